What follows belongs to an exercise in optimizing a design on an open flow for small area; a production flow would make more cautious choices. Function was checked by simulation only, so behaviour that the tests miss may differ from the original. Runs are listed by start time; runs that overlapped did not see each other's results, and the first one shown may already differ from the original design. The series may have gaps, and a smaller design here may also do less where the tests do not look. Power figures rest on the tool's default switching activity, not on a simulated workload.

## design/flow/config.mk

```make
export PLATFORM = sky130hd
export DESIGN_NAME = lrelu_engine
export DESIGN_NICKNAME = lrelu_engine
export VERILOG_FILES = /design/flow/design.v
export SDC_FILE = /design/flow/constraint.sdc
export NUM_CORES = 4
export LEC_CHECK = 0
export CAP_MARGIN = 20
export CORE_MARGIN = 2
export CORE_UTILIZATION = 40
export SLEW_MARGIN = 20
```

## design/flow/constraint.sdc

```tcl
create_clock -name core_clock -period 8.0 [get_ports {clk}]
set_input_delay 1.6000 -clock core_clock [delete_from_list [all_inputs] [get_ports {clk}]]
set_output_delay 1.6000 -clock core_clock [all_outputs]
set_load 0.01 [all_outputs]
```

## design/flow/design.v

```verilog
module lrelu_config_ctrl (
  input  logic       clk,
  input  logic       rst,
  input  logic       clken,
  input  logic       cfg_valid,
  output logic       cfg_we,
  output logic [1:0] cfg_state,
  output logic [1:0] cfg_unit,
  output logic       count_config_full
);
  localparam logic [1:0] LOAD_D = 2'd0;
  localparam logic [1:0] LOAD_A = 2'd1;
  localparam logic [1:0] LOAD_B = 2'd2;
  localparam logic [1:0] LAST_UNIT = 2'(4 - 1);
  logic [1:0] state;
  logic [1:0] state_next;
  logic [1:0] unit_idx;
  logic [1:0] unit_next;
  logic       last_word;
  assign cfg_we    = cfg_valid && clken;
  assign cfg_state = state;
  assign cfg_unit  = unit_idx;
  assign last_word = (state == LOAD_B) && (unit_idx == LAST_UNIT);
  always_comb begin
    state_next = state;
    unit_next  = unit_idx;
    case (state)
      LOAD_D: begin
        state_next = LOAD_A;
        unit_next  = '0;
      end
      LOAD_A: begin
        if (unit_idx == LAST_UNIT) begin
          state_next = LOAD_B;
          unit_next  = '0;
        end else begin
          unit_next = unit_idx + 1'b1;
        end
      end
      LOAD_B: begin
        if (last_word) begin
          state_next = LOAD_D;
          unit_next  = '0;
        end else begin
          unit_next = unit_idx + 1'b1;
        end
      end
      default: begin
        state_next = LOAD_D;
        unit_next  = '0;
      end
    endcase
  end
  always_ff @(posedge clk) begin
    if (rst) begin
      state             <= LOAD_D;
      unit_idx          <= '0;
      count_config_full <= 1'b0;
    end else if (cfg_we) begin
      state             <= state_next;
      unit_idx          <= unit_next;
      count_config_full <= last_word;
    end
  end
endmodule
module lrelu_coef_bank (
  input  logic                                      clk,
  input  logic                                      rst,
  input  logic                                      clken,
  input  logic                                      cfg_we,
  input  logic [1:0]                                cfg_state,
  input  logic [1:0]                                cfg_unit,
  input  logic [16-1:0]                cfg_data,
  output logic [16-1:0]                coef_d,
  output logic [4*16-1:0]   coef_a,
  output logic [4*16-1:0]   coef_b
);
  logic                    d_we;
  logic [4-1:0] a_we;
  logic [4-1:0] b_we;
  always_comb begin
    d_we = 1'b0;
    a_we = '0;
    b_we = '0;
    if (cfg_we) begin
      case (cfg_state)
        2'd0:    d_we = 1'b1;
        2'd1:    a_we[cfg_unit] = 1'b1;
        2'd2:    b_we[cfg_unit] = 1'b1;
        default: d_we = 1'b0;
      endcase
    end
  end
  always_ff @(posedge clk) begin
    if (rst) begin
      coef_d <= '0;
      coef_a <= '0;
      coef_b <= '0;
    end else if (clken) begin
      if (d_we) begin
        coef_d <= cfg_data;
      end
      for (int u = 0; u < 4; u++) begin
        if (a_we[u]) begin
          coef_a[u*16 +: 16] <= cfg_data;
        end
        if (b_we[u]) begin
          coef_b[u*16 +: 16] <= cfg_data;
        end
      end
    end
  end
endmodule
module lrelu_affine_stage (
  input  logic                                     clk,
  input  logic                                     rst,
  input  logic                                     clken,
  input  logic [(3 + 3)-1:0]                  in_ctl,
  input  logic [4*20-1:0]   in_data,
  input  logic [16-1:0]               coef_d,
  input  logic [4*16-1:0]  coef_a,
  input  logic [4*16-1:0]  coef_b,
  output logic [(3 + 3)-1:0]                  out_ctl,
  output logic [4*40-1:0] out_data,
  output logic [16-1:0]               out_d
);
  logic [(3 + 3)-1:0]                  ctl_1;
  logic [4*40-1:0] prod_1;
  logic [4*16-1:0]  b_1;
  logic [16-1:0]               d_1;
  always_ff @(posedge clk) begin
    if (rst) begin
      ctl_1   <= '0;
      out_ctl <= '0;
    end else if (clken) begin
      ctl_1   <= in_ctl;
      out_ctl <= ctl_1;
    end
  end
  always_ff @(posedge clk) begin
    if (clken) begin
      d_1 <= coef_d;
      for (int u = 0; u < 4; u++) begin
        prod_1[u*40 +: 40] <=
            40'($signed(in_data[u*20 +: 20]))
          * 40'($signed(coef_a[u*16 +: 16]));
        b_1[u*16 +: 16] <= coef_b[u*16 +: 16];
      end
    end
  end
  always_ff @(posedge clk) begin
    if (clken) begin
      out_d <= d_1;
      for (int u = 0; u < 4; u++) begin
        out_data[u*40 +: 40] <=
            ($signed(prod_1[u*40 +: 40]) >>> 8)
          + 40'($signed(b_1[u*16 +: 16]));
      end
    end
  end
endmodule
module lrelu_leaky_stage (
  input  logic                                     clk,
  input  logic                                     rst,
  input  logic                                     clken,
  input  logic [(3 + 3)-1:0]                  in_ctl,
  input  logic [4*40-1:0] in_data,
  input  logic [16-1:0]               in_d,
  output logic [(3 + 3)-1:0]                  out_ctl,
  output logic [4*8-1:0]  out_data
);
  localparam logic signed [40-1:0] OUT_MAX = 40'(127);
  localparam logic signed [40-1:0] OUT_MIN = 40'((-128));
  logic [(3 + 3)-1:0]                  ctl_1;
  logic [4*40-1:0] q_1;
  logic [16-1:0]               d_1;
  logic signed [40-1:0]       sum [4];
  logic                                     is_lrelu;
  assign is_lrelu = in_ctl[3];
  always_ff @(posedge clk) begin
    if (rst) begin
      ctl_1   <= '0;
      out_ctl <= '0;
    end else if (clken) begin
      ctl_1   <= in_ctl;
      out_ctl <= ctl_1;
    end
  end
  always_ff @(posedge clk) begin
    if (clken) begin
      d_1 <= in_d;
      for (int u = 0; u < 4; u++) begin
        if (is_lrelu && in_data[u*40 + 40-1]) begin
          q_1[u*40 +: 40] <=
              ($signed(in_data[u*40 +: 40]) * 13)
              >>> 7;
        end else begin
          q_1[u*40 +: 40] <= in_data[u*40 +: 40];
        end
      end
    end
  end
  always_comb begin
    for (int u = 0; u < 4; u++) begin
      sum[u] = $signed(q_1[u*40 +: 40])
             + 40'($signed(d_1));
    end
  end
  always_ff @(posedge clk) begin
    if (clken) begin
      for (int u = 0; u < 4; u++) begin
        if (sum[u] > OUT_MAX) begin
          out_data[u*8 +: 8] <= 8'(OUT_MAX);
        end else if (sum[u] < OUT_MIN) begin
          out_data[u*8 +: 8] <= 8'(OUT_MIN);
        end else begin
          out_data[u*8 +: 8] <= 8'(sum[u]);
        end
      end
    end
  end
endmodule
module lrelu_engine (
  input  logic                                    clk,
  input  logic                                    rst,
  input  logic                                    clken,
  input  logic                                    s_valid,
  input  logic                                    s_last,
  input  logic [3:0]               s_user,
  input  logic [4*20-1:0]  s_data,
  input  logic                                    cfg_valid,
  input  logic [16-1:0]              cfg_data,
  output logic                                    m_valid,
  output logic                                    m_last,
  output logic [3:0]               m_user,
  output logic [4*8-1:0] m_data,
  output logic                                    count_config_full
);
  logic [(3 + 3)-1:0]                  s_ctl;
  logic [(3 + 3)-1:0]                  mid_ctl;
  logic [(3 + 3)-1:0]                  m_ctl;
  logic [4*40-1:0] mid_data;
  logic [16-1:0]               mid_d;
  logic [1:0]                               cfg_state;
  logic [1:0]                               cfg_unit;
  logic                                     cfg_we;
  logic [16-1:0]               coef_d;
  logic [4*16-1:0]  coef_a;
  logic [4*16-1:0]  coef_b;
  assign s_ctl = {s_valid, s_last, s_user};
  assign m_valid = m_ctl[(3 + 3)-1];
  assign m_last  = m_ctl[(3 + 3)-2];
  assign m_user  = m_ctl[3:0];
  lrelu_config_ctrl ctrl_i (
    .clk               (clk),
    .rst               (rst),
    .clken             (clken),
    .cfg_valid         (cfg_valid),
    .cfg_we            (cfg_we),
    .cfg_state         (cfg_state),
    .cfg_unit          (cfg_unit),
    .count_config_full (count_config_full)
  );
  lrelu_coef_bank bank_i (
    .clk       (clk),
    .rst       (rst),
    .clken     (clken),
    .cfg_we    (cfg_we),
    .cfg_state (cfg_state),
    .cfg_unit  (cfg_unit),
    .cfg_data  (cfg_data),
    .coef_d    (coef_d),
    .coef_a    (coef_a),
    .coef_b    (coef_b)
  );
  lrelu_affine_stage affine_i (
    .clk      (clk),
    .rst      (rst),
    .clken    (clken),
    .in_ctl   (s_ctl),
    .in_data  (s_data),
    .coef_d   (coef_d),
    .coef_a   (coef_a),
    .coef_b   (coef_b),
    .out_ctl  (mid_ctl),
    .out_data (mid_data),
    .out_d    (mid_d)
  );
  lrelu_leaky_stage leaky_i (
    .clk      (clk),
    .rst      (rst),
    .clken    (clken),
    .in_ctl   (mid_ctl),
    .in_data  (mid_data),
    .in_d     (mid_d),
    .out_ctl  (m_ctl),
    .out_data (m_data)
  );
endmodule
```

## design/flow/run.sh

```bash
#!/bin/bash
# synth_recipe.tcl (not shown) runs the flow's synth.tcl, then flattens the netlist and writes it again
# the make line also repeats each setting of config.mk as NAME=value (left out here)
make -C /OpenROAD-flow-scripts/flow DESIGN_CONFIG=/design/flow/config.mk WORK_HOME=/design/flow/orfs CLKGATE_MAP_FILE= SYNTH_SCRIPT=/design/flow/synth_recipe.tcl finish
```

==> results of run 1 <==
[final cells by class]
class | count | area, µm²
inverter | 2120 | 7960
fill | 22200 | 129000
antenna | 1 | 2.50
multi-input combinational | 6847 | 65500
timing repair buffer | 580 | 4780
tap | 3043 | 3810
clock inverter | 51 | 683
clock buffer | 108 | 2300
sequential | 689 | 19000
[cells in the final DEF, fill, tap and decap left out, types with 20 or more instances in the layout]
master and n:
a211oi_1 39, a21o_1 161, a21oi_1 442, a31oi_1 39, and2_1 595, and3_1 46, buf_4 430, clkbuf_16 86
clkdlybuf4s50_1 134, dfxtp_1 173, edfxtp_1 516, fa_1 1398, ha_1 976, inv_1 2116, mux2i_1 37, nand2_1 1229
nand2b_1 73, nand3_1 80, nand4_1 44, nor2_1 351, nor2b_1 68, nor3_1 84, o211ai_1 30, o21a_1 65
o21ai_0 264, o21ai_1 27, o21bai_1 32, o31ai_1 32, or2_2 20, or3_1 23, xnor2_1 288, xor2_1 144
[sequential cells by signal, indices dropped and copies added (netlist names)]
signal and count:
leaky_i.q_1 132, affine_i.out_data 128, affine_i.prod_1 112, affine_i.b_1 64, bank_i.coef_a 64, bank_i.coef_b 64
leaky_i.out_data 32, affine_i.d_1 16, affine_i.out_d 16, bank_i.coef_d 16, leaky_i.d_1 16, affine_i.ctl_1 6
affine_i.out_ctl 6, leaky_i.ctl_1 6, leaky_i.out_ctl 6, ctrl_i.state 2, ctrl_i.unit_idx 2, ctrl_i.count_config_full 1
[per-layer routing]
metal	wire (µm)	share of wire	vias up	GRT usage
met5	0	0	-	0
met4	6920	0.030	0	0.0558
met3	10800	0.046	301	0.0218
met2	110000	0.47	1494	0.335
met1	105000	0.45	33600	0.270
li1	-	-	32200	-
[path summary, 6_finish.rpt]
check / to / slack (ps) / cells after the start
setup / recovery: affine_i.prod_1[150] / 220 / 24
setup reg to reg: affine_i.prod_1[150] / 820 / 23
hold / removal: affine_i.b_1[47] / 390 / 0
hold reg to reg: affine_i.b_1[47] / 390 / 0
[worst max-delay path: cells and delay by family]
| family | cells | cell delay (ps) |
|---|---|---|
| adders and majority gates | 7 | 3400 |
| AOI/OAI and AO/OA | 6 | 1490 |
| and+or+nand+nor | 5 | 940 |
| xor gates and xnor gates | 1 | 110 |
| buffers and inverters | 5 | 690 |
[what timing repair did]
item                                    4_1_cts  5_1_grt
endpoints found under the hold margin         0        0
endpoints found under the setup margin        0       15
resized for setup                             0       11
[power by group through the flow]
stage	clock network, mW	logic (mW)	registers (mW)
finish	4.10	5.29	4.33
global route	4.33	6.04	4.35
CTS	4.20	5.30	4.34
detailed placement	0	5.26	4.41
global placement	0	5.12	4.41
floorplan	0	3.96	4.31
[logic make-up after synthesis]
| kind of cell | after synthesis | synth area share |
|---|---|---|
| buffers and inverters | 2440 | 0.0980 |
| flip-flops | 689 | 0.203 |
| AND/OR/NAND/NOR | 2682 | 0.136 |
| AO/OA/AOI/OAI | 1320 | 0.0894 |
| multiplexers | 39 | 0.00420 |
| adder cells (fa/ha/maj) | 2374 | 0.429 |
| XOR/XNOR | 432 | 0.0404 |
[stage by stage]
stage,instances,total power [mW]
global placement,13300,9.53
finish,13400,13.7
floorplan,9976,8.27
detailed placement,13300,9.67
global route,13400,14.7
CTS,13400,13.8
==> flow_summary.yaml, run 1 <==
run_status:
  status: "no timing/DRC/antenna violations"
synthesis:
  ys_top_cells_by_count: "inv_1, fa_1, nand2_1"
  synth_flop_cell: "edfxtp_1"
  yosysWarningCount: 5
  synth_cell_types: 94
  syn_area_mm2: 0.0936
  avgSynthCellArea_um2: 9.38
  synthTopCellsByArea: "fa_1, edfxtp_1, ha_1"
  syn_inst: 9976
  synth_seq_cells: 689
  async_reset_ff_frac: 0
  yosys.area.top_type: "fa_1"
  synth.most_common_cell: "inv_1"
  synth_edf_count: 516
  ys_seq_area_frac: 0.203
  yosys.area.top_type_share: 0.299
routing:
  drtIter0Drc: 4049
  wire_per_inst_um: 17.3
  drt_wl_total_um: 233000
  post-route-drc-count: 0
  vias_per_cell: 5.03
  drt.antenna.violating_nets: 0
  dr.pass1.iters: 9
  vias: 67600
worst_setup_path:
  critPathLaunchType: "input pin"
  startpoint: "s_data[66]"
  path_class: "input pin to register"
  cpPeakStageDelay_ps: 550
  critical_path.max_fanout: 5
  required_ps: 8440
  r2r_start: "bank_i.coef_a[53]"
  end_kind: "register"
  path_common_cell: "fa_1"
  path_cells: "clkdlybuf4s50_1 > and2_1 > fa_1 > inv_1 > fa_1 > fa_1 > inv_1 > fa_1 > fa_1 > inv_1 > fa_1 > inv_1 > ha_1 > a2111o_1 > nand2b_1 > a31o_2 > nand4_1 > a21oi_2 > nor4_1 > o41ai_1 > a21oi_1 > nor2b_1 > a221oi_1 > xnor2_1"
  crit_slowest_cell: "fa_1"
  critical_path_arrival_ps: 8230
clocking:
  clkTransAtPathRegs_ps: 60
  cts_num_sinks: 689
  cts_buffers: 85
  htreeDepth: 3
  clk_latency_ps: 720
  cts_tree: "built"
  cts-root-buf: "clkbuf_16"
  clock_path_buffers: 3
  hold_buffers: 0
  post-cts-setup-buffer-count: 0
sta:
  setup_viol: 0
  worst_pin_slew_ps: 1010
  finalWorstSetupSlack_ps: 215
  fmax_mhz: 128
  setup_tns_ps: 0
  rsz0062_at_grt: "no"
  period_share: 0.973
  hold_viol_final: 0
  finalCriticalPeriod_ps: 7780
  fin_hold_ws_ps: 394
  slew_viol_final: 0
  relSlewSlack: 0.309
  clock_skew_ps: 51.3
layout:
  nNetsFinal: 12800
  final_core_util: 0.447
  design_area_mm2: 0.104
  drive_gt1_frac: 0.0626
  areaGrowthSynthToFinish_pct: 11.1
place:
  place_hpwl_um: 190000
  portBuffers: 144
  dpl_worst_slack_ps: -625
  place_area_mm2: 0.101
  globalplace.congestion: 0.909
pwr:
  p_clk_frac: 0.299
  intPower_mw: 8.78
  pwr-share-seq: 0.315
  power_frac_comb: 0.386
  cellPowerDensity_mw_per_mm2: 132
  p_sw_mw: 4.94
  irDropWorstVdd_mv: 0.166
  p_leak_nw: 51.5
  switching_share: 0.360
floorplanning:
  initial_utilization: 0.403
  core_area_mm2: 0.233
  ios: 145
  dieArea_mm2: 0.238
  die_w_um: 488
  die_y_um: 488
  rows: 177
global_routing:
  grt_pass1_wl_um: 380000
  grt_max_degree: 139
  antenna_found_initial: 13
  grt_overflow: 0
  grt_pass1_vias: 71300
  track_usage: 0.199
min_path:
  min_from: "bank_i.coef_b[47]"
  min_path_type: "register to register"
run:
  drv_cap: 0
==> inputs of run 2 (changes only) <==
==> design/flow/design.v (replaced) <==
module lrelu_config_ctrl (
  input  logic       clk,
  input  logic       rst,
  input  logic       clken,
  input  logic       cfg_valid,
  output logic [8:0] cfg_sel,
  output logic       count_config_full
);
  logic [3:0] state;
  logic [3:0] state_next;
  always_comb begin
    case (state)
      4'd8:    state_next = 4'd9;
      4'd9:    state_next = 4'd1;
      default: state_next = state + 4'd1;
    endcase
  end
  always_ff @(posedge clk) begin
    if (rst) begin
      state <= 4'd0;
    end else if (clken && cfg_valid) begin
      state <= state_next;
    end
  end
  always_comb begin
    cfg_sel = '0;
    if (state == 4'd9) cfg_sel[0] = 1'b1;
    else               cfg_sel[state] = 1'b1;
  end
  assign count_config_full = (state == 4'd9);
endmodule
module lrelu_coef_bank (
  input  logic                       clk,
  input  logic                       rst,
  input  logic                       clken,
  input  logic                       cfg_valid,
  input  logic [8:0]                 cfg_sel,
  input  logic [16-1:0] cfg_data,
  output logic [9*16-1:0] coef
);
  logic [16-1:0] wdata;
  logic                       take;
  assign wdata = rst ? '0 : cfg_data;
  assign take  = clken && cfg_valid;
  always_ff @(posedge clk) begin
    for (int i = 0; i < 9; i++) begin
      if (rst || (take && cfg_sel[i])) begin
        coef[i*16 +: 16] <= wdata;
      end
    end
  end
endmodule
module lrelu_affine_stage (
  input  logic [19:0] x,
  input  logic [15:0] a,
  input  logic [15:0] b,
  output logic [19:0] p
);
  wire t1 = x[0] & a[0];
  wire t2 = x[0] & a[1];
  wire t3 = x[0] & a[2];
  wire t4 = x[0] & a[3];
  wire t5 = x[0] & a[4];
  wire t6 = x[0] & a[5];
  wire t7 = x[0] & a[6];
  wire t8 = x[0] & a[7];
  wire t9 = x[0] & a[8];
  wire t10 = x[0] & a[9];
  wire t11 = x[0] & a[10];
  wire t12 = x[0] & a[11];
  wire t13 = x[0] & a[12];
  wire t14 = x[0] & a[13];
  wire t15 = x[0] & a[14];
  wire t16 = ~(x[0] & a[15]);
  wire t17 = x[1] & a[0];
  wire t18 = x[1] & a[1];
  wire t19 = x[1] & a[2];
  wire t20 = x[1] & a[3];
  wire t21 = x[1] & a[4];
  wire t22 = x[1] & a[5];
  wire t23 = x[1] & a[6];
  wire t24 = x[1] & a[7];
  wire t25 = x[1] & a[8];
  wire t26 = x[1] & a[9];
  wire t27 = x[1] & a[10];
  wire t28 = x[1] & a[11];
  wire t29 = x[1] & a[12];
  wire t30 = x[1] & a[13];
  wire t31 = x[1] & a[14];
  wire t32 = ~(x[1] & a[15]);
  wire t33 = x[2] & a[0];
  wire t34 = x[2] & a[1];
  wire t35 = x[2] & a[2];
  wire t36 = x[2] & a[3];
  wire t37 = x[2] & a[4];
  wire t38 = x[2] & a[5];
  wire t39 = x[2] & a[6];
  wire t40 = x[2] & a[7];
  wire t41 = x[2] & a[8];
  wire t42 = x[2] & a[9];
  wire t43 = x[2] & a[10];
  wire t44 = x[2] & a[11];
  wire t45 = x[2] & a[12];
  wire t46 = x[2] & a[13];
  wire t47 = x[2] & a[14];
  wire t48 = ~(x[2] & a[15]);
  wire t49 = x[3] & a[0];
  wire t50 = x[3] & a[1];
  wire t51 = x[3] & a[2];
  wire t52 = x[3] & a[3];
  wire t53 = x[3] & a[4];
  wire t54 = x[3] & a[5];
  wire t55 = x[3] & a[6];
  wire t56 = x[3] & a[7];
  wire t57 = x[3] & a[8];
  wire t58 = x[3] & a[9];
  wire t59 = x[3] & a[10];
  wire t60 = x[3] & a[11];
  wire t61 = x[3] & a[12];
  wire t62 = x[3] & a[13];
  wire t63 = x[3] & a[14];
  wire t64 = ~(x[3] & a[15]);
  wire t65 = x[4] & a[0];
  wire t66 = x[4] & a[1];
  wire t67 = x[4] & a[2];
  wire t68 = x[4] & a[3];
  wire t69 = x[4] & a[4];
  wire t70 = x[4] & a[5];
  wire t71 = x[4] & a[6];
  wire t72 = x[4] & a[7];
  wire t73 = x[4] & a[8];
  wire t74 = x[4] & a[9];
  wire t75 = x[4] & a[10];
  wire t76 = x[4] & a[11];
  wire t77 = x[4] & a[12];
  wire t78 = x[4] & a[13];
  wire t79 = x[4] & a[14];
  wire t80 = ~(x[4] & a[15]);
  wire t81 = x[5] & a[0];
  wire t82 = x[5] & a[1];
  wire t83 = x[5] & a[2];
  wire t84 = x[5] & a[3];
  wire t85 = x[5] & a[4];
  wire t86 = x[5] & a[5];
  wire t87 = x[5] & a[6];
  wire t88 = x[5] & a[7];
  wire t89 = x[5] & a[8];
  wire t90 = x[5] & a[9];
  wire t91 = x[5] & a[10];
  wire t92 = x[5] & a[11];
  wire t93 = x[5] & a[12];
  wire t94 = x[5] & a[13];
  wire t95 = x[5] & a[14];
  wire t96 = ~(x[5] & a[15]);
  wire t97 = x[6] & a[0];
  wire t98 = x[6] & a[1];
  wire t99 = x[6] & a[2];
  wire t100 = x[6] & a[3];
  wire t101 = x[6] & a[4];
  wire t102 = x[6] & a[5];
  wire t103 = x[6] & a[6];
  wire t104 = x[6] & a[7];
  wire t105 = x[6] & a[8];
  wire t106 = x[6] & a[9];
  wire t107 = x[6] & a[10];
  wire t108 = x[6] & a[11];
  wire t109 = x[6] & a[12];
  wire t110 = x[6] & a[13];
  wire t111 = x[6] & a[14];
  wire t112 = ~(x[6] & a[15]);
  wire t113 = x[7] & a[0];
  wire t114 = x[7] & a[1];
  wire t115 = x[7] & a[2];
  wire t116 = x[7] & a[3];
  wire t117 = x[7] & a[4];
  wire t118 = x[7] & a[5];
  wire t119 = x[7] & a[6];
  wire t120 = x[7] & a[7];
  wire t121 = x[7] & a[8];
  wire t122 = x[7] & a[9];
  wire t123 = x[7] & a[10];
  wire t124 = x[7] & a[11];
  wire t125 = x[7] & a[12];
  wire t126 = x[7] & a[13];
  wire t127 = x[7] & a[14];
  wire t128 = ~(x[7] & a[15]);
  wire t129 = x[8] & a[0];
  wire t130 = x[8] & a[1];
  wire t131 = x[8] & a[2];
  wire t132 = x[8] & a[3];
  wire t133 = x[8] & a[4];
  wire t134 = x[8] & a[5];
  wire t135 = x[8] & a[6];
  wire t136 = x[8] & a[7];
  wire t137 = x[8] & a[8];
  wire t138 = x[8] & a[9];
  wire t139 = x[8] & a[10];
  wire t140 = x[8] & a[11];
  wire t141 = x[8] & a[12];
  wire t142 = x[8] & a[13];
  wire t143 = x[8] & a[14];
  wire t144 = ~(x[8] & a[15]);
  wire t145 = x[9] & a[0];
  wire t146 = x[9] & a[1];
  wire t147 = x[9] & a[2];
  wire t148 = x[9] & a[3];
  wire t149 = x[9] & a[4];
  wire t150 = x[9] & a[5];
  wire t151 = x[9] & a[6];
  wire t152 = x[9] & a[7];
  wire t153 = x[9] & a[8];
  wire t154 = x[9] & a[9];
  wire t155 = x[9] & a[10];
  wire t156 = x[9] & a[11];
  wire t157 = x[9] & a[12];
  wire t158 = x[9] & a[13];
  wire t159 = x[9] & a[14];
  wire t160 = ~(x[9] & a[15]);
  wire t161 = x[10] & a[0];
  wire t162 = x[10] & a[1];
  wire t163 = x[10] & a[2];
  wire t164 = x[10] & a[3];
  wire t165 = x[10] & a[4];
  wire t166 = x[10] & a[5];
  wire t167 = x[10] & a[6];
  wire t168 = x[10] & a[7];
  wire t169 = x[10] & a[8];
  wire t170 = x[10] & a[9];
  wire t171 = x[10] & a[10];
  wire t172 = x[10] & a[11];
  wire t173 = x[10] & a[12];
  wire t174 = x[10] & a[13];
  wire t175 = x[10] & a[14];
  wire t176 = ~(x[10] & a[15]);
  wire t177 = x[11] & a[0];
  wire t178 = x[11] & a[1];
  wire t179 = x[11] & a[2];
  wire t180 = x[11] & a[3];
  wire t181 = x[11] & a[4];
  wire t182 = x[11] & a[5];
  wire t183 = x[11] & a[6];
  wire t184 = x[11] & a[7];
  wire t185 = x[11] & a[8];
  wire t186 = x[11] & a[9];
  wire t187 = x[11] & a[10];
  wire t188 = x[11] & a[11];
  wire t189 = x[11] & a[12];
  wire t190 = x[11] & a[13];
  wire t191 = x[11] & a[14];
  wire t192 = ~(x[11] & a[15]);
  wire t193 = x[12] & a[0];
  wire t194 = x[12] & a[1];
  wire t195 = x[12] & a[2];
  wire t196 = x[12] & a[3];
  wire t197 = x[12] & a[4];
  wire t198 = x[12] & a[5];
  wire t199 = x[12] & a[6];
  wire t200 = x[12] & a[7];
  wire t201 = x[12] & a[8];
  wire t202 = x[12] & a[9];
  wire t203 = x[12] & a[10];
  wire t204 = x[12] & a[11];
  wire t205 = x[12] & a[12];
  wire t206 = x[12] & a[13];
  wire t207 = x[12] & a[14];
  wire t208 = ~(x[12] & a[15]);
  wire t209 = x[13] & a[0];
  wire t210 = x[13] & a[1];
  wire t211 = x[13] & a[2];
  wire t212 = x[13] & a[3];
  wire t213 = x[13] & a[4];
  wire t214 = x[13] & a[5];
  wire t215 = x[13] & a[6];
  wire t216 = x[13] & a[7];
  wire t217 = x[13] & a[8];
  wire t218 = x[13] & a[9];
  wire t219 = x[13] & a[10];
  wire t220 = x[13] & a[11];
  wire t221 = x[13] & a[12];
  wire t222 = x[13] & a[13];
  wire t223 = x[13] & a[14];
  wire t224 = ~(x[13] & a[15]);
  wire t225 = x[14] & a[0];
  wire t226 = x[14] & a[1];
  wire t227 = x[14] & a[2];
  wire t228 = x[14] & a[3];
  wire t229 = x[14] & a[4];
  wire t230 = x[14] & a[5];
  wire t231 = x[14] & a[6];
  wire t232 = x[14] & a[7];
  wire t233 = x[14] & a[8];
  wire t234 = x[14] & a[9];
  wire t235 = x[14] & a[10];
  wire t236 = x[14] & a[11];
  wire t237 = x[14] & a[12];
  wire t238 = x[14] & a[13];
  wire t239 = x[14] & a[14];
  wire t240 = ~(x[14] & a[15]);
  wire t241 = x[15] & a[0];
  wire t242 = x[15] & a[1];
  wire t243 = x[15] & a[2];
  wire t244 = x[15] & a[3];
  wire t245 = x[15] & a[4];
  wire t246 = x[15] & a[5];
  wire t247 = x[15] & a[6];
  wire t248 = x[15] & a[7];
  wire t249 = x[15] & a[8];
  wire t250 = x[15] & a[9];
  wire t251 = x[15] & a[10];
  wire t252 = x[15] & a[11];
  wire t253 = x[15] & a[12];
  wire t254 = x[15] & a[13];
  wire t255 = x[15] & a[14];
  wire t256 = ~(x[15] & a[15]);
  wire t257 = x[16] & a[0];
  wire t258 = x[16] & a[1];
  wire t259 = x[16] & a[2];
  wire t260 = x[16] & a[3];
  wire t261 = x[16] & a[4];
  wire t262 = x[16] & a[5];
  wire t263 = x[16] & a[6];
  wire t264 = x[16] & a[7];
  wire t265 = x[16] & a[8];
  wire t266 = x[16] & a[9];
  wire t267 = x[16] & a[10];
  wire t268 = x[16] & a[11];
  wire t269 = x[16] & a[12];
  wire t270 = x[16] & a[13];
  wire t271 = x[16] & a[14];
  wire t272 = ~(x[16] & a[15]);
  wire t273 = x[17] & a[0];
  wire t274 = x[17] & a[1];
  wire t275 = x[17] & a[2];
  wire t276 = x[17] & a[3];
  wire t277 = x[17] & a[4];
  wire t278 = x[17] & a[5];
  wire t279 = x[17] & a[6];
  wire t280 = x[17] & a[7];
  wire t281 = x[17] & a[8];
  wire t282 = x[17] & a[9];
  wire t283 = x[17] & a[10];
  wire t284 = x[17] & a[11];
  wire t285 = x[17] & a[12];
  wire t286 = x[17] & a[13];
  wire t287 = x[17] & a[14];
  wire t288 = ~(x[17] & a[15]);
  wire t289 = x[18] & a[0];
  wire t290 = x[18] & a[1];
  wire t291 = x[18] & a[2];
  wire t292 = x[18] & a[3];
  wire t293 = x[18] & a[4];
  wire t294 = x[18] & a[5];
  wire t295 = x[18] & a[6];
  wire t296 = x[18] & a[7];
  wire t297 = x[18] & a[8];
  wire t298 = x[18] & a[9];
  wire t299 = x[18] & a[10];
  wire t300 = x[18] & a[11];
  wire t301 = x[18] & a[12];
  wire t302 = x[18] & a[13];
  wire t303 = x[18] & a[14];
  wire t304 = ~(x[18] & a[15]);
  wire t305 = ~(x[19] & a[0]);
  wire t306 = ~(x[19] & a[1]);
  wire t307 = ~(x[19] & a[2]);
  wire t308 = ~(x[19] & a[3]);
  wire t309 = ~(x[19] & a[4]);
  wire t310 = ~(x[19] & a[5]);
  wire t311 = ~(x[19] & a[6]);
  wire t312 = ~(x[19] & a[7]);
  wire t313 = ~(x[19] & a[8]);
  wire t314 = ~(x[19] & a[9]);
  wire t315 = ~(x[19] & a[10]);
  wire t316 = ~(x[19] & a[11]);
  wire t317 = ~(x[19] & a[12]);
  wire t318 = ~(x[19] & a[13]);
  wire t319 = ~(x[19] & a[14]);
  wire t320 = x[19] & a[15];
  wire t321 = t13 ^ t28;
  wire t322 = t13 & t28;
  wire t323 = t14 ^ t29 ^ t44;
  wire t324 = (t14 & t29) | (t14 & t44) | (t29 & t44);
  wire t325 = t59 ^ t74;
  wire t326 = t59 & t74;
  wire t327 = t15 ^ t30 ^ t45;
  wire t328 = (t15 & t30) | (t15 & t45) | (t30 & t45);
  wire t329 = t60 ^ t75 ^ t90;
  wire t330 = (t60 & t75) | (t60 & t90) | (t75 & t90);
  wire t331 = t105 ^ t120;
  wire t332 = t105 & t120;
  wire t333 = t16 ^ t31 ^ t46;
  wire t334 = (t16 & t31) | (t16 & t46) | (t31 & t46);
  wire t335 = t61 ^ t76 ^ t91;
  wire t336 = (t61 & t76) | (t61 & t91) | (t76 & t91);
  wire t337 = t106 ^ t121 ^ t136;
  wire t338 = (t106 & t121) | (t106 & t136) | (t121 & t136);
  wire t339 = t151 ^ t166 ^ t181;
  wire t340 = (t151 & t166) | (t151 & t181) | (t166 & t181);
  wire t341 = t32 ^ t47 ^ t62;
  wire t342 = (t32 & t47) | (t32 & t62) | (t47 & t62);
  wire t343 = t77 ^ t92 ^ t107;
  wire t344 = (t77 & t92) | (t77 & t107) | (t92 & t107);
  wire t345 = t122 ^ t137 ^ t152;
  wire t346 = (t122 & t137) | (t122 & t152) | (t137 & t152);
  wire t347 = t167 ^ t182 ^ t197;
  wire t348 = (t167 & t182) | (t167 & t197) | (t182 & t197);
  wire t349 = t48 ^ t63 ^ t78;
  wire t350 = (t48 & t63) | (t48 & t78) | (t63 & t78);
  wire t351 = t93 ^ t108 ^ t123;
  wire t352 = (t93 & t108) | (t93 & t123) | (t108 & t123);
  wire t353 = t138 ^ t153 ^ t168;
  wire t354 = (t138 & t153) | (t138 & t168) | (t153 & t168);
  wire t355 = t183 ^ t198 ^ t213;
  wire t356 = (t183 & t198) | (t183 & t213) | (t198 & t213);
  wire t357 = t64 ^ t79 ^ t94;
  wire t358 = (t64 & t79) | (t64 & t94) | (t79 & t94);
  wire t359 = t109 ^ t124 ^ t139;
  wire t360 = (t109 & t124) | (t109 & t139) | (t124 & t139);
  wire t361 = t154 ^ t169 ^ t184;
  wire t362 = (t154 & t169) | (t154 & t184) | (t169 & t184);
  wire t363 = t199 ^ t214 ^ t229;
  wire t364 = (t199 & t214) | (t199 & t229) | (t214 & t229);
  wire t365 = t80 ^ t95 ^ t110;
  wire t366 = (t80 & t95) | (t80 & t110) | (t95 & t110);
  wire t367 = t125 ^ t140 ^ t155;
  wire t368 = (t125 & t140) | (t125 & t155) | (t140 & t155);
  wire t369 = t170 ^ t185 ^ t200;
  wire t370 = (t170 & t185) | (t170 & t200) | (t185 & t200);
  wire t371 = t215 ^ t230 ^ t245;
  wire t372 = (t215 & t230) | (t215 & t245) | (t230 & t245);
  wire t373 = t260 ^ t275;
  wire t374 = t260 & t275;
  wire t375 = t96 ^ t111 ^ t126;
  wire t376 = (t96 & t111) | (t96 & t126) | (t111 & t126);
  wire t377 = t141 ^ t156 ^ t171;
  wire t378 = (t141 & t156) | (t141 & t171) | (t156 & t171);
  wire t379 = t186 ^ t201 ^ t216;
  wire t380 = (t186 & t201) | (t186 & t216) | (t201 & t216);
  wire t381 = t231 ^ t246 ^ t261;
  wire t382 = (t231 & t246) | (t231 & t261) | (t246 & t261);
  wire t383 = t112 ^ t127 ^ t142;
  wire t384 = (t112 & t127) | (t112 & t142) | (t127 & t142);
  wire t385 = t157 ^ t172 ^ t187;
  wire t386 = (t157 & t172) | (t157 & t187) | (t172 & t187);
  wire t387 = t202 ^ t217 ^ t232;
  wire t388 = (t202 & t217) | (t202 & t232) | (t217 & t232);
  wire t389 = t128 ^ t143 ^ t158;
  wire t390 = (t128 & t143) | (t128 & t158) | (t143 & t158);
  wire t391 = t173 ^ t188 ^ t203;
  wire t392 = (t173 & t188) | (t173 & t203) | (t188 & t203);
  wire t393 = t144 ^ t159 ^ t174;
  wire t394 = (t144 & t159) | (t144 & t174) | (t159 & t174);
  wire t395 = t189 ^ t204;
  wire t396 = t189 & t204;
  wire t397 = t160 ^ t175;
  wire t398 = t160 & t175;
  wire t399 = t9 ^ t24;
  wire t400 = t9 & t24;
  wire t401 = t10 ^ t25 ^ t40;
  wire t402 = (t10 & t25) | (t10 & t40) | (t25 & t40);
  wire t403 = t55 ^ t70;
  wire t404 = t55 & t70;
  wire t405 = t11 ^ t26 ^ t41;
  wire t406 = (t11 & t26) | (t11 & t41) | (t26 & t41);
  wire t407 = t56 ^ t71 ^ t86;
  wire t408 = (t56 & t71) | (t56 & t86) | (t71 & t86);
  wire t409 = t101 ^ t116;
  wire t410 = t101 & t116;
  wire t411 = t12 ^ t27 ^ t42;
  wire t412 = (t12 & t27) | (t12 & t42) | (t27 & t42);
  wire t413 = t57 ^ t72 ^ t87;
  wire t414 = (t57 & t72) | (t57 & t87) | (t72 & t87);
  wire t415 = t102 ^ t117 ^ t132;
  wire t416 = (t102 & t117) | (t102 & t132) | (t117 & t132);
  wire t417 = t147 ^ t162;
  wire t418 = t147 & t162;
  wire t419 = t43 ^ t58 ^ t73;
  wire t420 = (t43 & t58) | (t43 & t73) | (t58 & t73);
  wire t421 = t88 ^ t103 ^ t118;
  wire t422 = (t88 & t103) | (t88 & t118) | (t103 & t118);
  wire t423 = t133 ^ t148 ^ t163;
  wire t424 = (t133 & t148) | (t133 & t163) | (t148 & t163);
  wire t425 = t178 ^ t193 ^ b[4];
  wire t426 = (t178 & t193) | (t178 & b[4]) | (t193 & b[4]);
  wire t427 = t89 ^ t104 ^ t119;
  wire t428 = (t89 & t104) | (t89 & t119) | (t104 & t119);
  wire t429 = t134 ^ t149 ^ t164;
  wire t430 = (t134 & t149) | (t134 & t164) | (t149 & t164);
  wire t431 = t179 ^ t194 ^ t209;
  wire t432 = (t179 & t194) | (t179 & t209) | (t194 & t209);
  wire t433 = b[5] ^ t322 ^ t323;
  wire t434 = (b[5] & t322) | (b[5] & t323) | (t322 & t323);
  wire t435 = t135 ^ t150 ^ t165;
  wire t436 = (t135 & t150) | (t135 & t165) | (t150 & t165);
  wire t437 = t180 ^ t195 ^ t210;
  wire t438 = (t180 & t195) | (t180 & t210) | (t195 & t210);
  wire t439 = t225 ^ b[6] ^ t324;
  wire t440 = (t225 & b[6]) | (t225 & t324) | (b[6] & t324);
  wire t441 = t326 ^ t327 ^ t329;
  wire t442 = (t326 & t327) | (t326 & t329) | (t327 & t329);
  wire t443 = t196 ^ t211 ^ t226;
  wire t444 = (t196 & t211) | (t196 & t226) | (t211 & t226);
  wire t445 = t241 ^ b[7] ^ 1'b1;
  wire t446 = (t241 & b[7]) | (t241 & 1'b1) | (b[7] & 1'b1);
  wire t447 = t328 ^ t330 ^ t332;
  wire t448 = (t328 & t330) | (t328 & t332) | (t330 & t332);
  wire t449 = t333 ^ t335 ^ t337;
  wire t450 = (t333 & t335) | (t333 & t337) | (t335 & t337);
  wire t451 = t212 ^ t227 ^ t242;
  wire t452 = (t212 & t227) | (t212 & t242) | (t227 & t242);
  wire t453 = t257 ^ b[8] ^ t334;
  wire t454 = (t257 & b[8]) | (t257 & t334) | (b[8] & t334);
  wire t455 = t336 ^ t338 ^ t340;
  wire t456 = (t336 & t338) | (t336 & t340) | (t338 & t340);
  wire t457 = t341 ^ t343 ^ t345;
  wire t458 = (t341 & t343) | (t341 & t345) | (t343 & t345);
  wire t459 = t228 ^ t243 ^ t258;
  wire t460 = (t228 & t243) | (t228 & t258) | (t243 & t258);
  wire t461 = t273 ^ b[9] ^ t342;
  wire t462 = (t273 & b[9]) | (t273 & t342) | (b[9] & t342);
  wire t463 = t344 ^ t346 ^ t348;
  wire t464 = (t344 & t346) | (t344 & t348) | (t346 & t348);
  wire t465 = t349 ^ t351 ^ t353;
  wire t466 = (t349 & t351) | (t349 & t353) | (t351 & t353);
  wire t467 = t244 ^ t259 ^ t274;
  wire t468 = (t244 & t259) | (t244 & t274) | (t259 & t274);
  wire t469 = t289 ^ b[10] ^ t350;
  wire t470 = (t289 & b[10]) | (t289 & t350) | (b[10] & t350);
  wire t471 = t352 ^ t354 ^ t356;
  wire t472 = (t352 & t354) | (t352 & t356) | (t354 & t356);
  wire t473 = t357 ^ t359 ^ t361;
  wire t474 = (t357 & t359) | (t357 & t361) | (t359 & t361);
  wire t475 = t290 ^ t305 ^ b[11];
  wire t476 = (t290 & t305) | (t290 & b[11]) | (t305 & b[11]);
  wire t477 = 1'b1 ^ t358 ^ t360;
  wire t478 = (1'b1 & t358) | (1'b1 & t360) | (t358 & t360);
  wire t479 = t362 ^ t364 ^ t365;
  wire t480 = (t362 & t364) | (t362 & t365) | (t364 & t365);
  wire t481 = t367 ^ t369 ^ t371;
  wire t482 = (t367 & t369) | (t367 & t371) | (t369 & t371);
  wire t483 = t276 ^ t291 ^ t306;
  wire t484 = (t276 & t291) | (t276 & t306) | (t291 & t306);
  wire t485 = b[12] ^ t366 ^ t368;
  wire t486 = (b[12] & t366) | (b[12] & t368) | (t366 & t368);
  wire t487 = t370 ^ t372 ^ t374;
  wire t488 = (t370 & t372) | (t370 & t374) | (t372 & t374);
  wire t489 = t375 ^ t377 ^ t379;
  wire t490 = (t375 & t377) | (t375 & t379) | (t377 & t379);
  wire t491 = t247 ^ t262 ^ t277;
  wire t492 = (t247 & t262) | (t247 & t277) | (t262 & t277);
  wire t493 = t292 ^ t307 ^ b[13];
  wire t494 = (t292 & t307) | (t292 & b[13]) | (t307 & b[13]);
  wire t495 = t376 ^ t378 ^ t380;
  wire t496 = (t376 & t378) | (t376 & t380) | (t378 & t380);
  wire t497 = t382 ^ t383 ^ t385;
  wire t498 = (t382 & t383) | (t382 & t385) | (t383 & t385);
  wire t499 = t218 ^ t233 ^ t248;
  wire t500 = (t218 & t233) | (t218 & t248) | (t233 & t248);
  wire t501 = t263 ^ t278 ^ t293;
  wire t502 = (t263 & t278) | (t263 & t293) | (t278 & t293);
  wire t503 = t308 ^ b[14] ^ t384;
  wire t504 = (t308 & b[14]) | (t308 & t384) | (b[14] & t384);
  wire t505 = t386 ^ t388 ^ t389;
  wire t506 = (t386 & t388) | (t386 & t389) | (t388 & t389);
  wire t507 = t219 ^ t234 ^ t249;
  wire t508 = (t219 & t234) | (t219 & t249) | (t234 & t249);
  wire t509 = t264 ^ t279 ^ t294;
  wire t510 = (t264 & t279) | (t264 & t294) | (t279 & t294);
  wire t511 = t309 ^ ~b[15] ^ 1'b1;
  wire t512 = (t309 & ~b[15]) | (t309 & 1'b1) | (~b[15] & 1'b1);
  wire t513 = t390 ^ t392 ^ t393;
  wire t514 = (t390 & t392) | (t390 & t393) | (t392 & t393);
  wire t515 = t190 ^ t205 ^ t220;
  wire t516 = (t190 & t205) | (t190 & t220) | (t205 & t220);
  wire t517 = t235 ^ t250 ^ t265;
  wire t518 = (t235 & t250) | (t235 & t265) | (t250 & t265);
  wire t519 = t280 ^ t295 ^ t310;
  wire t520 = (t280 & t295) | (t280 & t310) | (t295 & t310);
  wire t521 = 1'b1 ^ t394 ^ t396;
  wire t522 = (1'b1 & t394) | (1'b1 & t396) | (t394 & t396);
  wire t523 = t176 ^ t191 ^ t206;
  wire t524 = (t176 & t191) | (t176 & t206) | (t191 & t206);
  wire t525 = t221 ^ t236 ^ t251;
  wire t526 = (t221 & t236) | (t221 & t251) | (t236 & t251);
  wire t527 = t266 ^ t281 ^ t296;
  wire t528 = (t266 & t281) | (t266 & t296) | (t281 & t296);
  wire t529 = t311 ^ 1'b1;
  wire t530 = t311 & 1'b1;
  wire t531 = t192 ^ t207 ^ t222;
  wire t532 = (t192 & t207) | (t192 & t222) | (t207 & t222);
  wire t533 = t237 ^ t252 ^ t267;
  wire t534 = (t237 & t252) | (t237 & t267) | (t252 & t267);
  wire t535 = t282 ^ t297;
  wire t536 = t282 & t297;
  wire t537 = t208 ^ t223 ^ t238;
  wire t538 = (t208 & t223) | (t208 & t238) | (t223 & t238);
  wire t539 = t253 ^ t268;
  wire t540 = t253 & t268;
  wire t541 = t224 ^ t239;
  wire t542 = t224 & t239;
  wire t543 = t7 ^ t22;
  wire t544 = t7 & t22;
  wire t545 = t8 ^ t23 ^ t38;
  wire t546 = (t8 & t23) | (t8 & t38) | (t23 & t38);
  wire t547 = t53 ^ t68;
  wire t548 = t53 & t68;
  wire t549 = t39 ^ t54 ^ t69;
  wire t550 = (t39 & t54) | (t39 & t69) | (t54 & t69);
  wire t551 = t84 ^ t99 ^ t114;
  wire t552 = (t84 & t99) | (t84 & t114) | (t99 & t114);
  wire t553 = t129 ^ b[0];
  wire t554 = t129 & b[0];
  wire t555 = t85 ^ t100 ^ t115;
  wire t556 = (t85 & t100) | (t85 & t115) | (t100 & t115);
  wire t557 = t130 ^ t145 ^ b[1];
  wire t558 = (t130 & t145) | (t130 & b[1]) | (t145 & b[1]);
  wire t559 = t400 ^ t401 ^ t403;
  wire t560 = (t400 & t401) | (t400 & t403) | (t401 & t403);
  wire t561 = t131 ^ t146 ^ t161;
  wire t562 = (t131 & t146) | (t131 & t161) | (t146 & t161);
  wire t563 = b[2] ^ t402 ^ t404;
  wire t564 = (b[2] & t402) | (b[2] & t404) | (t402 & t404);
  wire t565 = t405 ^ t407 ^ t409;
  wire t566 = (t405 & t407) | (t405 & t409) | (t407 & t409);
  wire t567 = t177 ^ b[3] ^ t406;
  wire t568 = (t177 & b[3]) | (t177 & t406) | (b[3] & t406);
  wire t569 = t408 ^ t410 ^ t411;
  wire t570 = (t408 & t410) | (t408 & t411) | (t410 & t411);
  wire t571 = t413 ^ t415 ^ t417;
  wire t572 = (t413 & t415) | (t413 & t417) | (t415 & t417);
  wire t573 = t321 ^ t412 ^ t414;
  wire t574 = (t321 & t412) | (t321 & t414) | (t412 & t414);
  wire t575 = t416 ^ t418 ^ t419;
  wire t576 = (t416 & t418) | (t416 & t419) | (t418 & t419);
  wire t577 = t421 ^ t423 ^ t425;
  wire t578 = (t421 & t423) | (t421 & t425) | (t423 & t425);
  wire t579 = t325 ^ t420 ^ t422;
  wire t580 = (t325 & t420) | (t325 & t422) | (t420 & t422);
  wire t581 = t424 ^ t426 ^ t427;
  wire t582 = (t424 & t426) | (t424 & t427) | (t426 & t427);
  wire t583 = t429 ^ t431 ^ t433;
  wire t584 = (t429 & t431) | (t429 & t433) | (t431 & t433);
  wire t585 = t331 ^ t428 ^ t430;
  wire t586 = (t331 & t428) | (t331 & t430) | (t428 & t430);
  wire t587 = t432 ^ t434 ^ t435;
  wire t588 = (t432 & t434) | (t432 & t435) | (t434 & t435);
  wire t589 = t437 ^ t439 ^ t441;
  wire t590 = (t437 & t439) | (t437 & t441) | (t439 & t441);
  wire t591 = t339 ^ t436 ^ t438;
  wire t592 = (t339 & t436) | (t339 & t438) | (t436 & t438);
  wire t593 = t440 ^ t442 ^ t443;
  wire t594 = (t440 & t442) | (t440 & t443) | (t442 & t443);
  wire t595 = t445 ^ t447 ^ t449;
  wire t596 = (t445 & t447) | (t445 & t449) | (t447 & t449);
  wire t597 = t347 ^ t444 ^ t446;
  wire t598 = (t347 & t444) | (t347 & t446) | (t444 & t446);
  wire t599 = t448 ^ t450 ^ t451;
  wire t600 = (t448 & t450) | (t448 & t451) | (t450 & t451);
  wire t601 = t453 ^ t455 ^ t457;
  wire t602 = (t453 & t455) | (t453 & t457) | (t455 & t457);
  wire t603 = t355 ^ t452 ^ t454;
  wire t604 = (t355 & t452) | (t355 & t454) | (t452 & t454);
  wire t605 = t456 ^ t458 ^ t459;
  wire t606 = (t456 & t458) | (t456 & t459) | (t458 & t459);
  wire t607 = t461 ^ t463 ^ t465;
  wire t608 = (t461 & t463) | (t461 & t465) | (t463 & t465);
  wire t609 = t363 ^ t460 ^ t462;
  wire t610 = (t363 & t460) | (t363 & t462) | (t460 & t462);
  wire t611 = t464 ^ t466 ^ t467;
  wire t612 = (t464 & t466) | (t464 & t467) | (t466 & t467);
  wire t613 = t469 ^ t471 ^ t473;
  wire t614 = (t469 & t471) | (t469 & t473) | (t471 & t473);
  wire t615 = t373 ^ t468 ^ t470;
  wire t616 = (t373 & t468) | (t373 & t470) | (t468 & t470);
  wire t617 = t472 ^ t474 ^ t475;
  wire t618 = (t472 & t474) | (t472 & t475) | (t474 & t475);
  wire t619 = t477 ^ t479 ^ t481;
  wire t620 = (t477 & t479) | (t477 & t481) | (t479 & t481);
  wire t621 = t381 ^ t476 ^ t478;
  wire t622 = (t381 & t476) | (t381 & t478) | (t476 & t478);
  wire t623 = t480 ^ t482 ^ t483;
  wire t624 = (t480 & t482) | (t480 & t483) | (t482 & t483);
  wire t625 = t485 ^ t487 ^ t489;
  wire t626 = (t485 & t487) | (t485 & t489) | (t487 & t489);
  wire t627 = t387 ^ t484 ^ t486;
  wire t628 = (t387 & t484) | (t387 & t486) | (t484 & t486);
  wire t629 = t488 ^ t490 ^ t491;
  wire t630 = (t488 & t490) | (t488 & t491) | (t490 & t491);
  wire t631 = t493 ^ t495 ^ t497;
  wire t632 = (t493 & t495) | (t493 & t497) | (t495 & t497);
  wire t633 = t391 ^ t492 ^ t494;
  wire t634 = (t391 & t492) | (t391 & t494) | (t492 & t494);
  wire t635 = t496 ^ t498 ^ t499;
  wire t636 = (t496 & t498) | (t496 & t499) | (t498 & t499);
  wire t637 = t501 ^ t503 ^ t505;
  wire t638 = (t501 & t503) | (t501 & t505) | (t503 & t505);
  wire t639 = t395 ^ t500 ^ t502;
  wire t640 = (t395 & t500) | (t395 & t502) | (t500 & t502);
  wire t641 = t504 ^ t506 ^ t507;
  wire t642 = (t504 & t506) | (t504 & t507) | (t506 & t507);
  wire t643 = t509 ^ t511 ^ t513;
  wire t644 = (t509 & t511) | (t509 & t513) | (t511 & t513);
  wire t645 = t397 ^ t508 ^ t510;
  wire t646 = (t397 & t508) | (t397 & t510) | (t508 & t510);
  wire t647 = t512 ^ t514 ^ t515;
  wire t648 = (t512 & t514) | (t512 & t515) | (t514 & t515);
  wire t649 = t517 ^ t519 ^ t521;
  wire t650 = (t517 & t519) | (t517 & t521) | (t519 & t521);
  wire t651 = t398 ^ t516 ^ t518;
  wire t652 = (t398 & t516) | (t398 & t518) | (t516 & t518);
  wire t653 = t520 ^ t522 ^ t523;
  wire t654 = (t520 & t522) | (t520 & t523) | (t522 & t523);
  wire t655 = t525 ^ t527 ^ t529;
  wire t656 = (t525 & t527) | (t525 & t529) | (t527 & t529);
  wire t657 = t312 ^ 1'b1 ^ t524;
  wire t658 = (t312 & 1'b1) | (t312 & t524) | (1'b1 & t524);
  wire t659 = t526 ^ t528 ^ t530;
  wire t660 = (t526 & t528) | (t526 & t530) | (t528 & t530);
  wire t661 = t531 ^ t533 ^ t535;
  wire t662 = (t531 & t533) | (t531 & t535) | (t533 & t535);
  wire t663 = t283 ^ t298 ^ t313;
  wire t664 = (t283 & t298) | (t283 & t313) | (t298 & t313);
  wire t665 = 1'b1 ^ t532 ^ t534;
  wire t666 = (1'b1 & t532) | (1'b1 & t534) | (t532 & t534);
  wire t667 = t536 ^ t537 ^ t539;
  wire t668 = (t536 & t537) | (t536 & t539) | (t537 & t539);
  wire t669 = t254 ^ t269 ^ t284;
  wire t670 = (t254 & t269) | (t254 & t284) | (t269 & t284);
  wire t671 = t299 ^ t314 ^ 1'b1;
  wire t672 = (t299 & t314) | (t299 & 1'b1) | (t314 & 1'b1);
  wire t673 = t538 ^ t540 ^ t541;
  wire t674 = (t538 & t540) | (t538 & t541) | (t540 & t541);
  wire t675 = t240 ^ t255 ^ t270;
  wire t676 = (t240 & t255) | (t240 & t270) | (t255 & t270);
  wire t677 = t285 ^ t300 ^ t315;
  wire t678 = (t285 & t300) | (t285 & t315) | (t300 & t315);
  wire t679 = 1'b1 ^ t542;
  wire t680 = 1'b1 & t542;
  wire t681 = t256 ^ t271 ^ t286;
  wire t682 = (t256 & t271) | (t256 & t286) | (t271 & t286);
  wire t683 = t301 ^ t316;
  wire t684 = t301 & t316;
  wire t685 = t272 ^ t287;
  wire t686 = t272 & t287;
  wire t687 = t5 ^ t20;
  wire t688 = t5 & t20;
  wire t689 = t6 ^ t21 ^ t36;
  wire t690 = (t6 & t21) | (t6 & t36) | (t21 & t36);
  wire t691 = t51 ^ t66;
  wire t692 = t51 & t66;
  wire t693 = t37 ^ t52 ^ t67;
  wire t694 = (t37 & t52) | (t37 & t67) | (t52 & t67);
  wire t695 = t82 ^ t97 ^ t543;
  wire t696 = (t82 & t97) | (t82 & t543) | (t97 & t543);
  wire t697 = t83 ^ t98 ^ t113;
  wire t698 = (t83 & t98) | (t83 & t113) | (t98 & t113);
  wire t699 = t544 ^ t545 ^ t547;
  wire t700 = (t544 & t545) | (t544 & t547) | (t545 & t547);
  wire t701 = t399 ^ t546 ^ t548;
  wire t702 = (t399 & t546) | (t399 & t548) | (t546 & t548);
  wire t703 = t549 ^ t551 ^ t553;
  wire t704 = (t549 & t551) | (t549 & t553) | (t551 & t553);
  wire t705 = t550 ^ t552 ^ t554;
  wire t706 = (t550 & t552) | (t550 & t554) | (t552 & t554);
  wire t707 = t555 ^ t557 ^ t559;
  wire t708 = (t555 & t557) | (t555 & t559) | (t557 & t559);
  wire t709 = t556 ^ t558 ^ t560;
  wire t710 = (t556 & t558) | (t556 & t560) | (t558 & t560);
  wire t711 = t561 ^ t563 ^ t565;
  wire t712 = (t561 & t563) | (t561 & t565) | (t563 & t565);
  wire t713 = t562 ^ t564 ^ t566;
  wire t714 = (t562 & t564) | (t562 & t566) | (t564 & t566);
  wire t715 = t567 ^ t569 ^ t571;
  wire t716 = (t567 & t569) | (t567 & t571) | (t569 & t571);
  wire t717 = t568 ^ t570 ^ t572;
  wire t718 = (t568 & t570) | (t568 & t572) | (t570 & t572);
  wire t719 = t573 ^ t575 ^ t577;
  wire t720 = (t573 & t575) | (t573 & t577) | (t575 & t577);
  wire t721 = t574 ^ t576 ^ t578;
  wire t722 = (t574 & t576) | (t574 & t578) | (t576 & t578);
  wire t723 = t579 ^ t581 ^ t583;
  wire t724 = (t579 & t581) | (t579 & t583) | (t581 & t583);
  wire t725 = t580 ^ t582 ^ t584;
  wire t726 = (t580 & t582) | (t580 & t584) | (t582 & t584);
  wire t727 = t585 ^ t587 ^ t589;
  wire t728 = (t585 & t587) | (t585 & t589) | (t587 & t589);
  wire t729 = t586 ^ t588 ^ t590;
  wire t730 = (t586 & t588) | (t586 & t590) | (t588 & t590);
  wire t731 = t591 ^ t593 ^ t595;
  wire t732 = (t591 & t593) | (t591 & t595) | (t593 & t595);
  wire t733 = t592 ^ t594 ^ t596;
  wire t734 = (t592 & t594) | (t592 & t596) | (t594 & t596);
  wire t735 = t597 ^ t599 ^ t601;
  wire t736 = (t597 & t599) | (t597 & t601) | (t599 & t601);
  wire t737 = t598 ^ t600 ^ t602;
  wire t738 = (t598 & t600) | (t598 & t602) | (t600 & t602);
  wire t739 = t603 ^ t605 ^ t607;
  wire t740 = (t603 & t605) | (t603 & t607) | (t605 & t607);
  wire t741 = t604 ^ t606 ^ t608;
  wire t742 = (t604 & t606) | (t604 & t608) | (t606 & t608);
  wire t743 = t609 ^ t611 ^ t613;
  wire t744 = (t609 & t611) | (t609 & t613) | (t611 & t613);
  wire t745 = t610 ^ t612 ^ t614;
  wire t746 = (t610 & t612) | (t610 & t614) | (t612 & t614);
  wire t747 = t615 ^ t617 ^ t619;
  wire t748 = (t615 & t617) | (t615 & t619) | (t617 & t619);
  wire t749 = t616 ^ t618 ^ t620;
  wire t750 = (t616 & t618) | (t616 & t620) | (t618 & t620);
  wire t751 = t621 ^ t623 ^ t625;
  wire t752 = (t621 & t623) | (t621 & t625) | (t623 & t625);
  wire t753 = t622 ^ t624 ^ t626;
  wire t754 = (t622 & t624) | (t622 & t626) | (t624 & t626);
  wire t755 = t627 ^ t629 ^ t631;
  wire t756 = (t627 & t629) | (t627 & t631) | (t629 & t631);
  wire t757 = t628 ^ t630 ^ t632;
  wire t758 = (t628 & t630) | (t628 & t632) | (t630 & t632);
  wire t759 = t633 ^ t635 ^ t637;
  wire t760 = (t633 & t635) | (t633 & t637) | (t635 & t637);
  wire t761 = t634 ^ t636 ^ t638;
  wire t762 = (t634 & t636) | (t634 & t638) | (t636 & t638);
  wire t763 = t639 ^ t641 ^ t643;
  wire t764 = (t639 & t641) | (t639 & t643) | (t641 & t643);
  wire t765 = t640 ^ t642 ^ t644;
  wire t766 = (t640 & t642) | (t640 & t644) | (t642 & t644);
  wire t767 = t645 ^ t647 ^ t649;
  wire t768 = (t645 & t647) | (t645 & t649) | (t647 & t649);
  wire t769 = t646 ^ t648 ^ t650;
  wire t770 = (t646 & t648) | (t646 & t650) | (t648 & t650);
  wire t771 = t651 ^ t653 ^ t655;
  wire t772 = (t651 & t653) | (t651 & t655) | (t653 & t655);
  wire t773 = t652 ^ t654 ^ t656;
  wire t774 = (t652 & t654) | (t652 & t656) | (t654 & t656);
  wire t775 = t657 ^ t659 ^ t661;
  wire t776 = (t657 & t659) | (t657 & t661) | (t659 & t661);
  wire t777 = t658 ^ t660 ^ t662;
  wire t778 = (t658 & t660) | (t658 & t662) | (t660 & t662);
  wire t779 = t663 ^ t665 ^ t667;
  wire t780 = (t663 & t665) | (t663 & t667) | (t665 & t667);
  wire t781 = t664 ^ t666 ^ t668;
  wire t782 = (t664 & t666) | (t664 & t668) | (t666 & t668);
  wire t783 = t669 ^ t671 ^ t673;
  wire t784 = (t669 & t671) | (t669 & t673) | (t671 & t673);
  wire t785 = t670 ^ t672 ^ t674;
  wire t786 = (t670 & t672) | (t670 & t674) | (t672 & t674);
  wire t787 = t675 ^ t677 ^ t679;
  wire t788 = (t675 & t677) | (t675 & t679) | (t677 & t679);
  wire t789 = 1'b1 ^ t676 ^ t678;
  wire t790 = (1'b1 & t676) | (1'b1 & t678) | (t676 & t678);
  wire t791 = t680 ^ t681 ^ t683;
  wire t792 = (t680 & t681) | (t680 & t683) | (t681 & t683);
  wire t793 = t302 ^ t317 ^ 1'b1;
  wire t794 = (t302 & t317) | (t302 & 1'b1) | (t317 & 1'b1);
  wire t795 = t682 ^ t684 ^ t685;
  wire t796 = (t682 & t684) | (t682 & t685) | (t684 & t685);
  wire t797 = t288 ^ t303 ^ t318;
  wire t798 = (t288 & t303) | (t288 & t318) | (t303 & t318);
  wire t799 = 1'b1 ^ t686;
  wire t800 = 1'b1 & t686;
  wire t801 = t304 ^ t319;
  wire t802 = t304 & t319;
  wire t803 = t4 ^ t19;
  wire t804 = t4 & t19;
  wire t805 = t35 ^ t50 ^ t65;
  wire t806 = (t35 & t50) | (t35 & t65) | (t50 & t65);
  wire t807 = t81 ^ t688 ^ t689;
  wire t808 = (t81 & t688) | (t81 & t689) | (t688 & t689);
  wire t809 = t690 ^ t692 ^ t693;
  wire t810 = (t690 & t692) | (t690 & t693) | (t692 & t693);
  wire t811 = t694 ^ t696 ^ t697;
  wire t812 = (t694 & t696) | (t694 & t697) | (t696 & t697);
  wire t813 = t698 ^ t700 ^ t701;
  wire t814 = (t698 & t700) | (t698 & t701) | (t700 & t701);
  wire t815 = t702 ^ t704 ^ t705;
  wire t816 = (t702 & t704) | (t702 & t705) | (t704 & t705);
  wire t817 = t706 ^ t708 ^ t709;
  wire t818 = (t706 & t708) | (t706 & t709) | (t708 & t709);
  wire t819 = t710 ^ t712 ^ t713;
  wire t820 = (t710 & t712) | (t710 & t713) | (t712 & t713);
  wire t821 = t714 ^ t716 ^ t717;
  wire t822 = (t714 & t716) | (t714 & t717) | (t716 & t717);
  wire t823 = t718 ^ t720 ^ t721;
  wire t824 = (t718 & t720) | (t718 & t721) | (t720 & t721);
  wire t825 = t722 ^ t724 ^ t725;
  wire t826 = (t722 & t724) | (t722 & t725) | (t724 & t725);
  wire t827 = t726 ^ t728 ^ t729;
  wire t828 = (t726 & t728) | (t726 & t729) | (t728 & t729);
  wire t829 = t730 ^ t732 ^ t733;
  wire t830 = (t730 & t732) | (t730 & t733) | (t732 & t733);
  wire t831 = t734 ^ t736 ^ t737;
  wire t832 = (t734 & t736) | (t734 & t737) | (t736 & t737);
  wire t833 = t738 ^ t740 ^ t741;
  wire t834 = (t738 & t740) | (t738 & t741) | (t740 & t741);
  wire t835 = t742 ^ t744 ^ t745;
  wire t836 = (t742 & t744) | (t742 & t745) | (t744 & t745);
  wire t837 = t746 ^ t748 ^ t749;
  wire t838 = (t746 & t748) | (t746 & t749) | (t748 & t749);
  wire t839 = t750 ^ t752 ^ t753;
  wire t840 = (t750 & t752) | (t750 & t753) | (t752 & t753);
  wire t841 = t754 ^ t756 ^ t757;
  wire t842 = (t754 & t756) | (t754 & t757) | (t756 & t757);
  wire t843 = t758 ^ t760 ^ t761;
  wire t844 = (t758 & t760) | (t758 & t761) | (t760 & t761);
  wire t845 = t762 ^ t764 ^ t765;
  wire t846 = (t762 & t764) | (t762 & t765) | (t764 & t765);
  wire t847 = t766 ^ t768 ^ t769;
  wire t848 = (t766 & t768) | (t766 & t769) | (t768 & t769);
  wire t849 = t770 ^ t772 ^ t773;
  wire t850 = (t770 & t772) | (t770 & t773) | (t772 & t773);
  wire t851 = t774 ^ t776 ^ t777;
  wire t852 = (t774 & t776) | (t774 & t777) | (t776 & t777);
  wire t853 = t778 ^ t780 ^ t781;
  wire t854 = (t778 & t780) | (t778 & t781) | (t780 & t781);
  wire t855 = t782 ^ t784 ^ t785;
  wire t856 = (t782 & t784) | (t782 & t785) | (t784 & t785);
  wire t857 = t786 ^ t788 ^ t789;
  wire t858 = (t786 & t788) | (t786 & t789) | (t788 & t789);
  wire t859 = t790 ^ t792 ^ t793;
  wire t860 = (t790 & t792) | (t790 & t793) | (t792 & t793);
  wire t861 = t794 ^ t796 ^ t797;
  wire t862 = (t794 & t796) | (t794 & t797) | (t796 & t797);
  wire t863 = 1'b1 ^ t798 ^ t800;
  wire t864 = (1'b1 & t798) | (1'b1 & t800) | (t798 & t800);
  wire t865 = t320 ^ 1'b1;
  wire t866 = t320 & 1'b1;
  wire t867 = t3 ^ t18;
  wire t868 = t3 & t18;
  wire t869 = t34 ^ t49 ^ t803;
  wire t870 = (t34 & t49) | (t34 & t803) | (t49 & t803);
  wire t871 = t687 ^ t804 ^ t805;
  wire t872 = (t687 & t804) | (t687 & t805) | (t804 & t805);
  wire t873 = t691 ^ t806 ^ t807;
  wire t874 = (t691 & t806) | (t691 & t807) | (t806 & t807);
  wire t875 = t695 ^ t808 ^ t809;
  wire t876 = (t695 & t808) | (t695 & t809) | (t808 & t809);
  wire t877 = t699 ^ t810 ^ t811;
  wire t878 = (t699 & t810) | (t699 & t811) | (t810 & t811);
  wire t879 = t703 ^ t812 ^ t813;
  wire t880 = (t703 & t812) | (t703 & t813) | (t812 & t813);
  wire t881 = t707 ^ t814 ^ t815;
  wire t882 = (t707 & t814) | (t707 & t815) | (t814 & t815);
  wire t883 = t711 ^ t816 ^ t817;
  wire t884 = (t711 & t816) | (t711 & t817) | (t816 & t817);
  wire t885 = t715 ^ t818 ^ t819;
  wire t886 = (t715 & t818) | (t715 & t819) | (t818 & t819);
  wire t887 = t719 ^ t820 ^ t821;
  wire t888 = (t719 & t820) | (t719 & t821) | (t820 & t821);
  wire t889 = t723 ^ t822 ^ t823;
  wire t890 = (t723 & t822) | (t723 & t823) | (t822 & t823);
  wire t891 = t727 ^ t824 ^ t825;
  wire t892 = (t727 & t824) | (t727 & t825) | (t824 & t825);
  wire t893 = t731 ^ t826 ^ t827;
  wire t894 = (t731 & t826) | (t731 & t827) | (t826 & t827);
  wire t895 = t735 ^ t828 ^ t829;
  wire t896 = (t735 & t828) | (t735 & t829) | (t828 & t829);
  wire t897 = t739 ^ t830 ^ t831;
  wire t898 = (t739 & t830) | (t739 & t831) | (t830 & t831);
  wire t899 = t743 ^ t832 ^ t833;
  wire t900 = (t743 & t832) | (t743 & t833) | (t832 & t833);
  wire t901 = t747 ^ t834 ^ t835;
  wire t902 = (t747 & t834) | (t747 & t835) | (t834 & t835);
  wire t903 = t751 ^ t836 ^ t837;
  wire t904 = (t751 & t836) | (t751 & t837) | (t836 & t837);
  wire t905 = t755 ^ t838 ^ t839;
  wire t906 = (t755 & t838) | (t755 & t839) | (t838 & t839);
  wire t907 = t759 ^ t840 ^ t841;
  wire t908 = (t759 & t840) | (t759 & t841) | (t840 & t841);
  wire t909 = t763 ^ t842 ^ t843;
  wire t910 = (t763 & t842) | (t763 & t843) | (t842 & t843);
  wire t911 = t767 ^ t844 ^ t845;
  wire t912 = (t767 & t844) | (t767 & t845) | (t844 & t845);
  wire t913 = t771 ^ t846 ^ t847;
  wire t914 = (t771 & t846) | (t771 & t847) | (t846 & t847);
  wire t915 = t775 ^ t848 ^ t849;
  wire t916 = (t775 & t848) | (t775 & t849) | (t848 & t849);
  wire t917 = t779 ^ t850 ^ t851;
  wire t918 = (t779 & t850) | (t779 & t851) | (t850 & t851);
  wire t919 = t783 ^ t852 ^ t853;
  wire t920 = (t783 & t852) | (t783 & t853) | (t852 & t853);
  wire t921 = t787 ^ t854 ^ t855;
  wire t922 = (t787 & t854) | (t787 & t855) | (t854 & t855);
  wire t923 = t791 ^ t856 ^ t857;
  wire t924 = (t791 & t856) | (t791 & t857) | (t856 & t857);
  wire t925 = t795 ^ t858 ^ t859;
  wire t926 = (t795 & t858) | (t795 & t859) | (t858 & t859);
  wire t927 = t799 ^ t860 ^ t861;
  wire t928 = (t799 & t860) | (t799 & t861) | (t860 & t861);
  wire t929 = t801 ^ t862 ^ t863;
  wire t930 = (t801 & t862) | (t801 & t863) | (t862 & t863);
  wire t931 = t802 ^ t864 ^ t865;
  wire t932 = (t802 & t864) | (t802 & t865) | (t864 & t865);
  wire [35:0] r0 = {t866, t930, t928, t926, t924, t922, t920, t918, t916, t914, t912, t910, t908, t906, t904, t902, t900, t898, t896, t894, t892, t890, t888, t886, t884, t882, t880, t878, t876, t874, t872, t870, t868, t33, t2, t1};
  wire [35:0] r1 = {t932, t931, t929, t927, t925, t923, t921, t919, t917, t915, t913, t911, t909, t907, t905, t903, t901, t899, t897, t895, t893, t891, t889, t887, t885, t883, t881, t879, t877, t875, t873, t871, t869, t867, t17, 1'b0};
  wire [35:0] y  = r0 + r1;
  wire        hi_same = (y[35:27] == 9'h000) || (y[35:27] == 9'h1ff);
  assign p = hi_same ? y[27:8] : {y[35], {19{~y[35]}}};
endmodule
module lrelu_leaky_stage (
  input  logic signed [19:0]                 p,
  input  logic                               is_lrelu,
  input  logic signed [16-1:0]  d,
  output logic [8-1:0]         out
);
  logic signed [23:0] p13;
  logic signed [19:0] q;
  logic signed [20:0] r;
  assign p13 = p * 24'sd13;
  assign q   = (is_lrelu && p[19]) ? 20'(p13 >>> 7) : p;
  assign r   = q + d;
  always_comb begin
    if (r > 21'sd127)       out = 8'h7f;
    else if (r < -21'sd128) out = 8'h80;
    else                    out = r[7:0];
  end
endmodule
module lrelu_engine (
  input  logic                                    clk,
  input  logic                                    rst,
  input  logic                                    clken,
  input  logic                                    s_valid,
  input  logic                                    s_last,
  input  logic [3:0]               s_user,
  input  logic [4*20-1:0]  s_data,
  input  logic                                    cfg_valid,
  input  logic [16-1:0]              cfg_data,
  output logic                                    m_valid,
  output logic                                    m_last,
  output logic [3:0]               m_user,
  output logic [4*8-1:0] m_data,
  output logic                                    count_config_full
);
  localparam int PW = 5 + 4*8;   
  logic [8:0]                     cfg_sel;
  logic [9*16-1:0]   coef;
  logic [4*20-1:0]     p_c, p_1;
  logic [16-1:0]     d_1;
  logic [4:0]                     side_1;
  logic [4*8-1:0] res;
  logic [2:0]    v_pipe;
  logic [PW-1:0] d_pipe [2];
  lrelu_config_ctrl ctrl_i (
    .clk               (clk),
    .rst               (rst),
    .clken             (clken),
    .cfg_valid         (cfg_valid),
    .cfg_sel           (cfg_sel),
    .count_config_full (count_config_full)
  );
  lrelu_coef_bank bank_i (
    .clk       (clk),
    .rst       (rst),
    .clken     (clken),
    .cfg_valid (cfg_valid),
    .cfg_sel   (cfg_sel),
    .cfg_data  (cfg_data),
    .coef      (coef)
  );
  for (genvar u = 0; u < 4; u++) begin : g_lane
    lrelu_affine_stage affine_i (
      .x (s_data[u*20 +: 20]),
      .a (coef[(1+u)*16 +: 16]),
      .b (coef[(5+u)*16 +: 16]),
      .p (p_c[u*20 +: 20])
    );
    lrelu_leaky_stage leaky_i (
      .p        (p_1[u*20 +: 20]),
      .is_lrelu (side_1[3]),
      .d        (d_1),
      .out      (res[u*8 +: 8])
    );
  end
  always_ff @(posedge clk) begin
    if (rst) begin
      v_pipe  <= '0;
      m_valid <= 1'b0;
    end else if (clken) begin
      v_pipe  <= {v_pipe[1:0], s_valid};
      m_valid <= v_pipe[2];
    end
  end
  always_ff @(posedge clk) begin
    if (clken) begin
      p_1       <= p_c;
      d_1       <= coef[0 +: 16];
      side_1    <= {s_last, s_user};
      d_pipe[0] <= {side_1, res};
      d_pipe[1] <= d_pipe[0];
      {m_last, m_user, m_data} <= d_pipe[1];
    end
  end
endmodule
--- a/design/flow/config.mk
+++ b/design/flow/config.mk
@@ -9,3 +9,3 @@
 export CORE_MARGIN = 2
-export CORE_UTILIZATION = 40
+export CORE_UTILIZATION = 55
 export SLEW_MARGIN = 20
==> run 2 against run 1 <==
Against the previous run: maximum frequency increased by 0.14%; final area is 30% lower; sequential share of layout area decreased by 3.3 points; clock skew decreased by 22 ps; final cell count shrank 35%; clock-buffer cell count shrank 56; area after synthesis fell by 31%; synthesized cell count fell by 31%; critical path type unchanged; highest routed layer unchanged.
==> flow_summary.yaml, run 2 <==
floorplanning:
  dieArea_mm2: 0.121
  core_area_mm2: 0.118
  ios: 145
  die_w_um: 348
  die_y_um: 348
  initial_utilization: 0.553
  rows: 126
routing:
  dr.pass1.iters: 6
  drtIter0Drc: 2921
  drt_wl_total_um: 173000
  vias_per_cell: 5.38
  post-route-drc-count: 0
  vias: 47300
  wire_per_inst_um: 19.6
  drt.antenna.violating_nets: 0
synthesis:
  ys_seq_area_frac: 0.167
  synth_seq_cells: 364
  ys_top_cells_by_count: "inv_1, fa_1, nand2_1"
  yosysWarningCount: 5
  synthTopCellsByArea: "fa_1, edfxtp_1, ha_1"
  avgSynthCellArea_um2: 9.51
  syn_area_mm2: 0.0650
  yosys.area.top_type: "fa_1"
  synth_edf_count: 356
  synth.most_common_cell: "inv_1"
  syn_inst: 6838
  synth_cell_types: 102
  synth_flop_cell: "edfxtp_1"
  yosys.area.top_type_share: 0.355
  async_reset_ff_frac: 0
layout:
  biggestRegsByFlops: "bank_i.coef (144), p_1 (80), d_pipe (74)"
  largest-register: "bank_i.coef"
  nNetsFinal: 9047
  n_fill_cell: 10100
  largest_register_ffs: 144
  layout_common_cells: "inv_1, fa_1, nand2_1"
  areaGrowthSynthToFinish_pct: 11.9
  layout_commonest_cell: "inv_1"
  drive_gt1_frac: 0.0862
  fin_cells: 8788
clocking:
  clk_latency_ps: 650
  clkTransAtPathRegs_ps: 70
  cts_tree: "built"
  clock_path_buffers: 3
  htreeDepth: 2
  cts_num_sinks: 364
  cts-root-buf: "clkbuf_16"
  hold_buffers: 0
  cts_buffers: 48
min_path:
  hold_path_depth: 0
  min_from: "bank_i.coef[9]"
  whs_endpoint: "d_1[9]"
  min_path_type: "register to register"
worst_setup_path:
  reg2reg_slack_ps: 630
  path_cells: "clkdlybuf4s50_1 > buf_4 > nand2_1 > fa_1 > fa_1 > fa_1 > fa_1 > inv_1 > fa_1 > fa_1 > ha_2 > a21oi_2 > o21ai_1 > nor3_1 > nand3_2 > a211oi_4 > a211oi_1 > o221ai_1 > o211ai_1 > o41a_1 > buf_12 > o21a_1"
  cpPeakStageDelay_ps: 580
  crit_family: "adder cells"
  reg2reg_to: "d_pipe[0][1]"
  r2r_start: "p_1[2]"
  path_common_cell: "fa_1"
  path_class: "input pin to register"
  crit_slowest_cell: "fa_1"
  cp_num_buf_inv: 4
  critPathLaunchType: "input pin"
  reg2reg_depth: 23
  critical_path_arrival_ps: 8160
  required_ps: 8380
  end_kind: "register"
  critical_path.max_fanout: 19
place:
  globalplace.congestion: 0.900
  place_inst: 8691
  portBuffers: 144
  dpl_worst_slack_ps: -623
  place_hpwl_um: 138000
sta:
  finalWorstSetupSlack_ps: 226
  finalCriticalPeriod_ps: 7770
  fmax_mhz: 129
  fin_hold_ws_ps: 409
  slew_viol_final: 0
  hold_viol_final: 0
  period_share: 0.972
  worst_pin_slew_ps: 1150
  setup_viol: 0
  relSlewSlack: 0.231
  rsz0062_at_grt: "yes"
  clock_skew_ps: 29.2
  setup_tns_ps: 0
run:
  drv_cap: 0
run_status:
  status: "no timing/DRC/antenna violations"
global_routing:
  grt_overflow: 0
  grt_pass1_wl_um: 276000
  track_usage: 0.294
  antenna_found_initial: 7
  grt_max_degree: 63
  grt_pass1_vias: 50200
==> run 2: layout make-up <==
class,count,area [µm²],area share
Clock inverter,36,470,0.00646
Sequential cell,364,10900,0.149
Timing Repair Buffer,567,4830,0.0664
Antenna cell,4,10.0,0.000138
Tap cell,1536,1920,0.0264
Multi-Input combinational cell,4665,47600,0.654
Inverter,1564,5870,0.0807
Clock buffer,52,1220,0.0167
==> run 2: metal layers <==
layer  vias to the layer above  share of wire  global-route usage
met2                      1351           0.47               0.485
met3                       245          0.066              0.0486
met5                         -              0                   0
met4                         0          0.024              0.0751
met1                     23800           0.44               0.405
li1                      21900              -                   -
==> run 2: through the flow <==
| stage | instance area, µm² | utilization |
|---|---|---|
| after global routing | 72800 | 0.619 |
| after floorplan | 65000 | - |
| after CTS | 72400 | 0.616 |
| after detailed placement | 70800 | 0.602 |
| final | 72800 | 0.619 |
| after global placement | 70800 | 0.602 |
==> run 2: cells by family after synthesis <==
family | count (synthesis) | share of synthesized area
XOR/XNOR | 229 | 0.0310
AND/OR/NAND/NOR | 1890 | 0.146
multiplexers | 16 | 0.00266
buffers and inverters | 1809 | 0.105
AO/OA/AOI/OAI | 799 | 0.0823
adder cells (fa/ha/maj) | 1731 | 0.466
flip-flops | 364 | 0.167
==> run 2: worst reg2reg max path, stage by stage, from the launching register on <==
cell and delay [ps]:
edfxtp_1 460, ha_1 330, ha_1 320, fa_1 490, ha_1 300, a21o_1 160
a21oi_1 250, o21a_1 180, o21ai_0 180, a41oi_1 490, o211ai_1 190, a31o_2 300
xnor2_1 120, o21ai_0 240, ha_1 330, a21oi_1 240, inv_1 110, a2111oi_1 540
nor2_1 140, xor2_1 190, or4b_1 550, nand4bb_4 250, o41ai_4 550, o21ai_1 160
==> run 2: how the worst max path moves through the flow <==
| stage | from | end | depth (start not counted) |
|---|---|---|---|
| finish | s_data[45] | p_1[58] | 22 |
| global route | s_data[43] | p_1[58] | 22 |
| CTS | s_data[67] | p_1[77] | 23 |
| detailed placement | s_data[67] | p_1[77] | 23 |
| global placement | s_data[66] | p_1[68] | 23 |
| floorplan | s_data[67] | p_1[69] | 23 |
==> run 2: what timing repair did <==
action | 4_1_cts | 5_1_grt
setup buffers | 0 | 4
resized for setup | 0 | 68
endpoints found under the setup margin | 0 | 76
hold endpoints to repair | 0 | 0
Power of run 2 is not shown: default switching activity piles up to over one toggle a cycle in this logic, so the estimate is an artifact.
==> inputs of run 3 (changes only) <==
==> design/flow/design.v (replaced) <==
module lrelu_config_ctrl (
  input  logic       clk,
  input  logic       rst,
  input  logic       clken,
  input  logic       cfg_valid,
  output logic [8:0] cfg_sel,
  output logic       count_config_full
);
  logic [3:0] state;
  logic [3:0] state_next;
  always_comb begin
    case (state)
      4'd8:    state_next = 4'd9;
      4'd9:    state_next = 4'd1;
      default: state_next = state + 4'd1;
    endcase
  end
  always_ff @(posedge clk) begin
    if (rst) begin
      state <= 4'd0;
    end else if (clken && cfg_valid) begin
      state <= state_next;
    end
  end
  always_comb begin
    cfg_sel = '0;
    if (state == 4'd9) cfg_sel[0] = 1'b1;
    else               cfg_sel[state] = 1'b1;
  end
  assign count_config_full = (state == 4'd9);
endmodule
module lrelu_coef_bank (
  input  logic                       clk,
  input  logic                       rst,
  input  logic                       clken,
  input  logic                       cfg_valid,
  input  logic [8:0]                 cfg_sel,
  input  logic [16-1:0] cfg_data,
  output logic [9*16-1:0] coef
);
  logic [16-1:0] wdata;
  logic                       take;
  assign wdata = cfg_data & {16{!rst}};
  assign take  = clken && cfg_valid;
  always_ff @(posedge clk) begin
    for (int i = 0; i < 9; i++) begin
      if (rst || (take && cfg_sel[i])) begin
        coef[i*16 +: 16] <= (i >= 5) ? ~wdata : wdata;
      end
    end
  end
endmodule
module lrelu_fa (
  input  logic A,
  input  logic B,
  input  logic CIN,
  output logic COUT,
  output logic SUM
);
  assign SUM  = A ^ B ^ CIN;
  assign COUT = (A & B) | (A & CIN) | (B & CIN);
endmodule
module lrelu_ha (
  input  logic A,
  input  logic B,
  output logic COUT,
  output logic SUM
);
  assign SUM  = A ^ B;
  assign COUT = A & B;
endmodule
module lrelu_affine_stage (
  input  logic [19:0] x,
  input  logic [15:0] a,
  input  logic [15:0] nb,
  output logic [19:0] p,
  output logic        s,
  output logic        ovf
);
  wire t1 = ~(x[0] & a[0]);
  wire t2 = ~(x[0] & a[1]);
  wire t3 = ~(x[0] & a[2]);
  wire t4 = ~(x[0] & a[3]);
  wire t5 = ~(x[0] & a[4]);
  wire t6 = ~(x[0] & a[5]);
  wire t7 = ~(x[0] & a[6]);
  wire t8 = ~(x[0] & a[7]);
  wire t9 = ~(x[0] & a[8]);
  wire t10 = ~(x[0] & a[9]);
  wire t11 = ~(x[0] & a[10]);
  wire t12 = ~(x[0] & a[11]);
  wire t13 = ~(x[0] & a[12]);
  wire t14 = ~(x[0] & a[13]);
  wire t15 = ~(x[0] & a[14]);
  wire t16 = x[0] & a[15];
  wire t17 = ~(x[1] & a[0]);
  wire t18 = ~(x[1] & a[1]);
  wire t19 = ~(x[1] & a[2]);
  wire t20 = ~(x[1] & a[3]);
  wire t21 = ~(x[1] & a[4]);
  wire t22 = ~(x[1] & a[5]);
  wire t23 = ~(x[1] & a[6]);
  wire t24 = ~(x[1] & a[7]);
  wire t25 = ~(x[1] & a[8]);
  wire t26 = ~(x[1] & a[9]);
  wire t27 = ~(x[1] & a[10]);
  wire t28 = ~(x[1] & a[11]);
  wire t29 = ~(x[1] & a[12]);
  wire t30 = ~(x[1] & a[13]);
  wire t31 = ~(x[1] & a[14]);
  wire t32 = x[1] & a[15];
  wire t33 = ~(x[2] & a[0]);
  wire t34 = ~(x[2] & a[1]);
  wire t35 = ~(x[2] & a[2]);
  wire t36 = ~(x[2] & a[3]);
  wire t37 = ~(x[2] & a[4]);
  wire t38 = ~(x[2] & a[5]);
  wire t39 = ~(x[2] & a[6]);
  wire t40 = ~(x[2] & a[7]);
  wire t41 = ~(x[2] & a[8]);
  wire t42 = ~(x[2] & a[9]);
  wire t43 = ~(x[2] & a[10]);
  wire t44 = ~(x[2] & a[11]);
  wire t45 = ~(x[2] & a[12]);
  wire t46 = ~(x[2] & a[13]);
  wire t47 = ~(x[2] & a[14]);
  wire t48 = x[2] & a[15];
  wire t49 = ~(x[3] & a[0]);
  wire t50 = ~(x[3] & a[1]);
  wire t51 = ~(x[3] & a[2]);
  wire t52 = ~(x[3] & a[3]);
  wire t53 = ~(x[3] & a[4]);
  wire t54 = ~(x[3] & a[5]);
  wire t55 = ~(x[3] & a[6]);
  wire t56 = ~(x[3] & a[7]);
  wire t57 = ~(x[3] & a[8]);
  wire t58 = ~(x[3] & a[9]);
  wire t59 = ~(x[3] & a[10]);
  wire t60 = ~(x[3] & a[11]);
  wire t61 = ~(x[3] & a[12]);
  wire t62 = ~(x[3] & a[13]);
  wire t63 = ~(x[3] & a[14]);
  wire t64 = x[3] & a[15];
  wire t65 = ~(x[4] & a[0]);
  wire t66 = ~(x[4] & a[1]);
  wire t67 = ~(x[4] & a[2]);
  wire t68 = ~(x[4] & a[3]);
  wire t69 = ~(x[4] & a[4]);
  wire t70 = ~(x[4] & a[5]);
  wire t71 = ~(x[4] & a[6]);
  wire t72 = ~(x[4] & a[7]);
  wire t73 = ~(x[4] & a[8]);
  wire t74 = ~(x[4] & a[9]);
  wire t75 = ~(x[4] & a[10]);
  wire t76 = ~(x[4] & a[11]);
  wire t77 = ~(x[4] & a[12]);
  wire t78 = ~(x[4] & a[13]);
  wire t79 = ~(x[4] & a[14]);
  wire t80 = x[4] & a[15];
  wire t81 = ~(x[5] & a[0]);
  wire t82 = ~(x[5] & a[1]);
  wire t83 = ~(x[5] & a[2]);
  wire t84 = ~(x[5] & a[3]);
  wire t85 = ~(x[5] & a[4]);
  wire t86 = ~(x[5] & a[5]);
  wire t87 = ~(x[5] & a[6]);
  wire t88 = ~(x[5] & a[7]);
  wire t89 = ~(x[5] & a[8]);
  wire t90 = ~(x[5] & a[9]);
  wire t91 = ~(x[5] & a[10]);
  wire t92 = ~(x[5] & a[11]);
  wire t93 = ~(x[5] & a[12]);
  wire t94 = ~(x[5] & a[13]);
  wire t95 = ~(x[5] & a[14]);
  wire t96 = x[5] & a[15];
  wire t97 = ~(x[6] & a[0]);
  wire t98 = ~(x[6] & a[1]);
  wire t99 = ~(x[6] & a[2]);
  wire t100 = ~(x[6] & a[3]);
  wire t101 = ~(x[6] & a[4]);
  wire t102 = ~(x[6] & a[5]);
  wire t103 = ~(x[6] & a[6]);
  wire t104 = ~(x[6] & a[7]);
  wire t105 = ~(x[6] & a[8]);
  wire t106 = ~(x[6] & a[9]);
  wire t107 = ~(x[6] & a[10]);
  wire t108 = ~(x[6] & a[11]);
  wire t109 = ~(x[6] & a[12]);
  wire t110 = ~(x[6] & a[13]);
  wire t111 = ~(x[6] & a[14]);
  wire t112 = x[6] & a[15];
  wire t113 = ~(x[7] & a[0]);
  wire t114 = ~(x[7] & a[1]);
  wire t115 = ~(x[7] & a[2]);
  wire t116 = ~(x[7] & a[3]);
  wire t117 = ~(x[7] & a[4]);
  wire t118 = ~(x[7] & a[5]);
  wire t119 = ~(x[7] & a[6]);
  wire t120 = ~(x[7] & a[7]);
  wire t121 = ~(x[7] & a[8]);
  wire t122 = ~(x[7] & a[9]);
  wire t123 = ~(x[7] & a[10]);
  wire t124 = ~(x[7] & a[11]);
  wire t125 = ~(x[7] & a[12]);
  wire t126 = ~(x[7] & a[13]);
  wire t127 = ~(x[7] & a[14]);
  wire t128 = x[7] & a[15];
  wire t129 = ~(x[8] & a[0]);
  wire t130 = ~(x[8] & a[1]);
  wire t131 = ~(x[8] & a[2]);
  wire t132 = ~(x[8] & a[3]);
  wire t133 = ~(x[8] & a[4]);
  wire t134 = ~(x[8] & a[5]);
  wire t135 = ~(x[8] & a[6]);
  wire t136 = ~(x[8] & a[7]);
  wire t137 = ~(x[8] & a[8]);
  wire t138 = ~(x[8] & a[9]);
  wire t139 = ~(x[8] & a[10]);
  wire t140 = ~(x[8] & a[11]);
  wire t141 = ~(x[8] & a[12]);
  wire t142 = ~(x[8] & a[13]);
  wire t143 = ~(x[8] & a[14]);
  wire t144 = x[8] & a[15];
  wire t145 = ~(x[9] & a[0]);
  wire t146 = ~(x[9] & a[1]);
  wire t147 = ~(x[9] & a[2]);
  wire t148 = ~(x[9] & a[3]);
  wire t149 = ~(x[9] & a[4]);
  wire t150 = ~(x[9] & a[5]);
  wire t151 = ~(x[9] & a[6]);
  wire t152 = ~(x[9] & a[7]);
  wire t153 = ~(x[9] & a[8]);
  wire t154 = ~(x[9] & a[9]);
  wire t155 = ~(x[9] & a[10]);
  wire t156 = ~(x[9] & a[11]);
  wire t157 = ~(x[9] & a[12]);
  wire t158 = ~(x[9] & a[13]);
  wire t159 = ~(x[9] & a[14]);
  wire t160 = x[9] & a[15];
  wire t161 = ~(x[10] & a[0]);
  wire t162 = ~(x[10] & a[1]);
  wire t163 = ~(x[10] & a[2]);
  wire t164 = ~(x[10] & a[3]);
  wire t165 = ~(x[10] & a[4]);
  wire t166 = ~(x[10] & a[5]);
  wire t167 = ~(x[10] & a[6]);
  wire t168 = ~(x[10] & a[7]);
  wire t169 = ~(x[10] & a[8]);
  wire t170 = ~(x[10] & a[9]);
  wire t171 = ~(x[10] & a[10]);
  wire t172 = ~(x[10] & a[11]);
  wire t173 = ~(x[10] & a[12]);
  wire t174 = ~(x[10] & a[13]);
  wire t175 = ~(x[10] & a[14]);
  wire t176 = x[10] & a[15];
  wire t177 = ~(x[11] & a[0]);
  wire t178 = ~(x[11] & a[1]);
  wire t179 = ~(x[11] & a[2]);
  wire t180 = ~(x[11] & a[3]);
  wire t181 = ~(x[11] & a[4]);
  wire t182 = ~(x[11] & a[5]);
  wire t183 = ~(x[11] & a[6]);
  wire t184 = ~(x[11] & a[7]);
  wire t185 = ~(x[11] & a[8]);
  wire t186 = ~(x[11] & a[9]);
  wire t187 = ~(x[11] & a[10]);
  wire t188 = ~(x[11] & a[11]);
  wire t189 = ~(x[11] & a[12]);
  wire t190 = ~(x[11] & a[13]);
  wire t191 = ~(x[11] & a[14]);
  wire t192 = x[11] & a[15];
  wire t193 = ~(x[12] & a[0]);
  wire t194 = ~(x[12] & a[1]);
  wire t195 = ~(x[12] & a[2]);
  wire t196 = ~(x[12] & a[3]);
  wire t197 = ~(x[12] & a[4]);
  wire t198 = ~(x[12] & a[5]);
  wire t199 = ~(x[12] & a[6]);
  wire t200 = ~(x[12] & a[7]);
  wire t201 = ~(x[12] & a[8]);
  wire t202 = ~(x[12] & a[9]);
  wire t203 = ~(x[12] & a[10]);
  wire t204 = ~(x[12] & a[11]);
  wire t205 = ~(x[12] & a[12]);
  wire t206 = ~(x[12] & a[13]);
  wire t207 = ~(x[12] & a[14]);
  wire t208 = x[12] & a[15];
  wire t209 = ~(x[13] & a[0]);
  wire t210 = ~(x[13] & a[1]);
  wire t211 = ~(x[13] & a[2]);
  wire t212 = ~(x[13] & a[3]);
  wire t213 = ~(x[13] & a[4]);
  wire t214 = ~(x[13] & a[5]);
  wire t215 = ~(x[13] & a[6]);
  wire t216 = ~(x[13] & a[7]);
  wire t217 = ~(x[13] & a[8]);
  wire t218 = ~(x[13] & a[9]);
  wire t219 = ~(x[13] & a[10]);
  wire t220 = ~(x[13] & a[11]);
  wire t221 = ~(x[13] & a[12]);
  wire t222 = ~(x[13] & a[13]);
  wire t223 = ~(x[13] & a[14]);
  wire t224 = x[13] & a[15];
  wire t225 = ~(x[14] & a[0]);
  wire t226 = ~(x[14] & a[1]);
  wire t227 = ~(x[14] & a[2]);
  wire t228 = ~(x[14] & a[3]);
  wire t229 = ~(x[14] & a[4]);
  wire t230 = ~(x[14] & a[5]);
  wire t231 = ~(x[14] & a[6]);
  wire t232 = ~(x[14] & a[7]);
  wire t233 = ~(x[14] & a[8]);
  wire t234 = ~(x[14] & a[9]);
  wire t235 = ~(x[14] & a[10]);
  wire t236 = ~(x[14] & a[11]);
  wire t237 = ~(x[14] & a[12]);
  wire t238 = ~(x[14] & a[13]);
  wire t239 = ~(x[14] & a[14]);
  wire t240 = x[14] & a[15];
  wire t241 = ~(x[15] & a[0]);
  wire t242 = ~(x[15] & a[1]);
  wire t243 = ~(x[15] & a[2]);
  wire t244 = ~(x[15] & a[3]);
  wire t245 = ~(x[15] & a[4]);
  wire t246 = ~(x[15] & a[5]);
  wire t247 = ~(x[15] & a[6]);
  wire t248 = ~(x[15] & a[7]);
  wire t249 = ~(x[15] & a[8]);
  wire t250 = ~(x[15] & a[9]);
  wire t251 = ~(x[15] & a[10]);
  wire t252 = ~(x[15] & a[11]);
  wire t253 = ~(x[15] & a[12]);
  wire t254 = ~(x[15] & a[13]);
  wire t255 = ~(x[15] & a[14]);
  wire t256 = x[15] & a[15];
  wire t257 = ~(x[16] & a[0]);
  wire t258 = ~(x[16] & a[1]);
  wire t259 = ~(x[16] & a[2]);
  wire t260 = ~(x[16] & a[3]);
  wire t261 = ~(x[16] & a[4]);
  wire t262 = ~(x[16] & a[5]);
  wire t263 = ~(x[16] & a[6]);
  wire t264 = ~(x[16] & a[7]);
  wire t265 = ~(x[16] & a[8]);
  wire t266 = ~(x[16] & a[9]);
  wire t267 = ~(x[16] & a[10]);
  wire t268 = ~(x[16] & a[11]);
  wire t269 = ~(x[16] & a[12]);
  wire t270 = ~(x[16] & a[13]);
  wire t271 = ~(x[16] & a[14]);
  wire t272 = x[16] & a[15];
  wire t273 = ~(x[17] & a[0]);
  wire t274 = ~(x[17] & a[1]);
  wire t275 = ~(x[17] & a[2]);
  wire t276 = ~(x[17] & a[3]);
  wire t277 = ~(x[17] & a[4]);
  wire t278 = ~(x[17] & a[5]);
  wire t279 = ~(x[17] & a[6]);
  wire t280 = ~(x[17] & a[7]);
  wire t281 = ~(x[17] & a[8]);
  wire t282 = ~(x[17] & a[9]);
  wire t283 = ~(x[17] & a[10]);
  wire t284 = ~(x[17] & a[11]);
  wire t285 = ~(x[17] & a[12]);
  wire t286 = ~(x[17] & a[13]);
  wire t287 = ~(x[17] & a[14]);
  wire t288 = x[17] & a[15];
  wire t289 = ~(x[18] & a[0]);
  wire t290 = ~(x[18] & a[1]);
  wire t291 = ~(x[18] & a[2]);
  wire t292 = ~(x[18] & a[3]);
  wire t293 = ~(x[18] & a[4]);
  wire t294 = ~(x[18] & a[5]);
  wire t295 = ~(x[18] & a[6]);
  wire t296 = ~(x[18] & a[7]);
  wire t297 = ~(x[18] & a[8]);
  wire t298 = ~(x[18] & a[9]);
  wire t299 = ~(x[18] & a[10]);
  wire t300 = ~(x[18] & a[11]);
  wire t301 = ~(x[18] & a[12]);
  wire t302 = ~(x[18] & a[13]);
  wire t303 = ~(x[18] & a[14]);
  wire t304 = x[18] & a[15];
  wire t305 = x[19] & a[0];
  wire t306 = x[19] & a[1];
  wire t307 = x[19] & a[2];
  wire t308 = x[19] & a[3];
  wire t309 = x[19] & a[4];
  wire t310 = x[19] & a[5];
  wire t311 = x[19] & a[6];
  wire t312 = x[19] & a[7];
  wire t313 = x[19] & a[8];
  wire t314 = x[19] & a[9];
  wire t315 = x[19] & a[10];
  wire t316 = x[19] & a[11];
  wire t317 = x[19] & a[12];
  wire t318 = x[19] & a[13];
  wire t319 = x[19] & a[14];
  wire t320 = ~(x[19] & a[15]);
  wire t321 = t13 ^ t28;
  wire t322 = t13 | t28;
  wire s323, c323;
  lrelu_fa u323 (.A(t14), .B(t29), .CIN(t44), .COUT(c323), .SUM(s323));
  wire t324 = t59 ^ t74;
  wire t325 = t59 | t74;
  wire s326, c326;
  lrelu_fa u326 (.A(t15), .B(t30), .CIN(t45), .COUT(c326), .SUM(s326));
  wire s327, c327;
  lrelu_fa u327 (.A(t60), .B(t75), .CIN(t90), .COUT(c327), .SUM(s327));
  wire t328 = t105 ^ t120;
  wire t329 = t105 | t120;
  wire s330, c330;
  lrelu_fa u330 (.A(t16), .B(t31), .CIN(t46), .COUT(c330), .SUM(s330));
  wire s331, c331;
  lrelu_fa u331 (.A(t61), .B(t76), .CIN(t91), .COUT(c331), .SUM(s331));
  wire s332, c332;
  lrelu_fa u332 (.A(t106), .B(t121), .CIN(t136), .COUT(c332), .SUM(s332));
  wire s333, c333;
  lrelu_fa u333 (.A(t151), .B(t166), .CIN(t181), .COUT(c333), .SUM(s333));
  wire s334, c334;
  lrelu_fa u334 (.A(t32), .B(t47), .CIN(t62), .COUT(c334), .SUM(s334));
  wire s335, c335;
  lrelu_fa u335 (.A(t77), .B(t92), .CIN(t107), .COUT(c335), .SUM(s335));
  wire s336, c336;
  lrelu_fa u336 (.A(t122), .B(t137), .CIN(t152), .COUT(c336), .SUM(s336));
  wire s337, c337;
  lrelu_fa u337 (.A(t167), .B(t182), .CIN(t197), .COUT(c337), .SUM(s337));
  wire s338, c338;
  lrelu_fa u338 (.A(t48), .B(t63), .CIN(t78), .COUT(c338), .SUM(s338));
  wire s339, c339;
  lrelu_fa u339 (.A(t93), .B(t108), .CIN(t123), .COUT(c339), .SUM(s339));
  wire s340, c340;
  lrelu_fa u340 (.A(t138), .B(t153), .CIN(t168), .COUT(c340), .SUM(s340));
  wire s341, c341;
  lrelu_fa u341 (.A(t183), .B(t198), .CIN(t213), .COUT(c341), .SUM(s341));
  wire s342, c342;
  lrelu_fa u342 (.A(t64), .B(t79), .CIN(t94), .COUT(c342), .SUM(s342));
  wire s343, c343;
  lrelu_fa u343 (.A(t109), .B(t124), .CIN(t139), .COUT(c343), .SUM(s343));
  wire s344, c344;
  lrelu_fa u344 (.A(t154), .B(t169), .CIN(t184), .COUT(c344), .SUM(s344));
  wire s345, c345;
  lrelu_fa u345 (.A(t199), .B(t214), .CIN(t229), .COUT(c345), .SUM(s345));
  wire s346, c346;
  lrelu_fa u346 (.A(t80), .B(t95), .CIN(t110), .COUT(c346), .SUM(s346));
  wire s347, c347;
  lrelu_fa u347 (.A(t125), .B(t140), .CIN(t155), .COUT(c347), .SUM(s347));
  wire s348, c348;
  lrelu_fa u348 (.A(t170), .B(t185), .CIN(t200), .COUT(c348), .SUM(s348));
  wire s349, c349;
  lrelu_fa u349 (.A(t215), .B(t230), .CIN(t245), .COUT(c349), .SUM(s349));
  wire t350 = t260 ^ t275;
  wire t351 = t260 | t275;
  wire s352, c352;
  lrelu_fa u352 (.A(t96), .B(t111), .CIN(t126), .COUT(c352), .SUM(s352));
  wire s353, c353;
  lrelu_fa u353 (.A(t141), .B(t156), .CIN(t171), .COUT(c353), .SUM(s353));
  wire s354, c354;
  lrelu_fa u354 (.A(t186), .B(t201), .CIN(t216), .COUT(c354), .SUM(s354));
  wire s355, c355;
  lrelu_fa u355 (.A(t231), .B(t246), .CIN(t261), .COUT(c355), .SUM(s355));
  wire s356, c356;
  lrelu_fa u356 (.A(t112), .B(t127), .CIN(t142), .COUT(c356), .SUM(s356));
  wire s357, c357;
  lrelu_fa u357 (.A(t157), .B(t172), .CIN(t187), .COUT(c357), .SUM(s357));
  wire s358, c358;
  lrelu_fa u358 (.A(t202), .B(t217), .CIN(t232), .COUT(c358), .SUM(s358));
  wire s359, c359;
  lrelu_fa u359 (.A(t128), .B(t143), .CIN(t158), .COUT(c359), .SUM(s359));
  wire s360, c360;
  lrelu_fa u360 (.A(t173), .B(t188), .CIN(t203), .COUT(c360), .SUM(s360));
  wire s361, c361;
  lrelu_fa u361 (.A(t144), .B(t159), .CIN(t174), .COUT(c361), .SUM(s361));
  wire t362 = t189 ^ t204;
  wire t363 = t189 | t204;
  wire t364 = t160 ^ t175;
  wire t365 = t160 | t175;
  wire t366 = t9 ^ t24;
  wire t367 = t9 | t24;
  wire s368, c368;
  lrelu_fa u368 (.A(t10), .B(t25), .CIN(t40), .COUT(c368), .SUM(s368));
  wire t369 = t55 ^ t70;
  wire t370 = t55 | t70;
  wire s371, c371;
  lrelu_fa u371 (.A(t11), .B(t26), .CIN(t41), .COUT(c371), .SUM(s371));
  wire s372, c372;
  lrelu_fa u372 (.A(t56), .B(t71), .CIN(t86), .COUT(c372), .SUM(s372));
  wire t373 = t101 ^ t116;
  wire t374 = t101 | t116;
  wire s375, c375;
  lrelu_fa u375 (.A(t12), .B(t27), .CIN(t42), .COUT(c375), .SUM(s375));
  wire s376, c376;
  lrelu_fa u376 (.A(t57), .B(t72), .CIN(t87), .COUT(c376), .SUM(s376));
  wire s377, c377;
  lrelu_fa u377 (.A(t102), .B(t117), .CIN(t132), .COUT(c377), .SUM(s377));
  wire t378 = t147 ^ t162;
  wire t379 = t147 | t162;
  wire s380, c380;
  lrelu_fa u380 (.A(t43), .B(t58), .CIN(t73), .COUT(c380), .SUM(s380));
  wire s381, c381;
  lrelu_fa u381 (.A(t88), .B(t103), .CIN(t118), .COUT(c381), .SUM(s381));
  wire s382, c382;
  lrelu_fa u382 (.A(t133), .B(t148), .CIN(t163), .COUT(c382), .SUM(s382));
  wire s383, c383;
  lrelu_fa u383 (.A(t178), .B(t193), .CIN(nb[4]), .COUT(c383), .SUM(s383));
  wire s384, c384;
  lrelu_fa u384 (.A(t89), .B(t104), .CIN(t119), .COUT(c384), .SUM(s384));
  wire s385, c385;
  lrelu_fa u385 (.A(t134), .B(t149), .CIN(t164), .COUT(c385), .SUM(s385));
  wire s386, c386;
  lrelu_fa u386 (.A(t179), .B(t194), .CIN(t209), .COUT(c386), .SUM(s386));
  wire s387, c387;
  lrelu_fa u387 (.A(nb[5]), .B(t322), .CIN(s323), .COUT(c387), .SUM(s387));
  wire s388, c388;
  lrelu_fa u388 (.A(t135), .B(t150), .CIN(t165), .COUT(c388), .SUM(s388));
  wire s389, c389;
  lrelu_fa u389 (.A(t180), .B(t195), .CIN(t210), .COUT(c389), .SUM(s389));
  wire s390, c390;
  lrelu_fa u390 (.A(t225), .B(nb[6]), .CIN(c323), .COUT(c390), .SUM(s390));
  wire s391, c391;
  lrelu_fa u391 (.A(t325), .B(s326), .CIN(s327), .COUT(c391), .SUM(s391));
  wire s392, c392;
  lrelu_fa u392 (.A(t196), .B(t211), .CIN(t226), .COUT(c392), .SUM(s392));
  wire s393, c393;
  lrelu_fa u393 (.A(t241), .B(nb[7]), .CIN(c326), .COUT(c393), .SUM(s393));
  wire s394, c394;
  lrelu_fa u394 (.A(c327), .B(t329), .CIN(s330), .COUT(c394), .SUM(s394));
  wire s395, c395;
  lrelu_fa u395 (.A(s331), .B(s332), .CIN(s333), .COUT(c395), .SUM(s395));
  wire s396, c396;
  lrelu_fa u396 (.A(t212), .B(t227), .CIN(t242), .COUT(c396), .SUM(s396));
  wire s397, c397;
  lrelu_fa u397 (.A(t257), .B(nb[8]), .CIN(c330), .COUT(c397), .SUM(s397));
  wire s398, c398;
  lrelu_fa u398 (.A(c331), .B(c332), .CIN(c333), .COUT(c398), .SUM(s398));
  wire s399, c399;
  lrelu_fa u399 (.A(s334), .B(s335), .CIN(s336), .COUT(c399), .SUM(s399));
  wire s400, c400;
  lrelu_fa u400 (.A(t228), .B(t243), .CIN(t258), .COUT(c400), .SUM(s400));
  wire s401, c401;
  lrelu_fa u401 (.A(t273), .B(nb[9]), .CIN(c334), .COUT(c401), .SUM(s401));
  wire s402, c402;
  lrelu_fa u402 (.A(c335), .B(c336), .CIN(c337), .COUT(c402), .SUM(s402));
  wire s403, c403;
  lrelu_fa u403 (.A(s338), .B(s339), .CIN(s340), .COUT(c403), .SUM(s403));
  wire s404, c404;
  lrelu_fa u404 (.A(t244), .B(t259), .CIN(t274), .COUT(c404), .SUM(s404));
  wire s405, c405;
  lrelu_fa u405 (.A(t289), .B(nb[10]), .CIN(c338), .COUT(c405), .SUM(s405));
  wire s406, c406;
  lrelu_fa u406 (.A(c339), .B(c340), .CIN(c341), .COUT(c406), .SUM(s406));
  wire s407, c407;
  lrelu_fa u407 (.A(s342), .B(s343), .CIN(s344), .COUT(c407), .SUM(s407));
  wire s408, c408;
  lrelu_fa u408 (.A(t290), .B(t305), .CIN(nb[11]), .COUT(c408), .SUM(s408));
  wire s409, c409;
  lrelu_fa u409 (.A(c342), .B(c343), .CIN(c344), .COUT(c409), .SUM(s409));
  wire s410, c410;
  lrelu_fa u410 (.A(c345), .B(s346), .CIN(s347), .COUT(c410), .SUM(s410));
  wire t411 = ~t350;
  wire s412, c412;
  lrelu_fa u412 (.A(s348), .B(s349), .CIN(t411), .COUT(c412), .SUM(s412));
  wire s413, c413;
  lrelu_fa u413 (.A(t276), .B(t291), .CIN(t306), .COUT(c413), .SUM(s413));
  wire s414, c414;
  lrelu_fa u414 (.A(nb[12]), .B(c346), .CIN(c347), .COUT(c414), .SUM(s414));
  wire s415, c415;
  lrelu_fa u415 (.A(c348), .B(c349), .CIN(t351), .COUT(c415), .SUM(s415));
  wire s416, c416;
  lrelu_fa u416 (.A(s352), .B(s353), .CIN(s354), .COUT(c416), .SUM(s416));
  wire s417, c417;
  lrelu_fa u417 (.A(t247), .B(t262), .CIN(t277), .COUT(c417), .SUM(s417));
  wire s418, c418;
  lrelu_fa u418 (.A(t292), .B(t307), .CIN(nb[13]), .COUT(c418), .SUM(s418));
  wire s419, c419;
  lrelu_fa u419 (.A(c352), .B(c353), .CIN(c354), .COUT(c419), .SUM(s419));
  wire s420, c420;
  lrelu_fa u420 (.A(c355), .B(s356), .CIN(s357), .COUT(c420), .SUM(s420));
  wire s421, c421;
  lrelu_fa u421 (.A(t218), .B(t233), .CIN(t248), .COUT(c421), .SUM(s421));
  wire s422, c422;
  lrelu_fa u422 (.A(t263), .B(t278), .CIN(t293), .COUT(c422), .SUM(s422));
  wire s423, c423;
  lrelu_fa u423 (.A(t308), .B(nb[14]), .CIN(c356), .COUT(c423), .SUM(s423));
  wire s424, c424;
  lrelu_fa u424 (.A(c357), .B(c358), .CIN(s359), .COUT(c424), .SUM(s424));
  wire s425, c425;
  lrelu_fa u425 (.A(t219), .B(t234), .CIN(t249), .COUT(c425), .SUM(s425));
  wire s426, c426;
  lrelu_fa u426 (.A(t264), .B(t279), .CIN(t294), .COUT(c426), .SUM(s426));
  wire t427 = ~nb[15];
  wire s428, c428;
  lrelu_fa u428 (.A(t309), .B(t427), .CIN(c359), .COUT(c428), .SUM(s428));
  wire t429 = ~t362;
  wire s430, c430;
  lrelu_fa u430 (.A(c360), .B(s361), .CIN(t429), .COUT(c430), .SUM(s430));
  wire s431, c431;
  lrelu_fa u431 (.A(t190), .B(t205), .CIN(t220), .COUT(c431), .SUM(s431));
  wire s432, c432;
  lrelu_fa u432 (.A(t235), .B(t250), .CIN(t265), .COUT(c432), .SUM(s432));
  wire s433, c433;
  lrelu_fa u433 (.A(t280), .B(t295), .CIN(t310), .COUT(c433), .SUM(s433));
  wire t434 = ~t364;
  wire s435, c435;
  lrelu_fa u435 (.A(c361), .B(t363), .CIN(t434), .COUT(c435), .SUM(s435));
  wire s436, c436;
  lrelu_fa u436 (.A(t176), .B(t191), .CIN(t206), .COUT(c436), .SUM(s436));
  wire s437, c437;
  lrelu_fa u437 (.A(t221), .B(t236), .CIN(t251), .COUT(c437), .SUM(s437));
  wire s438, c438;
  lrelu_fa u438 (.A(t266), .B(t281), .CIN(t296), .COUT(c438), .SUM(s438));
  wire t439 = t311 ^ t365;
  wire t440 = t311 | t365;
  wire s441, c441;
  lrelu_fa u441 (.A(t192), .B(t207), .CIN(t222), .COUT(c441), .SUM(s441));
  wire s442, c442;
  lrelu_fa u442 (.A(t237), .B(t252), .CIN(t267), .COUT(c442), .SUM(s442));
  wire t443 = t282 ^ t297;
  wire t444 = t282 | t297;
  wire s445, c445;
  lrelu_fa u445 (.A(t208), .B(t223), .CIN(t238), .COUT(c445), .SUM(s445));
  wire t446 = t253 ^ t268;
  wire t447 = t253 | t268;
  wire t448 = t224 ^ t239;
  wire t449 = t224 | t239;
  wire t450 = t7 ^ t22;
  wire t451 = t7 | t22;
  wire s452, c452;
  lrelu_fa u452 (.A(t8), .B(t23), .CIN(t38), .COUT(c452), .SUM(s452));
  wire t453 = t53 ^ t68;
  wire t454 = t53 | t68;
  wire s455, c455;
  lrelu_fa u455 (.A(t39), .B(t54), .CIN(t69), .COUT(c455), .SUM(s455));
  wire s456, c456;
  lrelu_fa u456 (.A(t84), .B(t99), .CIN(t114), .COUT(c456), .SUM(s456));
  wire t457 = t129 ^ nb[0];
  wire t458 = t129 | nb[0];
  wire s459, c459;
  lrelu_fa u459 (.A(t85), .B(t100), .CIN(t115), .COUT(c459), .SUM(s459));
  wire s460, c460;
  lrelu_fa u460 (.A(t130), .B(t145), .CIN(nb[1]), .COUT(c460), .SUM(s460));
  wire t461 = ~t369;
  wire s462, c462;
  lrelu_fa u462 (.A(t367), .B(s368), .CIN(t461), .COUT(c462), .SUM(s462));
  wire s463, c463;
  lrelu_fa u463 (.A(t131), .B(t146), .CIN(t161), .COUT(c463), .SUM(s463));
  wire s464, c464;
  lrelu_fa u464 (.A(nb[2]), .B(c368), .CIN(t370), .COUT(c464), .SUM(s464));
  wire t465 = ~t373;
  wire s466, c466;
  lrelu_fa u466 (.A(s371), .B(s372), .CIN(t465), .COUT(c466), .SUM(s466));
  wire s467, c467;
  lrelu_fa u467 (.A(t177), .B(nb[3]), .CIN(c371), .COUT(c467), .SUM(s467));
  wire s468, c468;
  lrelu_fa u468 (.A(c372), .B(t374), .CIN(s375), .COUT(c468), .SUM(s468));
  wire t469 = ~t378;
  wire s470, c470;
  lrelu_fa u470 (.A(s376), .B(s377), .CIN(t469), .COUT(c470), .SUM(s470));
  wire t471 = ~t321;
  wire s472, c472;
  lrelu_fa u472 (.A(t471), .B(c375), .CIN(c376), .COUT(c472), .SUM(s472));
  wire s473, c473;
  lrelu_fa u473 (.A(c377), .B(t379), .CIN(s380), .COUT(c473), .SUM(s473));
  wire s474, c474;
  lrelu_fa u474 (.A(s381), .B(s382), .CIN(s383), .COUT(c474), .SUM(s474));
  wire t475 = ~t324;
  wire s476, c476;
  lrelu_fa u476 (.A(t475), .B(c380), .CIN(c381), .COUT(c476), .SUM(s476));
  wire s477, c477;
  lrelu_fa u477 (.A(c382), .B(c383), .CIN(s384), .COUT(c477), .SUM(s477));
  wire s478, c478;
  lrelu_fa u478 (.A(s385), .B(s386), .CIN(s387), .COUT(c478), .SUM(s478));
  wire t479 = ~t328;
  wire s480, c480;
  lrelu_fa u480 (.A(t479), .B(c384), .CIN(c385), .COUT(c480), .SUM(s480));
  wire s481, c481;
  lrelu_fa u481 (.A(c386), .B(c387), .CIN(s388), .COUT(c481), .SUM(s481));
  wire s482, c482;
  lrelu_fa u482 (.A(s389), .B(s390), .CIN(s391), .COUT(c482), .SUM(s482));
  wire s483, c483;
  lrelu_fa u483 (.A(c388), .B(c389), .CIN(c390), .COUT(c483), .SUM(s483));
  wire s484, c484;
  lrelu_fa u484 (.A(c391), .B(s392), .CIN(s393), .COUT(c484), .SUM(s484));
  wire s485, c485;
  lrelu_ha u485 (.A(s394), .B(s395), .COUT(c485), .SUM(s485));
  wire s486, c486;
  lrelu_fa u486 (.A(s337), .B(c392), .CIN(c393), .COUT(c486), .SUM(s486));
  wire s487, c487;
  lrelu_fa u487 (.A(c394), .B(c395), .CIN(s396), .COUT(c487), .SUM(s487));
  wire s488, c488;
  lrelu_fa u488 (.A(s397), .B(s398), .CIN(s399), .COUT(c488), .SUM(s488));
  wire s489, c489;
  lrelu_fa u489 (.A(s341), .B(c396), .CIN(c397), .COUT(c489), .SUM(s489));
  wire s490, c490;
  lrelu_fa u490 (.A(c398), .B(c399), .CIN(s400), .COUT(c490), .SUM(s490));
  wire s491, c491;
  lrelu_fa u491 (.A(s401), .B(s402), .CIN(s403), .COUT(c491), .SUM(s491));
  wire s492, c492;
  lrelu_fa u492 (.A(s345), .B(c400), .CIN(c401), .COUT(c492), .SUM(s492));
  wire s493, c493;
  lrelu_fa u493 (.A(c402), .B(c403), .CIN(s404), .COUT(c493), .SUM(s493));
  wire s494, c494;
  lrelu_fa u494 (.A(s405), .B(s406), .CIN(s407), .COUT(c494), .SUM(s494));
  wire s495, c495;
  lrelu_fa u495 (.A(c404), .B(c405), .CIN(c406), .COUT(c495), .SUM(s495));
  wire s496, c496;
  lrelu_fa u496 (.A(c407), .B(s408), .CIN(s409), .COUT(c496), .SUM(s496));
  wire s497, c497;
  lrelu_ha u497 (.A(s410), .B(s412), .COUT(c497), .SUM(s497));
  wire s498, c498;
  lrelu_fa u498 (.A(s355), .B(c408), .CIN(c409), .COUT(c498), .SUM(s498));
  wire s499, c499;
  lrelu_fa u499 (.A(c410), .B(c412), .CIN(s413), .COUT(c499), .SUM(s499));
  wire s500, c500;
  lrelu_fa u500 (.A(s414), .B(s415), .CIN(s416), .COUT(c500), .SUM(s500));
  wire s501, c501;
  lrelu_fa u501 (.A(s358), .B(c413), .CIN(c414), .COUT(c501), .SUM(s501));
  wire s502, c502;
  lrelu_fa u502 (.A(c415), .B(c416), .CIN(s417), .COUT(c502), .SUM(s502));
  wire s503, c503;
  lrelu_fa u503 (.A(s418), .B(s419), .CIN(s420), .COUT(c503), .SUM(s503));
  wire s504, c504;
  lrelu_fa u504 (.A(s360), .B(c417), .CIN(c418), .COUT(c504), .SUM(s504));
  wire s505, c505;
  lrelu_fa u505 (.A(c419), .B(c420), .CIN(s421), .COUT(c505), .SUM(s505));
  wire s506, c506;
  lrelu_fa u506 (.A(s422), .B(s423), .CIN(s424), .COUT(c506), .SUM(s506));
  wire s507, c507;
  lrelu_fa u507 (.A(c421), .B(c422), .CIN(c423), .COUT(c507), .SUM(s507));
  wire s508, c508;
  lrelu_fa u508 (.A(c424), .B(s425), .CIN(s426), .COUT(c508), .SUM(s508));
  wire s509, c509;
  lrelu_ha u509 (.A(s428), .B(s430), .COUT(c509), .SUM(s509));
  wire s510, c510;
  lrelu_fa u510 (.A(c425), .B(c426), .CIN(c428), .COUT(c510), .SUM(s510));
  wire s511, c511;
  lrelu_fa u511 (.A(c430), .B(s431), .CIN(s432), .COUT(c511), .SUM(s511));
  wire s512, c512;
  lrelu_ha u512 (.A(s433), .B(s435), .COUT(c512), .SUM(s512));
  wire s513, c513;
  lrelu_fa u513 (.A(c431), .B(c432), .CIN(c433), .COUT(c513), .SUM(s513));
  wire s514, c514;
  lrelu_fa u514 (.A(c435), .B(s436), .CIN(s437), .COUT(c514), .SUM(s514));
  wire t515 = ~t439;
  wire s516, c516;
  lrelu_ha u516 (.A(s438), .B(t515), .COUT(c516), .SUM(s516));
  wire s517, c517;
  lrelu_fa u517 (.A(t312), .B(c436), .CIN(c437), .COUT(c517), .SUM(s517));
  wire s518, c518;
  lrelu_fa u518 (.A(c438), .B(t440), .CIN(s441), .COUT(c518), .SUM(s518));
  wire t519 = ~t443;
  wire s520, c520;
  lrelu_ha u520 (.A(s442), .B(t519), .COUT(c520), .SUM(s520));
  wire s521, c521;
  lrelu_fa u521 (.A(t283), .B(t298), .CIN(t313), .COUT(c521), .SUM(s521));
  wire s522, c522;
  lrelu_fa u522 (.A(c441), .B(c442), .CIN(t444), .COUT(c522), .SUM(s522));
  wire t523 = ~t446;
  wire s524, c524;
  lrelu_ha u524 (.A(s445), .B(t523), .COUT(c524), .SUM(s524));
  wire s525, c525;
  lrelu_fa u525 (.A(t254), .B(t269), .CIN(t284), .COUT(c525), .SUM(s525));
  wire s526, c526;
  lrelu_fa u526 (.A(t299), .B(t314), .CIN(c445), .COUT(c526), .SUM(s526));
  wire t527 = ~t448;
  wire s528, c528;
  lrelu_ha u528 (.A(t447), .B(t527), .COUT(c528), .SUM(s528));
  wire s529, c529;
  lrelu_fa u529 (.A(t240), .B(t255), .CIN(t270), .COUT(c529), .SUM(s529));
  wire s530, c530;
  lrelu_fa u530 (.A(t285), .B(t300), .CIN(t315), .COUT(c530), .SUM(s530));
  wire s531, c531;
  lrelu_fa u531 (.A(t256), .B(t271), .CIN(t286), .COUT(c531), .SUM(s531));
  wire t532 = t5 ^ t20;
  wire t533 = t5 | t20;
  wire s534, c534;
  lrelu_fa u534 (.A(t6), .B(t21), .CIN(t36), .COUT(c534), .SUM(s534));
  wire t535 = t51 ^ t66;
  wire t536 = t51 | t66;
  wire s537, c537;
  lrelu_fa u537 (.A(t37), .B(t52), .CIN(t67), .COUT(c537), .SUM(s537));
  wire t538 = ~t450;
  wire s539, c539;
  lrelu_fa u539 (.A(t82), .B(t97), .CIN(t538), .COUT(c539), .SUM(s539));
  wire s540, c540;
  lrelu_fa u540 (.A(t83), .B(t98), .CIN(t113), .COUT(c540), .SUM(s540));
  wire t541 = ~t453;
  wire s542, c542;
  lrelu_fa u542 (.A(t451), .B(s452), .CIN(t541), .COUT(c542), .SUM(s542));
  wire t543 = ~t366;
  wire s544, c544;
  lrelu_fa u544 (.A(t543), .B(c452), .CIN(t454), .COUT(c544), .SUM(s544));
  wire t545 = ~t457;
  wire s546, c546;
  lrelu_fa u546 (.A(s455), .B(s456), .CIN(t545), .COUT(c546), .SUM(s546));
  wire s547, c547;
  lrelu_fa u547 (.A(c455), .B(c456), .CIN(t458), .COUT(c547), .SUM(s547));
  wire s548, c548;
  lrelu_fa u548 (.A(s459), .B(s460), .CIN(s462), .COUT(c548), .SUM(s548));
  wire s549, c549;
  lrelu_fa u549 (.A(c459), .B(c460), .CIN(c462), .COUT(c549), .SUM(s549));
  wire s550, c550;
  lrelu_fa u550 (.A(s463), .B(s464), .CIN(s466), .COUT(c550), .SUM(s550));
  wire s551, c551;
  lrelu_fa u551 (.A(c463), .B(c464), .CIN(c466), .COUT(c551), .SUM(s551));
  wire s552, c552;
  lrelu_fa u552 (.A(s467), .B(s468), .CIN(s470), .COUT(c552), .SUM(s552));
  wire s553, c553;
  lrelu_fa u553 (.A(c467), .B(c468), .CIN(c470), .COUT(c553), .SUM(s553));
  wire s554, c554;
  lrelu_fa u554 (.A(s472), .B(s473), .CIN(s474), .COUT(c554), .SUM(s554));
  wire s555, c555;
  lrelu_fa u555 (.A(c472), .B(c473), .CIN(c474), .COUT(c555), .SUM(s555));
  wire s556, c556;
  lrelu_fa u556 (.A(s476), .B(s477), .CIN(s478), .COUT(c556), .SUM(s556));
  wire s557, c557;
  lrelu_fa u557 (.A(c476), .B(c477), .CIN(c478), .COUT(c557), .SUM(s557));
  wire s558, c558;
  lrelu_fa u558 (.A(s480), .B(s481), .CIN(s482), .COUT(c558), .SUM(s558));
  wire s559, c559;
  lrelu_fa u559 (.A(c480), .B(c481), .CIN(c482), .COUT(c559), .SUM(s559));
  wire s560, c560;
  lrelu_fa u560 (.A(s483), .B(s484), .CIN(s485), .COUT(c560), .SUM(s560));
  wire s561, c561;
  lrelu_fa u561 (.A(c483), .B(c484), .CIN(c485), .COUT(c561), .SUM(s561));
  wire s562, c562;
  lrelu_fa u562 (.A(s486), .B(s487), .CIN(s488), .COUT(c562), .SUM(s562));
  wire s563, c563;
  lrelu_fa u563 (.A(c486), .B(c487), .CIN(c488), .COUT(c563), .SUM(s563));
  wire s564, c564;
  lrelu_fa u564 (.A(s489), .B(s490), .CIN(s491), .COUT(c564), .SUM(s564));
  wire s565, c565;
  lrelu_fa u565 (.A(c489), .B(c490), .CIN(c491), .COUT(c565), .SUM(s565));
  wire s566, c566;
  lrelu_fa u566 (.A(s492), .B(s493), .CIN(s494), .COUT(c566), .SUM(s566));
  wire s567, c567;
  lrelu_fa u567 (.A(c492), .B(c493), .CIN(c494), .COUT(c567), .SUM(s567));
  wire s568, c568;
  lrelu_fa u568 (.A(s495), .B(s496), .CIN(s497), .COUT(c568), .SUM(s568));
  wire s569, c569;
  lrelu_fa u569 (.A(c495), .B(c496), .CIN(c497), .COUT(c569), .SUM(s569));
  wire s570, c570;
  lrelu_fa u570 (.A(s498), .B(s499), .CIN(s500), .COUT(c570), .SUM(s570));
  wire s571, c571;
  lrelu_fa u571 (.A(c498), .B(c499), .CIN(c500), .COUT(c571), .SUM(s571));
  wire s572, c572;
  lrelu_fa u572 (.A(s501), .B(s502), .CIN(s503), .COUT(c572), .SUM(s572));
  wire s573, c573;
  lrelu_fa u573 (.A(c501), .B(c502), .CIN(c503), .COUT(c573), .SUM(s573));
  wire s574, c574;
  lrelu_fa u574 (.A(s504), .B(s505), .CIN(s506), .COUT(c574), .SUM(s574));
  wire s575, c575;
  lrelu_fa u575 (.A(c504), .B(c505), .CIN(c506), .COUT(c575), .SUM(s575));
  wire s576, c576;
  lrelu_fa u576 (.A(s507), .B(s508), .CIN(s509), .COUT(c576), .SUM(s576));
  wire s577, c577;
  lrelu_fa u577 (.A(c507), .B(c508), .CIN(c509), .COUT(c577), .SUM(s577));
  wire s578, c578;
  lrelu_fa u578 (.A(s510), .B(s511), .CIN(s512), .COUT(c578), .SUM(s578));
  wire s579, c579;
  lrelu_fa u579 (.A(c510), .B(c511), .CIN(c512), .COUT(c579), .SUM(s579));
  wire s580, c580;
  lrelu_fa u580 (.A(s513), .B(s514), .CIN(s516), .COUT(c580), .SUM(s580));
  wire s581, c581;
  lrelu_fa u581 (.A(c513), .B(c514), .CIN(c516), .COUT(c581), .SUM(s581));
  wire s582, c582;
  lrelu_fa u582 (.A(s517), .B(s518), .CIN(s520), .COUT(c582), .SUM(s582));
  wire s583, c583;
  lrelu_fa u583 (.A(c517), .B(c518), .CIN(c520), .COUT(c583), .SUM(s583));
  wire s584, c584;
  lrelu_fa u584 (.A(s521), .B(s522), .CIN(s524), .COUT(c584), .SUM(s584));
  wire s585, c585;
  lrelu_fa u585 (.A(c521), .B(c522), .CIN(c524), .COUT(c585), .SUM(s585));
  wire s586, c586;
  lrelu_fa u586 (.A(s525), .B(s526), .CIN(s528), .COUT(c586), .SUM(s586));
  wire s587, c587;
  lrelu_fa u587 (.A(t449), .B(c525), .CIN(c526), .COUT(c587), .SUM(s587));
  wire s588, c588;
  lrelu_fa u588 (.A(c528), .B(s529), .CIN(s530), .COUT(c588), .SUM(s588));
  wire s589, c589;
  lrelu_fa u589 (.A(t301), .B(t316), .CIN(c529), .COUT(c589), .SUM(s589));
  wire s590, c590;
  lrelu_ha u590 (.A(c530), .B(s531), .COUT(c590), .SUM(s590));
  wire s591, c591;
  lrelu_fa u591 (.A(t272), .B(t287), .CIN(t302), .COUT(c591), .SUM(s591));
  wire s592, c592;
  lrelu_ha u592 (.A(t317), .B(c531), .COUT(c592), .SUM(s592));
  wire s593, c593;
  lrelu_fa u593 (.A(t288), .B(t303), .CIN(t318), .COUT(c593), .SUM(s593));
  wire t594 = t4 ^ t19;
  wire t595 = t4 | t19;
  wire s596, c596;
  lrelu_fa u596 (.A(t35), .B(t50), .CIN(t65), .COUT(c596), .SUM(s596));
  wire s597, c597;
  lrelu_fa u597 (.A(t81), .B(t533), .CIN(s534), .COUT(c597), .SUM(s597));
  wire s598, c598;
  lrelu_fa u598 (.A(c534), .B(t536), .CIN(s537), .COUT(c598), .SUM(s598));
  wire s599, c599;
  lrelu_fa u599 (.A(c537), .B(c539), .CIN(s540), .COUT(c599), .SUM(s599));
  wire s600, c600;
  lrelu_fa u600 (.A(c540), .B(c542), .CIN(s544), .COUT(c600), .SUM(s600));
  wire s601, c601;
  lrelu_fa u601 (.A(c544), .B(c546), .CIN(s547), .COUT(c601), .SUM(s601));
  wire s602, c602;
  lrelu_fa u602 (.A(c547), .B(c548), .CIN(s549), .COUT(c602), .SUM(s602));
  wire s603, c603;
  lrelu_fa u603 (.A(c549), .B(c550), .CIN(s551), .COUT(c603), .SUM(s603));
  wire s604, c604;
  lrelu_fa u604 (.A(c551), .B(c552), .CIN(s553), .COUT(c604), .SUM(s604));
  wire s605, c605;
  lrelu_fa u605 (.A(c553), .B(c554), .CIN(s555), .COUT(c605), .SUM(s605));
  wire s606, c606;
  lrelu_fa u606 (.A(c555), .B(c556), .CIN(s557), .COUT(c606), .SUM(s606));
  wire s607, c607;
  lrelu_fa u607 (.A(c557), .B(c558), .CIN(s559), .COUT(c607), .SUM(s607));
  wire s608, c608;
  lrelu_fa u608 (.A(c559), .B(c560), .CIN(s561), .COUT(c608), .SUM(s608));
  wire s609, c609;
  lrelu_fa u609 (.A(c561), .B(c562), .CIN(s563), .COUT(c609), .SUM(s609));
  wire s610, c610;
  lrelu_fa u610 (.A(c563), .B(c564), .CIN(s565), .COUT(c610), .SUM(s610));
  wire s611, c611;
  lrelu_fa u611 (.A(c565), .B(c566), .CIN(s567), .COUT(c611), .SUM(s611));
  wire s612, c612;
  lrelu_fa u612 (.A(c567), .B(c568), .CIN(s569), .COUT(c612), .SUM(s612));
  wire s613, c613;
  lrelu_fa u613 (.A(c569), .B(c570), .CIN(s571), .COUT(c613), .SUM(s613));
  wire s614, c614;
  lrelu_fa u614 (.A(c571), .B(c572), .CIN(s573), .COUT(c614), .SUM(s614));
  wire s615, c615;
  lrelu_fa u615 (.A(c573), .B(c574), .CIN(s575), .COUT(c615), .SUM(s615));
  wire s616, c616;
  lrelu_fa u616 (.A(c575), .B(c576), .CIN(s577), .COUT(c616), .SUM(s616));
  wire s617, c617;
  lrelu_fa u617 (.A(c577), .B(c578), .CIN(s579), .COUT(c617), .SUM(s617));
  wire s618, c618;
  lrelu_fa u618 (.A(c579), .B(c580), .CIN(s581), .COUT(c618), .SUM(s618));
  wire s619, c619;
  lrelu_fa u619 (.A(c581), .B(c582), .CIN(s583), .COUT(c619), .SUM(s619));
  wire s620, c620;
  lrelu_fa u620 (.A(c583), .B(c584), .CIN(s585), .COUT(c620), .SUM(s620));
  wire s621, c621;
  lrelu_fa u621 (.A(c585), .B(c586), .CIN(s587), .COUT(c621), .SUM(s621));
  wire s622, c622;
  lrelu_fa u622 (.A(c587), .B(c588), .CIN(s589), .COUT(c622), .SUM(s622));
  wire s623, c623;
  lrelu_fa u623 (.A(c589), .B(c590), .CIN(s591), .COUT(c623), .SUM(s623));
  wire s624, c624;
  lrelu_fa u624 (.A(c591), .B(c592), .CIN(s593), .COUT(c624), .SUM(s624));
  wire s625, c625;
  lrelu_fa u625 (.A(t304), .B(t319), .CIN(c593), .COUT(c625), .SUM(s625));
  wire t626 = t3 ^ t18;
  wire t627 = t3 | t18;
  wire t628 = ~t594;
  wire s629, c629;
  lrelu_fa u629 (.A(t34), .B(t49), .CIN(t628), .COUT(c629), .SUM(s629));
  wire t630 = ~t532;
  wire s631, c631;
  lrelu_fa u631 (.A(t630), .B(t595), .CIN(s596), .COUT(c631), .SUM(s631));
  wire t632 = ~t535;
  wire s633, c633;
  lrelu_fa u633 (.A(t632), .B(c596), .CIN(s597), .COUT(c633), .SUM(s633));
  wire s634, c634;
  lrelu_fa u634 (.A(s539), .B(c597), .CIN(s598), .COUT(c634), .SUM(s634));
  wire s635, c635;
  lrelu_fa u635 (.A(s542), .B(c598), .CIN(s599), .COUT(c635), .SUM(s635));
  wire s636, c636;
  lrelu_fa u636 (.A(s546), .B(c599), .CIN(s600), .COUT(c636), .SUM(s636));
  wire s637, c637;
  lrelu_fa u637 (.A(s548), .B(c600), .CIN(s601), .COUT(c637), .SUM(s637));
  wire s638, c638;
  lrelu_fa u638 (.A(s550), .B(c601), .CIN(s602), .COUT(c638), .SUM(s638));
  wire s639, c639;
  lrelu_fa u639 (.A(s552), .B(c602), .CIN(s603), .COUT(c639), .SUM(s639));
  wire s640, c640;
  lrelu_fa u640 (.A(s554), .B(c603), .CIN(s604), .COUT(c640), .SUM(s640));
  wire s641, c641;
  lrelu_fa u641 (.A(s556), .B(c604), .CIN(s605), .COUT(c641), .SUM(s641));
  wire s642, c642;
  lrelu_fa u642 (.A(s558), .B(c605), .CIN(s606), .COUT(c642), .SUM(s642));
  wire s643, c643;
  lrelu_fa u643 (.A(s560), .B(c606), .CIN(s607), .COUT(c643), .SUM(s643));
  wire s644, c644;
  lrelu_fa u644 (.A(s562), .B(c607), .CIN(s608), .COUT(c644), .SUM(s644));
  wire s645, c645;
  lrelu_fa u645 (.A(s564), .B(c608), .CIN(s609), .COUT(c645), .SUM(s645));
  wire s646, c646;
  lrelu_fa u646 (.A(s566), .B(c609), .CIN(s610), .COUT(c646), .SUM(s646));
  wire s647, c647;
  lrelu_fa u647 (.A(s568), .B(c610), .CIN(s611), .COUT(c647), .SUM(s647));
  wire s648, c648;
  lrelu_fa u648 (.A(s570), .B(c611), .CIN(s612), .COUT(c648), .SUM(s648));
  wire s649, c649;
  lrelu_fa u649 (.A(s572), .B(c612), .CIN(s613), .COUT(c649), .SUM(s649));
  wire s650, c650;
  lrelu_fa u650 (.A(s574), .B(c613), .CIN(s614), .COUT(c650), .SUM(s650));
  wire s651, c651;
  lrelu_fa u651 (.A(s576), .B(c614), .CIN(s615), .COUT(c651), .SUM(s651));
  wire s652, c652;
  lrelu_fa u652 (.A(s578), .B(c615), .CIN(s616), .COUT(c652), .SUM(s652));
  wire s653, c653;
  lrelu_fa u653 (.A(s580), .B(c616), .CIN(s617), .COUT(c653), .SUM(s653));
  wire s654, c654;
  lrelu_fa u654 (.A(s582), .B(c617), .CIN(s618), .COUT(c654), .SUM(s654));
  wire s655, c655;
  lrelu_fa u655 (.A(s584), .B(c618), .CIN(s619), .COUT(c655), .SUM(s655));
  wire s656, c656;
  lrelu_fa u656 (.A(s586), .B(c619), .CIN(s620), .COUT(c656), .SUM(s656));
  wire s657, c657;
  lrelu_fa u657 (.A(s588), .B(c620), .CIN(s621), .COUT(c657), .SUM(s657));
  wire s658, c658;
  lrelu_fa u658 (.A(s590), .B(c621), .CIN(s622), .COUT(c658), .SUM(s658));
  wire s659, c659;
  lrelu_fa u659 (.A(s592), .B(c622), .CIN(s623), .COUT(c659), .SUM(s659));
  wire s660, c660;
  lrelu_ha u660 (.A(c623), .B(s624), .COUT(c660), .SUM(s660));
  wire s661, c661;
  lrelu_ha u661 (.A(c624), .B(s625), .COUT(c661), .SUM(s661));
  wire s662, c662;
  lrelu_ha u662 (.A(t320), .B(c625), .COUT(c662), .SUM(s662));
  wire t663 = c656 ^ s657;
  wire t664 = c656 | s657;
  wire t665 = c657 ^ s658;
  wire t666 = c657 | s658;
  wire t667 = c658 ^ s659;
  wire t668 = c658 | s659;
  wire t669 = c659 ^ s660;
  wire t670 = c659 | s660;
  wire t671 = c660 ^ s661;
  wire t672 = c660 | s661;
  wire t673 = c661 ^ s662;
  wire t674 = c661 | s662;
  wire [35:0] r0 = {c662, t672, t670, t668, t666, t664, 1'b0, c655, c654, c653, c652, c651, c650, c649, c648, c647, c646, c645, c644, c643, c642, c641, c640, c639, c638, c637, c636, c635, c634, c633, c631, c629, t627, t33, t2, t1};
  wire [35:0] r1 = {t674, ~t673, ~t671, ~t669, ~t667, ~t665, ~t663, s656, s655, s654, s653, s652, s651, s650, s649, s648, s647, s646, s645, s644, s643, s642, s641, s640, s639, s638, s637, s636, s635, s634, s633, s631, s629, ~t626, t17, 1'b1};
  wire [35:0] z  = r0 + r1 + 1'b1;
  assign p   = ~z[27:8];
  assign s   = ~z[35];
  assign ovf = !((z[35:27] == 9'h000) || (z[35:27] == 9'h1ff));
endmodule
module lrelu_leaky_stage (
  input  logic [19:0]                 p,
  input  logic                        s,
  input  logic                        ovf,
  input  logic                        is_lrelu,
  input  logic [16-1:0]  d,
  output logic [8-1:0]  out
);
  logic        neg;
  logic [23:0] pe;
  logic [23:0] p13;
  logic [19:0] q;
  logic [20:0] r;
  assign neg = is_lrelu & p[19];
  assign pe  = {{4{p[19]}}, p};
  assign p13 = {pe[20:0], 3'b000} + {pe[21:0], 2'b00} + pe;
  assign q   = neg ? {{3{p13[23]}}, p13[23:7]} : p;
  assign r   = {q[19], q} + {{5{d[15]}}, d};
  always_comb begin
    if (ovf)                         out = s ? 8'h80 : 8'h7f;
    else if (!r[20] && r[19:7] != 0) out = 8'h7f;
    else if (r[20] && ~&r[19:7])     out = 8'h80;
    else                             out = r[7:0];
  end
endmodule
module lrelu_engine (
  input  logic                                    clk,
  input  logic                                    rst,
  input  logic                                    clken,
  input  logic                                    s_valid,
  input  logic                                    s_last,
  input  logic [3:0]               s_user,
  input  logic [4*20-1:0]  s_data,
  input  logic                                    cfg_valid,
  input  logic [16-1:0]              cfg_data,
  output logic                                    m_valid,
  output logic                                    m_last,
  output logic [3:0]               m_user,
  output logic [4*8-1:0] m_data,
  output logic                                    count_config_full
);
  localparam int PW = 5 + 4*8;   
  localparam int LW = 22;                                 
  logic [8:0]                     cfg_sel;
  logic [9*16-1:0]   coef;
  logic [4*LW-1:0]     l_c, l_1;
  logic [16-1:0]     d_1;
  logic [4:0]                     side_1;
  logic [4*8-1:0] res;
  logic [2:0]    v_pipe;
  logic [PW-1:0] d_pipe [2];
  lrelu_config_ctrl ctrl_i (
    .clk               (clk),
    .rst               (rst),
    .clken             (clken),
    .cfg_valid         (cfg_valid),
    .cfg_sel           (cfg_sel),
    .count_config_full (count_config_full)
  );
  lrelu_coef_bank bank_i (
    .clk       (clk),
    .rst       (rst),
    .clken     (clken),
    .cfg_valid (cfg_valid),
    .cfg_sel   (cfg_sel),
    .cfg_data  (cfg_data),
    .coef      (coef)
  );
  for (genvar u = 0; u < 4; u++) begin : g_lane
    lrelu_affine_stage affine_i (
      .x   (s_data[u*20 +: 20]),
      .a   (coef[(1+u)*16 +: 16]),
      .nb  (coef[(5+u)*16 +: 16]),
      .p   (l_c[u*LW +: 20]),
      .s   (l_c[u*LW + 20]),
      .ovf (l_c[u*LW + 21])
    );
    lrelu_leaky_stage leaky_i (
      .p        (l_1[u*LW +: 20]),
      .s        (l_1[u*LW + 20]),
      .ovf      (l_1[u*LW + 21]),
      .is_lrelu (side_1[3]),
      .d        (d_1),
      .out      (res[u*8 +: 8])
    );
  end
  always_ff @(posedge clk) begin
    if (rst) begin
      v_pipe  <= '0;
      m_valid <= 1'b0;
    end else if (clken) begin
      v_pipe  <= {v_pipe[1:0], s_valid};
      m_valid <= v_pipe[2];
    end
  end
  always_ff @(posedge clk) begin
    if (clken) begin
      l_1       <= l_c;
      d_1       <= coef[0 +: 16];
      side_1    <= {s_last, s_user};
      d_pipe[0] <= {side_1, res};
      d_pipe[1] <= d_pipe[0];
      {m_last, m_user, m_data} <= d_pipe[1];
    end
  end
endmodule
==> design/flow/flow/run.sh (new file) <==
#!/bin/bash
# Standard layout, except that synthesis maps the design's explicit adder
# cells (lrelu_fa, lrelu_ha) straight onto the library's full and half adders.
set -euo pipefail
WORK=$(pwd)
bash standard.sh SYNTH_CANONICALIZE_TCL="$WORK/flow/fa_map.tcl" finish > "$WORK/orfs_make.log" 2>&1
==> design/flow/flow/fa_map.tcl (new file) <==
# Map the design's explicit adder cells onto the library's full and half adders.
chtype -map lrelu_fa sky130_fd_sc_hd__fa_1
chtype -map lrelu_ha sky130_fd_sc_hd__ha_1
hierarchy -top $::env(DESIGN_NAME)
==> design/flow/standard.sh (new file) <==
#!/bin/bash
# synth_recipe.tcl (not shown) runs the flow's synth.tcl, then flattens the netlist and writes it again
# the make line also repeats each setting of config.mk as NAME=value (left out here)
make -C /OpenROAD-flow-scripts/flow DESIGN_CONFIG=/design/flow/config.mk WORK_HOME=/design/flow/orfs CLKGATE_MAP_FILE= SYNTH_SCRIPT=/design/flow/synth_recipe.tcl "${@:-finish}"
removed: design/flow/run.sh
==> run 3 against run 2 <==
Against the previous run: die area down 14%; via count down 16%; still clean on timing, DRC and antenna; worst hold slack better by 1.9 ps; first-iteration DRC count down 5.6%; highest routed layer is now met5; global-route usage up 0.71 points; routed wire length down 12%; flip-flop and latch count up 8; maximum frequency up 1.4%.
==> flow_summary.yaml, run 3 <==
clocking:
  cts-root-buf: "clkbuf_16"
  clk_latency_ps: 610
  htreeDepth: 2
  post-cts-setup-buffer-count: 0
  clock_path_buffers: 3
  cts_buffers: 45
  cts_tree: "built"
  clkTransAtPathRegs_ps: 70
  cts_num_sinks: 372
synthesis:
  yosysWarningCount: 5
  syn_inst: 5262
  synth.most_common_cell: "fa_1"
  ys_top_cells_by_count: "fa_1, nand2_1, ha_1"
  synth_edf_count: 364
  synth_flop_cell: "edfxtp_1"
  ys_seq_area_frac: 0.198
  synthTopCellsByArea: "fa_1, edfxtp_1, ha_1"
  yosys.area.top_type_share: 0.407
  synth_cell_types: 81
  avgSynthCellArea_um2: 10.7
  syn_area_mm2: 0.0561
  yosys.area.top_type: "fa_1"
  async_reset_ff_frac: 0
  synth_seq_cells: 372
sta:
  fmax_mhz: 130
  hold_viol_final: 0
  fin_hold_ws_ps: 411
  worst_pin_slew_ps: 1120
  clock_skew_ps: 19.4
  finalCriticalPeriod_ps: 7670
  setup_viol: 0
  slew_viol_final: 0
  rsz0062_at_grt: "no"
  relSlewSlack: 0.251
  period_share: 0.959
place:
  globalplace.congestion: 0.897
  place_hpwl_um: 122000
  place_inst: 6876
  portBuffers: 144
global_routing:
  grt_use_met3: 0.0487
  grt_max_degree: 83
  use_met1: 0.412
  antenna_found_initial: 14
  grt_pass1_vias: 42500
  grt_overflow: 0
  met2_usage: 0.493
  grt_pass1_wl_um: 238000
  top_usage_layer: "met2"
  track_usage: 0.301
worst_setup_path:
  r2r_start: "l_1[26]"
  critPathLaunchType: "input pin"
  critical_path_arrival_ps: 8010
  path_class: "input pin to register"
  startpoint: "s_data[65]"
  required_ps: 8340
  end_kind: "register"
  critical_path.max_fanout: 7
floorplanning:
  dieArea_mm2: 0.105
  core_area_mm2: 0.101
  die_w_um: 323
  ios: 145
  rows: 117
  die_y_um: 323
  initial_utilization: 0.553
routing:
  drtIter0Drc: 2758
  dr.pass1.iters: 5
  post-route-drc-count: 0
  vias_per_cell: 5.67
  wire_per_inst_um: 21.7
  drt.antenna.violating_nets: 0
  drt_wl_total_um: 151000
  vias: 39500
layout:
  final_core_util: 0.617
  nNetsFinal: 7250
  areaGrowthSynthToFinish_pct: 11.5
  drive_gt1_frac: 0.0800
  layout_common_cells: "fa_1, nand2_1, ha_1"
  largest-register: "bank_i.coef"
  largest_register_ffs: 144
  layout_commonest_cell: "fa_1"
  biggestRegsByFlops: "bank_i.coef (144), l_1 (88), d_pipe (74)"
  fin_cells: 6970
min_path:
  min_from: "d_pipe[1][14]"
  min_path_type: "register to register"
run:
  drv_cap: 0
run_status:
  status: "no timing/DRC/antenna violations"
## run 3: cell types whose count changed after synthesis, sizes merged, moves of 18 or more
cell    previous run  this run
xor2              94        74
o21ai            172       122
inv             1563       435
nand2b            29        54
a21oi            197       142
o21a              86        31
o22ai             21         3
ha               578       449
nand2            827      1134
and2             644       282
## run 3: final cells by class
type                            instances  area [µm²]
Antenna cell                           12        30.0
Clock buffer                           47        1130
Clock inverter                         35         373
Fill cell                            8507       38900
Inverter                              435        1630
Multi-Input combinational cell       4222       42500
Sequential cell                       372       11100
Tap cell                             1368        1710
Timing Repair Buffer                  479        4070
## run 3: path summary, 6_finish.rpt
check	to	cells past startpoint	slack, ps
hold reg to reg	m_data[14]	0	410
setup / recovery	l_1[87]	22	330
hold / removal	m_data[14]	0	410
setup reg to reg	d_pipe[0][14]	29	800
## run 3: per-stage QoR
stage                     setup TNS (ps)  worst slack [ps]  cell area [µm²]
after global placement              -534              -237            61000
after detailed placement            -848              -353            61000
final                                  0               329            62600
after CTS                              0               277            62500
after global routing                   0              32.8            62600
after floorplan                        0               302            56100
## run 3: critical path: stages
cell and delay [ps]:
clkdlybuf4s50_1 520, buf_4 210, nand2_1 90, fa_1 480, fa_1 520, fa_1 430
fa_1 400, fa_1 550, fa_1 420, ha_1 310, nand4_1 110, a2111o_1 410
o2111ai_1 160, a41o_1 260, a211oi_2 100, o311a_1 360, nor2_1 150, nor2_1 80
o31ai_1 280, xnor2_1 200, nor4b_1 260, mux2i_1 110
## run 3: what timing repair did
action / CTS / global route
gates resized for setup: 0 / 2
hold buffers: 0 / 0
endpoints found under the setup margin: 0 / 1
## run 3: cell families after synthesis
logic type | count (synthesis) | share of synthesized area
adders and majority gates | 1589 | 0.507
and+or+nand+nor | 1852 | 0.150
DFF | 372 | 0.198
AOI/OAI and AO/OA | 560 | 0.0660
xor gates and xnor gates | 205 | 0.0320
buffers and inverters | 668 | 0.0447
muxes | 16 | 0.00301
## run 3: routing by layer
layer  routed length [µm]  vias up
li1                     -    17700
met1                62800    20200
met2                72300     1370
met3                11000      270
met4                 5060        2
met5                   11        -
Power of run 3 is left out for the same reason.
==> run 4: too many edits to list; what changed since run 3 <==
design/flow/design.v: 1145 -> 1722 lines; modules unchanged: 5
  lrelu_nand2: new, 7 lines
  lrelu_a22oi: new, 9 lines
  lrelu_xor2: new, 7 lines
  lrelu_xnor2: new, 7 lines
  lrelu_affine_stage: edited, 968 -> 1286 lines, shown in part
  lrelu_leaky_stage: edited, 25 -> 254 lines
==> module lrelu_nand2 as of run 4 <==
module lrelu_nand2 (
  input  logic A,
  input  logic B,
  output logic Y
);
  assign Y = ~(A & B);
endmodule
==> module lrelu_a22oi as of run 4 <==
module lrelu_a22oi (
  input  logic A1,
  input  logic A2,
  input  logic B1,
  input  logic B2,
  output logic Y
);
  assign Y = ~((A1 & A2) | (B1 & B2));
endmodule
==> module lrelu_xor2 as of run 4 <==
module lrelu_xor2 (
  input  logic A,
  input  logic B,
  output logic X
);
  assign X = A ^ B;
endmodule
==> module lrelu_xnor2 as of run 4 <==
module lrelu_xnor2 (
  input  logic A,
  input  logic B,
  output logic Y
);
  assign Y = ~(A ^ B);
endmodule
==> module lrelu_affine_stage as of run 4, first 55 of 1286 lines <==
module lrelu_affine_stage (
  input  logic [19:0] x,
  input  logic [15:0] a,
  input  logic [15:0] nb,
  output logic [19:0] p,
  output logic        s,
  output logic        ovf
);
  wire t1 = a[0] ^ 1'b0;
  wire t2 = (a[1] & ~a[0] & ~1'b0) | (~a[1] & a[0] & 1'b0);
  wire g3;
  lrelu_nand2 u3 (.A(x[0]), .B(t1), .Y(g3));
  wire g4;
  lrelu_xor2 u4 (.A(g3), .B(a[1]), .X(g4));
  wire g5;
  lrelu_a22oi u5 (.A1(x[1]), .A2(t1), .B1(x[0]), .B2(t2), .Y(g5));
  wire g6;
  lrelu_xor2 u6 (.A(g5), .B(a[1]), .X(g6));
  wire g7;
  lrelu_a22oi u7 (.A1(x[2]), .A2(t1), .B1(x[1]), .B2(t2), .Y(g7));
  wire g8;
  lrelu_xor2 u8 (.A(g7), .B(a[1]), .X(g8));
  wire g9;
  lrelu_a22oi u9 (.A1(x[3]), .A2(t1), .B1(x[2]), .B2(t2), .Y(g9));
  wire g10;
  lrelu_xor2 u10 (.A(g9), .B(a[1]), .X(g10));
  wire g11;
  lrelu_a22oi u11 (.A1(x[4]), .A2(t1), .B1(x[3]), .B2(t2), .Y(g11));
  wire g12;
  lrelu_xor2 u12 (.A(g11), .B(a[1]), .X(g12));
  wire g13;
  lrelu_a22oi u13 (.A1(x[5]), .A2(t1), .B1(x[4]), .B2(t2), .Y(g13));
  wire g14;
  lrelu_xor2 u14 (.A(g13), .B(a[1]), .X(g14));
  wire g15;
  lrelu_a22oi u15 (.A1(x[6]), .A2(t1), .B1(x[5]), .B2(t2), .Y(g15));
  wire g16;
  lrelu_xor2 u16 (.A(g15), .B(a[1]), .X(g16));
  wire g17;
  lrelu_a22oi u17 (.A1(x[7]), .A2(t1), .B1(x[6]), .B2(t2), .Y(g17));
  wire g18;
  lrelu_xor2 u18 (.A(g17), .B(a[1]), .X(g18));
  wire g19;
  lrelu_a22oi u19 (.A1(x[8]), .A2(t1), .B1(x[7]), .B2(t2), .Y(g19));
  wire g20;
  lrelu_xor2 u20 (.A(g19), .B(a[1]), .X(g20));
  wire g21;
  lrelu_a22oi u21 (.A1(x[9]), .A2(t1), .B1(x[8]), .B2(t2), .Y(g21));
  wire g22;
  lrelu_xor2 u22 (.A(g21), .B(a[1]), .X(g22));
  wire g23;
  lrelu_a22oi u23 (.A1(x[10]), .A2(t1), .B1(x[9]), .B2(t2), .Y(g23));
  wire g24;
  lrelu_xor2 u24 (.A(g23), .B(a[1]), .X(g24));
  wire g25;
==> module lrelu_leaky_stage as of run 4 <==
module lrelu_leaky_stage (
  input  logic [19:0] p,
  input  logic        s,
  input  logic        ovf,
  input  logic        is_lrelu,
  input  logic [15:0] d,
  output logic [7:0]  out
);
  wire        neg = is_lrelu & p[19];
  wire [19:0] pp  = {~p[19], p[18:0]};
  wire [15:0] dd  = {~d[15], d[14:0]};
  wire s1, c1;
  lrelu_ha u1 (.A(pp[2]), .B(pp[0]), .COUT(c1), .SUM(s1));
  wire s2, c2;
  lrelu_fa u2 (.A(pp[3]), .B(pp[1]), .CIN(pp[0]), .COUT(c2), .SUM(s2));
  wire s3, c3;
  lrelu_fa u3 (.A(pp[4]), .B(pp[2]), .CIN(pp[1]), .COUT(c3), .SUM(s3));
  wire s4, c4;
  lrelu_fa u4 (.A(pp[5]), .B(pp[3]), .CIN(pp[2]), .COUT(c4), .SUM(s4));
  wire s5, c5;
  lrelu_fa u5 (.A(pp[6]), .B(pp[4]), .CIN(pp[3]), .COUT(c5), .SUM(s5));
  wire s6, c6;
  lrelu_fa u6 (.A(pp[7]), .B(pp[5]), .CIN(pp[4]), .COUT(c6), .SUM(s6));
  wire s7, c7;
  lrelu_fa u7 (.A(pp[8]), .B(pp[6]), .CIN(pp[5]), .COUT(c7), .SUM(s7));
  wire s8, c8;
  lrelu_fa u8 (.A(pp[9]), .B(pp[7]), .CIN(pp[6]), .COUT(c8), .SUM(s8));
  wire s9, c9;
  lrelu_fa u9 (.A(pp[10]), .B(pp[8]), .CIN(pp[7]), .COUT(c9), .SUM(s9));
  wire s10, c10;
  lrelu_fa u10 (.A(pp[11]), .B(pp[9]), .CIN(pp[8]), .COUT(c10), .SUM(s10));
  wire s11, c11;
  lrelu_fa u11 (.A(pp[12]), .B(pp[10]), .CIN(pp[9]), .COUT(c11), .SUM(s11));
  wire s12, c12;
  lrelu_fa u12 (.A(pp[13]), .B(pp[11]), .CIN(pp[10]), .COUT(c12), .SUM(s12));
  wire s13, c13;
  lrelu_fa u13 (.A(pp[14]), .B(pp[12]), .CIN(pp[11]), .COUT(c13), .SUM(s13));
  wire s14, c14;
  lrelu_fa u14 (.A(pp[15]), .B(pp[13]), .CIN(pp[12]), .COUT(c14), .SUM(s14));
  wire s15, c15;
  lrelu_fa u15 (.A(pp[16]), .B(pp[14]), .CIN(pp[13]), .COUT(c15), .SUM(s15));
  wire s16, c16;
  lrelu_fa u16 (.A(pp[17]), .B(pp[15]), .CIN(pp[14]), .COUT(c16), .SUM(s16));
  wire s17, c17;
  lrelu_fa u17 (.A(pp[18]), .B(pp[16]), .CIN(pp[15]), .COUT(c17), .SUM(s17));
  wire s18, c18;
  lrelu_fa u18 (.A(pp[19]), .B(pp[17]), .CIN(pp[16]), .COUT(c18), .SUM(s18));
  wire s19, c19;
  lrelu_ha u19 (.A(pp[18]), .B(pp[17]), .COUT(c19), .SUM(s19));
  wire s20, c20;
  lrelu_ha u20 (.A(pp[19]), .B(pp[18]), .COUT(c20), .SUM(s20));
  wire t21 = s2 & c1;
  wire t22 = (s3 & c2) | (t21 & (s3 | c2));
  wire t23 = (s4 & c3) | (t22 & (s4 | c3));
  wire t24 = (s5 & c4) | (t23 & (s5 | c4));
  wire t25 = neg ? s6 : pp[0];
  wire t26 = neg ? s7 : pp[1];
  wire t27 = neg ? s8 : pp[2];
  wire t28 = neg ? s9 : pp[3];
  wire t29 = neg ? s10 : pp[4];
  wire t30 = neg ? s11 : pp[5];
  wire t31 = neg ? s12 : pp[6];
  wire t32 = neg ? s13 : pp[7];
  wire t33 = neg ? s14 : pp[8];
  wire t34 = neg ? s15 : pp[9];
  wire t35 = neg ? s16 : pp[10];
  wire t36 = neg ? s17 : pp[11];
  wire t37 = neg ? s18 : pp[12];
  wire t38 = neg ? s19 : pp[13];
  wire t39 = neg ? s20 : pp[14];
  wire t40 = neg ? pp[19] : pp[15];
  wire t41 = ~neg & pp[16];
  wire t42 = ~neg & pp[17];
  wire t43 = ~neg & pp[18];
  wire t44 = ~neg & pp[19];
  wire t45 = neg & c5;
  wire t46 = neg & c6;
  wire t47 = neg & c7;
  wire t48 = neg & c8;
  wire t49 = neg & c9;
  wire t50 = neg & c10;
  wire t51 = neg & c11;
  wire t52 = neg & c12;
  wire t53 = neg & c13;
  wire t54 = neg & c14;
  wire t55 = neg & c15;
  wire t56 = neg & c16;
  wire t57 = neg & c17;
  wire t58 = neg & c18;
  wire t59 = neg & c19;
  wire t60 = neg & c20;
  wire s61, c61;
  lrelu_fa u61 (.A(t25), .B(t45), .CIN(dd[0]), .COUT(c61), .SUM(s61));
  wire s62, c62;
  lrelu_fa u62 (.A(t26), .B(t46), .CIN(dd[1]), .COUT(c62), .SUM(s62));
  wire s63, c63;
  lrelu_fa u63 (.A(t27), .B(t47), .CIN(dd[2]), .COUT(c63), .SUM(s63));
  wire s64, c64;
  lrelu_fa u64 (.A(t28), .B(t48), .CIN(dd[3]), .COUT(c64), .SUM(s64));
  wire s65, c65;
  lrelu_fa u65 (.A(t29), .B(t49), .CIN(dd[4]), .COUT(c65), .SUM(s65));
  wire s66, c66;
  lrelu_fa u66 (.A(t30), .B(t50), .CIN(dd[5]), .COUT(c66), .SUM(s66));
  wire s67, c67;
  lrelu_fa u67 (.A(t31), .B(t51), .CIN(dd[6]), .COUT(c67), .SUM(s67));
  wire s68, c68;
  lrelu_fa u68 (.A(t32), .B(t52), .CIN(dd[7]), .COUT(c68), .SUM(s68));
  wire s69, c69;
  lrelu_fa u69 (.A(t33), .B(t53), .CIN(dd[8]), .COUT(c69), .SUM(s69));
  wire s70, c70;
  lrelu_fa u70 (.A(t34), .B(t54), .CIN(dd[9]), .COUT(c70), .SUM(s70));
  wire s71, c71;
  lrelu_fa u71 (.A(t35), .B(t55), .CIN(dd[10]), .COUT(c71), .SUM(s71));
  wire s72, c72;
  lrelu_fa u72 (.A(t36), .B(t56), .CIN(dd[11]), .COUT(c72), .SUM(s72));
  wire s73, c73;
  lrelu_fa u73 (.A(t37), .B(t57), .CIN(dd[12]), .COUT(c73), .SUM(s73));
  wire s74, c74;
  lrelu_fa u74 (.A(t38), .B(t58), .CIN(dd[13]), .COUT(c74), .SUM(s74));
  wire s75, c75;
  lrelu_fa u75 (.A(t39), .B(t59), .CIN(dd[14]), .COUT(c75), .SUM(s75));
  wire s76, c76;
  lrelu_fa u76 (.A(t40), .B(t60), .CIN(dd[15]), .COUT(c76), .SUM(s76));
  wire t77 = neg & t24;
  wire s78, c78;
  lrelu_ha u78 (.A(s62), .B(c61), .COUT(c78), .SUM(s78));
  wire s79, c79;
  lrelu_ha u79 (.A(s63), .B(c62), .COUT(c79), .SUM(s79));
  wire s80, c80;
  lrelu_ha u80 (.A(s64), .B(c63), .COUT(c80), .SUM(s80));
  wire s81, c81;
  lrelu_ha u81 (.A(s65), .B(c64), .COUT(c81), .SUM(s81));
  wire s82, c82;
  lrelu_ha u82 (.A(s66), .B(c65), .COUT(c82), .SUM(s82));
  wire s83, c83;
  lrelu_ha u83 (.A(s67), .B(c66), .COUT(c83), .SUM(s83));
  wire s84, c84;
  lrelu_ha u84 (.A(s68), .B(c67), .COUT(c84), .SUM(s84));
  wire s85, c85;
  lrelu_ha u85 (.A(s69), .B(c68), .COUT(c85), .SUM(s85));
  wire s86, c86;
  lrelu_ha u86 (.A(s70), .B(c69), .COUT(c86), .SUM(s86));
  wire s87, c87;
  lrelu_ha u87 (.A(s71), .B(c70), .COUT(c87), .SUM(s87));
  wire s88, c88;
  lrelu_ha u88 (.A(s72), .B(c71), .COUT(c88), .SUM(s88));
  wire s89, c89;
  lrelu_ha u89 (.A(s73), .B(c72), .COUT(c89), .SUM(s89));
  wire s90, c90;
  lrelu_ha u90 (.A(s74), .B(c73), .COUT(c90), .SUM(s90));
  wire s91, c91;
  lrelu_ha u91 (.A(s75), .B(c74), .COUT(c91), .SUM(s91));
  wire s92, c92;
  lrelu_ha u92 (.A(s76), .B(c75), .COUT(c92), .SUM(s92));
  wire s93, c93;
  lrelu_ha u93 (.A(t41), .B(c76), .COUT(c93), .SUM(s93));
  wire t94 = 1'b0 | (s61 & t77);
  wire t95 = c78 | (s78 & t94);
  wire t96 = s78 & s61;
  wire t97 = c80 | (s80 & c79);
  wire t98 = s80 & s79;
  wire t99 = c82 | (s82 & c81);
  wire t100 = s82 & s81;
  wire t101 = c84 | (s84 & c83);
  wire t102 = s84 & s83;
  wire t103 = c86 | (s86 & c85);
  wire t104 = s86 & s85;
  wire t105 = c88 | (s88 & c87);
  wire t106 = s88 & s87;
  wire t107 = c90 | (s90 & c89);
  wire t108 = s90 & s89;
  wire t109 = c92 | (s92 & c91);
  wire t110 = s92 & s91;
  wire t111 = 1'b0 | (t42 & c93);
  wire t112 = t42 & s93;
  wire t113 = 1'b0 | (t44 & 1'b0);
  wire t114 = t44 & t43;
  wire t115 = t97 | (t98 & t95);
  wire t116 = t98 & t96;
  wire t117 = t101 | (t102 & t99);
  wire t118 = t102 & t100;
  wire t119 = t105 | (t106 & t103);
  wire t120 = t106 & t104;
  wire t121 = t109 | (t110 & t107);
  wire t122 = t110 & t108;
  wire t123 = t113 | (t114 & t111);
  wire t124 = t114 & t112;
  wire t125 = t117 | (t118 & t115);
  wire t126 = t118 & t116;
  wire t127 = t121 | (t122 & t119);
  wire t128 = t122 & t120;
  wire t129 = t127 | (t128 & t125);
  wire t130 = t128 & t126;
  wire t131 = t119 | (t120 & t125);
  wire t132 = t120 & t126;
  wire t133 = t123 | (t124 & t129);
  wire t134 = t124 & t130;
  wire t135 = t99 | (t100 & t115);
  wire t136 = t100 & t116;
  wire t137 = t103 | (t104 & t125);
  wire t138 = t104 & t126;
  wire t139 = t107 | (t108 & t131);
  wire t140 = t108 & t132;
  wire t141 = t111 | (t112 & t129);
  wire t142 = t112 & t130;
  wire t143 = c79 | (s79 & t95);
  wire t144 = s79 & t96;
  wire t145 = c81 | (s81 & t115);
  wire t146 = s81 & t116;
  wire t147 = c83 | (s83 & t135);
  wire t148 = s83 & t136;
  wire t149 = c85 | (s85 & t125);
  wire t150 = s85 & t126;
  wire t151 = c87 | (s87 & t137);
  wire t152 = s87 & t138;
  wire t153 = c89 | (s89 & t131);
  wire t154 = s89 & t132;
  wire t155 = c91 | (s91 & t139);
  wire t156 = s91 & t140;
  wire t157 = c93 | (s93 & t129);
  wire t158 = s93 & t130;
  wire t159 = 1'b0 | (t43 & t141);
  wire t160 = t43 & t142;
  wire t161 = 1'b0 | (1'b0 & t133);
  wire t162 = 1'b0 & t134;
  wire t163 = s61 ^ t77;
  wire t164 = s78 ^ t94;
  wire t165 = s79 ^ t95;
  wire t166 = s80 ^ t143;
  wire t167 = s81 ^ t115;
  wire t168 = s82 ^ t145;
  wire t169 = s83 ^ t135;
  wire t170 = s84 ^ t147;
  wire t171 = s85 ^ t125;
  wire t172 = s86 ^ t149;
  wire t173 = s87 ^ t137;
  wire t174 = s88 ^ t151;
  wire t175 = s89 ^ t131;
  wire t176 = s90 ^ t153;
  wire t177 = s91 ^ t139;
  wire t178 = s92 ^ t155;
  wire t179 = s93 ^ t129;
  wire t180 = t42 ^ t157;
  wire t181 = t43 ^ t141;
  wire t182 = t44 ^ t159;
  wire t183 = 1'b0 ^ t133;
  wire [20:0] u = {t183, t182, t181, t180, t179, t178, t177, t176, t175, t174, t173, t172, t171, t170, t169, t168, t167, t166, t165, t164, t163};
  wire [13:0] k   = neg ? 14'd672 : 14'd4352;
  wire [13:0] uh  = u[20:7];
  wire        in  = (uh == k) || (uh == k - 14'd1);
  wire        pos = uh > k;
  assign out = ovf ? (s ? 8'h80 : 8'h7f) :
               in  ? u[7:0] : (pos ? 8'h7f : 8'h80);
endmodule
==> design/flow/flow/run.sh (replaced) <==
#!/bin/bash
# Standard layout, except that synthesis maps the design's explicit adder
# cell modules (lrelu_fa, lrelu_ha, ...) straight onto the library cells, and
# skips the extraction of further adder cells from the remaining logic.
set -euo pipefail
WORK=$(pwd)
bash standard.sh SYNTH_CANONICALIZE_TCL="$WORK/flow/fa_map.tcl" ADDER_MAP_FILE= finish > "$WORK/orfs_make.log" 2>&1
==> design/flow/flow/fa_map.tcl (replaced) <==
# Map the design's explicit cell modules onto the library cells of the same
# function and port names.
foreach {m c} {lrelu_fa fa_1 lrelu_ha ha_1 lrelu_nand2 nand2_1 lrelu_a22oi a22oi_1
               lrelu_xor2 xor2_1 lrelu_xnor2 xnor2_1} {
  chtype -map $m sky130_fd_sc_hd__$c
}
hierarchy -top $::env(DESIGN_NAME)
==> run 4 against run 3 <==
Against the previous run: still clean; maximum frequency is 5.6% higher; area after synthesis down 13%; critical path depth is 2 lower; worst hold slack hardly changed; routed wire length is 4.5% lower; die area is 13% lower; clock skew rose by 16 ps; critical endpoint is now l_1[65].
==> flow_summary.yaml, run 4 <==
run_status:
  status: "no timing/DRC/antenna violations"
routing:
  drtIter0Drc: 3576
  vias_per_cell: 6.23
  drt.antenna.violating_nets: 0
  vias: 37500
  wire_per_inst_um: 24.0
  drt_wl_total_um: 144000
  post-route-drc-count: 0
  dr.pass1.iters: 7
floorplanning:
  die_y_um: 302
  dieArea_mm2: 0.0911
  ios: 145
  core_area_mm2: 0.0881
  rows: 109
  die_w_um: 302
  initial_utilization: 0.554
global_routing:
  grt_use_met3: 0.0563
  grt_pass1_vias: 37700
  track_usage: 0.322
  grt_max_degree: 78
  use_met1: 0.453
  grt_overflow: 0
  antenna_found_initial: 7
  met2_usage: 0.510
  grt_pass1_wl_um: 225000
  top_usage_layer: "met2"
synthesis:
  avgSynthCellArea_um2: 11.0
  yosysWarningCount: 4
  syn_area_mm2: 0.0488
  async_reset_ff_frac: 0
  yosys.area.top_type_share: 0.258
  ys_seq_area_frac: 0.227
  synth_edf_count: 364
  synth_cell_types: 91
  yosys.area.top_type: "fa_1"
  synthTopCellsByArea: "fa_1, edfxtp_1, xor2_1"
  syn_inst: 4435
  ys_top_cells_by_count: "xor2_1, a22oi_1, fa_1"
  synth_flop_cell: "edfxtp_1"
  synth_seq_cells: 372
  synth.most_common_cell: "xor2_1"
sta:
  slew_viol_final: 0
  clock_skew_ps: 35.0
  fmax_mhz: 138
  setup_viol: 0
  relSlewSlack: 0.267
  finalCriticalPeriod_ps: 7260
  worst_pin_slew_ps: 1090
  rsz0062_at_grt: "no"
  period_share: 0.908
  setup_tns_ps: 0
  hold_viol_final: 0
layout:
  biggestRegsByFlops: "bank_i.coef (144), l_1 (88), d_pipe (74)"
  layout_commonest_cell: "xor2_1"
  drive_gt1_frac: 0.0984
  layout_common_cells: "xor2_1, a22oi_1, fa_1"
  final_core_util: 0.623
  nNetsFinal: 5775
  insertedDiodeCount: 0
  largest-register: "bank_i.coef"
  design_area_mm2: 0.0549
  largest_register_ffs: 144
  areaGrowthSynthToFinish_pct: 12.5
clocking:
  cts-root-buf: "clkbuf_16"
  post-cts-setup-buffer-count: 0
  cts_buffers: 47
  clk_latency_ps: 620
  cts_tree: "built"
  htreeDepth: 2
  clock_path_buffers: 3
  hold_buffers: 0
  clkTransAtPathRegs_ps: 60
  cts-resized-gates: 0
  cts_num_sinks: 372
worst_setup_path:
  critPathLaunchType: "input pin"
  crit_slowest_cell: "clkdlybuf4s50_1"
  reg2reg_slack_ps: 950
  path_class: "input pin to register"
  critical_path_arrival_ps: 7620
  end_kind: "register"
  required_ps: 8360
  cpPeakStageDelay_ps: 680
  path_common_cell: "fa_1"
  critical_path.max_fanout: 11
  reg2reg_to: "l_1[65]"
  reg2reg_depth: 22
  path_cells: "clkdlybuf4s50_1 > a22oi_1 > xor2_1 > xor2_1 > fa_1 > inv_1 > fa_1 > fa_1 > fa_1 > ha_1 > nor2b_1 > o41ai_1 > o31ai_2 > buf_4 > a311oi_1 > buf_4 > xor2_1 > nor3_1 > nand2_1 > a32o_1"
  r2r_start: "bank_i.coef[53]"
place:
  globalplace.congestion: 0.956
  place_area_mm2: 0.0532
  portBuffers: 144
  place_hpwl_um: 110000
min_path:
  whs_endpoint: "d_pipe[1][25]"
  hold_path_depth: 0
  min_path_type: "register to register"
  min_from: "d_pipe[0][25]"
run:
  drv_cap: 0
## run 4: changes by cell type after synthesis, sizes merged, moves of 84 or more
cell	before	now
clkbuf	229	45
or2	14	120
a22oi	2	646
fa	1140	628
xor2	74	756
ha	449	232
nand2	1134	326
inv	435	130
and2	282	21
xnor2	131	215
## run 4: logic make-up (layout without fill, tap and decap cells)
family,after synthesis,in the layout,synth area share
buf+inv,179,592,0.0140
flops,372,372,0.227
xor+xnor,971,971,0.174
simple gates,933,933,0.0976
compound gates,1104,1104,0.166
fa+ha+maj,860,860,0.317
mux,16,16,0.00333
## run 4: worst max-delay path, delay by kind of cell
family / cells / cell delay, ps
XOR/XNOR: 3 / 660
adder cells (fa/ha/maj): 5 / 2180
AO/OA/AOI/OAI: 5 / 1460
buffers and inverters: 4 / 1120
AND/OR/NAND/NOR: 3 / 600
## run 4: per-layer routing
metal | routed length (µm) | up-vias
li1 | - | 17000
met1 | 61600 | 18700
met2 | 66600 | 1523
met3 | 11500 | 269
met4 | 4710 | 0
met5 | 0 | -
## run 4: how the worst max path moves through the flow
stage	start	end	slack [ps]	depth (start not counted)
after floorplan	bank_i.coef[69]	l_1[87]	690	20
after global placement	s_data[68]	l_1[87]	240	19
after detailed placement	s_data[68]	l_1[87]	160	19
after CTS	s_data[68]	l_1[87]	800	19
after global routing	s_data[68]	l_1[87]	460	19
final	s_data[53]	l_1[65]	740	20
## run 4: final cells by class
| cell class | count | area (µm²) |
|---|---|---|
| clock buffer | 57 | 1280 |
| clock inverter | 31 | 367 |
| fill | 7410 | 33200 |
| inverter | 130 | 488 |
| multi-input combinational | 3884 | 37000 |
| sequential | 372 | 11100 |
| tap | 1165 | 1460 |
| timing repair buffer | 374 | 3170 |
## run 4: metrics by stage
stage	std cells	hold WS, ps	worst slack, ps
finish	6013	411	738
global route	6013	419	459
CTS	6013	412	802
detailed placement	5925	405	158
global placement	5925	401	242
floorplan	4435	400	688
Power of run 4 is left out for the same reason.
==> inputs of run 5 (changes only) <==
==> design/flow/flow/run.sh (replaced) <==
#!/bin/bash
# Standard layout, except that synthesis maps the design's explicit cell
# modules (lrelu_fa, lrelu_ha, ...) straight onto the library cells and skips
# the extraction of further adder cells from the remaining logic, and the
# port buffers are the smallest buffer.
set -euo pipefail
WORK=$(pwd)
bash standard.sh SYNTH_CANONICALIZE_TCL="$WORK/flow/fa_map.tcl" ADDER_MAP_FILE= \
  "BUFFER_PORTS_ARGS=-buffer_cell sky130_fd_sc_hd__buf_1" finish > "$WORK/orfs_make.log" 2>&1
--- a/design/flow/config.mk
+++ b/design/flow/config.mk
@@ -9,3 +9,5 @@
 export CORE_MARGIN = 2
-export CORE_UTILIZATION = 55
+export CORE_UTILIZATION = 60
+export CTS_BUF_LIST = sky130_fd_sc_hd__clkbuf_4
+export GPL_TIMING_DRIVEN = 0
 export SLEW_MARGIN = 20
==> run 5 against run 4 <==
Against the previous run: via count is 2.3% higher; critical path depth is 1 higher; critical endpoint is now l_1[87]; critical path type is now register to register; worst hold slack worse by 33 ps; clock skew is 64 ps higher.
==> flow_summary.yaml, run 5 <==
sta:
  fmax_mhz: 130
  period_share: 0.961
  finalWorstSetupSlack_ps: 315
  relSlewSlack: 0.154
  clock_skew_ps: 99.1
  finalCriticalPeriod_ps: 7680
  rsz0062_at_grt: "no"
  fin_hold_ws_ps: 379
  slew_viol_final: 0
  hold_viol_final: 0
  setup_viol: 0
  worst_pin_slew_ps: 1270
floorplanning:
  rows: 104
  ios: 145
  dieArea_mm2: 0.0836
  core_area_mm2: 0.0805
  initial_utilization: 0.606
  die_w_um: 289
  die_y_um: 289
global_routing:
  track_usage: 0.350
  grt_overflow: 0
  grt_pass1_vias: 38700
  grt_pass1_wl_um: 223000
  grt_max_degree: 33
  antenna_found_initial: 8
layout:
  largest-register: "bank_i.coef"
  areaGrowthSynthToFinish_pct: 11.3
  biggestRegsByFlops: "bank_i.coef (144), l_1 (88), d_pipe (74)"
  nNetsFinal: 5756
  layout_commonest_cell: "xor2_1"
  drive_gt1_frac: 0.102
  layout_common_cells: "xor2_1, a22oi_1, fa_1"
  final_core_util: 0.674
  largest_register_ffs: 144
  fin_cells: 5934
worst_setup_path:
  critical_path_arrival_ps: 8350
  cp_num_buf_inv: 1
  critPathLaunchType: "register"
  crit_family: "compound AO/OA/AOI/OAI gates"
  crit_slowest_cell: "edfxtp_1"
  path_class: "register to register"
  path_common_cell: "fa_1"
  end_kind: "register"
  required_ps: 8660
  critical_path.max_fanout: 20
  path_cells: "inv_1 > or3_1 > o21ai_4 > a22oi_1 > xor2_1 > fa_1 > fa_1 > fa_1 > fa_1 > ha_1 > a21o_1 > a21oi_1 > nor2b_1 > o41ai_1 > o31ai_2 > a311oi_2 > o31ai_1 > and3_1 > or3b_1 > a41o_1 > o22ai_1"
  cpPeakStageDelay_ps: 750
place:
  place_hpwl_um: 107000
  place_inst: 5748
  globalplace.congestion: 0.918
  dpl_worst_slack_ps: -412
  portBuffers: 143
clocking:
  cts_num_sinks: 372
  hold_buffers: 0
  htreeDepth: 3
  clk_latency_ps: 920
  clkTransAtPathRegs_ps: 90
  cts_tree: "built"
  cts_buffers: 97
  cts-root-buf: "clkbuf_4"
  clock_path_buffers: 3
synthesis:
  async_reset_ff_frac: 0
  syn_inst: 4435
  synth_seq_cells: 372
  yosys.area.top_type_share: 0.258
  synth_edf_count: 364
  yosys.area.top_type: "fa_1"
  synthTopCellsByArea: "fa_1, edfxtp_1, xor2_1"
  synth_cell_types: 91
  yosysWarningCount: 4
  ys_seq_area_frac: 0.227
  syn_area_mm2: 0.0488
  avgSynthCellArea_um2: 11.0
  synth.most_common_cell: "xor2_1"
  ys_top_cells_by_count: "xor2_1, a22oi_1, fa_1"
  synth_flop_cell: "edfxtp_1"
routing:
  vias: 38300
  drt_wl_total_um: 145000
  drt.antenna.violating_nets: 0
  post-route-drc-count: 0
  vias_per_cell: 6.46
  wire_per_inst_um: 24.4
  drtIter0Drc: 3778
  dr.pass1.iters: 6
run_status:
  status: "no timing/DRC/antenna violations"
min_path:
  min_path_type: "register to register"
run:
  drv_cap: 0
run 5: cell counts after synthesis:
Identical to the previous run, type by type.
run 5: cell families after synthesis:
family,share of synthesized area
xor+xnor,0.174
buf+inv,0.0140
compound gates,0.166
simple gates,0.0976
fa+ha+maj,0.317
mux,0.00333
flops,0.227
run 5: area by class of cell:
cell class	instances	area, µm²
flip-flops and latches	372	11100
multi-input cells	3884	37600
diodes	7	17.5
repair buffers	256	2260
plain buffers	49	193
clock inverters	44	329
fillers	6378	26300
clock buffers	132	991
inverters	130	488
well taps	1060	1330
run 5: per-stage QoR:
step	TNS (ps)	instance area (µm²)
5_1_grt	0	54300
4_1_cts	0	54200
6_report	0	54300
3_5_place_dp	-436	52900
2_1_floorplan	0	48800
3_3_place_gp	-1381080	50600
run 5: metal layers:
layer	vias up	global-route usage	wire length, µm
met2	2014	0.547	66200
met3	355	0.0787	14000
li1	17000	-	-
met5	-	0	62
met4	10	0.135	5450
met1	19000	0.480	59000
run 5: path summary, 6_finish.rpt:
kind / from / to / slack (ps) / depth (start not counted)
worst min register to register: bank_i.coef[11] / d_1[11] / 380 / 0
worst max-delay path: bank_i.coef[75] / l_1[87] / 320 / 21
worst min-delay path: bank_i.coef[11] / d_1[11] / 380 / 0
worst max register to register: bank_i.coef[75] / l_1[87] / 320 / 21
run 5: timing repair:
item / in CTS / in global routing
endpoints found under the setup margin: 0 / 1
setup buffers: 0 / 3
gates resized for setup: 0 / 1
Power of run 5 is left out for the same reason.
==> inputs of run 6 (changes only) <==
--- a/design/flow/design.v
+++ b/design/flow/design.v
@@ -105,5 +105,3 @@
   input  logic [15:0] nb,
-  output logic [19:0] p,
-  output logic        s,
-  output logic        ovf
+  output logic [19:0] p
 );
@@ -1211,177 +1209,191 @@
   lrelu_ha u610 (.A(c549), .B(s550), .COUT(c610), .SUM(s610));
-  wire s611, c611;
-  lrelu_ha u611 (.A(t560), .B(t579), .COUT(c611), .SUM(s611));
-  wire s612, c612;
-  lrelu_ha u612 (.A(t562), .B(t580), .COUT(c612), .SUM(s612));
-  wire s613, c613;
-  lrelu_ha u613 (.A(t564), .B(t581), .COUT(c613), .SUM(s613));
-  wire s614, c614;
-  lrelu_ha u614 (.A(t566), .B(t582), .COUT(c614), .SUM(s614));
-  wire s615, c615;
-  lrelu_ha u615 (.A(t568), .B(t583), .COUT(c615), .SUM(s615));
-  wire s616, c616;
-  lrelu_ha u616 (.A(t570), .B(s571), .COUT(c616), .SUM(s616));
-  wire s617, c617;
-  lrelu_ha u617 (.A(g352), .B(c571), .COUT(c617), .SUM(s617));
-  wire t618 = c584 | s584;
-  wire t619 = g6 | (t585 & t618);
-  wire t620 = t585 & s584;
-  wire t621 = c587 | (s587 & c586);
-  wire t622 = s587 & s586;
-  wire t623 = c589 | (s589 & c588);
-  wire t624 = s589 & s588;
-  wire t625 = c591 | (s591 & c590);
-  wire t626 = s591 & s590;
-  wire t627 = c593 | (s593 & c592);
-  wire t628 = s593 & s592;
-  wire t629 = c595 | (s595 & c594);
-  wire t630 = s595 & s594;
-  wire t631 = c597 | (s597 & c596);
-  wire t632 = s597 & s596;
-  wire t633 = c599 | (s599 & c598);
-  wire t634 = s599 & s598;
-  wire t635 = c601 | (s601 & c600);
-  wire t636 = s601 & s600;
-  wire t637 = c603 | (s603 & c602);
-  wire t638 = s603 & s602;
-  wire t639 = c605 | (s605 & c604);
-  wire t640 = s605 & s604;
-  wire t641 = c607 | (s607 & c606);
-  wire t642 = s607 & s606;
-  wire t643 = c609 | (s609 & c608);
-  wire t644 = s609 & s608;
-  wire t645 = 1'b0 | (t578 & c610);
-  wire t646 = t578 & s610;
-  wire t647 = c612 | (s612 & c611);
-  wire t648 = s612 & s611;
-  wire t649 = c614 | (s614 & c613);
-  wire t650 = s614 & s613;
-  wire t651 = c616 | (s616 & c615);
-  wire t652 = s616 & s615;
-  wire t653 = 1'b0 | (1'b1 & c617);
-  wire t654 = 1'b1 & s617;
-  wire t655 = t621 | (t622 & t619);
-  wire t656 = t622 & t620;
-  wire t657 = t625 | (t626 & t623);
-  wire t658 = t626 & t624;
-  wire t659 = t629 | (t630 & t627);
-  wire t660 = t630 & t628;
-  wire t661 = t633 | (t634 & t631);
-  wire t662 = t634 & t632;
-  wire t663 = t637 | (t638 & t635);
-  wire t664 = t638 & t636;
-  wire t665 = t641 | (t642 & t639);
-  wire t666 = t642 & t640;
-  wire t667 = t645 | (t646 & t643);
-  wire t668 = t646 & t644;
-  wire t669 = t649 | (t650 & t647);
-  wire t670 = t650 & t648;
-  wire t671 = t653 | (t654 & t651);
-  wire t672 = t654 & t652;
-  wire t673 = t657 | (t658 & t655);
-  wire t674 = t658 & t656;
-  wire t675 = t661 | (t662 & t659);
-  wire t676 = t662 & t660;
-  wire t677 = t665 | (t666 & t663);
-  wire t678 = t666 & t664;
-  wire t679 = t669 | (t670 & t667);
-  wire t680 = t670 & t668;
-  wire t681 = t675 | (t676 & t673);
-  wire t682 = t676 & t674;
-  wire t683 = t679 | (t680 & t677);
-  wire t684 = t680 & t678;
-  wire t685 = t683 | (t684 & t681);
-  wire t686 = t684 & t682;
-  wire t687 = t677 | (t678 & t681);
-  wire t688 = t678 & t682;
-  wire t689 = t659 | (t660 & t673);
-  wire t690 = t660 & t674;
-  wire t691 = t663 | (t664 & t681);
-  wire t692 = t664 & t682;
-  wire t693 = t667 | (t668 & t687);
-  wire t694 = t668 & t688;
-  wire t695 = t671 | (t672 & t685);
-  wire t696 = t672 & t686;
-  wire t697 = t623 | (t624 & t655);
-  wire t698 = t624 & t656;
-  wire t699 = t627 | (t628 & t673);
-  wire t700 = t628 & t674;
-  wire t701 = t631 | (t632 & t689);
-  wire t702 = t632 & t690;
-  wire t703 = t635 | (t636 & t681);
-  wire t704 = t636 & t682;
-  wire t705 = t639 | (t640 & t691);
-  wire t706 = t640 & t692;
-  wire t707 = t643 | (t644 & t687);
-  wire t708 = t644 & t688;
-  wire t709 = t647 | (t648 & t693);
-  wire t710 = t648 & t694;
-  wire t711 = t651 | (t652 & t685);
-  wire t712 = t652 & t686;
-  wire t713 = c586 | (s586 & t619);
-  wire t714 = s586 & t620;
-  wire t715 = c588 | (s588 & t655);
-  wire t716 = s588 & t656;
-  wire t717 = c590 | (s590 & t697);
-  wire t718 = s590 & t698;
-  wire t719 = c592 | (s592 & t673);
-  wire t720 = s592 & t674;
-  wire t721 = c594 | (s594 & t699);
-  wire t722 = s594 & t700;
-  wire t723 = c596 | (s596 & t689);
-  wire t724 = s596 & t690;
-  wire t725 = c598 | (s598 & t701);
-  wire t726 = s598 & t702;
-  wire t727 = c600 | (s600 & t681);
-  wire t728 = s600 & t682;
-  wire t729 = c602 | (s602 & t703);
-  wire t730 = s602 & t704;
-  wire t731 = c604 | (s604 & t691);
-  wire t732 = s604 & t692;
-  wire t733 = c606 | (s606 & t705);
-  wire t734 = s606 & t706;
-  wire t735 = c608 | (s608 & t687);
-  wire t736 = s608 & t688;
-  wire t737 = c610 | (s610 & t707);
-  wire t738 = s610 & t708;
-  wire t739 = c611 | (s611 & t693);
-  wire t740 = s611 & t694;
-  wire t741 = c613 | (s613 & t709);
-  wire t742 = s613 & t710;
-  wire t743 = c615 | (s615 & t685);
-  wire t744 = s615 & t686;
-  wire t745 = c617 | (s617 & t711);
-  wire t746 = s617 & t712;
-  wire t747 = ~(s592 ^ t673);
-  wire t748 = ~(s593 ^ t719);
-  wire t749 = ~(s594 ^ t699);
-  wire t750 = ~(s595 ^ t721);
-  wire t751 = ~(s596 ^ t689);
-  wire t752 = ~(s597 ^ t723);
-  wire t753 = ~(s598 ^ t701);
-  wire t754 = ~(s599 ^ t725);
-  wire t755 = ~(s600 ^ t681);
-  wire t756 = ~(s601 ^ t727);
-  wire t757 = ~(s602 ^ t703);
-  wire t758 = ~(s603 ^ t729);
-  wire t759 = ~(s604 ^ t691);
-  wire t760 = ~(s605 ^ t731);
-  wire t761 = ~(s606 ^ t705);
-  wire t762 = ~(s607 ^ t733);
-  wire t763 = ~(s608 ^ t687);
-  wire t764 = ~(s609 ^ t735);
-  wire t765 = ~(s610 ^ t707);
-  wire t766 = ~(t578 ^ t737);
-  wire t767 = ~(s611 ^ t693);
-  wire t768 = ~(s612 ^ t739);
-  wire t769 = ~(s613 ^ t709);
-  wire t770 = ~(s614 ^ t741);
-  wire t771 = ~(s615 ^ t685);
-  wire t772 = ~(s616 ^ t743);
-  wire t773 = ~(s617 ^ t711);
-  wire t774 = ~(1'b1 ^ t745);
-  wire [35:8] y = {t774, t773, t772, t771, t770, t769, t768, t767, t766, t765, t764, t763, t762, t761, t760, t759, t758, t757, t756, t755, t754, t753, t752, t751, t750, t749, t748, t747};
-  assign p   = y[27:8];
-  assign s   = y[35];
-  assign ovf = !((y[35:27] == 9'h000) || (y[35:27] == 9'h1ff));
+  wire t611 = c584 | s584;
+  wire t612 = g6 | (t585 & t611);
+  wire t613 = t585 & s584;
+  wire t614 = c587 | (s587 & c586);
+  wire t615 = s587 & s586;
+  wire t616 = c589 | (s589 & c588);
+  wire t617 = s589 & s588;
+  wire t618 = c591 | (s591 & c590);
+  wire t619 = s591 & s590;
+  wire t620 = c593 | (s593 & c592);
+  wire t621 = s593 & s592;
+  wire t622 = c595 | (s595 & c594);
+  wire t623 = s595 & s594;
+  wire t624 = c597 | (s597 & c596);
+  wire t625 = s597 & s596;
+  wire t626 = c599 | (s599 & c598);
+  wire t627 = s599 & s598;
+  wire t628 = c601 | (s601 & c600);
+  wire t629 = s601 & s600;
+  wire t630 = c603 | (s603 & c602);
+  wire t631 = s603 & s602;
+  wire t632 = c605 | (s605 & c604);
+  wire t633 = s605 & s604;
+  wire t634 = c607 | (s607 & c606);
+  wire t635 = s607 & s606;
+  wire t636 = c609 | (s609 & c608);
+  wire t637 = s609 & s608;
+  wire t638 = 1'b0 | (t578 & c610);
+  wire t639 = t578 & s610;
+  wire t640 = t614 | (t615 & t612);
+  wire t641 = t615 & t613;
+  wire t642 = t618 | (t619 & t616);
+  wire t643 = t619 & t617;
+  wire t644 = t622 | (t623 & t620);
+  wire t645 = t623 & t621;
+  wire t646 = t626 | (t627 & t624);
+  wire t647 = t627 & t625;
+  wire t648 = t630 | (t631 & t628);
+  wire t649 = t631 & t629;
+  wire t650 = t634 | (t635 & t632);
+  wire t651 = t635 & t633;
+  wire t652 = t638 | (t639 & t636);
+  wire t653 = t639 & t637;
+  wire t654 = t642 | (t643 & t640);
+  wire t655 = t643 & t641;
+  wire t656 = t646 | (t647 & t644);
+  wire t657 = t647 & t645;
+  wire t658 = t650 | (t651 & t648);
+  wire t659 = t651 & t649;
+  wire t660 = t656 | (t657 & t654);
+  wire t661 = t657 & t655;
+  wire t662 = t658 | (t659 & t660);
+  wire t663 = t659 & t661;
+  wire t664 = t644 | (t645 & t654);
+  wire t665 = t645 & t655;
+  wire t666 = t648 | (t649 & t660);
+  wire t667 = t649 & t661;
+  wire t668 = t652 | (t653 & t662);
+  wire t669 = t653 & t663;
+  wire t670 = t616 | (t617 & t640);
+  wire t671 = t617 & t641;
+  wire t672 = t620 | (t621 & t654);
+  wire t673 = t621 & t655;
+  wire t674 = t624 | (t625 & t664);
+  wire t675 = t625 & t665;
+  wire t676 = t628 | (t629 & t660);
+  wire t677 = t629 & t661;
+  wire t678 = t632 | (t633 & t666);
+  wire t679 = t633 & t667;
+  wire t680 = t636 | (t637 & t662);
+  wire t681 = t637 & t663;
+  wire t682 = c586 | (s586 & t612);
+  wire t683 = s586 & t613;
+  wire t684 = c588 | (s588 & t640);
+  wire t685 = s588 & t641;
+  wire t686 = c590 | (s590 & t670);
+  wire t687 = s590 & t671;
+  wire t688 = c592 | (s592 & t654);
+  wire t689 = s592 & t655;
+  wire t690 = c594 | (s594 & t672);
+  wire t691 = s594 & t673;
+  wire t692 = c596 | (s596 & t664);
+  wire t693 = s596 & t665;
+  wire t694 = c598 | (s598 & t674);
+  wire t695 = s598 & t675;
+  wire t696 = c600 | (s600 & t660);
+  wire t697 = s600 & t661;
+  wire t698 = c602 | (s602 & t676);
+  wire t699 = s602 & t677;
+  wire t700 = c604 | (s604 & t666);
+  wire t701 = s604 & t667;
+  wire t702 = c606 | (s606 & t678);
+  wire t703 = s606 & t679;
+  wire t704 = c608 | (s608 & t662);
+  wire t705 = s608 & t663;
+  wire t706 = c610 | (s610 & t680);
+  wire t707 = s610 & t681;
+  wire t708 = s584;
+  wire t709 = ~(t585 ^ t611);
+  wire t710 = ~(s586 ^ t612);
+  wire t711 = ~(s587 ^ t682);
+  wire t712 = ~(s588 ^ t640);
+  wire t713 = ~(s589 ^ t684);
+  wire t714 = ~(s590 ^ t670);
+  wire t715 = ~(s591 ^ t686);
+  wire t716 = ~(s592 ^ t654);
+  wire t717 = ~(s593 ^ t688);
+  wire t718 = ~(s594 ^ t672);
+  wire t719 = ~(s595 ^ t690);
+  wire t720 = ~(s596 ^ t664);
+  wire t721 = ~(s597 ^ t692);
+  wire t722 = ~(s598 ^ t674);
+  wire t723 = ~(s599 ^ t694);
+  wire t724 = ~(s600 ^ t660);
+  wire t725 = ~(s601 ^ t696);
+  wire t726 = ~(s602 ^ t676);
+  wire t727 = ~(s603 ^ t698);
+  wire t728 = ~(s604 ^ t666);
+  wire t729 = ~(s605 ^ t700);
+  wire t730 = ~(s606 ^ t678);
+  wire t731 = ~(s607 ^ t702);
+  wire t732 = ~(s608 ^ t662);
+  wire t733 = ~(s609 ^ t704);
+  wire t734 = ~(s610 ^ t680);
+  wire t735 = ~(t578 ^ t706);
+  wire s736, c736;
+  lrelu_ha u736 (.A(c548), .B(s549), .COUT(c736), .SUM(s736));
+  wire s737, c737;
+  lrelu_ha u737 (.A(c549), .B(s550), .COUT(c737), .SUM(s737));
+  wire s738, c738;
+  lrelu_ha u738 (.A(t560), .B(t579), .COUT(c738), .SUM(s738));
+  wire s739, c739;
+  lrelu_ha u739 (.A(t562), .B(t580), .COUT(c739), .SUM(s739));
+  wire s740, c740;
+  lrelu_ha u740 (.A(t564), .B(t581), .COUT(c740), .SUM(s740));
+  wire s741, c741;
+  lrelu_ha u741 (.A(t566), .B(t582), .COUT(c741), .SUM(s741));
+  wire s742, c742;
+  lrelu_ha u742 (.A(t568), .B(t583), .COUT(c742), .SUM(s742));
+  wire s743, c743;
+  lrelu_ha u743 (.A(t570), .B(s571), .COUT(c743), .SUM(s743));
+  wire s744, c744;
+  lrelu_ha u744 (.A(g352), .B(c571), .COUT(c744), .SUM(s744));
+  wire t745 = c736 | s736;
+  wire t746 = c737 | (s737 & t745);
+  wire t747 = s737 & s736;
+  wire t748 = c738 | (s738 & 1'b0);
+  wire t749 = s738 & t578;
+  wire t750 = c740 | (s740 & c739);
+  wire t751 = s740 & s739;
+  wire t752 = c742 | (s742 & c741);
+  wire t753 = s742 & s741;
+  wire t754 = c744 | (s744 & c743);
+  wire t755 = s744 & s743;
+  wire t756 = t748 | (t749 & t746);
+  wire t757 = t749 & t747;
+  wire t758 = t752 | (t753 & t750);
+  wire t759 = t753 & t751;
+  wire t760 = t758 | (t759 & t756);
+  wire t761 = t759 & t757;
+  wire t762 = t750 | (t751 & t756);
+  wire t763 = t751 & t757;
+  wire t764 = t754 | (t755 & t760);
+  wire t765 = t755 & t761;
+  wire t766 = 1'b0 | (t578 & t746);
+  wire t767 = t578 & t747;
+  wire t768 = c739 | (s739 & t756);
+  wire t769 = s739 & t757;
+  wire t770 = c741 | (s741 & t762);
+  wire t771 = s741 & t763;
+  wire t772 = c743 | (s743 & t760);
+  wire t773 = s743 & t761;
+  wire t774 = 1'b0 | (1'b1 & t764);
+  wire t775 = 1'b1 & t765;
+  wire t776 = s736;
+  wire t777 = ~(s737 ^ t745);
+  wire t778 = ~(t578 ^ t746);
+  wire t779 = ~(s738 ^ t766);
+  wire t780 = ~(s739 ^ t756);
+  wire t781 = ~(s740 ^ t768);
+  wire t782 = ~(s741 ^ t762);
+  wire t783 = ~(s742 ^ t770);
+  wire t784 = ~(s743 ^ t760);
+  wire t785 = ~(s744 ^ t772);
+  wire t786 = ~(1'b1 ^ t764);
+  wire [27:8] y = {t735, t734, t733, t732, t731, t730, t729, t728, t727, t726, t725, t724, t723, t722, t721, t720, t719, t718, t717, t716};
+  wire [35:25] e = {t786, t785, t784, t783, t782, t781, t780, t779, t778, t777, t776};
+  wire ovf = e[35] ? (e[34:27] != 8'hff) : (e[34:26] != 9'h000);
+  assign p = ovf ? {e[35], ~e[35], ~e[35], y[24:8]} : y[27:8];
 endmodule
@@ -1389,4 +1401,2 @@
   input  logic [19:0] p,
-  input  logic        s,
-  input  logic        ovf,
   input  logic        is_lrelu,
@@ -1638,4 +1648,3 @@
   wire        pos = uh > k;
-  assign out = ovf ? (s ? 8'h80 : 8'h7f) :
-               in  ? u[7:0] : (pos ? 8'h7f : 8'h80);
+  assign out = in ? u[7:0] : (pos ? 8'h7f : 8'h80);
 endmodule
@@ -1658,3 +1667,3 @@
   localparam int PW = 5 + 4*8;   
-  localparam int LW = 22;                                 
+  localparam int LW = 20;                                 
   logic [8:0]                     cfg_sel;
@@ -1689,5 +1698,3 @@
       .nb  (coef[(5+u)*16 +: 16]),
-      .p   (l_c[u*LW +: 20]),
-      .s   (l_c[u*LW + 20]),
-      .ovf (l_c[u*LW + 21])
+      .p   (l_c[u*LW +: 20])
     );
@@ -1695,4 +1702,2 @@
       .p        (l_1[u*LW +: 20]),
-      .s        (l_1[u*LW + 20]),
-      .ovf      (l_1[u*LW + 21]),
       .is_lrelu (side_1[3]),
==> run 6 against run 5 <==
Against the previous run: worst setup slack gained 160 ps; clock skew shrank 21 ps; final cell count shrank 1.8%; routed wire length shrank 3.6%; synthesized cell count shrank 1.8%; via count shrank 2.9%; largest cell class unchanged.
==> flow_summary.yaml, run 6 <==
sta:
  worst_pin_slew_ps: 1220
  relSlewSlack: 0.188
  hold_viol_final: 0
  rsz0062_at_grt: "no"
  finalCriticalPeriod_ps: 7520
  clock_skew_ps: 78.1
  setup_tns_ps: 0
  period_share: 0.940
  fmax_mhz: 133
  setup_viol: 0
  slew_viol_final: 0
layout:
  biggestRegsByFlops: "bank_i.coef (144), l_1 (80), d_pipe (74)"
  drive_gt1_frac: 0.106
  areaGrowthSynthToFinish_pct: 11.0
  fin_cells: 5828
  largest_register_ffs: 144
  largest-register: "bank_i.coef"
  final_core_util: 0.669
  layout_common_cells: "xor2_1, a22oi_1, fa_1"
  n_fill_cell: 6522
  nNetsFinal: 5680
  layout_commonest_cell: "xor2_1"
clocking:
  clkTransAtPathRegs_ps: 70
  cts_num_sinks: 364
  cts_tree: "built"
  hold_buffers: 0
  cts-root-buf: "clkbuf_4"
  post-cts-setup-buffer-count: 0
  clock_path_buffers: 3
  htreeDepth: 3
  cts-resized-gates: 0
  clk_latency_ps: 860
  cts_buffers: 93
place:
  globalplace.congestion: 0.925
  place_hpwl_um: 104000
  place_inst: 5670
  portBuffers: 143
synthesis:
  yosysWarningCount: 4
  synth_flop_cell: "edfxtp_1"
  synth_seq_cells: 364
  ys_seq_area_frac: 0.225
  syn_inst: 4353
  synth_cell_types: 86
  ys_top_cells_by_count: "xor2_1, a22oi_1, fa_1"
  async_reset_ff_frac: 0
  syn_area_mm2: 0.0483
  synthTopCellsByArea: "fa_1, edfxtp_1, xor2_1"
  yosys.area.top_type_share: 0.260
  yosys.area.top_type: "fa_1"
  synth.most_common_cell: "xor2_1"
  avgSynthCellArea_um2: 11.1
  synth_edf_count: 356
min_path:
  hold_path_depth: 0
  min_path_type: "register to register"
routing:
  drt_wl_total_um: 140000
  wire_per_inst_um: 23.9
  met2WireLength_um: 64800
  vias: 37200
  post-route-drc-count: 0
  wl_met3_um: 11500
  drtIter0Drc: 3416
  drt.antenna.violating_nets: 0
  dr.pass1.iters: 6
  top_layer_used: "met5"
  vias_per_cell: 6.39
  wl_met1_um: 58100
global_routing:
  grt_max_degree: 33
  grt_overflow: 0
  antenna_found_initial: 17
  grt_pass1_wl_um: 218000
  grt_pass1_vias: 37900
  track_usage: 0.342
floorplanning:
  core_area_mm2: 0.0802
  ios: 145
  initial_utilization: 0.603
  dieArea_mm2: 0.0828
  die_w_um: 288
  die_y_um: 288
  rows: 104
worst_setup_path:
  critPathLaunchType: "register"
  required_ps: 8560
  end_kind: "register"
  reg2reg_depth: 23
  critical_path_arrival_ps: 8080
  path_class: "register to register"
  critical_path.max_fanout: 15
run_status:
  status: "no timing/DRC/antenna violations"
run:
  drv_cap: 0
run 6: metal layers:
layer | vias to the layer above | global-route usage
met3 | 303 | 0.0569
met2 | 1756 | 0.537
met5 | - | 0
met1 | 18500 | 0.482
met4 | 4 | 0.124
li1 | 16700 | -
run 6: final timing paths:
check / from / end / slack [ps]
setup / recovery: bank_i.coef[33] / l_1[38] / 480
hold / removal: bank_i.coef[13] / d_1[13] / 360
setup reg to reg: bank_i.coef[33] / l_1[38] / 480
hold reg to reg: bank_i.coef[13] / d_1[13] / 360
run 6: cells by family (layout without fill, tap and decap cells):
| logic type | after synthesis | count (layout) | share of synthesized area |
|---|---|---|---|
| muxes | 56 | 56 | 0.0124 |
| DFF | 364 | 364 | 0.225 |
| and+or+nand+nor | 856 | 856 | 0.0917 |
| buffers and inverters | 142 | 554 | 0.0112 |
| AOI/OAI and AO/OA | 1102 | 1102 | 0.163 |
| xor gates and xnor gates | 965 | 965 | 0.175 |
| adders and majority gates | 868 | 868 | 0.322 |
| other | 0 | 3 | 0 |
run 6: metrics by stage:
stage	hold WS, ps	area (µm²)	worst slack, ps
6_report	362	53600	477
2_1_floorplan	400	48300	854
3_3_place_gp	400	50200	-5970
4_1_cts	352	53600	435
5_1_grt	356	53600	116
3_5_place_dp	405	52400	-117
run 6: final cells by class:
class	count	area [µm²]	area share
Multi-Input combinational cell	3847	37400	0.698
Sequential cell	364	10900	0.202
Timing Repair Buffer	258	2300	0.0430
Tap cell	1060	1330	0.0247
Clock buffer	129	968	0.0181
Inverter	99	372	0.00693
Clock inverter	25	180	0.00336
Buffer	43	169	0.00315
Antenna cell	3	7.51	0.000140
run 6: critical path: stages, from the launching register on:
cell and delay (ps):
edfxtp_1 820, buf_8 270, xor2_2 440, buf_8 220
a22oi_1 110, xor2_1 250, or2_2 310, fa_1 410
fa_1 450, fa_1 460, fa_1 620, ha_1 270
o21a_1 220, o211a_1 240, o21ai_0 190, a21boi_0 140
o21ai_0 160, nand2b_1 80, and2_1 180, o21ai_0 160
nand2b_1 130, and3_1 190, nor3_1 660, o21ai_0 230
Power of run 6 is left out for the same reason.
==> inputs of run 7 (changes only) <==
--- a/design/flow/config.mk
+++ b/design/flow/config.mk
@@ -7,3 +7,3 @@
 export LEC_CHECK = 0
-export CAP_MARGIN = 20
+export CAP_MARGIN = 0
 export CORE_MARGIN = 2
@@ -12,2 +12,2 @@
 export GPL_TIMING_DRIVEN = 0
-export SLEW_MARGIN = 20
+export SLEW_MARGIN = 0
==> run 7 against run 6 <==
Against the previous run: worst hold slack improved by 51 ps; largest cell class unchanged; synthesized cell count unchanged; sequential share of layout area about the same; routed wire length increased by 1.6%; utilization about the same; clock skew increased by 7.1 ps; worst setup slack improved by 27 ps; maximum frequency increased by 0.36%; non-clock buffer count unchanged; critical path depth unchanged.
==> flow_summary.yaml, run 7 <==
worst_setup_path:
  startpoint: "bank_i.coef[55]"
  reg2reg_slack_ps: 500
  reg2reg_to: "l_1[59]"
  path_class: "register to register"
  crit_end: "l_1[59]"
  r2r_start: "bank_i.coef[55]"
  critical_path_arrival_ps: 8080
  reg2reg_depth: 23
  required_ps: 8580
  critPathLaunchType: "register"
  critical_path.max_fanout: 15
  end_kind: "register"
synthesis:
  async_reset_ff_frac: 0
  syn_inst: 4353
  synth.most_common_cell: "xor2_1"
  synth_edf_count: 356
  synth_flop_cell: "edfxtp_1"
  syn_area_mm2: 0.0483
  synth_cell_types: 86
  yosysWarningCount: 4
  ys_top_cells_by_count: "xor2_1, a22oi_1, fa_1"
  synth_seq_cells: 364
  yosys.area.top_type: "fa_1"
  avgSynthCellArea_um2: 11.1
  yosys.area.top_type_share: 0.260
  ys_seq_area_frac: 0.225
  synthTopCellsByArea: "fa_1, edfxtp_1, xor2_1"
global_routing:
  antenna_found_initial: 11
  grt_overflow: 0
  met2_usage: 0.547
  grt_max_degree: 43
  grt_pass1_wl_um: 220000
  grt_use_met3: 0.0682
  top_usage_layer: "met2"
  use_met1: 0.477
  track_usage: 0.346
  grt_pass1_vias: 38200
layout:
  layout_commonest_cell: "xor2_1"
  final_core_util: 0.669
  drive_gt1_frac: 0.103
  biggestRegsByFlops: "bank_i.coef (144), l_1 (80), d_pipe (74)"
  nNetsFinal: 5679
  layout_common_cells: "xor2_1, a22oi_1, fa_1"
  largest_register_ffs: 144
  largest-register: "bank_i.coef"
  fin_cells: 5843
  areaGrowthSynthToFinish_pct: 11.0
place:
  portBuffers: 143
  place_hpwl_um: 105000
  dpl_worst_slack_ps: -145
  place_inst: 5648
  globalplace.congestion: 0.925
sta:
  finalCriticalPeriod_ps: 7500
  clock_skew_ps: 85.2
  finalWorstSetupSlack_ps: 504
  relSlewSlack: 0.0416
  hold_viol_final: 0
  setup_viol: 0
  fmax_mhz: 133
  period_share: 0.937
  setup_tns_ps: 0
  worst_pin_slew_ps: 1440
  rsz0062_at_grt: "no"
  slew_viol_final: 0
floorplanning:
  die_y_um: 288
  die_w_um: 288
  dieArea_mm2: 0.0828
  core_area_mm2: 0.0802
  ios: 145
  rows: 104
  initial_utilization: 0.603
min_path:
  min_path_type: "register to register"
clocking:
  clkTransAtPathRegs_ps: 70
  cts-root-buf: "clkbuf_4"
  clock_path_buffers: 3
  htreeDepth: 3
  cts_buffers: 92
  clk_latency_ps: 850
  cts_num_sinks: 364
  cts_tree: "built"
run_status:
  status: "no timing/DRC/antenna violations"
routing:
  wire_per_inst_um: 24.2
  drtIter0Drc: 3866
  vias_per_cell: 6.40
  drt_wl_total_um: 142000
  vias: 37400
  dr.pass1.iters: 6
  post-route-drc-count: 0
  drt.antenna.violating_nets: 0
run:
  drv_cap: 0
run 7: changes by cell type in the layout (fill, tap and decap cells not counted), moves of 5 or more:
cell      before  now
buf_4          1   20
buf_8         74   53
clkinv_1      13   23
xor2_2        13   28
diode_2        3   12
buf_6         21   10
clkbuf_2       5    0
xor2_4        15    0
buf_1        142  147
buf_16        10   28
run 7: layer usage:
| layer | up-vias | part of all wire |
|---|---|---|
| met1 | 18700 | 0.41 |
| li1 | 16700 | - |
| met5 | - | 0.00011 |
| met2 | 1758 | 0.47 |
| met3 | 310 | 0.085 |
| met4 | 2 | 0.032 |
run 7: repair_timing:
item                                    in CTS  in global routing
setup buffers                                3                 16
endpoints found under the setup margin       3                  4
hold buffers                                 0                  0
gates resized for setup                      0                  1
run 7: how the worst min path moves through the flow:
stage / from / end / cells past startpoint
after global placement: bank_i.coef[12] / d_1[12] / 0
final: d_pipe[0][21] / d_pipe[1][21] / 0
after floorplan: bank_i.coef[0] / d_1[0] / 0
after detailed placement: bank_i.coef[11] / d_1[11] / 0
after global routing: side_1[4] / d_pipe[0][36] / 0
after CTS: bank_i.coef[0] / d_1[0] / 0
run 7: final cells by class:
class	count	area [µm²]
multi-input cells	3847	37300
fillers	6518	26600
flip-flops and latches	364	10900
repair buffers	258	2460
well taps	1060	1330
clock buffers	125	938
inverters	99	372
clock inverters	35	194
plain buffers	43	169
diodes	12	30.0
run 7: logic make-up after synthesis:
group | after synthesis | synth area share
adder cells (fa/ha/maj) | 868 | 0.322
XOR/XNOR | 965 | 0.175
AO/OA/AOI/OAI | 1102 | 0.163
multiplexers | 56 | 0.0124
AND/OR/NAND/NOR | 856 | 0.0917
buffers and inverters | 142 | 0.0112
flip-flops | 364 | 0.225
run 7: critical path, cell delays in order, from the launching register on:
cell and delay, ps:
edfxtp_1 920, buf_16 250, inv_1 90, or3_1 380
o21ai_2 270, buf_8 240, a22oi_1 90, xor2_1 250
fa_1 510, fa_1 430, fa_1 530, fa_1 440
ha_1 380, a21oi_1 190, nor2b_1 70, o21ai_0 150
o311a_1 220, a21oi_1 100, nor2_1 170, a21oi_1 170
o41ai_1 760, o2111ai_1 250, xnor2_1 170, a21o_1 200
run 7: per-stage QoR:
step	hold WS, ps	cell area (µm²)
after global routing	421	53600
after floorplan	400	48300
after global placement	400	50200
final	413	53600
after detailed placement	405	52200
after CTS	393	53300
Power of run 7 is left out for the same reason.
==> inputs of run 8 (changes only) <==
--- a/design/flow/design.v
+++ b/design/flow/design.v
@@ -1452,71 +1452,74 @@
   wire t24 = (s5 & c4) | (t23 & (s5 | c4));
-  wire t25 = neg ? s6 : pp[0];
-  wire t26 = neg ? s7 : pp[1];
-  wire t27 = neg ? s8 : pp[2];
-  wire t28 = neg ? s9 : pp[3];
-  wire t29 = neg ? s10 : pp[4];
-  wire t30 = neg ? s11 : pp[5];
-  wire t31 = neg ? s12 : pp[6];
-  wire t32 = neg ? s13 : pp[7];
-  wire t33 = neg ? s14 : pp[8];
-  wire t34 = neg ? s15 : pp[9];
-  wire t35 = neg ? s16 : pp[10];
-  wire t36 = neg ? s17 : pp[11];
-  wire t37 = neg ? s18 : pp[12];
-  wire t38 = neg ? s19 : pp[13];
-  wire t39 = neg ? s20 : pp[14];
-  wire t40 = neg ? pp[19] : pp[15];
-  wire t41 = ~neg & pp[16];
-  wire t42 = ~neg & pp[17];
-  wire t43 = ~neg & pp[18];
-  wire t44 = ~neg & pp[19];
-  wire t45 = neg & c5;
-  wire t46 = neg & c6;
-  wire t47 = neg & c7;
-  wire t48 = neg & c8;
-  wire t49 = neg & c9;
-  wire t50 = neg & c10;
-  wire t51 = neg & c11;
-  wire t52 = neg & c12;
-  wire t53 = neg & c13;
-  wire t54 = neg & c14;
-  wire t55 = neg & c15;
-  wire t56 = neg & c16;
-  wire t57 = neg & c17;
-  wire t58 = neg & c18;
-  wire t59 = neg & c19;
-  wire t60 = neg & c20;
+  wire t25 = neg ? s6 : p[0];
+  wire t26 = neg ? s7 : p[1];
+  wire t27 = neg ? s8 : p[2];
+  wire t28 = neg ? s9 : p[3];
+  wire t29 = neg ? s10 : p[4];
+  wire t30 = neg ? s11 : p[5];
+  wire t31 = neg ? s12 : p[6];
+  wire t32 = neg ? s13 : p[7];
+  wire t33 = neg ? s14 : p[8];
+  wire t34 = neg ? s15 : p[9];
+  wire t35 = neg ? s16 : p[10];
+  wire t36 = neg ? s17 : p[11];
+  wire t37 = neg ? s18 : p[12];
+  wire t38 = neg ? s19 : p[13];
+  wire t39 = neg ? s20 : p[14];
+  wire t40 = neg ? pp[19] : p[15];
+  wire t41 = ~neg & ~p[16];
+  wire t42 = neg & c5;
+  wire t43 = neg & c6;
+  wire t44 = neg & c7;
+  wire t45 = neg & c8;
+  wire t46 = neg & c9;
+  wire t47 = neg & c10;
+  wire t48 = neg & c11;
+  wire t49 = neg & c12;
+  wire t50 = neg & c13;
+  wire t51 = neg & c14;
+  wire t52 = neg & c15;
+  wire t53 = neg & c16;
+  wire t54 = neg & c17;
+  wire t55 = neg & c18;
+  wire t56 = neg & c19;
+  wire t57 = neg & c20;
+  wire s58, c58;
+  lrelu_fa u58 (.A(t25), .B(t42), .CIN(dd[0]), .COUT(c58), .SUM(s58));
+  wire s59, c59;
+  lrelu_fa u59 (.A(t26), .B(t43), .CIN(dd[1]), .COUT(c59), .SUM(s59));
+  wire s60, c60;
+  lrelu_fa u60 (.A(t27), .B(t44), .CIN(dd[2]), .COUT(c60), .SUM(s60));
   wire s61, c61;
-  lrelu_fa u61 (.A(t25), .B(t45), .CIN(dd[0]), .COUT(c61), .SUM(s61));
+  lrelu_fa u61 (.A(t28), .B(t45), .CIN(dd[3]), .COUT(c61), .SUM(s61));
   wire s62, c62;
-  lrelu_fa u62 (.A(t26), .B(t46), .CIN(dd[1]), .COUT(c62), .SUM(s62));
+  lrelu_fa u62 (.A(t29), .B(t46), .CIN(dd[4]), .COUT(c62), .SUM(s62));
   wire s63, c63;
-  lrelu_fa u63 (.A(t27), .B(t47), .CIN(dd[2]), .COUT(c63), .SUM(s63));
+  lrelu_fa u63 (.A(t30), .B(t47), .CIN(dd[5]), .COUT(c63), .SUM(s63));
   wire s64, c64;
-  lrelu_fa u64 (.A(t28), .B(t48), .CIN(dd[3]), .COUT(c64), .SUM(s64));
+  lrelu_fa u64 (.A(t31), .B(t48), .CIN(dd[6]), .COUT(c64), .SUM(s64));
   wire s65, c65;
-  lrelu_fa u65 (.A(t29), .B(t49), .CIN(dd[4]), .COUT(c65), .SUM(s65));
+  lrelu_fa u65 (.A(t32), .B(t49), .CIN(dd[7]), .COUT(c65), .SUM(s65));
   wire s66, c66;
-  lrelu_fa u66 (.A(t30), .B(t50), .CIN(dd[5]), .COUT(c66), .SUM(s66));
+  lrelu_fa u66 (.A(t33), .B(t50), .CIN(dd[8]), .COUT(c66), .SUM(s66));
   wire s67, c67;
-  lrelu_fa u67 (.A(t31), .B(t51), .CIN(dd[6]), .COUT(c67), .SUM(s67));
+  lrelu_fa u67 (.A(t34), .B(t51), .CIN(dd[9]), .COUT(c67), .SUM(s67));
   wire s68, c68;
-  lrelu_fa u68 (.A(t32), .B(t52), .CIN(dd[7]), .COUT(c68), .SUM(s68));
+  lrelu_fa u68 (.A(t35), .B(t52), .CIN(dd[10]), .COUT(c68), .SUM(s68));
   wire s69, c69;
-  lrelu_fa u69 (.A(t33), .B(t53), .CIN(dd[8]), .COUT(c69), .SUM(s69));
+  lrelu_fa u69 (.A(t36), .B(t53), .CIN(dd[11]), .COUT(c69), .SUM(s69));
   wire s70, c70;
-  lrelu_fa u70 (.A(t34), .B(t54), .CIN(dd[9]), .COUT(c70), .SUM(s70));
+  lrelu_fa u70 (.A(t37), .B(t54), .CIN(dd[12]), .COUT(c70), .SUM(s70));
   wire s71, c71;
-  lrelu_fa u71 (.A(t35), .B(t55), .CIN(dd[10]), .COUT(c71), .SUM(s71));
+  lrelu_fa u71 (.A(t38), .B(t55), .CIN(dd[13]), .COUT(c71), .SUM(s71));
   wire s72, c72;
-  lrelu_fa u72 (.A(t36), .B(t56), .CIN(dd[11]), .COUT(c72), .SUM(s72));
+  lrelu_fa u72 (.A(t39), .B(t56), .CIN(dd[14]), .COUT(c72), .SUM(s72));
   wire s73, c73;
-  lrelu_fa u73 (.A(t37), .B(t57), .CIN(dd[12]), .COUT(c73), .SUM(s73));
-  wire s74, c74;
-  lrelu_fa u74 (.A(t38), .B(t58), .CIN(dd[13]), .COUT(c74), .SUM(s74));
+  lrelu_fa u73 (.A(t40), .B(t57), .CIN(dd[15]), .COUT(c73), .SUM(s73));
+  wire t74 = neg & t24;
   wire s75, c75;
-  lrelu_fa u75 (.A(t39), .B(t59), .CIN(dd[14]), .COUT(c75), .SUM(s75));
+  lrelu_ha u75 (.A(s59), .B(c58), .COUT(c75), .SUM(s75));
   wire s76, c76;
-  lrelu_fa u76 (.A(t40), .B(t60), .CIN(dd[15]), .COUT(c76), .SUM(s76));
-  wire t77 = neg & t24;
+  lrelu_ha u76 (.A(s60), .B(c59), .COUT(c76), .SUM(s76));
+  wire s77, c77;
+  lrelu_ha u77 (.A(s61), .B(c60), .COUT(c77), .SUM(s77));
   wire s78, c78;
@@ -1546,105 +1549,88 @@
   wire s90, c90;
-  lrelu_ha u90 (.A(s74), .B(c73), .COUT(c90), .SUM(s90));
-  wire s91, c91;
-  lrelu_ha u91 (.A(s75), .B(c74), .COUT(c91), .SUM(s91));
-  wire s92, c92;
-  lrelu_ha u92 (.A(s76), .B(c75), .COUT(c92), .SUM(s92));
-  wire s93, c93;
-  lrelu_ha u93 (.A(t41), .B(c76), .COUT(c93), .SUM(s93));
-  wire t94 = 1'b0 | (s61 & t77);
-  wire t95 = c78 | (s78 & t94);
-  wire t96 = s78 & s61;
-  wire t97 = c80 | (s80 & c79);
-  wire t98 = s80 & s79;
-  wire t99 = c82 | (s82 & c81);
-  wire t100 = s82 & s81;
-  wire t101 = c84 | (s84 & c83);
-  wire t102 = s84 & s83;
-  wire t103 = c86 | (s86 & c85);
-  wire t104 = s86 & s85;
-  wire t105 = c88 | (s88 & c87);
-  wire t106 = s88 & s87;
-  wire t107 = c90 | (s90 & c89);
-  wire t108 = s90 & s89;
-  wire t109 = c92 | (s92 & c91);
-  wire t110 = s92 & s91;
-  wire t111 = 1'b0 | (t42 & c93);
-  wire t112 = t42 & s93;
-  wire t113 = 1'b0 | (t44 & 1'b0);
-  wire t114 = t44 & t43;
-  wire t115 = t97 | (t98 & t95);
-  wire t116 = t98 & t96;
-  wire t117 = t101 | (t102 & t99);
-  wire t118 = t102 & t100;
-  wire t119 = t105 | (t106 & t103);
-  wire t120 = t106 & t104;
-  wire t121 = t109 | (t110 & t107);
-  wire t122 = t110 & t108;
-  wire t123 = t113 | (t114 & t111);
-  wire t124 = t114 & t112;
-  wire t125 = t117 | (t118 & t115);
-  wire t126 = t118 & t116;
-  wire t127 = t121 | (t122 & t119);
-  wire t128 = t122 & t120;
-  wire t129 = t127 | (t128 & t125);
-  wire t130 = t128 & t126;
-  wire t131 = t119 | (t120 & t125);
-  wire t132 = t120 & t126;
-  wire t133 = t123 | (t124 & t129);
-  wire t134 = t124 & t130;
-  wire t135 = t99 | (t100 & t115);
-  wire t136 = t100 & t116;
-  wire t137 = t103 | (t104 & t125);
-  wire t138 = t104 & t126;
-  wire t139 = t107 | (t108 & t131);
-  wire t140 = t108 & t132;
-  wire t141 = t111 | (t112 & t129);
-  wire t142 = t112 & t130;
-  wire t143 = c79 | (s79 & t95);
-  wire t144 = s79 & t96;
-  wire t145 = c81 | (s81 & t115);
-  wire t146 = s81 & t116;
-  wire t147 = c83 | (s83 & t135);
-  wire t148 = s83 & t136;
-  wire t149 = c85 | (s85 & t125);
-  wire t150 = s85 & t126;
-  wire t151 = c87 | (s87 & t137);
-  wire t152 = s87 & t138;
-  wire t153 = c89 | (s89 & t131);
-  wire t154 = s89 & t132;
-  wire t155 = c91 | (s91 & t139);
-  wire t156 = s91 & t140;
-  wire t157 = c93 | (s93 & t129);
-  wire t158 = s93 & t130;
-  wire t159 = 1'b0 | (t43 & t141);
-  wire t160 = t43 & t142;
-  wire t161 = 1'b0 | (1'b0 & t133);
-  wire t162 = 1'b0 & t134;
-  wire t163 = s61 ^ t77;
-  wire t164 = s78 ^ t94;
-  wire t165 = s79 ^ t95;
-  wire t166 = s80 ^ t143;
-  wire t167 = s81 ^ t115;
-  wire t168 = s82 ^ t145;
-  wire t169 = s83 ^ t135;
-  wire t170 = s84 ^ t147;
-  wire t171 = s85 ^ t125;
-  wire t172 = s86 ^ t149;
-  wire t173 = s87 ^ t137;
-  wire t174 = s88 ^ t151;
-  wire t175 = s89 ^ t131;
-  wire t176 = s90 ^ t153;
-  wire t177 = s91 ^ t139;
-  wire t178 = s92 ^ t155;
-  wire t179 = s93 ^ t129;
-  wire t180 = t42 ^ t157;
-  wire t181 = t43 ^ t141;
-  wire t182 = t44 ^ t159;
-  wire t183 = 1'b0 ^ t133;
-  wire [20:0] u = {t183, t182, t181, t180, t179, t178, t177, t176, t175, t174, t173, t172, t171, t170, t169, t168, t167, t166, t165, t164, t163};
-  wire [13:0] k   = neg ? 14'd672 : 14'd4352;
-  wire [13:0] uh  = u[20:7];
-  wire        in  = (uh == k) || (uh == k - 14'd1);
+  lrelu_ha u90 (.A(t41), .B(c73), .COUT(c90), .SUM(s90));
+  wire t91 = 1'b0 | (s58 & t74);
+  wire t92 = c75 | (s75 & t91);
+  wire t93 = s75 & s58;
+  wire t94 = c77 | (s77 & c76);
+  wire t95 = s77 & s76;
+  wire t96 = c79 | (s79 & c78);
+  wire t97 = s79 & s78;
+  wire t98 = c81 | (s81 & c80);
+  wire t99 = s81 & s80;
+  wire t100 = c83 | (s83 & c82);
+  wire t101 = s83 & s82;
+  wire t102 = c85 | (s85 & c84);
+  wire t103 = s85 & s84;
+  wire t104 = c87 | (s87 & c86);
+  wire t105 = s87 & s86;
+  wire t106 = c89 | (s89 & c88);
+  wire t107 = s89 & s88;
+  wire t108 = 1'b0 | (1'b0 & c90);
+  wire t109 = 1'b0 & s90;
+  wire t110 = t94 | (t95 & t92);
+  wire t111 = t95 & t93;
+  wire t112 = t98 | (t99 & t96);
+  wire t113 = t99 & t97;
+  wire t114 = t102 | (t103 & t100);
+  wire t115 = t103 & t101;
+  wire t116 = t106 | (t107 & t104);
+  wire t117 = t107 & t105;
+  wire t118 = t112 | (t113 & t110);
+  wire t119 = t113 & t111;
+  wire t120 = t116 | (t117 & t114);
+  wire t121 = t117 & t115;
+  wire t122 = t120 | (t121 & t118);
+  wire t123 = t121 & t119;
+  wire t124 = t114 | (t115 & t118);
+  wire t125 = t115 & t119;
+  wire t126 = t96 | (t97 & t110);
+  wire t127 = t97 & t111;
+  wire t128 = t100 | (t101 & t118);
+  wire t129 = t101 & t119;
+  wire t130 = t104 | (t105 & t124);
+  wire t131 = t105 & t125;
+  wire t132 = t108 | (t109 & t122);
+  wire t133 = t109 & t123;
+  wire t134 = c76 | (s76 & t92);
+  wire t135 = s76 & t93;
+  wire t136 = c78 | (s78 & t110);
+  wire t137 = s78 & t111;
+  wire t138 = c80 | (s80 & t126);
+  wire t139 = s80 & t127;
+  wire t140 = c82 | (s82 & t118);
+  wire t141 = s82 & t119;
+  wire t142 = c84 | (s84 & t128);
+  wire t143 = s84 & t129;
+  wire t144 = c86 | (s86 & t124);
+  wire t145 = s86 & t125;
+  wire t146 = c88 | (s88 & t130);
+  wire t147 = s88 & t131;
+  wire t148 = c90 | (s90 & t122);
+  wire t149 = s90 & t123;
+  wire t150 = s58 ^ t74;
+  wire t151 = s75 ^ t91;
+  wire t152 = s76 ^ t92;
+  wire t153 = s77 ^ t134;
+  wire t154 = s78 ^ t110;
+  wire t155 = s79 ^ t136;
+  wire t156 = s80 ^ t126;
+  wire t157 = s81 ^ t138;
+  wire t158 = s82 ^ t118;
+  wire t159 = s83 ^ t140;
+  wire t160 = s84 ^ t128;
+  wire t161 = s85 ^ t142;
+  wire t162 = s86 ^ t124;
+  wire t163 = s87 ^ t144;
+  wire t164 = s88 ^ t130;
+  wire t165 = s89 ^ t146;
+  wire t166 = s90 ^ t122;
+  wire t167 = 1'b0 ^ t148;
+  wire [17:0] u = {t167, t166, t165, t164, t163, t162, t161, t160, t159, t158, t157, t156, t155, t154, t153, t152, t151, t150};
+  wire [10:0] k   = neg ? 11'd672 : 11'd768;
+  wire [10:0] uh  = u[17:7];
+  wire        in  = (uh == k) || (uh == k - 11'd1);
   wire        pos = uh > k;
-  assign out = in ? u[7:0] : (pos ? 8'h7f : 8'h80);
+  wire        big = !neg && (p[19:16] != 4'h0) && (p[19:16] != 4'hf);
+  assign out = big ? (p[19] ? 8'h80 : 8'h7f) :
+               in  ? u[7:0] : (pos ? 8'h7f : 8'h80);
 endmodule
--- a/design/flow/config.mk
+++ b/design/flow/config.mk
@@ -7,7 +7,10 @@
 export LEC_CHECK = 0
-export CAP_MARGIN = 0
+export ABC_AREA = 1
+export CAP_MARGIN = 20
 export CORE_MARGIN = 2
-export CORE_UTILIZATION = 60
-export CTS_BUF_LIST = sky130_fd_sc_hd__clkbuf_4
+export CORE_UTILIZATION = 65
+export CTS_BUF_LIST = sky130_fd_sc_hd__clkbuf_16
+export CTS_CLUSTER_DIAMETER = 100
+export CTS_CLUSTER_SIZE = 25
 export GPL_TIMING_DRIVEN = 0
-export SLEW_MARGIN = 0
+export SLEW_MARGIN = 20
==> run 8 against run 7 <==
Against the previous run: sequential share of layout area up 0.54 points; first-iteration DRC count up 2.2%; still clean; flip-flop and latch count unchanged; maximum frequency up 0.39%.
==> flow_summary.yaml, run 8 <==
clocking:
  cts_buffers: 24
  post-cts-setup-buffer-count: 0
  clkTransAtPathRegs_ps: 100
  clk_latency_ps: 620
  hold_buffers: 0
  cts_num_sinks: 364
  cts-root-buf: "clkbuf_16"
  clock_path_buffers: 3
  htreeDepth: 1
  cts-resized-gates: 0
  cts_tree: "built"
place:
  globalplace.congestion: 0.907
  portBuffers: 144
  dpl_worst_slack_ps: -29.5
  place_inst: 6061
  place_hpwl_um: 102000
synthesis:
  synth_flop_cell: "edfxtp_1"
  synthTopCellsByArea: "fa_1, edfxtp_1, xor2_1"
  async_reset_ff_frac: 0
  yosys.area.top_type: "fa_1"
  ys_seq_area_frac: 0.227
  synth_cell_types: 39
  synth_seq_cells: 364
  yosys.area.top_type_share: 0.263
  syn_area_mm2: 0.0478
  avgSynthCellArea_um2: 9.84
  synth.most_common_cell: "nand2_1"
  syn_inst: 4863
  ys_top_cells_by_count: "nand2_1, xor2_1, a22oi_1"
  yosysWarningCount: 4
  synth_edf_count: 356
global_routing:
  grt_overflow: 0
  track_usage: 0.360
  grt_pass1_vias: 37700
  grt_max_degree: 38
  grt_pass1_wl_um: 211000
  antenna_found_initial: 8
worst_setup_path:
  path_class: "input pin to register"
  cpPeakStageDelay_ps: 780
  cp_num_buf_inv: 1
  end_kind: "register"
  reg2reg_slack_ps: 640
  critical_path_arrival_ps: 7790
  path_common_cell: "nand2_1"
  crit_family: "adder cells"
  critical_path.max_fanout: 24
  crit_slowest_cell: "buf_1"
  critPathLaunchType: "input pin"
  required_ps: 8320
layout:
  layout_commonest_cell: "nand2_1"
  areaGrowthSynthToFinish_pct: 9.10
  nNetsFinal: 6103
  drive_gt1_frac: 0.0738
  layout_common_cells: "nand2_1, xor2_1, a22oi_1"
  largest_register_ffs: 144
  biggestRegsByFlops: "bank_i.coef (144), l_1 (80), d_pipe (74)"
  largest-register: "bank_i.coef"
  n_fill_cell: 5576
  fin_cells: 6111
routing:
  drtIter0Drc: 3950
  drt.antenna.violating_nets: 0
  drt_wl_total_um: 135000
  wire_per_inst_um: 22.1
  vias: 38200
  dr.pass1.iters: 8
  vias_per_cell: 6.25
  post-route-drc-count: 0
sta:
  finalCriticalPeriod_ps: 7470
  period_share: 0.933
  slew_viol_final: 0
  worst_pin_slew_ps: 1230
  relSlewSlack: 0.181
  hold_viol_final: 0
  fmax_mhz: 134
  finalWorstSetupSlack_ps: 533
  clock_skew_ps: 38.6
  rsz0062_at_grt: "no"
  setup_viol: 0
floorplanning:
  rows: 99
  dieArea_mm2: 0.0758
  die_y_um: 275
  ios: 145
  die_w_um: 275
  core_area_mm2: 0.0730
  initial_utilization: 0.656
run_status:
  status: "no timing/DRC/antenna violations"
min_path:
  min_path_type: "register to register"
run:
  drv_cap: 0
run 8: cells by family (layout without fill, tap and decap cells):
logic type | after synthesis | after routing | share of synthesized area
compound gates | 897 | 897 | 0.131
mux | 8 | 8 | 0.00188
flops | 364 | 364 | 0.227
xor+xnor | 806 | 806 | 0.148
other cells | 0 | 6 | 0
fa+ha+maj | 868 | 868 | 0.326
simple gates | 1561 | 1561 | 0.139
buf+inv | 359 | 642 | 0.0282
run 8: stage by stage:
step | hold WS (ps) | instance area (µm²) | TNS (ps) | util
detailed placement | 405 | 51300 | -49.7 | 0.703
finish | 408 | 52200 | 0 | 0.715
global placement | 400 | 49600 | -1550790 | 0.680
floorplan | 400 | 47800 | 0 | -
CTS | 396 | 52200 | 0 | 0.715
global route | 413 | 52200 | 0 | 0.715
run 8: layout make-up:
| cell class | count | area, µm² | share of cell area |
|---|---|---|---|
| clock inverter | 19 | 267 | 0.00511 |
| clock buffer | 24 | 601 | 0.0115 |
| tap | 959 | 1200 | 0.0230 |
| sequential | 364 | 10900 | 0.208 |
| inverter | 336 | 1260 | 0.0242 |
| multi-input combinational | 4140 | 35900 | 0.687 |
| antenna | 6 | 15.0 | 0.000288 |
| buffer | 23 | 86.3 | 0.00165 |
| timing repair buffer | 240 | 2050 | 0.0392 |
run 8: path summary, 6_finish.rpt:
| kind | from | endpoint | cells past startpoint |
|---|---|---|---|
| setup / recovery | s_data[59] | l_1[57] | 25 |
| hold / removal | d_pipe[1][15] | m_data[15] | 0 |
| setup reg to reg | bank_i.coef[17] | l_1[19] | 27 |
| hold reg to reg | d_pipe[1][15] | m_data[15] | 0 |
run 8: per-layer routing:
metal | up-vias | track usage | part of all wire | wire, µm
met3 | 348 | 0.0639 | 0.094 | 12800
met5 | - | 0 | 0.00027 | 36
met1 | 18600 | 0.504 | 0.41 | 54800
met4 | 6 | 0.144 | 0.043 | 5820
met2 | 2001 | 0.562 | 0.46 | 61800
li1 | 17300 | - | - | -
Power of run 8 is left out for the same reason.
==> inputs of run 9 (changes only) <==
--- a/design/flow/config.mk
+++ b/design/flow/config.mk
@@ -10,3 +10,3 @@
 export CORE_MARGIN = 2
-export CORE_UTILIZATION = 65
+export CORE_UTILIZATION = 75
 export CTS_BUF_LIST = sky130_fd_sc_hd__clkbuf_16
==> run 9 against run 8 <==
Against the previous run: synthesized cell count did not move; final area is 0.45% lower; utilization is 11 points higher; area after synthesis did not move; clock-buffer cell count grew 1; routed wire length up 0.85%; worst setup slack worse by 41 ps; maximum frequency shrank 0.54%; clock skew down 11 ps; die area is 13% lower; highest routed layer unchanged.
==> flow_summary.yaml, run 9 <==
run_status:
  status: "no timing/DRC/antenna violations"
synthesis:
  avgSynthCellArea_um2: 9.84
  synth_edf_count: 356
  syn_area_mm2: 0.0478
  synthTopCellsByArea: "fa_1, edfxtp_1, xor2_1"
  synth_flop_cell: "edfxtp_1"
  synth_cell_types: 39
  synth.most_common_cell: "nand2_1"
  yosys.area.top_type_share: 0.263
  ys_top_cells_by_count: "nand2_1, xor2_1, a22oi_1"
  yosysWarningCount: 4
  synth_seq_cells: 364
  syn_inst: 4863
  async_reset_ff_frac: 0
  ys_seq_area_frac: 0.227
  yosys.area.top_type: "fa_1"
clocking:
  clk_latency_ps: 590
  cts-resized-gates: 0
  cts_tree: "built"
  post-cts-setup-buffer-count: 0
  cts-root-buf: "clkbuf_16"
  hold_buffers: 0
  clock_path_buffers: 3
  clkTransAtPathRegs_ps: 90
  cts_buffers: 24
  cts_num_sinks: 364
  htreeDepth: 1
worst_setup_path:
  end_kind: "register"
  critical_path_arrival_ps: 7780
  reg2reg_slack_ps: 580
  required_ps: 8270
  startpoint: "s_data[59]"
  cpPeakStageDelay_ps: 750
  reg2reg_to: "l_1[58]"
  path_class: "input pin to register"
  critPathLaunchType: "input pin"
  reg2reg_depth: 27
  r2r_start: "bank_i.coef[55]"
  path_common_cell: "nand2_1"
  critical_path.max_fanout: 24
  crit_slowest_cell: "buf_1"
global_routing:
  grt_pass1_vias: 39900
  track_usage: 0.417
  antenna_found_initial: 12
  grt_overflow: 0
  grt_pass1_wl_um: 215000
  grt_max_degree: 38
sta:
  period_share: 0.938
  clock_skew_ps: 27.5
  rsz0062_at_grt: "no"
  setup_tns_ps: 0
  worst_pin_slew_ps: 1190
  setup_viol: 0
  finalCriticalPeriod_ps: 7510
  relSlewSlack: 0.208
  hold_viol_final: 0
  fmax_mhz: 133
  slew_viol_final: 0
floorplanning:
  dieArea_mm2: 0.0658
  rows: 92
  ios: 145
  die_w_um: 257
  initial_utilization: 0.758
  die_y_um: 257
  core_area_mm2: 0.0631
layout:
  n_fill_cell: 3916
  nNetsFinal: 6100
  biggestRegsByFlops: "bank_i.coef (144), l_1 (80), d_pipe (74)"
  areaGrowthSynthToFinish_pct: 8.62
  layout_common_cells: "nand2_1, xor2_1, a22oi_1"
  drive_gt1_frac: 0.0741
  largest_register_ffs: 144
  layout_commonest_cell: "nand2_1"
  largest-register: "bank_i.coef"
routing:
  drtIter0Drc: 5648
  dr.pass1.iters: 10
  vias: 39600
  post-route-drc-count: 0
  drt.antenna.violating_nets: 0
  drt_wl_total_um: 136000
  wire_per_inst_um: 22.7
  vias_per_cell: 6.60
place:
  place_hpwl_um: 102000
  portBuffers: 144
  globalplace.congestion: 0.933
min_path:
  whs_endpoint: "m_data[14]"
  min_path_type: "register to register"
  min_from: "d_pipe[1][14]"
  hold_path_depth: 0
run:
  drv_cap: 0
[run 9: cell counts after synthesis]
Identical to the previous run, type by type.
[run 9: layer usage]
metal	wire length, µm	vias to the layer above	global-route usage
li1	-	17300	-
met5	119	-	0
met3	16500	634	0.103
met4	8200	14	0.216
met1	50400	18900	0.553
met2	61200	2814	0.641
[run 9: critical path, delay by kind of cell]
kind                       cells  cell delay [ps]
xor gates and xnor gates       2              400
buffers and inverters          1              750
adders and majority gates      5             2190
and+or+nand+nor               12             1460
AOI/OAI and AO/OA              5             1390
[run 9: worst max path at each step]
stage	end	slack, ps	depth (start not counted)
floorplan	l_1[19]	1270	26
finish	l_1[58]	490	25
detailed placement	l_1[57]	100	25
global placement	bank_i.coef[128]	-7150	3
CTS	l_1[17]	410	28
global route	l_1[58]	210	25
[run 9: cell type report]
cell class	count	area, µm²	share of cell area
Timing Repair Buffer	237	1990	0.0384
Tap cell	846	1060	0.0204
Clock inverter	18	203	0.00390
Multi-Input combinational cell	4140	35900	0.690
Sequential cell	364	10900	0.209
Clock buffer	25	626	0.0120
Inverter	336	1260	0.0243
Buffer	23	86.3	0.00166
Antenna cell	11	27.5	0.000530
[run 9: cell families (layout without fill, tap and decap cells)]
kind of cell	after synthesis	count (layout)	share of synthesized area
xor gates and xnor gates	806	806	0.148
and+or+nand+nor	1561	1561	0.139
adders and majority gates	868	868	0.326
muxes	8	8	0.00188
DFF	364	364	0.227
other	0	11	0
AOI/OAI and AO/OA	897	897	0.131
buffers and inverters	359	639	0.0282
[run 9: stage by stage]
stage / instances / instance area, µm² / hold WS, ps / setup WS [ps] / utilization
2_1_floorplan: 4863 / 47800 / 400 / 1270 / -
3_3_place_gp: 5853 / 49400 / 401 / -7150 / 0.784
3_5_place_dp: 5945 / 51100 / 405 / 100 / 0.810
4_1_cts: 5988 / 51900 / 426 / 413 / 0.823
5_1_grt: 5991 / 51900 / 428 / 209 / 0.823
6_report: 6000 / 52000 / 424 / 493 / 0.824
Power of run 9 is left out for the same reason.
==> inputs of run 10 (changes only) <==
--- a/design/flow/design.v
+++ b/design/flow/design.v
@@ -105,3 +105,3 @@
   input  logic [15:0] nb,
-  output logic [19:0] p
+  output logic [19:0] np
 );
@@ -1306,30 +1306,30 @@
   wire t707 = s610 & t681;
-  wire t708 = s584;
-  wire t709 = ~(t585 ^ t611);
-  wire t710 = ~(s586 ^ t612);
-  wire t711 = ~(s587 ^ t682);
-  wire t712 = ~(s588 ^ t640);
-  wire t713 = ~(s589 ^ t684);
-  wire t714 = ~(s590 ^ t670);
-  wire t715 = ~(s591 ^ t686);
-  wire t716 = ~(s592 ^ t654);
-  wire t717 = ~(s593 ^ t688);
-  wire t718 = ~(s594 ^ t672);
-  wire t719 = ~(s595 ^ t690);
-  wire t720 = ~(s596 ^ t664);
-  wire t721 = ~(s597 ^ t692);
-  wire t722 = ~(s598 ^ t674);
-  wire t723 = ~(s599 ^ t694);
-  wire t724 = ~(s600 ^ t660);
-  wire t725 = ~(s601 ^ t696);
-  wire t726 = ~(s602 ^ t676);
-  wire t727 = ~(s603 ^ t698);
-  wire t728 = ~(s604 ^ t666);
-  wire t729 = ~(s605 ^ t700);
-  wire t730 = ~(s606 ^ t678);
-  wire t731 = ~(s607 ^ t702);
-  wire t732 = ~(s608 ^ t662);
-  wire t733 = ~(s609 ^ t704);
-  wire t734 = ~(s610 ^ t680);
-  wire t735 = ~(t578 ^ t706);
+  wire t708 = ~s584;
+  wire t709 = t585 ^ t611;
+  wire t710 = s586 ^ t612;
+  wire t711 = s587 ^ t682;
+  wire t712 = s588 ^ t640;
+  wire t713 = s589 ^ t684;
+  wire t714 = s590 ^ t670;
+  wire t715 = s591 ^ t686;
+  wire t716 = s592 ^ t654;
+  wire t717 = s593 ^ t688;
+  wire t718 = s594 ^ t672;
+  wire t719 = s595 ^ t690;
+  wire t720 = s596 ^ t664;
+  wire t721 = s597 ^ t692;
+  wire t722 = s598 ^ t674;
+  wire t723 = s599 ^ t694;
+  wire t724 = s600 ^ t660;
+  wire t725 = s601 ^ t696;
+  wire t726 = s602 ^ t676;
+  wire t727 = s603 ^ t698;
+  wire t728 = s604 ^ t666;
+  wire t729 = s605 ^ t700;
+  wire t730 = s606 ^ t678;
+  wire t731 = s607 ^ t702;
+  wire t732 = s608 ^ t662;
+  wire t733 = s609 ^ t704;
+  wire t734 = s610 ^ t680;
+  wire t735 = t578 ^ t706;
   wire s736, c736;
@@ -1383,20 +1383,20 @@
   wire t775 = 1'b1 & t765;
-  wire t776 = s736;
-  wire t777 = ~(s737 ^ t745);
-  wire t778 = ~(t578 ^ t746);
-  wire t779 = ~(s738 ^ t766);
-  wire t780 = ~(s739 ^ t756);
-  wire t781 = ~(s740 ^ t768);
-  wire t782 = ~(s741 ^ t762);
-  wire t783 = ~(s742 ^ t770);
-  wire t784 = ~(s743 ^ t760);
-  wire t785 = ~(s744 ^ t772);
-  wire t786 = ~(1'b1 ^ t764);
-  wire [27:8] y = {t735, t734, t733, t732, t731, t730, t729, t728, t727, t726, t725, t724, t723, t722, t721, t720, t719, t718, t717, t716};
-  wire [35:25] e = {t786, t785, t784, t783, t782, t781, t780, t779, t778, t777, t776};
+  wire t776 = ~s736;
+  wire t777 = s737 ^ t745;
+  wire t778 = t578 ^ t746;
+  wire t779 = s738 ^ t766;
+  wire t780 = s739 ^ t756;
+  wire t781 = s740 ^ t768;
+  wire t782 = s741 ^ t762;
+  wire t783 = s742 ^ t770;
+  wire t784 = s743 ^ t760;
+  wire t785 = s744 ^ t772;
+  wire t786 = 1'b1 ^ t764;
+  wire [27:8] z = {t735, t734, t733, t732, t731, t730, t729, t728, t727, t726, t725, t724, t723, t722, t721, t720, t719, t718, t717, t716};   
+  wire [35:25] e = ~{t786, t785, t784, t783, t782, t781, t780, t779, t778, t777, t776};
   wire ovf = e[35] ? (e[34:27] != 8'hff) : (e[34:26] != 9'h000);
-  assign p = ovf ? {e[35], ~e[35], ~e[35], y[24:8]} : y[27:8];
+  assign np = ovf ? {~e[35], e[35], e[35], z[24:8]} : z[27:8];
 endmodule
 module lrelu_leaky_stage (
-  input  logic [19:0] p,
+  input  logic [19:0] np,
   input  logic        is_lrelu,
@@ -1405,121 +1405,116 @@
 );
+  wire [19:0] p   = ~np;
   wire        neg = is_lrelu & p[19];
-  wire [19:0] pp  = {~p[19], p[18:0]};
+  wire [19:0] npp = {~np[19], np[18:0]};   
   wire [15:0] dd  = {~d[15], d[14:0]};
-  wire s1, c1;
-  lrelu_ha u1 (.A(pp[2]), .B(pp[0]), .COUT(c1), .SUM(s1));
-  wire s2, c2;
-  lrelu_fa u2 (.A(pp[3]), .B(pp[1]), .CIN(pp[0]), .COUT(c2), .SUM(s2));
+  wire t1 = ~(npp[2] ^ npp[0]);
+  wire t2 = npp[2] | npp[0];
   wire s3, c3;
-  lrelu_fa u3 (.A(pp[4]), .B(pp[2]), .CIN(pp[1]), .COUT(c3), .SUM(s3));
+  lrelu_fa u3 (.A(npp[3]), .B(npp[1]), .CIN(npp[0]), .COUT(c3), .SUM(s3));
   wire s4, c4;
-  lrelu_fa u4 (.A(pp[5]), .B(pp[3]), .CIN(pp[2]), .COUT(c4), .SUM(s4));
+  lrelu_fa u4 (.A(npp[4]), .B(npp[2]), .CIN(npp[1]), .COUT(c4), .SUM(s4));
   wire s5, c5;
-  lrelu_fa u5 (.A(pp[6]), .B(pp[4]), .CIN(pp[3]), .COUT(c5), .SUM(s5));
+  lrelu_fa u5 (.A(npp[5]), .B(npp[3]), .CIN(npp[2]), .COUT(c5), .SUM(s5));
   wire s6, c6;
-  lrelu_fa u6 (.A(pp[7]), .B(pp[5]), .CIN(pp[4]), .COUT(c6), .SUM(s6));
+  lrelu_fa u6 (.A(npp[6]), .B(npp[4]), .CIN(npp[3]), .COUT(c6), .SUM(s6));
   wire s7, c7;
-  lrelu_fa u7 (.A(pp[8]), .B(pp[6]), .CIN(pp[5]), .COUT(c7), .SUM(s7));
+  lrelu_fa u7 (.A(npp[7]), .B(npp[5]), .CIN(npp[4]), .COUT(c7), .SUM(s7));
   wire s8, c8;
-  lrelu_fa u8 (.A(pp[9]), .B(pp[7]), .CIN(pp[6]), .COUT(c8), .SUM(s8));
+  lrelu_fa u8 (.A(npp[8]), .B(npp[6]), .CIN(npp[5]), .COUT(c8), .SUM(s8));
   wire s9, c9;
-  lrelu_fa u9 (.A(pp[10]), .B(pp[8]), .CIN(pp[7]), .COUT(c9), .SUM(s9));
+  lrelu_fa u9 (.A(npp[9]), .B(npp[7]), .CIN(npp[6]), .COUT(c9), .SUM(s9));
   wire s10, c10;
-  lrelu_fa u10 (.A(pp[11]), .B(pp[9]), .CIN(pp[8]), .COUT(c10), .SUM(s10));
+  lrelu_fa u10 (.A(npp[10]), .B(npp[8]), .CIN(npp[7]), .COUT(c10), .SUM(s10));
   wire s11, c11;
-  lrelu_fa u11 (.A(pp[12]), .B(pp[10]), .CIN(pp[9]), .COUT(c11), .SUM(s11));
+  lrelu_fa u11 (.A(npp[11]), .B(npp[9]), .CIN(npp[8]), .COUT(c11), .SUM(s11));
   wire s12, c12;
-  lrelu_fa u12 (.A(pp[13]), .B(pp[11]), .CIN(pp[10]), .COUT(c12), .SUM(s12));
+  lrelu_fa u12 (.A(npp[12]), .B(npp[10]), .CIN(npp[9]), .COUT(c12), .SUM(s12));
   wire s13, c13;
-  lrelu_fa u13 (.A(pp[14]), .B(pp[12]), .CIN(pp[11]), .COUT(c13), .SUM(s13));
+  lrelu_fa u13 (.A(npp[13]), .B(npp[11]), .CIN(npp[10]), .COUT(c13), .SUM(s13));
   wire s14, c14;
-  lrelu_fa u14 (.A(pp[15]), .B(pp[13]), .CIN(pp[12]), .COUT(c14), .SUM(s14));
+  lrelu_fa u14 (.A(npp[14]), .B(npp[12]), .CIN(npp[11]), .COUT(c14), .SUM(s14));
   wire s15, c15;
-  lrelu_fa u15 (.A(pp[16]), .B(pp[14]), .CIN(pp[13]), .COUT(c15), .SUM(s15));
+  lrelu_fa u15 (.A(npp[15]), .B(npp[13]), .CIN(npp[12]), .COUT(c15), .SUM(s15));
   wire s16, c16;
-  lrelu_fa u16 (.A(pp[17]), .B(pp[15]), .CIN(pp[14]), .COUT(c16), .SUM(s16));
+  lrelu_fa u16 (.A(npp[16]), .B(npp[14]), .CIN(npp[13]), .COUT(c16), .SUM(s16));
   wire s17, c17;
-  lrelu_fa u17 (.A(pp[18]), .B(pp[16]), .CIN(pp[15]), .COUT(c17), .SUM(s17));
+  lrelu_fa u17 (.A(npp[17]), .B(npp[15]), .CIN(npp[14]), .COUT(c17), .SUM(s17));
   wire s18, c18;
-  lrelu_fa u18 (.A(pp[19]), .B(pp[17]), .CIN(pp[16]), .COUT(c18), .SUM(s18));
+  lrelu_fa u18 (.A(npp[18]), .B(npp[16]), .CIN(npp[15]), .COUT(c18), .SUM(s18));
   wire s19, c19;
-  lrelu_ha u19 (.A(pp[18]), .B(pp[17]), .COUT(c19), .SUM(s19));
-  wire s20, c20;
-  lrelu_ha u20 (.A(pp[19]), .B(pp[18]), .COUT(c20), .SUM(s20));
-  wire t21 = s2 & c1;
-  wire t22 = (s3 & c2) | (t21 & (s3 | c2));
-  wire t23 = (s4 & c3) | (t22 & (s4 | c3));
-  wire t24 = (s5 & c4) | (t23 & (s5 | c4));
-  wire t25 = neg ? s6 : p[0];
-  wire t26 = neg ? s7 : p[1];
-  wire t27 = neg ? s8 : p[2];
-  wire t28 = neg ? s9 : p[3];
-  wire t29 = neg ? s10 : p[4];
-  wire t30 = neg ? s11 : p[5];
-  wire t31 = neg ? s12 : p[6];
-  wire t32 = neg ? s13 : p[7];
-  wire t33 = neg ? s14 : p[8];
-  wire t34 = neg ? s15 : p[9];
-  wire t35 = neg ? s16 : p[10];
-  wire t36 = neg ? s17 : p[11];
-  wire t37 = neg ? s18 : p[12];
-  wire t38 = neg ? s19 : p[13];
-  wire t39 = neg ? s20 : p[14];
-  wire t40 = neg ? pp[19] : p[15];
-  wire t41 = ~neg & ~p[16];
-  wire t42 = neg & c5;
-  wire t43 = neg & c6;
-  wire t44 = neg & c7;
-  wire t45 = neg & c8;
-  wire t46 = neg & c9;
-  wire t47 = neg & c10;
-  wire t48 = neg & c11;
-  wire t49 = neg & c12;
-  wire t50 = neg & c13;
-  wire t51 = neg & c14;
-  wire t52 = neg & c15;
-  wire t53 = neg & c16;
-  wire t54 = neg & c17;
-  wire t55 = neg & c18;
-  wire t56 = neg & c19;
-  wire t57 = neg & c20;
-  wire s58, c58;
-  lrelu_fa u58 (.A(t25), .B(t42), .CIN(dd[0]), .COUT(c58), .SUM(s58));
-  wire s59, c59;
-  lrelu_fa u59 (.A(t26), .B(t43), .CIN(dd[1]), .COUT(c59), .SUM(s59));
-  wire s60, c60;
-  lrelu_fa u60 (.A(t27), .B(t44), .CIN(dd[2]), .COUT(c60), .SUM(s60));
+  lrelu_fa u19 (.A(npp[19]), .B(npp[17]), .CIN(npp[16]), .COUT(c19), .SUM(s19));
+  wire t20 = ~(npp[18] ^ npp[17]);
+  wire t21 = npp[18] | npp[17];
+  wire t22 = ~(npp[19] ^ npp[18]);
+  wire t23 = npp[19] | npp[18];
+  wire t24 = ~s3 & ~t2;
+  wire t25 = (~s4 & ~c3) | (t24 & (~s4 | ~c3));
+  wire t26 = (~s5 & ~c4) | (t25 & (~s5 | ~c4));
+  wire t27 = (~s6 & ~c5) | (t26 & (~s6 | ~c5));
+  wire t28 = neg ? ~s7 : ~np[0];
+  wire t29 = neg ? ~s8 : ~np[1];
+  wire t30 = neg ? ~s9 : ~np[2];
+  wire t31 = neg ? ~s10 : ~np[3];
+  wire t32 = neg ? ~s11 : ~np[4];
+  wire t33 = neg ? ~s12 : ~np[5];
+  wire t34 = neg ? ~s13 : ~np[6];
+  wire t35 = neg ? ~s14 : ~np[7];
+  wire t36 = neg ? ~s15 : ~np[8];
+  wire t37 = neg ? ~s16 : ~np[9];
+  wire t38 = neg ? ~s17 : ~np[10];
+  wire t39 = neg ? ~s18 : ~np[11];
+  wire t40 = neg ? ~s19 : ~np[12];
+  wire t41 = neg ? ~t20 : ~np[13];
+  wire t42 = neg ? ~t22 : ~np[14];
+  wire t43 = neg ? ~npp[19] : ~np[15];
+  wire t44 = ~neg & np[16];
+  wire t45 = neg & ~c6;
+  wire t46 = neg & ~c7;
+  wire t47 = neg & ~c8;
+  wire t48 = neg & ~c9;
+  wire t49 = neg & ~c10;
+  wire t50 = neg & ~c11;
+  wire t51 = neg & ~c12;
+  wire t52 = neg & ~c13;
+  wire t53 = neg & ~c14;
+  wire t54 = neg & ~c15;
+  wire t55 = neg & ~c16;
+  wire t56 = neg & ~c17;
+  wire t57 = neg & ~c18;
+  wire t58 = neg & ~c19;
+  wire t59 = neg & ~t21;
+  wire t60 = neg & ~t23;
   wire s61, c61;
-  lrelu_fa u61 (.A(t28), .B(t45), .CIN(dd[3]), .COUT(c61), .SUM(s61));
+  lrelu_fa u61 (.A(t28), .B(t45), .CIN(dd[0]), .COUT(c61), .SUM(s61));
   wire s62, c62;
-  lrelu_fa u62 (.A(t29), .B(t46), .CIN(dd[4]), .COUT(c62), .SUM(s62));
+  lrelu_fa u62 (.A(t29), .B(t46), .CIN(dd[1]), .COUT(c62), .SUM(s62));
   wire s63, c63;
-  lrelu_fa u63 (.A(t30), .B(t47), .CIN(dd[5]), .COUT(c63), .SUM(s63));
+  lrelu_fa u63 (.A(t30), .B(t47), .CIN(dd[2]), .COUT(c63), .SUM(s63));
   wire s64, c64;
-  lrelu_fa u64 (.A(t31), .B(t48), .CIN(dd[6]), .COUT(c64), .SUM(s64));
+  lrelu_fa u64 (.A(t31), .B(t48), .CIN(dd[3]), .COUT(c64), .SUM(s64));
   wire s65, c65;
-  lrelu_fa u65 (.A(t32), .B(t49), .CIN(dd[7]), .COUT(c65), .SUM(s65));
+  lrelu_fa u65 (.A(t32), .B(t49), .CIN(dd[4]), .COUT(c65), .SUM(s65));
   wire s66, c66;
-  lrelu_fa u66 (.A(t33), .B(t50), .CIN(dd[8]), .COUT(c66), .SUM(s66));
+  lrelu_fa u66 (.A(t33), .B(t50), .CIN(dd[5]), .COUT(c66), .SUM(s66));
   wire s67, c67;
-  lrelu_fa u67 (.A(t34), .B(t51), .CIN(dd[9]), .COUT(c67), .SUM(s67));
+  lrelu_fa u67 (.A(t34), .B(t51), .CIN(dd[6]), .COUT(c67), .SUM(s67));
   wire s68, c68;
-  lrelu_fa u68 (.A(t35), .B(t52), .CIN(dd[10]), .COUT(c68), .SUM(s68));
+  lrelu_fa u68 (.A(t35), .B(t52), .CIN(dd[7]), .COUT(c68), .SUM(s68));
   wire s69, c69;
-  lrelu_fa u69 (.A(t36), .B(t53), .CIN(dd[11]), .COUT(c69), .SUM(s69));
+  lrelu_fa u69 (.A(t36), .B(t53), .CIN(dd[8]), .COUT(c69), .SUM(s69));
   wire s70, c70;
-  lrelu_fa u70 (.A(t37), .B(t54), .CIN(dd[12]), .COUT(c70), .SUM(s70));
+  lrelu_fa u70 (.A(t37), .B(t54), .CIN(dd[9]), .COUT(c70), .SUM(s70));
   wire s71, c71;
-  lrelu_fa u71 (.A(t38), .B(t55), .CIN(dd[13]), .COUT(c71), .SUM(s71));
+  lrelu_fa u71 (.A(t38), .B(t55), .CIN(dd[10]), .COUT(c71), .SUM(s71));
   wire s72, c72;
-  lrelu_fa u72 (.A(t39), .B(t56), .CIN(dd[14]), .COUT(c72), .SUM(s72));
+  lrelu_fa u72 (.A(t39), .B(t56), .CIN(dd[11]), .COUT(c72), .SUM(s72));
   wire s73, c73;
-  lrelu_fa u73 (.A(t40), .B(t57), .CIN(dd[15]), .COUT(c73), .SUM(s73));
-  wire t74 = neg & t24;
+  lrelu_fa u73 (.A(t40), .B(t57), .CIN(dd[12]), .COUT(c73), .SUM(s73));
+  wire s74, c74;
+  lrelu_fa u74 (.A(t41), .B(t58), .CIN(dd[13]), .COUT(c74), .SUM(s74));
   wire s75, c75;
-  lrelu_ha u75 (.A(s59), .B(c58), .COUT(c75), .SUM(s75));
+  lrelu_fa u75 (.A(t42), .B(t59), .CIN(dd[14]), .COUT(c75), .SUM(s75));
   wire s76, c76;
-  lrelu_ha u76 (.A(s60), .B(c59), .COUT(c76), .SUM(s76));
-  wire s77, c77;
-  lrelu_ha u77 (.A(s61), .B(c60), .COUT(c77), .SUM(s77));
+  lrelu_fa u76 (.A(t43), .B(t60), .CIN(dd[15]), .COUT(c76), .SUM(s76));
+  wire t77 = neg & t27;
   wire s78, c78;
@@ -1549,81 +1544,87 @@
   wire s90, c90;
-  lrelu_ha u90 (.A(t41), .B(c73), .COUT(c90), .SUM(s90));
-  wire t91 = 1'b0 | (s58 & t74);
-  wire t92 = c75 | (s75 & t91);
-  wire t93 = s75 & s58;
-  wire t94 = c77 | (s77 & c76);
-  wire t95 = s77 & s76;
-  wire t96 = c79 | (s79 & c78);
-  wire t97 = s79 & s78;
-  wire t98 = c81 | (s81 & c80);
-  wire t99 = s81 & s80;
-  wire t100 = c83 | (s83 & c82);
-  wire t101 = s83 & s82;
-  wire t102 = c85 | (s85 & c84);
-  wire t103 = s85 & s84;
-  wire t104 = c87 | (s87 & c86);
-  wire t105 = s87 & s86;
-  wire t106 = c89 | (s89 & c88);
-  wire t107 = s89 & s88;
-  wire t108 = 1'b0 | (1'b0 & c90);
-  wire t109 = 1'b0 & s90;
-  wire t110 = t94 | (t95 & t92);
-  wire t111 = t95 & t93;
-  wire t112 = t98 | (t99 & t96);
-  wire t113 = t99 & t97;
-  wire t114 = t102 | (t103 & t100);
-  wire t115 = t103 & t101;
-  wire t116 = t106 | (t107 & t104);
-  wire t117 = t107 & t105;
-  wire t118 = t112 | (t113 & t110);
-  wire t119 = t113 & t111;
-  wire t120 = t116 | (t117 & t114);
-  wire t121 = t117 & t115;
-  wire t122 = t120 | (t121 & t118);
-  wire t123 = t121 & t119;
-  wire t124 = t114 | (t115 & t118);
-  wire t125 = t115 & t119;
-  wire t126 = t96 | (t97 & t110);
-  wire t127 = t97 & t111;
-  wire t128 = t100 | (t101 & t118);
-  wire t129 = t101 & t119;
-  wire t130 = t104 | (t105 & t124);
-  wire t131 = t105 & t125;
-  wire t132 = t108 | (t109 & t122);
-  wire t133 = t109 & t123;
-  wire t134 = c76 | (s76 & t92);
-  wire t135 = s76 & t93;
-  wire t136 = c78 | (s78 & t110);
-  wire t137 = s78 & t111;
-  wire t138 = c80 | (s80 & t126);
-  wire t139 = s80 & t127;
-  wire t140 = c82 | (s82 & t118);
-  wire t141 = s82 & t119;
-  wire t142 = c84 | (s84 & t128);
-  wire t143 = s84 & t129;
-  wire t144 = c86 | (s86 & t124);
-  wire t145 = s86 & t125;
-  wire t146 = c88 | (s88 & t130);
-  wire t147 = s88 & t131;
-  wire t148 = c90 | (s90 & t122);
-  wire t149 = s90 & t123;
-  wire t150 = s58 ^ t74;
-  wire t151 = s75 ^ t91;
-  wire t152 = s76 ^ t92;
-  wire t153 = s77 ^ t134;
-  wire t154 = s78 ^ t110;
-  wire t155 = s79 ^ t136;
-  wire t156 = s80 ^ t126;
-  wire t157 = s81 ^ t138;
-  wire t158 = s82 ^ t118;
-  wire t159 = s83 ^ t140;
-  wire t160 = s84 ^ t128;
-  wire t161 = s85 ^ t142;
-  wire t162 = s86 ^ t124;
-  wire t163 = s87 ^ t144;
-  wire t164 = s88 ^ t130;
-  wire t165 = s89 ^ t146;
-  wire t166 = s90 ^ t122;
-  wire t167 = 1'b0 ^ t148;
-  wire [17:0] u = {t167, t166, t165, t164, t163, t162, t161, t160, t159, t158, t157, t156, t155, t154, t153, t152, t151, t150};
+  lrelu_ha u90 (.A(s74), .B(c73), .COUT(c90), .SUM(s90));
+  wire s91, c91;
+  lrelu_ha u91 (.A(s75), .B(c74), .COUT(c91), .SUM(s91));
+  wire s92, c92;
+  lrelu_ha u92 (.A(s76), .B(c75), .COUT(c92), .SUM(s92));
+  wire s93, c93;
+  lrelu_ha u93 (.A(t44), .B(c76), .COUT(c93), .SUM(s93));
+  wire t94 = 1'b0 | (s61 & t77);
+  wire t95 = c78 | (s78 & t94);
+  wire t96 = s78 & s61;
+  wire t97 = c80 | (s80 & c79);
+  wire t98 = s80 & s79;
+  wire t99 = c82 | (s82 & c81);
+  wire t100 = s82 & s81;
+  wire t101 = c84 | (s84 & c83);
+  wire t102 = s84 & s83;
+  wire t103 = c86 | (s86 & c85);
+  wire t104 = s86 & s85;
+  wire t105 = c88 | (s88 & c87);
+  wire t106 = s88 & s87;
+  wire t107 = c90 | (s90 & c89);
+  wire t108 = s90 & s89;
+  wire t109 = c92 | (s92 & c91);
+  wire t110 = s92 & s91;
+  wire t111 = 1'b0 | (1'b0 & c93);
+  wire t112 = 1'b0 & s93;
+  wire t113 = t97 | (t98 & t95);
+  wire t114 = t98 & t96;
+  wire t115 = t101 | (t102 & t99);
+  wire t116 = t102 & t100;
+  wire t117 = t105 | (t106 & t103);
+  wire t118 = t106 & t104;
+  wire t119 = t109 | (t110 & t107);
+  wire t120 = t110 & t108;
+  wire t121 = t115 | (t116 & t113);
+  wire t122 = t116 & t114;
+  wire t123 = t119 | (t120 & t117);
+  wire t124 = t120 & t118;
+  wire t125 = t123 | (t124 & t121);
+  wire t126 = t124 & t122;
+  wire t127 = t117 | (t118 & t121);
+  wire t128 = t118 & t122;
+  wire t129 = t99 | (t100 & t113);
+  wire t130 = t100 & t114;
+  wire t131 = t103 | (t104 & t121);
+  wire t132 = t104 & t122;
+  wire t133 = t107 | (t108 & t127);
+  wire t134 = t108 & t128;
+  wire t135 = t111 | (t112 & t125);
+  wire t136 = t112 & t126;
+  wire t137 = c79 | (s79 & t95);
+  wire t138 = s79 & t96;
+  wire t139 = c81 | (s81 & t113);
+  wire t140 = s81 & t114;
+  wire t141 = c83 | (s83 & t129);
+  wire t142 = s83 & t130;
+  wire t143 = c85 | (s85 & t121);
+  wire t144 = s85 & t122;
+  wire t145 = c87 | (s87 & t131);
+  wire t146 = s87 & t132;
+  wire t147 = c89 | (s89 & t127);
+  wire t148 = s89 & t128;
+  wire t149 = c91 | (s91 & t133);
+  wire t150 = s91 & t134;
+  wire t151 = c93 | (s93 & t125);
+  wire t152 = s93 & t126;
+  wire t153 = s61 ^ t77;
+  wire t154 = s78 ^ t94;
+  wire t155 = s79 ^ t95;
+  wire t156 = s80 ^ t137;
+  wire t157 = s81 ^ t113;
+  wire t158 = s82 ^ t139;
+  wire t159 = s83 ^ t129;
+  wire t160 = s84 ^ t141;
+  wire t161 = s85 ^ t121;
+  wire t162 = s86 ^ t143;
+  wire t163 = s87 ^ t131;
+  wire t164 = s88 ^ t145;
+  wire t165 = s89 ^ t127;
+  wire t166 = s90 ^ t147;
+  wire t167 = s91 ^ t133;
+  wire t168 = s92 ^ t149;
+  wire t169 = s93 ^ t125;
+  wire t170 = 1'b0 ^ t151;
+  wire [17:0] u = {t170, t169, t168, t167, t166, t165, t164, t163, t162, t161, t160, t159, t158, t157, t156, t155, t154, t153};
   wire [10:0] k   = neg ? 11'd672 : 11'd768;
@@ -1684,6 +1685,6 @@
       .nb  (coef[(5+u)*16 +: 16]),
-      .p   (l_c[u*LW +: 20])
+      .np  (l_c[u*LW +: 20])
     );
     lrelu_leaky_stage leaky_i (
-      .p        (l_1[u*LW +: 20]),
+      .np       (l_1[u*LW +: 20]),
       .is_lrelu (side_1[3]),
--- a/design/flow/config.mk
+++ b/design/flow/config.mk
@@ -10,3 +10,3 @@
 export CORE_MARGIN = 2
-export CORE_UTILIZATION = 75
+export CORE_UTILIZATION = 70
 export CTS_BUF_LIST = sky130_fd_sc_hd__clkbuf_16
==> run 10 against run 9 <==
Against the previous run: maximum frequency is 0.50% higher; sequential share of layout area grew 0.091 points; utilization is 5.5 points lower; routed wire length decreased by 4.7%; clock-buffer cell count decreased by 4; die area grew 6.4%.
==> flow_summary.yaml, run 10 <==
clocking:
  clk_latency_ps: 570
  cts_num_sinks: 364
  htreeDepth: 1
  cts-root-buf: "clkbuf_16"
  clock_path_buffers: 3
  cts_tree: "built"
  cts_buffers: 21
  hold_buffers: 0
  clkTransAtPathRegs_ps: 100
layout:
  design_area_mm2: 0.0517
  biggestRegsByFlops: "bank_i.coef (144), l_1 (80), d_pipe (74)"
  largest_register_ffs: 144
  drive_gt1_frac: 0.0847
  layout_common_cells: "nand2_1, xor2_1, a22oi_1"
  layout_commonest_cell: "nand2_1"
  largest-register: "bank_i.coef"
  areaGrowthSynthToFinish_pct: 8.75
  nNetsFinal: 5976
place:
  place_area_mm2: 0.0509
  globalplace.congestion: 0.926
  portBuffers: 144
  place_hpwl_um: 98900
floorplanning:
  die_w_um: 265
  dieArea_mm2: 0.0701
  die_y_um: 265
  core_area_mm2: 0.0673
  ios: 145
  initial_utilization: 0.707
  rows: 95
worst_setup_path:
  crit_slowest_cell: "clkdlybuf4s15_1"
  critical_path.max_fanout: 16
  required_ps: 8280
  end_kind: "register"
  cpPeakStageDelay_ps: 670
  critical_path_arrival_ps: 7750
  path_class: "input pin to register"
  path_common_cell: "nand2_1"
  critPathLaunchType: "input pin"
synthesis:
  syn_area_mm2: 0.0476
  synth_cell_types: 51
  yosys.area.top_type: "fa_1"
  ys_seq_area_frac: 0.228
  syn_inst: 4736
  yosysWarningCount: 4
  synth.most_common_cell: "nand2_1"
  yosys.area.top_type_share: 0.264
  async_reset_ff_frac: 0
  avgSynthCellArea_um2: 10.0
  ys_top_cells_by_count: "nand2_1, xor2_1, a22oi_1"
  synth_flop_cell: "edfxtp_1"
  synth_seq_cells: 364
  synth_edf_count: 356
  synthTopCellsByArea: "fa_1, edfxtp_1, xor2_1"
run_status:
  status: "no timing/DRC/antenna violations"
routing:
  dr.pass1.iters: 9
  drt_wl_total_um: 130000
  post-route-drc-count: 0
  vias: 37700
  drtIter0Drc: 4547
  wire_per_inst_um: 22.0
  vias_per_cell: 6.40
  drt.antenna.violating_nets: 0
sta:
  relSlewSlack: 0.203
  setup_viol: 0
  worst_pin_slew_ps: 1200
  fmax_mhz: 134
  hold_viol_final: 0
  finalCriticalPeriod_ps: 7470
  slew_viol_final: 0
  rsz0062_at_grt: "no"
  clock_skew_ps: 43.5
  period_share: 0.934
global_routing:
  grt_overflow: 0
  grt_max_degree: 38
  track_usage: 0.377
  antenna_found_initial: 3
  grt_pass1_vias: 37900
  grt_pass1_wl_um: 208000
min_path:
  min_path_type: "register to register"
run:
  drv_cap: 0
==> run 10: cell count changes after synthesis, sizes merged, moves of 7 or more <==
cell,before,now
ha,240,228
a21oi,149,159
o21ai,46,53
nand4,32,23
a31oi,7,0
xnor2,89,80
clkbuf,21,12
nand2,976,871
or2,132,139
a21o,26,9
mux2i,0,52
nand3,97,85
inv,336,291
==> run 10: area by class of cell <==
type	count	area (µm²)
sequential	364	10900
inverter	292	1100
buffer	18	68.8
timing repair buffer	252	2140
clock buffer	21	526
fill	4657	15500
multi-input combinational	4065	35800
antenna	2	5.00
clock inverter	8	139
tap	873	1090
==> run 10: cell families (layout without fill, tap and decap cells) <==
family / after synthesis / in the layout / share of synthesized area
AO/OA/AOI/OAI: 899 / 899 / 0.131
XOR/XNOR: 793 / 793 / 0.146
adder cells (fa/ha/maj): 856 / 856 / 0.324
buffers and inverters: 310 / 591 / 0.0245
flip-flops: 364 / 364 / 0.228
multiplexers: 60 / 60 / 0.0128
other: 1 / 6 / 0.0000788
AND/OR/NAND/NOR: 1453 / 1453 / 0.133
==> run 10: worst max-delay path: cells and delay by family <==
kind	cells	cell delay, ps
compound gates	4	1300
xor+xnor	1	220
simple gates	17	1660
fa+ha+maj	5	2160
buf+inv	2	790
==> run 10: path summary, 6_finish.rpt <==
path / from / cells past startpoint / endpoint / slack, ps
max: s_data[56] / 29 / l_1[57] / 530
min: bank_i.coef[5] / 0 / d_1[5] / 410
max reg2reg: bank_i.coef[49] / 31 / l_1[57] / 590
min reg2reg: bank_i.coef[5] / 0 / d_1[5] / 410
==> run 10: timing repair <==
action,4_1_cts,5_1_grt
endpoints found under the setup margin,0,4
resized for setup,0,8
setup buffers,0,7
==> run 10: metal layers <==
layer,vias up,global-route usage,wire length (µm)
li1,16900,-,-
met1,18200,0.520,51000
met2,2221,0.594,58900
met3,386,0.0800,14200
met4,2,0.140,5760
met5,-,0,54
==> run 10: through the flow <==
| stage | setup TNS (ps) | hold WS, ps | utilization | instances | setup slack, ps |
|---|---|---|---|---|---|
| floorplan | 0 | 400 | - | 4739 | 1190 |
| global placement | -1310410 | 400 | 0.732 | 5756 | -6440 |
| detailed placement | -581 | 405 | 0.757 | 5855 | -207 |
| CTS | 0 | 412 | 0.767 | 5884 | 189 |
| global route | 0 | 418 | 0.769 | 5893 | 32.0 |
| finish | 0 | 412 | 0.769 | 5895 | 530 |
Power of run 10 is left out for the same reason.
==> inputs of run 11 (changes only) <==
--- a/design/flow/config.mk
+++ b/design/flow/config.mk
@@ -15,2 +15,3 @@
 export GPL_TIMING_DRIVEN = 0
+export PLACE_DENSITY = 0.85
 export SLEW_MARGIN = 20
==> run 11 against run 10 <==
Against the previous run: maximum frequency shrank 0.17%; worst hold slack gained 5.0 ps; area after synthesis is the same; flip-flop and latch count is the same.
==> flow_summary.yaml, run 11 <==
clocking:
  cts-resized-gates: 0
  cts-root-buf: "clkbuf_16"
  cts_buffers: 22
  clock_path_buffers: 3
  hold_buffers: 0
  cts_tree: "built"
  cts_num_sinks: 364
  clkTransAtPathRegs_ps: 90
  clk_latency_ps: 580
  htreeDepth: 1
  post-cts-setup-buffer-count: 0
synthesis:
  synth_seq_cells: 364
  ys_top_cells_by_count: "nand2_1, xor2_1, a22oi_1"
  yosysWarningCount: 4
  synth_cell_types: 51
  synth_flop_cell: "edfxtp_1"
  ys_seq_area_frac: 0.228
  synth_edf_count: 356
  yosys.area.top_type: "fa_1"
  yosys.area.top_type_share: 0.264
  async_reset_ff_frac: 0
  avgSynthCellArea_um2: 10.0
  synthTopCellsByArea: "fa_1, edfxtp_1, xor2_1"
  synth.most_common_cell: "nand2_1"
  syn_area_mm2: 0.0476
  syn_inst: 4736
worst_setup_path:
  path_class: "input pin to register"
  crit_slowest_cell: "buf_1"
  critPathLaunchType: "input pin"
  end_kind: "register"
  r2r_start: "bank_i.coef[59]"
  required_ps: 8400
  cpPeakStageDelay_ps: 780
  crit_family: "adder cells"
  path_common_cell: "nand2_1"
  reg2reg_depth: 32
  reg2reg_to: "l_1[59]"
  critical_path.max_fanout: 24
  cp_num_buf_inv: 3
  critical_path_arrival_ps: 7880
  reg2reg_slack_ps: 610
sta:
  hold_viol_final: 0
  relSlewSlack: 0.230
  setup_tns_ps: 0
  setup_viol: 0
  rsz0062_at_grt: "no"
  fmax_mhz: 134
  slew_viol_final: 0
  finalCriticalPeriod_ps: 7480
  worst_pin_slew_ps: 1150
  clock_skew_ps: 43.1
  period_share: 0.935
routing:
  wl_met1_um: 48900
  met2WireLength_um: 60200
  top_layer_used: "met5"
  vias_per_cell: 6.56
  vias: 38700
  wire_per_inst_um: 22.5
  drt_wl_total_um: 133000
  drtIter0Drc: 5261
  wl_met3_um: 15500
  post-route-drc-count: 0
  drt.antenna.violating_nets: 0
  dr.pass1.iters: 7
global_routing:
  grt_pass1_vias: 39000
  track_usage: 0.383
  antenna_found_initial: 6
  grt_overflow: 0
  grt_pass1_wl_um: 211000
  grt_max_degree: 34
layout:
  layout_common_cells: "nand2_1, xor2_1, a22oi_1"
  largest_register_ffs: 144
  design_area_mm2: 0.0517
  layout_commonest_cell: "nand2_1"
  nNetsFinal: 5966
  largest-register: "bank_i.coef"
  final_core_util: 0.768
  drive_gt1_frac: 0.0829
  areaGrowthSynthToFinish_pct: 8.62
  biggestRegsByFlops: "bank_i.coef (144), l_1 (80), d_pipe (74)"
place:
  place_area_mm2: 0.0509
  portBuffers: 144
  globalplace.congestion: 0.955
  place_hpwl_um: 101000
floorplanning:
  core_area_mm2: 0.0673
  initial_utilization: 0.707
  dieArea_mm2: 0.0701
  rows: 95
  die_y_um: 265
  ios: 145
  die_w_um: 265
run:
  drv_cap: 0
min_path:
  whs_endpoint: "m_data[19]"
  min_path_type: "register to register"
  min_from: "d_pipe[1][19]"
  hold_path_depth: 0
run_status:
  status: "no timing/DRC/antenna violations"
-- run 11: through the flow --
stage	setup slack (ps)	hold slack, ps	std cells
2_1_floorplan	1190	400	4739
3_3_place_gp	-6710	401	5756
3_5_place_dp	64.8	405	5852
4_1_cts	650	424	5889
5_1_grt	91.1	423	5890
6_report	517	417	5891
-- run 11: per-layer routing --
layer,GRT usage,up-vias
met5,0,-
met4,0.185,12
met3,0.0895,581
met2,0.604,2558
met1,0.506,18600
li1,-,17000
-- run 11: cell families after synthesis --
kind of cell,share of synthesized area
flops,0.228
xor+xnor,0.146
mux,0.0128
fa+ha+maj,0.324
simple gates,0.133
other cells,0.0000788
buf+inv,0.0245
compound gates,0.131
-- run 11: worst max-delay path by stage --
| stage | start | to | slack, ps | depth (start not counted) |
|---|---|---|---|---|
| detailed placement | s_data[59] | l_1[59] | 60 | 30 |
| global route | s_data[59] | l_1[59] | 90 | 31 |
| finish | s_data[59] | l_1[59] | 520 | 31 |
| global placement | clken | bank_i.coef[110] | -6710 | 5 |
| CTS | s_data[59] | l_1[59] | 650 | 30 |
| floorplan | bank_i.coef[67] | l_1[79] | 1190 | 30 |
-- run 11: layout make-up --
| cell class | count | area (µm²) |
|---|---|---|
| fill | 4437 | 15600 |
| clock inverter | 14 | 166 |
| tap | 873 | 1090 |
| buffer | 18 | 68.8 |
| timing repair buffer | 241 | 2030 |
| antenna | 1 | 2.50 |
| inverter | 292 | 1100 |
| multi-input combinational | 4065 | 35800 |
| sequential | 364 | 10900 |
| clock buffer | 23 | 576 |
Power of run 11 is left out for the same reason.
--- run 12: outline of the changes from run 11 ---
design/flow/design.v: 1714 -> 1646 lines; modules unchanged: 9
  lrelu_affine_stage: edited, 1298 -> 1266 lines, shown in part
  lrelu_leaky_stage: edited, 238 -> 202 lines
==> module lrelu_affine_stage, changes in run 12, first 56 of 1048 lines <==
@@ -694,13 +694,13 @@
   lrelu_xnor2 u352 (.A(g351), .B(a[15]), .Y(g352));
-  wire t353 = g32 ^ g72;
+  wire t353 = ~(g32 ^ g72);
   wire t354 = g32 | g72;
-  wire t355 = g34 ^ g74;
+  wire t355 = ~(g34 ^ g74);
   wire t356 = g34 | g74;
-  wire t357 = g36 ^ g76;
+  wire t357 = ~(g36 ^ g76);
   wire t358 = g36 | g76;
-  wire t359 = g38 ^ g78;
+  wire t359 = ~(g38 ^ g78);
   wire t360 = g38 | g78;
-  wire t361 = g40 ^ g80;
+  wire t361 = ~(g40 ^ g80);
   wire t362 = g40 | g80;
-  wire t363 = g42 ^ g82;
+  wire t363 = ~(g42 ^ g82);
   wire t364 = g42 | g82;
@@ -708,7 +708,7 @@
   lrelu_fa u365 (.A(g44), .B(g84), .CIN(g124), .COUT(c365), .SUM(s365));
-  wire t366 = g86 ^ g126;
+  wire t366 = ~(g86 ^ g126);
   wire t367 = g86 | g126;
-  wire t368 = g20 ^ g60;
+  wire t368 = ~(g20 ^ g60);
   wire t369 = g20 | g60;
-  wire t370 = g22 ^ g62;
+  wire t370 = ~(g22 ^ g62);
   wire t371 = g22 | g62;
@@ -716,3 +716,3 @@
   lrelu_fa u372 (.A(g24), .B(g64), .CIN(g104), .COUT(c372), .SUM(s372));
-  wire t373 = g144 ^ g184;
+  wire t373 = ~(g144 ^ g184);
   wire t374 = g144 | g184;
@@ -720,3 +720,3 @@
   lrelu_fa u375 (.A(g26), .B(g66), .CIN(g106), .COUT(c375), .SUM(s375));
-  wire t376 = g146 ^ g186;
+  wire t376 = ~(g146 ^ g186);
   wire t377 = g146 | g186;
@@ -727,3 +727,3 @@
   wire t380 = ~a[13];
-  wire t381 = g268 ^ t380;
+  wire t381 = ~(g268 ^ t380);
   wire t382 = g268 | t380;
@@ -733,3 +733,3 @@
   lrelu_fa u384 (.A(g150), .B(g190), .CIN(g230), .COUT(c384), .SUM(s384));
-  wire t385 = g270 ^ nb[5];
+  wire t385 = ~(g270 ^ nb[5]);
   wire t386 = g270 | nb[5];
@@ -739,5 +739,5 @@
   lrelu_fa u388 (.A(g232), .B(g272), .CIN(g312), .COUT(c388), .SUM(s388));
-  wire t389 = ~nb[6];
+  wire t389 = ~a[15];
   wire s390, c390;
==> module lrelu_leaky_stage as of run 12 <==
module lrelu_leaky_stage (
  input  logic [19:0] np,
  input  logic        is_lrelu,
  input  logic [15:0] d,
  output logic [7:0]  out
);
  wire [19:0] p   = ~np;
  wire        neg = is_lrelu & p[19];
  wire [19:0] npp = {~np[19], np[18:0]};   
  wire [15:0] dd  = {~d[15], d[14:0]};
  wire t1 = ~(npp[2] ^ npp[0]);
  wire t2 = npp[2] | npp[0];
  wire s3, c3;
  lrelu_fa u3 (.A(npp[3]), .B(npp[1]), .CIN(npp[0]), .COUT(c3), .SUM(s3));
  wire s4, c4;
  lrelu_fa u4 (.A(npp[4]), .B(npp[2]), .CIN(npp[1]), .COUT(c4), .SUM(s4));
  wire s5, c5;
  lrelu_fa u5 (.A(npp[5]), .B(npp[3]), .CIN(npp[2]), .COUT(c5), .SUM(s5));
  wire s6, c6;
  lrelu_fa u6 (.A(npp[6]), .B(npp[4]), .CIN(npp[3]), .COUT(c6), .SUM(s6));
  wire s7, c7;
  lrelu_fa u7 (.A(npp[7]), .B(npp[5]), .CIN(npp[4]), .COUT(c7), .SUM(s7));
  wire s8, c8;
  lrelu_fa u8 (.A(npp[8]), .B(npp[6]), .CIN(npp[5]), .COUT(c8), .SUM(s8));
  wire s9, c9;
  lrelu_fa u9 (.A(npp[9]), .B(npp[7]), .CIN(npp[6]), .COUT(c9), .SUM(s9));
  wire s10, c10;
  lrelu_fa u10 (.A(npp[10]), .B(npp[8]), .CIN(npp[7]), .COUT(c10), .SUM(s10));
  wire s11, c11;
  lrelu_fa u11 (.A(npp[11]), .B(npp[9]), .CIN(npp[8]), .COUT(c11), .SUM(s11));
  wire s12, c12;
  lrelu_fa u12 (.A(npp[12]), .B(npp[10]), .CIN(npp[9]), .COUT(c12), .SUM(s12));
  wire s13, c13;
  lrelu_fa u13 (.A(npp[13]), .B(npp[11]), .CIN(npp[10]), .COUT(c13), .SUM(s13));
  wire s14, c14;
  lrelu_fa u14 (.A(npp[14]), .B(npp[12]), .CIN(npp[11]), .COUT(c14), .SUM(s14));
  wire s15, c15;
  lrelu_fa u15 (.A(npp[15]), .B(npp[13]), .CIN(npp[12]), .COUT(c15), .SUM(s15));
  wire s16, c16;
  lrelu_fa u16 (.A(npp[16]), .B(npp[14]), .CIN(npp[13]), .COUT(c16), .SUM(s16));
  wire s17, c17;
  lrelu_fa u17 (.A(npp[17]), .B(npp[15]), .CIN(npp[14]), .COUT(c17), .SUM(s17));
  wire s18, c18;
  lrelu_fa u18 (.A(npp[18]), .B(npp[16]), .CIN(npp[15]), .COUT(c18), .SUM(s18));
  wire s19, c19;
  lrelu_fa u19 (.A(npp[19]), .B(npp[17]), .CIN(npp[16]), .COUT(c19), .SUM(s19));
  wire t20 = ~(npp[18] ^ npp[17]);
  wire t21 = npp[18] | npp[17];
  wire t22 = ~(npp[19] ^ npp[18]);
  wire t23 = npp[19] | npp[18];
  wire t24 = ~s3 & ~t2;
  wire t25 = (~s4 & ~c3) | (t24 & (~s4 | ~c3));
  wire t26 = (~s5 & ~c4) | (t25 & (~s5 | ~c4));
  wire t27 = (~s6 & ~c5) | (t26 & (~s6 | ~c5));
  wire t28 = neg ? ~s7 : ~np[0];
  wire t29 = neg ? ~s8 : ~np[1];
  wire t30 = neg ? ~s9 : ~np[2];
  wire t31 = neg ? ~s10 : ~np[3];
  wire t32 = neg ? ~s11 : ~np[4];
  wire t33 = neg ? ~s12 : ~np[5];
  wire t34 = neg ? ~s13 : ~np[6];
  wire t35 = neg ? ~s14 : ~np[7];
  wire t36 = neg ? ~s15 : ~np[8];
  wire t37 = neg ? ~s16 : ~np[9];
  wire t38 = neg ? ~s17 : ~np[10];
  wire t39 = neg ? ~s18 : ~np[11];
  wire t40 = neg ? ~s19 : ~np[12];
  wire t41 = neg ? ~t20 : ~np[13];
  wire t42 = neg ? ~t22 : ~np[14];
  wire t43 = neg ? ~npp[19] : ~np[15];
  wire t44 = ~neg & np[16];
  wire t45 = neg & ~c6;
  wire t46 = neg & ~c7;
  wire t47 = neg & ~c8;
  wire t48 = neg & ~c9;
  wire t49 = neg & ~c10;
  wire t50 = neg & ~c11;
  wire t51 = neg & ~c12;
  wire t52 = neg & ~c13;
  wire t53 = neg & ~c14;
  wire t54 = neg & ~c15;
  wire t55 = neg & ~c16;
  wire t56 = neg & ~c17;
  wire t57 = neg & ~c18;
  wire t58 = neg & ~c19;
  wire t59 = neg & ~t21;
  wire t60 = neg & ~t23;
  wire s61, c61;
  lrelu_fa u61 (.A(t28), .B(t45), .CIN(dd[0]), .COUT(c61), .SUM(s61));
  wire s62, c62;
  lrelu_fa u62 (.A(t29), .B(t46), .CIN(dd[1]), .COUT(c62), .SUM(s62));
  wire s63, c63;
  lrelu_fa u63 (.A(t30), .B(t47), .CIN(dd[2]), .COUT(c63), .SUM(s63));
  wire s64, c64;
  lrelu_fa u64 (.A(t31), .B(t48), .CIN(dd[3]), .COUT(c64), .SUM(s64));
  wire s65, c65;
  lrelu_fa u65 (.A(t32), .B(t49), .CIN(dd[4]), .COUT(c65), .SUM(s65));
  wire s66, c66;
  lrelu_fa u66 (.A(t33), .B(t50), .CIN(dd[5]), .COUT(c66), .SUM(s66));
  wire s67, c67;
  lrelu_fa u67 (.A(t34), .B(t51), .CIN(dd[6]), .COUT(c67), .SUM(s67));
  wire s68, c68;
  lrelu_fa u68 (.A(t35), .B(t52), .CIN(dd[7]), .COUT(c68), .SUM(s68));
  wire s69, c69;
  lrelu_fa u69 (.A(t36), .B(t53), .CIN(dd[8]), .COUT(c69), .SUM(s69));
  wire s70, c70;
  lrelu_fa u70 (.A(t37), .B(t54), .CIN(dd[9]), .COUT(c70), .SUM(s70));
  wire s71, c71;
  lrelu_fa u71 (.A(t38), .B(t55), .CIN(dd[10]), .COUT(c71), .SUM(s71));
  wire s72, c72;
  lrelu_fa u72 (.A(t39), .B(t56), .CIN(dd[11]), .COUT(c72), .SUM(s72));
  wire s73, c73;
  lrelu_fa u73 (.A(t40), .B(t57), .CIN(dd[12]), .COUT(c73), .SUM(s73));
  wire s74, c74;
  lrelu_fa u74 (.A(t41), .B(t58), .CIN(dd[13]), .COUT(c74), .SUM(s74));
  wire s75, c75;
  lrelu_fa u75 (.A(t42), .B(t59), .CIN(dd[14]), .COUT(c75), .SUM(s75));
  wire s76, c76;
  lrelu_fa u76 (.A(t43), .B(t60), .CIN(dd[15]), .COUT(c76), .SUM(s76));
  wire t77 = neg & t27;
  wire s78, c78;
  lrelu_ha u78 (.A(s61), .B(t77), .COUT(c78), .SUM(s78));
  wire s79, c79;
  lrelu_fa u79 (.A(s62), .B(c61), .CIN(c78), .COUT(c79), .SUM(s79));
  wire s80, c80;
  lrelu_fa u80 (.A(s63), .B(c62), .CIN(c79), .COUT(c80), .SUM(s80));
  wire s81, c81;
  lrelu_fa u81 (.A(s64), .B(c63), .CIN(c80), .COUT(c81), .SUM(s81));
  wire s82, c82;
  lrelu_fa u82 (.A(s65), .B(c64), .CIN(c81), .COUT(c82), .SUM(s82));
  wire s83, c83;
  lrelu_fa u83 (.A(s66), .B(c65), .CIN(c82), .COUT(c83), .SUM(s83));
  wire s84, c84;
  lrelu_fa u84 (.A(s67), .B(c66), .CIN(c83), .COUT(c84), .SUM(s84));
  wire s85, c85;
  lrelu_fa u85 (.A(s68), .B(c67), .CIN(c84), .COUT(c85), .SUM(s85));
  wire s86, c86;
  lrelu_ha u86 (.A(s69), .B(c68), .COUT(c86), .SUM(s86));
  wire s87, c87;
  lrelu_ha u87 (.A(s70), .B(c69), .COUT(c87), .SUM(s87));
  wire s88, c88;
  lrelu_ha u88 (.A(s71), .B(c70), .COUT(c88), .SUM(s88));
  wire s89, c89;
  lrelu_ha u89 (.A(s72), .B(c71), .COUT(c89), .SUM(s89));
  wire s90, c90;
  lrelu_ha u90 (.A(s73), .B(c72), .COUT(c90), .SUM(s90));
  wire s91, c91;
  lrelu_ha u91 (.A(s74), .B(c73), .COUT(c91), .SUM(s91));
  wire s92, c92;
  lrelu_ha u92 (.A(s75), .B(c74), .COUT(c92), .SUM(s92));
  wire s93, c93;
  lrelu_ha u93 (.A(s76), .B(c75), .COUT(c93), .SUM(s93));
  wire s94, c94;
  lrelu_ha u94 (.A(t44), .B(c76), .COUT(c94), .SUM(s94));
  wire t95 = c86 | (s86 & c85);
  wire t96 = c87 | (s87 & t95);
  wire t97 = s87 & s86;
  wire t98 = c89 | (s89 & c88);
  wire t99 = s89 & s88;
  wire t100 = c91 | (s91 & c90);
  wire t101 = s91 & s90;
  wire t102 = c93 | (s93 & c92);
  wire t103 = s93 & s92;
  wire t104 = 1'b0 | (1'b0 & c94);
  wire t105 = 1'b0 & s94;
  wire t106 = t98 | (t99 & t96);
  wire t107 = t99 & t97;
  wire t108 = t102 | (t103 & t100);
  wire t109 = t103 & t101;
  wire t110 = t108 | (t109 & t106);
  wire t111 = t109 & t107;
  wire t112 = t100 | (t101 & t106);
  wire t113 = t101 & t107;
  wire t114 = t104 | (t105 & t110);
  wire t115 = t105 & t111;
  wire t116 = c88 | (s88 & t96);
  wire t117 = s88 & t97;
  wire t118 = c90 | (s90 & t106);
  wire t119 = s90 & t107;
  wire t120 = c92 | (s92 & t112);
  wire t121 = s92 & t113;
  wire t122 = c94 | (s94 & t110);
  wire t123 = s94 & t111;
  wire t124 = s86 ^ c85;
  wire t125 = s87 ^ t95;
  wire t126 = s88 ^ t96;
  wire t127 = s89 ^ t116;
  wire t128 = s90 ^ t106;
  wire t129 = s91 ^ t118;
  wire t130 = s92 ^ t112;
  wire t131 = s93 ^ t120;
  wire t132 = s94 ^ t110;
  wire t133 = 1'b0 ^ t122;
  wire [17:0] u = {t133, t132, t131, t130, t129, t128, t127, t126, t125, t124, s85, s84, s83, s82, s81, s80, s79, s78};
  wire [10:0] k   = neg ? 11'd672 : 11'd768;
  wire [10:0] uh  = u[17:7];
  wire        in  = (uh == k) || (uh == k - 11'd1);
  wire        pos = uh > k;
  wire        big = !neg && (p[19:16] != 4'h0) && (p[19:16] != 4'hf);
  assign out = big ? (p[19] ? 8'h80 : 8'h7f) :
               in  ? u[7:0] : (pos ? 8'h7f : 8'h80);
endmodule
==> run 12 against run 11 <==
Against the previous run: global-route usage is 0.16 points higher; via count is 0.18% lower; maximum frequency is 0.72% higher; clock-buffer cell count stayed put; utilization hardly changed; final cell count is 1.7% lower; register-to-register slack worse by 40 ps; die area is 0.41% lower; critical endpoint is now d_pipe[0][16].
==> flow_summary.yaml, run 12 <==
run_status:
  status: "no timing/DRC/antenna violations"
clocking:
  cts-root-buf: "clkbuf_16"
  post-cts-setup-buffer-count: 0
  cts_num_sinks: 364
  clk_latency_ps: 600
  cts_tree: "built"
  cts-resized-gates: 0
  cts_buffers: 23
  hold_buffers: 0
  clock_path_buffers: 3
  htreeDepth: 1
  clkTransAtPathRegs_ps: 90
synthesis:
  avgSynthCellArea_um2: 10.2
  ys_seq_area_frac: 0.229
  synth_edf_count: 356
  synth_flop_cell: "edfxtp_1"
  async_reset_ff_frac: 0
  ys_top_cells_by_count: "nand2_1, xor2_1, fa_1"
  synth_cell_types: 48
  syn_area_mm2: 0.0474
  synth.most_common_cell: "nand2_1"
  synth_seq_cells: 364
  yosys.area.top_type: "fa_1"
  yosysWarningCount: 4
  syn_inst: 4627
  yosys.area.top_type_share: 0.277
  synthTopCellsByArea: "fa_1, edfxtp_1, xor2_1"
worst_setup_path:
  crit_slowest_cell: "fa_1"
  crit_cells: 32
  cpPeakStageDelay_ps: 440
  reg2reg_depth: 32
  end_kind: "register"
  required_ps: 8290
  critical_path.max_fanout: 10
  crit_family: "adder cells"
  critPathLaunchType: "register"
  critical_path_arrival_ps: 7720
  path_class: "register to register"
  cp_num_buf_inv: 3
place:
  place_area_mm2: 0.0507
  portBuffers: 144
  place_inst: 5746
  globalplace.congestion: 0.967
  place_hpwl_um: 102000
floorplanning:
  die_y_um: 264
  initial_utilization: 0.707
  die_w_um: 264
  ios: 145
  dieArea_mm2: 0.0698
  rows: 95
  core_area_mm2: 0.0670
layout:
  n_fill_cell: 4351
  fin_cells: 5790
  largest-register: "bank_i.coef"
  areaGrowthSynthToFinish_pct: 8.71
  layout_common_cells: "nand2_1, xor2_1, fa_1"
  layout_commonest_cell: "nand2_1"
  design_area_mm2: 0.0515
  drive_gt1_frac: 0.0859
  nNetsFinal: 5867
  final_core_util: 0.768
  biggestRegsByFlops: "bank_i.coef (144), l_1 (80), d_pipe (74)"
  largest_register_ffs: 144
sta:
  clock_skew_ps: 24.8
  hold_viol_final: 0
  slew_viol_final: 0
  relSlewSlack: 0.244
  fmax_mhz: 135
  finalCriticalPeriod_ps: 7430
  worst_pin_slew_ps: 1130
  fin_hold_ws_ps: 422
  rsz0062_at_grt: "no"
  period_share: 0.929
  setup_viol: 0
global_routing:
  grt_pass1_vias: 39200
  track_usage: 0.385
  grt_overflow: 0
  grt_pass1_wl_um: 212000
  antenna_found_initial: 7
  grt_max_degree: 35
run:
  drv_cap: 0
routing:
  vias: 38600
  post-route-drc-count: 0
  dr.pass1.iters: 8
  drt_wl_total_um: 134000
  drtIter0Drc: 5517
  wire_per_inst_um: 23.2
  vias_per_cell: 6.67
  drt.antenna.violating_nets: 0
min_path:
  min_path_type: "register to register"
  hold_path_depth: 0
run 12: kinds of logic (layout without fill, tap and decap cells):
logic type | count (synthesis) | count (layout) | share of synthesized area
flip-flops | 364 | 364 | 0.229
multiplexers | 56 | 56 | 0.0118
AO/OA/AOI/OAI | 853 | 853 | 0.127
buffers and inverters | 301 | 586 | 0.0243
other | 1 | 6 | 0.0000791
XOR/XNOR | 774 | 774 | 0.143
AND/OR/NAND/NOR | 1418 | 1418 | 0.133
adder cells (fa/ha/maj) | 860 | 860 | 0.331
run 12: stage by stage:
step	TNS, ps	worst slack, ps
2_1_floorplan	0	1690
3_3_place_gp	-1441240	-6950
3_5_place_dp	0	687
4_1_cts	0	649
5_1_grt	0	255
6_report	0	571
run 12: per-layer routing:
layer	global-route usage	wire, µm
met3	0.0915	16600
met1	0.498	47600
met2	0.610	61300
met4	0.197	8590
met5	0	78
run 12: path summary, 6_finish.rpt:
kind / from / to / slack (ps)
hold / removal: side_1[1] / d_pipe[0][33] / 420
setup reg to reg: side_1[3] / d_pipe[0][16] / 570
hold reg to reg: side_1[1] / d_pipe[0][33] / 420
setup / recovery: side_1[3] / d_pipe[0][16] / 570
run 12: area by class of cell:
class	count	area (µm²)	area share
Buffer	19	92.6	0.00180
Inverter	282	1060	0.0205
Clock inverter	16	181	0.00352
Clock buffer	23	576	0.0112
Sequential cell	364	10900	0.211
Timing Repair Buffer	246	2020	0.0392
Multi-Input combinational cell	3965	35600	0.692
Tap cell	873	1090	0.0212
Antenna cell	2	5.00	0.0000972
Power of run 12 is left out for the same reason.
==> inputs of run 13 (changes only) <==
==> design/flow/flow/run.sh (replaced) <==
#!/bin/bash
# Standard layout, except that synthesis maps the design's explicit cell
# modules (lrelu_fa, lrelu_ha, ...) straight onto the library cells and skips
# the extraction of further adder cells from the remaining logic, and the
# port buffers are the smallest buffer, and gates off the critical paths are
# downsized after global routing.
set -euo pipefail
WORK=$(pwd)
bash standard.sh SYNTH_CANONICALIZE_TCL="$WORK/flow/fa_map.tcl" ADDER_MAP_FILE= \
  "BUFFER_PORTS_ARGS=-buffer_cell sky130_fd_sc_hd__buf_1" RECOVER_POWER=100 finish > "$WORK/orfs_make.log" 2>&1
==> run 13 against run 12 <==
Against the previous run: the layout now fails its checks (capacitance limit, slew limit); sequential share of layout area grew 0.11 points; clock skew about the same; first-iteration DRC count down 0.96%; final cell count rose by 0.10%; non-clock buffer count unchanged; flip-flop and latch count unchanged; worst setup slack got worse by 67 ps; utilization is 0.40 points lower.
==> flow_summary.yaml, run 13 <==
worst_setup_path:
  crit_family: "adder cells"
  r2r_start: "side_1[3]"
  startpoint: "side_1[3]"
  critical_path_arrival_ps: 7840
  cp_num_buf_inv: 5
  critPathLaunchType: "register"
  crit_slowest_cell: "clkbuf_1"
  path_common_cell: "fa_1"
  end_kind: "register"
  required_ps: 8350
  path_class: "register to register"
  cpPeakStageDelay_ps: 490
  critical_path.max_fanout: 10
synthesis:
  yosys.area.top_type_share: 0.277
  yosysWarningCount: 4
  synth.most_common_cell: "nand2_1"
  syn_area_mm2: 0.0474
  synthTopCellsByArea: "fa_1, edfxtp_1, xor2_1"
  synth_seq_cells: 364
  ys_top_cells_by_count: "nand2_1, xor2_1, fa_1"
  yosys.area.top_type: "fa_1"
  synth_flop_cell: "edfxtp_1"
  async_reset_ff_frac: 0
  ys_seq_area_frac: 0.229
  avgSynthCellArea_um2: 10.2
  synth_cell_types: 48
  syn_inst: 4627
  synth_edf_count: 356
routing:
  wire_per_inst_um: 23.2
  dr.pass1.iters: 7
  vias_per_cell: 6.67
  post-route-drc-count: 0
  vias: 38700
  drt.antenna.violating_nets: 0
  drt_wl_total_um: 134000
  drtIter0Drc: 5464
sta:
  period_share: 0.937
  rsz0062_at_grt: "no"
  fin_hold_ws_ps: 421
  worst_pin_slew_ps: 1990
  finalCriticalPeriod_ps: 7500
  relSlewSlack: -0.338
  clock_skew_ps: 25.2
  hold_viol_final: 0
  setup_viol: 0
  fmax_mhz: 133
  setup_tns_ps: 0
  slew_viol_final: 222
run:
  drv_cap: 12
layout:
  layout_common_cells: "nand2_1, xor2_1, fa_1"
  largest_register_ffs: 144
  nNetsFinal: 5867
  largest-register: "bank_i.coef"
  n_fill_cell: 4397
  areaGrowthSynthToFinish_pct: 8.15
  seq_area_mm2: 0.0109
  design_area_mm2: 0.0512
  drive_gt1_frac: 0.0777
  multi_input_area_mm2: 0.0355
  biggestRegsByFlops: "bank_i.coef (144), l_1 (80), d_pipe (74)"
  layout_commonest_cell: "nand2_1"
floorplanning:
  die_w_um: 264
  die_y_um: 264
  dieArea_mm2: 0.0698
  initial_utilization: 0.707
  ios: 145
  core_area_mm2: 0.0670
  rows: 95
place:
  place_area_mm2: 0.0507
  globalplace.congestion: 0.967
  portBuffers: 144
  place_hpwl_um: 102000
run_status:
  failed_checks: "capacitance limit, slew limit"
  status: "complete, but fails checks"
clocking:
  clkTransAtPathRegs_ps: 100
  cts-root-buf: "clkbuf_16"
  cts_tree: "built"
  clock_path_buffers: 3
  clk_latency_ps: 600
  cts_buffers: 23
  post-cts-setup-buffer-count: 0
  cts-resized-gates: 0
  hold_buffers: 0
  htreeDepth: 1
  cts_num_sinks: 364
min_path:
  min_path_type: "register to register"
  min_from: "side_1[4]"
global_routing:
  grt_overflow: 0
  grt_pass1_wl_um: 212000
  antenna_found_initial: 7
  grt_max_degree: 35
  track_usage: 0.385
  grt_pass1_vias: 39200
## run 13: cells by family after synthesis
kind of cell,after synthesis,synth area share
multiplexers,56,0.0118
flip-flops,364,0.229
AND/OR/NAND/NOR,1418,0.133
buffers and inverters,301,0.0243
AO/OA/AOI/OAI,853,0.127
other,1,0.0000791
XOR/XNOR,774,0.143
adder cells (fa/ha/maj),860,0.331
## run 13: area by class of cell
type	instances	area share
Multi-Input combinational cell	3965	0.693
Sequential cell	364	0.212
Timing Repair Buffer	246	0.0360
Tap cell	873	0.0213
Inverter	282	0.0207
Clock buffer	23	0.0112
Clock inverter	16	0.00354
Buffer	19	0.00178
Antenna cell	8	0.000391
## run 13: metal layers
layer,track usage,routed length (µm)
met5,0,59
met3,0.0915,16600
met2,0.610,61600
met1,0.498,47700
met4,0.197,8400
## run 13: path summary, 6_finish.rpt
kind                            slack [ps]  cells past startpoint             to
worst max-delay path                   500                     33  d_pipe[0][27]
worst min-delay path                   420                      0  d_pipe[0][36]
worst max register to register         500                     33  d_pipe[0][27]
worst min register to register         420                      0  d_pipe[0][36]
## run 13: per-stage QoR
stage / setup slack [ps] / cells / utilization
6_report: 504 / 5796 / 0.764
5_1_grt: 136 / 5788 / 0.764
4_1_cts: 649 / 5785 / 0.767
3_5_place_dp: 687 / 5746 / 0.756
3_3_place_gp: -6950 / 5647 / 0.731
2_1_floorplan: 1690 / 4630 / -
Power of run 13 is left out for the same reason.
==> inputs of run 14 (changes only) <==
--- a/design/flow/design.v
+++ b/design/flow/design.v
@@ -1124,242 +1124,242 @@
   wire t551 = ~a[1];
-  wire s552, c552;
-  lrelu_ha u552 (.A(g4), .B(t551), .COUT(c552), .SUM(s552));
-  wire t553 = ~g6;
-  wire s554, c554;
-  lrelu_ha u554 (.A(t550), .B(t503), .COUT(c554), .SUM(s554));
-  wire s555, c555;
-  lrelu_ha u555 (.A(t504), .B(t505), .COUT(c555), .SUM(s555));
-  wire s556, c556;
-  lrelu_ha u556 (.A(t506), .B(s508), .COUT(c556), .SUM(s556));
-  wire s557, c557;
-  lrelu_ha u557 (.A(c508), .B(s509), .COUT(c557), .SUM(s557));
-  wire s558, c558;
-  lrelu_ha u558 (.A(c509), .B(s510), .COUT(c558), .SUM(s558));
-  wire s559, c559;
-  lrelu_ha u559 (.A(c510), .B(s511), .COUT(c559), .SUM(s559));
-  wire s560, c560;
-  lrelu_ha u560 (.A(c511), .B(s512), .COUT(c560), .SUM(s560));
-  wire s561, c561;
-  lrelu_ha u561 (.A(c512), .B(s513), .COUT(c561), .SUM(s561));
-  wire s562, c562;
-  lrelu_ha u562 (.A(c513), .B(s514), .COUT(c562), .SUM(s562));
-  wire s563, c563;
-  lrelu_ha u563 (.A(c514), .B(s515), .COUT(c563), .SUM(s563));
-  wire s564, c564;
-  lrelu_ha u564 (.A(c515), .B(s516), .COUT(c564), .SUM(s564));
-  wire s565, c565;
-  lrelu_ha u565 (.A(c516), .B(s517), .COUT(c565), .SUM(s565));
-  wire s566, c566;
-  lrelu_ha u566 (.A(c517), .B(s518), .COUT(c566), .SUM(s566));
-  wire s567, c567;
-  lrelu_ha u567 (.A(c518), .B(s519), .COUT(c567), .SUM(s567));
-  wire s568, c568;
-  lrelu_ha u568 (.A(c519), .B(s520), .COUT(c568), .SUM(s568));
-  wire s569, c569;
-  lrelu_ha u569 (.A(c520), .B(s521), .COUT(c569), .SUM(s569));
-  wire s570, c570;
-  lrelu_ha u570 (.A(c521), .B(s522), .COUT(c570), .SUM(s570));
-  wire s571, c571;
-  lrelu_ha u571 (.A(c522), .B(s523), .COUT(c571), .SUM(s571));
-  wire s572, c572;
-  lrelu_ha u572 (.A(c523), .B(s524), .COUT(c572), .SUM(s572));
-  wire s573, c573;
-  lrelu_ha u573 (.A(c524), .B(s525), .COUT(c573), .SUM(s573));
-  wire s574, c574;
-  lrelu_ha u574 (.A(c525), .B(s526), .COUT(c574), .SUM(s574));
-  wire s575, c575;
-  lrelu_ha u575 (.A(c526), .B(s527), .COUT(c575), .SUM(s575));
-  wire s576, c576;
-  lrelu_ha u576 (.A(c527), .B(s528), .COUT(c576), .SUM(s576));
-  wire s577, c577;
-  lrelu_ha u577 (.A(c528), .B(s529), .COUT(c577), .SUM(s577));
-  wire s578, c578;
-  lrelu_ha u578 (.A(c529), .B(s530), .COUT(c578), .SUM(s578));
-  wire t579 = c552 | s552;
-  wire t580 = g6 | (t553 & t579);
-  wire t581 = t553 & s552;
-  wire t582 = c555 | (s555 & c554);
-  wire t583 = s555 & s554;
-  wire t584 = c557 | (s557 & c556);
-  wire t585 = s557 & s556;
-  wire t586 = c559 | (s559 & c558);
-  wire t587 = s559 & s558;
-  wire t588 = c561 | (s561 & c560);
-  wire t589 = s561 & s560;
-  wire t590 = c563 | (s563 & c562);
-  wire t591 = s563 & s562;
-  wire t592 = c565 | (s565 & c564);
-  wire t593 = s565 & s564;
-  wire t594 = c567 | (s567 & c566);
-  wire t595 = s567 & s566;
-  wire t596 = c569 | (s569 & c568);
-  wire t597 = s569 & s568;
-  wire t598 = c571 | (s571 & c570);
-  wire t599 = s571 & s570;
-  wire t600 = c573 | (s573 & c572);
-  wire t601 = s573 & s572;
-  wire t602 = c575 | (s575 & c574);
-  wire t603 = s575 & s574;
-  wire t604 = c577 | (s577 & c576);
-  wire t605 = s577 & s576;
-  wire t606 = 1'b0 | (t537 & c578);
-  wire t607 = t537 & s578;
-  wire t608 = t582 | (t583 & t580);
-  wire t609 = t583 & t581;
-  wire t610 = t586 | (t587 & t584);
-  wire t611 = t587 & t585;
-  wire t612 = t590 | (t591 & t588);
-  wire t613 = t591 & t589;
-  wire t614 = t594 | (t595 & t592);
-  wire t615 = t595 & t593;
-  wire t616 = t598 | (t599 & t596);
-  wire t617 = t599 & t597;
-  wire t618 = t602 | (t603 & t600);
-  wire t619 = t603 & t601;
-  wire t620 = t606 | (t607 & t604);
-  wire t621 = t607 & t605;
-  wire t622 = t610 | (t611 & t608);
-  wire t623 = t611 & t609;
-  wire t624 = t614 | (t615 & t612);
-  wire t625 = t615 & t613;
-  wire t626 = t618 | (t619 & t616);
-  wire t627 = t619 & t617;
-  wire t628 = t624 | (t625 & t622);
-  wire t629 = t625 & t623;
-  wire t630 = t626 | (t627 & t628);
-  wire t631 = t627 & t629;
-  wire t632 = t612 | (t613 & t622);
-  wire t633 = t613 & t623;
-  wire t634 = t616 | (t617 & t628);
-  wire t635 = t617 & t629;
-  wire t636 = t620 | (t621 & t630);
-  wire t637 = t621 & t631;
-  wire t638 = t584 | (t585 & t608);
-  wire t639 = t585 & t609;
-  wire t640 = t588 | (t589 & t622);
-  wire t641 = t589 & t623;
-  wire t642 = t592 | (t593 & t632);
-  wire t643 = t593 & t633;
-  wire t644 = t596 | (t597 & t628);
-  wire t645 = t597 & t629;
-  wire t646 = t600 | (t601 & t634);
-  wire t647 = t601 & t635;
-  wire t648 = t604 | (t605 & t630);
-  wire t649 = t605 & t631;
-  wire t650 = c554 | (s554 & t580);
-  wire t651 = s554 & t581;
-  wire t652 = c556 | (s556 & t608);
-  wire t653 = s556 & t609;
-  wire t654 = c558 | (s558 & t638);
-  wire t655 = s558 & t639;
-  wire t656 = c560 | (s560 & t622);
-  wire t657 = s560 & t623;
-  wire t658 = c562 | (s562 & t640);
-  wire t659 = s562 & t641;
-  wire t660 = c564 | (s564 & t632);
-  wire t661 = s564 & t633;
-  wire t662 = c566 | (s566 & t642);
-  wire t663 = s566 & t643;
-  wire t664 = c568 | (s568 & t628);
-  wire t665 = s568 & t629;
-  wire t666 = c570 | (s570 & t644);
-  wire t667 = s570 & t645;
-  wire t668 = c572 | (s572 & t634);
-  wire t669 = s572 & t635;
-  wire t670 = c574 | (s574 & t646);
-  wire t671 = s574 & t647;
-  wire t672 = c576 | (s576 & t630);
-  wire t673 = s576 & t631;
-  wire t674 = c578 | (s578 & t648);
-  wire t675 = s578 & t649;
-  wire t676 = ~s552;
-  wire t677 = t553 ^ t579;
-  wire t678 = s554 ^ t580;
-  wire t679 = s555 ^ t650;
-  wire t680 = s556 ^ t608;
-  wire t681 = s557 ^ t652;
-  wire t682 = s558 ^ t638;
-  wire t683 = s559 ^ t654;
-  wire t684 = s560 ^ t622;
-  wire t685 = s561 ^ t656;
-  wire t686 = s562 ^ t640;
-  wire t687 = s563 ^ t658;
-  wire t688 = s564 ^ t632;
-  wire t689 = s565 ^ t660;
-  wire t690 = s566 ^ t642;
-  wire t691 = s567 ^ t662;
-  wire t692 = s568 ^ t628;
-  wire t693 = s569 ^ t664;
-  wire t694 = s570 ^ t644;
-  wire t695 = s571 ^ t666;
-  wire t696 = s572 ^ t634;
-  wire t697 = s573 ^ t668;
-  wire t698 = s574 ^ t646;
-  wire t699 = s575 ^ t670;
-  wire t700 = s576 ^ t630;
-  wire t701 = s577 ^ t672;
-  wire t702 = s578 ^ t648;
-  wire t703 = t537 ^ t674;
-  wire s704, c704;
-  lrelu_ha u704 (.A(c528), .B(s529), .COUT(c704), .SUM(s704));
-  wire s705, c705;
-  lrelu_ha u705 (.A(c529), .B(s530), .COUT(c705), .SUM(s705));
-  wire s706, c706;
-  lrelu_ha u706 (.A(t538), .B(t539), .COUT(c706), .SUM(s706));
-  wire s707, c707;
-  lrelu_ha u707 (.A(t540), .B(t541), .COUT(c707), .SUM(s707));
-  wire s708, c708;
-  lrelu_ha u708 (.A(t542), .B(t543), .COUT(c708), .SUM(s708));
-  wire s709, c709;
-  lrelu_ha u709 (.A(t544), .B(t545), .COUT(c709), .SUM(s709));
-  wire s710, c710;
-  lrelu_ha u710 (.A(t546), .B(t547), .COUT(c710), .SUM(s710));
-  wire s711, c711;
-  lrelu_ha u711 (.A(t548), .B(s549), .COUT(c711), .SUM(s711));
-  wire s712, c712;
-  lrelu_ha u712 (.A(g352), .B(c549), .COUT(c712), .SUM(s712));
-  wire t713 = c704 | s704;
-  wire t714 = c705 | (s705 & t713);
-  wire t715 = s705 & s704;
-  wire t716 = c706 | (s706 & 1'b0);
-  wire t717 = s706 & t537;
-  wire t718 = c708 | (s708 & c707);
-  wire t719 = s708 & s707;
-  wire t720 = c710 | (s710 & c709);
-  wire t721 = s710 & s709;
-  wire t722 = c712 | (s712 & c711);
-  wire t723 = s712 & s711;
-  wire t724 = t716 | (t717 & t714);
-  wire t725 = t717 & t715;
-  wire t726 = t720 | (t721 & t718);
-  wire t727 = t721 & t719;
-  wire t728 = t726 | (t727 & t724);
-  wire t729 = t727 & t725;
-  wire t730 = t718 | (t719 & t724);
-  wire t731 = t719 & t725;
-  wire t732 = t722 | (t723 & t728);
-  wire t733 = t723 & t729;
-  wire t734 = 1'b0 | (t537 & t714);
-  wire t735 = t537 & t715;
-  wire t736 = c707 | (s707 & t724);
-  wire t737 = s707 & t725;
-  wire t738 = c709 | (s709 & t730);
-  wire t739 = s709 & t731;
-  wire t740 = c711 | (s711 & t728);
-  wire t741 = s711 & t729;
-  wire t742 = 1'b0 | (1'b1 & t732);
-  wire t743 = 1'b1 & t733;
-  wire t744 = ~s704;
-  wire t745 = s705 ^ t713;
-  wire t746 = t537 ^ t714;
-  wire t747 = s706 ^ t734;
-  wire t748 = s707 ^ t724;
-  wire t749 = s708 ^ t736;
-  wire t750 = s709 ^ t730;
-  wire t751 = s710 ^ t738;
-  wire t752 = s711 ^ t728;
-  wire t753 = s712 ^ t740;
-  wire t754 = 1'b1 ^ t732;
-  wire [27:8] z = {t703, t702, t701, t700, t699, t698, t697, t696, t695, t694, t693, t692, t691, t690, t689, t688, t687, t686, t685, t684};   
-  wire [35:25] e = ~{t754, t753, t752, t751, t750, t749, t748, t747, t746, t745, t744};
+  wire t552 = g4 ^ t551;
+  wire t553 = g4 & t551;
+  wire t554 = ~g6;
+  wire t555 = t550 ^ t503;
+  wire t556 = t550 & t503;
+  wire t557 = t504 ^ t505;
+  wire t558 = t504 & t505;
+  wire t559 = t506 ^ s508;
+  wire t560 = t506 & s508;
+  wire t561 = c508 ^ s509;
+  wire t562 = c508 & s509;
+  wire t563 = c509 ^ s510;
+  wire t564 = c509 & s510;
+  wire t565 = c510 ^ s511;
+  wire t566 = c510 & s511;
+  wire t567 = c511 ^ s512;
+  wire t568 = c511 & s512;
+  wire t569 = c512 ^ s513;
+  wire t570 = c512 & s513;
+  wire t571 = c513 ^ s514;
+  wire t572 = c513 & s514;
+  wire t573 = c514 ^ s515;
+  wire t574 = c514 & s515;
+  wire t575 = c515 ^ s516;
+  wire t576 = c515 & s516;
+  wire t577 = c516 ^ s517;
+  wire t578 = c516 & s517;
+  wire t579 = c517 ^ s518;
+  wire t580 = c517 & s518;
+  wire t581 = c518 ^ s519;
+  wire t582 = c518 & s519;
+  wire t583 = c519 ^ s520;
+  wire t584 = c519 & s520;
+  wire t585 = c520 ^ s521;
+  wire t586 = c520 & s521;
+  wire t587 = c521 ^ s522;
+  wire t588 = c521 & s522;
+  wire t589 = c522 ^ s523;
+  wire t590 = c522 & s523;
+  wire t591 = c523 ^ s524;
+  wire t592 = c523 & s524;
+  wire t593 = c524 ^ s525;
+  wire t594 = c524 & s525;
+  wire t595 = c525 ^ s526;
+  wire t596 = c525 & s526;
+  wire t597 = c526 ^ s527;
+  wire t598 = c526 & s527;
+  wire t599 = c527 ^ s528;
+  wire t600 = c527 & s528;
+  wire t601 = c528 ^ s529;
+  wire t602 = c528 & s529;
+  wire t603 = c529 ^ s530;
+  wire t604 = c529 & s530;
+  wire t605 = t553 | t552;
+  wire t606 = g6 | (t554 & t605);
+  wire t607 = t554 & t552;
+  wire t608 = t558 | (t557 & t556);
+  wire t609 = t557 & t555;
+  wire t610 = t562 | (t561 & t560);
+  wire t611 = t561 & t559;
+  wire t612 = t566 | (t565 & t564);
+  wire t613 = t565 & t563;
+  wire t614 = t570 | (t569 & t568);
+  wire t615 = t569 & t567;
+  wire t616 = t574 | (t573 & t572);
+  wire t617 = t573 & t571;
+  wire t618 = t578 | (t577 & t576);
+  wire t619 = t577 & t575;
+  wire t620 = t582 | (t581 & t580);
+  wire t621 = t581 & t579;
+  wire t622 = t586 | (t585 & t584);
+  wire t623 = t585 & t583;
+  wire t624 = t590 | (t589 & t588);
+  wire t625 = t589 & t587;
+  wire t626 = t594 | (t593 & t592);
+  wire t627 = t593 & t591;
+  wire t628 = t598 | (t597 & t596);
+  wire t629 = t597 & t595;
+  wire t630 = t602 | (t601 & t600);
+  wire t631 = t601 & t599;
+  wire t632 = 1'b0 | (t537 & t604);
+  wire t633 = t537 & t603;
+  wire t634 = t608 | (t609 & t606);
+  wire t635 = t609 & t607;
+  wire t636 = t612 | (t613 & t610);
+  wire t637 = t613 & t611;
+  wire t638 = t616 | (t617 & t614);
+  wire t639 = t617 & t615;
+  wire t640 = t620 | (t621 & t618);
+  wire t641 = t621 & t619;
+  wire t642 = t624 | (t625 & t622);
+  wire t643 = t625 & t623;
+  wire t644 = t628 | (t629 & t626);
+  wire t645 = t629 & t627;
+  wire t646 = t632 | (t633 & t630);
+  wire t647 = t633 & t631;
+  wire t648 = t636 | (t637 & t634);
+  wire t649 = t637 & t635;
+  wire t650 = t640 | (t641 & t638);
+  wire t651 = t641 & t639;
+  wire t652 = t644 | (t645 & t642);
+  wire t653 = t645 & t643;
+  wire t654 = t650 | (t651 & t648);
+  wire t655 = t651 & t649;
+  wire t656 = t652 | (t653 & t654);
+  wire t657 = t653 & t655;
+  wire t658 = t638 | (t639 & t648);
+  wire t659 = t639 & t649;
+  wire t660 = t642 | (t643 & t654);
+  wire t661 = t643 & t655;
+  wire t662 = t646 | (t647 & t656);
+  wire t663 = t647 & t657;
+  wire t664 = t610 | (t611 & t634);
+  wire t665 = t611 & t635;
+  wire t666 = t614 | (t615 & t648);
+  wire t667 = t615 & t649;
+  wire t668 = t618 | (t619 & t658);
+  wire t669 = t619 & t659;
+  wire t670 = t622 | (t623 & t654);
+  wire t671 = t623 & t655;
+  wire t672 = t626 | (t627 & t660);
+  wire t673 = t627 & t661;
+  wire t674 = t630 | (t631 & t656);
+  wire t675 = t631 & t657;
+  wire t676 = t556 | (t555 & t606);
+  wire t677 = t555 & t607;
+  wire t678 = t560 | (t559 & t634);
+  wire t679 = t559 & t635;
+  wire t680 = t564 | (t563 & t664);
+  wire t681 = t563 & t665;
+  wire t682 = t568 | (t567 & t648);
+  wire t683 = t567 & t649;
+  wire t684 = t572 | (t571 & t666);
+  wire t685 = t571 & t667;
+  wire t686 = t576 | (t575 & t658);
+  wire t687 = t575 & t659;
+  wire t688 = t580 | (t579 & t668);
+  wire t689 = t579 & t669;
+  wire t690 = t584 | (t583 & t654);
+  wire t691 = t583 & t655;
+  wire t692 = t588 | (t587 & t670);
+  wire t693 = t587 & t671;
+  wire t694 = t592 | (t591 & t660);
+  wire t695 = t591 & t661;
+  wire t696 = t596 | (t595 & t672);
+  wire t697 = t595 & t673;
+  wire t698 = t600 | (t599 & t656);
+  wire t699 = t599 & t657;
+  wire t700 = t604 | (t603 & t674);
+  wire t701 = t603 & t675;
+  wire t702 = ~t552;
+  wire t703 = t554 ^ t605;
+  wire t704 = t555 ^ t606;
+  wire t705 = t557 ^ t676;
+  wire t706 = t559 ^ t634;
+  wire t707 = t561 ^ t678;
+  wire t708 = t563 ^ t664;
+  wire t709 = t565 ^ t680;
+  wire t710 = t567 ^ t648;
+  wire t711 = t569 ^ t682;
+  wire t712 = t571 ^ t666;
+  wire t713 = t573 ^ t684;
+  wire t714 = t575 ^ t658;
+  wire t715 = t577 ^ t686;
+  wire t716 = t579 ^ t668;
+  wire t717 = t581 ^ t688;
+  wire t718 = t583 ^ t654;
+  wire t719 = t585 ^ t690;
+  wire t720 = t587 ^ t670;
+  wire t721 = t589 ^ t692;
+  wire t722 = t591 ^ t660;
+  wire t723 = t593 ^ t694;
+  wire t724 = t595 ^ t672;
+  wire t725 = t597 ^ t696;
+  wire t726 = t599 ^ t656;
+  wire t727 = t601 ^ t698;
+  wire t728 = t603 ^ t674;
+  wire t729 = t537 ^ t700;
+  wire t730 = c528 ^ s529;
+  wire t731 = c528 & s529;
+  wire t732 = c529 ^ s530;
+  wire t733 = c529 & s530;
+  wire t734 = t538 ^ t539;
+  wire t735 = t538 & t539;
+  wire t736 = t540 ^ t541;
+  wire t737 = t540 & t541;
+  wire t738 = t542 ^ t543;
+  wire t739 = t542 & t543;
+  wire t740 = t544 ^ t545;
+  wire t741 = t544 & t545;
+  wire t742 = t546 ^ t547;
+  wire t743 = t546 & t547;
+  wire t744 = t548 ^ s549;
+  wire t745 = t548 & s549;
+  wire t746 = g352 ^ c549;
+  wire t747 = g352 & c549;
+  wire t748 = t731 | t730;
+  wire t749 = t733 | (t732 & t748);
+  wire t750 = t732 & t730;
+  wire t751 = t735 | (t734 & 1'b0);
+  wire t752 = t734 & t537;
+  wire t753 = t739 | (t738 & t737);
+  wire t754 = t738 & t736;
+  wire t755 = t743 | (t742 & t741);
+  wire t756 = t742 & t740;
+  wire t757 = t747 | (t746 & t745);
+  wire t758 = t746 & t744;
+  wire t759 = t751 | (t752 & t749);
+  wire t760 = t752 & t750;
+  wire t761 = t755 | (t756 & t753);
+  wire t762 = t756 & t754;
+  wire t763 = t761 | (t762 & t759);
+  wire t764 = t762 & t760;
+  wire t765 = t753 | (t754 & t759);
+  wire t766 = t754 & t760;
+  wire t767 = t757 | (t758 & t763);
+  wire t768 = t758 & t764;
+  wire t769 = 1'b0 | (t537 & t749);
+  wire t770 = t537 & t750;
+  wire t771 = t737 | (t736 & t759);
+  wire t772 = t736 & t760;
+  wire t773 = t741 | (t740 & t765);
+  wire t774 = t740 & t766;
+  wire t775 = t745 | (t744 & t763);
+  wire t776 = t744 & t764;
+  wire t777 = 1'b0 | (1'b1 & t767);
+  wire t778 = 1'b1 & t768;
+  wire t779 = ~t730;
+  wire t780 = t732 ^ t748;
+  wire t781 = t537 ^ t749;
+  wire t782 = t734 ^ t769;
+  wire t783 = t736 ^ t759;
+  wire t784 = t738 ^ t771;
+  wire t785 = t740 ^ t765;
+  wire t786 = t742 ^ t773;
+  wire t787 = t744 ^ t763;
+  wire t788 = t746 ^ t775;
+  wire t789 = 1'b1 ^ t767;
+  wire [27:8] z = {t729, t728, t727, t726, t725, t724, t723, t722, t721, t720, t719, t718, t717, t716, t715, t714, t713, t712, t711, t710};   
+  wire [35:25] e = ~{t789, t788, t787, t786, t785, t784, t783, t782, t781, t780, t779};
   wire ovf = e[35] ? (e[34:27] != 8'hff) : (e[34:26] != 9'h000);
@@ -1503,60 +1503,60 @@
   lrelu_fa u85 (.A(s68), .B(c67), .CIN(c84), .COUT(c85), .SUM(s85));
-  wire s86, c86;
-  lrelu_ha u86 (.A(s69), .B(c68), .COUT(c86), .SUM(s86));
-  wire s87, c87;
-  lrelu_ha u87 (.A(s70), .B(c69), .COUT(c87), .SUM(s87));
-  wire s88, c88;
-  lrelu_ha u88 (.A(s71), .B(c70), .COUT(c88), .SUM(s88));
-  wire s89, c89;
-  lrelu_ha u89 (.A(s72), .B(c71), .COUT(c89), .SUM(s89));
-  wire s90, c90;
-  lrelu_ha u90 (.A(s73), .B(c72), .COUT(c90), .SUM(s90));
-  wire s91, c91;
-  lrelu_ha u91 (.A(s74), .B(c73), .COUT(c91), .SUM(s91));
-  wire s92, c92;
-  lrelu_ha u92 (.A(s75), .B(c74), .COUT(c92), .SUM(s92));
-  wire s93, c93;
-  lrelu_ha u93 (.A(s76), .B(c75), .COUT(c93), .SUM(s93));
-  wire s94, c94;
-  lrelu_ha u94 (.A(t44), .B(c76), .COUT(c94), .SUM(s94));
-  wire t95 = c86 | (s86 & c85);
-  wire t96 = c87 | (s87 & t95);
-  wire t97 = s87 & s86;
-  wire t98 = c89 | (s89 & c88);
-  wire t99 = s89 & s88;
-  wire t100 = c91 | (s91 & c90);
-  wire t101 = s91 & s90;
-  wire t102 = c93 | (s93 & c92);
-  wire t103 = s93 & s92;
-  wire t104 = 1'b0 | (1'b0 & c94);
-  wire t105 = 1'b0 & s94;
-  wire t106 = t98 | (t99 & t96);
-  wire t107 = t99 & t97;
-  wire t108 = t102 | (t103 & t100);
-  wire t109 = t103 & t101;
-  wire t110 = t108 | (t109 & t106);
-  wire t111 = t109 & t107;
-  wire t112 = t100 | (t101 & t106);
-  wire t113 = t101 & t107;
-  wire t114 = t104 | (t105 & t110);
-  wire t115 = t105 & t111;
-  wire t116 = c88 | (s88 & t96);
-  wire t117 = s88 & t97;
-  wire t118 = c90 | (s90 & t106);
-  wire t119 = s90 & t107;
-  wire t120 = c92 | (s92 & t112);
-  wire t121 = s92 & t113;
-  wire t122 = c94 | (s94 & t110);
-  wire t123 = s94 & t111;
-  wire t124 = s86 ^ c85;
-  wire t125 = s87 ^ t95;
-  wire t126 = s88 ^ t96;
-  wire t127 = s89 ^ t116;
-  wire t128 = s90 ^ t106;
-  wire t129 = s91 ^ t118;
-  wire t130 = s92 ^ t112;
-  wire t131 = s93 ^ t120;
-  wire t132 = s94 ^ t110;
-  wire t133 = 1'b0 ^ t122;
-  wire [17:0] u = {t133, t132, t131, t130, t129, t128, t127, t126, t125, t124, s85, s84, s83, s82, s81, s80, s79, s78};
+  wire t86 = s69 ^ c68;
+  wire t87 = s69 & c68;
+  wire t88 = s70 ^ c69;
+  wire t89 = s70 & c69;
+  wire t90 = s71 ^ c70;
+  wire t91 = s71 & c70;
+  wire t92 = s72 ^ c71;
+  wire t93 = s72 & c71;
+  wire t94 = s73 ^ c72;
+  wire t95 = s73 & c72;
+  wire t96 = s74 ^ c73;
+  wire t97 = s74 & c73;
+  wire t98 = s75 ^ c74;
+  wire t99 = s75 & c74;
+  wire t100 = s76 ^ c75;
+  wire t101 = s76 & c75;
+  wire t102 = t44 ^ c76;
+  wire t103 = t44 & c76;
+  wire t104 = t87 | (t86 & c85);
+  wire t105 = t89 | (t88 & t104);
+  wire t106 = t88 & t86;
+  wire t107 = t93 | (t92 & t91);
+  wire t108 = t92 & t90;
+  wire t109 = t97 | (t96 & t95);
+  wire t110 = t96 & t94;
+  wire t111 = t101 | (t100 & t99);
+  wire t112 = t100 & t98;
+  wire t113 = 1'b0 | (1'b0 & t103);
+  wire t114 = 1'b0 & t102;
+  wire t115 = t107 | (t108 & t105);
+  wire t116 = t108 & t106;
+  wire t117 = t111 | (t112 & t109);
+  wire t118 = t112 & t110;
+  wire t119 = t117 | (t118 & t115);
+  wire t120 = t118 & t116;
+  wire t121 = t109 | (t110 & t115);
+  wire t122 = t110 & t116;
+  wire t123 = t113 | (t114 & t119);
+  wire t124 = t114 & t120;
+  wire t125 = t91 | (t90 & t105);
+  wire t126 = t90 & t106;
+  wire t127 = t95 | (t94 & t115);
+  wire t128 = t94 & t116;
+  wire t129 = t99 | (t98 & t121);
+  wire t130 = t98 & t122;
+  wire t131 = t103 | (t102 & t119);
+  wire t132 = t102 & t120;
+  wire t133 = t86 ^ c85;
+  wire t134 = t88 ^ t104;
+  wire t135 = t90 ^ t105;
+  wire t136 = t92 ^ t125;
+  wire t137 = t94 ^ t115;
+  wire t138 = t96 ^ t127;
+  wire t139 = t98 ^ t121;
+  wire t140 = t100 ^ t129;
+  wire t141 = t102 ^ t119;
+  wire t142 = 1'b0 ^ t131;
+  wire [17:0] u = {t142, t141, t140, t139, t138, t137, t136, t135, t134, t133, s85, s84, s83, s82, s81, s80, s79, s78};
   wire [10:0] k   = neg ? 11'd672 : 11'd768;
==> design/flow/flow/run.sh (replaced) <==
#!/bin/bash
# Standard layout, except that synthesis maps the design's explicit cell
# modules (lrelu_fa, lrelu_ha, ...) straight onto the library cells and skips
# the extraction of further adder cells from the remaining logic, and the
# port buffers are the smallest buffer.
set -euo pipefail
WORK=$(pwd)
bash standard.sh SYNTH_CANONICALIZE_TCL="$WORK/flow/fa_map.tcl" ADDER_MAP_FILE= \
  "BUFFER_PORTS_ARGS=-buffer_cell sky130_fd_sc_hd__buf_1" finish > "$WORK/orfs_make.log" 2>&1
==> run 14 against run 13 <==
Against the previous run: sequential share of layout area about the same; the run now finishes clean; routed wire length up 0.32%; critical endpoint is now d_pipe[0][2]; utilization up 0.24 points; largest cell class unchanged; worst hold slack better by 0.70 ps; clock-buffer cell count up 1.
==> flow_summary.yaml, run 14 <==
global_routing:
  track_usage: 0.389
  grt_pass1_vias: 39600
  antenna_found_initial: 9
  grt_pass1_wl_um: 212000
  grt_max_degree: 35
  grt_overflow: 0
synthesis:
  synth.most_common_cell: "nand2_1"
  synth_edf_count: 356
  ys_top_cells_by_count: "nand2_1, xor2_1, fa_1"
  synth_cell_types: 52
  async_reset_ff_frac: 0
  synthTopCellsByArea: "fa_1, edfxtp_1, xor2_1"
  yosys.area.top_type_share: 0.279
  ys_seq_area_frac: 0.231
  syn_area_mm2: 0.0471
  synth_flop_cell: "edfxtp_1"
  syn_inst: 4929
  avgSynthCellArea_um2: 9.55
  yosysWarningCount: 4
  synth_seq_cells: 364
  yosys.area.top_type: "fa_1"
sta:
  fmax_mhz: 136
  setup_tns_ps: 0
  period_share: 0.922
  rsz0062_at_grt: "no"
  clock_skew_ps: 20.6
  relSlewSlack: 0.229
  hold_viol_final: 0
  finalCriticalPeriod_ps: 7380
  setup_viol: 0
  worst_pin_slew_ps: 1160
  slew_viol_final: 0
worst_setup_path:
  path_common_cell: "nand2_1"
  cpPeakStageDelay_ps: 530
  required_ps: 8350
  end_kind: "register"
  path_class: "register to register"
  crit_slowest_cell: "clkbuf_1"
  critical_path_arrival_ps: 7720
  critPathLaunchType: "register"
  critical_path.max_fanout: 10
clocking:
  htreeDepth: 1
  cts_num_sinks: 364
  post-cts-setup-buffer-count: 0
  clock_path_buffers: 3
  clk_latency_ps: 610
  cts-resized-gates: 0
  hold_buffers: 0
  clkTransAtPathRegs_ps: 90
  cts_buffers: 24
  cts-root-buf: "clkbuf_16"
  cts_tree: "built"
routing:
  drt.antenna.violating_nets: 0
  dr.pass1.iters: 8
  post-route-drc-count: 0
  drtIter0Drc: 5043
  drt_wl_total_um: 135000
  vias_per_cell: 6.47
  vias: 39400
  wire_per_inst_um: 22.1
layout:
  largest-register: "bank_i.coef"
  biggestRegsByFlops: "bank_i.coef (144), l_1 (80), d_pipe (74)"
  seq_area_mm2: 0.0109
  fin_cells: 6093
  nNetsFinal: 5990
  n_fill_cell: 4417
  drive_gt1_frac: 0.0767
  multi_input_area_mm2: 0.0351
  final_core_util: 0.767
  layout_commonest_cell: "nand2_1"
  layout_common_cells: "nand2_1, xor2_1, fa_1"
  largest_register_ffs: 144
  areaGrowthSynthToFinish_pct: 8.85
run_status:
  status: "no timing/DRC/antenna violations"
floorplanning:
  dieArea_mm2: 0.0693
  die_y_um: 263
  initial_utilization: 0.704
  rows: 95
  core_area_mm2: 0.0668
  die_w_um: 263
  ios: 145
run:
  drv_cap: 0
place:
  place_hpwl_um: 102000
  place_inst: 6046
  portBuffers: 144
  globalplace.congestion: 0.951
min_path:
  min_path_type: "register to register"
run 14: per-stage QoR:
stage,instance area [µm²],setup WS (ps),hold slack (ps)
after floorplan,47100,1590,400
after global placement,48700,-7510,400
after global routing,51200,211,431
after detailed placement,50300,737,405
final,51200,625,422
after CTS,51200,713,426
run 14: logic make-up after synthesis:
family,share of synthesized area
buffers and inverters,0.0291
and+or+nand+nor,0.157
DFF,0.231
other,0.0000797
AOI/OAI and AO/OA,0.134
xor gates and xnor gates,0.151
muxes,0.0119
adders and majority gates,0.287
run 14: path summary, 6_finish.rpt:
check,from,to,slack (ps),cells after the start
min,d_pipe[0][13],d_pipe[1][13],420,0
min reg2reg,d_pipe[0][13],d_pipe[1][13],420,0
max,side_1[3],d_pipe[0][2],620,33
max reg2reg,side_1[3],d_pipe[0][2],620,33
run 14: metal layers:
| layer | track usage | vias to the layer above | wire, µm |
|---|---|---|---|
| li1 | - | 17300 | - |
| met1 | 0.499 | 18800 | 48300 |
| met2 | 0.620 | 2647 | 62300 |
| met3 | 0.103 | 605 | 16000 |
| met4 | 0.189 | 18 | 7940 |
| met5 | 0 | - | 157 |
run 14: area by class of cell:
class | instances | share of cell area
clock buffers | 24 | 0.0117
well taps | 873 | 0.0213
plain buffers | 19 | 0.00149
flip-flops and latches | 364 | 0.212
repair buffers | 242 | 0.0382
inverters | 345 | 0.0253
diodes | 5 | 0.000244
clock inverters | 17 | 0.00459
multi-input cells | 4204 | 0.685
run 14: critical path: cells and delay by family (launching register included):
kind | cells | cell delay [ps]
adder cells (fa/ha/maj) | 9 | 3440
AND/OR/NAND/NOR | 18 | 1760
buffers and inverters | 5 | 1420
flip-flops | 1 | 420
AO/OA/AOI/OAI | 1 | 70
Power of run 14 is left out for the same reason.
==> inputs of run 15 (changes only) <==
--- a/design/flow/config.mk
+++ b/design/flow/config.mk
@@ -13,3 +13,3 @@
 export CTS_CLUSTER_DIAMETER = 100
-export CTS_CLUSTER_SIZE = 25
+export CTS_CLUSTER_SIZE = 30
 export GPL_TIMING_DRIVEN = 0
==> run 15 against run 14 <==
Against the previous run: still clean on timing, DRC and antenna; critical path depth is the same; final cell count is essentially flat; flip-flop and latch count is the same; non-clock buffer count grew 1; sequential share of layout area is essentially flat; worst setup slack lost 28 ps; die area is the same; register-to-register slack lost 30 ps; first-iteration DRC count grew 4.8%; final area shrank 0.12%; routed wire length shrank 0.63%; synthesized cell count is the same; critical path type unchanged; critical endpoint unchanged; highest routed layer unchanged.
==> flow_summary.yaml, run 15 <==
clocking:
  cts_buffers: 21
  cts-root-buf: "clkbuf_16"
  clkTransAtPathRegs_ps: 110
  htreeDepth: 1
  cts-resized-gates: 0
  clock_path_buffers: 3
  post-cts-setup-buffer-count: 0
  cts_tree: "built"
  cts_num_sinks: 364
  hold_buffers: 0
  clk_latency_ps: 600
synthesis:
  syn_inst: 4929
  ys_top_cells_by_count: "nand2_1, xor2_1, fa_1"
  async_reset_ff_frac: 0
  avgSynthCellArea_um2: 9.55
  synth_flop_cell: "edfxtp_1"
  yosysWarningCount: 4
  synth.most_common_cell: "nand2_1"
  syn_area_mm2: 0.0471
  synth_seq_cells: 364
  yosys.area.top_type: "fa_1"
  yosys.area.top_type_share: 0.279
  synth_edf_count: 356
  ys_seq_area_frac: 0.231
  synth_cell_types: 52
  synthTopCellsByArea: "fa_1, edfxtp_1, xor2_1"
routing:
  drt.antenna.violating_nets: 0
  wire_per_inst_um: 22.0
  vias_per_cell: 6.46
  vias: 39400
  dr.pass1.iters: 8
  drt_wl_total_um: 134000
  post-route-drc-count: 0
  drtIter0Drc: 5283
layout:
  drive_gt1_frac: 0.0760
  layout_commonest_cell: "nand2_1"
  layout_common_cells: "nand2_1, xor2_1, fa_1"
  largest-register: "bank_i.coef"
  nNetsFinal: 5988
  final_core_util: 0.766
  n_fill_cell: 4448
  largest_register_ffs: 144
  design_area_mm2: 0.0512
  areaGrowthSynthToFinish_pct: 8.72
  biggestRegsByFlops: "bank_i.coef (144), l_1 (80), d_pipe (74)"
global_routing:
  grt_max_degree: 35
  grt_pass1_wl_um: 211000
  use_met1: 0.505
  antenna_found_initial: 7
  grt_pass1_vias: 39500
  top_usage_layer: "met2"
  met2_usage: 0.610
  track_usage: 0.387
  grt_overflow: 0
  grt_use_met3: 0.0954
floorplanning:
  ios: 145
  core_area_mm2: 0.0668
  initial_utilization: 0.704
  rows: 95
  dieArea_mm2: 0.0693
  die_w_um: 263
  die_y_um: 263
worst_setup_path:
  critical_path_arrival_ps: 7740
  end_kind: "register"
  path_class: "register to register"
  critical_path.max_fanout: 10
  path_common_cell: "nand2_1"
  critPathLaunchType: "register"
  crit_slowest_cell: "clkbuf_1"
  required_ps: 8340
  cpPeakStageDelay_ps: 560
place:
  portBuffers: 144
  place_area_mm2: 0.0503
  place_hpwl_um: 102000
  globalplace.congestion: 0.951
  dpl_worst_slack_ps: 737
sta:
  clock_skew_ps: 30.3
  setup_viol: 0
  slew_viol_final: 0
  hold_viol_final: 0
  finalWorstSetupSlack_ps: 597
  fmax_mhz: 135
  period_share: 0.925
  rsz0062_at_grt: "no"
  worst_pin_slew_ps: 1200
  finalCriticalPeriod_ps: 7400
  relSlewSlack: 0.198
run:
  drv_cap: 0
run_status:
  status: "no timing/DRC/antenna violations"
min_path:
  min_path_type: "register to register"
[run 15: final timing paths]
check / start / endpoint / slack (ps) / cells after the start
max: side_1[3] / d_pipe[0][2] / 600 / 33
min: d_pipe[0][13] / d_pipe[1][13] / 410 / 0
max reg2reg: side_1[3] / d_pipe[0][2] / 600 / 33
min reg2reg: d_pipe[0][13] / d_pipe[1][13] / 410 / 0
[run 15: cells by family (layout without fill, tap and decap cells)]
family | after synthesis | count (layout) | synth area share
AO/OA/AOI/OAI | 896 | 896 | 0.134
XOR/XNOR | 803 | 803 | 0.151
adder cells (fa/ha/maj) | 684 | 684 | 0.287
buffers and inverters | 364 | 644 | 0.0291
flip-flops | 364 | 364 | 0.231
multiplexers | 56 | 56 | 0.0119
other | 1 | 13 | 0.0000797
AND/OR/NAND/NOR | 1761 | 1761 | 0.157
[run 15: metal layers]
layer  vias to the layer above  part of all wire
li1                      17300                 -
met1                     18800              0.37
met2                      2615              0.46
met3                       582              0.11
met4                        10             0.060
met5                         -           0.00052
[run 15: final cells by class]
| class | count | area, µm² | share of cell area |
|---|---|---|---|
| Tap cell | 873 | 1090 | 0.0214 |
| Clock buffer | 21 | 526 | 0.0103 |
| Inverter | 345 | 1290 | 0.0253 |
| Multi-Input combinational cell | 4204 | 35100 | 0.686 |
| Timing Repair Buffer | 243 | 1970 | 0.0384 |
| Antenna cell | 9 | 22.5 | 0.000440 |
| Buffer | 19 | 76.3 | 0.00149 |
| Clock inverter | 16 | 230 | 0.00450 |
| Sequential cell | 364 | 10900 | 0.212 |
[run 15: metrics by stage]
step / instances / hold WS, ps / TNS [ps]
3_5_place_dp: 6046 / 405 / 0
6_report: 6094 / 413 / 0
3_3_place_gp: 5949 / 400 / -1589840
2_1_floorplan: 4932 / 400 / 0
5_1_grt: 6085 / 423 / 0
4_1_cts: 6083 / 418 / 0
[run 15: critical path: cells and delay by family, from the launching register on]
kind | cells | cell delay, ps
adder cells (fa/ha/maj) | 9 | 3440
flip-flops | 1 | 420
AO/OA/AOI/OAI | 1 | 70
buffers and inverters | 5 | 1450
AND/OR/NAND/NOR | 18 | 1780
Power of run 15 is left out for the same reason.
==> inputs of run 16 (changes only) <==
--- a/design/flow/config.mk
+++ b/design/flow/config.mk
@@ -10,6 +10,6 @@
 export CORE_MARGIN = 2
-export CORE_UTILIZATION = 70
+export CORE_UTILIZATION = 75
 export CTS_BUF_LIST = sky130_fd_sc_hd__clkbuf_16
 export CTS_CLUSTER_DIAMETER = 100
-export CTS_CLUSTER_SIZE = 30
+export CTS_CLUSTER_SIZE = 25
 export GPL_TIMING_DRIVEN = 0
==> run 16 against run 15 <==
Against the previous run: still clean; clock skew fell by 6.1 ps; via count rose by 1.2%; maximum frequency fell by 2.2%; clock-buffer cell count rose by 2; die area fell by 6.6%; area after synthesis did not move; critical path depth fell by 2; critical endpoint is now d_pipe[0][17]; largest cell class unchanged; highest routed layer unchanged.
==> flow_summary.yaml, run 16 <==
synthesis:
  ys_seq_area_frac: 0.231
  yosys.area.top_type: "fa_1"
  synth.most_common_cell: "nand2_1"
  async_reset_ff_frac: 0
  syn_inst: 4929
  yosysWarningCount: 4
  avgSynthCellArea_um2: 9.55
  ys_top_cells_by_count: "nand2_1, xor2_1, fa_1"
  synth_flop_cell: "edfxtp_1"
  syn_area_mm2: 0.0471
  synth_cell_types: 52
  synth_seq_cells: 364
  synth_edf_count: 356
  yosys.area.top_type_share: 0.279
  synthTopCellsByArea: "fa_1, edfxtp_1, xor2_1"
place:
  place_hpwl_um: 101000
  dpl_worst_slack_ps: 594
  portBuffers: 144
  globalplace.congestion: 0.948
routing:
  vias: 39800
  drtIter0Drc: 5201
  drt.antenna.violating_nets: 0
  vias_per_cell: 6.57
  post-route-drc-count: 0
  dr.pass1.iters: 9
  drt_wl_total_um: 135000
  wire_per_inst_um: 22.2
layout:
  areaGrowthSynthToFinish_pct: 8.75
  largest_register_ffs: 144
  seq_area_mm2: 0.0109
  layout_commonest_cell: "nand2_1"
  nNetsFinal: 5990
  drive_gt1_frac: 0.0757
  n_fill_cell: 3788
  biggestRegsByFlops: "bank_i.coef (144), l_1 (80), d_pipe (74)"
  layout_common_cells: "nand2_1, xor2_1, fa_1"
  multi_input_area_mm2: 0.0351
  largest-register: "bank_i.coef"
global_routing:
  grt_max_degree: 37
  top_usage_layer: "met2"
  grt_pass1_vias: 39800
  use_met1: 0.562
  met2_usage: 0.655
  antenna_found_initial: 10
  track_usage: 0.426
  grt_overflow: 0
  grt_use_met3: 0.106
  grt_pass1_wl_um: 213000
worst_setup_path:
  critical_path_arrival_ps: 7900
  path_class: "register to register"
  end_kind: "register"
  crit_slowest_cell: "buf_1"
  required_ps: 8330
  reg2reg_slack_ps: 430
  cpPeakStageDelay_ps: 540
  path_common_cell: "nand2_1"
  critical_path.max_fanout: 10
  reg2reg_depth: 31
  r2r_start: "l_1[59]"
  critPathLaunchType: "register"
  reg2reg_to: "d_pipe[0][17]"
sta:
  clock_skew_ps: 24.2
  rsz0062_at_grt: "no"
  relSlewSlack: 0.217
  finalWorstSetupSlack_ps: 429
  fmax_mhz: 132
  worst_pin_slew_ps: 1170
  setup_viol: 0
  finalCriticalPeriod_ps: 7570
  period_share: 0.946
  slew_viol_final: 0
  hold_viol_final: 0
floorplanning:
  initial_utilization: 0.761
  core_area_mm2: 0.0618
  dieArea_mm2: 0.0648
  die_y_um: 254
  rows: 91
  ios: 145
  die_w_um: 254
run_status:
  status: "no timing/DRC/antenna violations"
clocking:
  post-cts-setup-buffer-count: 0
  cts_num_sinks: 364
  clk_latency_ps: 600
  cts_buffers: 23
  clock_path_buffers: 3
  cts_tree: "built"
  cts-root-buf: "clkbuf_16"
  cts-resized-gates: 0
  clkTransAtPathRegs_ps: 100
  hold_buffers: 0
  htreeDepth: 1
run:
  drv_cap: 0
min_path:
  whs_endpoint: "d_1[4]"
  hold_path_depth: 0
  min_path_type: "register to register"
  min_from: "bank_i.coef[4]"
==> run 16: metal layers <==
layer	wire length, µm	vias to the layer above	part of all wire
met4	8580	4	0.064
met2	60700	2877	0.45
li1	-	17400	-
met1	48100	18900	0.36
met5	22	-	0.00016
met3	17200	665	0.13
==> run 16: cell type report <==
type,instances,area share
inverters,345,0.0253
well taps,837,0.0205
clock inverters,18,0.00416
plain buffers,19,0.00149
flip-flops and latches,364,0.212
clock buffers,23,0.0112
multi-input cells,4204,0.686
diodes,7,0.000342
repair buffers,243,0.0390
==> run 16: how the worst max path moves through the flow <==
stage / startpoint / end
floorplan: l_1[39] / d_pipe[0][10]
global route: l_1[59] / d_pipe[0][19]
finish: l_1[59] / d_pipe[0][17]
detailed placement: l_1[59] / d_pipe[0][19]
CTS: l_1[59] / d_pipe[0][17]
global placement: clken / bank_i.coef[96]
==> run 16: stage by stage <==
stage | instance area [µm²] | setup TNS, ps | instances | hold slack (ps) | utilization
after detailed placement | 50300 | 0 | 6010 | 405 | 0.814
after floorplan | 47100 | 0 | 4932 | 400 | -
after global routing | 51200 | 0 | 6054 | 431 | 0.827
final | 51200 | 0 | 6060 | 416 | 0.828
after CTS | 51100 | 0 | 6051 | 419 | 0.827
after global placement | 48700 | -1456360 | 5913 | 400 | 0.787
==> run 16: logic make-up after synthesis <==
kind of cell	share of synthesized area
xor+xnor	0.151
other cells	0.0000797
simple gates	0.157
mux	0.0119
fa+ha+maj	0.287
flops	0.231
buf+inv	0.0291
compound gates	0.134
==> run 16: worst max-delay path: cells and delay by family, from the launching register on <==
family                     cells  cell delay (ps)
AOI/OAI and AO/OA              1               90
adders and majority gates      9             3510
buffers and inverters          3              980
DFF                            1              490
muxes                          1              350
and+or+nand+nor               17             1850
Power of run 16 is left out for the same reason.
==> inputs of run 17 (changes only) <==
--- a/design/flow/design.v
+++ b/design/flow/design.v
@@ -101,2 +101,10 @@
 endmodule
+module lrelu_maj3 (
+  input  logic A,
+  input  logic B,
+  input  logic C,
+  output logic X
+);
+  assign X = (A & B) | (A & C) | (B & C);
+endmodule
 module lrelu_affine_stage (
@@ -1124,242 +1132,203 @@
   wire t551 = ~a[1];
-  wire t552 = g4 ^ t551;
-  wire t553 = g4 & t551;
-  wire t554 = ~g6;
-  wire t555 = t550 ^ t503;
-  wire t556 = t550 & t503;
-  wire t557 = t504 ^ t505;
-  wire t558 = t504 & t505;
-  wire t559 = t506 ^ s508;
-  wire t560 = t506 & s508;
-  wire t561 = c508 ^ s509;
-  wire t562 = c508 & s509;
-  wire t563 = c509 ^ s510;
-  wire t564 = c509 & s510;
-  wire t565 = c510 ^ s511;
-  wire t566 = c510 & s511;
-  wire t567 = c511 ^ s512;
-  wire t568 = c511 & s512;
-  wire t569 = c512 ^ s513;
-  wire t570 = c512 & s513;
-  wire t571 = c513 ^ s514;
-  wire t572 = c513 & s514;
-  wire t573 = c514 ^ s515;
-  wire t574 = c514 & s515;
-  wire t575 = c515 ^ s516;
-  wire t576 = c515 & s516;
-  wire t577 = c516 ^ s517;
-  wire t578 = c516 & s517;
-  wire t579 = c517 ^ s518;
-  wire t580 = c517 & s518;
-  wire t581 = c518 ^ s519;
-  wire t582 = c518 & s519;
-  wire t583 = c519 ^ s520;
-  wire t584 = c519 & s520;
-  wire t585 = c520 ^ s521;
-  wire t586 = c520 & s521;
-  wire t587 = c521 ^ s522;
-  wire t588 = c521 & s522;
-  wire t589 = c522 ^ s523;
-  wire t590 = c522 & s523;
-  wire t591 = c523 ^ s524;
-  wire t592 = c523 & s524;
-  wire t593 = c524 ^ s525;
-  wire t594 = c524 & s525;
-  wire t595 = c525 ^ s526;
-  wire t596 = c525 & s526;
-  wire t597 = c526 ^ s527;
-  wire t598 = c526 & s527;
-  wire t599 = c527 ^ s528;
-  wire t600 = c527 & s528;
-  wire t601 = c528 ^ s529;
-  wire t602 = c528 & s529;
-  wire t603 = c529 ^ s530;
-  wire t604 = c529 & s530;
-  wire t605 = t553 | t552;
-  wire t606 = g6 | (t554 & t605);
-  wire t607 = t554 & t552;
-  wire t608 = t558 | (t557 & t556);
-  wire t609 = t557 & t555;
-  wire t610 = t562 | (t561 & t560);
-  wire t611 = t561 & t559;
-  wire t612 = t566 | (t565 & t564);
-  wire t613 = t565 & t563;
-  wire t614 = t570 | (t569 & t568);
-  wire t615 = t569 & t567;
-  wire t616 = t574 | (t573 & t572);
-  wire t617 = t573 & t571;
-  wire t618 = t578 | (t577 & t576);
-  wire t619 = t577 & t575;
-  wire t620 = t582 | (t581 & t580);
-  wire t621 = t581 & t579;
-  wire t622 = t586 | (t585 & t584);
-  wire t623 = t585 & t583;
-  wire t624 = t590 | (t589 & t588);
-  wire t625 = t589 & t587;
-  wire t626 = t594 | (t593 & t592);
-  wire t627 = t593 & t591;
-  wire t628 = t598 | (t597 & t596);
-  wire t629 = t597 & t595;
-  wire t630 = t602 | (t601 & t600);
-  wire t631 = t601 & t599;
-  wire t632 = 1'b0 | (t537 & t604);
-  wire t633 = t537 & t603;
-  wire t634 = t608 | (t609 & t606);
-  wire t635 = t609 & t607;
-  wire t636 = t612 | (t613 & t610);
-  wire t637 = t613 & t611;
-  wire t638 = t616 | (t617 & t614);
-  wire t639 = t617 & t615;
-  wire t640 = t620 | (t621 & t618);
-  wire t641 = t621 & t619;
-  wire t642 = t624 | (t625 & t622);
-  wire t643 = t625 & t623;
-  wire t644 = t628 | (t629 & t626);
-  wire t645 = t629 & t627;
-  wire t646 = t632 | (t633 & t630);
-  wire t647 = t633 & t631;
-  wire t648 = t636 | (t637 & t634);
-  wire t649 = t637 & t635;
-  wire t650 = t640 | (t641 & t638);
-  wire t651 = t641 & t639;
-  wire t652 = t644 | (t645 & t642);
-  wire t653 = t645 & t643;
-  wire t654 = t650 | (t651 & t648);
-  wire t655 = t651 & t649;
-  wire t656 = t652 | (t653 & t654);
-  wire t657 = t653 & t655;
-  wire t658 = t638 | (t639 & t648);
-  wire t659 = t639 & t649;
-  wire t660 = t642 | (t643 & t654);
-  wire t661 = t643 & t655;
-  wire t662 = t646 | (t647 & t656);
-  wire t663 = t647 & t657;
-  wire t664 = t610 | (t611 & t634);
-  wire t665 = t611 & t635;
-  wire t666 = t614 | (t615 & t648);
-  wire t667 = t615 & t649;
-  wire t668 = t618 | (t619 & t658);
-  wire t669 = t619 & t659;
-  wire t670 = t622 | (t623 & t654);
-  wire t671 = t623 & t655;
-  wire t672 = t626 | (t627 & t660);
-  wire t673 = t627 & t661;
-  wire t674 = t630 | (t631 & t656);
-  wire t675 = t631 & t657;
-  wire t676 = t556 | (t555 & t606);
-  wire t677 = t555 & t607;
-  wire t678 = t560 | (t559 & t634);
-  wire t679 = t559 & t635;
-  wire t680 = t564 | (t563 & t664);
-  wire t681 = t563 & t665;
-  wire t682 = t568 | (t567 & t648);
-  wire t683 = t567 & t649;
-  wire t684 = t572 | (t571 & t666);
-  wire t685 = t571 & t667;
-  wire t686 = t576 | (t575 & t658);
-  wire t687 = t575 & t659;
-  wire t688 = t580 | (t579 & t668);
-  wire t689 = t579 & t669;
-  wire t690 = t584 | (t583 & t654);
-  wire t691 = t583 & t655;
-  wire t692 = t588 | (t587 & t670);
-  wire t693 = t587 & t671;
-  wire t694 = t592 | (t591 & t660);
-  wire t695 = t591 & t661;
-  wire t696 = t596 | (t595 & t672);
-  wire t697 = t595 & t673;
-  wire t698 = t600 | (t599 & t656);
-  wire t699 = t599 & t657;
-  wire t700 = t604 | (t603 & t674);
-  wire t701 = t603 & t675;
-  wire t702 = ~t552;
-  wire t703 = t554 ^ t605;
-  wire t704 = t555 ^ t606;
-  wire t705 = t557 ^ t676;
-  wire t706 = t559 ^ t634;
-  wire t707 = t561 ^ t678;
-  wire t708 = t563 ^ t664;
-  wire t709 = t565 ^ t680;
-  wire t710 = t567 ^ t648;
-  wire t711 = t569 ^ t682;
-  wire t712 = t571 ^ t666;
-  wire t713 = t573 ^ t684;
-  wire t714 = t575 ^ t658;
-  wire t715 = t577 ^ t686;
-  wire t716 = t579 ^ t668;
-  wire t717 = t581 ^ t688;
-  wire t718 = t583 ^ t654;
-  wire t719 = t585 ^ t690;
-  wire t720 = t587 ^ t670;
-  wire t721 = t589 ^ t692;
-  wire t722 = t591 ^ t660;
-  wire t723 = t593 ^ t694;
-  wire t724 = t595 ^ t672;
-  wire t725 = t597 ^ t696;
-  wire t726 = t599 ^ t656;
-  wire t727 = t601 ^ t698;
-  wire t728 = t603 ^ t674;
-  wire t729 = t537 ^ t700;
-  wire t730 = c528 ^ s529;
-  wire t731 = c528 & s529;
-  wire t732 = c529 ^ s530;
-  wire t733 = c529 & s530;
-  wire t734 = t538 ^ t539;
-  wire t735 = t538 & t539;
-  wire t736 = t540 ^ t541;
-  wire t737 = t540 & t541;
-  wire t738 = t542 ^ t543;
-  wire t739 = t542 & t543;
-  wire t740 = t544 ^ t545;
-  wire t741 = t544 & t545;
-  wire t742 = t546 ^ t547;
-  wire t743 = t546 & t547;
-  wire t744 = t548 ^ s549;
-  wire t745 = t548 & s549;
-  wire t746 = g352 ^ c549;
-  wire t747 = g352 & c549;
-  wire t748 = t731 | t730;
-  wire t749 = t733 | (t732 & t748);
-  wire t750 = t732 & t730;
-  wire t751 = t735 | (t734 & 1'b0);
-  wire t752 = t734 & t537;
-  wire t753 = t739 | (t738 & t737);
-  wire t754 = t738 & t736;
-  wire t755 = t743 | (t742 & t741);
-  wire t756 = t742 & t740;
-  wire t757 = t747 | (t746 & t745);
-  wire t758 = t746 & t744;
-  wire t759 = t751 | (t752 & t749);
-  wire t760 = t752 & t750;
-  wire t761 = t755 | (t756 & t753);
-  wire t762 = t756 & t754;
-  wire t763 = t761 | (t762 & t759);
-  wire t764 = t762 & t760;
-  wire t765 = t753 | (t754 & t759);
-  wire t766 = t754 & t760;
-  wire t767 = t757 | (t758 & t763);
-  wire t768 = t758 & t764;
-  wire t769 = 1'b0 | (t537 & t749);
-  wire t770 = t537 & t750;
-  wire t771 = t737 | (t736 & t759);
-  wire t772 = t736 & t760;
-  wire t773 = t741 | (t740 & t765);
-  wire t774 = t740 & t766;
-  wire t775 = t745 | (t744 & t763);
-  wire t776 = t744 & t764;
-  wire t777 = 1'b0 | (1'b1 & t767);
-  wire t778 = 1'b1 & t768;
-  wire t779 = ~t730;
-  wire t780 = t732 ^ t748;
-  wire t781 = t537 ^ t749;
-  wire t782 = t734 ^ t769;
-  wire t783 = t736 ^ t759;
-  wire t784 = t738 ^ t771;
-  wire t785 = t740 ^ t765;
-  wire t786 = t742 ^ t773;
-  wire t787 = t744 ^ t763;
-  wire t788 = t746 ^ t775;
-  wire t789 = 1'b1 ^ t767;
-  wire [27:8] z = {t729, t728, t727, t726, t725, t724, t723, t722, t721, t720, t719, t718, t717, t716, t715, t714, t713, t712, t711, t710};   
-  wire [35:25] e = ~{t789, t788, t787, t786, t785, t784, t783, t782, t781, t780, t779};
+  wire t552 = g4 | t551;
+  wire t553 = g6 | t552;
+  wire g554;
+  lrelu_maj3 u554 (.A(t550), .B(t503), .C(t553), .X(g554));
+  wire g555;
+  lrelu_maj3 u555 (.A(t504), .B(t505), .C(g554), .X(g555));
+  wire g556;
+  lrelu_maj3 u556 (.A(t506), .B(s508), .C(g555), .X(g556));
+  wire g557;
+  lrelu_maj3 u557 (.A(c508), .B(s509), .C(g556), .X(g557));
+  wire g558;
+  lrelu_maj3 u558 (.A(c509), .B(s510), .C(g557), .X(g558));
+  wire g559;
+  lrelu_maj3 u559 (.A(c510), .B(s511), .C(g558), .X(g559));
+  wire t560 = c511 ^ s512;
+  wire t561 = c511 & s512;
+  wire t562 = c512 ^ s513;
+  wire t563 = c512 & s513;
+  wire t564 = c513 ^ s514;
+  wire t565 = c513 & s514;
+  wire t566 = c514 ^ s515;
+  wire t567 = c514 & s515;
+  wire t568 = c515 ^ s516;
+  wire t569 = c515 & s516;
+  wire t570 = c516 ^ s517;
+  wire t571 = c516 & s517;
+  wire t572 = c517 ^ s518;
+  wire t573 = c517 & s518;
+  wire t574 = c518 ^ s519;
+  wire t575 = c518 & s519;
+  wire t576 = c519 ^ s520;
+  wire t577 = c519 & s520;
+  wire t578 = c520 ^ s521;
+  wire t579 = c520 & s521;
+  wire t580 = c521 ^ s522;
+  wire t581 = c521 & s522;
+  wire t582 = c522 ^ s523;
+  wire t583 = c522 & s523;
+  wire t584 = c523 ^ s524;
+  wire t585 = c523 & s524;
+  wire t586 = c524 ^ s525;
+  wire t587 = c524 & s525;
+  wire t588 = c525 ^ s526;
+  wire t589 = c525 & s526;
+  wire t590 = c526 ^ s527;
+  wire t591 = c526 & s527;
+  wire t592 = c527 ^ s528;
+  wire t593 = c527 & s528;
+  wire t594 = c528 ^ s529;
+  wire t595 = c528 & s529;
+  wire t596 = c529 ^ s530;
+  wire t597 = c529 & s530;
+  wire t598 = t561 | (t560 & g559);
+  wire t599 = t563 | (t562 & t598);
+  wire t600 = t562 & t560;
+  wire t601 = t567 | (t566 & t565);
+  wire t602 = t566 & t564;
+  wire t603 = t571 | (t570 & t569);
+  wire t604 = t570 & t568;
+  wire t605 = t575 | (t574 & t573);
+  wire t606 = t574 & t572;
+  wire t607 = t579 | (t578 & t577);
+  wire t608 = t578 & t576;
+  wire t609 = t583 | (t582 & t581);
+  wire t610 = t582 & t580;
+  wire t611 = t587 | (t586 & t585);
+  wire t612 = t586 & t584;
+  wire t613 = t591 | (t590 & t589);
+  wire t614 = t590 & t588;
+  wire t615 = t595 | (t594 & t593);
+  wire t616 = t594 & t592;
+  wire t617 = 1'b0 | (t537 & t597);
+  wire t618 = t537 & t596;
+  wire t619 = t601 | (t602 & t599);
+  wire t620 = t602 & t600;
+  wire t621 = t605 | (t606 & t603);
+  wire t622 = t606 & t604;
+  wire t623 = t609 | (t610 & t607);
+  wire t624 = t610 & t608;
+  wire t625 = t613 | (t614 & t611);
+  wire t626 = t614 & t612;
+  wire t627 = t617 | (t618 & t615);
+  wire t628 = t618 & t616;
+  wire t629 = t621 | (t622 & t619);
+  wire t630 = t622 & t620;
+  wire t631 = t625 | (t626 & t623);
+  wire t632 = t626 & t624;
+  wire t633 = t631 | (t632 & t629);
+  wire t634 = t632 & t630;
+  wire t635 = t623 | (t624 & t629);
+  wire t636 = t624 & t630;
+  wire t637 = t627 | (t628 & t633);
+  wire t638 = t628 & t634;
+  wire t639 = t603 | (t604 & t619);
+  wire t640 = t604 & t620;
+  wire t641 = t607 | (t608 & t629);
+  wire t642 = t608 & t630;
+  wire t643 = t611 | (t612 & t635);
+  wire t644 = t612 & t636;
+  wire t645 = t615 | (t616 & t633);
+  wire t646 = t616 & t634;
+  wire t647 = t565 | (t564 & t599);
+  wire t648 = t564 & t600;
+  wire t649 = t569 | (t568 & t619);
+  wire t650 = t568 & t620;
+  wire t651 = t573 | (t572 & t639);
+  wire t652 = t572 & t640;
+  wire t653 = t577 | (t576 & t629);
+  wire t654 = t576 & t630;
+  wire t655 = t581 | (t580 & t641);
+  wire t656 = t580 & t642;
+  wire t657 = t585 | (t584 & t635);
+  wire t658 = t584 & t636;
+  wire t659 = t589 | (t588 & t643);
+  wire t660 = t588 & t644;
+  wire t661 = t593 | (t592 & t633);
+  wire t662 = t592 & t634;
+  wire t663 = t597 | (t596 & t645);
+  wire t664 = t596 & t646;
+  wire t665 = t560 ^ g559;
+  wire t666 = t562 ^ t598;
+  wire t667 = t564 ^ t599;
+  wire t668 = t566 ^ t647;
+  wire t669 = t568 ^ t619;
+  wire t670 = t570 ^ t649;
+  wire t671 = t572 ^ t639;
+  wire t672 = t574 ^ t651;
+  wire t673 = t576 ^ t629;
+  wire t674 = t578 ^ t653;
+  wire t675 = t580 ^ t641;
+  wire t676 = t582 ^ t655;
+  wire t677 = t584 ^ t635;
+  wire t678 = t586 ^ t657;
+  wire t679 = t588 ^ t643;
+  wire t680 = t590 ^ t659;
+  wire t681 = t592 ^ t633;
+  wire t682 = t594 ^ t661;
+  wire t683 = t596 ^ t645;
+  wire t684 = t537 ^ t663;
+  wire t685 = c528 ^ s529;
+  wire t686 = c528 & s529;
+  wire t687 = c529 ^ s530;
+  wire t688 = c529 & s530;
+  wire t689 = t538 ^ t539;
+  wire t690 = t538 & t539;
+  wire t691 = t540 ^ t541;
+  wire t692 = t540 & t541;
+  wire t693 = t542 ^ t543;
+  wire t694 = t542 & t543;
+  wire t695 = t544 ^ t545;
+  wire t696 = t544 & t545;
+  wire t697 = t546 ^ t547;
+  wire t698 = t546 & t547;
+  wire t699 = t548 ^ s549;
+  wire t700 = t548 & s549;
+  wire t701 = g352 ^ c549;
+  wire t702 = g352 & c549;
+  wire t703 = t686 | t685;
+  wire t704 = t688 | (t687 & t703);
+  wire t705 = t687 & t685;
+  wire t706 = t690 | (t689 & 1'b0);
+  wire t707 = t689 & t537;
+  wire t708 = t694 | (t693 & t692);
+  wire t709 = t693 & t691;
+  wire t710 = t698 | (t697 & t696);
+  wire t711 = t697 & t695;
+  wire t712 = t702 | (t701 & t700);
+  wire t713 = t701 & t699;
+  wire t714 = t706 | (t707 & t704);
+  wire t715 = t707 & t705;
+  wire t716 = t710 | (t711 & t708);
+  wire t717 = t711 & t709;
+  wire t718 = t716 | (t717 & t714);
+  wire t719 = t717 & t715;
+  wire t720 = t708 | (t709 & t714);
+  wire t721 = t709 & t715;
+  wire t722 = t712 | (t713 & t718);
+  wire t723 = t713 & t719;
+  wire t724 = 1'b0 | (t537 & t704);
+  wire t725 = t537 & t705;
+  wire t726 = t692 | (t691 & t714);
+  wire t727 = t691 & t715;
+  wire t728 = t696 | (t695 & t720);
+  wire t729 = t695 & t721;
+  wire t730 = t700 | (t699 & t718);
+  wire t731 = t699 & t719;
+  wire t732 = 1'b0 | (1'b1 & t722);
+  wire t733 = 1'b1 & t723;
+  wire t734 = ~t685;
+  wire t735 = t687 ^ t703;
+  wire t736 = t537 ^ t704;
+  wire t737 = t689 ^ t724;
+  wire t738 = t691 ^ t714;
+  wire t739 = t693 ^ t726;
+  wire t740 = t695 ^ t720;
+  wire t741 = t697 ^ t728;
+  wire t742 = t699 ^ t718;
+  wire t743 = t701 ^ t730;
+  wire t744 = 1'b1 ^ t722;
+  wire [27:8] z = {t684, t683, t682, t681, t680, t679, t678, t677, t676, t675, t674, t673, t672, t671, t670, t669, t668, t667, t666, t665};   
+  wire [35:25] e = ~{t744, t743, t742, t741, t740, t739, t738, t737, t736, t735, t734};
   wire ovf = e[35] ? (e[34:27] != 8'hff) : (e[34:26] != 9'h000);
==> design/flow/flow/fa_map.tcl (replaced) <==
# Map the design's explicit cell modules onto the library cells of the same
# function and port names.
foreach {m c} {lrelu_fa fa_1 lrelu_ha ha_1 lrelu_nand2 nand2_1 lrelu_a22oi a22oi_1
               lrelu_xor2 xor2_1 lrelu_xnor2 xnor2_1 lrelu_maj3 maj3_1} {
  chtype -map $m sky130_fd_sc_hd__$c
}
hierarchy -top $::env(DESIGN_NAME)
==> run 17 against run 16 <==
Against the previous run: still clean on timing, DRC and antenna; sequential share of layout area is 0.17 points higher; worst setup slack lost 51 ps; worst hold slack improved by 5.7 ps; non-clock buffer count is 7 higher; via count down 1.2%; clock skew is essentially flat; critical path type unchanged; largest cell class unchanged.
==> flow_summary.yaml, run 17 <==
clocking:
  clk_latency_ps: 570
  cts-resized-gates: 0
  hold_buffers: 0
  clock_path_buffers: 3
  cts_tree: "built"
  cts_buffers: 19
  clkTransAtPathRegs_ps: 110
  htreeDepth: 1
  post-cts-setup-buffer-count: 0
  cts-root-buf: "clkbuf_16"
  cts_num_sinks: 364
layout:
  drive_gt1_frac: 0.0801
  largest-register: "bank_i.coef"
  largest_register_ffs: 144
  nNetsFinal: 5901
  biggestRegsByFlops: "bank_i.coef (144), l_1 (80), d_pipe (74)"
  layout_common_cells: "nand2_1, xor2_1, fa_1"
  areaGrowthSynthToFinish_pct: 8.46
  layout_commonest_cell: "nand2_1"
  fin_cells: 5959
sta:
  finalWorstSetupSlack_ps: 379
  rsz0062_at_grt: "no"
  fmax_mhz: 131
  relSlewSlack: 0.253
  hold_viol_final: 0
  period_share: 0.953
  worst_pin_slew_ps: 1120
  setup_tns_ps: 0
  setup_viol: 0
  clock_skew_ps: 24.7
  finalCriticalPeriod_ps: 7620
  slew_viol_final: 0
synthesis:
  synth_edf_count: 356
  syn_area_mm2: 0.0468
  synth_xor_area_frac: 0.151
  synthMuxAreaShare: 0.0120
  synth.most_common_cell: "nand2_1"
  synthTopCellsByArea: "fa_1, edfxtp_1, xor2_1"
  ys_seq_area_frac: 0.232
  synth_comb_area_leader: "adder cells"
  syn_inst: 4837
  yosys.area.top_type_share: 0.281
  async_reset_ff_frac: 0
  ys_top_cells_by_count: "nand2_1, xor2_1, fa_1"
  synth_compound_area_frac: 0.129
  synth_cell_types: 56
  avgSynthCellArea_um2: 9.67
  yosys.area.top_type: "fa_1"
  synth_flop_cell: "edfxtp_1"
  synthSimpleGateAreaFrac: 0.155
  synth_seq_cells: 364
  yosysWarningCount: 4
  synthAdderAreaFrac: 0.293
worst_setup_path:
  critical_path_arrival_ps: 7930
  critical_path.max_fanout: 10
  path_common_cell: "nand2_1"
  critPathLaunchType: "register"
  end_kind: "register"
  cpPeakStageDelay_ps: 480
  reg2reg_to: "d_pipe[0][20]"
  r2r_start: "side_1[3]"
  reg2reg_slack_ps: 380
  path_class: "register to register"
  required_ps: 8310
  reg2reg_depth: 33
  crit_slowest_cell: "fa_1"
floorplanning:
  ios: 145
  core_area_mm2: 0.0617
  die_w_um: 254
  rows: 91
  initial_utilization: 0.758
  dieArea_mm2: 0.0644
  die_y_um: 254
routing:
  post-route-drc-count: 0
  vias_per_cell: 6.60
  drtIter0Drc: 5367
  drt.antenna.violating_nets: 0
  drt_wl_total_um: 133000
  wire_per_inst_um: 22.4
  dr.pass1.iters: 9
  vias: 39400
global_routing:
  grt_max_degree: 38
  track_usage: 0.420
  grt_use_met3: 0.113
  use_met1: 0.559
  met2_usage: 0.653
  grt_pass1_wl_um: 210000
  antenna_found_initial: 10
  top_usage_layer: "met2"
  grt_pass1_vias: 38800
  grt_overflow: 0
run:
  drv_cap: 0
place:
  place_inst: 5925
  dpl_worst_slack_ps: 618
  globalplace.congestion: 0.946
  portBuffers: 144
  place_hpwl_um: 99600
min_path:
  min_from: "bank_i.coef[14]"
  min_path_type: "register to register"
  hold_path_depth: 0
  whs_endpoint: "d_1[14]"
run_status:
  status: "no timing/DRC/antenna violations"
run 17: per-layer routing:
metal | vias up | share of wire | wire length, µm
met5 | - | 0.0013 | 179
met4 | 26 | 0.058 | 7710
met3 | 637 | 0.13 | 17800
met2 | 2858 | 0.45 | 60000
met1 | 18800 | 0.36 | 47800
li1 | 17000 | - | -
run 17: through the flow:
stage	utilization	hold WS, ps	instance area, µm²
after floorplan	-	400	46800
after global placement	0.784	401	48400
after detailed placement	0.813	405	50200
after CTS	0.821	425	50700
after global routing	0.822	426	50700
final	0.822	421	50800
run 17: worst max-delay path, delay by kind of cell, from the launching register on:
kind                       cells  cell delay [ps]
AOI/OAI and AO/OA              1              110
adders and majority gates      9             3530
buffers and inverters          5             1530
DFF                            1              410
and+or+nand+nor               18             1810
run 17: layout make-up:
type	count	area (µm²)
Antenna cell	4	10.0
Buffer	19	78.8
Clock buffer	19	475
Clock inverter	9	65.1
Fill cell	3859	11000
Inverter	321	1200
Multi-Input combinational cell	4136	34900
Sequential cell	364	10900
Tap cell	837	1050
Timing Repair Buffer	250	2100
run 17: cell families after synthesis:
family	count (synthesis)
other	1
AOI/OAI and AO/OA	846
buffers and inverters	340
adders and majority gates	708
and+or+nand+nor	1718
xor gates and xnor gates	804
DFF	364
muxes	56
run 17: worst max-delay path by stage:
stage	from	endpoint	slack [ps]
6_report	side_1[3]	d_pipe[0][20]	380
5_1_grt	side_1[3]	d_pipe[0][16]	60
4_1_cts	side_1[3]	d_pipe[0][20]	560
3_5_place_dp	side_1[3]	d_pipe[0][25]	620
3_3_place_gp	clken	bank_i.coef[36]	-6280
2_1_floorplan	l_1[79]	d_pipe[0][24]	1580
Power of run 17 is left out for the same reason.
==> inputs of run 18 (changes only) <==
--- a/design/flow/config.mk
+++ b/design/flow/config.mk
@@ -10,3 +10,3 @@
 export CORE_MARGIN = 2
-export CORE_UTILIZATION = 75
+export CORE_UTILIZATION = 70
 export CTS_BUF_LIST = sky130_fd_sc_hd__clkbuf_16
==> run 18 against run 17 <==
Against the previous run: die area up 7.0%; worst hold slack worse by 13 ps; non-clock buffer count down 3; final cell count up 0.42%; area after synthesis unchanged; clock-buffer cell count up 3; synthesized cell count unchanged; global-route usage down 2.9 points; flip-flop and latch count unchanged; sequential share of layout area down 0.070 points; largest cell class unchanged.
==> flow_summary.yaml, run 18 <==
run_status:
  status: "no timing/DRC/antenna violations"
floorplanning:
  initial_utilization: 0.709
  rows: 94
  core_area_mm2: 0.0660
  die_w_um: 263
  ios: 145
  dieArea_mm2: 0.0689
  die_y_um: 263
clocking:
  hold_buffers: 0
  cts-resized-gates: 0
  clkTransAtPathRegs_ps: 100
  clock_path_buffers: 3
  clk_latency_ps: 610
  cts-root-buf: "clkbuf_16"
  cts_num_sinks: 364
  post-cts-setup-buffer-count: 0
  cts_tree: "built"
  cts_buffers: 22
  htreeDepth: 1
worst_setup_path:
  critical_path.max_fanout: 10
  end_kind: "register"
  required_ps: 8310
  path_common_cell: "nand2_1"
  cpPeakStageDelay_ps: 490
  path_class: "register to register"
  critPathLaunchType: "register"
  critical_path_arrival_ps: 7900
  crit_slowest_cell: "fa_1"
routing:
  post-route-drc-count: 0
  drt.antenna.violating_nets: 0
  dr.pass1.iters: 10
  vias: 39200
  wire_per_inst_um: 22.5
  drt_wl_total_um: 135000
  vias_per_cell: 6.55
  drtIter0Drc: 5165
layout:
  layout_common_cells: "nand2_1, xor2_1, fa_1"
  biggestRegsByFlops: "bank_i.coef (144), l_1 (80), d_pipe (74)"
  areaGrowthSynthToFinish_pct: 8.81
  layout_commonest_cell: "nand2_1"
  drive_gt1_frac: 0.0813
  nNetsFinal: 5901
  largest_register_ffs: 144
  largest-register: "bank_i.coef"
  final_core_util: 0.772
synthesis:
  syn_area_mm2: 0.0468
  synth_cell_types: 56
  yosys.area.top_type_share: 0.281
  syn_inst: 4837
  synth.most_common_cell: "nand2_1"
  synth_flop_cell: "edfxtp_1"
  yosys.area.top_type: "fa_1"
  synthTopCellsByArea: "fa_1, edfxtp_1, xor2_1"
  ys_seq_area_frac: 0.232
  synth_seq_cells: 364
  ys_top_cells_by_count: "nand2_1, xor2_1, fa_1"
  yosysWarningCount: 4
  synth_edf_count: 356
  avgSynthCellArea_um2: 9.67
  async_reset_ff_frac: 0
sta:
  clock_skew_ps: 53.5
  relSlewSlack: 0.236
  hold_viol_final: 0
  period_share: 0.948
  worst_pin_slew_ps: 1150
  setup_viol: 0
  slew_viol_final: 0
  fmax_mhz: 132
  rsz0062_at_grt: "no"
  finalCriticalPeriod_ps: 7590
place:
  place_hpwl_um: 101000
  globalplace.congestion: 0.955
  portBuffers: 144
global_routing:
  antenna_found_initial: 6
  track_usage: 0.391
  grt_pass1_wl_um: 213000
  grt_overflow: 0
  grt_pass1_vias: 40000
  grt_max_degree: 37
run:
  drv_cap: 0
min_path:
  min_path_type: "register to register"
run 18: logic make-up (layout without fill, tap and decap cells):
family                     after synthesis  after routing  share of synthesized area
DFF                                    364            364                      0.232
and+or+nand+nor                       1718           1718                      0.155
muxes                                   56             56                     0.0120
buffers and inverters                  340            619                     0.0274
xor gates and xnor gates               804            804                      0.151
other                                    1              5                  0.0000801
adders and majority gates              708            708                      0.293
AOI/OAI and AO/OA                      846            846                      0.129
run 18: final timing paths:
| check | start | end | slack [ps] | cells after the start |
|---|---|---|---|---|
| worst max register to register | side_1[3] | d_pipe[0][20] | 410 | 33 |
| worst min register to register | bank_i.coef[9] | d_1[9] | 410 | 0 |
| worst max-delay path | side_1[3] | d_pipe[0][20] | 410 | 33 |
| worst min-delay path | bank_i.coef[9] | d_1[9] | 410 | 0 |
run 18: per-stage QoR:
step / TNS (ps) / setup slack [ps] / instance area (µm²) / hold WS [ps] / std cells
4_1_cts: 0 / 462 / 50900 / 413 / 5982
3_5_place_dp: 0 / 483 / 50200 / 405 / 5950
2_1_floorplan: 0 / 1580 / 46800 / 400 / 4840
5_1_grt: 0 / 27.7 / 50900 / 412 / 5983
3_3_place_gp: -1396810 / -6560 / 48400 / 400 / 5848
6_report: 0 / 414 / 50900 / 409 / 5984
run 18: layout make-up:
cell class	instances	area, µm²
Clock buffer	22	551
Sequential cell	364	10900
Clock inverter	10	159
Multi-Input combinational cell	4136	34900
Timing Repair Buffer	247	2070
Fill cell	4261	15100
Buffer	19	80.1
Tap cell	864	1080
Antenna cell	1	2.50
Inverter	321	1200
run 18: critical path: cells and delay by family (launching register included):
kind                     cells  cell delay [ps]
adder cells (fa/ha/maj)      9             3420
AND/OR/NAND/NOR             18             1860
buffers and inverters        5             1500
flip-flops                   1              420
AO/OA/AOI/OAI                1              110
run 18: routing by layer:
metal / track usage / vias to the layer above / share of wire / routed length [µm]
met3: 0.111 / 696 / 0.13 / 17400
li1: - / 17000 / - / -
met4: 0.207 / 10 / 0.066 / 8850
met1: 0.490 / 18500 / 0.35 / 47200
met5: 0 / - / 0.00051 / 69
met2: 0.622 / 2916 / 0.45 / 61200
Power of run 18 is left out for the same reason.

==> afterwards: timing with drivers on the ports <==
How much do the figures lean on ideal ports? The routed layouts below were timed once more, with nothing changed but the port constraints. Step 1 sets driving cells, clkbuf_16 on the clock port and buf_2 on the other inputs (assumed; they add their load-dependent delay and slew). Step 2 moves the port delays by t, midway between the first and last clock arrival at a register: inputs arrive t later, outputs are due t later. That takes back most of the time a late clock gives input paths. a / b / c = ideal / step 1 / step 2; a / b = the first two.
run	t, ns	slack for setup (ns)	hold slack, ns	pins driven straight from the clock port
run 1	0.776	0.215 / 0.273 / -0.503	0.394 / 0.394 / 0.394	1
run 2	0.720	0.226 / 0.269 / -0.451	0.409 / 0.409 / 0.409	1
run 3	0.672	0.329 / 0.370 / -0.303	0.411 / 0.411 / 0.411	1
run 4	0.669	0.738 / 0.783 / 0.114	0.411 / 0.411 / 0.411	1
run 5	0.941	0.315 / 0.315 / -0.532	0.379 / 0.379 / 0.379	1
run 6	0.891	0.477 / 0.477 / -0.153	0.362 / 0.362 / 0.362	1
run 7	0.878	0.504 / 0.504 / -0.073	0.413 / 0.413 / 0.413	1
run 8	0.674	0.533 / 0.574 / -0.101	0.408 / 0.408 / 0.408	1
run 9	0.649	0.493 / 0.534 / -0.116	0.424 / 0.424 / 0.424	1
run 10	0.621	0.530 / 0.580 / -0.041	0.412 / 0.412 / 0.412	1
run 11	0.626	0.517 / 0.553 / -0.073	0.417 / 0.417 / 0.417	1
run 12	0.653	0.571 / 0.571 / 0.571	0.422 / 0.422 / 0.422	1
run 13	0.653	0.504 / 0.504 / -0.114	0.421 / 0.421 / 0.421	1
run 14	0.666	0.625 / 0.625 / 0.625	0.422 / 0.422 / 0.422	1
run 15	0.649	0.597 / 0.597 / 0.597	0.413 / 0.413 / 0.413	1
run 16	0.653	0.429 / 0.429 / 0.429	0.416 / 0.416 / 0.416	1
run 17	0.613	0.379 / 0.379 / 0.379	0.421 / 0.421 / 0.421	1
run 18	0.645	0.414 / 0.414 / 0.414	0.409 / 0.409 / 0.409	1
For run 5, which loses most, drivers alone change the setup slack by 0.000 ns; drivers and shift together by -0.847 ns.
